From an optimization exercise on the open Yosys and OpenROAD flow, aimed at small area, a short achievable clock period and few clock cycles per item; shortcuts taken in it are not production practice. At most, simulation tests tie the RTL to the original design; equivalence was not proved. The runs stand in the order in which they began. Some may have run side by side, so a run need not build on the results above it, and the first need not be the original design. The series may have gaps, and a smaller design here may also do less where the tests do not look. The RTL of runs 7, 8, 10, 13, 19 and 34 was laid out without a check of its function.

## design.v

```verilog
package tlt_pkg;
    localparam int SAMPLE_WIDTH = 16;
    localparam int TIME_W       = 32;
    localparam int PROD_W       = SAMPLE_WIDTH + 10;
    localparam int IN_TDATA_W   = ((TIME_W + 2 * SAMPLE_WIDTH + 7) / 8) * 8;
    localparam int IN_PAD_W     = IN_TDATA_W - TIME_W - 2 * SAMPLE_WIDTH;
    localparam int OUT_TDATA_W  = 8;
    localparam logic [1:0] REG_TILT_THRESHOLD = 2'd0;
    localparam logic [1:0] REG_AXIS_MARGIN    = 2'd1;
    localparam logic [1:0] REG_POLL_INTERVAL  = 2'd2;
    localparam logic [1:0] REG_STABLE_TIME    = 2'd3;
    localparam logic [14:0] TILT_THRESHOLD_RST = 15'd4096;
    localparam logic [9:0]  AXIS_MARGIN_RST    = 10'd320;
    localparam logic [15:0] POLL_INTERVAL_RST  = 16'd100;
    localparam logic [15:0] STABLE_TIME_RST    = 16'd300;
    typedef struct packed {
        logic [14:0] tilt_level;
        logic [9:0]  axis_margin_q8;
        logic [15:0] poll_interval_ms;
        logic [15:0] hold_ms;
    } tlt_cfg_t;
    typedef struct packed {
        logic       ambiguous;
        logic [1:0] quadrant;
    } tlt_class_t;
    typedef struct packed {
        logic [1:0] quadrant;
        logic       changed;
    } tlt_result_t;
endpackage
import tlt_pkg::*;
module tlt_classify
(
    input  logic signed [SAMPLE_WIDTH-1:0] accel_x,
    input  logic signed [SAMPLE_WIDTH-1:0] accel_y,
    input  tlt_pkg::tlt_cfg_t                       cfg,
    output tlt_pkg::tlt_class_t                     cls
);
    logic                    neg_x;
    logic                    neg_y;
    logic [SAMPLE_WIDTH-1:0] mag_x;
    logic [SAMPLE_WIDTH-1:0] mag_y;
    logic [PROD_W-1:0]       ext_x;
    logic [PROD_W-1:0]       ext_y;
    logic [PROD_W-1:0]       thresh;
    logic [PROD_W-1:0]       y_scaled;
    logic [PROD_W-1:0]       x_scaled;
    logic [PROD_W-1:0]       y_times_m;
    logic [PROD_W-1:0]       x_times_m;
    logic                    below;
    assign neg_x = accel_x[SAMPLE_WIDTH-1];
    assign neg_y = accel_y[SAMPLE_WIDTH-1];
    assign mag_x = neg_x ? (~accel_x + 1'b1) : accel_x;
    assign mag_y = neg_y ? (~accel_y + 1'b1) : accel_y;
    assign ext_x  = PROD_W'(mag_x);
    assign ext_y  = PROD_W'(mag_y);
    assign thresh = PROD_W'(cfg.tilt_level);
    assign y_scaled  = {2'b00, mag_y, 8'h00};
    assign x_scaled  = {2'b00, mag_x, 8'h00};
    assign x_times_m = ext_x * PROD_W'(cfg.axis_margin_q8);
    assign y_times_m = ext_y * PROD_W'(cfg.axis_margin_q8);
    assign below = (ext_x < thresh) && (ext_y < thresh);
    always_comb
    begin
        cls.ambiguous = 1'b0;
        cls.quadrant  = 2'd0;
        priority if (below)
        begin
            cls.ambiguous = 1'b1;
        end
        else if (y_scaled > x_times_m)
        begin
            cls.quadrant = (!neg_y && (mag_y != '0)) ? 2'd3 : 2'd1;
        end
        else if (x_scaled > y_times_m)
        begin
            cls.quadrant = (!neg_x && (mag_x != '0)) ? 2'd0 : 2'd2;
        end
        else
        begin
            cls.ambiguous = 1'b1;
        end
    end
endmodule
import tlt_pkg::*;
module tlt_qualify
(
    input  logic              clk,
    input  logic              rst_n,
    input  logic              fire,
    input  logic [TIME_W-1:0] now_ms,
    input  logic              sample_ok,
    input  tlt_pkg::tlt_class_t        cls,
    input  tlt_pkg::tlt_cfg_t          cfg,
    output tlt_pkg::tlt_result_t       res
);
    logic [1:0]        committed_reg;
    logic [1:0]        committed_next;
    logic [1:0]        pending_reg;
    logic [1:0]        pending_next;
    logic [TIME_W-1:0] start_reg;
    logic [TIME_W-1:0] start_next;
    logic [TIME_W-1:0] last_reg;
    logic [TIME_W-1:0] last_next;
    logic [TIME_W-1:0] poll_elapsed;
    logic [TIME_W-1:0] hold_elapsed;
    logic              poll_ok;
    logic              hold_ok;
    logic              changed;
    assign poll_elapsed = now_ms - last_reg;
    assign hold_elapsed = now_ms - start_reg;
    assign poll_ok = poll_elapsed >= TIME_W'(cfg.poll_interval_ms);
    assign hold_ok = hold_elapsed >= TIME_W'(cfg.hold_ms);
    always_comb
    begin
        committed_next = committed_reg;
        pending_next   = pending_reg;
        start_next     = start_reg;
        last_next      = last_reg;
        changed        = 1'b0;
        if (fire && poll_ok)
        begin
            last_next = now_ms;
            if (sample_ok)
            begin
                priority if (cls.ambiguous || (cls.quadrant == committed_reg))
                begin
                    pending_next = committed_reg;
                end
                else if (cls.quadrant != pending_reg)
                begin
                    pending_next = cls.quadrant;
                    start_next   = now_ms;
                end
                else if (hold_ok)
                begin
                    committed_next = cls.quadrant;
                    changed        = 1'b1;
                end
                else
                begin
                    pending_next = pending_reg;
                end
            end
        end
    end
    assign res.quadrant = committed_next;
    assign res.changed  = changed;
    always_ff @(posedge clk or negedge rst_n)
    begin
        if (!rst_n)
        begin
            committed_reg <= 2'd0;
            pending_reg   <= 2'd0;
            start_reg     <= '0;
            last_reg      <= '0;
        end
        else
        begin
            committed_reg <= committed_next;
            pending_reg   <= pending_next;
            start_reg     <= start_next;
            last_reg      <= last_next;
        end
    end
endmodule
import tlt_pkg::*;
module tilt_orientation_qualifier_core
(
    input  logic                   clk,
    input  logic                   rst_n,
    input  logic                   s_tvalid,
    output logic                   s_tready,
    input  logic [IN_TDATA_W-1:0]  s_tdata,    
    input  logic                   s_tuser,    
    output logic                   m_tvalid,
    input  logic                   m_tready,
    output logic [OUT_TDATA_W-1:0] m_tdata,    
    output logic                   m_tuser,    
    input  logic                   psel,
    input  logic                   penable,
    input  logic                   pwrite,
    input  logic [3:0]             paddr,
    input  logic [31:0]            pwdata,
    output logic [31:0]            prdata,
    output logic                   pready
);
    tlt_pkg::tlt_cfg_t cfg_reg;
    logic                           in_valid_reg;
    logic [TIME_W-1:0]              in_now_reg;
    logic signed [SAMPLE_WIDTH-1:0] in_x_reg;
    logic signed [SAMPLE_WIDTH-1:0] in_y_reg;
    logic                           in_ok_reg;
    logic        out_valid_reg;
    tlt_pkg::tlt_result_t out_res_reg;
    logic        advance;
    logic        fire;
    logic        cfg_wr;
    tlt_pkg::tlt_class_t  cls;
    tlt_pkg::tlt_result_t res;
    assign pready = 1'b1;
    assign cfg_wr = psel && penable && pwrite && pready;
    always_ff @(posedge clk or negedge rst_n)
    begin
        if (!rst_n)
        begin
            cfg_reg.tilt_level       <= TILT_THRESHOLD_RST;
            cfg_reg.axis_margin_q8   <= AXIS_MARGIN_RST;
            cfg_reg.poll_interval_ms <= POLL_INTERVAL_RST;
            cfg_reg.hold_ms          <= STABLE_TIME_RST;
        end
        else if (cfg_wr)
        begin
            unique case (paddr[3:2])
                REG_TILT_THRESHOLD: cfg_reg.tilt_level       <= pwdata[14:0];
                REG_AXIS_MARGIN:    cfg_reg.axis_margin_q8   <= pwdata[9:0];
                REG_POLL_INTERVAL:  cfg_reg.poll_interval_ms <= pwdata[15:0];
                REG_STABLE_TIME:    cfg_reg.hold_ms          <= pwdata[15:0];
                default:            cfg_reg <= cfg_reg;
            endcase
        end
    end
    always_comb
    begin
        unique case (paddr[3:2])
            REG_TILT_THRESHOLD: prdata = 32'(cfg_reg.tilt_level);
            REG_AXIS_MARGIN:    prdata = 32'(cfg_reg.axis_margin_q8);
            REG_POLL_INTERVAL:  prdata = 32'(cfg_reg.poll_interval_ms);
            REG_STABLE_TIME:    prdata = 32'(cfg_reg.hold_ms);
            default:            prdata = 32'd0;
        endcase
    end
    assign advance  = !out_valid_reg || m_tready;
    assign fire     = in_valid_reg && advance;
    assign s_tready = !in_valid_reg || advance;
    always_ff @(posedge clk or negedge rst_n)
    begin
        if (!rst_n)
        begin
            in_valid_reg <= 1'b0;
        end
        else if (s_tready)
        begin
            in_valid_reg <= s_tvalid;
        end
    end
    always_ff @(posedge clk)
    begin
        if (s_tvalid && s_tready)
        begin
            in_now_reg <= s_tdata[TIME_W-1:0];
            in_x_reg   <= s_tdata[TIME_W +: SAMPLE_WIDTH];
            in_y_reg   <= s_tdata[TIME_W + SAMPLE_WIDTH +: SAMPLE_WIDTH];
            in_ok_reg  <= s_tuser;
        end
    end
    tlt_classify u_classify (
        .accel_x (in_x_reg),
        .accel_y (in_y_reg),
        .cfg     (cfg_reg),
        .cls     (cls)
    );
    tlt_qualify u_qualify (
        .clk       (clk),
        .rst_n     (rst_n),
        .fire      (fire),
        .now_ms    (in_now_reg),
        .sample_ok (in_ok_reg),
        .cls       (cls),
        .cfg       (cfg_reg),
        .res       (res)
    );
    always_ff @(posedge clk or negedge rst_n)
    begin
        if (!rst_n)
        begin
            out_valid_reg <= 1'b0;
        end
        else if (advance)
        begin
            out_valid_reg <= in_valid_reg;
        end
    end
    always_ff @(posedge clk)
    begin
        if (fire)
        begin
            out_res_reg <= res;
        end
    end
    assign m_tvalid = out_valid_reg;
    assign m_tdata  = {(OUT_TDATA_W - 2)'(0), out_res_reg.quadrant};
    assign m_tuser  = out_res_reg.changed;
endmodule
```

## run.sh

```bash
#!/bin/bash
# synth_recipe.tcl (not shown) runs the flow's synth.tcl, then flattens the netlist and writes it again
# the make line also repeats each setting of config.mk as NAME=value (left out here)
make -C /OpenROAD-flow-scripts/flow DESIGN_CONFIG=/design/flow/config.mk WORK_HOME=/design/flow/orfs CLKGATE_MAP_FILE= SYNTH_SCRIPT=/design/flow/synth_recipe.tcl finish
```

## config.mk

```make
export PLATFORM = sky130hd
export DESIGN_NAME = tilt_orientation_qualifier_core
export DESIGN_NICKNAME = tilt_orientation_qualifier_core
export VERILOG_FILES = /design/flow/design.v
export SDC_FILE = /design/flow/constraint.sdc
export NUM_CORES = 4
export LEC_CHECK = 0
export CAP_MARGIN = 20
export CORE_MARGIN = 2
export CORE_UTILIZATION = 40
export SLEW_MARGIN = 20
```

## constraint.sdc

```tcl
create_clock -name core_clock -period 10.5 [get_ports {clk}]
set_input_delay 2.1000 -clock core_clock [delete_from_list [all_inputs] [get_ports {clk}]]
set_output_delay 2.1000 -clock core_clock [all_outputs]
set_load 0.01 [all_outputs]
```

==> impl_metrics.yaml, run 1 <==
synthesis:
  synth_warnings: 3
  synth-main-ff-cell: "dfrtp_1"
  syn_area_per_cell_um2: 9.08
  postSynth.asyncResetShare_pct: 65.1
  synth.distinct_cells: 88
  synth_cells: 2711
  yosys_register_bits: 195
  synth_top_cell_by_area: "fa_1"
  synth_largest_type_area_fraction_pct: 18.1
  synth_seq_area_share_pct: 21.3
  synthesis.area_mm2: 0.0246
  synth_edf_count: 68
  post_synth_main_area_contributors: "fa_1 (18%), ha_1 (14%), dfrtp_1 (12%)"
finish:
  n_antenna_cell: 0
  layout_commonest_cell: "inv_1"
  most-common-layout-cells: "inv_1 (363), nand2_1 (310), ha_1 (277)"
  finalNetCount: 3423
  filler_cell_count: 5731
  final_cell_area_mm2: 0.0277
  largest_register_ff_count: 57
  area.growth.synth_to_final_pct: 12.6
  post_route_cells_drive_above_1_share_pct: 9.52
flow_run:
  cap_viol_max_count: 0
timing:
  slew_headroom_pct: 29.0
  worst-slew-pin-transition_ns: 1.06
  clock.fmax_mhz: 99.2
  setup_violations: 0
  clock_skew_ns: 0.0136
  finalCritPeriodShare_pct: 96.0
  post-route-min-period_ns: 10.08
  rsz0062_at_grt: "true"
  final-max-slew-violation-count: 0
  report.final.hold_viol_count: 0
global_route:
  first_global_vias: 20400
  groute.usage.overall_pct: 20.9
  maximum_number_of_pins_on_one_net_before_global_route_repair: 66
  grt_overflow_total: 0
  first_pass_grt_wire_length_um: 106000
  number_of_antenna_violations_at_the_first_check_in_global_routing: 0
detailed_routing:
  wl_per_cell_um: 18.2
  number_of_remaining_drc_errors: 0
  route.met3.wl_um: 2310
  via_count: 19700
  route.met2.wl_um: 32500
  wirelength_met1_um: 28700
  final_antenna_net_count: 0
  topRoutingLayerUsed: "met4"
  number_of_drc_violations_after_detailed_routing_iteration_0: 1118
  drt-vias-per-instance: 5.46
  drt_pass1_iterations: 6
  route.final.wire_length_um: 65700
clock_tree:
  clk_pin_slew_worst_paths_ns: 0.08
  cts-htree-levels: 4
  cts_sinks: 195
  clkLatencyLatePin_ns: 0.46
  cts_tree: "done"
  cts_max_path_buffers: 2
  cts_hold_buffers: 0
  cts-root-buf: "clkbuf_16"
  cts_inserted_buffers: 17
worst_setup_path:
  critPathMaxStageDelay_ns: 0.54
  critical_path.endpoint_type: "flip-flop"
  crit-reg2reg-capture: "u_qualify.start_reg[13]$_DFFE_PN0P_"
  cp_slowest_cell: "fa_1"
  timing.critical_path.fanout_max: 16
  rr_startpoint: "in_y_reg[0]$_DFFE_PP_"
  cp.arrival_ns: 10.43
  timing.reg2reg.setup_slack_ns: 0.42
  cp-start-kind: "flip-flop"
  critical_path_required_ns: 10.85
  crit_type: "reg -> reg"
  worstRegToRegCells: 43
  crit_top_cell: "fa_1"
place:
  place_area_mm2: 0.0268
  numPortBuffers: 110
  place.detailed.hpwl_um: 51800
  place.gp.congestion: 0.903
floorplan:
  die_footprint_mm2: 0.0635
  chipWidth_um: 252
  floorplan.core_area_mm2: 0.0606
  floorplan.initialDensity_pct: 40.6
  num_rows: 90
  ioPinCount: 152
  fp.dieH_um: 252
worst_hold_path:
  hp-start: "in_valid_reg$_DFFE_PN0N_"
  min_delay_worst_endpoint: "out_valid_reg$_DFFE_PN0P_"
  hp-class: "reg -> reg"
  worst_hold_path.num_cells: 1
status:
  status: "complete, no violations"
## synthesized netlist by cell type, drive strengths merged, types with 5 or more instances
library cell,instances
a21oi,134
clkbuf,106
nor3,33
ha,280
and2,163
mux4,10
nor3b,7
dfstp,10
nand2b,21
a21o,57
a22o,7
fa,222
o21a,13
nand2,311
mux2i,12
o41ai,9
o21bai,16
inv,364
or3,15
a311oi,5
a211oi,31
a21boi,6
xnor2,59
nor4,12
o31ai,16
nor4b,7
nor2,94
edfxtp,68
xor2,37
nor2b,16
buf,34
o21ai,156
or4,10
nand4,26
or2,12
a22oi,5
a31oi,10
mux2,63
dfrtp,117
nand3,30
and3,15
o211ai,17
## worst max-delay path by stage
stage / startpoint / to / slack (ns) / cells past startpoint
3_5_place_dp: in_y_reg[0]$_DFFE_PP_ / u_qualify.start_reg[0]$_DFFE_PN0P_ / -0.05 / 40
4_1_cts: in_y_reg[0]$_DFFE_PP_ / u_qualify.start_reg[14]$_DFFE_PN0P_ / 0.02 / 40
3_3_place_gp: in_y_reg[0]$_DFFE_PP_ / out_res_reg[1]$_DFFE_PP_ / 0.08 / 40
5_1_grt: in_x_reg[3]$_DFFE_PP_ / u_qualify.start_reg[14]$_DFFE_PN0P_ / -0.05 / 37
2_1_floorplan: in_y_reg[0]$_DFFE_PP_ / out_res_reg[1]$_DFFE_PP_ / 0.36 / 41
6_report: in_y_reg[0]$_DFFE_PP_ / u_qualify.start_reg[13]$_DFFE_PN0P_ / 0.42 / 43
## repair_timing
action / in CTS / in global routing
gates cloned: 1 / 1
gates resized for setup: 5 / 31
pin swaps: 0 / 13
setup buffers: 0 / 8
setup endpoints to repair: 35 / 39
## area by class of cell
cell class / count / area [um^2] / area share, %
Tap cell: 782 / 978 / 3.53
Multi-Input combinational cell: 2033 / 17700 / 63.7
Sequential cell: 195 / 5230 / 18.9
Timing Repair Buffer: 202 / 1860 / 6.70
Inverter: 364 / 1370 / 4.93
Clock inverter: 15 / 186 / 0.673
Clock buffer: 17 / 425 / 1.54
## kinds of logic after synthesis
family | count (synthesis) | synth area share, %
simple gates | 791 | 16.2
compound gates | 536 | 13.9
buf+inv | 504 | 8.15
fa+ha+maj | 502 | 32.3
flops | 195 | 21.3
xor+xnor | 96 | 3.42
mux | 85 | 4.74
other cells | 2 | 0.0305
## per-layer routing
layer	GRT usage, %	vias up
met4	7.74	0
li1	-	9320
met5	0	-
met1	26.8	9760
met2	36.9	512
met3	1.63	117
## worst max-delay path: cells and delay by family (launching register included)
family                   cells  cell delay [ns]
AO/OA/AOI/OAI               16             2.98
XOR/XNOR                     2             0.38
adder cells (fa/ha/maj)      8             3.21
buffers and inverters        8             1.10
flip-flops                   1             0.42
multiplexers                 1             0.31
AND/OR/NAND/NOR              8             1.55
## per-stage QoR
step           hold slack, ns  util [%]  setup TNS (ns)  worst slack (ns)  cells
2_1_floorplan           0.449         -               0             0.362   2732
3_3_place_gp            0.468      44.2               0            0.0837   3566
3_5_place_dp            0.473      44.2          -0.312           -0.0522   3566
4_1_cts                 0.494      45.3               0            0.0194   3599
5_1_grt                 0.507      45.7          -0.781           -0.0483   3608
6_report                0.491      45.7               0             0.416   3608
Testbench counts, summed over its fixed seeds: cycles 16,016, items 16,000.
Power of run 1 is left out: the tool's default activity adds up to more than one toggle a clock period on the data nets, which glitch-free logic cannot reach.
==> run 2, diff against run 1 <==
==> design.v (replaced) <==
package tlt_pkg;
    localparam int SAMPLE_WIDTH = 16;
    localparam int TIME_W       = 32;
    localparam int PROD_W       = SAMPLE_WIDTH + 10;
    localparam int IN_TDATA_W   = ((TIME_W + 2 * SAMPLE_WIDTH + 7) / 8) * 8;
    localparam int IN_PAD_W     = IN_TDATA_W - TIME_W - 2 * SAMPLE_WIDTH;
    localparam int OUT_TDATA_W  = 8;
    localparam logic [1:0] REG_TILT_THRESHOLD = 2'd0;
    localparam logic [1:0] REG_AXIS_MARGIN    = 2'd1;
    localparam logic [1:0] REG_POLL_INTERVAL  = 2'd2;
    localparam logic [1:0] REG_STABLE_TIME    = 2'd3;
    localparam logic [14:0] TILT_THRESHOLD_RST = 15'd4096;
    localparam logic [9:0]  AXIS_MARGIN_RST    = 10'd320;
    localparam logic [15:0] POLL_INTERVAL_RST  = 16'd100;
    localparam logic [15:0] STABLE_TIME_RST    = 16'd300;
    typedef struct packed {
        logic [14:0] tilt_level;
        logic [9:0]  axis_margin_q8;
        logic [15:0] poll_interval_ms;
        logic [15:0] hold_ms;
    } tlt_cfg_t;
    typedef struct packed {
        logic       ambiguous;
        logic [1:0] quadrant;
    } tlt_class_t;
    typedef struct packed {
        logic [1:0] quadrant;
        logic       changed;
    } tlt_result_t;
endpackage
import tlt_pkg::*;
module tlt_carry #(parameter int W = 16)
(
    input  logic [W-1:0] a,
    input  logic [W-1:0] b,
    input  logic         ci,
    output logic         co
);
    logic [W:0] g;
    logic [W:0] p;
    always_comb
    begin
        g = {a & b, ci};
        p = {a | b, 1'b0};
        for (int d = 1; d <= W; d = d * 2)
            for (int i = W; i >= d; i--)
            begin
                g[i] = g[i] | (p[i] & g[i-d]);
                p[i] = p[i] & p[i-d];
            end
        co = g[W];
    end
endmodule
module tlt_inc #(parameter int W = 16)
(
    input  logic [W-1:0] a,
    input  logic         ci,
    output logic [W:0]   y
);
    logic [W:0] c;
    always_comb
    begin
        c = {a, ci};
        for (int d = 1; d <= W; d = d * 2)
            for (int i = W; i >= d; i--)
                c[i] = c[i] & c[i-d];
        for (int i = 0; i < W; i++)
            y[i] = a[i] ^ (i == 0 ? ci : c[i == 0 ? 0 : i]);
        y[W] = c[W];
    end
endmodule
module tlt_csa #(parameter int W = 27)
(
    input  logic [W-1:0] a,
    input  logic [W-1:0] b,
    input  logic [W-1:0] c,
    output logic [W-1:0] s,
    output logic [W-1:0] k
);
    assign s = a ^ b ^ c;
    assign k = {((a[W-2:0] & b[W-2:0]) | (a[W-2:0] & c[W-2:0]) | (b[W-2:0] & c[W-2:0])), 1'b0};
endmodule
module tlt_margin_test
(
    input  logic [14:0] pu,
    input  logic        ps,
    input  logic [14:0] qu,
    input  logic        qs,
    input  logic [9:0]  m,
    output logic        flag
);
    localparam int W = 27;
    logic [W-1:0] r [13];
    logic [W-1:0] a0, a1, a2, a3, a4, a5, a6, a7;
    logic [W-1:0] b0, b1, b2, b3, b4, b5;
    logic [W-1:0] e0, e1, e2, e3;
    logic [W-1:0] g0, g1, h0, h1;
    logic         c_top;
    always_comb
    begin
        for (int i = 0; i < 10; i++)
            r[i] = W'({15{m[i]}} & pu) << i;
        r[10] = ps ? W'(m) : '0;
        r[11] = {{(W-23){1'b1}}, ~qu, 8'd0};
        r[12] = W'({!qs, 8'd0});
    end
    tlt_csa #(W) c0 (r[0], r[1], r[2], a0, a1);
    tlt_csa #(W) c1 (r[3], r[4], r[5], a2, a3);
    tlt_csa #(W) c2 (r[6], r[7], r[8], a4, a5);
    tlt_csa #(W) c3 (r[9], r[10], r[11], a6, a7);
    tlt_csa #(W) c4 (a0, a1, a2, b0, b1);
    tlt_csa #(W) c5 (a3, a4, a5, b2, b3);
    tlt_csa #(W) c6 (a6, a7, r[12], b4, b5);
    tlt_csa #(W) c7 (b0, b1, b2, e0, e1);
    tlt_csa #(W) c8 (b3, b4, b5, e2, e3);
    tlt_csa #(W) c9 (e0, e1, e2, g0, g1);
    tlt_csa #(W) c10 (g0, g1, e3, h0, h1);
    tlt_carry #(W-1) u_top (.a(h0[W-2:0]), .b(h1[W-2:0]), .ci(1'b0), .co(c_top));
    assign flag = h0[W-1] ^ h1[W-1] ^ c_top;
endmodule
module tlt_classify_prep
(
    input  logic signed [SAMPLE_WIDTH-1:0] accel_x,
    input  logic signed [SAMPLE_WIDTH-1:0] accel_y,
    input  logic                           big_m,      
    output logic [SAMPLE_WIDTH-2:0]        pu,
    output logic                           ps,
    output logic [SAMPLE_WIDTH-2:0]        qu,
    output logic                           qs,
    output logic                           sx,
    output logic                           sy,
    output logic                           y_big,      
    output logic                           both_zero
);
    logic [SAMPLE_WIDTH-2:0] ux;
    logic [SAMPLE_WIDTH-2:0] uy;
    logic                    p_is_x;
    assign sx = accel_x[SAMPLE_WIDTH-1];
    assign sy = accel_y[SAMPLE_WIDTH-1];
    assign ux = accel_x[SAMPLE_WIDTH-2:0] ^ {(SAMPLE_WIDTH-1){sx}};
    assign uy = accel_y[SAMPLE_WIDTH-2:0] ^ {(SAMPLE_WIDTH-1){sy}};
    tlt_carry #(SAMPLE_WIDTH-1) u_cmp (.a(uy), .b(~ux), .ci(sy | !sx), .co(y_big));
    assign both_zero = (accel_x == '0) && (accel_y == '0);
    assign p_is_x = (big_m == y_big);
    assign pu = p_is_x ? ux : uy;
    assign ps = p_is_x ? sx : sy;
    assign qu = p_is_x ? uy : ux;
    assign qs = p_is_x ? sy : sx;
endmodule
module tlt_classify
(
    input  logic [SAMPLE_WIDTH-2:0] pu,
    input  logic                    ps,
    input  logic [SAMPLE_WIDTH-2:0] qu,
    input  logic                    qs,
    input  logic                    sx,
    input  logic                    sy,
    input  logic                    y_big,
    input  logic                    both_zero,
    input  tlt_pkg::tlt_cfg_t       cfg,
    output tlt_pkg::tlt_class_t     cls
);
    logic                    big_m;
    logic                    flag;
    logic [SAMPLE_WIDTH-2:0] lu;
    logic                    ls;
    logic [SAMPLE_WIDTH-1:0] lv;
    logic                    not_below;
    logic                    is_y;
    assign big_m = |cfg.axis_margin_q8[9:8];
    tlt_margin_test u_mt (
        .pu   (pu),
        .ps   (ps),
        .qu   (qu),
        .qs   (qs),
        .m    (cfg.axis_margin_q8),
        .flag (flag)
    );
    assign lu = big_m ? qu : pu;
    assign ls = big_m ? qs : ps;
    tlt_inc #(SAMPLE_WIDTH-1) u_inc (.a(lu), .ci(ls), .y(lv));
    tlt_carry #(SAMPLE_WIDTH) u_thr (.a(lv), .b(~{1'b0, cfg.tilt_level}), .ci(1'b1), .co(not_below));
    assign is_y = big_m ? y_big : (y_big || flag);
    always_comb
    begin
        cls.ambiguous = !not_below || (big_m ? !flag : both_zero);
        cls.quadrant  = is_y ? (sy ? 2'd1 : 2'd3) : (sx ? 2'd2 : 2'd0);
    end
endmodule
import tlt_pkg::*;
module tlt_since
(
    input  logic [31:0] now,
    input  logic [31:0] since,
    input  logic [15:0] lim,
    output logic        ok
);
    logic [31:0] ns;
    logic [15:0] nl;
    logic [15:0] s;
    logic [15:0] k;
    logic        b;
    logic        kk;
    logic        ok_lo;
    logic [15:0] x;
    logic [15:0] o;
    logic [15:0] z;
    logic        hi_zero;
    assign ns = ~since;
    assign nl = ~lim;
    tlt_carry #(16) u_b (.a(now[15:0]), .b(ns[15:0]), .ci(1'b1), .co(b));
    assign s = now[15:0] ^ ns[15:0] ^ nl;
    assign k = (now[15:0] & ns[15:0]) | (now[15:0] & nl) | (ns[15:0] & nl);
    tlt_carry #(15) u_kk (.a(s[15:1]), .b(k[14:0]), .ci(1'b1), .co(kk));
    assign ok_lo = b ? (k[15] & kk) : (k[15] | kk);
    assign x = now[31:16] ^ ns[31:16];
    assign o = now[31:16] | ns[31:16];
    always_comb
    begin
        z[0] = x[0] == b;
        for (int i = 1; i < 16; i++)
            z[i] = x[i] == o[i-1];
    end
    assign hi_zero = &z;
    assign ok = !hi_zero || ok_lo;
endmodule
module tlt_qualify
(
    input  logic              clk,
    input  logic              rst_n,
    input  logic              fire,
    input  logic [TIME_W-1:0] now_ms,
    input  logic              sample_ok,
    input  tlt_pkg::tlt_class_t        cls,
    input  tlt_pkg::tlt_cfg_t          cfg,
    output tlt_pkg::tlt_result_t       res
);
    logic [1:0]        committed_reg;
    logic [1:0]        committed_next;
    logic [1:0]        pending_reg;
    logic [1:0]        pending_next;
    logic [TIME_W-1:0] start_reg;
    logic [TIME_W-1:0] last_reg;
    logic              poll_ok;
    logic              hold_ok;
    logic              take;
    logic              set_start;
    logic              changed;
    tlt_since u_poll (.now(now_ms), .since(last_reg),  .lim(cfg.poll_interval_ms), .ok(poll_ok));
    tlt_since u_hold (.now(now_ms), .since(start_reg), .lim(cfg.hold_ms),          .ok(hold_ok));
    assign take = fire && poll_ok;
    always_comb
    begin
        committed_next = committed_reg;
        pending_next   = pending_reg;
        set_start      = 1'b0;
        changed        = 1'b0;
        if (take && sample_ok)
        begin
            if (cls.ambiguous || (cls.quadrant == committed_reg))
            begin
                pending_next = committed_reg;
            end
            else if (cls.quadrant != pending_reg)
            begin
                pending_next = cls.quadrant;
                set_start    = 1'b1;
            end
            else if (hold_ok)
            begin
                committed_next = cls.quadrant;
                changed        = 1'b1;
            end
        end
    end
    assign res.quadrant = committed_next;
    assign res.changed  = changed;
    always_ff @(posedge clk or negedge rst_n)
    begin
        if (!rst_n)
        begin
            committed_reg <= 2'd0;
            pending_reg   <= 2'd0;
        end
        else
        begin
            committed_reg <= committed_next;
            pending_reg   <= pending_next;
        end
    end
    always_ff @(posedge clk or negedge rst_n)
    begin
        if (!rst_n)
            last_reg <= '0;
        else if (take)
            last_reg <= now_ms;
    end
    always_ff @(posedge clk or negedge rst_n)
    begin
        if (!rst_n)
            start_reg <= '0;
        else if (set_start)
            start_reg <= now_ms;
    end
endmodule
import tlt_pkg::*;
module tilt_orientation_qualifier_core
(
    input  logic                   clk,
    input  logic                   rst_n,
    input  logic                   s_tvalid,
    output logic                   s_tready,
    input  logic [IN_TDATA_W-1:0]  s_tdata,    
    input  logic                   s_tuser,    
    output logic                   m_tvalid,
    input  logic                   m_tready,
    output logic [OUT_TDATA_W-1:0] m_tdata,    
    output logic                   m_tuser,    
    input  logic                   psel,
    input  logic                   penable,
    input  logic                   pwrite,
    input  logic [3:0]             paddr,
    input  logic [31:0]            pwdata,
    output logic [31:0]            prdata,
    output logic                   pready
);
    localparam int QD = 4;    
    tlt_pkg::tlt_cfg_t cfg_reg;
    logic [15:0]       rd_reg;
    logic                    v0_reg;
    logic [TIME_W-1:0]       now0_reg;
    logic                    ok0_reg;
    logic [SAMPLE_WIDTH-2:0] pu0_reg;
    logic                    ps0_reg;
    logic [SAMPLE_WIDTH-2:0] qu0_reg;
    logic                    qs0_reg;
    logic                    sx0_reg;
    logic                    sy0_reg;
    logic                    ybig0_reg;
    logic                    zero0_reg;
    logic                    v1_reg;
    logic [TIME_W-1:0]       now1_reg;
    logic                    ok1_reg;
    tlt_pkg::tlt_class_t     cls1_reg;
    logic [QD-1:0]           qv_reg;
    logic [3*QD-1:0]         qd_reg;    
    logic [QD:0]             qv_up;
    logic [3*QD+2:0]         qd_up;
    logic [QD-1:0]           qv_sh;
    logic [3*QD-1:0]         qd_sh;
    logic [QD-1:0]           q_put;
    logic [2:0]              cnt_reg;
    logic                    rdy_reg;
    logic                    accept;
    logic                    pop;
    logic                    cfg_wr;
    logic [SAMPLE_WIDTH-2:0] pu;
    logic                    ps;
    logic [SAMPLE_WIDTH-2:0] qu;
    logic                    qs;
    logic                    sx;
    logic                    sy;
    logic                    y_big;
    logic                    both_zero;
    tlt_pkg::tlt_class_t     cls;
    tlt_pkg::tlt_result_t    res;
    logic [2:0]              cnt_next;
    assign pready = 1'b1;
    assign cfg_wr = psel && penable && pwrite;
    always_ff @(posedge clk or negedge rst_n)
    begin
        if (!rst_n)
        begin
            cfg_reg.tilt_level       <= TILT_THRESHOLD_RST;
            cfg_reg.axis_margin_q8   <= AXIS_MARGIN_RST;
            cfg_reg.poll_interval_ms <= POLL_INTERVAL_RST;
            cfg_reg.hold_ms          <= STABLE_TIME_RST;
        end
        else if (cfg_wr)
        begin
            case (paddr[3:2])
                REG_TILT_THRESHOLD: cfg_reg.tilt_level       <= pwdata[14:0];
                REG_AXIS_MARGIN:    cfg_reg.axis_margin_q8   <= pwdata[9:0];
                REG_POLL_INTERVAL:  cfg_reg.poll_interval_ms <= pwdata[15:0];
                default:            cfg_reg.hold_ms          <= pwdata[15:0];
            endcase
        end
    end
    always_ff @(posedge clk)
    begin
        case (paddr[3:2])
            REG_TILT_THRESHOLD: rd_reg <= 16'(cfg_reg.tilt_level);
            REG_AXIS_MARGIN:    rd_reg <= 16'(cfg_reg.axis_margin_q8);
            REG_POLL_INTERVAL:  rd_reg <= cfg_reg.poll_interval_ms;
            default:            rd_reg <= cfg_reg.hold_ms;
        endcase
    end
    assign prdata = {16'd0, rd_reg};
    assign s_tready = rdy_reg;
    assign accept   = s_tvalid && rdy_reg;
    tlt_classify_prep u_prep (
        .accel_x (s_tdata[TIME_W +: SAMPLE_WIDTH]),
        .accel_y (s_tdata[TIME_W + SAMPLE_WIDTH +: SAMPLE_WIDTH]),
        .big_m     (|cfg_reg.axis_margin_q8[9:8]),
        .pu        (pu),
        .ps        (ps),
        .qu        (qu),
        .qs        (qs),
        .sx        (sx),
        .sy        (sy),
        .y_big     (y_big),
        .both_zero (both_zero)
    );
    always_ff @(posedge clk or negedge rst_n)
    begin
        if (!rst_n)
        begin
            v0_reg <= 1'b0;
            v1_reg <= 1'b0;
        end
        else
        begin
            v0_reg <= accept;
            v1_reg <= v0_reg;
        end
    end
    always_ff @(posedge clk)
    begin
        now0_reg <= s_tdata[TIME_W-1:0];
        ok0_reg  <= s_tuser;
        pu0_reg   <= pu;
        ps0_reg   <= ps;
        qu0_reg   <= qu;
        qs0_reg   <= qs;
        sx0_reg   <= sx;
        sy0_reg   <= sy;
        ybig0_reg <= y_big;
        zero0_reg <= both_zero;
    end
    tlt_classify u_classify (
        .pu        (pu0_reg),
        .ps        (ps0_reg),
        .qu        (qu0_reg),
        .qs        (qs0_reg),
        .sx        (sx0_reg),
        .sy        (sy0_reg),
        .y_big     (ybig0_reg),
        .both_zero (zero0_reg),
        .cfg       (cfg_reg),
        .cls    (cls)
    );
    always_ff @(posedge clk)
    begin
        now1_reg <= now0_reg;
        ok1_reg  <= ok0_reg;
        cls1_reg <= cls;
    end
    tlt_qualify u_qualify (
        .clk       (clk),
        .rst_n     (rst_n),
        .fire      (v1_reg),
        .now_ms    (now1_reg),
        .sample_ok (ok1_reg),
        .cls       (cls1_reg),
        .cfg       (cfg_reg),
        .res       (res)
    );
    assign pop = qv_reg[0] && m_tready;
    always_comb
    begin
        qv_up  = {1'b0, qv_reg};
        qd_up  = {3'b000, qd_reg};
        qv_sh  = pop ? qv_up[QD:1] : qv_reg;
        qd_sh  = pop ? qd_up[3*QD+2:3] : qd_reg;
        for (int i = 0; i < QD; i++)
            q_put[i] = v1_reg && !qv_sh[i] && (i == 0 || qv_sh[i == 0 ? 0 : i - 1]);
    end
    always_ff @(posedge clk or negedge rst_n)
    begin
        if (!rst_n)
            qv_reg <= '0;
        else
            qv_reg <= qv_sh | q_put;
    end
    always_ff @(posedge clk)
    begin
        for (int i = 0; i < QD; i++)
            qd_reg[3*i +: 3] <= q_put[i] ? {res.changed, res.quadrant} : qd_sh[3*i +: 3];
    end
    assign cnt_next = cnt_reg + 3'(accept) - 3'(pop);
    always_ff @(posedge clk or negedge rst_n)
    begin
        if (!rst_n)
        begin
            cnt_reg <= '0;
            rdy_reg <= 1'b0;
        end
        else
        begin
            cnt_reg <= cnt_next;
            rdy_reg <= (cnt_next < 3'(QD));
        end
    end
    assign m_tvalid = qv_reg[0];
    assign m_tdata  = {(OUT_TDATA_W - 2)'(0), qd_reg[1:0]};
    assign m_tuser  = qd_reg[2];
endmodule
==> run 2 against run 1 <==
Still clean on timing, DRC and antenna. Clock-buffer cell count up 20. Area after synthesis down 22%. Clock skew up 0.0023 ns. Routed wire length down 30%. Via count down 33%. Non-clock buffer count down 79. Critical path depth down 28. Setup slack better by 4.3 ns. Largest cell class unchanged.
==> impl_metrics.yaml, run 2 <==
detailed_routing:
  number_of_drc_violations_after_detailed_routing_iteration_0: 682
  wl_per_cell_um: 17.7
  route.final.wire_length_um: 45700
  final_antenna_net_count: 0
  drt_pass1_iterations: 5
  drt-vias-per-instance: 5.10
  via_count: 13200
  number_of_remaining_drc_errors: 0
status:
  status: "complete, no violations"
floorplan:
  floorplan.initialDensity_pct: 40.4
  ioPinCount: 152
  num_rows: 80
  floorplan.core_area_mm2: 0.0475
  die_footprint_mm2: 0.0498
  chipWidth_um: 223
  fp.dieH_um: 223
global_route:
  maximum_number_of_pins_on_one_net_before_global_route_repair: 84
  grt_overflow_total: 0
  first_global_vias: 13800
  number_of_antenna_violations_at_the_first_check_in_global_routing: 5
  first_pass_grt_wire_length_um: 74300
  groute.usage.overall_pct: 18.9
finish:
  most-common-layout-cells: "inv_1 (270), fa_1 (158), ha_1 (156)"
  post_route_cells_drive_above_1_share_pct: 7.89
  filler_cell_count: 4414
  largest_register_ff_count: 57
  final_core_utilization_pct: 45.8
  register_area_mm2: 0.00617
  multi_input_gate_area_in_the_final_layout_mm2: 0.0116
  finalNetCount: 2364
  area.growth.synth_to_final_pct: 13.2
  layout_commonest_cell: "inv_1"
timing:
  postLayoutSetupSlackWorst_ns: 4.73
  clock_skew_ns: 0.0159
  slew_headroom_pct: 23.8
  finalCritPeriodShare_pct: 54.9
  timing.setup.tns_ns: 0
  post-route-min-period_ns: 5.77
  setup_violations: 0
  final-max-slew-violation-count: 0
  report.final.hold_viol_count: 0
  rsz0062_at_grt: "false"
  clock.fmax_mhz: 173
  worst-slew-pin-transition_ns: 1.14
worst_setup_path:
  critical_path.endpoint_type: "flip-flop"
  cp.arrival_ns: 6.23
  crit_type: "reg -> reg"
  timing.critical_path.fanout_max: 17
  critical_path_required_ns: 10.96
  cp-start-kind: "flip-flop"
worst_hold_path:
  hp-class: "reg -> reg"
clock_tree:
  cts_resized: 0
  cts-htree-levels: 1
  cts_sinks: 268
  cts-root-buf: "clkbuf_16"
  clkLatencyLatePin_ns: 0.57
  cts_hold_buffers: 0
  postCtsSetupRepairBufs: 0
  cts_inserted_buffers: 29
  cts_tree: "done"
  cts_max_path_buffers: 3
  clk_pin_slew_worst_paths_ns: 0.07
synthesis:
  post_synth_main_area_contributors: "fa_1 (16%), dfrtp_1 (16%), dfxtp_1 (13%)"
  muxShareOfSynthArea_pct: 8.14
  post_synth_xor_area_fraction_pct: 4.06
  yosys.cell_count.top_type: "inv_1"
  synth_seq_area_share_pct: 32.1
  synth_largest_type_area_fraction_pct: 16.5
  postSynth.asyncResetShare_pct: 50.4
  synth.distinct_cells: 85
  synth_edf_count: 12
  yosys_register_bits: 268
  commonest_cells_in_the_synthesized_netlist: "inv_1 (270), fa_1 (158), ha_1 (156)"
  area_share_of_fa_ha_maj_cells_after_synthesis_pct: 27.3
  synthesis.area_mm2: 0.0192
  synth_simple_gate_area_share_pct: 11.2
  synth_cells: 1864
  synth-compound-area-share_pct: 9.22
  synth_warnings: 11
  synth-main-ff-cell: "dfrtp_1"
  synth_top_cell_by_area: "fa_1"
  syn_area_per_cell_um2: 10.3
  largest_family_of_logic_cells_by_synthesized_area: "adder cells"
place:
  place.detailed.hpwl_um: 35000
  numPortBuffers: 110
  place.gp.congestion: 0.869
  place_worst_setup_slack_ns: 4.63
flow_run:
  cap_viol_max_count: 0
run 2: cell families (layout without fill, tap and decap cells):
| kind of cell | Yosys count | count (layout) |
|---|---|---|
| DFF | 268 | 268 |
| and+or+nand+nor | 412 | 412 |
| muxes | 134 | 134 |
| other | 2 | 24 |
| xor gates and xnor gates | 89 | 89 |
| buffers and inverters | 367 | 447 |
| AOI/OAI and AO/OA | 265 | 265 |
| adders and majority gates | 327 | 327 |
run 2: path summary, 6_finish.rpt:
path / to / slack [ns] / cells past startpoint / start
max in group asynchronous: u_qualify.last_reg[25]$_DFFE_PN0P_ / 7.67 / 2 / rst_n
hold / removal: now1_reg[30]$_DFF_P_ / 0.32 / 0 / now0_reg[30]$_DFF_P_
setup reg to reg: cls1_reg[2]$_DFF_P_ / 4.73 / 15 / cfg_reg[32]$_DFFE_PN0P_
setup / recovery: cls1_reg[2]$_DFF_P_ / 4.73 / 15 / cfg_reg[32]$_DFFE_PN0P_
min in group asynchronous: u_qualify.last_reg[11]$_DFFE_PN0P_ / 1.59 / 1 / rst_n
hold reg to reg: now1_reg[30]$_DFF_P_ / 0.32 / 0 / now0_reg[30]$_DFF_P_
run 2: through the flow:
step / std cells / instance area (um^2) / hold slack (ns)
detailed placement: 2526 / 20800 / 0.312
floorplan: 1885 / 19300 / 0.310
finish: 2581 / 21800 / 0.324
CTS: 2580 / 21800 / 0.326
global placement: 2526 / 20800 / 0.310
global route: 2580 / 21800 / 0.329
run 2: area by class of cell:
class | instances | area share [%]
Clock inverter | 17 | 0.788
Inverter | 270 | 4.66
Clock buffer | 37 | 3.66
Timing Repair Buffer | 123 | 5.52
Sequential cell | 268 | 28.4
Multi-Input combinational cell | 1250 | 53.5
Tap cell | 615 | 3.54
Antenna cell | 1 | 0.0115
run 2: layer usage:
metal | vias to the layer above | global-route usage [%] | part of all wire, %
li1 | 6278 | - | -
met1 | 6526 | 25.9 | 46
met2 | 269 | 31.0 | 46
met3 | 88 | 3.11 | 4.9
met4 | 10 | 5.72 | 2.8
met5 | - | 0 | 0.12
run 2: worst max-delay path, cell delays in order (launching register included):
cell and delay (ns):
dfrtp_1 0.86, nand2_1 0.19, fa_1 0.55, fa_1 0.52, fa_1 0.53, fa_1 0.52
fa_1 0.54, a22oi_1 0.15, o21ai_0 0.10, a21oi_1 0.15, o31ai_1 0.09, maj3_1 0.36
o2111ai_1 0.39, xor2_1 0.37, a21o_1 0.22, o211ai_1 0.10
Testbench counts for the RTL of run 2, summed over its fixed seeds: cycles 16,024, items 16,000.
Power of run 2 is not shown: the default activity estimate is doubtful for this run.
==> run 3, diff against run 2 <==
--- a/design.v
+++ b/design.v
@@ -7,2 +7,4 @@
     localparam int OUT_TDATA_W  = 8;
+    localparam int MT_W         = 27;
+    localparam int MT_NG        = (MT_W - 1 + 3) / 4;
     localparam logic [1:0] REG_TILT_THRESHOLD = 2'd0;
@@ -82,12 +84,14 @@
 endmodule
-module tlt_margin_test
+module tlt_margin_tree
 (
-    input  logic [14:0] pu,
-    input  logic        ps,
-    input  logic [14:0] qu,
-    input  logic        qs,
-    input  logic [9:0]  m,
-    output logic        flag
+    input  logic [14:0]       pu,
+    input  logic              ps,
+    input  logic [14:0]       qu,
+    input  logic              qs,
+    input  logic [9:0]        m,
+    output logic [MT_NG-1:0]  grp_g,
+    output logic [MT_NG-1:0]  grp_p,
+    output logic              top_x
 );
-    localparam int W = 27;
+    localparam int W = MT_W;
     logic [W-1:0] r [13];
@@ -97,3 +101,4 @@
     logic [W-1:0] g0, g1, h0, h1;
-    logic         c_top;
+    logic [4*MT_NG-1:0] bg;
+    logic [4*MT_NG-1:0] bp;
     always_comb
@@ -117,4 +122,23 @@
     tlt_csa #(W) c10 (g0, g1, e3, h0, h1);
-    tlt_carry #(W-1) u_top (.a(h0[W-2:0]), .b(h1[W-2:0]), .ci(1'b0), .co(c_top));
-    assign flag = h0[W-1] ^ h1[W-1] ^ c_top;
+    assign bg = {h0[W-2:0] & h1[W-2:0], {(4*MT_NG-W+1){1'b0}}};
+    assign bp = {h0[W-2:0] | h1[W-2:0], {(4*MT_NG-W+1){1'b0}}};
+    for (genvar j = 0; j < MT_NG; j++)
+    begin : g_grp
+        assign grp_g[j] = bg[4*j+3] | (bp[4*j+3] & bg[4*j+2])
+                        | (bp[4*j+3] & bp[4*j+2] & bg[4*j+1])
+                        | (bp[4*j+3] & bp[4*j+2] & bp[4*j+1] & bg[4*j]);
+        assign grp_p[j] = &bp[4*j +: 4];
+    end
+    assign top_x = h0[W-1] ^ h1[W-1];
+endmodule
+module tlt_margin_sign
+(
+    input  logic [MT_NG-1:0] grp_g,
+    input  logic [MT_NG-1:0] grp_p,
+    input  logic             top_x,
+    output logic             flag
+);
+    logic c_top;
+    tlt_carry #(MT_NG) u_top (.a(grp_g), .b(grp_g | grp_p), .ci(1'b0), .co(c_top));
+    assign flag = top_x ^ c_top;
 endmodule
@@ -160,6 +184,9 @@
     input  tlt_pkg::tlt_cfg_t       cfg,
-    output tlt_pkg::tlt_class_t     cls
+    output logic [MT_NG-1:0]        grp_g,
+    output logic [MT_NG-1:0]        grp_p,
+    output logic                    top_x,
+    output tlt_pkg::tlt_class_t     cls0,      
+    output tlt_pkg::tlt_class_t     cls1       
 );
     logic                    big_m;
-    logic                    flag;
     logic [SAMPLE_WIDTH-2:0] lu;
@@ -168,11 +195,14 @@
     logic                    not_below;
-    logic                    is_y;
+    logic [1:0]              quad_x;
+    logic [1:0]              quad_y;
     assign big_m = |cfg.axis_margin_q8[9:8];
-    tlt_margin_test u_mt (
-        .pu   (pu),
-        .ps   (ps),
-        .qu   (qu),
-        .qs   (qs),
-        .m    (cfg.axis_margin_q8),
-        .flag (flag)
+    tlt_margin_tree u_mt (
+        .pu    (pu),
+        .ps    (ps),
+        .qu    (qu),
+        .qs    (qs),
+        .m     (cfg.axis_margin_q8),
+        .grp_g (grp_g),
+        .grp_p (grp_p),
+        .top_x (top_x)
     );
@@ -182,7 +212,10 @@
     tlt_carry #(SAMPLE_WIDTH) u_thr (.a(lv), .b(~{1'b0, cfg.tilt_level}), .ci(1'b1), .co(not_below));
-    assign is_y = big_m ? y_big : (y_big || flag);
+    assign quad_y = sy ? 2'd1 : 2'd3;
+    assign quad_x = sx ? 2'd2 : 2'd0;
     always_comb
     begin
-        cls.ambiguous = !not_below || (big_m ? !flag : both_zero);
-        cls.quadrant  = is_y ? (sy ? 2'd1 : 2'd3) : (sx ? 2'd2 : 2'd0);
+        cls0.ambiguous = !not_below || big_m || both_zero;
+        cls0.quadrant  = y_big ? quad_y : quad_x;
+        cls1.ambiguous = !not_below || (!big_m && both_zero);
+        cls1.quadrant  = (y_big || !big_m) ? quad_y : quad_x;
     end
@@ -343,3 +376,7 @@
     logic                    ok1_reg;
-    tlt_pkg::tlt_class_t     cls1_reg;
+    logic [MT_NG-1:0]        grp_g1_reg;
+    logic [MT_NG-1:0]        grp_p1_reg;
+    logic                    top_x1_reg;
+    tlt_pkg::tlt_class_t     cls0_1_reg;
+    tlt_pkg::tlt_class_t     cls1_1_reg;
     logic [QD-1:0]           qv_reg;
@@ -364,2 +401,8 @@
     logic                    both_zero;
+    logic [MT_NG-1:0]        grp_g;
+    logic [MT_NG-1:0]        grp_p;
+    logic                    top_x;
+    tlt_pkg::tlt_class_t     cls0;
+    tlt_pkg::tlt_class_t     cls1;
+    logic                    flag;
     tlt_pkg::tlt_class_t     cls;
@@ -449,3 +492,7 @@
         .cfg       (cfg_reg),
-        .cls    (cls)
+        .grp_g     (grp_g),
+        .grp_p     (grp_p),
+        .top_x     (top_x),
+        .cls0      (cls0),
+        .cls1      (cls1)
     );
@@ -455,4 +502,15 @@
         ok1_reg  <= ok0_reg;
-        cls1_reg <= cls;
-    end
+        grp_g1_reg <= grp_g;
+        grp_p1_reg <= grp_p;
+        top_x1_reg <= top_x;
+        cls0_1_reg <= cls0;
+        cls1_1_reg <= cls1;
+    end
+    tlt_margin_sign u_sign (
+        .grp_g (grp_g1_reg),
+        .grp_p (grp_p1_reg),
+        .top_x (top_x1_reg),
+        .flag  (flag)
+    );
+    assign cls = flag ? cls1_1_reg : cls0_1_reg;
     tlt_qualify u_qualify (
@@ -463,3 +521,3 @@
         .sample_ok (ok1_reg),
-        .cls       (cls1_reg),
+        .cls       (cls),
         .cfg       (cfg_reg),
==> run 3 against run 2 <==
Synthesized cell count is 0.59% higher. Non-clock buffer count is 2 lower. Worst hold slack better by 0.0011 ns. Clock-buffer cell count is 4 higher. Core utilization is 0.54 points higher. Sequential share of layout area is 0.79 points higher. Cell count is 0.54% higher. Setup slack better by 0.58 ns.
==> impl_metrics.yaml, run 3 <==
clock_tree:
  clk_pin_slew_worst_paths_ns: 0.06
  cts_max_path_buffers: 3
  cts_tree: "done"
  cts-htree-levels: 1
  postCtsSetupRepairBufs: 0
  clkLatencyLatePin_ns: 0.56
  cts_hold_buffers: 0
  cts_resized: 0
  cts_sinks: 283
  cts-root-buf: "clkbuf_16"
  cts_inserted_buffers: 30
worst_setup_path:
  crit_chain: "clkdlybuf4s50_1 -> buf_4 -> xnor2_1 -> nor2b_1 -> a21oi_1 -> o221ai_1 -> a41oi_1 -> o41ai_1 -> nand3b_1 -> a211oi_1 -> o22ai_1 -> xnor2_2 -> buf_4 -> mux2_2"
  critPathMaxStageDelay_ns: 0.46
  crit_end: "pu0_reg[14]$_DFF_P_"
  timing.reg2reg.setup_slack_ns: 5.72
  cp_slowest_cell: "clkdlybuf4s50_1"
  cp_top_family: "buffers and inverters"
  crit-reg2reg-capture: "grp_g1_reg[4]$_DFF_P_"
  critical_path_required_ns: 10.95
  cp-start-kind: "primary input"
  cp_num_cells: 14
  crit_type: "in -> reg"
  cp.arrival_ns: 5.64
  rr_startpoint: "cfg_reg[40]$_DFFE_PN1P_"
  timing.critical_path.fanout_max: 32
  crit_top_cell: "buf_4"
  critical_path.n_buffers_inverters: 3
  worstRegToRegCells: 12
  critical_path.endpoint_type: "flip-flop"
  critPathLaunch: "s_tdata[63]"
global_route:
  first_pass_grt_wire_length_um: 71900
  number_of_antenna_violations_at_the_first_check_in_global_routing: 2
  maximum_number_of_pins_on_one_net_before_global_route_repair: 71
  groute.usage.overall_pct: 17.8
  grt_overflow_total: 0
  first_global_vias: 13700
timing:
  report.final.hold_viol_count: 0
  rsz0062_at_grt: "false"
  worst-slew-pin-transition_ns: 0.916
  slew_headroom_pct: 38.7
  setup_violations: 0
  clock_skew_ns: 0.0100
  finalCritPeriodShare_pct: 49.5
  post-route-min-period_ns: 5.19
  timing.setup.tns_ns: 0
  clock.fmax_mhz: 193
  final-max-slew-violation-count: 0
worst_hold_path:
  hp-class: "reg -> reg"
synthesis:
  synth_cells: 1875
  synth_warnings: 11
  syn_area_per_cell_um2: 10.4
  yosys.cell_count.top_type: "inv_1"
  synth-main-ff-cell: "dfxtp_1"
  postSynth.asyncResetShare_pct: 47.7
  yosys_register_bits: 283
  synth_largest_type_area_fraction_pct: 16.2
  commonest_cells_in_the_synthesized_netlist: "inv_1 (271), nand2_1 (162), fa_1 (158)"
  synth_edf_count: 12
  synth_seq_area_share_pct: 33.2
  post_synth_main_area_contributors: "fa_1 (16%), dfrtp_1 (16%), dfxtp_1 (14%)"
  synthesis.area_mm2: 0.0195
  synth_top_cell_by_area: "fa_1"
  synth.distinct_cells: 75
floorplan:
  die_footprint_mm2: 0.0505
  chipWidth_um: 225
  fp.dieH_um: 225
  floorplan.core_area_mm2: 0.0479
  floorplan.initialDensity_pct: 40.6
  num_rows: 80
  ioPinCount: 152
detailed_routing:
  drt_pass1_iterations: 5
  route.final.wire_length_um: 43200
  final_antenna_net_count: 0
  number_of_remaining_drc_errors: 0
  wl_per_cell_um: 16.6
  number_of_drc_violations_after_detailed_routing_iteration_0: 540
  via_count: 12900
  drt-vias-per-instance: 4.99
status:
  status: "complete, no violations"
place:
  place.detailed.hpwl_um: 34200
  numPortBuffers: 110
  place.gp.congestion: 0.875
finish:
  n_antenna_cell: 0
  filler_cell_count: 4424
  area.growth.synth_to_final_pct: 13.9
  largest_register_ff_count: 57
  most-common-layout-cells: "inv_1 (271), nand2_1 (162), fa_1 (158)"
  finalNetCount: 2378
  layout_commonest_cell: "inv_1"
  post_route_cells_drive_above_1_share_pct: 11.0
flow_run:
  cap_viol_max_count: 0
run 3: cells by family (layout without fill, tap and decap cells):
logic type / Yosys count / count (layout) / share of synthesized area (%)
xor+xnor: 84 / 84 / 3.78
simple gates: 413 / 413 / 10.7
flops: 283 / 283 / 33.2
mux: 158 / 158 / 9.46
fa+ha+maj: 332 / 332 / 27.2
other cells: 2 / 23 / 0.0385
buf+inv: 364 / 448 / 7.71
compound gates: 239 / 239 / 7.88
run 3: how the worst min path moves through the flow:
stage	startpoint	end	slack, ns	cells after the start
final	now0_reg[15]$_DFF_P_	now1_reg[15]$_DFF_P_	0.33	0
after CTS	now0_reg[1]$_DFF_P_	now1_reg[1]$_DFF_P_	0.33	0
after detailed placement	now0_reg[10]$_DFF_P_	now1_reg[10]$_DFF_P_	0.31	0
after global routing	now0_reg[4]$_DFF_P_	now1_reg[4]$_DFF_P_	0.33	0
after floorplan	now0_reg[0]$_DFF_P_	now1_reg[0]$_DFF_P_	0.31	0
after global placement	now0_reg[18]$_DFF_P_	now1_reg[18]$_DFF_P_	0.31	0
run 3: routing by layer:
metal | global-route usage [%] | part of all wire [%] | up-vias
met5 | 0 | 0 | -
met4 | 4.89 | 2.5 | 0
met3 | 1.92 | 3.8 | 68
met2 | 31.6 | 50 | 248
met1 | 23.2 | 44 | 6392
li1 | - | - | 6241
run 3: final cells by class:
cell class / instances / area [um^2] / share of cell area (%)
Multi-Input combinational cell: 1249 / 11600 / 52.3
Sequential cell: 283 / 6470 / 29.2
Clock buffer: 41 / 970 / 4.37
Tap cell: 615 / 769 / 3.47
Timing Repair Buffer: 121 / 1200 / 5.39
Clock inverter: 15 / 158 / 0.710
Inverter: 271 / 1020 / 4.58
run 3: stage by stage:
step	area, um^2	hold WS, ns	setup WS, ns	utilization, %	cells
2_1_floorplan	19600	0.310	5.75	-	1896
3_3_place_gp	21100	0.310	4.83	43.9	2538
3_5_place_dp	21100	0.312	4.79	43.9	2538
4_1_cts	22200	0.326	5.37	46.3	2594
5_1_grt	22200	0.329	5.10	46.3	2595
6_report	22200	0.325	5.31	46.3	2595
Testbench counts for the RTL of run 3, summed over its fixed seeds: cycles 16,024, items 16,000.
Power of run 3 is not shown: the default activity estimate is doubtful for this run.
==> run 4, diff against run 3 <==
--- a/config.mk
+++ b/config.mk
@@ -10,2 +10,3 @@
 export CORE_UTILIZATION = 40
+export SETUP_SLACK_MARGIN = 5
 export SLEW_MARGIN = 20
==> run 4 against run 3 <==
Critical path type unchanged. Maximum frequency unchanged. Clock skew unchanged. Clock-buffer cell count unchanged. Cell area unchanged. Cell count unchanged. Worst hold slack unchanged. Still clean on timing, DRC and antenna. Largest cell class unchanged. Critical endpoint unchanged. Die area unchanged.
==> impl_metrics.yaml, run 4 <==
status:
  status: "complete, no violations"
timing:
  finalCritPeriodShare_pct: 49.5
  clock.fmax_mhz: 193
  slew_headroom_pct: 38.7
  report.final.hold_viol_count: 0
  final-max-slew-violation-count: 0
  worst-slew-pin-transition_ns: 0.916
  setup_violations: 0
  rsz0062_at_grt: "false"
  timing.setup.tns_ns: 0
  clock_skew_ns: 0.0100
  post-route-min-period_ns: 5.19
worst_setup_path:
  critical_path_required_ns: 10.95
  crit_top_cell: "buf_4"
  rr_startpoint: "cfg_reg[40]$_DFFE_PN1P_"
  cp_top_family: "buffers and inverters"
  crit-reg2reg-capture: "grp_g1_reg[4]$_DFF_P_"
  critPathMaxStageDelay_ns: 0.46
  worstRegToRegCells: 12
  critPathLaunch: "s_tdata[63]"
  critical_path.endpoint_type: "flip-flop"
  cp_slowest_cell: "clkdlybuf4s50_1"
  cp.arrival_ns: 5.64
  crit_end: "pu0_reg[14]$_DFF_P_"
  cp_num_cells: 14
  cp-start-kind: "primary input"
  timing.critical_path.fanout_max: 32
  timing.reg2reg.setup_slack_ns: 5.72
  crit_type: "in -> reg"
  critical_path.n_buffers_inverters: 3
  crit_chain: "clkdlybuf4s50_1 -> buf_4 -> xnor2_1 -> nor2b_1 -> a21oi_1 -> o221ai_1 -> a41oi_1 -> o41ai_1 -> nand3b_1 -> a211oi_1 -> o22ai_1 -> xnor2_2 -> buf_4 -> mux2_2"
floorplan:
  floorplan.initialDensity_pct: 40.6
  num_rows: 80
  fp.dieH_um: 225
  die_footprint_mm2: 0.0505
  chipWidth_um: 225
  floorplan.core_area_mm2: 0.0479
  ioPinCount: 152
place:
  place.detailed.hpwl_um: 34200
  numPlacedInstances: 2538
  place.gp.congestion: 0.875
  numPortBuffers: 110
synthesis:
  syn_area_per_cell_um2: 10.4
  postSynth.asyncResetShare_pct: 47.7
  commonest_cells_in_the_synthesized_netlist: "inv_1 (271), nand2_1 (162), fa_1 (158)"
  synth-main-ff-cell: "dfxtp_1"
  synth_warnings: 11
  synth_top_cell_by_area: "fa_1"
  synth.distinct_cells: 75
  synth_seq_area_share_pct: 33.2
  yosys_register_bits: 283
  synth_edf_count: 12
  synth_largest_type_area_fraction_pct: 16.2
  yosys.cell_count.top_type: "inv_1"
  synth_cells: 1875
  post_synth_main_area_contributors: "fa_1 (16%), dfrtp_1 (16%), dfxtp_1 (14%)"
  synthesis.area_mm2: 0.0195
detailed_routing:
  via_count: 12900
  wl_per_cell_um: 16.6
  number_of_drc_violations_after_detailed_routing_iteration_0: 540
  route.final.wire_length_um: 43200
  final_antenna_net_count: 0
  drt_pass1_iterations: 5
  number_of_remaining_drc_errors: 0
  drt-vias-per-instance: 4.99
clock_tree:
  cts_max_path_buffers: 3
  cts_hold_buffers: 0
  cts_resized: 0
  cts-root-buf: "clkbuf_16"
  cts_inserted_buffers: 30
  clk_pin_slew_worst_paths_ns: 0.06
  cts_tree: "done"
  cts-htree-levels: 1
  postCtsSetupRepairBufs: 0
  clkLatencyLatePin_ns: 0.56
  cts_sinks: 283
finish:
  filler_cell_count: 4424
  layout_commonest_cell: "inv_1"
  area.growth.synth_to_final_pct: 13.9
  finalNetCount: 2378
  final_core_utilization_pct: 46.3
  most-common-layout-cells: "inv_1 (271), nand2_1 (162), fa_1 (158)"
  finish.cell_count_without_fillers: 2595
  n_antenna_cell: 0
  largest_register_ff_count: 57
  post_route_cells_drive_above_1_share_pct: 11.0
global_route:
  maximum_number_of_pins_on_one_net_before_global_route_repair: 71
  first_global_vias: 13700
  groute.usage.overall_pct: 17.8
  first_pass_grt_wire_length_um: 71900
  number_of_antenna_violations_at_the_first_check_in_global_routing: 2
  grt_overflow_total: 0
flow_run:
  cap_viol_max_count: 0
worst_hold_path:
  hp-class: "reg -> reg"
run 4: how the worst min path moves through the flow:
stage                               from                    to  cells after the start
floorplan            now0_reg[0]$_DFF_P_   now1_reg[0]$_DFF_P_                      0
finish              now0_reg[15]$_DFF_P_  now1_reg[15]$_DFF_P_                      0
global placement    now0_reg[18]$_DFF_P_  now1_reg[18]$_DFF_P_                      0
CTS                  now0_reg[1]$_DFF_P_   now1_reg[1]$_DFF_P_                      0
detailed placement  now0_reg[10]$_DFF_P_  now1_reg[10]$_DFF_P_                      0
global route         now0_reg[4]$_DFF_P_   now1_reg[4]$_DFF_P_                      0
run 4: per-stage QoR:
stage               area, um^2  setup slack [ns]  hold WS [ns]
floorplan                19600              5.75         0.310
global placement         21100              4.83         0.310
detailed placement       21100              4.79         0.312
CTS                      22200              5.37         0.326
global route             22200              5.10         0.329
finish                   22200              5.31         0.325
run 4: layout make-up:
class / count / area (um^2) / share of cell area, %
multi-input cells: 1249 / 11600 / 52.3
flip-flops and latches: 283 / 6470 / 29.2
repair buffers: 121 / 1200 / 5.39
inverters: 271 / 1020 / 4.58
clock buffers: 41 / 970 / 4.37
well taps: 615 / 769 / 3.47
clock inverters: 15 / 158 / 0.710
run 4: layer usage:
layer / vias to the layer above / track usage [%] / share of wire [%]
met4: 0 / 4.89 / 2.5
met1: 6392 / 23.2 / 44
met5: - / 0 / 0
li1: 6241 / - / -
met3: 68 / 1.92 / 3.8
met2: 248 / 31.6 / 50
run 4: logic make-up (layout without fill, tap and decap cells):
group           after synthesis  after routing  share of synthesized area (%)
simple gates                413            413                           10.7
buf+inv                     364            448                           7.71
fa+ha+maj                   332            332                           27.2
flops                       283            283                           33.2
compound gates              239            239                           7.88
mux                         158            158                           9.46
xor+xnor                     84             84                           3.78
other cells                   2             23                         0.0385
Power of run 4 is not shown: the default activity estimate is doubtful for this run.
==> run 5, diff against run 4 <==
==> flow/run.sh (new file) <==
#!/bin/bash
# Standard layout, with timing repair aimed 6 ns below the clock period.
set -euo pipefail
bash standard.sh SETUP_SLACK_MARGIN=6 finish > standard_flow.log 2>&1
==> standard.sh (new file) <==
#!/bin/bash
# synth_recipe.tcl (not shown) runs the flow's synth.tcl, then flattens the netlist and writes it again
# the make line also repeats each setting of config.mk as NAME=value (left out here)
make -C /OpenROAD-flow-scripts/flow DESIGN_CONFIG=/design/flow/config.mk WORK_HOME=/design/flow/orfs CLKGATE_MAP_FILE= SYNTH_SCRIPT=/design/flow/synth_recipe.tcl "${@:-finish}"
--- a/config.mk
+++ b/config.mk
@@ -10,3 +10,2 @@
 export CORE_UTILIZATION = 40
-export SETUP_SLACK_MARGIN = 5
 export SLEW_MARGIN = 20
removed: run.sh
==> run 5 against run 4 <==
Setup slack improved by 0.76 ns. Still clean. Highest routed layer is now met5. Maximum frequency rose by 17%. First-iteration DRC count fell by 3.7%. Synthesized cell count did not move. Clock-buffer cell count rose by 7. Worst hold slack got worse by 0.0033 ns. Clock skew rose by 0.022 ns. Die area did not move. Sequential cell count did not move. Cell area rose by 3.2%.
==> impl_metrics.yaml, run 5 <==
status:
  status: "complete, no violations"
worst_setup_path:
  cp_top_family: "adder cells"
  crit_chain: "buf_6 -> buf_4 -> and2_4 -> fa_2 -> inv_2 -> fa_2 -> fa_1 -> fa_1 -> fa_1 -> inv_1 -> nand2_1 -> maj3_2 -> maj3_2 -> a21oi_2"
  cp_num_cells: 14
  cp_slowest_cell: "fa_1"
  critical_path_required_ns: 10.96
  rr_startpoint: "cfg_reg[35]$_DFFE_PN0P_"
  timing.reg2reg.setup_slack_ns: 6.07
  cp-start-kind: "flip-flop"
  crit-reg2reg-capture: "grp_g1_reg[4]$_DFF_P_"
  critPathMaxStageDelay_ns: 0.60
  timing.critical_path.fanout_max: 4
  crit_top_cell: "fa_1"
  crit_type: "reg -> reg"
  worstRegToRegCells: 14
  critPathLaunch: "cfg_reg[35]$_DFFE_PN0P_"
  critical_path.endpoint_type: "flip-flop"
  cp.arrival_ns: 4.88
  critical_path.n_buffers_inverters: 4
floorplan:
  ioPinCount: 152
  fp.dieH_um: 225
  floorplan.initialDensity_pct: 40.6
  floorplan.core_area_mm2: 0.0479
  die_footprint_mm2: 0.0505
  num_rows: 80
  chipWidth_um: 225
timing:
  postLayoutSetupSlackWorst_ns: 6.07
  clock_skew_ns: 0.0318
  post-route-min-period_ns: 4.43
  worst-slew-pin-transition_ns: 0.920
  finalCritPeriodShare_pct: 42.2
  slew_headroom_pct: 38.4
  final-max-slew-violation-count: 0
  finalHoldWorstSlack_ns: 0.322
  timing.setup.tns_ns: 0
  setup_violations: 0
  rsz0062_at_grt: "true"
  clock.fmax_mhz: 226
  report.final.hold_viol_count: 0
place:
  numPortBuffers: 110
  place.detailed.hpwl_um: 34100
  place_worst_setup_slack_ns: 4.82
  place.gp.congestion: 0.873
finish:
  filler_cell_count: 4351
  area.growth.synth_to_final_pct: 17.6
  register_area_mm2: 0.00652
  largest_register_ff_count: 57
  final_core_utilization_pct: 47.8
  post_route_cells_drive_above_1_share_pct: 16.0
  layout_commonest_cell: "inv_1"
  finalNetCount: 2417
  most-common-layout-cells: "inv_1 (263), nand2_1 (159), ha_1 (153)"
  multi_input_gate_area_in_the_final_layout_mm2: 0.0118
synthesis:
  synth-main-ff-cell: "dfxtp_1"
  synth_cells: 1875
  synth.distinct_cells: 75
  synth_simple_gate_area_share_pct: 10.7
  yosys.cell_count.top_type: "inv_1"
  synth_top_cell_by_area: "fa_1"
  area_share_of_fa_ha_maj_cells_after_synthesis_pct: 27.2
  post_synth_main_area_contributors: "fa_1 (16%), dfrtp_1 (16%), dfxtp_1 (14%)"
  synth_largest_type_area_fraction_pct: 16.2
  largest_family_of_logic_cells_by_synthesized_area: "adder cells"
  synth_warnings: 11
  postSynth.asyncResetShare_pct: 47.7
  synth_edf_count: 12
  synth_seq_area_share_pct: 33.2
  syn_area_per_cell_um2: 10.4
  commonest_cells_in_the_synthesized_netlist: "inv_1 (271), nand2_1 (162), fa_1 (158)"
  synth-compound-area-share_pct: 7.88
  synthesis.area_mm2: 0.0195
  post_synth_xor_area_fraction_pct: 3.78
  muxShareOfSynthArea_pct: 9.46
  yosys_register_bits: 283
worst_hold_path:
  worst_hold_path.num_cells: 0
  hp-start: "now0_reg[23]$_DFF_P_"
  hp-class: "reg -> reg"
  min_delay_worst_endpoint: "now1_reg[23]$_DFF_P_"
global_route:
  number_of_antenna_violations_at_the_first_check_in_global_routing: 2
  grt_overflow_total: 0
  maximum_number_of_pins_on_one_net_before_global_route_repair: 71
  first_global_vias: 13800
  first_pass_grt_wire_length_um: 73600
  groute.usage.overall_pct: 18.6
clock_tree:
  cts_max_path_buffers: 3
  cts-htree-levels: 2
  cts_tree: "done"
  cts-root-buf: "clkbuf_16"
  cts_inserted_buffers: 34
  clkLatencyLatePin_ns: 0.54
  cts_hold_buffers: 0
  clk_pin_slew_worst_paths_ns: 0.06
  cts_sinks: 283
detailed_routing:
  number_of_remaining_drc_errors: 0
  drt-vias-per-instance: 5.03
  final_antenna_net_count: 0
  via_count: 13300
  route.final.wire_length_um: 45400
  drt_pass1_iterations: 5
  wl_per_cell_um: 17.2
  number_of_drc_violations_after_detailed_routing_iteration_0: 520
flow_run:
  cap_viol_max_count: 0
## run 5: changes by cell type in the layout (fill, tap and decap cells not counted), sizes merged
cell	previous run	this run
dlymetal6s2s	0	7
bufinv	2	1
clkdlybuf4s50	109	100
bufbuf	0	2
clkbuf	41	50
diode	0	1
buf	12	44
dlygate4sd2	0	1
inv	277	274
## run 5: per-layer routing
layer / global-route usage [%] / vias to the layer above / part of all wire [%]
met1: 24.3 / 6602 / 44
met3: 3.17 / 79 / 4.1
met2: 31.2 / 245 / 48
met5: 0 / - / 0.026
li1: - / 6329 / -
met4: 6.37 / 2 / 3.0
## run 5: repair_timing
item	in CTS	in global routing
cloned	3	1
endpoints found under the setup margin	36	36
pin swaps	11	52
setup buffers	18	14
resized for setup	50	64
## run 5: final cells by class
type / count / share of cell area (%)
clock buffer: 48 / 4.30
inverter: 271 / 4.44
tap: 615 / 3.36
sequential: 283 / 28.4
timing repair buffer: 156 / 7.36
multi-input combinational: 1249 / 51.5
antenna: 1 / 0.0109
clock inverter: 11 / 0.579
## run 5: worst max path at each step
stage	endpoint	slack, ns
finish	grp_g1_reg[4]$_DFF_P_	6.07
detailed placement	pu0_reg[14]$_DFF_P_	4.82
global route	grp_g1_reg[4]$_DFF_P_	5.98
global placement	pu0_reg[14]$_DFF_P_	4.84
CTS	grp_g1_reg[3]$_DFF_P_	6.00
floorplan	grp_g1_reg[3]$_DFF_P_	6.01
## run 5: cell families (layout without fill, tap and decap cells)
kind of cell               count (synthesis)  in the layout
and+or+nand+nor                          413            413
buffers and inverters                    364            486
other                                      2             24
xor gates and xnor gates                  84             84
muxes                                    158            158
DFF                                      283            283
adders and majority gates                332            332
AOI/OAI and AO/OA                        239            239
## run 5: stage by stage
stage	area, um^2	instances
floorplan	19600	1896
global placement	21000	2537
detailed placement	21000	2537
CTS	22600	2617
global route	22900	2634
finish	22900	2634
Power of run 5 is not shown: the default activity estimate is doubtful for this run.
==> run 6, diff against run 5 <==
==> flow/run.sh (replaced) <==
#!/bin/bash
# Standard layout, with timing repair aimed 7 ns below the clock period.
set -euo pipefail
bash standard.sh SETUP_SLACK_MARGIN=7 finish > standard_flow.log 2>&1
==> run 6 against run 5 <==
Still clean on timing, DRC and antenna. Die area stayed put. Register-to-register slack improved by 0.21 ns. Non-clock buffer count up 45. Highest routed layer is now met4.
==> impl_metrics.yaml, run 6 <==
timing:
  worst-slew-pin-transition_ns: 0.793
  timing.setup.tns_ns: 0
  report.final.hold_viol_count: 0
  final-max-slew-violation-count: 0
  clock_skew_ns: 0.0152
  clock.fmax_mhz: 237
  rsz0062_at_grt: "true"
  post-route-min-period_ns: 4.22
  finalCritPeriodShare_pct: 40.2
  slew_headroom_pct: 47.1
  setup_violations: 0
worst_setup_path:
  rr_startpoint: "cfg_reg[38]$_DFFE_PN1P_"
  critical_path_required_ns: 11.00
  timing.reg2reg.setup_slack_ns: 6.28
  worstRegToRegCells: 14
  critical_path.endpoint_type: "flip-flop"
  crit_type: "reg -> reg"
  cp.arrival_ns: 4.72
  cp-start-kind: "flip-flop"
  timing.critical_path.fanout_max: 4
  crit-reg2reg-capture: "grp_g1_reg[4]$_DFF_P_"
place:
  place.detailed.hpwl_um: 34100
  numPortBuffers: 110
  place.gp.congestion: 0.889
  numPlacedInstances: 2539
global_route:
  grt.met3_usage_pct: 2.44
  grt_util_met1_pct: 25.4
  global_route.peak_usage_layer: "met2"
  grt_overflow_total: 0
  first_pass_grt_wire_length_um: 76900
  gr-usage-met2_pct: 33.8
  maximum_number_of_pins_on_one_net_before_global_route_repair: 74
  first_global_vias: 14200
  groute.usage.overall_pct: 19.4
  number_of_antenna_violations_at_the_first_check_in_global_routing: 0
synthesis:
  synth_warnings: 11
  synth_seq_area_share_pct: 33.2
  post_synth_main_area_contributors: "fa_1 (16%), dfrtp_1 (16%), dfxtp_1 (14%)"
  synth_edf_count: 12
  synthesis.area_mm2: 0.0195
  synth.distinct_cells: 75
  synth_top_cell_by_area: "fa_1"
  synth-main-ff-cell: "dfxtp_1"
  yosys_register_bits: 283
  commonest_cells_in_the_synthesized_netlist: "inv_1 (271), nand2_1 (162), fa_1 (158)"
  synth_largest_type_area_fraction_pct: 16.2
  syn_area_per_cell_um2: 10.4
  postSynth.asyncResetShare_pct: 47.7
  synth_cells: 1875
  yosys.cell_count.top_type: "inv_1"
finish:
  area.growth.synth_to_final_pct: 22.4
  largest_register_ff_count: 57
  finish.cell_count_without_fillers: 2677
  most-common-layout-cells: "inv_1 (252), nand2_1 (154), ha_1 (146)"
  post_route_cells_drive_above_1_share_pct: 22.5
  finalNetCount: 2459
  multi_input_gate_area_in_the_final_layout_mm2: 0.0122
  layout_commonest_cell: "inv_1"
  filler_cell_count: 4269
  register_area_mm2: 0.00657
detailed_routing:
  drt_pass1_iterations: 6
  via_count: 13400
  final_antenna_net_count: 0
  route.final.wire_length_um: 48000
  drt-vias-per-instance: 5.02
  number_of_remaining_drc_errors: 0
  number_of_drc_violations_after_detailed_routing_iteration_0: 552
  wl_per_cell_um: 17.9
clock_tree:
  cts_sinks: 283
  clkLatencyLatePin_ns: 0.57
  cts_max_path_buffers: 3
  cts-root-buf: "clkbuf_16"
  cts-htree-levels: 1
  cts_tree: "done"
  clk_pin_slew_worst_paths_ns: 0.06
  cts_hold_buffers: 0
  cts_inserted_buffers: 31
floorplan:
  floorplan.initialDensity_pct: 40.6
  chipWidth_um: 225
  floorplan.core_area_mm2: 0.0479
  fp.dieH_um: 225
  num_rows: 80
  die_footprint_mm2: 0.0505
  ioPinCount: 152
worst_hold_path:
  hp-class: "reg -> reg"
  hp-start: "now0_reg[18]$_DFF_P_"
  min_delay_worst_endpoint: "now1_reg[18]$_DFF_P_"
  worst_hold_path.num_cells: 0
status:
  status: "complete, no violations"
flow_run:
  cap_viol_max_count: 0
run 6: cell types whose count changed in the layout (fill, tap and decap cells not counted), sizes merged:
cell	previous run	this run
bufinv	1	5
clkinvlp	1	2
clkinv	6	5
clkbuf	50	48
buf	44	95
dlygate4sd2	1	30
clkdlybuf4s50	100	64
inv	274	272
clkdlybuf4s15	0	5
dlymetal6s2s	7	1
run 6: cells by family (layout without fill, tap and decap cells):
kind of cell,Yosys count,in the layout,synth area share [%]
AOI/OAI and AO/OA,239,239,7.88
xor gates and xnor gates,84,84,3.78
adders and majority gates,332,332,27.2
buffers and inverters,364,529,7.71
DFF,283,283,33.2
muxes,158,158,9.46
other,2,24,0.0385
and+or+nand+nor,413,413,10.7
run 6: worst max path at each step:
stage          slack [ns]                    end                    start  depth (start not counted)
3_3_place_gp         4.80    qu0_reg[14]$_DFF_P_              s_tdata[47]                         13
2_1_floorplan        6.22  grp_g1_reg[3]$_DFF_P_  cfg_reg[40]$_DFFE_PN1P_                         15
5_1_grt              6.12  grp_g1_reg[3]$_DFF_P_  cfg_reg[40]$_DFFE_PN1P_                         15
4_1_cts              6.28  grp_g1_reg[5]$_DFF_P_  cfg_reg[38]$_DFFE_PN1P_                         14
6_report             6.28  grp_g1_reg[4]$_DFF_P_  cfg_reg[38]$_DFFE_PN1P_                         14
3_5_place_dp         4.75    pu0_reg[14]$_DFF_P_              s_tdata[47]                         13
run 6: final cells by class:
type	instances	share of cell area [%]
clock inverter	13	0.866
timing repair buffer	201	8.54
multi-input combinational	1249	51.3
inverter	271	4.29
antenna	1	0.0105
tap	615	3.23
sequential	283	27.5
clock buffer	44	4.20
run 6: through the flow:
step                      worst slack (ns)  hold WS [ns]  util (%)  instance area, um^2
final                                 6.28         0.321      49.7                23800
after global routing                  6.12         0.328      49.7                23800
after CTS                             6.28         0.324      49.1                23500
after detailed placement              4.75         0.312      44.3                21200
after global placement                4.80         0.310      44.3                21200
after floorplan                       6.22         0.310         -                19800
run 6: metal layers:
layer,wire length [um],vias up
met5,0,-
met4,1220,0
met3,2350,66
met2,23700,290
met1,20700,6672
li1,-,6409
run 6: worst max-delay path, stage by stage, from the launching register on:
cell and delay, ns:
dfstp_4 0.65, buf_12 0.13, nand2_1 0.08, fa_1 0.55, inv_1 0.05, fa_2 0.52
inv_2 0.04, fa_2 0.46, fa_2 0.36, fa_1 0.48, inv_1 0.08, nand2_1 0.06
maj3_2 0.29, maj3_2 0.30, a21oi_2 0.12
run 6: timing repair:
item / CTS / global route
gates cloned: 4 / 2
pin swaps: 72 / 39
setup buffers: 60 / 14
endpoints found under the setup margin: 177 / 145
resized for setup: 218 / 60
Power of run 6 is not shown: the default activity estimate is doubtful for this run.
==> run 7, diff against run 6 <==
--- a/design.v
+++ b/design.v
@@ -8,3 +8,3 @@
     localparam int MT_W         = 27;
-    localparam int MT_NG        = (MT_W - 1 + 3) / 4;
+    localparam int MT_NG        = 1 + (MT_W - 1 - 8) / 2;
     localparam logic [1:0] REG_TILT_THRESHOLD = 2'd0;
@@ -101,4 +101,4 @@
     logic [W-1:0] g0, g1, h0, h1;
-    logic [4*MT_NG-1:0] bg;
-    logic [4*MT_NG-1:0] bp;
+    logic [W-2:0] bg;
+    logic [W-2:0] bp;
     always_comb
@@ -122,10 +122,10 @@
     tlt_csa #(W) c10 (g0, g1, e3, h0, h1);
-    assign bg = {h0[W-2:0] & h1[W-2:0], {(4*MT_NG-W+1){1'b0}}};
-    assign bp = {h0[W-2:0] | h1[W-2:0], {(4*MT_NG-W+1){1'b0}}};
-    for (genvar j = 0; j < MT_NG; j++)
+    assign bg = h0[W-2:0] & h1[W-2:0];
+    assign bp = h0[W-2:0] | h1[W-2:0];
+    tlt_carry #(8) u_low (.a(h0[7:0]), .b(h1[7:0]), .ci(1'b0), .co(grp_g[0]));
+    assign grp_p[0] = 1'b0;
+    for (genvar j = 1; j < MT_NG; j++)
     begin : g_grp
-        assign grp_g[j] = bg[4*j+3] | (bp[4*j+3] & bg[4*j+2])
-                        | (bp[4*j+3] & bp[4*j+2] & bg[4*j+1])
-                        | (bp[4*j+3] & bp[4*j+2] & bp[4*j+1] & bg[4*j]);
-        assign grp_p[j] = &bp[4*j +: 4];
+        assign grp_g[j] = bg[2*j+7] | (bp[2*j+7] & bg[2*j+6]);
+        assign grp_p[j] = bp[2*j+7] & bp[2*j+6];
     end
@@ -148,8 +148,5 @@
     input  logic signed [SAMPLE_WIDTH-1:0] accel_y,
-    input  logic                           big_m,      
-    output logic [SAMPLE_WIDTH-2:0]        pu,
-    output logic                           ps,
-    output logic [SAMPLE_WIDTH-2:0]        qu,
-    output logic                           qs,
+    output logic [SAMPLE_WIDTH-2:0]        ux,
     output logic                           sx,
+    output logic [SAMPLE_WIDTH-2:0]        uy,
     output logic                           sy,
@@ -158,5 +155,2 @@
 );
-    logic [SAMPLE_WIDTH-2:0] ux;
-    logic [SAMPLE_WIDTH-2:0] uy;
-    logic                    p_is_x;
     assign sx = accel_x[SAMPLE_WIDTH-1];
@@ -167,7 +161,2 @@
     assign both_zero = (accel_x == '0) && (accel_y == '0);
-    assign p_is_x = (big_m == y_big);
-    assign pu = p_is_x ? ux : uy;
-    assign ps = p_is_x ? sx : sy;
-    assign qu = p_is_x ? uy : ux;
-    assign qs = p_is_x ? sy : sx;
 endmodule
@@ -175,7 +164,5 @@
 (
-    input  logic [SAMPLE_WIDTH-2:0] pu,
-    input  logic                    ps,
-    input  logic [SAMPLE_WIDTH-2:0] qu,
-    input  logic                    qs,
+    input  logic [SAMPLE_WIDTH-2:0] ux,
     input  logic                    sx,
+    input  logic [SAMPLE_WIDTH-2:0] uy,
     input  logic                    sy,
@@ -191,2 +178,14 @@
     logic                    big_m;
+    logic [SAMPLE_WIDTH-2:0] pu_a;
+    logic                    ps_a;
+    logic [SAMPLE_WIDTH-2:0] qu_a;
+    logic                    qs_a;
+    logic [SAMPLE_WIDTH-2:0] pu_b;
+    logic                    ps_b;
+    logic [SAMPLE_WIDTH-2:0] qu_b;
+    logic                    qs_b;
+    logic [SAMPLE_WIDTH-2:0] pu;
+    logic                    ps;
+    logic [SAMPLE_WIDTH-2:0] qu;
+    logic                    qs;
     logic [SAMPLE_WIDTH-2:0] lu;
@@ -198,2 +197,14 @@
     assign big_m = |cfg.axis_margin_q8[9:8];
+    assign pu_a = big_m ? ux : uy;    
+    assign ps_a = big_m ? sx : sy;
+    assign qu_a = big_m ? uy : ux;
+    assign qs_a = big_m ? sy : sx;
+    assign pu_b = big_m ? uy : ux;    
+    assign ps_b = big_m ? sy : sx;
+    assign qu_b = big_m ? ux : uy;
+    assign qs_b = big_m ? sx : sy;
+    assign pu = y_big ? pu_a : pu_b;
+    assign ps = y_big ? ps_a : ps_b;
+    assign qu = y_big ? qu_a : qu_b;
+    assign qs = y_big ? qs_a : qs_b;
     tlt_margin_tree u_mt (
@@ -208,4 +219,4 @@
     );
-    assign lu = big_m ? qu : pu;
-    assign ls = big_m ? qs : ps;
+    assign lu = y_big ? uy : ux;
+    assign ls = y_big ? sy : sx;
     tlt_inc #(SAMPLE_WIDTH-1) u_inc (.a(lu), .ci(ls), .y(lv));
@@ -263,8 +274,9 @@
     input  logic              rst_n,
-    input  logic              fire,
-    input  logic [TIME_W-1:0] now_ms,
-    input  logic              sample_ok,
-    input  tlt_pkg::tlt_class_t        cls,
+    input  logic              fire,         
+    input  logic [TIME_W-1:0] now_ms,       
+    input  logic              fire_q,       
+    input  logic              sample_ok,    
+    input  tlt_pkg::tlt_class_t        cls,          
     input  tlt_pkg::tlt_cfg_t          cfg,
-    output tlt_pkg::tlt_result_t       res
+    output tlt_pkg::tlt_result_t       res           
 );
@@ -276,2 +288,3 @@
     logic [TIME_W-1:0] last_reg;
+    logic              take_reg;
     logic              poll_ok;
@@ -281,5 +294,16 @@
     logic              changed;
-    tlt_since u_poll (.now(now_ms), .since(last_reg),  .lim(cfg.poll_interval_ms), .ok(poll_ok));
-    tlt_since u_hold (.now(now_ms), .since(start_reg), .lim(cfg.hold_ms),          .ok(hold_ok));
+    tlt_since u_poll (.now(now_ms), .since(last_reg), .lim(cfg.poll_interval_ms), .ok(poll_ok));
     assign take = fire && poll_ok;
+    always_ff @(posedge clk or negedge rst_n)
+    begin
+        if (!rst_n)
+            last_reg <= '0;
+        else if (take)
+            last_reg <= now_ms;
+    end
+    always_ff @(posedge clk)
+    begin
+        take_reg <= take;
+    end
+    tlt_since u_hold (.now(last_reg), .since(start_reg), .lim(cfg.hold_ms), .ok(hold_ok));
     always_comb
@@ -290,3 +314,3 @@
         changed        = 1'b0;
-        if (take && sample_ok)
+        if (fire_q && take_reg && sample_ok)
         begin
@@ -326,12 +350,5 @@
         if (!rst_n)
-            last_reg <= '0;
-        else if (take)
-            last_reg <= now_ms;
-    end
-    always_ff @(posedge clk or negedge rst_n)
-    begin
-        if (!rst_n)
             start_reg <= '0;
         else if (set_start)
-            start_reg <= now_ms;
+            start_reg <= last_reg;
     end
@@ -365,6 +382,4 @@
     logic                    ok0_reg;
-    logic [SAMPLE_WIDTH-2:0] pu0_reg;
-    logic                    ps0_reg;
-    logic [SAMPLE_WIDTH-2:0] qu0_reg;
-    logic                    qs0_reg;
+    logic [SAMPLE_WIDTH-2:0] ux0_reg;
+    logic [SAMPLE_WIDTH-2:0] uy0_reg;
     logic                    sx0_reg;
@@ -374,3 +389,2 @@
     logic                    v1_reg;
-    logic [TIME_W-1:0]       now1_reg;
     logic                    ok1_reg;
@@ -393,6 +407,4 @@
     logic                    cfg_wr;
-    logic [SAMPLE_WIDTH-2:0] pu;
-    logic                    ps;
-    logic [SAMPLE_WIDTH-2:0] qu;
-    logic                    qs;
+    logic [SAMPLE_WIDTH-2:0] ux;
+    logic [SAMPLE_WIDTH-2:0] uy;
     logic                    sx;
@@ -446,8 +458,5 @@
         .accel_y (s_tdata[TIME_W + SAMPLE_WIDTH +: SAMPLE_WIDTH]),
-        .big_m     (|cfg_reg.axis_margin_q8[9:8]),
-        .pu        (pu),
-        .ps        (ps),
-        .qu        (qu),
-        .qs        (qs),
+        .ux        (ux),
         .sx        (sx),
+        .uy        (uy),
         .sy        (sy),
@@ -473,6 +482,4 @@
         ok0_reg  <= s_tuser;
-        pu0_reg   <= pu;
-        ps0_reg   <= ps;
-        qu0_reg   <= qu;
-        qs0_reg   <= qs;
+        ux0_reg   <= ux;
+        uy0_reg   <= uy;
         sx0_reg   <= sx;
@@ -483,7 +490,5 @@
     tlt_classify u_classify (
-        .pu        (pu0_reg),
-        .ps        (ps0_reg),
-        .qu        (qu0_reg),
-        .qs        (qs0_reg),
+        .ux        (ux0_reg),
         .sx        (sx0_reg),
+        .uy        (uy0_reg),
         .sy        (sy0_reg),
@@ -500,3 +505,2 @@
     begin
-        now1_reg <= now0_reg;
         ok1_reg  <= ok0_reg;
@@ -518,4 +522,5 @@
         .rst_n     (rst_n),
-        .fire      (v1_reg),
-        .now_ms    (now1_reg),
+        .fire      (v0_reg),
+        .now_ms    (now0_reg),
+        .fire_q    (v1_reg),
         .sample_ok (ok1_reg),
==> flow/run.sh (replaced) <==
#!/bin/bash
# Standard layout, with timing repair aimed 6 ns below the clock period.
set -euo pipefail
bash standard.sh SETUP_SLACK_MARGIN=6 finish > standard_flow.log 2>&1
==> run 7 against run 6 <==
Still clean. Setup slack lost 0.66 ns. Clock skew about the same. Core utilization fell by 2.1 points. Register-to-register slack got worse by 0.66 ns. Global-route usage is 0.27 points higher. Die area decreased by 2.1%. Cell count down 0.11%. Critical path type unchanged. Critical endpoint is now grp_g1_reg[1]$_DFF_P_. Highest routed layer is now met5.
==> impl_metrics.yaml, run 7 <==
status:
  status: "complete, no violations"
timing:
  clock_skew_ns: 0.0152
  worst-slew-pin-transition_ns: 1.08
  post-route-min-period_ns: 4.88
  finalCritPeriodShare_pct: 46.5
  final-max-slew-violation-count: 0
  slew_headroom_pct: 27.9
  rsz0062_at_grt: "true"
  setup_violations: 0
  report.final.hold_viol_count: 0
  timing.setup.tns_ns: 0
  clock.fmax_mhz: 205
place:
  numPortBuffers: 110
  place.gp.congestion: 0.809
  place.detailed.hpwl_um: 34700
finish:
  largest_register_ff_count: 57
  multi_input_gate_area_in_the_final_layout_mm2: 0.0120
  layout_commonest_cell: "inv_1"
  register_area_mm2: 0.00598
  post_route_cells_drive_above_1_share_pct: 14.4
  most-common-layout-cells: "inv_1 (300), ha_1 (156), fa_1 (137)"
  filler_cell_count: 4400
  finalNetCount: 2456
  area.growth.synth_to_final_pct: 18.4
detailed_routing:
  route.final.wire_length_um: 48200
  number_of_remaining_drc_errors: 0
  drt-vias-per-instance: 5.12
  number_of_drc_violations_after_detailed_routing_iteration_0: 703
  wl_per_cell_um: 18.0
  via_count: 13700
  drt_pass1_iterations: 6
  final_antenna_net_count: 0
clock_tree:
  cts_max_path_buffers: 3
  cts_inserted_buffers: 31
  cts_sinks: 258
  cts_tree: "done"
  clkLatencyLatePin_ns: 0.58
  cts-htree-levels: 1
  cts-root-buf: "clkbuf_16"
  clk_pin_slew_worst_paths_ns: 0.06
floorplan:
  floorplan.core_area_mm2: 0.0474
  ioPinCount: 152
  chipWidth_um: 222
  floorplan.initialDensity_pct: 40.2
  die_footprint_mm2: 0.0494
  fp.dieH_um: 222
  num_rows: 80
global_route:
  groute.usage.overall_pct: 19.7
  number_of_antenna_violations_at_the_first_check_in_global_routing: 4
  maximum_number_of_pins_on_one_net_before_global_route_repair: 85
  grt_overflow_total: 0
  first_pass_grt_wire_length_um: 77600
  first_global_vias: 14300
worst_setup_path:
  critical_path_required_ns: 11.02
  critical_path.endpoint_type: "flip-flop"
  timing.reg2reg.setup_slack_ns: 5.62
  timing.critical_path.fanout_max: 6
  cp-start-kind: "flip-flop"
  worstRegToRegCells: 17
  crit_type: "reg -> reg"
  cp.arrival_ns: 5.40
synthesis:
  yosys.cell_count.top_type: "inv_1"
  area_share_of_fa_ha_maj_cells_after_synthesis_pct: 27.5
  synthesis.area_mm2: 0.0191
  synth_cells: 1891
  synth_top_cell_by_area: "fa_1"
  synth_warnings: 12
  largest_family_of_logic_cells_by_synthesized_area: "adder cells"
  postSynth.asyncResetShare_pct: 52.3
  synth-main-ff-cell: "dfrtp_1"
  synth-compound-area-share_pct: 9.45
  yosys_register_bits: 258
  synth_largest_type_area_fraction_pct: 16.6
  synth.distinct_cells: 86
  synth_edf_count: 12
  post_synth_main_area_contributors: "fa_1 (17%), dfrtp_1 (16%), dfxtp_1 (12%)"
  synth_simple_gate_area_share_pct: 11.6
  synth_seq_area_share_pct: 31.3
  post_synth_xor_area_fraction_pct: 3.53
  commonest_cells_in_the_synthesized_netlist: "inv_1 (311), fa_1 (158), ha_1 (156)"
  muxShareOfSynthArea_pct: 8.33
  syn_area_per_cell_um2: 10.1
flow_run:
  cap_viol_max_count: 0
worst_hold_path:
  worst_hold_path.num_cells: 0
  hp-class: "reg -> reg"
## run 7: through the flow
| stage | cells | hold slack (ns) | util, % | worst slack (ns) | area, um^2 |
|---|---|---|---|---|---|
| floorplan | 1912 | 0.310 | - | 5.94 | 19300 |
| global placement | 2574 | 0.375 | 43.9 | 4.67 | 20800 |
| detailed placement | 2574 | 0.372 | 43.9 | 4.64 | 20800 |
| CTS | 2652 | 0.384 | 46.8 | 5.63 | 22200 |
| global route | 2673 | 0.375 | 47.6 | 5.49 | 22600 |
| finish | 2674 | 0.366 | 47.6 | 5.62 | 22600 |
## run 7: worst max-delay path, stage by stage (launching register included)
cell and delay (ns):
dfstp_4 0.65, nor2_4 0.06, xnor2_4 0.23, buf_6 0.14, buf_12 0.14, buf_6 0.10
mux2_4 0.34, and2_4 0.18, fa_1 0.50, inv_1 0.05, fa_1 0.46, fa_1 0.50
inv_1 0.05, fa_1 0.51, inv_2 0.05, fa_1 0.51, maj3_2 0.33, inv_2 0.04
## run 7: routing by layer
metal	part of all wire, %	global-route usage [%]	vias up
li1	-	-	6462
met1	46	27.3	6796
met2	46	32.0	330
met3	5.3	3.62	83
met4	2.5	4.55	8
met5	0.10	0	-
## run 7: area by class of cell
type                    count  area share (%)
diodes                      1          0.0111
clock buffers              42            3.93
clock inverters            15           0.565
inverters                 312            5.18
multi-input cells        1276            53.3
flip-flops and latches    258            26.5
well taps                 615            3.41
repair buffers            155            7.13
## run 7: final timing paths
check / to / from
max in group asynchronous: u_qualify.last_reg[9]$_DFFE_PN0P_ / rst_n
worst max register to register: grp_g1_reg[1]$_DFF_P_ / cfg_reg[40]$_DFFE_PN1P_
worst min register to register: ok1_reg$_DFF_P_ / ok0_reg$_DFF_P_
worst min-delay path: ok1_reg$_DFF_P_ / ok0_reg$_DFF_P_
min in group asynchronous: rdy_reg$_DFF_PN0_ / rst_n
worst max-delay path: grp_g1_reg[1]$_DFF_P_ / cfg_reg[40]$_DFFE_PN1P_
## run 7: repair_timing
item / in CTS / in global routing
setup buffers: 13 / 18
cloned: 8 / 3
gates resized for setup: 42 / 52
setup endpoints to repair: 18 / 48
hold endpoints to repair: 0 / 0
hold buffers: 0 / 0
pin swaps: 18 / 41
## run 7: cells by family after synthesis
logic type | after synthesis
and+or+nand+nor | 430
xor gates and xnor gates | 76
adders and majority gates | 327
muxes | 138
other | 2
DFF | 258
buffers and inverters | 385
AOI/OAI and AO/OA | 275
Power of run 7 is not shown: the default activity estimate is doubtful for this run.
==> run 8, diff against run 7 <==
==> flow/run.sh (replaced) <==
#!/bin/bash
# Standard layout, with timing repair aimed 7 ns below the clock period.
set -euo pipefail
bash standard.sh SETUP_SLACK_MARGIN=7 finish > standard_flow.log 2>&1
==> run 8 against run 7 <==
Still clean. Critical path depth decreased by 2. Die area unchanged. Synthesized cell count did not move. Via count is 2.3% higher. Maximum frequency up 2.1%. First-iteration DRC count is 10% higher. Routed wire length rose by 3.2%. Non-clock buffer count increased by 54. Worst hold slack lost 0.0050 ns. Core utilization rose by 1.9 points. Largest cell class unchanged.
==> impl_metrics.yaml, run 8 <==
worst_setup_path:
  critPathMaxStageDelay_ns: 0.64
  cp.arrival_ns: 5.25
  crit_chain: "nor2_4 -> xnor2_4 -> buf_4 -> buf_16 -> mux2_4 -> and2_1 -> fa_1 -> fa_1 -> inv_1 -> fa_2 -> fa_1 -> fa_2 -> nor2_1 -> nor2_1 -> a21oi_1"
  crit_top_cell: "fa_1"
  cp_slowest_cell: "dfstp_4"
  timing.critical_path.fanout_max: 8
  crit_type: "reg -> reg"
  critical_path.endpoint_type: "flip-flop"
  critical_path_required_ns: 10.97
  cp-start-kind: "flip-flop"
global_route:
  first_pass_grt_wire_length_um: 78700
  number_of_antenna_violations_at_the_first_check_in_global_routing: 4
  maximum_number_of_pins_on_one_net_before_global_route_repair: 80
  first_global_vias: 14500
  groute.usage.overall_pct: 20.0
  grt_overflow_total: 0
synthesis:
  synthesis.area_mm2: 0.0191
  synth_cells: 1891
  synth-main-ff-cell: "dfrtp_1"
  syn_area_per_cell_um2: 10.1
  yosys.cell_count.top_type: "inv_1"
  postSynth.asyncResetShare_pct: 52.3
  synth_top_cell_by_area: "fa_1"
  commonest_cells_in_the_synthesized_netlist: "inv_1 (311), fa_1 (158), ha_1 (156)"
  synth_seq_area_share_pct: 31.3
  synth_largest_type_area_fraction_pct: 16.6
  synth_edf_count: 12
  yosys_register_bits: 258
  synth.distinct_cells: 86
  synth_warnings: 12
  post_synth_main_area_contributors: "fa_1 (17%), dfrtp_1 (16%), dfxtp_1 (12%)"
floorplan:
  floorplan.initialDensity_pct: 40.2
  fp.dieH_um: 222
  floorplan.core_area_mm2: 0.0474
  ioPinCount: 152
  chipWidth_um: 222
  num_rows: 80
  die_footprint_mm2: 0.0494
detailed_routing:
  number_of_remaining_drc_errors: 0
  wl_per_cell_um: 18.2
  route.final.wire_length_um: 49700
  via_count: 14000
  final_antenna_net_count: 0
  number_of_drc_violations_after_detailed_routing_iteration_0: 773
  drt-vias-per-instance: 5.13
  drt_pass1_iterations: 5
clock_tree:
  clkLatencyLatePin_ns: 0.58
  cts-root-buf: "clkbuf_16"
  cts_max_path_buffers: 3
  cts-htree-levels: 1
  cts_hold_buffers: 0
  cts_tree: "done"
  cts_inserted_buffers: 29
  cts_sinks: 258
  clk_pin_slew_worst_paths_ns: 0.06
finish:
  finalNetCount: 2509
  post_route_cells_drive_above_1_share_pct: 20.5
  most-common-layout-cells: "inv_1 (291), ha_1 (148), fa_1 (135)"
  largest_register_ff_count: 57
  area.growth.synth_to_final_pct: 23.2
  layout_commonest_cell: "inv_1"
timing:
  slew_headroom_pct: 46.0
  clock_skew_ns: 0.0125
  report.final.hold_viol_count: 0
  rsz0062_at_grt: "true"
  finalCritPeriodShare_pct: 45.5
  finalHoldWorstSlack_ns: 0.360
  timing.setup.tns_ns: 0
  clock.fmax_mhz: 209
  post-route-min-period_ns: 4.78
  final-max-slew-violation-count: 0
  setup_violations: 0
  worst-slew-pin-transition_ns: 0.811
place:
  place.gp.congestion: 0.807
  place.detailed.hpwl_um: 35500
  numPortBuffers: 110
flow_run:
  cap_viol_max_count: 0
worst_hold_path:
  hp-class: "reg -> reg"
status:
  status: "complete, no violations"
## run 8: cell count changes in the layout (fill, tap and decap cells not counted), moves of 9 or more
cell	change
dlygate4sd2_1	+30
clkdlybuf4s50_1	-35
inv_1	-9
buf_4	+45
## run 8: cell families after synthesis
kind of cell,Yosys count,synth area share [%]
simple gates,430,11.6
mux,138,8.33
fa+ha+maj,327,27.5
xor+xnor,76,3.53
compound gates,275,9.45
other cells,2,0.0394
flops,258,31.3
buf+inv,385,8.17
## run 8: area by class of cell
class                           instances  area [um^2]
Antenna cell                            1         2.50
Clock buffer                           47          875
Clock inverter                          6         83.8
Fill cell                            4348        24000
Inverter                              312         1180
Multi-Input combinational cell       1277        12600
Sequential cell                       258         5980
Tap cell                              615          769
Timing Repair Buffer                  209         2020
## run 8: final timing paths
check | startpoint | endpoint | slack [ns] | cells after the start
setup / recovery | cfg_reg[40]$_DFFE_PN1P_ | grp_g1_reg[3]$_DFF_P_ | 5.72 | 15
hold / removal | ok0_reg$_DFF_P_ | ok1_reg$_DFF_P_ | 0.36 | 0
setup reg to reg | cfg_reg[40]$_DFFE_PN1P_ | grp_g1_reg[3]$_DFF_P_ | 5.72 | 15
hold reg to reg | ok0_reg$_DFF_P_ | ok1_reg$_DFF_P_ | 0.36 | 0
max in group asynchronous | rst_n | cfg_reg[41]$_DFFE_PN0P_ | 7.60 | 2
min in group asynchronous | rst_n | rdy_reg$_DFF_PN0_ | 1.57 | 1
## run 8: per-layer routing
layer / wire length [um] / track usage (%) / vias to the layer above
li1: - / - / 6572
met1: 22100 / 27.3 / 6999
met2: 23800 / 34.3 / 364
met3: 3180 / 3.00 / 49
met4: 613 / 3.46 / 6
met5: 40 / 0 / -
## run 8: critical path, delay by kind of cell (launching register included)
kind | cells | cell delay [ns]
multiplexers | 1 | 0.35
AO/OA/AOI/OAI | 1 | 0.04
AND/OR/NAND/NOR | 4 | 0.40
buffers and inverters | 3 | 0.38
adder cells (fa/ha/maj) | 5 | 2.71
XOR/XNOR | 1 | 0.15
flip-flops | 1 | 0.64
## run 8: timing repair
item                                    in CTS  in global routing
gates cloned                                 9                  3
pin swaps                                   81                 70
setup buffers                               53                 29
resized for setup                          125                103
endpoints found under the setup margin     133                 69
## run 8: metrics by stage
step           std cells  worst slack [ns]  area (um^2)  util [%]
6_report            2725              5.72        23500      49.5
5_1_grt             2724              5.61        23500      49.5
4_1_cts             2692              5.72        22900      48.2
3_5_place_dp        2577              4.57        21100      44.4
3_3_place_gp        2577              4.67        21100      44.4
2_1_floorplan       1912              5.94        19500         -
Power of run 8 is not shown: the default activity estimate is doubtful for this run.
==> run 9, diff against run 8 <==
--- a/design.v
+++ b/design.v
@@ -148,6 +148,7 @@
     input  logic signed [SAMPLE_WIDTH-1:0] accel_y,
-    output logic [SAMPLE_WIDTH-2:0]        ux,
-    output logic                           sx,
-    output logic [SAMPLE_WIDTH-2:0]        uy,
-    output logic                           sy,
+    input  logic                           big_m,      
+    output logic [SAMPLE_WIDTH-2:0]        fu,
+    output logic                           fs,
+    output logic [SAMPLE_WIDTH-2:0]        su,
+    output logic                           ss,
     output logic                           y_big,      
@@ -155,2 +156,6 @@
 );
+    logic [SAMPLE_WIDTH-2:0] ux;
+    logic [SAMPLE_WIDTH-2:0] uy;
+    logic                    sx;
+    logic                    sy;
     assign sx = accel_x[SAMPLE_WIDTH-1];
@@ -161,2 +166,6 @@
     assign both_zero = (accel_x == '0) && (accel_y == '0);
+    assign fu = big_m ? ux : uy;
+    assign fs = big_m ? sx : sy;
+    assign su = big_m ? uy : ux;
+    assign ss = big_m ? sy : sx;
 endmodule
@@ -164,6 +173,6 @@
 (
-    input  logic [SAMPLE_WIDTH-2:0] ux,
-    input  logic                    sx,
-    input  logic [SAMPLE_WIDTH-2:0] uy,
-    input  logic                    sy,
+    input  logic [SAMPLE_WIDTH-2:0] fu,
+    input  logic                    fs,
+    input  logic [SAMPLE_WIDTH-2:0] su,
+    input  logic                    ss,
     input  logic                    y_big,
@@ -178,10 +187,4 @@
     logic                    big_m;
-    logic [SAMPLE_WIDTH-2:0] pu_a;
-    logic                    ps_a;
-    logic [SAMPLE_WIDTH-2:0] qu_a;
-    logic                    qs_a;
-    logic [SAMPLE_WIDTH-2:0] pu_b;
-    logic                    ps_b;
-    logic [SAMPLE_WIDTH-2:0] qu_b;
-    logic                    qs_b;
+    logic                    sx;
+    logic                    sy;
     logic [SAMPLE_WIDTH-2:0] pu;
@@ -197,14 +200,8 @@
     assign big_m = |cfg.axis_margin_q8[9:8];
-    assign pu_a = big_m ? ux : uy;    
-    assign ps_a = big_m ? sx : sy;
-    assign qu_a = big_m ? uy : ux;
-    assign qs_a = big_m ? sy : sx;
-    assign pu_b = big_m ? uy : ux;    
-    assign ps_b = big_m ? sy : sx;
-    assign qu_b = big_m ? ux : uy;
-    assign qs_b = big_m ? sx : sy;
-    assign pu = y_big ? pu_a : pu_b;
-    assign ps = y_big ? ps_a : ps_b;
-    assign qu = y_big ? qu_a : qu_b;
-    assign qs = y_big ? qs_a : qs_b;
+    assign sx = big_m ? fs : ss;
+    assign sy = big_m ? ss : fs;
+    assign pu = y_big ? fu : su;
+    assign ps = y_big ? fs : ss;
+    assign qu = y_big ? su : fu;
+    assign qs = y_big ? ss : fs;
     tlt_margin_tree u_mt (
@@ -219,4 +216,4 @@
     );
-    assign lu = y_big ? uy : ux;
-    assign ls = y_big ? sy : sx;
+    assign lu = (y_big ^ big_m) ? fu : su;
+    assign ls = (y_big ^ big_m) ? fs : ss;
     tlt_inc #(SAMPLE_WIDTH-1) u_inc (.a(lu), .ci(ls), .y(lv));
@@ -382,6 +379,6 @@
     logic                    ok0_reg;
-    logic [SAMPLE_WIDTH-2:0] ux0_reg;
-    logic [SAMPLE_WIDTH-2:0] uy0_reg;
-    logic                    sx0_reg;
-    logic                    sy0_reg;
+    logic [SAMPLE_WIDTH-2:0] fu0_reg;
+    logic                    fs0_reg;
+    logic [SAMPLE_WIDTH-2:0] su0_reg;
+    logic                    ss0_reg;
     logic                    ybig0_reg;
@@ -407,6 +404,6 @@
     logic                    cfg_wr;
-    logic [SAMPLE_WIDTH-2:0] ux;
-    logic [SAMPLE_WIDTH-2:0] uy;
-    logic                    sx;
-    logic                    sy;
+    logic [SAMPLE_WIDTH-2:0] fu;
+    logic                    fs;
+    logic [SAMPLE_WIDTH-2:0] su;
+    logic                    ss;
     logic                    y_big;
@@ -458,6 +455,7 @@
         .accel_y (s_tdata[TIME_W + SAMPLE_WIDTH +: SAMPLE_WIDTH]),
-        .ux        (ux),
-        .sx        (sx),
-        .uy        (uy),
-        .sy        (sy),
+        .big_m     (|cfg_reg.axis_margin_q8[9:8]),
+        .fu        (fu),
+        .fs        (fs),
+        .su        (su),
+        .ss        (ss),
         .y_big     (y_big),
@@ -482,6 +480,6 @@
         ok0_reg  <= s_tuser;
-        ux0_reg   <= ux;
-        uy0_reg   <= uy;
-        sx0_reg   <= sx;
-        sy0_reg   <= sy;
+        fu0_reg   <= fu;
+        fs0_reg   <= fs;
+        su0_reg   <= su;
+        ss0_reg   <= ss;
         ybig0_reg <= y_big;
@@ -490,6 +488,6 @@
     tlt_classify u_classify (
-        .ux        (ux0_reg),
-        .sx        (sx0_reg),
-        .uy        (uy0_reg),
-        .sy        (sy0_reg),
+        .fu        (fu0_reg),
+        .fs        (fs0_reg),
+        .su        (su0_reg),
+        .ss        (ss0_reg),
         .y_big     (ybig0_reg),
==> run 9 against run 8 <==
Cell area fell by 0.50%. Routed wire length is 1.4% lower. Worst hold slack worse by 0.017 ns. Clock-buffer cell count decreased by 5. Sequential share of layout area increased by 0.16 points. Setup slack better by 0.37 ns. Still clean. Via count fell by 0.71%.
==> impl_metrics.yaml, run 9 <==
status:
  status: "complete, no violations"
clock_tree:
  cts_max_path_buffers: 3
  cts-root-buf: "clkbuf_16"
  cts_inserted_buffers: 30
  clk_pin_slew_worst_paths_ns: 0.06
  cts_tree: "done"
  clkLatencyLatePin_ns: 0.60
  cts-htree-levels: 1
  cts_sinks: 258
  cts_hold_buffers: 0
detailed_routing:
  drt-vias-per-instance: 5.16
  route.final.wire_length_um: 49000
  via_count: 13900
  drt_pass1_iterations: 5
  number_of_remaining_drc_errors: 0
  final_antenna_net_count: 0
  wl_per_cell_um: 18.2
  number_of_drc_violations_after_detailed_routing_iteration_0: 814
floorplan:
  die_footprint_mm2: 0.0500
  num_rows: 80
  floorplan.core_area_mm2: 0.0476
  chipWidth_um: 224
  ioPinCount: 152
  floorplan.initialDensity_pct: 40.5
  fp.dieH_um: 224
synthesis:
  synth_seq_area_share_pct: 31.0
  synth_largest_type_area_fraction_pct: 16.4
  synth_edf_count: 12
  synth-main-ff-cell: "dfrtp_1"
  postSynth.asyncResetShare_pct: 52.3
  synth_warnings: 12
  synth.distinct_cells: 85
  synth_cells: 1891
  commonest_cells_in_the_synthesized_netlist: "inv_1 (288), fa_1 (158), ha_1 (157)"
  post_synth_main_area_contributors: "fa_1 (16%), dfrtp_1 (16%), dfxtp_1 (12%)"
  synth_top_cell_by_area: "fa_1"
  syn_area_per_cell_um2: 10.2
  synthesis.area_mm2: 0.0193
  yosys_register_bits: 258
  yosys.cell_count.top_type: "inv_1"
worst_setup_path:
  cp.arrival_ns: 4.89
  timing.critical_path.fanout_max: 6
  crit_type: "reg -> reg"
  critical_path_required_ns: 10.98
  critical_path.endpoint_type: "flip-flop"
  cp-start-kind: "flip-flop"
finish:
  multi_input_gate_area_in_the_final_layout_mm2: 0.0126
  register_area_mm2: 0.00599
  area.growth.synth_to_final_pct: 21.2
  n_antenna_cell: 0
  layout_commonest_cell: "inv_1"
  finalNetCount: 2477
  largest_register_ff_count: 57
  most-common-layout-cells: "inv_1 (263), ha_1 (148), fa_1 (136)"
  filler_cell_count: 4304
  finish.cell_count_without_fillers: 2693
  post_route_cells_drive_above_1_share_pct: 19.2
timing:
  setup_violations: 0
  final-max-slew-violation-count: 0
  report.final.hold_viol_count: 0
  timing.setup.tns_ns: 0
  finalCritPeriodShare_pct: 42.0
  clock.fmax_mhz: 227
  worst-slew-pin-transition_ns: 0.834
  rsz0062_at_grt: "true"
  post-route-min-period_ns: 4.41
  clock_skew_ns: 0.0246
  slew_headroom_pct: 44.4
global_route:
  maximum_number_of_pins_on_one_net_before_global_route_repair: 82
  number_of_antenna_violations_at_the_first_check_in_global_routing: 0
  groute.usage.overall_pct: 19.9
  grt_overflow_total: 0
  first_pass_grt_wire_length_um: 78800
  first_global_vias: 14600
place:
  place.detailed.hpwl_um: 35900
  numPlacedInstances: 2569
  place.gp.congestion: 0.898
  numPortBuffers: 110
worst_hold_path:
  hp-class: "reg -> reg"
flow_run:
  cap_viol_max_count: 0
run 9: cell types whose count changed after synthesis, moves of 12 or more:
cell and change:
inv_1 -23, a21oi_1 +30, o21ai_1 -14, mux2_4 +15, nand4_1 +12, o21ai_0 -24
run 9: cell families (layout without fill, tap and decap cells):
| kind of cell | count (synthesis) | count (layout) | synth area share [%] |
|---|---|---|---|
| simple gates | 439 | 439 | 11.5 |
| buf+inv | 367 | 529 | 7.86 |
| fa+ha+maj | 329 | 329 | 27.3 |
| flops | 258 | 258 | 31.0 |
| compound gates | 257 | 257 | 8.74 |
| mux | 159 | 163 | 9.85 |
| xor+xnor | 80 | 80 | 3.67 |
| other cells | 2 | 23 | 0.0389 |
run 9: repair_timing:
action / 4_1_cts / 5_1_grt
resized for setup: 116 / 104
hold endpoints to repair: 0 / 0
pin swaps: 54 / 55
setup buffers: 40 / 18
setup endpoints to repair: 127 / 84
gates cloned: 10 / 0
run 9: worst max-delay path: stages, from the launching register on:
cell and delay [ns]:
dfxtp_1 0.56, mux2i_4 0.18, nand2b_4 0.18, fa_1 0.54
inv_1 0.05, fa_1 0.45, ha_1 0.29, ha_1 0.28
ha_1 0.27, maj3_2 0.30, maj3_2 0.32, maj3_2 0.31
maj3_2 0.30, maj3_2 0.29
run 9: routing by layer:
layer  GRT usage [%]  up-vias  wire (um)
met2            31.9      293      22500
li1                -     6523          -
met4            4.84        0        977
met3            2.96       58       2270
met1            28.4     7016      23300
met5               0        -          0
run 9: final cells by class:
| class | instances | share of cell area, % |
|---|---|---|
| Inverter | 288 | 4.72 |
| Clock buffer | 42 | 3.66 |
| Timing Repair inverter | 1 | 0.0375 |
| Sequential cell | 258 | 25.6 |
| Clock inverter | 14 | 0.653 |
| Timing Repair Buffer | 184 | 8.05 |
| Multi-Input combinational cell | 1291 | 54.0 |
| Tap cell | 615 | 3.29 |
run 9: final timing paths:
| path | startpoint | to | slack, ns | cells past startpoint |
|---|---|---|---|---|
| worst max-delay path | su0_reg[1]$_DFF_P_ | grp_g1_reg[0]$_DFF_P_ | 6.09 | 13 |
| worst min-delay path | ok0_reg$_DFF_P_ | ok1_reg$_DFF_P_ | 0.34 | 0 |
| worst max register to register | su0_reg[1]$_DFF_P_ | grp_g1_reg[0]$_DFF_P_ | 6.09 | 13 |
| worst min register to register | ok0_reg$_DFF_P_ | ok1_reg$_DFF_P_ | 0.34 | 0 |
| max in group asynchronous | rst_n | cfg_reg[32]$_DFFE_PN0P_ | 7.81 | 2 |
| min in group asynchronous | rst_n | qv_reg[0]$_DFF_PN0_ | 1.46 | 1 |
run 9: per-stage QoR:
stage / util [%] / setup WS [ns] / hold slack (ns) / area, um^2
2_1_floorplan: - / 6.17 / 0.310 / 19600
3_3_place_gp: 44.2 / 5.55 / 0.338 / 21100
3_5_place_dp: 44.2 / 5.46 / 0.335 / 21100
4_1_cts: 48.0 / 6.10 / 0.348 / 22900
5_1_grt: 49.0 / 5.97 / 0.350 / 23400
6_report: 49.0 / 6.09 / 0.344 / 23400
Testbench counts for the RTL of run 9, summed over its fixed seeds: cycles 16,024, items 16,000.
Power of run 9 is not shown: the default activity estimate is doubtful for this run.
==> run 10, diff against run 9 <==
--- a/design.v
+++ b/design.v
@@ -86,6 +86,4 @@
 (
-    input  logic [14:0]       pu,
-    input  logic              ps,
-    input  logic [14:0]       qu,
-    input  logic              qs,
+    input  logic [15:0]       pm,
+    input  logic [15:0]       qm,
     input  logic [9:0]        m,
@@ -96,5 +94,5 @@
     localparam int W = MT_W;
-    logic [W-1:0] r [13];
-    logic [W-1:0] a0, a1, a2, a3, a4, a5, a6, a7;
-    logic [W-1:0] b0, b1, b2, b3, b4, b5;
+    logic [W-1:0] r [11];
+    logic [W-1:0] a0, a1, a2, a3, a4, a5;
+    logic [W-1:0] b0, b1, b2, b3;
     logic [W-1:0] e0, e1, e2, e3;
@@ -106,6 +104,5 @@
         for (int i = 0; i < 10; i++)
-            r[i] = W'({15{m[i]}} & pu) << i;
-        r[10] = ps ? W'(m) : '0;
-        r[11] = {{(W-23){1'b1}}, ~qu, 8'd0};
-        r[12] = W'({!qs, 8'd0});
+            r[i] = W'({16{m[i]}} & pm) << i;
+        r[9]  = r[9] | W'(9'h100);
+        r[10] = {{(W-24){1'b1}}, ~qm, 8'd0};
     end
@@ -114,10 +111,8 @@
     tlt_csa #(W) c2 (r[6], r[7], r[8], a4, a5);
-    tlt_csa #(W) c3 (r[9], r[10], r[11], a6, a7);
-    tlt_csa #(W) c4 (a0, a1, a2, b0, b1);
-    tlt_csa #(W) c5 (a3, a4, a5, b2, b3);
-    tlt_csa #(W) c6 (a6, a7, r[12], b4, b5);
-    tlt_csa #(W) c7 (b0, b1, b2, e0, e1);
-    tlt_csa #(W) c8 (b3, b4, b5, e2, e3);
-    tlt_csa #(W) c9 (e0, e1, e2, g0, g1);
-    tlt_csa #(W) c10 (g0, g1, e3, h0, h1);
+    tlt_csa #(W) c3 (a0, a1, a2, b0, b1);
+    tlt_csa #(W) c4 (a3, a4, a5, b2, b3);
+    tlt_csa #(W) c5 (b0, b1, b2, e0, e1);
+    tlt_csa #(W) c6 (b3, r[9], r[10], e2, e3);
+    tlt_csa #(W) c7 (e0, e1, e2, g0, g1);
+    tlt_csa #(W) c8 (g0, g1, e3, h0, h1);
     assign bg = h0[W-2:0] & h1[W-2:0];
@@ -149,6 +144,6 @@
     input  logic                           big_m,      
-    output logic [SAMPLE_WIDTH-2:0]        fu,
-    output logic                           fs,
-    output logic [SAMPLE_WIDTH-2:0]        su,
-    output logic                           ss,
+    output logic [SAMPLE_WIDTH-1:0]        fm,
+    output logic [SAMPLE_WIDTH-1:0]        sm,
+    output logic                           sx,
+    output logic                           sy,
     output logic                           y_big,      
@@ -158,4 +153,6 @@
     logic [SAMPLE_WIDTH-2:0] uy;
-    logic                    sx;
-    logic                    sy;
+    logic [SAMPLE_WIDTH-2:0] fu;
+    logic                    fs;
+    logic [SAMPLE_WIDTH-2:0] su;
+    logic                    ss;
     assign sx = accel_x[SAMPLE_WIDTH-1];
@@ -170,2 +167,4 @@
     assign ss = big_m ? sy : sx;
+    tlt_inc #(SAMPLE_WIDTH-1) u_fm (.a(fu), .ci(fs), .y(fm));
+    tlt_inc #(SAMPLE_WIDTH-1) u_sm (.a(su), .ci(ss), .y(sm));
 endmodule
@@ -173,6 +172,6 @@
 (
-    input  logic [SAMPLE_WIDTH-2:0] fu,
-    input  logic                    fs,
-    input  logic [SAMPLE_WIDTH-2:0] su,
-    input  logic                    ss,
+    input  logic [SAMPLE_WIDTH-1:0] fm,
+    input  logic [SAMPLE_WIDTH-1:0] sm,
+    input  logic                    sx,
+    input  logic                    sy,
     input  logic                    y_big,
@@ -187,10 +186,4 @@
     logic                    big_m;
-    logic                    sx;
-    logic                    sy;
-    logic [SAMPLE_WIDTH-2:0] pu;
-    logic                    ps;
-    logic [SAMPLE_WIDTH-2:0] qu;
-    logic                    qs;
-    logic [SAMPLE_WIDTH-2:0] lu;
-    logic                    ls;
+    logic [SAMPLE_WIDTH-1:0] pm;
+    logic [SAMPLE_WIDTH-1:0] qm;
     logic [SAMPLE_WIDTH-1:0] lv;
@@ -200,13 +193,7 @@
     assign big_m = |cfg.axis_margin_q8[9:8];
-    assign sx = big_m ? fs : ss;
-    assign sy = big_m ? ss : fs;
-    assign pu = y_big ? fu : su;
-    assign ps = y_big ? fs : ss;
-    assign qu = y_big ? su : fu;
-    assign qs = y_big ? ss : fs;
+    assign pm = y_big ? fm : sm;
+    assign qm = y_big ? sm : fm;
     tlt_margin_tree u_mt (
-        .pu    (pu),
-        .ps    (ps),
-        .qu    (qu),
-        .qs    (qs),
+        .pm    (pm),
+        .qm    (qm),
         .m     (cfg.axis_margin_q8),
@@ -216,5 +203,3 @@
     );
-    assign lu = (y_big ^ big_m) ? fu : su;
-    assign ls = (y_big ^ big_m) ? fs : ss;
-    tlt_inc #(SAMPLE_WIDTH-1) u_inc (.a(lu), .ci(ls), .y(lv));
+    assign lv = (y_big ^ big_m) ? fm : sm;
     tlt_carry #(SAMPLE_WIDTH) u_thr (.a(lv), .b(~{1'b0, cfg.tilt_level}), .ci(1'b1), .co(not_below));
@@ -379,6 +364,6 @@
     logic                    ok0_reg;
-    logic [SAMPLE_WIDTH-2:0] fu0_reg;
-    logic                    fs0_reg;
-    logic [SAMPLE_WIDTH-2:0] su0_reg;
-    logic                    ss0_reg;
+    logic [SAMPLE_WIDTH-1:0] fm0_reg;
+    logic [SAMPLE_WIDTH-1:0] sm0_reg;
+    logic                    sx0_reg;
+    logic                    sy0_reg;
     logic                    ybig0_reg;
@@ -404,6 +389,6 @@
     logic                    cfg_wr;
-    logic [SAMPLE_WIDTH-2:0] fu;
-    logic                    fs;
-    logic [SAMPLE_WIDTH-2:0] su;
-    logic                    ss;
+    logic [SAMPLE_WIDTH-1:0] fm;
+    logic [SAMPLE_WIDTH-1:0] sm;
+    logic                    sx;
+    logic                    sy;
     logic                    y_big;
@@ -456,6 +441,6 @@
         .big_m     (|cfg_reg.axis_margin_q8[9:8]),
-        .fu        (fu),
-        .fs        (fs),
-        .su        (su),
-        .ss        (ss),
+        .fm        (fm),
+        .sm        (sm),
+        .sx        (sx),
+        .sy        (sy),
         .y_big     (y_big),
@@ -480,6 +465,6 @@
         ok0_reg  <= s_tuser;
-        fu0_reg   <= fu;
-        fs0_reg   <= fs;
-        su0_reg   <= su;
-        ss0_reg   <= ss;
+        fm0_reg   <= fm;
+        sm0_reg   <= sm;
+        sx0_reg   <= sx;
+        sy0_reg   <= sy;
         ybig0_reg <= y_big;
@@ -488,6 +473,6 @@
     tlt_classify u_classify (
-        .fu        (fu0_reg),
-        .fs        (fs0_reg),
-        .su        (su0_reg),
-        .ss        (ss0_reg),
+        .fm        (fm0_reg),
+        .sm        (sm0_reg),
+        .sx        (sx0_reg),
+        .sy        (sy0_reg),
         .y_big     (ybig0_reg),
==> run 10 against run 9 <==
Clock skew down 0.00064 ns. Core utilization grew 2.6 points. Still clean on timing, DRC and antenna. Setup slack gained 0.14 ns. Critical path depth decreased by 2. Via count down 0.55%. Synthesized cell count fell by 1.3%. First-iteration DRC count is 12% lower. Cell area increased by 2.8%. Sequential share of layout area fell by 0.55 points. Area after synthesis decreased by 2.0%. Maximum frequency is 3.4% higher. Highest routed layer is now met5.
==> impl_metrics.yaml, run 10 <==
floorplan:
  num_rows: 79
  chipWidth_um: 221
  die_footprint_mm2: 0.0490
  floorplan.core_area_mm2: 0.0466
  floorplan.initialDensity_pct: 40.6
  ioPinCount: 152
  fp.dieH_um: 221
global_route:
  number_of_antenna_violations_at_the_first_check_in_global_routing: 5
  maximum_number_of_pins_on_one_net_before_global_route_repair: 84
  grt_util_met1_pct: 27.6
  gr-usage-met2_pct: 32.1
  grt_overflow_total: 0
  grt.met3_usage_pct: 3.48
  groute.usage.overall_pct: 19.8
  first_global_vias: 14500
  first_pass_grt_wire_length_um: 78100
  global_route.peak_usage_layer: "met2"
timing:
  setup_violations: 0
  finalCritPeriodShare_pct: 40.6
  report.final.hold_viol_count: 0
  slew_headroom_pct: 40.4
  rsz0062_at_grt: "true"
  timing.setup.tns_ns: 0
  clock.fmax_mhz: 235
  post-route-min-period_ns: 4.26
  finalHoldWorstSlack_ns: 0.382
  final-max-slew-violation-count: 0
  worst-slew-pin-transition_ns: 0.884
  clock_skew_ns: 0.0240
place:
  place.gp.congestion: 0.834
  numPortBuffers: 110
  numPlacedInstances: 2538
  place_area_mm2: 0.0208
  place.detailed.hpwl_um: 34500
synthesis:
  syn_area_per_cell_um2: 10.1
  synth_top_cell_by_area: "fa_1"
  synth_warnings: 12
  synth_largest_type_area_fraction_pct: 17.1
  postSynth.asyncResetShare_pct: 51.9
  post_synth_main_area_contributors: "fa_1 (17%), dfrtp_1 (17%), dfxtp_1 (12%)"
  synthesis.area_mm2: 0.0189
  synth_cells: 1866
  synth_edf_count: 12
  synth-main-ff-cell: "dfrtp_1"
  commonest_cells_in_the_synthesized_netlist: "inv_1 (240), nand2_1 (186), fa_1 (161)"
  yosys_register_bits: 260
  synth_seq_area_share_pct: 31.8
  synth.distinct_cells: 73
  yosys.cell_count.top_type: "inv_1"
worst_setup_path:
  crit_type: "in -> reg"
  cp.arrival_ns: 4.68
  critical_path_required_ns: 10.92
  critPathMaxStageDelay_ns: 0.49
  cp_slowest_cell: "or4_4"
  timing.critical_path.fanout_max: 4
  critical_path.n_buffers_inverters: 2
  cp_num_cells: 11
  crit_chain: "buf_12 -> buf_12 -> xnor2_4 -> nand2_2 -> o21ai_2 -> or4_4 -> or4_4 -> or2_4 -> or3_4 -> or3_4 -> xor2_1"
  cp-start-kind: "primary input"
  critical_path.endpoint_type: "flip-flop"
  worstRegToRegCells: 14
  cp_top_family: "simple AND/OR/NAND/NOR gates"
detailed_routing:
  number_of_remaining_drc_errors: 0
  number_of_drc_violations_after_detailed_routing_iteration_0: 718
  drt-vias-per-instance: 5.07
  route.final.wire_length_um: 48400
  final_antenna_net_count: 0
  drt_pass1_iterations: 7
  wl_per_cell_um: 17.8
  via_count: 13800
worst_hold_path:
  worst_hold_path.num_cells: 0
  hp-class: "reg -> reg"
finish:
  final_cell_area_mm2: 0.0240
  post_route_cells_drive_above_1_share_pct: 25.2
  finish.cell_count_without_fillers: 2723
  largest_register_ff_count: 57
  area.growth.synth_to_final_pct: 27.2
  most-common-layout-cells: "inv_1 (220), nand2_1 (179), fa_1 (127)"
  layout_commonest_cell: "inv_1"
  finalNetCount: 2480
  n_antenna_cell: 0
  filler_cell_count: 4042
clock_tree:
  cts_max_path_buffers: 3
  cts_hold_buffers: 0
  cts_tree: "done"
  cts-htree-levels: 1
  cts-root-buf: "clkbuf_16"
  clk_pin_slew_worst_paths_ns: 0.06
  cts_sinks: 260
  clkLatencyLatePin_ns: 0.59
  cts_inserted_buffers: 30
flow_run:
  cap_viol_max_count: 0
status:
  status: "complete, no violations"
run 10: logic make-up after synthesis:
family	after synthesis	synth area share [%]
simple gates	477	12.4
buf+inv	320	6.99
flops	260	31.8
xor+xnor	93	4.35
fa+ha+maj	292	25.6
compound gates	248	8.24
mux	174	10.6
other cells	2	0.0397
run 10: per-stage QoR:
| stage | util, % | setup slack (ns) |
|---|---|---|
| finish | 51.6 | 6.24 |
| detailed placement | 44.7 | 4.89 |
| global placement | 44.7 | 4.95 |
| global route | 51.6 | 6.20 |
| CTS | 50.3 | 6.30 |
| floorplan | - | 5.84 |
run 10: cell type report:
class	count	area [um^2]	area share, %
Clock buffer	38	811	3.37
Clock inverter	18	203	0.844
Inverter	241	912	3.80
Multi-Input combinational cell	1307	12700	52.8
Sequential cell	260	6030	25.1
Tap cell	607	759	3.16
Timing Repair Buffer	252	2640	11.0
run 10: final timing paths:
check                                        from                                   to  slack [ns]
max in group asynchronous                   rst_n              cfg_reg[32]$_DFFE_PN0P_        7.74
worst min-delay path              ok0_reg$_DFF_P_                      ok1_reg$_DFF_P_        0.38
worst max-delay path                  s_tdata[63]                  sm0_reg[13]$_DFF_P_        6.24
worst max register to register  ybig0_reg$_DFF_P_                grp_g1_reg[5]$_DFF_P_        6.37
min in group asynchronous                   rst_n  u_qualify.start_reg[23]$_DFFE_PN0P_        1.56
worst min register to register    ok0_reg$_DFF_P_                      ok1_reg$_DFF_P_        0.38
run 10: per-layer routing:
metal	vias up	wire, um
met3	64	2730
met2	349	22700
met5	-	17
met1	6830	21900
li1	6567	-
met4	4	1040
run 10: timing repair:
item                                    4_1_cts  5_1_grt
setup buffers                                81       41
pin swaps                                    63       70
hold endpoints to repair                      0        0
gates cloned                                  6        1
gates resized for setup                     248       69
endpoints found under the setup margin      179      104
Power of run 10 is not shown: the default activity estimate is doubtful for this run.
==> run 11, diff against run 10 <==
--- a/design.v
+++ b/design.v
@@ -86,4 +86,6 @@
 (
-    input  logic [15:0]       pm,
-    input  logic [15:0]       qm,
+    input  logic [14:0]       pu,
+    input  logic              ps,
+    input  logic [14:0]       qu,
+    input  logic              qs,
     input  logic [9:0]        m,
@@ -94,5 +96,5 @@
     localparam int W = MT_W;
-    logic [W-1:0] r [11];
-    logic [W-1:0] a0, a1, a2, a3, a4, a5;
-    logic [W-1:0] b0, b1, b2, b3;
+    logic [W-1:0] r [13];
+    logic [W-1:0] a0, a1, a2, a3, a4, a5, a6, a7;
+    logic [W-1:0] b0, b1, b2, b3, b4, b5;
     logic [W-1:0] e0, e1, e2, e3;
@@ -104,5 +106,6 @@
         for (int i = 0; i < 10; i++)
-            r[i] = W'({16{m[i]}} & pm) << i;
-        r[9]  = r[9] | W'(9'h100);
-        r[10] = {{(W-24){1'b1}}, ~qm, 8'd0};
+            r[i] = W'({15{m[i]}} & pu) << i;
+        r[10] = ps ? W'(m) : '0;
+        r[11] = {{(W-23){1'b1}}, ~qu, 8'd0};
+        r[12] = W'({!qs, 8'd0});
     end
@@ -111,8 +114,10 @@
     tlt_csa #(W) c2 (r[6], r[7], r[8], a4, a5);
-    tlt_csa #(W) c3 (a0, a1, a2, b0, b1);
-    tlt_csa #(W) c4 (a3, a4, a5, b2, b3);
-    tlt_csa #(W) c5 (b0, b1, b2, e0, e1);
-    tlt_csa #(W) c6 (b3, r[9], r[10], e2, e3);
-    tlt_csa #(W) c7 (e0, e1, e2, g0, g1);
-    tlt_csa #(W) c8 (g0, g1, e3, h0, h1);
+    tlt_csa #(W) c3 (r[9], r[10], r[11], a6, a7);
+    tlt_csa #(W) c4 (a0, a1, a2, b0, b1);
+    tlt_csa #(W) c5 (a3, a4, a5, b2, b3);
+    tlt_csa #(W) c6 (a6, a7, r[12], b4, b5);
+    tlt_csa #(W) c7 (b0, b1, b2, e0, e1);
+    tlt_csa #(W) c8 (b3, b4, b5, e2, e3);
+    tlt_csa #(W) c9 (e0, e1, e2, g0, g1);
+    tlt_csa #(W) c10 (g0, g1, e3, h0, h1);
     assign bg = h0[W-2:0] & h1[W-2:0];
@@ -144,4 +149,6 @@
     input  logic                           big_m,      
-    output logic [SAMPLE_WIDTH-1:0]        fm,
-    output logic [SAMPLE_WIDTH-1:0]        sm,
+    output logic [SAMPLE_WIDTH-2:0]        pu,
+    output logic                           ps,
+    output logic [SAMPLE_WIDTH-2:0]        qu,
+    output logic                           qs,
     output logic                           sx,
@@ -167,4 +174,6 @@
     assign ss = big_m ? sy : sx;
-    tlt_inc #(SAMPLE_WIDTH-1) u_fm (.a(fu), .ci(fs), .y(fm));
-    tlt_inc #(SAMPLE_WIDTH-1) u_sm (.a(su), .ci(ss), .y(sm));
+    assign pu = y_big ? fu : su;
+    assign ps = y_big ? fs : ss;
+    assign qu = y_big ? su : fu;
+    assign qs = y_big ? ss : fs;
 endmodule
@@ -172,4 +181,6 @@
 (
-    input  logic [SAMPLE_WIDTH-1:0] fm,
-    input  logic [SAMPLE_WIDTH-1:0] sm,
+    input  logic [SAMPLE_WIDTH-2:0] pu,
+    input  logic                    ps,
+    input  logic [SAMPLE_WIDTH-2:0] qu,
+    input  logic                    qs,
     input  logic                    sx,
@@ -186,4 +197,4 @@
     logic                    big_m;
-    logic [SAMPLE_WIDTH-1:0] pm;
-    logic [SAMPLE_WIDTH-1:0] qm;
+    logic [SAMPLE_WIDTH-2:0] lu;
+    logic                    ls;
     logic [SAMPLE_WIDTH-1:0] lv;
@@ -193,7 +204,7 @@
     assign big_m = |cfg.axis_margin_q8[9:8];
-    assign pm = y_big ? fm : sm;
-    assign qm = y_big ? sm : fm;
     tlt_margin_tree u_mt (
-        .pm    (pm),
-        .qm    (qm),
+        .pu    (pu),
+        .ps    (ps),
+        .qu    (qu),
+        .qs    (qs),
         .m     (cfg.axis_margin_q8),
@@ -203,3 +214,5 @@
     );
-    assign lv = (y_big ^ big_m) ? fm : sm;
+    assign lu = big_m ? qu : pu;
+    assign ls = big_m ? qs : ps;
+    tlt_inc #(SAMPLE_WIDTH-1) u_inc (.a(lu), .ci(ls), .y(lv));
     tlt_carry #(SAMPLE_WIDTH) u_thr (.a(lv), .b(~{1'b0, cfg.tilt_level}), .ci(1'b1), .co(not_below));
@@ -364,4 +377,6 @@
     logic                    ok0_reg;
-    logic [SAMPLE_WIDTH-1:0] fm0_reg;
-    logic [SAMPLE_WIDTH-1:0] sm0_reg;
+    logic [SAMPLE_WIDTH-2:0] pu0_reg;
+    logic                    ps0_reg;
+    logic [SAMPLE_WIDTH-2:0] qu0_reg;
+    logic                    qs0_reg;
     logic                    sx0_reg;
@@ -389,4 +404,6 @@
     logic                    cfg_wr;
-    logic [SAMPLE_WIDTH-1:0] fm;
-    logic [SAMPLE_WIDTH-1:0] sm;
+    logic [SAMPLE_WIDTH-2:0] pu;
+    logic                    ps;
+    logic [SAMPLE_WIDTH-2:0] qu;
+    logic                    qs;
     logic                    sx;
@@ -441,4 +458,6 @@
         .big_m     (|cfg_reg.axis_margin_q8[9:8]),
-        .fm        (fm),
-        .sm        (sm),
+        .pu        (pu),
+        .ps        (ps),
+        .qu        (qu),
+        .qs        (qs),
         .sx        (sx),
@@ -465,4 +484,6 @@
         ok0_reg  <= s_tuser;
-        fm0_reg   <= fm;
-        sm0_reg   <= sm;
+        pu0_reg   <= pu;
+        ps0_reg   <= ps;
+        qu0_reg   <= qu;
+        qs0_reg   <= qs;
         sx0_reg   <= sx;
@@ -473,4 +494,6 @@
     tlt_classify u_classify (
-        .fm        (fm0_reg),
-        .sm        (sm0_reg),
+        .pu        (pu0_reg),
+        .ps        (ps0_reg),
+        .qu        (qu0_reg),
+        .qs        (qs0_reg),
         .sx        (sx0_reg),
==> run 11 against run 10 <==
Synthesized cell count rose by 3.4%. Sequential cell count unchanged. Routed wire length is 5.2% higher. Non-clock buffer count is 32 lower. Highest routed layer unchanged. First-iteration DRC count up 18%. Global-route usage up 0.60 points. Core utilization fell by 1.1 points. Critical path depth is 1 higher. Via count increased by 3.0%. Die area up 2.9%. Maximum frequency grew 4.4%. Register-to-register slack better by 0.05 ns.
==> impl_metrics.yaml, run 11 <==
synthesis:
  synth_warnings: 12
  post_synth_main_area_contributors: "fa_1 (16%), dfrtp_1 (16%), dfxtp_1 (12%)"
  yosys_register_bits: 260
  synth-main-ff-cell: "dfrtp_1"
  synth_cells: 1929
  postSynth.asyncResetShare_pct: 51.9
  synth_edf_count: 12
  yosys.cell_count.top_type: "inv_1"
  synth_seq_area_share_pct: 30.9
  synth_largest_type_area_fraction_pct: 16.3
  commonest_cells_in_the_synthesized_netlist: "inv_1 (292), fa_1 (158), ha_1 (156)"
  synth_top_cell_by_area: "fa_1"
  synthesis.area_mm2: 0.0195
  synth.distinct_cells: 75
  syn_area_per_cell_um2: 10.1
clock_tree:
  cts-root-buf: "clkbuf_16"
  cts_inserted_buffers: 30
  clkLatencyLatePin_ns: 0.58
  cts_hold_buffers: 0
  cts-htree-levels: 1
  cts_max_path_buffers: 3
  cts_sinks: 260
  cts_tree: "done"
  clk_pin_slew_worst_paths_ns: 0.07
worst_setup_path:
  timing.critical_path.fanout_max: 6
  cp-start-kind: "flip-flop"
  cp.arrival_ns: 4.55
  critical_path.endpoint_type: "flip-flop"
  critical_path_required_ns: 10.97
  timing.reg2reg.setup_slack_ns: 6.42
  crit_type: "reg -> reg"
finish:
  post_route_cells_drive_above_1_share_pct: 22.7
  largest_register_ff_count: 57
  layout_commonest_cell: "inv_1"
  filler_cell_count: 4298
  finalNetCount: 2526
  register_area_mm2: 0.00605
  multi_input_gate_area_in_the_final_layout_mm2: 0.0129
  most-common-layout-cells: "inv_1 (276), ha_1 (150), nand2_1 (133)"
  area.growth.synth_to_final_pct: 24.1
timing:
  slew_headroom_pct: 41.1
  clock.fmax_mhz: 245
  rsz0062_at_grt: "true"
  worst-slew-pin-transition_ns: 0.883
  final-max-slew-violation-count: 0
  setup_violations: 0
  finalCritPeriodShare_pct: 38.9
  timing.setup.tns_ns: 0
  clock_skew_ns: 0.0142
  report.final.hold_viol_count: 0
  post-route-min-period_ns: 4.08
global_route:
  first_global_vias: 15000
  number_of_antenna_violations_at_the_first_check_in_global_routing: 4
  grt_overflow_total: 0
  groute.usage.overall_pct: 20.4
  maximum_number_of_pins_on_one_net_before_global_route_repair: 76
  first_pass_grt_wire_length_um: 80600
detailed_routing:
  wl_per_cell_um: 18.6
  drt-vias-per-instance: 5.18
  final_antenna_net_count: 0
  number_of_drc_violations_after_detailed_routing_iteration_0: 849
  number_of_remaining_drc_errors: 0
  via_count: 14200
  drt_pass1_iterations: 6
  route.final.wire_length_um: 51000
floorplan:
  num_rows: 80
  ioPinCount: 152
  die_footprint_mm2: 0.0504
  floorplan.core_area_mm2: 0.0478
  chipWidth_um: 225
  fp.dieH_um: 225
  floorplan.initialDensity_pct: 40.7
place:
  place.gp.congestion: 0.908
  numPortBuffers: 110
  place.detailed.hpwl_um: 35700
status:
  status: "complete, no violations"
worst_hold_path:
  hp-class: "reg -> reg"
flow_run:
  cap_viol_max_count: 0
## run 11: cell types whose count changed after synthesis, moves of 34 or more
cell,change
inv_1,+52
nand2_1,-38
ha_1,+37
mux2_2,-36
o21ai_0,-34
## run 11: final timing paths
path | from | endpoint | cells after the start
worst max-delay path | cfg_reg[32]$_DFFE_PN0P_ | grp_g1_reg[0]$_DFF_P_ | 12
worst min-delay path | ok0_reg$_DFF_P_ | ok1_reg$_DFF_P_ | 0
worst max register to register | cfg_reg[32]$_DFFE_PN0P_ | grp_g1_reg[0]$_DFF_P_ | 12
worst min register to register | ok0_reg$_DFF_P_ | ok1_reg$_DFF_P_ | 0
max in group asynchronous | rst_n | cfg_reg[8]$_DFFE_PN1P_ | 3
min in group asynchronous | rst_n | u_qualify.start_reg[13]$_DFFE_PN0P_ | 1
## run 11: worst max-delay path, stage by stage (launching register included)
cell	delay [ns]
dfrtp_4	0.51
nand2_2	0.08
fa_1	0.53
inv_1	0.05
fa_1	0.44
ha_1	0.28
ha_1	0.29
ha_1	0.29
maj3_2	0.30
maj3_2	0.31
maj3_2	0.31
maj3_2	0.29
maj3_2	0.29
## run 11: area by class of cell
cell class              count  share of cell area, %
clock buffers              41                   3.53
well taps                 615                   3.19
flip-flops and latches    260                   25.1
repair buffers            220                   9.58
multi-input cells        1300                   53.4
clock inverters            15                  0.637
diodes                      4                 0.0414
inverters                 292                   4.55
## run 11: cell families after synthesis
family | after synthesis | synth area share (%)
buf+inv | 393 | 8.30
other cells | 2 | 0.0386
fa+ha+maj | 328 | 27.0
compound gates | 234 | 8.02
mux | 153 | 8.96
simple gates | 469 | 12.7
xor+xnor | 90 | 4.05
flops | 260 | 30.9
## run 11: per-layer routing
| layer | vias up | share of wire [%] | track usage [%] |
|---|---|---|---|
| li1 | 6663 | - | - |
| met4 | 2 | 4.0 | 7.63 |
| met5 | - | 0.022 | 0 |
| met1 | 7110 | 42 | 25.7 |
| met3 | 105 | 5.9 | 4.57 |
| met2 | 352 | 48 | 34.3 |
## run 11: stage by stage
step	setup slack [ns]	hold slack [ns]	util (%)	std cells	area, um^2
CTS	6.43	0.332	49.0	2704	23400
floorplan	6.32	0.310	-	1950	19900
finish	6.42	0.327	50.5	2747	24200
global placement	4.77	0.314	44.4	2588	21200
global route	6.28	0.338	50.5	2744	24200
detailed placement	4.80	0.319	44.4	2588	21200
## run 11: timing repair
item,CTS,global route
pin swaps,74,62
setup endpoints to repair,151,111
cloned,9,0
gates resized for setup,246,104
endpoints found under the hold margin,0,0
setup buffers,51,38
Testbench counts for the RTL of run 11, summed over its fixed seeds: cycles 16,024, items 16,000.
Power of run 11 is not shown: the default activity estimate is doubtful for this run.
==> run 12, diff against run 11 <==
==> flow/run.sh (replaced) <==
#!/bin/bash
# Standard layout, with plain buf_1 port buffers and timing repair aimed 7 ns
# below the clock period.
set -euo pipefail
bash standard.sh SETUP_SLACK_MARGIN=7 'BUFFER_PORTS_ARGS=-buffer_cell sky130_fd_sc_hd__buf_1' finish > standard_flow.log 2>&1
==> run 12 against run 11 <==
Maximum frequency is 0.19% higher. Clock-buffer cell count rose by 4. Non-clock buffer count shrank 3. Core utilization fell by 1.1 points. Die area is the same. Global-route usage is 0.15 points higher. Critical path type is now in -> reg.
==> impl_metrics.yaml, run 12 <==
worst_setup_path:
  worstRegToRegCells: 12
  critical_path.endpoint_type: "flip-flop"
  timing.reg2reg.setup_slack_ns: 6.46
  timing.critical_path.fanout_max: 5
  cp-start-kind: "primary input"
  crit_chain: "clkbuf_16 -> buf_12 -> bufbuf_16 -> a211oi_1 -> a31oi_1 -> o22a_1 -> a21oi_2 -> o31ai_4 -> or3b_4 -> o31ai_4 -> buf_6 -> nor2_4 -> buf_6 -> buf_8 -> mux2i_1"
  crit-reg2reg-capture: "grp_g1_reg[0]$_DFF_P_"
  cp.arrival_ns: 4.51
  cp_slowest_cell: "or3b_4"
  critPathMaxStageDelay_ns: 0.39
  rr_startpoint: "cfg_reg[32]$_DFFE_PN0P_"
  critical_path_required_ns: 10.94
  crit_type: "in -> reg"
timing:
  slew_headroom_pct: 37.3
  clock_skew_ns: 0.0112
  timing.setup.tns_ns: 0
  clock.fmax_mhz: 245
  finalCritPeriodShare_pct: 38.8
  setup_violations: 0
  report.final.hold_viol_count: 0
  rsz0062_at_grt: "true"
  worst-slew-pin-transition_ns: 0.940
  post-route-min-period_ns: 4.07
  final-max-slew-violation-count: 0
clock_tree:
  cts_inserted_buffers: 30
  cts_tree: "done"
  cts_sinks: 260
  cts_max_path_buffers: 3
  cts-htree-levels: 1
  clkLatencyLatePin_ns: 0.58
  cts-root-buf: "clkbuf_16"
  clk_pin_slew_worst_paths_ns: 0.06
synthesis:
  yosys.cell_count.top_type: "inv_1"
  yosys_register_bits: 260
  synth_top_cell_by_area: "fa_1"
  synth_warnings: 12
  synth_cells: 1929
  synth.distinct_cells: 75
  synth_seq_area_share_pct: 30.9
  synth_edf_count: 12
  synth_largest_type_area_fraction_pct: 16.3
  post_synth_main_area_contributors: "fa_1 (16%), dfrtp_1 (16%), dfxtp_1 (12%)"
  synth-main-ff-cell: "dfrtp_1"
  commonest_cells_in_the_synthesized_netlist: "inv_1 (292), fa_1 (158), ha_1 (156)"
  synthesis.area_mm2: 0.0195
  syn_area_per_cell_um2: 10.1
  postSynth.asyncResetShare_pct: 51.9
detailed_routing:
  wl_per_cell_um: 18.7
  number_of_drc_violations_after_detailed_routing_iteration_0: 770
  final_antenna_net_count: 0
  via_count: 14300
  number_of_remaining_drc_errors: 0
  drt_pass1_iterations: 5
  route.final.wire_length_um: 51300
  drt-vias-per-instance: 5.20
global_route:
  grt_overflow_total: 0
  first_pass_grt_wire_length_um: 81500
  number_of_antenna_violations_at_the_first_check_in_global_routing: 2
  first_global_vias: 15000
  maximum_number_of_pins_on_one_net_before_global_route_repair: 77
  groute.usage.overall_pct: 20.6
status:
  status: "complete, no violations"
place:
  place.gp.congestion: 0.887
  place.detailed.hpwl_um: 35300
  numPortBuffers: 110
  place_area_mm2: 0.0205
finish:
  area.growth.synth_to_final_pct: 21.4
  multi_input_gate_area_in_the_final_layout_mm2: 0.0129
  largest_register_ff_count: 57
  most-common-layout-cells: "inv_1 (274), ha_1 (146), fa_1 (137)"
  layout_commonest_cell: "inv_1"
  register_area_mm2: 0.00605
  filler_cell_count: 4308
  final_cell_area_mm2: 0.0236
  finalNetCount: 2523
  post_route_cells_drive_above_1_share_pct: 21.6
worst_hold_path:
  hp-start: "ok0_reg$_DFF_P_"
  min_delay_worst_endpoint: "ok1_reg$_DFF_P_"
  hp-class: "reg -> reg"
  worst_hold_path.num_cells: 0
floorplan:
  fp.dieH_um: 225
  ioPinCount: 152
  floorplan.initialDensity_pct: 40.7
  die_footprint_mm2: 0.0504
  chipWidth_um: 225
  floorplan.core_area_mm2: 0.0478
  num_rows: 80
flow_run:
  cap_viol_max_count: 0
run 12: cell counts after synthesis:
Identical to the previous run, type by type.
run 12: worst max path at each step:
stage / cells past startpoint / from / slack, ns / to
after floorplan: 13 / s_tdata[63] / 6.32 / qu0_reg[1]$_DFF_P_
after global placement: 10 / s_tdata[47] / 4.91 / qs0_reg$_DFF_P_
after detailed placement: 10 / s_tdata[47] / 4.97 / qu0_reg[8]$_DFF_P_
after CTS: 12 / cfg_reg[34]$_DFFE_PN0P_ / 6.43 / grp_g1_reg[0]$_DFF_P_
after global routing: 15 / s_tdata[63] / 6.35 / pu0_reg[4]$_DFF_P_
final: 15 / s_tdata[63] / 6.43 / pu0_reg[4]$_DFF_P_
run 12: logic make-up after synthesis:
kind of cell / share of synthesized area, %
other: 0.0386
adder cells (fa/ha/maj): 27.0
multiplexers: 8.96
AND/OR/NAND/NOR: 12.7
buffers and inverters: 8.30
AO/OA/AOI/OAI: 8.02
XOR/XNOR: 4.05
flip-flops: 30.9
run 12: what timing repair did:
action,CTS,global route
setup buffers,58,25
gates cloned,10,1
gates resized for setup,177,82
hold buffers,0,0
pin swaps,99,81
setup endpoints to repair,120,119
run 12: layout make-up:
type	instances	area share, %
flip-flops and latches	260	25.6
clock inverters	11	0.725
multi-input cells	1300	54.5
diodes	1	0.0106
well taps	615	3.26
clock buffers	45	3.80
repair buffers	217	7.46
inverters	292	4.65
run 12: worst max-delay path, delay by kind of cell:
kind,cells,cell delay [ns]
buf+inv,6,0.96
simple gates,2,0.43
compound gates,6,0.90
mux,1,0.12
run 12: routing by layer:
metal,part of all wire [%],wire (um),global-route usage [%]
met1,42,21700,26.3
met2,49,24900,35.3
met3,6.2,3160,3.63
met4,3.0,1530,6.49
met5,0.021,11,0
run 12: per-stage QoR:
stage,util (%),worst slack [ns],std cells,hold slack (ns)
floorplan,-,6.32,1950,0.310
global placement,42.9,4.91,2589,0.316
detailed placement,42.9,4.97,2589,0.319
CTS,48.2,6.43,2713,0.333
global route,49.4,6.35,2741,0.340
finish,49.4,6.43,2741,0.327
Power of run 12 is not shown: the default activity estimate is doubtful for this run.
==> run 13, diff against run 12 <==
--- a/design.v
+++ b/design.v
@@ -8,3 +8,3 @@
     localparam int MT_W         = 27;
-    localparam int MT_NG        = 1 + (MT_W - 1 - 8) / 2;
+    localparam int MT_NG        = (MT_W - 1) / 2;
     localparam logic [1:0] REG_TILT_THRESHOLD = 2'd0;
@@ -124,8 +124,6 @@
     assign bp = h0[W-2:0] | h1[W-2:0];
-    tlt_carry #(8) u_low (.a(h0[7:0]), .b(h1[7:0]), .ci(1'b0), .co(grp_g[0]));
-    assign grp_p[0] = 1'b0;
-    for (genvar j = 1; j < MT_NG; j++)
+    for (genvar j = 0; j < MT_NG; j++)
     begin : g_grp
-        assign grp_g[j] = bg[2*j+7] | (bp[2*j+7] & bg[2*j+6]);
-        assign grp_p[j] = bp[2*j+7] & bp[2*j+6];
+        assign grp_g[j] = bg[2*j+1] | (bp[2*j+1] & bg[2*j]);
+        assign grp_p[j] = bp[2*j+1] & bp[2*j];
     end
@@ -168,3 +166,9 @@
     assign uy = accel_y[SAMPLE_WIDTH-2:0] ^ {(SAMPLE_WIDTH-1){sy}};
-    tlt_carry #(SAMPLE_WIDTH-1) u_cmp (.a(uy), .b(~ux), .ci(sy | !sx), .co(y_big));
+    logic c_ge;
+    logic c_add;
+    tlt_carry #(SAMPLE_WIDTH-1) u_ge  (.a(accel_y[SAMPLE_WIDTH-2:0]), .b(~accel_x[SAMPLE_WIDTH-2:0]),
+                                       .ci(1'b1), .co(c_ge));
+    tlt_carry #(SAMPLE_WIDTH-1) u_add (.a(accel_y[SAMPLE_WIDTH-2:0]), .b(accel_x[SAMPLE_WIDTH-2:0]),
+                                       .ci(1'b0), .co(c_add));
+    assign y_big = (sx ^ sy) ? (c_add ^ sy) : (c_ge ^ sx);
     assign both_zero = (accel_x == '0) && (accel_y == '0);
==> run 13 against run 12 <==
Routed wire length barely moved. Cell count rose by 5.2%. Largest cell class unchanged. Via count rose by 4.4%. Highest routed layer unchanged. Still clean on timing, DRC and antenna. Cell area rose by 3.0%. Setup slack got worse by 0.074 ns. Global-route usage fell by 0.81 points. Synthesized cell count rose by 3.9%. Area after synthesis rose by 2.8%. Core utilization rose by 0.14 points. Die area rose by 2.8%. Register-to-register slack improved by 0.09 ns. Clock-buffer cell count fell by 5.
==> impl_metrics.yaml, run 13 <==
finish:
  n_antenna_cell: 0
  filler_cell_count: 4530
  most-common-layout-cells: "inv_1 (291), ha_1 (150), nand2_1 (146)"
  area.growth.synth_to_final_pct: 21.6
  largest_register_ff_count: 57
  layout_commonest_cell: "inv_1"
  finalNetCount: 2618
  post_route_cells_drive_above_1_share_pct: 23.3
detailed_routing:
  number_of_remaining_drc_errors: 0
  topRoutingLayerUsed: "met5"
  final_antenna_net_count: 0
  route.met2.wl_um: 24400
  drt-vias-per-instance: 5.16
  number_of_drc_violations_after_detailed_routing_iteration_0: 804
  wirelength_met1_um: 23000
  route.met3.wl_um: 2490
  wl_per_cell_um: 17.8
  via_count: 14900
  drt_pass1_iterations: 8
  route.final.wire_length_um: 51300
synthesis:
  synth_warnings: 11
  syn_area_per_cell_um2: 9.98
  post_synth_main_area_contributors: "fa_1 (16%), dfrtp_1 (16%), dfxtp_1 (12%)"
  synth_top_cell_by_area: "fa_1"
  synthesis.area_mm2: 0.0200
  synth-main-ff-cell: "dfrtp_1"
  commonest_cells_in_the_synthesized_netlist: "inv_1 (312), fa_1 (158), ha_1 (156)"
  synth_largest_type_area_fraction_pct: 15.8
  synth.distinct_cells: 78
  synth_edf_count: 12
  postSynth.asyncResetShare_pct: 51.1
  yosys.cell_count.top_type: "inv_1"
  yosys_register_bits: 264
  synth_seq_area_share_pct: 30.4
  synth_cells: 2005
global_route:
  number_of_antenna_violations_at_the_first_check_in_global_routing: 2
  grt_overflow_total: 0
  maximum_number_of_pins_on_one_net_before_global_route_repair: 68
  first_pass_grt_wire_length_um: 80600
  first_global_vias: 15200
  groute.usage.overall_pct: 19.7
clock_tree:
  cts_tree: "done"
  clkLatencyLatePin_ns: 0.60
  cts_sinks: 264
  cts-htree-levels: 1
  cts-root-buf: "clkbuf_16"
  clk_pin_slew_worst_paths_ns: 0.07
  cts_max_path_buffers: 3
  cts_inserted_buffers: 31
  cts_hold_buffers: 0
worst_setup_path:
  rr_startpoint: "cfg_reg[40]$_DFFE_PN1P_"
  worstRegToRegCells: 13
  crit_end: "qu0_reg[12]$_DFF_P_"
  cp-start-kind: "primary input"
  timing.reg2reg.setup_slack_ns: 6.55
  critical_path_required_ns: 10.98
  crit-reg2reg-capture: "grp_g1_reg[6]$_DFF_P_"
  timing.critical_path.fanout_max: 4
  cp.arrival_ns: 4.63
  critical_path.endpoint_type: "flip-flop"
  crit_type: "in -> reg"
  critPathLaunch: "s_tdata[32]"
timing:
  clock.fmax_mhz: 241
  setup_violations: 0
  rsz0062_at_grt: "true"
  finalCritPeriodShare_pct: 39.5
  timing.setup.tns_ns: 0
  clock_skew_ns: 0.0142
  final-max-slew-violation-count: 0
  slew_headroom_pct: 25.7
  report.final.hold_viol_count: 0
  worst-slew-pin-transition_ns: 1.11
  post-route-min-period_ns: 4.15
floorplan:
  ioPinCount: 152
  fp.dieH_um: 228
  floorplan.core_area_mm2: 0.0492
  die_footprint_mm2: 0.0518
  floorplan.initialDensity_pct: 40.7
  chipWidth_um: 228
  num_rows: 81
place:
  numPortBuffers: 110
  place.detailed.hpwl_um: 37000
  place.gp.congestion: 0.821
flow_run:
  cap_viol_max_count: 0
status:
  status: "complete, no violations"
worst_hold_path:
  hp-class: "reg -> reg"
-- run 13: changes by cell type after synthesis, sizes merged, moves of 10 or more --
cell	previous run	this run
o22ai	14	29
or3b	13	3
nand3b	16	0
inv	292	313
mux2i	73	107
xnor2	55	40
mux2	70	80
xor2	35	16
nor2	56	73
-- run 13: final cells by class --
class	count	area (um^2)	share of cell area, %
multi-input combinational	1347	13300	54.8
sequential	264	6140	25.2
timing repair buffer	239	1800	7.38
inverter	313	1180	4.85
clock buffer	40	860	3.53
tap	664	831	3.41
clock inverter	17	195	0.802
-- run 13: cells by family (layout without fill, tap and decap cells) --
kind of cell | Yosys count | count (layout) | synth area share [%]
adder cells (fa/ha/maj) | 333 | 333 | 26.5
buffers and inverters | 416 | 609 | 8.38
AND/OR/NAND/NOR | 466 | 466 | 11.7
other | 2 | 23 | 0.0375
flip-flops | 264 | 264 | 30.4
multiplexers | 197 | 197 | 11.0
AO/OA/AOI/OAI | 271 | 271 | 9.40
XOR/XNOR | 56 | 57 | 2.49
-- run 13: per-stage QoR --
step           setup WS (ns)  hold slack [ns]  area, um^2  instances  utilization, %
2_1_floorplan           6.00            0.310       20400       2026               -
3_3_place_gp            5.29            0.312       21200       2711            43.0
3_5_place_dp            5.25            0.316       21200       2712            43.1
4_1_cts                 6.35            0.324       23400       2840            47.7
5_1_grt                 6.26            0.332       24300       2884            49.5
6_report                6.35            0.317       24300       2884            49.5
-- run 13: worst min path at each step --
| stage | start | to | slack, ns | cells after the start |
|---|---|---|---|---|
| global route | ok0_reg$_DFF_P_ | ok1_reg$_DFF_P_ | 0.33 | 0 |
| floorplan | ok0_reg$_DFF_P_ | ok1_reg$_DFF_P_ | 0.31 | 0 |
| global placement | ok0_reg$_DFF_P_ | ok1_reg$_DFF_P_ | 0.31 | 0 |
| detailed placement | ok0_reg$_DFF_P_ | ok1_reg$_DFF_P_ | 0.32 | 0 |
| CTS | ok0_reg$_DFF_P_ | ok1_reg$_DFF_P_ | 0.32 | 0 |
| finish | ok0_reg$_DFF_P_ | ok1_reg$_DFF_P_ | 0.32 | 0 |
-- run 13: worst max-delay path: stages --
cell,delay [ns]
buf_12,0.10
nor2b_4,0.11
maj3_2,0.30
o221ai_2,0.13
nand2_1,0.08
maj3_2,0.35
o311ai_4,0.33
buf_6,0.16
xnor2_4,0.14
buf_4,0.19
mux2i_4,0.23
o22ai_2,0.10
a221oi_2,0.30
-- run 13: routing by layer --
metal / vias up / track usage, %
li1: 7014 / -
met1: 7439 / 26.9
met2: 333 / 32.6
met3: 84 / 2.91
met4: 4 / 5.84
met5: - / 0
-- run 13: what timing repair did --
action,in CTS,in global routing
resized for setup,149,155
setup endpoints to repair,101,125
setup buffers,68,42
gates cloned,3,2
pin swaps,60,88
Power of run 13 is not shown: the default activity estimate is doubtful for this run.
==> run 14, diff against run 13 <==
--- a/design.v
+++ b/design.v
@@ -8,3 +8,3 @@
     localparam int MT_W         = 27;
-    localparam int MT_NG        = (MT_W - 1) / 2;
+    localparam int MT_NG        = 1 + (MT_W - 1 - 8) / 2;
     localparam logic [1:0] REG_TILT_THRESHOLD = 2'd0;
@@ -124,6 +124,8 @@
     assign bp = h0[W-2:0] | h1[W-2:0];
-    for (genvar j = 0; j < MT_NG; j++)
+    tlt_carry #(8) u_low (.a(h0[7:0]), .b(h1[7:0]), .ci(1'b0), .co(grp_g[0]));
+    assign grp_p[0] = 1'b0;
+    for (genvar j = 1; j < MT_NG; j++)
     begin : g_grp
-        assign grp_g[j] = bg[2*j+1] | (bp[2*j+1] & bg[2*j]);
-        assign grp_p[j] = bp[2*j+1] & bp[2*j];
+        assign grp_g[j] = bg[2*j+7] | (bp[2*j+7] & bg[2*j+6]);
+        assign grp_p[j] = bp[2*j+7] & bp[2*j+6];
     end
@@ -166,9 +168,3 @@
     assign uy = accel_y[SAMPLE_WIDTH-2:0] ^ {(SAMPLE_WIDTH-1){sy}};
-    logic c_ge;
-    logic c_add;
-    tlt_carry #(SAMPLE_WIDTH-1) u_ge  (.a(accel_y[SAMPLE_WIDTH-2:0]), .b(~accel_x[SAMPLE_WIDTH-2:0]),
-                                       .ci(1'b1), .co(c_ge));
-    tlt_carry #(SAMPLE_WIDTH-1) u_add (.a(accel_y[SAMPLE_WIDTH-2:0]), .b(accel_x[SAMPLE_WIDTH-2:0]),
-                                       .ci(1'b0), .co(c_add));
-    assign y_big = (sx ^ sy) ? (c_add ^ sy) : (c_ge ^ sx);
+    tlt_carry #(SAMPLE_WIDTH-1) u_cmp (.a(uy), .b(~ux), .ci(sy | !sx), .co(y_big));
     assign both_zero = (accel_x == '0) && (accel_y == '0);
--- a/config.mk
+++ b/config.mk
@@ -7,5 +7,6 @@
 export LEC_CHECK = 0
-export CAP_MARGIN = 20
+export CAP_MARGIN = 5
 export CORE_MARGIN = 2
 export CORE_UTILIZATION = 40
-export SLEW_MARGIN = 20
+export CTS_BUF_LIST = sky130_fd_sc_hd__clkbuf_4 sky130_fd_sc_hd__clkbuf_8
+export SLEW_MARGIN = 5
==> run 14 against run 13 <==
Register-to-register slack worse by 0.12 ns. Core utilization shrank 0.73 points. Routed wire length is 0.88% lower. Synthesized cell count fell by 3.8%. Maximum frequency is 0.77% lower. Clock skew up 0.043 ns. Largest cell class unchanged. Worst hold slack better by 0.013 ns. Sequential cell count down 4. First-iteration DRC count decreased by 7.5%. Via count shrank 3.8%. Highest routed layer unchanged.
==> impl_metrics.yaml, run 14 <==
status:
  status: "complete, no violations"
detailed_routing:
  drt_pass1_iterations: 7
  via_count: 14300
  final_antenna_net_count: 0
  number_of_drc_violations_after_detailed_routing_iteration_0: 744
  number_of_remaining_drc_errors: 0
  wl_per_cell_um: 18.5
  route.final.wire_length_um: 50900
  drt-vias-per-instance: 5.21
finish:
  final_core_utilization_pct: 48.8
  largest_register_ff_count: 57
  finalNetCount: 2516
  most-common-layout-cells: "inv_1 (279), ha_1 (147), nand2_1 (136), fa_1 (136), dfrtp_1 (123)"
  layout_commonest_cell: "inv_1"
  post_route_cells_drive_above_1_share_pct: 21.5
  area.growth.synth_to_final_pct: 20.0
timing:
  clock.fmax_mhz: 239
  clock_skew_ns: 0.0574
  post-route-min-period_ns: 4.18
  worst-slew-pin-transition_ns: 0.966
  slew_headroom_pct: 35.4
  final-max-slew-violation-count: 0
  timing.setup.tns_ns: 0
  rsz0062_at_grt: "true"
  report.final.hold_viol_count: 0
  setup_violations: 0
  finalCritPeriodShare_pct: 39.8
synthesis:
  synth_simple_gate_area_share_pct: 12.7
  synth_edf_count: 12
  synth_warnings: 12
  syn_area_per_cell_um2: 10.1
  post_synth_main_area_contributors: "fa_1 (16%), dfrtp_1 (16%), dfxtp_1 (12%)"
  yosys.cell_count.top_type: "inv_1"
  postSynth.asyncResetShare_pct: 51.9
  synth-main-ff-cell: "dfrtp_1"
  synthesis.area_mm2: 0.0195
  post_synth_xor_area_fraction_pct: 4.05
  synth_top_cell_by_area: "fa_1"
  largest_family_of_logic_cells_by_synthesized_area: "adder cells"
  synth_cells: 1929
  area_share_of_fa_ha_maj_cells_after_synthesis_pct: 27.0
  yosys_register_bits: 260
  commonest_cells_in_the_synthesized_netlist: "inv_1 (292), fa_1 (158), ha_1 (156)"
  muxShareOfSynthArea_pct: 8.96
  synth-compound-area-share_pct: 8.02
  synth_seq_area_share_pct: 30.9
  synth.distinct_cells: 75
  synth_largest_type_area_fraction_pct: 16.3
global_route:
  groute.usage.overall_pct: 20.6
  first_global_vias: 15100
  maximum_number_of_pins_on_one_net_before_global_route_repair: 77
  grt_overflow_total: 0
  number_of_antenna_violations_at_the_first_check_in_global_routing: 3
  first_pass_grt_wire_length_um: 80900
floorplan:
  floorplan.core_area_mm2: 0.0478
  floorplan.initialDensity_pct: 40.7
  fp.dieH_um: 225
  chipWidth_um: 225
  num_rows: 80
  die_footprint_mm2: 0.0504
  ioPinCount: 152
clock_tree:
  cts_hold_buffers: 0
  cts_inserted_buffers: 46
  cts-root-buf: "clkbuf_8"
  clk_pin_slew_worst_paths_ns: 0.06
  cts-htree-levels: 2
  cts_sinks: 260
  cts_max_path_buffers: 3
  clkLatencyLatePin_ns: 0.64
  cts_tree: "done"
worst_setup_path:
  crit_type: "in -> reg"
  timing.critical_path.fanout_max: 6
  cp_slowest_cell: "or3b_4"
  critPathMaxStageDelay_ns: 0.39
  critical_path.endpoint_type: "flip-flop"
  critical_path_required_ns: 11.04
  cp-start-kind: "primary input"
  timing.reg2reg.setup_slack_ns: 6.43
  cp.arrival_ns: 4.72
  crit_chain: "clkbuf_16 -> buf_12 -> buf_12 -> xor2_4 -> a222oi_1 -> o21ai_1 -> a21oi_2 -> o31ai_4 -> or3b_4 -> o31ai_4 -> buf_4 -> buf_6 -> or2_4 -> mux2i_1"
place:
  numPortBuffers: 110
  place.detailed.hpwl_um: 35300
  place.gp.congestion: 0.887
worst_hold_path:
  hp-class: "reg -> reg"
flow_run:
  cap_viol_max_count: 0
-- run 14: cell count changes in the layout (fill, tap and decap cells not counted), sizes merged, moves of 9 or more --
cell    before  now
buf        222  184
clkbuf      56   77
inv        317  292
mux2        80   70
mux2i      107   73
nand3b       0   16
nor2        73   56
o21ai       43   52
o22ai       29   14
or3b         3   13
xnor2       41   55
xor2        16   35
-- run 14: path summary, 6_finish.rpt --
| check | to | cells past startpoint | from |
|---|---|---|---|
| min in group asynchronous | u_qualify.start_reg[14]$_DFFE_PN0P_ | 1 | rst_n |
| min reg2reg | ok1_reg$_DFF_P_ | 0 | ok0_reg$_DFF_P_ |
| min | ok1_reg$_DFF_P_ | 0 | ok0_reg$_DFF_P_ |
| max in group asynchronous | cfg_reg[39]$_DFFE_PN0P_ | 2 | rst_n |
| max reg2reg | grp_g1_reg[0]$_DFF_P_ | 11 | cfg_reg[32]$_DFFE_PN0P_ |
| max | qu0_reg[8]$_DFF_P_ | 14 | s_tdata[63] |
-- run 14: metal layers --
metal	vias to the layer above	share of wire, %	track usage (%)
li1	6649	-	-
met1	7137	41	25.5
met2	393	48	33.9
met3	133	6.7	5.12
met4	2	4.4	9.57
met5	-	0.020	0
-- run 14: cells by family (layout without fill, tap and decap cells) --
family | after synthesis | in the layout
flops | 260 | 260
simple gates | 469 | 472
fa+ha+maj | 328 | 328
compound gates | 234 | 234
buf+inv | 393 | 570
mux | 153 | 153
xor+xnor | 90 | 90
other cells | 2 | 26
-- run 14: per-stage QoR --
stage          instance area (um^2)  setup WS (ns)  cells  hold WS, ns
6_report                      23300           6.32   2748        0.330
3_5_place_dp                  20500           4.97   2589        0.319
4_1_cts                       22800           6.37   2730        0.334
3_3_place_gp                  20500           4.91   2589        0.316
5_1_grt                       23300           6.30   2747        0.341
2_1_floorplan                 19900           6.32   1950        0.310
-- run 14: area by class of cell --
cell class,count,area (um^2)
Fill cell,4386,24500
Multi-Input combinational cell,1300,12900
Sequential cell,260,6050
Timing Repair Buffer,194,1520
Inverter,292,1100
Clock buffer,72,878
Tap cell,615,769
Clock inverter,12,118
Antenna cell,3,7.51
-- run 14: critical path: cells and delay by family --
| kind | cells | cell delay [ns] |
|---|---|---|
| and+or+nand+nor | 2 | 0.61 |
| xor gates and xnor gates | 1 | 0.15 |
| muxes | 1 | 0.25 |
| buffers and inverters | 5 | 0.70 |
| AOI/OAI and AO/OA | 5 | 0.89 |
-- run 14: repair_timing --
item	CTS	global route
setup buffers	47	15
pin swaps	71	48
setup endpoints to repair	121	100
gates resized for setup	148	100
gates cloned	10	0
Testbench counts for the RTL of run 14, summed over its fixed seeds: cycles 16,024, items 16,000.
Power of run 14 is not shown: the default activity estimate is doubtful for this run.
==> run 15, diff against run 14 <==
--- a/design.v
+++ b/design.v
@@ -73,13 +73,2 @@
 endmodule
-module tlt_csa #(parameter int W = 27)
-(
-    input  logic [W-1:0] a,
-    input  logic [W-1:0] b,
-    input  logic [W-1:0] c,
-    output logic [W-1:0] s,
-    output logic [W-1:0] k
-);
-    assign s = a ^ b ^ c;
-    assign k = {((a[W-2:0] & b[W-2:0]) | (a[W-2:0] & c[W-2:0]) | (b[W-2:0] & c[W-2:0])), 1'b0};
-endmodule
 module tlt_margin_tree
@@ -111,13 +100,24 @@
     end
-    tlt_csa #(W) c0 (r[0], r[1], r[2], a0, a1);
-    tlt_csa #(W) c1 (r[3], r[4], r[5], a2, a3);
-    tlt_csa #(W) c2 (r[6], r[7], r[8], a4, a5);
-    tlt_csa #(W) c3 (r[9], r[10], r[11], a6, a7);
-    tlt_csa #(W) c4 (a0, a1, a2, b0, b1);
-    tlt_csa #(W) c5 (a3, a4, a5, b2, b3);
-    tlt_csa #(W) c6 (a6, a7, r[12], b4, b5);
-    tlt_csa #(W) c7 (b0, b1, b2, e0, e1);
-    tlt_csa #(W) c8 (b3, b4, b5, e2, e3);
-    tlt_csa #(W) c9 (e0, e1, e2, g0, g1);
-    tlt_csa #(W) c10 (g0, g1, e3, h0, h1);
+    assign a0 = r[0] ^ r[1] ^ r[2];
+    assign a1 = {((r[0][W-2:0] & r[1][W-2:0]) | (r[0][W-2:0] & r[2][W-2:0]) | (r[1][W-2:0] & r[2][W-2:0])), 1'b0};
+    assign a2 = r[3] ^ r[4] ^ r[5];
+    assign a3 = {((r[3][W-2:0] & r[4][W-2:0]) | (r[3][W-2:0] & r[5][W-2:0]) | (r[4][W-2:0] & r[5][W-2:0])), 1'b0};
+    assign a4 = r[6] ^ r[7] ^ r[8];
+    assign a5 = {((r[6][W-2:0] & r[7][W-2:0]) | (r[6][W-2:0] & r[8][W-2:0]) | (r[7][W-2:0] & r[8][W-2:0])), 1'b0};
+    assign a6 = r[9] ^ r[10] ^ r[11];
+    assign a7 = {((r[9][W-2:0] & r[10][W-2:0]) | (r[9][W-2:0] & r[11][W-2:0]) | (r[10][W-2:0] & r[11][W-2:0])), 1'b0};
+    assign b0 = a0 ^ a1 ^ a2;
+    assign b1 = {((a0[W-2:0] & a1[W-2:0]) | (a0[W-2:0] & a2[W-2:0]) | (a1[W-2:0] & a2[W-2:0])), 1'b0};
+    assign b2 = a3 ^ a4 ^ a5;
+    assign b3 = {((a3[W-2:0] & a4[W-2:0]) | (a3[W-2:0] & a5[W-2:0]) | (a4[W-2:0] & a5[W-2:0])), 1'b0};
+    assign b4 = a6 ^ a7 ^ r[12];
+    assign b5 = {((a6[W-2:0] & a7[W-2:0]) | (a6[W-2:0] & r[12][W-2:0]) | (a7[W-2:0] & r[12][W-2:0])), 1'b0};
+    assign e0 = b0 ^ b1 ^ b2;
+    assign e1 = {((b0[W-2:0] & b1[W-2:0]) | (b0[W-2:0] & b2[W-2:0]) | (b1[W-2:0] & b2[W-2:0])), 1'b0};
+    assign e2 = b3 ^ b4 ^ b5;
+    assign e3 = {((b3[W-2:0] & b4[W-2:0]) | (b3[W-2:0] & b5[W-2:0]) | (b4[W-2:0] & b5[W-2:0])), 1'b0};
+    assign g0 = e0 ^ e1 ^ e2;
+    assign g1 = {((e0[W-2:0] & e1[W-2:0]) | (e0[W-2:0] & e2[W-2:0]) | (e1[W-2:0] & e2[W-2:0])), 1'b0};
+    assign h0 = g0 ^ g1 ^ e3;
+    assign h1 = {((g0[W-2:0] & g1[W-2:0]) | (g0[W-2:0] & e3[W-2:0]) | (g1[W-2:0] & e3[W-2:0])), 1'b0};
     assign bg = h0[W-2:0] & h1[W-2:0];
==> flow/run.sh (replaced) <==
#!/bin/bash
# Standard layout, with plain buf_1 port buffers and timing repair aimed 6 ns
# below the clock period.
set -euo pipefail
bash standard.sh SETUP_SLACK_MARGIN=6 'BUFFER_PORTS_ARGS=-buffer_cell sky130_fd_sc_hd__buf_1' finish > standard_flow.log 2>&1
--- a/config.mk
+++ b/config.mk
@@ -7,6 +7,6 @@
 export LEC_CHECK = 0
-export CAP_MARGIN = 5
+export CAP_MARGIN = 20
 export CORE_MARGIN = 2
 export CORE_UTILIZATION = 40
-export CTS_BUF_LIST = sky130_fd_sc_hd__clkbuf_4 sky130_fd_sc_hd__clkbuf_8
-export SLEW_MARGIN = 5
+export SLEW_MARGIN = 20
+export SYNTH_HIERARCHICAL = 1
==> run 15 against run 14 <==
Sequential cell count rose by 1. Critical path type unchanged. Global-route usage decreased by 3.2 points. Core utilization fell by 4.1 points. First-iteration DRC count fell by 24%. Maximum frequency fell by 2.9%. Synthesized cell count down 8.1%. Via count down 12%. Sequential share of layout area rose by 3.1 points. Worst hold slack improved by 0.0061 ns. Largest cell class unchanged.
==> impl_metrics.yaml, run 15 <==
status:
  status: "complete, no violations"
clock_tree:
  cts_max_path_buffers: 3
  clkLatencyLatePin_ns: 0.57
  postCtsSetupRepairBufs: 0
  cts-htree-levels: 1
  cts-root-buf: "clkbuf_16"
  cts_inserted_buffers: 30
  cts_sinks: 261
  cts_tree: "done"
  clk_pin_slew_worst_paths_ns: 0.06
worst_setup_path:
  critPathLaunch: "s_tdata[47]"
  cp.arrival_ns: 4.82
  critical_path.endpoint_type: "flip-flop"
  crit-reg2reg-capture: "cls1_1_reg[2]$_DFF_P_"
  worstRegToRegCells: 11
  timing.reg2reg.setup_slack_ns: 6.35
  critical_path_required_ns: 11.01
  cp-start-kind: "primary input"
  rr_startpoint: "cfg_reg[41]$_DFFE_PN0P_"
  timing.critical_path.fanout_max: 30
  crit_type: "in -> reg"
  crit_end: "qu0_reg[2]$_DFF_P_"
global_route:
  first_pass_grt_wire_length_um: 69100
  maximum_number_of_pins_on_one_net_before_global_route_repair: 81
  groute.usage.overall_pct: 17.4
  first_global_vias: 13100
  grt_overflow_total: 0
  number_of_antenna_violations_at_the_first_check_in_global_routing: 3
floorplan:
  num_rows: 79
  die_footprint_mm2: 0.0490
  fp.dieH_um: 221
  floorplan.core_area_mm2: 0.0466
  floorplan.initialDensity_pct: 40.6
  chipWidth_um: 221
  ioPinCount: 152
synthesis:
  synth-compound-area-share_pct: 9.35
  yosys_register_bits: 261
  synth-main-ff-cell: "dfrtp_1"
  postSynth.asyncResetShare_pct: 51.7
  synthesis.area_mm2: 0.0189
  synth_simple_gate_area_share_pct: 10.7
  synth_cells: 1772
  synth_largest_type_area_fraction_pct: 16.7
  synth_seq_area_share_pct: 31.9
  muxShareOfSynthArea_pct: 11.6
  commonest_cells_in_the_synthesized_netlist: "inv_1 (282), fa_1 (158), dfrtp_1 (125)"
  syn_area_per_cell_um2: 10.7
  post_synth_main_area_contributors: "fa_1 (17%), dfrtp_1 (17%), dfxtp_1 (12%)"
  synth_edf_count: 12
  synth_top_cell_by_area: "fa_1"
  post_synth_xor_area_fraction_pct: 4.29
  area_share_of_fa_ha_maj_cells_after_synthesis_pct: 23.4
  yosys.cell_count.top_type: "inv_1"
  synth.distinct_cells: 83
  largest_family_of_logic_cells_by_synthesized_area: "adder cells"
  synth_warnings: 17
place:
  place.detailed.hpwl_um: 32400
  place.gp.congestion: 0.869
  numPlacedInstances: 2450
  numPortBuffers: 110
timing:
  setup_violations: 0
  timing.setup.tns_ns: 0
  post-route-min-period_ns: 4.31
  slew_headroom_pct: 43.8
  report.final.hold_viol_count: 0
  worst-slew-pin-transition_ns: 0.842
  rsz0062_at_grt: "false"
  clock_skew_ns: 0.0218
  finalCritPeriodShare_pct: 41.0
  clock.fmax_mhz: 232
  final-max-slew-violation-count: 0
detailed_routing:
  wl_per_cell_um: 16.7
  via_count: 12600
  final_antenna_net_count: 0
  drt-vias-per-instance: 5.02
  drt_pass1_iterations: 5
  route.final.wire_length_um: 41900
  number_of_remaining_drc_errors: 0
  number_of_drc_violations_after_detailed_routing_iteration_0: 566
worst_hold_path:
  worst_hold_path.num_cells: 0
  hp-class: "reg -> reg"
finish:
  layout_commonest_cell: "inv_1"
  largest_register_ff_count: 57
  final_core_utilization_pct: 44.7
  post_route_cells_drive_above_1_share_pct: 12.8
  area.growth.synth_to_final_pct: 10.2
  most-common-layout-cells: "inv_1 (282), fa_1 (158), dfrtp_1 (125)"
  finalNetCount: 2238
  finish.cell_count_without_fillers: 2507
flow_run:
  cap_viol_max_count: 0
## run 15: per-module statistics from Yosys, one instance, submodules excluded, a selection
module	flip-flops and latches	cells inside	cell area [um^2]	copies in the design
tilt_orientation_qualifier_core	192	372	6030	1
tlt_margin_tree	0	563	5130	1
tlt_qualify	69	158	2770	1
tlt_classify_prep	0	126	893	1
tlt_since	0	105	886	2
tlt_classify	0	41	358	1
tlt_margin_sign	0	12	75.1	1
## run 15: cell families after synthesis
group / count (synthesis)
other: 7
and+or+nand+nor: 372
buffers and inverters: 361
muxes: 173
DFF: 261
AOI/OAI and AO/OA: 255
xor gates and xnor gates: 84
adders and majority gates: 259
## run 15: worst min path at each step
stage,start,endpoint
after global placement,ok0_reg$_DFF_P_,ok1_reg$_DFF_P_
final,ok0_reg$_DFF_P_,ok1_reg$_DFF_P_
after global routing,ok0_reg$_DFF_P_,ok1_reg$_DFF_P_
after CTS,ok0_reg$_DFF_P_,ok1_reg$_DFF_P_
after floorplan,ok0_reg$_DFF_P_,ok1_reg$_DFF_P_
after detailed placement,ok0_reg$_DFF_P_,ok1_reg$_DFF_P_
## run 15: through the flow
step	area [um^2]	setup WS [ns]	hold WS, ns
global placement	19700	5.45	0.329
CTS	20800	6.23	0.335
floorplan	19000	6.34	0.310
finish	20800	6.19	0.336
global route	20800	6.04	0.354
detailed placement	19700	5.37	0.323
## run 15: worst max-delay path: stages
cell,delay [ns]
clkdlybuf4s15_2,0.58
inv_1,0.13
ha_1,0.30
inv_1,0.12
nor2_1,0.06
nor2_1,0.22
o2111ai_2,0.15
o22ai_1,0.19
a211o_1,0.24
xor2_2,0.14
buf_4,0.35
nor2_1,0.12
a21oi_2,0.10
## run 15: timing repair
action	CTS	global route
setup endpoints to repair	16	0
hold buffers	0	0
hold endpoints to repair	0	0
gates resized for setup	7	0
## run 15: metal layers
| layer | GRT usage, % | vias up | part of all wire, % |
|---|---|---|---|
| met5 | 0 | - | 0.064 |
| met4 | 4.78 | 4 | 2.2 |
| met3 | 2.71 | 51 | 4.5 |
| met2 | 29.2 | 222 | 48 |
| met1 | 23.3 | 6301 | 46 |
| li1 | - | 6002 | - |
## run 15: layout make-up
cell class                 count  area [um^2]
fill                        4355        25700
multi-input combinational   1182        11400
sequential                   261         6030
inverter                     283         1060
clock buffer                  39          900
tap                          607          759
timing repair buffer         117          480
clock inverter                17          190
antenna                        1         2.50
Testbench counts for the RTL of run 15, summed over its fixed seeds: cycles 16,024, items 16,000.
Power of run 15 is not shown: the default activity estimate is doubtful for this run.
==> run 16, diff against run 15 <==
==> flow/run.sh (replaced) <==
#!/bin/bash
# Standard layout, with plain buf_1 port buffers and timing repair aimed 7 ns
# below the clock period.
set -euo pipefail
bash standard.sh SETUP_SLACK_MARGIN=7 'BUFFER_PORTS_ARGS=-buffer_cell sky130_fd_sc_hd__buf_1' finish > standard_flow.log 2>&1
==> run 16 against run 15 <==
Still clean on timing, DRC and antenna. Clock skew grew 0.0054 ns. Global-route usage grew 2.2 points. Via count grew 7.0%. First-iteration DRC count grew 37%. Routed wire length grew 16%. Clock-buffer cell count grew 9. Maximum frequency grew 9.1%. Critical path depth grew 2. Core utilization grew 5.9 points.
==> impl_metrics.yaml, run 16 <==
synthesis:
  area_share_of_fa_ha_maj_cells_after_synthesis_pct: 23.4
  synth-main-ff-cell: "dfrtp_1"
  synth.distinct_cells: 83
  commonest_cells_in_the_synthesized_netlist: "inv_1 (282), fa_1 (158), dfrtp_1 (125)"
  synth_warnings: 17
  postSynth.asyncResetShare_pct: 51.7
  largest_family_of_logic_cells_by_synthesized_area: "adder cells"
  synth_edf_count: 12
  synth-compound-area-share_pct: 9.35
  synth_simple_gate_area_share_pct: 10.7
  yosys_register_bits: 261
  synth_seq_area_share_pct: 31.9
  muxShareOfSynthArea_pct: 11.6
  synth_cells: 1772
  post_synth_xor_area_fraction_pct: 4.29
  synthesis.area_mm2: 0.0189
  yosys.cell_count.top_type: "inv_1"
  synth_largest_type_area_fraction_pct: 16.7
  synth_top_cell_by_area: "fa_1"
  syn_area_per_cell_um2: 10.7
  post_synth_main_area_contributors: "fa_1 (17%), dfrtp_1 (17%), dfxtp_1 (12%)"
clock_tree:
  cts_max_path_buffers: 3
  cts_inserted_buffers: 30
  cts_tree: "done"
  cts-htree-levels: 1
  clkLatencyLatePin_ns: 0.58
  cts_sinks: 261
  cts_hold_buffers: 0
  cts-root-buf: "clkbuf_16"
  clk_pin_slew_worst_paths_ns: 0.06
detailed_routing:
  drt_pass1_iterations: 7
  route.final.wire_length_um: 48400
  via_count: 13500
  final_antenna_net_count: 0
  number_of_drc_violations_after_detailed_routing_iteration_0: 773
  drt-vias-per-instance: 5.16
  wl_per_cell_um: 18.6
  number_of_remaining_drc_errors: 0
timing:
  post-route-min-period_ns: 3.95
  setup_violations: 0
  report.final.hold_viol_count: 0
  clock_skew_ns: 0.0273
  postLayoutSetupSlackWorst_ns: 6.55
  finalCritPeriodShare_pct: 37.6
  worst-slew-pin-transition_ns: 0.888
  clock.fmax_mhz: 253
  finalHoldWorstSlack_ns: 0.328
  slew_headroom_pct: 40.8
  rsz0062_at_grt: "true"
  timing.setup.tns_ns: 0
  final-max-slew-violation-count: 0
global_route:
  grt_overflow_total: 0
  grt.met3_usage_pct: 3.70
  groute.usage.overall_pct: 19.6
  number_of_antenna_violations_at_the_first_check_in_global_routing: 4
  first_global_vias: 14300
  gr-usage-met2_pct: 32.4
  global_route.peak_usage_layer: "met2"
  maximum_number_of_pins_on_one_net_before_global_route_repair: 77
  grt_util_met1_pct: 25.8
  first_pass_grt_wire_length_um: 76900
flow_run:
  cap_viol_max_count: 0
status:
  status: "complete, no violations"
worst_setup_path:
  cp.arrival_ns: 4.45
  critical_path_required_ns: 11.01
  cp-start-kind: "primary input"
  critical_path.endpoint_type: "flip-flop"
  crit_type: "in -> reg"
  timing.critical_path.fanout_max: 8
floorplan:
  chipWidth_um: 221
  fp.dieH_um: 221
  floorplan.initialDensity_pct: 40.6
  ioPinCount: 152
  die_footprint_mm2: 0.0490
  floorplan.core_area_mm2: 0.0466
  num_rows: 79
finish:
  final_core_utilization_pct: 50.7
  area.growth.synth_to_final_pct: 24.8
  post_route_cells_drive_above_1_share_pct: 27.5
  finalNetCount: 2339
  multi_input_gate_area_in_the_final_layout_mm2: 0.0127
  most-common-layout-cells: "inv_1 (261), fa_1 (141), dfrtp_1 (110)"
  register_area_mm2: 0.00609
  layout_commonest_cell: "inv_1"
  largest_register_ff_count: 57
  filler_cell_count: 4037
place:
  place_worst_setup_slack_ns: 5.52
  place.detailed.hpwl_um: 32200
  numPortBuffers: 110
  place.gp.congestion: 0.868
worst_hold_path:
  hp-class: "reg -> reg"
[run 16: logic make-up (layout without fill, tap and decap cells)]
family | count (synthesis) | count (layout)
DFF | 261 | 261
buffers and inverters | 361 | 556
xor gates and xnor gates | 84 | 84
adders and majority gates | 259 | 259
muxes | 173 | 173
other | 7 | 41
AOI/OAI and AO/OA | 255 | 255
and+or+nand+nor | 372 | 373
[run 16: area by class of cell]
type,instances,area share [%]
Sequential cell,261,25.8
Inverter,283,4.53
Antenna cell,2,0.0212
Clock inverter,8,0.424
Clock buffer,48,4.39
Timing Repair Buffer,217,7.82
Multi-Input combinational cell,1183,53.8
Tap cell,607,3.22
[run 16: repair_timing]
item | in CTS | in global routing
gates resized for setup | 221 | 138
cloned | 17 | 0
pin swaps | 64 | 60
setup buffers | 63 | 20
endpoints found under the setup margin | 132 | 158
[run 16: worst paths after layout]
kind	slack, ns	endpoint	start	depth (start not counted)
setup / recovery	6.55	pu0_reg[4]$_DFF_P_	s_tdata[47]	15
hold / removal	0.33	ok1_reg$_DFF_P_	ok0_reg$_DFF_P_	0
setup reg to reg	6.61	grp_g1_reg[4]$_DFF_P_	cfg_reg[40]$_DFFE_PN1P_	10
hold reg to reg	0.33	ok1_reg$_DFF_P_	ok0_reg$_DFF_P_	0
max in group asynchronous	7.53	cfg_reg[34]$_DFFE_PN0P_	rst_n	2
min in group asynchronous	1.67	u_qualify.last_reg[23]$_DFFE_PN0P_	rst_n	1
[run 16: modules after synthesis (local to each module, per instance), a selection]
module / cell area [um^2] / flops+latches / cells inside
tlt_margin_tree: 5130 / 0 / 563
tlt_since: 886 / 0 / 105
tlt_classify: 358 / 0 / 41
tlt_qualify: 2770 / 69 / 158
tlt_classify_prep: 893 / 0 / 126
tilt_orientation_qualifier_core: 6030 / 192 / 372
tlt_margin_sign: 75.1 / 0 / 12
[run 16: critical path, cell delays in order]
cell	delay, ns
buf_12	0.12
buf_16	0.15
xnor2_4	0.17
a22oi_2	0.22
o211ai_1	0.17
a21oi_2	0.19
o22ai_2	0.10
a211o_1	0.30
buf_6	0.15
xnor2_4	0.13
buf_6	0.13
buf_8	0.13
buf_12	0.12
buf_16	0.14
a21oi_2	0.12
[run 16: metal layers]
layer / wire [um] / vias to the layer above / part of all wire [%]
li1: - / 6217 / -
met1: 21100 / 6795 / 44
met2: 22900 / 348 / 47
met3: 2820 / 101 / 5.8
met4: 1540 / 2 / 3.2
met5: 13 / - / 0.027
[run 16: metrics by stage]
step                instances  cell area [um^2]
finish                   2609             23600
floorplan                1804             19300
CTS                      2587             22900
global placement         2451             19900
detailed placement       2451             19900
global route             2608             23600
Power of run 16 is not shown: the default activity estimate is doubtful for this run.
==> run 17, diff against run 16 <==
==> run.sh (new file) <==
#!/bin/bash
# synth_recipe.tcl (not shown) runs the flow's synth.tcl, then flattens the netlist and writes it again
# the make line also repeats each setting of config.mk as NAME=value (left out here)
make -C /OpenROAD-flow-scripts/flow DESIGN_CONFIG=/design/flow/config.mk WORK_HOME=/design/flow/orfs CLKGATE_MAP_FILE= SYNTH_SCRIPT=/design/flow/synth_recipe.tcl finish
removed: flow/run.sh
removed: standard.sh
==> run 17 against run 16 <==
Global-route usage is 2.1 points lower. Core utilization is 5.0 points lower. Clock skew is 0.0069 ns higher. Register-to-register slack worse by 0.27 ns. Maximum frequency is 21% lower. Setup slack worse by 1.1 ns. Die area stayed put. Non-clock buffer count is 101 lower. Largest cell class unchanged.
==> impl_metrics.yaml, run 17 <==
status:
  status: "complete, no violations"
synthesis:
  synth_warnings: 17
  synth_cells: 1772
  synth_largest_type_area_fraction_pct: 16.7
  synthesis.area_mm2: 0.0189
  synth.distinct_cells: 83
  synth_top_cell_by_area: "fa_1"
  syn_area_per_cell_um2: 10.7
  synth_seq_area_share_pct: 31.9
  synth-main-ff-cell: "dfrtp_1"
  yosys_register_bits: 261
  commonest_cells_in_the_synthesized_netlist: "inv_1 (282), fa_1 (158), dfrtp_1 (125)"
  postSynth.asyncResetShare_pct: 51.7
  post_synth_main_area_contributors: "fa_1 (17%), dfrtp_1 (17%), dfxtp_1 (12%)"
  synth_edf_count: 12
  yosys.cell_count.top_type: "inv_1"
flow_run:
  cap_viol_max_count: 0
worst_setup_path:
  worstRegToRegCells: 9
  cp_top_family: "buffers and inverters"
  cp_slowest_cell: "clkdlybuf4s50_1"
  crit-reg2reg-capture: "grp_g1_reg[2]$_DFF_P_"
  timing.critical_path.fanout_max: 26
  critical_path.n_buffers_inverters: 2
  rr_startpoint: "cfg_reg[39]$_DFFE_PN0P_"
  critical_path.endpoint_type: "flip-flop"
  crit_chain: "clkdlybuf4s50_1 -> xnor2_1 -> o22ai_1 -> nor2_1 -> o2111ai_2 -> o22ai_1 -> a211o_1 -> xor2_2 -> buf_4 -> nor2_1 -> a21oi_2"
  crit_type: "in -> reg"
  cp-start-kind: "primary input"
  timing.reg2reg.setup_slack_ns: 6.34
  critPathMaxStageDelay_ns: 0.89
  cp.arrival_ns: 5.53
  critical_path_required_ns: 11.00
finish:
  multi_input_gate_area_in_the_final_layout_mm2: 0.0114
  most-common-layout-cells: "inv_1 (282), fa_1 (158), dfrtp_1 (125)"
  layout_commonest_cell: "inv_1"
  filler_cell_count: 4330
  register_area_mm2: 0.00603
  post_route_cells_drive_above_1_share_pct: 12.1
  n_antenna_cell: 0
  largest_register_ff_count: 57
  finalNetCount: 2235
  area.growth.synth_to_final_pct: 12.6
timing:
  setup_violations: 0
  post-route-min-period_ns: 5.03
  clock_skew_ns: 0.0342
  rsz0062_at_grt: "false"
  report.final.hold_viol_count: 0
  worst-slew-pin-transition_ns: 0.911
  finalCritPeriodShare_pct: 47.9
  clock.fmax_mhz: 199
  final-max-slew-violation-count: 0
  slew_headroom_pct: 39.1
  timing.setup.tns_ns: 0
place:
  place.detailed.hpwl_um: 32800
  numPortBuffers: 110
  place.gp.congestion: 0.817
worst_hold_path:
  hp-start: "ok0_reg$_DFF_P_"
  worst_hold_path.num_cells: 0
  hp-class: "reg -> reg"
  min_delay_worst_endpoint: "ok1_reg$_DFF_P_"
floorplan:
  floorplan.initialDensity_pct: 40.6
  die_footprint_mm2: 0.0490
  floorplan.core_area_mm2: 0.0466
  chipWidth_um: 221
  num_rows: 79
  ioPinCount: 152
  fp.dieH_um: 221
detailed_routing:
  route.final.wire_length_um: 42100
  number_of_drc_violations_after_detailed_routing_iteration_0: 504
  via_count: 12600
  number_of_remaining_drc_errors: 0
  drt_pass1_iterations: 5
  wl_per_cell_um: 16.8
  final_antenna_net_count: 0
  drt-vias-per-instance: 5.03
clock_tree:
  cts_inserted_buffers: 28
  postCtsSetupRepairBufs: 0
  cts_tree: "done"
  cts_sinks: 261
  cts-htree-levels: 1
  cts_resized: 0
  cts_max_path_buffers: 3
  clkLatencyLatePin_ns: 0.57
  clk_pin_slew_worst_paths_ns: 0.06
  cts_hold_buffers: 0
  cts-root-buf: "clkbuf_16"
global_route:
  number_of_antenna_violations_at_the_first_check_in_global_routing: 2
  grt_overflow_total: 0
  maximum_number_of_pins_on_one_net_before_global_route_repair: 71
  groute.usage.overall_pct: 17.5
  first_global_vias: 13300
  first_pass_grt_wire_length_um: 69400
-- run 17: cell counts after synthesis --
No cell type changed its count.
-- run 17: cell type report --
class,count,share of cell area [%]
Clock buffer,42,4.02
Clock inverter,10,0.294
Inverter,283,4.99
Multi-Input combinational cell,1182,53.4
Sequential cell,261,28.4
Tap cell,607,3.57
Timing Repair Buffer,116,5.37
-- run 17: worst reg2reg max path: cells and delay by family, from the launching register on --
kind            cells  cell delay [ns]
fa+ha+maj           5             2.44
simple gates        2             0.43
compound gates      1             0.29
buf+inv             1             0.06
flops               1             0.82
-- run 17: cell families after synthesis --
kind of cell / synth area share (%)
and+or+nand+nor: 10.7
buffers and inverters: 8.61
DFF: 31.9
adders and majority gates: 23.4
AOI/OAI and AO/OA: 9.35
muxes: 11.6
xor gates and xnor gates: 4.29
other: 0.139
-- run 17: worst max-delay path by stage --
stage,cells after the start,start,endpoint
6_report,11,s_tdata[47],qu0_reg[3]$_DFF_P_
5_1_grt,11,s_tdata[47],qu0_reg[1]$_DFF_P_
4_1_cts,11,s_tdata[47],qu0_reg[3]$_DFF_P_
3_5_place_dp,11,s_tdata[47],qu0_reg[3]$_DFF_P_
3_3_place_gp,12,s_tdata[63],qu0_reg[3]$_DFF_P_
2_1_floorplan,11,s_tdata[47],qu0_reg[5]$_DFF_P_
-- run 17: per-stage QoR --
stage                     setup WS, ns  hold slack [ns]  utilization, %  area (um^2)  cells
after floorplan                   6.34            0.310               -        19000   1804
after global placement            4.67            0.313            43.7        20400   2449
after detailed placement          4.93            0.319            43.7        20400   2449
after CTS                         5.49            0.331            45.7        21300   2501
after global routing              5.22            0.334            45.7        21300   2501
final                             5.47            0.329            45.7        21300   2501
-- run 17: layer usage --
| metal | vias up | share of wire (%) | global-route usage [%] |
|---|---|---|---|
| li1 | 5986 | - | - |
| met1 | 6352 | 45 | 22.9 |
| met2 | 197 | 49 | 30.4 |
| met3 | 48 | 4.1 | 2.68 |
| met4 | 4 | 1.8 | 4.01 |
| met5 | - | 0.062 | 0 |
-- run 17: modules after synthesis (local to each module, per instance), excerpt --
| module | flops+latches | times used |
|---|---|---|
| tlt_classify | 0 | 1 |
| tlt_margin_sign | 0 | 1 |
| tlt_qualify | 69 | 1 |
| tlt_classify_prep | 0 | 1 |
| tlt_since | 0 | 2 |
| tlt_margin_tree | 0 | 1 |
| tilt_orientation_qualifier_core | 192 | 1 |
Power of run 17 is not shown: the default activity estimate is doubtful for this run.
==> run 18, diff against run 17 <==
--- a/design.v
+++ b/design.v
@@ -168,3 +168,9 @@
     assign uy = accel_y[SAMPLE_WIDTH-2:0] ^ {(SAMPLE_WIDTH-1){sy}};
-    tlt_carry #(SAMPLE_WIDTH-1) u_cmp (.a(uy), .b(~ux), .ci(sy | !sx), .co(y_big));
+    logic c_ge;
+    logic c_add;
+    tlt_carry #(SAMPLE_WIDTH-1) u_ge  (.a(accel_y[SAMPLE_WIDTH-2:0]), .b(~accel_x[SAMPLE_WIDTH-2:0]),
+                                       .ci(1'b1), .co(c_ge));
+    tlt_carry #(SAMPLE_WIDTH-1) u_add (.a(accel_y[SAMPLE_WIDTH-2:0]), .b(accel_x[SAMPLE_WIDTH-2:0]),
+                                       .ci(1'b0), .co(c_add));
+    assign y_big = (sx ^ sy) ? (c_add ^ sy) : (c_ge ^ sx);
     assign both_zero = (accel_x == '0) && (accel_y == '0);
@@ -373,3 +379,3 @@
     tlt_pkg::tlt_cfg_t cfg_reg;
-    logic [15:0]       rd_reg;
+    logic [1:0]        rd_sel_reg;
     logic                    v0_reg;
@@ -444,10 +450,13 @@
     begin
-        case (paddr[3:2])
-            REG_TILT_THRESHOLD: rd_reg <= 16'(cfg_reg.tilt_level);
-            REG_AXIS_MARGIN:    rd_reg <= 16'(cfg_reg.axis_margin_q8);
-            REG_POLL_INTERVAL:  rd_reg <= cfg_reg.poll_interval_ms;
-            default:            rd_reg <= cfg_reg.hold_ms;
+        rd_sel_reg <= paddr[3:2];
+    end
+    always_comb
+    begin
+        case (rd_sel_reg)
+            REG_TILT_THRESHOLD: prdata = 32'(cfg_reg.tilt_level);
+            REG_AXIS_MARGIN:    prdata = 32'(cfg_reg.axis_margin_q8);
+            REG_POLL_INTERVAL:  prdata = 32'(cfg_reg.poll_interval_ms);
+            default:            prdata = 32'(cfg_reg.hold_ms);
         endcase
     end
-    assign prdata = {16'd0, rd_reg};
     assign s_tready = rdy_reg;
==> flow/run.sh (new file) <==
#!/bin/bash
# Standard layout, with plain buf_1 port buffers and timing repair aimed 6 ns
# below the clock period.
set -euo pipefail
bash standard.sh SETUP_SLACK_MARGIN=6 'BUFFER_PORTS_ARGS=-buffer_cell sky130_fd_sc_hd__buf_1' finish > standard_flow.log 2>&1
==> standard.sh (new file) <==
#!/bin/bash
# synth_recipe.tcl (not shown) runs the flow's synth.tcl, then flattens the netlist and writes it again
# the make line also repeats each setting of config.mk as NAME=value (left out here)
make -C /OpenROAD-flow-scripts/flow DESIGN_CONFIG=/design/flow/config.mk WORK_HOME=/design/flow/orfs CLKGATE_MAP_FILE= SYNTH_SCRIPT=/design/flow/synth_recipe.tcl "${@:-finish}"
removed: run.sh
==> run 18 against run 17 <==
Cell area is 3.1% lower. Cell count is 0.56% higher. Global-route usage is 0.29 points higher. Setup slack better by 0.76 ns. Maximum frequency is 18% higher. Worst hold slack better by 0.0010 ns. Still clean on timing, DRC and antenna. Clock skew is 0.019 ns lower. Via count is 1.7% higher. Critical path depth is 1 higher. Critical endpoint is now qu0_reg[14]$_DFF_P_. First-iteration DRC count is 0.79% higher.
==> impl_metrics.yaml, run 18 <==
worst_setup_path:
  timing.critical_path.fanout_max: 31
  cp-start-kind: "primary input"
  crit_type: "in -> reg"
  critical_path.endpoint_type: "flip-flop"
  cp.arrival_ns: 4.72
  critical_path_required_ns: 10.95
synthesis:
  synth_cells: 1779
  synth_top_cell_by_area: "fa_1"
  postSynth.asyncResetShare_pct: 54.7
  yosys_register_bits: 247
  synth.distinct_cells: 83
  synthesis.area_mm2: 0.0189
  synth_edf_count: 12
  syn_area_per_cell_um2: 10.6
  yosys.cell_count.top_type: "inv_1"
  synth-main-ff-cell: "dfrtp_1"
  synth_seq_area_share_pct: 30.5
  synth_warnings: 17
  synth_largest_type_area_fraction_pct: 16.8
  post_synth_main_area_contributors: "fa_1 (17%), dfrtp_1 (17%), dfxtp_1 (11%)"
  commonest_cells_in_the_synthesized_netlist: "inv_1 (297), fa_1 (158), dfrtp_1 (125)"
clock_tree:
  clk_pin_slew_worst_paths_ns: 0.06
  postCtsSetupRepairBufs: 0
  cts-htree-levels: 1
  cts-root-buf: "clkbuf_16"
  cts_max_path_buffers: 3
  cts_sinks: 247
  cts_tree: "done"
  cts_inserted_buffers: 29
  clkLatencyLatePin_ns: 0.56
finish:
  most-common-layout-cells: "inv_1 (297), fa_1 (158), dfrtp_1 (125)"
  layout_commonest_cell: "inv_1"
  register_area_mm2: 0.00575
  filler_cell_count: 4423
  multi_input_gate_area_in_the_final_layout_mm2: 0.0116
  area.growth.synth_to_final_pct: 9.29
  finalNetCount: 2248
  post_route_cells_drive_above_1_share_pct: 14.6
  largest_register_ff_count: 57
detailed_routing:
  drt-vias-per-instance: 5.09
  number_of_remaining_drc_errors: 0
  route.final.wire_length_um: 42200
  drt_pass1_iterations: 4
  via_count: 12800
  number_of_drc_violations_after_detailed_routing_iteration_0: 508
  wl_per_cell_um: 16.8
  final_antenna_net_count: 0
place:
  numPortBuffers: 110
  place.detailed.hpwl_um: 33000
  place.gp.congestion: 0.837
timing:
  worst-slew-pin-transition_ns: 0.943
  final-max-slew-violation-count: 0
  finalCritPeriodShare_pct: 40.6
  rsz0062_at_grt: "false"
  timing.setup.tns_ns: 0
  slew_headroom_pct: 37.0
  clock_skew_ns: 0.0149
  setup_violations: 0
  report.final.hold_viol_count: 0
  clock.fmax_mhz: 234
  post-route-min-period_ns: 4.27
global_route:
  number_of_antenna_violations_at_the_first_check_in_global_routing: 6
  groute.usage.overall_pct: 17.8
  first_pass_grt_wire_length_um: 70900
  maximum_number_of_pins_on_one_net_before_global_route_repair: 52
  first_global_vias: 13700
  grt_overflow_total: 0
worst_hold_path:
  hp-class: "reg -> reg"
floorplan:
  chipWidth_um: 221
  num_rows: 79
  die_footprint_mm2: 0.0489
  floorplan.core_area_mm2: 0.0466
  floorplan.initialDensity_pct: 40.5
  fp.dieH_um: 221
  ioPinCount: 152
flow_run:
  cap_viol_max_count: 0
status:
  status: "complete, no violations"
## run 18: cells by family (layout without fill, tap and decap cells)
kind of cell	count (synthesis)	in the layout	synth area share, %
buffers and inverters	371	466	8.70
AND/OR/NAND/NOR	351	351	10.4
adder cells (fa/ha/maj)	260	260	23.5
AO/OA/AOI/OAI	254	254	9.51
flip-flops	247	247	30.5
multiplexers	204	204	13.3
XOR/XNOR	83	83	3.86
other	9	43	0.179
## run 18: per-module statistics from Yosys, one instance, submodules excluded, a selection
module,flip-flops and latches,times used
tlt_qualify,69,1
tilt_orientation_qualifier_core,178,1
tlt_classify_prep,0,1
tlt_margin_tree,0,1
tlt_since,0,2
tlt_classify,0,1
tlt_margin_sign,0,1
## run 18: what timing repair did
action	CTS	global route
setup endpoints to repair	10	2
endpoints found under the hold margin	0	0
hold buffers	0	0
gates resized for setup	1	3
## run 18: critical path: stages
cell,delay (ns)
buf_1,0.24
inv_1,0.11
a22oi_2,0.19
o211ai_1,0.13
a21oi_1,0.17
o22ai_1,0.12
a211o_1,0.29
or2_2,0.33
a211o_1,0.29
o2111ai_4,0.08
buf_8,0.30
mux2_2,0.37
## run 18: layer usage
layer	vias up	track usage (%)	wire [um]
li1	6077	-	-
met1	6422	23.7	19300
met2	231	29.5	19700
met3	61	3.74	2320
met4	8	4.24	863
met5	-	0	55
## run 18: final cells by class
cell class | count | share of cell area (%)
antenna | 2 | 0.0243
timing repair buffer | 117 | 2.31
inverter | 297 | 5.41
clock inverter | 6 | 0.213
multi-input combinational | 1193 | 56.2
tap | 607 | 3.69
sequential | 247 | 27.9
clock buffer | 46 | 4.23
## run 18: through the flow
| stage | cells | cell area [um^2] | util, % | worst slack [ns] | hold WS [ns] |
|---|---|---|---|---|---|
| CTS | 2513 | 20600 | 44.2 | 6.09 | 0.334 |
| detailed placement | 2461 | 19700 | 42.3 | 5.50 | 0.328 |
| global route | 2513 | 20600 | 44.3 | 6.04 | 0.339 |
| floorplan | 1811 | 19000 | - | 6.33 | 0.310 |
| finish | 2515 | 20600 | 44.3 | 6.23 | 0.330 |
| global placement | 2461 | 19700 | 42.3 | 5.52 | 0.330 |
## run 18: worst paths after layout
path	to	from	cells past startpoint	slack [ns]
worst max-delay path	qu0_reg[14]$_DFF_P_	s_tdata[36]	12	6.23
worst min-delay path	ok1_reg$_DFF_P_	ok0_reg$_DFF_P_	0	0.33
worst max register to register	grp_g1_reg[1]$_DFF_P_	cfg_reg[40]$_DFFE_PN1P_	11	6.34
worst min register to register	ok1_reg$_DFF_P_	ok0_reg$_DFF_P_	0	0.33
max in group asynchronous	u_qualify.start_reg[6]$_DFFE_PN0P_	rst_n	2	7.87
min in group asynchronous	u_qualify.last_reg[16]$_DFFE_PN0P_	rst_n	1	1.55
Testbench counts for the RTL of run 18, summed over its fixed seeds: cycles 16,024, items 16,000.
Power of run 18 is not shown: the default activity estimate is doubtful for this run.
==> run 19, diff against run 18 <==
--- a/design.v
+++ b/design.v
@@ -77,4 +77,4 @@
     input  logic              ps,
-    input  logic [14:0]       qu,
-    input  logic              qs,
+    input  logic [14:0]       nqu,       
+    input  logic              nqs,       
     input  logic [9:0]        m,
@@ -85,39 +85,520 @@
     localparam int W = MT_W;
-    logic [W-1:0] r [13];
-    logic [W-1:0] a0, a1, a2, a3, a4, a5, a6, a7;
-    logic [W-1:0] b0, b1, b2, b3, b4, b5;
-    logic [W-1:0] e0, e1, e2, e3;
-    logic [W-1:0] g0, g1, h0, h1;
+    logic [W-1:0] h0, h1;
     logic [W-2:0] bg;
     logic [W-2:0] bp;
-    always_comb
-    begin
-        for (int i = 0; i < 10; i++)
-            r[i] = W'({15{m[i]}} & pu) << i;
-        r[10] = ps ? W'(m) : '0;
-        r[11] = {{(W-23){1'b1}}, ~qu, 8'd0};
-        r[12] = W'({!qs, 8'd0});
-    end
-    assign a0 = r[0] ^ r[1] ^ r[2];
-    assign a1 = {((r[0][W-2:0] & r[1][W-2:0]) | (r[0][W-2:0] & r[2][W-2:0]) | (r[1][W-2:0] & r[2][W-2:0])), 1'b0};
-    assign a2 = r[3] ^ r[4] ^ r[5];
-    assign a3 = {((r[3][W-2:0] & r[4][W-2:0]) | (r[3][W-2:0] & r[5][W-2:0]) | (r[4][W-2:0] & r[5][W-2:0])), 1'b0};
-    assign a4 = r[6] ^ r[7] ^ r[8];
-    assign a5 = {((r[6][W-2:0] & r[7][W-2:0]) | (r[6][W-2:0] & r[8][W-2:0]) | (r[7][W-2:0] & r[8][W-2:0])), 1'b0};
-    assign a6 = r[9] ^ r[10] ^ r[11];
-    assign a7 = {((r[9][W-2:0] & r[10][W-2:0]) | (r[9][W-2:0] & r[11][W-2:0]) | (r[10][W-2:0] & r[11][W-2:0])), 1'b0};
-    assign b0 = a0 ^ a1 ^ a2;
-    assign b1 = {((a0[W-2:0] & a1[W-2:0]) | (a0[W-2:0] & a2[W-2:0]) | (a1[W-2:0] & a2[W-2:0])), 1'b0};
-    assign b2 = a3 ^ a4 ^ a5;
-    assign b3 = {((a3[W-2:0] & a4[W-2:0]) | (a3[W-2:0] & a5[W-2:0]) | (a4[W-2:0] & a5[W-2:0])), 1'b0};
-    assign b4 = a6 ^ a7 ^ r[12];
-    assign b5 = {((a6[W-2:0] & a7[W-2:0]) | (a6[W-2:0] & r[12][W-2:0]) | (a7[W-2:0] & r[12][W-2:0])), 1'b0};
-    assign e0 = b0 ^ b1 ^ b2;
-    assign e1 = {((b0[W-2:0] & b1[W-2:0]) | (b0[W-2:0] & b2[W-2:0]) | (b1[W-2:0] & b2[W-2:0])), 1'b0};
-    assign e2 = b3 ^ b4 ^ b5;
-    assign e3 = {((b3[W-2:0] & b4[W-2:0]) | (b3[W-2:0] & b5[W-2:0]) | (b4[W-2:0] & b5[W-2:0])), 1'b0};
-    assign g0 = e0 ^ e1 ^ e2;
-    assign g1 = {((e0[W-2:0] & e1[W-2:0]) | (e0[W-2:0] & e2[W-2:0]) | (e1[W-2:0] & e2[W-2:0])), 1'b0};
-    assign h0 = g0 ^ g1 ^ e3;
-    assign h1 = {((g0[W-2:0] & g1[W-2:0]) | (g0[W-2:0] & e3[W-2:0]) | (g1[W-2:0] & e3[W-2:0])), 1'b0};
+    logic t1, t2, t3, t4, t5, t6, t7, t8, t9, t10, t11, t12, t13, t14, t15, t16, t17, t18, t19, t20, t21, t22, t23, t24, t25, t26, t27, t28, t29, t30, t31, t32, t33, t34, t35, t36, t37, t38, t39, t40, t41, t42, t43, t44, t45, t46, t47, t48, t49, t50, t51, t52, t53, t54, t55, t56, t57, t58, t59, t60, t61, t62, t63, t64, t65, t66, t67, t68, t69, t70, t71, t72, t73, t74, t75, t76, t77, t78, t79, t80, t81, t82, t83, t84, t85, t86, t87, t88, t89, t90, t91, t92, t93, t94, t95, t96, t97, t98, t99, t100, t101, t102, t103, t104, t105, t106, t107, t108, t109, t110, t111, t112, t113, t114, t115, t116, t117, t118, t119, t120, t121, t122, t123, t124, t125, t126, t127, t128, t129, t130, t131, t132, t133, t134, t135, t136, t137, t138, t139, t140, t141, t142, t143, t144, t145, t146, t147, t148, t149, t150, t151, t152, t153, t154, t155, t156, t157, t158, t159, t160, t161, t162, t163, t164, t165, t166, t167, t168, t169, t170, t171, t172, t173, t174, t175, t176, t177, t178, t179, t180, t181, t182, t183, t184, t185, t186, t187, t188, t189, t190, t191, t192, t193, t194, t195, t196, t197, t198, t199, t200, t201, t202, t203, t204, t205, t206, t207, t208, t209, t210, t211, t212, t213, t214, t215, t216, t217, t218, t219, t220, t221, t222, t223, t224, t225, t226, t227, t228, t229, t230, t231, t232, t233, t234, t235, t236, t237, t238, t239, t240, t241, t242, t243, t244, t245, t246, t247, t248, t249, t250, t251, t252, t253, t254, t255, t256, t257, t258, t259, t260, t261, t262, t263, t264, t265, t266, t267, t268, t269, t270, t271, t272, t273, t274, t275, t276, t277, t278, t279, t280, t281, t282, t283, t284, t285, t286, t287, t288, t289, t290, t291, t292, t293, t294, t295, t296, t297, t298, t299, t300, t301, t302, t303, t304, t305, t306, t307, t308, t309, t310, t311, t312, t313, t314, t315, t316, t317, t318, t319, t320, t321, t322, t323, t324, t325, t326, t327, t328, t329, t330, t331, t332, t333, t334, t335, t336, t337, t338, t339, t340, t341, t342, t343, t344, t345, t346, t347, t348, t349, t350, t351, t352, t353, t354, t355, t356, t357, t358, t359, t360, t361, t362, t363, t364, t365, t366, t367, t368, t369, t370, t371, t372, t373, t374, t375, t376, t377, t378, t379, t380, t381, t382, t383, t384, t385, t386, t387, t388, t389, t390, t391, t392, t393, t394, t395, t396, t397, t398, t399, t400, t401, t402, t403, t404, t405, t406, t407, t408, t409, t410, t411, t412, t413, t414, t415, t416, t417, t418, t419, t420, t421, t422, t423, t424, t425, t426, t427, t428, t429, t430, t431, t432, t433, t434, t435, t436, t437, t438, t439, t440, t441, t442, t443, t444, t445, t446, t447, t448, t449, t450, t451, t452, t453, t454, t455, t456, t457, t458, t459, t460;
+    assign t1 = (m[0] & pu[0]);
+    assign t2 = (ps & m[0]);
+    assign t3 = (m[0] & pu[1]);
+    assign t4 = (m[1] & pu[0]);
+    assign t5 = (ps & m[1]);
+    assign t6 = (m[0] & pu[2]);
+    assign t7 = (m[1] & pu[1]);
+    assign t8 = (m[2] & pu[0]);
+    assign t9 = (ps & m[2]);
+    assign t10 = (m[0] & pu[3]);
+    assign t11 = (m[1] & pu[2]);
+    assign t12 = (m[2] & pu[1]);
+    assign t13 = (m[3] & pu[0]);
+    assign t14 = (ps & m[3]);
+    assign t15 = (m[0] & pu[4]);
+    assign t16 = (m[1] & pu[3]);
+    assign t17 = (m[2] & pu[2]);
+    assign t18 = (m[3] & pu[1]);
+    assign t19 = (m[4] & pu[0]);
+    assign t20 = (ps & m[4]);
+    assign t21 = (m[0] & pu[5]);
+    assign t22 = (m[1] & pu[4]);
+    assign t23 = (m[2] & pu[3]);
+    assign t24 = (m[3] & pu[2]);
+    assign t25 = (m[4] & pu[1]);
+    assign t26 = (m[5] & pu[0]);
+    assign t27 = (ps & m[5]);
+    assign t28 = (m[0] & pu[6]);
+    assign t29 = (m[1] & pu[5]);
+    assign t30 = (m[2] & pu[4]);
+    assign t31 = (m[3] & pu[3]);
+    assign t32 = (m[4] & pu[2]);
+    assign t33 = (m[5] & pu[1]);
+    assign t34 = (m[6] & pu[0]);
+    assign t35 = (ps & m[6]);
+    assign t36 = (m[0] & pu[7]);
+    assign t37 = (m[1] & pu[6]);
+    assign t38 = (m[2] & pu[5]);
+    assign t39 = (m[3] & pu[4]);
+    assign t40 = (m[4] & pu[3]);
+    assign t41 = (m[5] & pu[2]);
+    assign t42 = (m[6] & pu[1]);
+    assign t43 = (m[7] & pu[0]);
+    assign t44 = (ps & m[7]);
+    assign t45 = (m[0] & pu[8]);
+    assign t46 = (m[1] & pu[7]);
+    assign t47 = (m[2] & pu[6]);
+    assign t48 = (m[3] & pu[5]);
+    assign t49 = (m[4] & pu[4]);
+    assign t50 = (m[5] & pu[3]);
+    assign t51 = (m[6] & pu[2]);
+    assign t52 = (m[7] & pu[1]);
+    assign t53 = (m[8] & pu[0]);
+    assign t54 = (ps & m[8]);
+    assign t55 = nqu[0];
+    assign t56 = nqs;
+    assign t57 = (m[0] & pu[9]);
+    assign t58 = (m[1] & pu[8]);
+    assign t59 = (m[2] & pu[7]);
+    assign t60 = (m[3] & pu[6]);
+    assign t61 = (m[4] & pu[5]);
+    assign t62 = (m[5] & pu[4]);
+    assign t63 = (m[6] & pu[3]);
+    assign t64 = (m[7] & pu[2]);
+    assign t65 = (m[8] & pu[1]);
+    assign t66 = (m[9] & pu[0]);
+    assign t67 = (ps & m[9]);
+    assign t68 = nqu[1];
+    assign t69 = (m[0] & pu[10]);
+    assign t70 = (m[1] & pu[9]);
+    assign t71 = (m[2] & pu[8]);
+    assign t72 = (m[3] & pu[7]);
+    assign t73 = (m[4] & pu[6]);
+    assign t74 = (m[5] & pu[5]);
+    assign t75 = (m[6] & pu[4]);
+    assign t76 = (m[7] & pu[3]);
+    assign t77 = (m[8] & pu[2]);
+    assign t78 = (m[9] & pu[1]);
+    assign t79 = nqu[2];
+    assign t80 = (m[0] & pu[11]);
+    assign t81 = (m[1] & pu[10]);
+    assign t82 = (m[2] & pu[9]);
+    assign t83 = (m[3] & pu[8]);
+    assign t84 = (m[4] & pu[7]);
+    assign t85 = (m[5] & pu[6]);
+    assign t86 = (m[6] & pu[5]);
+    assign t87 = (m[7] & pu[4]);
+    assign t88 = (m[8] & pu[3]);
+    assign t89 = (m[9] & pu[2]);
+    assign t90 = nqu[3];
+    assign t91 = (m[0] & pu[12]);
+    assign t92 = (m[1] & pu[11]);
+    assign t93 = (m[2] & pu[10]);
+    assign t94 = (m[3] & pu[9]);
+    assign t95 = (m[4] & pu[8]);
+    assign t96 = (m[5] & pu[7]);
+    assign t97 = (m[6] & pu[6]);
+    assign t98 = (m[7] & pu[5]);
+    assign t99 = (m[8] & pu[4]);
+    assign t100 = (m[9] & pu[3]);
+    assign t101 = nqu[4];
+    assign t102 = (m[0] & pu[13]);
+    assign t103 = (m[1] & pu[12]);
+    assign t104 = (m[2] & pu[11]);
+    assign t105 = (m[3] & pu[10]);
+    assign t106 = (m[4] & pu[9]);
+    assign t107 = (m[5] & pu[8]);
+    assign t108 = (m[6] & pu[7]);
+    assign t109 = (m[7] & pu[6]);
+    assign t110 = (m[8] & pu[5]);
+    assign t111 = (m[9] & pu[4]);
+    assign t112 = nqu[5];
+    assign t113 = (m[0] & pu[14]);
+    assign t114 = (m[1] & pu[13]);
+    assign t115 = (m[2] & pu[12]);
+    assign t116 = (m[3] & pu[11]);
+    assign t117 = (m[4] & pu[10]);
+    assign t118 = (m[5] & pu[9]);
+    assign t119 = (m[6] & pu[8]);
+    assign t120 = (m[7] & pu[7]);
+    assign t121 = (m[8] & pu[6]);
+    assign t122 = (m[9] & pu[5]);
+    assign t123 = nqu[6];
+    assign t124 = (m[1] & pu[14]);
+    assign t125 = (m[2] & pu[13]);
+    assign t126 = (m[3] & pu[12]);
+    assign t127 = (m[4] & pu[11]);
+    assign t128 = (m[5] & pu[10]);
+    assign t129 = (m[6] & pu[9]);
+    assign t130 = (m[7] & pu[8]);
+    assign t131 = (m[8] & pu[7]);
+    assign t132 = (m[9] & pu[6]);
+    assign t133 = nqu[7];
+    assign t134 = (m[2] & pu[14]);
+    assign t135 = (m[3] & pu[13]);
+    assign t136 = (m[4] & pu[12]);
+    assign t137 = (m[5] & pu[11]);
+    assign t138 = (m[6] & pu[10]);
+    assign t139 = (m[7] & pu[9]);
+    assign t140 = (m[8] & pu[8]);
+    assign t141 = (m[9] & pu[7]);
+    assign t142 = nqu[8];
+    assign t143 = (m[3] & pu[14]);
+    assign t144 = (m[4] & pu[13]);
+    assign t145 = (m[5] & pu[12]);
+    assign t146 = (m[6] & pu[11]);
+    assign t147 = (m[7] & pu[10]);
+    assign t148 = (m[8] & pu[9]);
+    assign t149 = (m[9] & pu[8]);
+    assign t150 = nqu[9];
+    assign t151 = (m[4] & pu[14]);
+    assign t152 = (m[5] & pu[13]);
+    assign t153 = (m[6] & pu[12]);
+    assign t154 = (m[7] & pu[11]);
+    assign t155 = (m[8] & pu[10]);
+    assign t156 = (m[9] & pu[9]);
+    assign t157 = nqu[10];
+    assign t158 = (m[5] & pu[14]);
+    assign t159 = (m[6] & pu[13]);
+    assign t160 = (m[7] & pu[12]);
+    assign t161 = (m[8] & pu[11]);
+    assign t162 = (m[9] & pu[10]);
+    assign t163 = nqu[11];
+    assign t164 = (m[6] & pu[14]);
+    assign t165 = (m[7] & pu[13]);
+    assign t166 = (m[8] & pu[12]);
+    assign t167 = (m[9] & pu[11]);
+    assign t168 = nqu[12];
+    assign t169 = (m[7] & pu[14]);
+    assign t170 = (m[8] & pu[13]);
+    assign t171 = (m[9] & pu[12]);
+    assign t172 = nqu[13];
+    assign t173 = (m[8] & pu[14]);
+    assign t174 = (m[9] & pu[13]);
+    assign t175 = nqu[14];
+    assign t176 = (m[9] & pu[14]);
+    assign t177 = t45 ^ t46 ^ t47;
+    assign t178 = (t45 & t46) | (t45 & t47) | (t46 & t47);
+    assign t179 = t48 ^ t49;
+    assign t180 = t48 & t49;
+    assign t181 = t57 ^ t58 ^ t59;
+    assign t182 = (t57 & t58) | (t57 & t59) | (t58 & t59);
+    assign t183 = t60 ^ t61 ^ t62;
+    assign t184 = (t60 & t61) | (t60 & t62) | (t61 & t62);
+    assign t185 = t63 ^ t64;
+    assign t186 = t63 & t64;
+    assign t187 = t69 ^ t70 ^ t71;
+    assign t188 = (t69 & t70) | (t69 & t71) | (t70 & t71);
+    assign t189 = t72 ^ t73 ^ t74;
+    assign t190 = (t72 & t73) | (t72 & t74) | (t73 & t74);
+    assign t191 = t75 ^ t76;
+    assign t192 = t75 & t76;
+    assign t193 = t80 ^ t81 ^ t82;
+    assign t194 = (t80 & t81) | (t80 & t82) | (t81 & t82);
+    assign t195 = t83 ^ t84 ^ t85;
+    assign t196 = (t83 & t84) | (t83 & t85) | (t84 & t85);
+    assign t197 = t86 ^ t87;
+    assign t198 = t86 & t87;
+    assign t199 = t91 ^ t92 ^ t93;
+    assign t200 = (t91 & t92) | (t91 & t93) | (t92 & t93);
+    assign t201 = t94 ^ t95 ^ t96;
+    assign t202 = (t94 & t95) | (t94 & t96) | (t95 & t96);
+    assign t203 = t97 ^ t98;
+    assign t204 = t97 & t98;
+    assign t205 = t102 ^ t103 ^ t104;
+    assign t206 = (t102 & t103) | (t102 & t104) | (t103 & t104);
+    assign t207 = t105 ^ t106 ^ t107;
+    assign t208 = (t105 & t106) | (t105 & t107) | (t106 & t107);
+    assign t209 = t108 ^ t109;
+    assign t210 = t108 & t109;
+    assign t211 = t113 ^ t114 ^ t115;
+    assign t212 = (t113 & t114) | (t113 & t115) | (t114 & t115);
+    assign t213 = t116 ^ t117 ^ t118;
+    assign t214 = (t116 & t117) | (t116 & t118) | (t117 & t118);
+    assign t215 = t119 ^ t120;
+    assign t216 = t119 & t120;
+    assign t217 = t124 ^ t125 ^ t126;
+    assign t218 = (t124 & t125) | (t124 & t126) | (t125 & t126);
+    assign t219 = t127 ^ t128 ^ t129;
+    assign t220 = (t127 & t128) | (t127 & t129) | (t128 & t129);
+    assign t221 = t134 ^ t135 ^ t136;
+    assign t222 = (t134 & t135) | (t134 & t136) | (t135 & t136);
+    assign t223 = t21 ^ t22;
+    assign t224 = t21 & t22;
+    assign t225 = t28 ^ t29 ^ t30;
+    assign t226 = (t28 & t29) | (t28 & t30) | (t29 & t30);
+    assign t227 = t31 ^ t32;
+    assign t228 = t31 & t32;
+    assign t229 = t36 ^ t37 ^ t38;
+    assign t230 = (t36 & t37) | (t36 & t38) | (t37 & t38);
+    assign t231 = t39 ^ t40 ^ t41;
+    assign t232 = (t39 & t40) | (t39 & t41) | (t40 & t41);
+    assign t233 = t42 ^ t43;
+    assign t234 = t42 & t43;
+    assign t235 = t177 ^ t179 ^ t50;
+    assign t236 = (t177 & t179) | (t177 & t50) | (t179 & t50);
+    assign t237 = t51 ^ t52 ^ t53;
+    assign t238 = (t51 & t52) | (t51 & t53) | (t52 & t53);
+    assign t239 = t54 ^ t55 ^ t56;
+    assign t240 = (t54 & t55) | (t54 & t56) | (t55 & t56);
+    assign t241 = t181 ^ t183 ^ t185;
+    assign t242 = (t181 & t183) | (t181 & t185) | (t183 & t185);
+    assign t243 = t65 ^ t66 ^ t67;
+    assign t244 = (t65 & t66) | (t65 & t67) | (t66 & t67);
+    assign t245 = t68 ^ t178 ^ t180;
+    assign t246 = (t68 & t178) | (t68 & t180) | (t178 & t180);
+    assign t247 = t187 ^ t189 ^ t191;
+    assign t248 = (t187 & t189) | (t187 & t191) | (t189 & t191);
+    assign t249 = t77 ^ t78 ^ t79;
+    assign t250 = (t77 & t78) | (t77 & t79) | (t78 & t79);
+    assign t251 = t182 ^ t184 ^ t186;
+    assign t252 = (t182 & t184) | (t182 & t186) | (t184 & t186);
+    assign t253 = t193 ^ t195 ^ t197;
+    assign t254 = (t193 & t195) | (t193 & t197) | (t195 & t197);
+    assign t255 = t88 ^ t89 ^ t90;
+    assign t256 = (t88 & t89) | (t88 & t90) | (t89 & t90);
+    assign t257 = t188 ^ t190 ^ t192;
+    assign t258 = (t188 & t190) | (t188 & t192) | (t190 & t192);
+    assign t259 = t199 ^ t201 ^ t203;
+    assign t260 = (t199 & t201) | (t199 & t203) | (t201 & t203);
+    assign t261 = t99 ^ t100 ^ t101;
+    assign t262 = (t99 & t100) | (t99 & t101) | (t100 & t101);
+    assign t263 = t194 ^ t196 ^ t198;
+    assign t264 = (t194 & t196) | (t194 & t198) | (t196 & t198);
+    assign t265 = t205 ^ t207 ^ t209;
+    assign t266 = (t205 & t207) | (t205 & t209) | (t207 & t209);
+    assign t267 = t110 ^ t111 ^ t112;
+    assign t268 = (t110 & t111) | (t110 & t112) | (t111 & t112);
+    assign t269 = t200 ^ t202 ^ t204;
+    assign t270 = (t200 & t202) | (t200 & t204) | (t202 & t204);
+    assign t271 = t211 ^ t213 ^ t215;
+    assign t272 = (t211 & t213) | (t211 & t215) | (t213 & t215);
+    assign t273 = t121 ^ t122 ^ t123;
+    assign t274 = (t121 & t122) | (t121 & t123) | (t122 & t123);
+    assign t275 = t206 ^ t208 ^ t210;
+    assign t276 = (t206 & t208) | (t206 & t210) | (t208 & t210);
+    assign t277 = t217 ^ t219 ^ t130;
+    assign t278 = (t217 & t219) | (t217 & t130) | (t219 & t130);
+    assign t279 = t131 ^ t132 ^ t133;
+    assign t280 = (t131 & t132) | (t131 & t133) | (t132 & t133);
+    assign t281 = t212 ^ t214 ^ t216;
+    assign t282 = (t212 & t214) | (t212 & t216) | (t214 & t216);
+    assign t283 = t221 ^ t137 ^ t138;
+    assign t284 = (t221 & t137) | (t221 & t138) | (t137 & t138);
+    assign t285 = t139 ^ t140 ^ t141;
+    assign t286 = (t139 & t140) | (t139 & t141) | (t140 & t141);
+    assign t287 = t142 ^ t218 ^ t220;
+    assign t288 = (t142 & t218) | (t142 & t220) | (t218 & t220);
+    assign t289 = t143 ^ t144 ^ t145;
+    assign t290 = (t143 & t144) | (t143 & t145) | (t144 & t145);
+    assign t291 = t146 ^ t147 ^ t148;
+    assign t292 = (t146 & t147) | (t146 & t148) | (t147 & t148);
+    assign t293 = t149 ^ t150 ^ t222;
+    assign t294 = (t149 & t150) | (t149 & t222) | (t150 & t222);
+    assign t295 = t151 ^ t152 ^ t153;
+    assign t296 = (t151 & t152) | (t151 & t153) | (t152 & t153);
+    assign t297 = t154 ^ t155 ^ t156;
+    assign t298 = (t154 & t155) | (t154 & t156) | (t155 & t156);
+    assign t299 = t158 ^ t159 ^ t160;
+    assign t300 = (t158 & t159) | (t158 & t160) | (t159 & t160);
+    assign t301 = t10 ^ t11;
+    assign t302 = t10 & t11;
+    assign t303 = t15 ^ t16 ^ t17;
+    assign t304 = (t15 & t16) | (t15 & t17) | (t16 & t17);
+    assign t305 = t18 ^ t19;
+    assign t306 = t18 & t19;
+    assign t307 = t223 ^ t23 ^ t24;
+    assign t308 = (t223 & t23) | (t223 & t24) | (t23 & t24);
+    assign t309 = t25 ^ t26 ^ t27;
+    assign t310 = (t25 & t26) | (t25 & t27) | (t26 & t27);
+    assign t311 = t225 ^ t227 ^ t33;
+    assign t312 = (t225 & t227) | (t225 & t33) | (t227 & t33);
+    assign t313 = t34 ^ t35 ^ t224;
+    assign t314 = (t34 & t35) | (t34 & t224) | (t35 & t224);
+    assign t315 = t229 ^ t231 ^ t233;
+    assign t316 = (t229 & t231) | (t229 & t233) | (t231 & t233);
+    assign t317 = t44 ^ t226 ^ t228;
+    assign t318 = (t44 & t226) | (t44 & t228) | (t226 & t228);
+    assign t319 = t235 ^ t237 ^ t239;
+    assign t320 = (t235 & t237) | (t235 & t239) | (t237 & t239);
+    assign t321 = t230 ^ t232 ^ t234;
+    assign t322 = (t230 & t232) | (t230 & t234) | (t232 & t234);
+    assign t323 = t241 ^ t243 ^ t245;
+    assign t324 = (t241 & t243) | (t241 & t245) | (t243 & t245);
+    assign t325 = t236 ^ t238 ^ t240;
+    assign t326 = (t236 & t238) | (t236 & t240) | (t238 & t240);
+    assign t327 = t247 ^ t249 ^ t251;
+    assign t328 = (t247 & t249) | (t247 & t251) | (t249 & t251);
+    assign t329 = t242 ^ t244 ^ t246;
+    assign t330 = (t242 & t244) | (t242 & t246) | (t244 & t246);
+    assign t331 = t253 ^ t255 ^ t257;
+    assign t332 = (t253 & t255) | (t253 & t257) | (t255 & t257);
+    assign t333 = t248 ^ t250 ^ t252;
+    assign t334 = (t248 & t250) | (t248 & t252) | (t250 & t252);
+    assign t335 = t259 ^ t261 ^ t263;
+    assign t336 = (t259 & t261) | (t259 & t263) | (t261 & t263);
+    assign t337 = t254 ^ t256 ^ t258;
+    assign t338 = (t254 & t256) | (t254 & t258) | (t256 & t258);
+    assign t339 = t265 ^ t267 ^ t269;
+    assign t340 = (t265 & t267) | (t265 & t269) | (t267 & t269);
+    assign t341 = t260 ^ t262 ^ t264;
+    assign t342 = (t260 & t262) | (t260 & t264) | (t262 & t264);
+    assign t343 = t271 ^ t273 ^ t275;
+    assign t344 = (t271 & t273) | (t271 & t275) | (t273 & t275);
+    assign t345 = t266 ^ t268 ^ t270;
+    assign t346 = (t266 & t268) | (t266 & t270) | (t268 & t270);
+    assign t347 = t277 ^ t279 ^ t281;
+    assign t348 = (t277 & t279) | (t277 & t281) | (t279 & t281);
+    assign t349 = t272 ^ t274 ^ t276;
+    assign t350 = (t272 & t274) | (t272 & t276) | (t274 & t276);
+    assign t351 = t283 ^ t285 ^ t287;
+    assign t352 = (t283 & t285) | (t283 & t287) | (t285 & t287);
+    assign t353 = t278 ^ t280 ^ t282;
+    assign t354 = (t278 & t280) | (t278 & t282) | (t280 & t282);
+    assign t355 = t289 ^ t291 ^ t293;
+    assign t356 = (t289 & t291) | (t289 & t293) | (t291 & t293);
+    assign t357 = t284 ^ t286 ^ t288;
+    assign t358 = (t284 & t286) | (t284 & t288) | (t286 & t288);
+    assign t359 = t295 ^ t297 ^ t157;
+    assign t360 = (t295 & t297) | (t295 & t157) | (t297 & t157);
+    assign t361 = t290 ^ t292 ^ t294;
+    assign t362 = (t290 & t292) | (t290 & t294) | (t292 & t294);
+    assign t363 = t299 ^ t161 ^ t162;
+    assign t364 = (t299 & t161) | (t299 & t162) | (t161 & t162);
+    assign t365 = t163 ^ t296 ^ t298;
+    assign t366 = (t163 & t296) | (t163 & t298) | (t296 & t298);
+    assign t367 = t164 ^ t165 ^ t166;
+    assign t368 = (t164 & t165) | (t164 & t166) | (t165 & t166);
+    assign t369 = t167 ^ t168 ^ t300;
+    assign t370 = (t167 & t168) | (t167 & t300) | (t168 & t300);
+    assign t371 = t169 ^ t170 ^ t171;
+    assign t372 = (t169 & t170) | (t169 & t171) | (t170 & t171);
+    assign t373 = t6 ^ t7;
+    assign t374 = t6 & t7;
+    assign t375 = t301 ^ t12 ^ t13;
+    assign t376 = (t301 & t12) | (t301 & t13) | (t12 & t13);
+    assign t377 = t303 ^ t305 ^ t20;
+    assign t378 = (t303 & t305) | (t303 & t20) | (t305 & t20);
+    assign t379 = t307 ^ t309 ^ t304;
+    assign t380 = (t307 & t309) | (t307 & t304) | (t309 & t304);
+    assign t381 = t311 ^ t313 ^ t308;
+    assign t382 = (t311 & t313) | (t311 & t308) | (t313 & t308);
+    assign t383 = t315 ^ t317 ^ t312;
+    assign t384 = (t315 & t317) | (t315 & t312) | (t317 & t312);
+    assign t385 = t319 ^ t321 ^ t316;
+    assign t386 = (t319 & t321) | (t319 & t316) | (t321 & t316);
+    assign t387 = t323 ^ t325 ^ t320;
+    assign t388 = (t323 & t325) | (t323 & t320) | (t325 & t320);
+    assign t389 = t327 ^ t329 ^ t324;
+    assign t390 = (t327 & t329) | (t327 & t324) | (t329 & t324);
+    assign t391 = t331 ^ t333 ^ t328;
+    assign t392 = (t331 & t333) | (t331 & t328) | (t333 & t328);
+    assign t393 = t335 ^ t337 ^ t332;
+    assign t394 = (t335 & t337) | (t335 & t332) | (t337 & t332);
+    assign t395 = t339 ^ t341 ^ t336;
+    assign t396 = (t339 & t341) | (t339 & t336) | (t341 & t336);
+    assign t397 = t343 ^ t345 ^ t340;
+    assign t398 = (t343 & t345) | (t343 & t340) | (t345 & t340);
+    assign t399 = t347 ^ t349 ^ t344;
+    assign t400 = (t347 & t349) | (t347 & t344) | (t349 & t344);
+    assign t401 = t351 ^ t353 ^ t348;
+    assign t402 = (t351 & t353) | (t351 & t348) | (t353 & t348);
+    assign t403 = t355 ^ t357 ^ t352;
+    assign t404 = (t355 & t357) | (t355 & t352) | (t357 & t352);
+    assign t405 = t359 ^ t361 ^ t356;
+    assign t406 = (t359 & t361) | (t359 & t356) | (t361 & t356);
+    assign t407 = t363 ^ t365 ^ t360;
+    assign t408 = (t363 & t365) | (t363 & t360) | (t365 & t360);
+    assign t409 = t367 ^ t369 ^ t364;
+    assign t410 = (t367 & t369) | (t367 & t364) | (t369 & t364);
+    assign t411 = t371 ^ t172 ^ t368;
+    assign t412 = (t371 & t172) | (t371 & t368) | (t172 & t368);
+    assign t413 = t173 ^ t174 ^ t175;
+    assign t414 = (t173 & t174) | (t173 & t175) | (t174 & t175);
+    assign t415 = t3 ^ t4;
+    assign t416 = t3 & t4;
+    assign t417 = t373 ^ t8 ^ t9;
+    assign t418 = (t373 & t8) | (t373 & t9) | (t8 & t9);
+    assign t419 = t375 ^ t14 ^ t374;
+    assign t420 = (t375 & t14) | (t375 & t374) | (t14 & t374);
+    assign t421 = t377 ^ t302 ^ t376;
+    assign t422 = (t377 & t302) | (t377 & t376) | (t302 & t376);
+    assign t423 = t379 ^ t306 ^ t378;
+    assign t424 = (t379 & t306) | (t379 & t378) | (t306 & t378);
+    assign t425 = t381 ^ t310 ^ t380;
+    assign t426 = (t381 & t310) | (t381 & t380) | (t310 & t380);
+    assign t427 = t383 ^ t314 ^ t382;
+    assign t428 = (t383 & t314) | (t383 & t382) | (t314 & t382);
+    assign t429 = t385 ^ t318 ^ t384;
+    assign t430 = (t385 & t318) | (t385 & t384) | (t318 & t384);
+    assign t431 = t387 ^ t322 ^ t386;
+    assign t432 = (t387 & t322) | (t387 & t386) | (t322 & t386);
+    assign t433 = t389 ^ t326 ^ t388;
+    assign t434 = (t389 & t326) | (t389 & t388) | (t326 & t388);
+    assign t435 = t391 ^ t330 ^ t390;
+    assign t436 = (t391 & t330) | (t391 & t390) | (t330 & t390);
+    assign t437 = t393 ^ t334 ^ t392;
+    assign t438 = (t393 & t334) | (t393 & t392) | (t334 & t392);
+    assign t439 = t395 ^ t338 ^ t394;
+    assign t440 = (t395 & t338) | (t395 & t394) | (t338 & t394);
+    assign t441 = t397 ^ t342 ^ t396;
+    assign t442 = (t397 & t342) | (t397 & t396) | (t342 & t396);
+    assign t443 = t399 ^ t346 ^ t398;
+    assign t444 = (t399 & t346) | (t399 & t398) | (t346 & t398);
+    assign t445 = t401 ^ t350 ^ t400;
+    assign t446 = (t401 & t350) | (t401 & t400) | (t350 & t400);
+    assign t447 = t403 ^ t354 ^ t402;
+    assign t448 = (t403 & t354) | (t403 & t402) | (t354 & t402);
+    assign t449 = t405 ^ t358 ^ t404;
+    assign t450 = (t405 & t358) | (t405 & t404) | (t358 & t404);
+    assign t451 = t407 ^ t362 ^ t406;
+    assign t452 = (t407 & t362) | (t407 & t406) | (t362 & t406);
+    assign t453 = t409 ^ t366 ^ t408;
+    assign t454 = (t409 & t366) | (t409 & t408) | (t366 & t408);
+    assign t455 = t411 ^ t370 ^ t410;
+    assign t456 = (t411 & t370) | (t411 & t410) | (t370 & t410);
+    assign t457 = t413 ^ t372 ^ t412;
+    assign t458 = (t413 & t372) | (t413 & t412) | (t372 & t412);
+    assign t459 = t176 ^ 1'b1 ^ t414;
+    assign t460 = (t176 & 1'b1) | (t176 & t414) | (1'b1 & t414);
+    assign h0[0] = t1;
+    assign h1[0] = t2;
+    assign h0[1] = t415;
+    assign h1[1] = t5;
+    assign h0[2] = t417;
+    assign h1[2] = t416;
+    assign h0[3] = t419;
+    assign h1[3] = t418;
+    assign h0[4] = t421;
+    assign h1[4] = t420;
+    assign h0[5] = t423;
+    assign h1[5] = t422;
+    assign h0[6] = t425;
+    assign h1[6] = t424;
+    assign h0[7] = t427;
+    assign h1[7] = t426;
+    assign h0[8] = t429;
+    assign h1[8] = t428;
+    assign h0[9] = t431;
+    assign h1[9] = t430;
+    assign h0[10] = t433;
+    assign h1[10] = t432;
+    assign h0[11] = t435;
+    assign h1[11] = t434;
+    assign h0[12] = t437;
+    assign h1[12] = t436;
+    assign h0[13] = t439;
+    assign h1[13] = t438;
+    assign h0[14] = t441;
+    assign h1[14] = t440;
+    assign h0[15] = t443;
+    assign h1[15] = t442;
+    assign h0[16] = t445;
+    assign h1[16] = t444;
+    assign h0[17] = t447;
+    assign h1[17] = t446;
+    assign h0[18] = t449;
+    assign h1[18] = t448;
+    assign h0[19] = t451;
+    assign h1[19] = t450;
+    assign h0[20] = t453;
+    assign h1[20] = t452;
+    assign h0[21] = t455;
+    assign h1[21] = t454;
+    assign h0[22] = t457;
+    assign h1[22] = t456;
+    assign h0[23] = t459;
+    assign h1[23] = t458;
+    assign h0[24] = 1'b1;
+    assign h1[24] = t460;
+    assign h0[25] = 1'b1;
+    assign h1[25] = 1'b0;
+    assign h0[26] = 1'b1;
+    assign h1[26] = 1'b0;
     assign bg = h0[W-2:0] & h1[W-2:0];
@@ -151,4 +632,4 @@
     output logic                           ps,
-    output logic [SAMPLE_WIDTH-2:0]        qu,
-    output logic                           qs,
+    output logic [SAMPLE_WIDTH-2:0]        nqu,        
+    output logic                           nqs,
     output logic                           sx,
@@ -182,4 +663,4 @@
     assign ps = y_big ? fs : ss;
-    assign qu = y_big ? su : fu;
-    assign qs = y_big ? ss : fs;
+    assign nqu = ~(y_big ? su : fu);
+    assign nqs = ~(y_big ? ss : fs);
 endmodule
@@ -189,4 +670,4 @@
     input  logic                    ps,
-    input  logic [SAMPLE_WIDTH-2:0] qu,
-    input  logic                    qs,
+    input  logic [SAMPLE_WIDTH-2:0] nqu,
+    input  logic                    nqs,
     input  logic                    sx,
@@ -213,4 +694,4 @@
         .ps    (ps),
-        .qu    (qu),
-        .qs    (qs),
+        .nqu   (nqu),
+        .nqs   (nqs),
         .m     (cfg.axis_margin_q8),
@@ -220,4 +701,4 @@
     );
-    assign lu = big_m ? qu : pu;
-    assign ls = big_m ? qs : ps;
+    assign lu = big_m ? ~nqu : pu;
+    assign ls = big_m ? !nqs : ps;
     tlt_inc #(SAMPLE_WIDTH-1) u_inc (.a(lu), .ci(ls), .y(lv));
@@ -385,4 +866,4 @@
     logic                    ps0_reg;
-    logic [SAMPLE_WIDTH-2:0] qu0_reg;
-    logic                    qs0_reg;
+    logic [SAMPLE_WIDTH-2:0] nqu0_reg;
+    logic                    nqs0_reg;
     logic                    sx0_reg;
@@ -412,4 +893,4 @@
     logic                    ps;
-    logic [SAMPLE_WIDTH-2:0] qu;
-    logic                    qs;
+    logic [SAMPLE_WIDTH-2:0] nqu;
+    logic                    nqs;
     logic                    sx;
@@ -469,4 +950,4 @@
         .ps        (ps),
-        .qu        (qu),
-        .qs        (qs),
+        .nqu       (nqu),
+        .nqs       (nqs),
         .sx        (sx),
@@ -495,4 +976,4 @@
         ps0_reg   <= ps;
-        qu0_reg   <= qu;
-        qs0_reg   <= qs;
+        nqu0_reg  <= nqu;
+        nqs0_reg  <= nqs;
         sx0_reg   <= sx;
@@ -505,4 +986,4 @@
         .ps        (ps0_reg),
-        .qu        (qu0_reg),
-        .qs        (qs0_reg),
+        .nqu       (nqu0_reg),
+        .nqs       (nqs0_reg),
         .sx        (sx0_reg),
==> run 19 against run 18 <==
Synthesized cell count fell by 3.7%. Non-clock buffer count did not move. Critical endpoint is now pu0_reg[4]$_DFF_P_. Sequential share of layout area rose by 0.80 points. Global-route usage rose by 0.51 points. Register-to-register slack got worse by 0.10 ns. Clock skew fell by 0.0019 ns. Clock-buffer cell count fell by 7. Cell area fell by 2.8%.
==> impl_metrics.yaml, run 19 <==
detailed_routing:
  number_of_remaining_drc_errors: 0
  via_count: 12500
  final_antenna_net_count: 0
  route.final.wire_length_um: 41600
  drt-vias-per-instance: 5.11
  wl_per_cell_um: 17.0
  drt_pass1_iterations: 6
  number_of_drc_violations_after_detailed_routing_iteration_0: 668
clock_tree:
  cts_max_path_buffers: 3
  postCtsSetupRepairBufs: 0
  cts-root-buf: "clkbuf_16"
  cts-htree-levels: 1
  clkLatencyLatePin_ns: 0.58
  cts_sinks: 247
  cts_tree: "done"
  cts_hold_buffers: 0
  clk_pin_slew_worst_paths_ns: 0.06
  cts_inserted_buffers: 28
synthesis:
  syn_area_per_cell_um2: 10.6
  muxShareOfSynthArea_pct: 13.0
  synth_top_cell_by_area: "fa_1"
  synth-main-ff-cell: "dfrtp_1"
  yosys.cell_count.top_type: "inv_1"
  synth_seq_area_share_pct: 31.7
  synth.distinct_cells: 78
  postSynth.asyncResetShare_pct: 54.7
  synth_edf_count: 12
  yosys_register_bits: 247
  synth-compound-area-share_pct: 10.1
  synth_warnings: 15
  synth_largest_type_area_fraction_pct: 17.4
  area_share_of_fa_ha_maj_cells_after_synthesis_pct: 21.0
  post_synth_main_area_contributors: "fa_1 (17%), dfrtp_1 (17%), dfxtp_1 (11%)"
  synth_cells: 1714
  synth_simple_gate_area_share_pct: 11.3
  largest_family_of_logic_cells_by_synthesized_area: "adder cells"
  post_synth_xor_area_fraction_pct: 4.09
  synthesis.area_mm2: 0.0182
  commonest_cells_in_the_synthesized_netlist: "inv_1 (271), fa_1 (158), mux2_2 (128)"
worst_hold_path:
  hp-class: "reg -> reg"
global_route:
  maximum_number_of_pins_on_one_net_before_global_route_repair: 58
  grt_overflow_total: 0
  first_pass_grt_wire_length_um: 69000
  groute.usage.overall_pct: 18.3
  number_of_antenna_violations_at_the_first_check_in_global_routing: 5
  first_global_vias: 13000
floorplan:
  num_rows: 78
  fp.dieH_um: 217
  floorplan.initialDensity_pct: 40.3
  chipWidth_um: 217
  die_footprint_mm2: 0.0471
  ioPinCount: 152
  floorplan.core_area_mm2: 0.0451
timing:
  post-route-min-period_ns: 4.32
  worst-slew-pin-transition_ns: 1.01
  slew_headroom_pct: 32.4
  setup_violations: 0
  clock.fmax_mhz: 231
  finalCritPeriodShare_pct: 41.2
  rsz0062_at_grt: "false"
  timing.setup.tns_ns: 0
  clock_skew_ns: 0.0130
  report.final.hold_viol_count: 0
  final-max-slew-violation-count: 0
worst_setup_path:
  cp.arrival_ns: 4.78
  cp_slowest_cell: "xnor2_4"
  critical_path_required_ns: 10.96
  crit_chain: "buf_1 -> inv_1 -> a22oi_1 -> o21ai_0 -> a21oi_1 -> o22ai_1 -> a211o_1 -> mux2i_1 -> mux2i_4 -> xnor2_4 -> mux2_2"
  cp-start-kind: "primary input"
  critPathMaxStageDelay_ns: 0.54
  critical_path.endpoint_type: "flip-flop"
  timing.critical_path.fanout_max: 16
  crit_type: "in -> reg"
finish:
  finalNetCount: 2130
  final_core_utilization_pct: 44.4
  most-common-layout-cells: "inv_1 (271), fa_1 (158), mux2_2 (128)"
  layout_commonest_cell: "inv_1"
  largest_register_ff_count: 57
  post_route_cells_drive_above_1_share_pct: 15.6
  final_cell_area_mm2: 0.0200
  area.growth.synth_to_final_pct: 10.3
place:
  place.gp.congestion: 0.852
  place.detailed.hpwl_um: 31300
  place_area_mm2: 0.0190
  numPortBuffers: 110
status:
  status: "complete, no violations"
flow_run:
  cap_viol_max_count: 0
[run 19: cell types whose count changed in the layout (fill, tap and decap cells not counted), moves of 10 or more]
cell / previous run / this run
inv_1: 297 / 271
and2_1: 100 / 122
a21oi_2: 4 / 14
xor2_1: 25 / 53
ha_1: 97 / 49
mux2i_1: 32 / 20
nor3_1: 18 / 34
xnor2_1: 58 / 30
nand2_1: 91 / 65
[run 19: logic make-up after synthesis]
family | after synthesis
DFF | 247
buffers and inverters | 346
other | 10
xor gates and xnor gates | 84
adders and majority gates | 211
AOI/OAI and AO/OA | 264
and+or+nand+nor | 361
muxes | 191
[run 19: through the flow]
step           cells  hold slack, ns  worst slack (ns)
6_report        2440           0.330              6.18
5_1_grt         2438           0.341              6.03
4_1_cts         2437           0.335              5.99
3_5_place_dp    2384           0.320              5.33
3_3_place_gp    2384           0.316              5.38
2_1_floorplan   1742           0.310              6.42
[run 19: repair_timing]
action	CTS	global route
gates cloned	1	0
pin swaps	1	0
gates resized for setup	3	2
hold endpoints to repair	0	0
setup endpoints to repair	68	32
[run 19: critical path, delay by kind of cell]
kind | cells | cell delay (ns)
muxes | 3 | 0.81
buffers and inverters | 2 | 0.37
xor gates and xnor gates | 1 | 0.54
AOI/OAI and AO/OA | 5 | 0.96
[run 19: final cells by class]
type                            instances  area, um^2
Antenna cell                            3        7.51
Clock buffer                           39         792
Clock inverter                         13         229
Fill cell                            4287       25100
Inverter                              271        1020
Multi-Input combinational cell       1150       11000
Sequential cell                       247        5750
Tap cell                              600         751
Timing Repair Buffer                  117         473
[run 19: per-layer routing]
layer / GRT usage, % / part of all wire, % / vias to the layer above
met5: 0 / 0.072 / -
met4: 4.38 / 2.1 / 4
met3: 2.99 / 5.2 / 60
met2: 30.5 / 47 / 288
met1: 24.9 / 45 / 6264
li1: - / - / 5864
[run 19: path summary, 6_finish.rpt]
path	startpoint	end	slack, ns	depth (start not counted)
max	s_tdata[39]	pu0_reg[4]$_DFF_P_	6.18	11
min	ok0_reg$_DFF_P_	ok1_reg$_DFF_P_	0.33	0
max reg2reg	grp_g1_reg[7]$_DFF_P_	qd_reg[1]$_DFFE_PP_	6.24	12
min reg2reg	ok0_reg$_DFF_P_	ok1_reg$_DFF_P_	0.33	0
max in group asynchronous	rst_n	cfg_reg[14]$_DFFE_PN0P_	7.90	2
min in group asynchronous	rst_n	qv_reg[2]$_DFF_PN0_	1.50	1
[run 19: modules after synthesis, one instance, submodules excluded, excerpt]
module / flops+latches / cell area, um^2 / cells / copies in the design
tlt_classify_prep: 0 / 893 / 109 / 1
tlt_margin_sign: 0 / 75.1 / 12 / 1
tlt_since: 0 / 886 / 105 / 2
tilt_orientation_qualifier_core: 178 / 5740 / 357 / 1
tlt_qualify: 69 / 2770 / 158 / 1
tlt_margin_tree: 0 / 4460 / 483 / 1
tlt_classify: 0 / 378 / 64 / 1
Power of run 19 is not shown: the default activity estimate is doubtful for this run.
==> run 20, diff against run 19 <==
--- a/design.v
+++ b/design.v
@@ -8,3 +8,3 @@
     localparam int MT_W         = 27;
-    localparam int MT_NG        = 1 + (MT_W - 1 - 8) / 2;
+    localparam int MT_NG        = (MT_W - 1 + 3) / 4;
     localparam logic [1:0] REG_TILT_THRESHOLD = 2'd0;
@@ -86,4 +86,4 @@
     logic [W-1:0] h0, h1;
-    logic [W-2:0] bg;
-    logic [W-2:0] bp;
+    logic [4*MT_NG-1:0] bg;
+    logic [4*MT_NG-1:0] bp;
     logic t1, t2, t3, t4, t5, t6, t7, t8, t9, t10, t11, t12, t13, t14, t15, t16, t17, t18, t19, t20, t21, t22, t23, t24, t25, t26, t27, t28, t29, t30, t31, t32, t33, t34, t35, t36, t37, t38, t39, t40, t41, t42, t43, t44, t45, t46, t47, t48, t49, t50, t51, t52, t53, t54, t55, t56, t57, t58, t59, t60, t61, t62, t63, t64, t65, t66, t67, t68, t69, t70, t71, t72, t73, t74, t75, t76, t77, t78, t79, t80, t81, t82, t83, t84, t85, t86, t87, t88, t89, t90, t91, t92, t93, t94, t95, t96, t97, t98, t99, t100, t101, t102, t103, t104, t105, t106, t107, t108, t109, t110, t111, t112, t113, t114, t115, t116, t117, t118, t119, t120, t121, t122, t123, t124, t125, t126, t127, t128, t129, t130, t131, t132, t133, t134, t135, t136, t137, t138, t139, t140, t141, t142, t143, t144, t145, t146, t147, t148, t149, t150, t151, t152, t153, t154, t155, t156, t157, t158, t159, t160, t161, t162, t163, t164, t165, t166, t167, t168, t169, t170, t171, t172, t173, t174, t175, t176, t177, t178, t179, t180, t181, t182, t183, t184, t185, t186, t187, t188, t189, t190, t191, t192, t193, t194, t195, t196, t197, t198, t199, t200, t201, t202, t203, t204, t205, t206, t207, t208, t209, t210, t211, t212, t213, t214, t215, t216, t217, t218, t219, t220, t221, t222, t223, t224, t225, t226, t227, t228, t229, t230, t231, t232, t233, t234, t235, t236, t237, t238, t239, t240, t241, t242, t243, t244, t245, t246, t247, t248, t249, t250, t251, t252, t253, t254, t255, t256, t257, t258, t259, t260, t261, t262, t263, t264, t265, t266, t267, t268, t269, t270, t271, t272, t273, t274, t275, t276, t277, t278, t279, t280, t281, t282, t283, t284, t285, t286, t287, t288, t289, t290, t291, t292, t293, t294, t295, t296, t297, t298, t299, t300, t301, t302, t303, t304, t305, t306, t307, t308, t309, t310, t311, t312, t313, t314, t315, t316, t317, t318, t319, t320, t321, t322, t323, t324, t325, t326, t327, t328, t329, t330, t331, t332, t333, t334, t335, t336, t337, t338, t339, t340, t341, t342, t343, t344, t345, t346, t347, t348, t349, t350, t351, t352, t353, t354, t355, t356, t357, t358, t359, t360, t361, t362, t363, t364, t365, t366, t367, t368, t369, t370, t371, t372, t373, t374, t375, t376, t377, t378, t379, t380, t381, t382, t383, t384, t385, t386, t387, t388, t389, t390, t391, t392, t393, t394, t395, t396, t397, t398, t399, t400, t401, t402, t403, t404, t405, t406, t407, t408, t409, t410, t411, t412, t413, t414, t415, t416, t417, t418, t419, t420, t421, t422, t423, t424, t425, t426, t427, t428, t429, t430, t431, t432, t433, t434, t435, t436, t437, t438, t439, t440, t441, t442, t443, t444, t445, t446, t447, t448, t449, t450, t451, t452, t453, t454, t455, t456, t457, t458, t459, t460;
@@ -603,10 +603,10 @@
     assign h1[26] = 1'b0;
-    assign bg = h0[W-2:0] & h1[W-2:0];
-    assign bp = h0[W-2:0] | h1[W-2:0];
-    tlt_carry #(8) u_low (.a(h0[7:0]), .b(h1[7:0]), .ci(1'b0), .co(grp_g[0]));
-    assign grp_p[0] = 1'b0;
-    for (genvar j = 1; j < MT_NG; j++)
+    assign bg = {h0[W-2:0] & h1[W-2:0], {(4*MT_NG-W+1){1'b0}}};
+    assign bp = {h0[W-2:0] | h1[W-2:0], {(4*MT_NG-W+1){1'b0}}};
+    for (genvar j = 0; j < MT_NG; j++)
     begin : g_grp
-        assign grp_g[j] = bg[2*j+7] | (bp[2*j+7] & bg[2*j+6]);
-        assign grp_p[j] = bp[2*j+7] & bp[2*j+6];
+        assign grp_g[j] = bg[4*j+3] | (bp[4*j+3] & bg[4*j+2])
+                        | (bp[4*j+3] & bp[4*j+2] & bg[4*j+1])
+                        | (bp[4*j+3] & bp[4*j+2] & bp[4*j+1] & bg[4*j]);
+        assign grp_p[j] = &bp[4*j +: 4];
     end
==> run 20 against run 19 <==
Still clean. Maximum frequency decreased by 0.29%. First-iteration DRC count increased by 2.4%. Routed wire length increased by 1.6%. Sequential share of layout area decreased by 0.068 points. Clock-buffer cell count increased by 4. Setup slack got worse by 0.012 ns. Area after synthesis decreased by 1.3%. Largest cell class unchanged. Highest routed layer unchanged.
==> impl_metrics.yaml, run 20 <==
finish:
  largest_register_ff_count: 57
  final_core_utilization_pct: 44.5
  final_cell_area_mm2: 0.0197
  area.growth.synth_to_final_pct: 9.86
  filler_cell_count: 4173
  most-common-layout-cells: "inv_1 (274), fa_1 (158), mux2_2 (128)"
  layout_commonest_cell: "inv_1"
  finalNetCount: 2119
  post_route_cells_drive_above_1_share_pct: 15.4
place:
  numPortBuffers: 110
  place_worst_setup_slack_ns: 5.27
  place_area_mm2: 0.0187
  place.detailed.hpwl_um: 31800
  place.gp.congestion: 0.845
timing:
  timing.setup.tns_ns: 0
  post-route-min-period_ns: 4.33
  rsz0062_at_grt: "false"
  report.final.hold_viol_count: 0
  setup_violations: 0
  postLayoutSetupSlackWorst_ns: 6.17
  clock_skew_ns: 0.0251
  slew_headroom_pct: 36.5
  final-max-slew-violation-count: 0
  clock.fmax_mhz: 231
  worst-slew-pin-transition_ns: 0.951
  finalCritPeriodShare_pct: 41.3
synthesis:
  synth_cells: 1702
  synth_seq_area_share_pct: 31.4
  synthesis.area_mm2: 0.0179
  syn_area_per_cell_um2: 10.5
  synth_largest_type_area_fraction_pct: 17.6
  synth_edf_count: 12
  yosys_register_bits: 241
  synth.distinct_cells: 73
  synth_top_cell_by_area: "fa_1"
  commonest_cells_in_the_synthesized_netlist: "inv_1 (274), fa_1 (158), mux2_2 (128)"
  synth-main-ff-cell: "dfrtp_1"
  post_synth_main_area_contributors: "fa_1 (18%), dfrtp_1 (17%), dfxtp_1 (10%)"
  postSynth.asyncResetShare_pct: 56.0
  yosys.cell_count.top_type: "inv_1"
  synth_warnings: 14
detailed_routing:
  drt-vias-per-instance: 5.14
  via_count: 12400
  final_antenna_net_count: 0
  number_of_remaining_drc_errors: 0
  drt_pass1_iterations: 5
  number_of_drc_violations_after_detailed_routing_iteration_0: 684
  wl_per_cell_um: 17.5
  route.final.wire_length_um: 42200
worst_setup_path:
  cp.arrival_ns: 4.79
  crit-reg2reg-capture: "grp_g1_reg[4]$_DFF_P_"
  rr_startpoint: "cfg_reg[38]$_DFFE_PN1P_"
  cp_num_cells: 11
  critical_path.n_buffers_inverters: 2
  cp-start-kind: "primary input"
  timing.critical_path.fanout_max: 16
  crit_type: "in -> reg"
  critical_path.endpoint_type: "flip-flop"
  cp_top_family: "compound AO/OA/AOI/OAI gates"
  critical_path_required_ns: 10.96
  worstRegToRegCells: 11
  critPathLaunch: "s_tdata[36]"
  crit_chain: "buf_1 -> inv_1 -> a22oi_2 -> o211ai_1 -> a21oi_1 -> o22ai_1 -> a211o_1 -> mux2i_1 -> mux2i_4 -> xnor2_4 -> mux2_2"
  timing.reg2reg.setup_slack_ns: 6.25
  cp_slowest_cell: "xnor2_4"
  critPathMaxStageDelay_ns: 0.56
clock_tree:
  cts_sinks: 241
  cts_inserted_buffers: 28
  cts_tree: "done"
  cts-htree-levels: 1
  cts-root-buf: "clkbuf_16"
  clk_pin_slew_worst_paths_ns: 0.06
  cts_max_path_buffers: 3
  clkLatencyLatePin_ns: 0.57
global_route:
  first_pass_grt_wire_length_um: 68800
  grt_overflow_total: 0
  groute.usage.overall_pct: 18.5
  number_of_antenna_violations_at_the_first_check_in_global_routing: 4
  maximum_number_of_pins_on_one_net_before_global_route_repair: 60
  first_global_vias: 12800
floorplan:
  fp.dieH_um: 216
  num_rows: 77
  chipWidth_um: 216
  die_footprint_mm2: 0.0465
  floorplan.core_area_mm2: 0.0442
  ioPinCount: 152
  floorplan.initialDensity_pct: 40.5
worst_hold_path:
  worst_hold_path.num_cells: 0
  min_delay_worst_endpoint: "ok1_reg$_DFF_P_"
  hp-class: "reg -> reg"
  hp-start: "ok0_reg$_DFF_P_"
flow_run:
  cap_viol_max_count: 0
status:
  status: "complete, no violations"
==> run 20: metal layers <==
layer | share of wire (%) | wire length, um | GRT usage (%) | up-vias
li1 | - | - | - | 5804
met1 | 45 | 18900 | 24.9 | 6270
met2 | 47 | 20000 | 30.6 | 284
met3 | 5.4 | 2280 | 3.13 | 72
met4 | 2.6 | 1090 | 5.38 | 4
met5 | 0.071 | 30 | 0 | -
==> run 20: timing repair <==
action | CTS | global route
pin swaps | 1 | 0
hold buffers | 0 | 0
setup endpoints to repair | 26 | 3
gates cloned | 1 | 0
setup buffers | 0 | 0
resized for setup | 3 | 4
==> run 20: through the flow <==
stage	instances	hold WS, ns
after floorplan	1727	0.310
after global placement	2365	0.312
after detailed placement	2365	0.314
after CTS	2418	0.329
after global routing	2419	0.340
final	2420	0.331
==> run 20: area by class of cell <==
cell class              instances  area [um^2]  share of cell area [%]
diodes                          2         5.00                  0.0254
clock buffers                  43          798                    4.05
clock inverters                 9          101                   0.515
inverters                     274         1030                    5.22
multi-input cells            1142        10900                    55.4
flip-flops and latches        241         5640                    28.7
well taps                     592          741                    3.76
repair buffers                117          469                    2.38
==> run 20: per-module statistics from Yosys (local to each module, per instance), a selection <==
| module | copies in the design | flops+latches | cells | area (um^2) |
|---|---|---|---|---|
| tlt_margin_tree | 1 | 0 | 500 | 4520 |
| tlt_classify_prep | 1 | 0 | 109 | 893 |
| tlt_margin_sign | 1 | 0 | 9 | 56.3 |
| tlt_classify | 1 | 0 | 64 | 378 |
| tlt_qualify | 1 | 69 | 158 | 2770 |
| tlt_since | 2 | 0 | 107 | 876 |
==> run 20: cell families (layout without fill, tap and decap cells) <==
family                   Yosys count  count (layout)  share of synthesized area, %
adder cells (fa/ha/maj)          214             214                          21.5
multiplexers                     191             191                          13.2
XOR/XNOR                          84              85                          4.15
flip-flops                       241             241                          31.4
AO/OA/AOI/OAI                    259             259                          10.1
other                             10              37                         0.209
AND/OR/NAND/NOR                  358             358                          11.0
buffers and inverters            345             443                          8.46
==> run 20: worst max path at each step <==
stage                           endpoint
floorplan            pu0_reg[10]$_DFF_P_
global placement      pu0_reg[2]$_DFF_P_
detailed placement    pu0_reg[0]$_DFF_P_
CTS                 nqu0_reg[14]$_DFF_P_
global route          pu0_reg[3]$_DFF_P_
finish                pu0_reg[8]$_DFF_P_
Testbench counts for the RTL of run 20, summed over its fixed seeds: cycles 16,024, items 16,000.
Power of run 20 is not shown: the default activity estimate is doubtful for this run.
==> run 21, diff against run 20 <==
==> flow/run.sh (replaced) <==
#!/bin/bash
# Standard layout, with plain buf_1 port buffers and timing repair aimed 6.4 ns
# below the clock period.
set -euo pipefail
bash standard.sh SETUP_SLACK_MARGIN=6.4 'BUFFER_PORTS_ARGS=-buffer_cell sky130_fd_sc_hd__buf_1' finish > standard_flow.log 2>&1
==> run 21 against run 20 <==
Area after synthesis is the same. Register-to-register slack improved by 0.19 ns. Sequential share of layout area shrank 0.32 points. Routed wire length up 2.6%. Sequential cell count did not move. First-iteration DRC count rose by 8.5%. Cell count is 1.1% higher. Clock skew shrank 0.00084 ns. Critical path type is now reg -> out.
==> impl_metrics.yaml, run 21 <==
status:
  status: "complete, no violations"
floorplan:
  num_rows: 77
  fp.dieH_um: 216
  floorplan.core_area_mm2: 0.0442
  chipWidth_um: 216
  ioPinCount: 152
  floorplan.initialDensity_pct: 40.5
  die_footprint_mm2: 0.0465
global_route:
  groute.usage.overall_pct: 18.6
  number_of_antenna_violations_at_the_first_check_in_global_routing: 2
  first_global_vias: 12900
  first_pass_grt_wire_length_um: 69600
  maximum_number_of_pins_on_one_net_before_global_route_repair: 60
  grt_overflow_total: 0
detailed_routing:
  final_antenna_net_count: 0
  number_of_remaining_drc_errors: 0
  number_of_drc_violations_after_detailed_routing_iteration_0: 742
  drt-vias-per-instance: 5.13
  via_count: 12600
  wl_per_cell_um: 17.7
  route.final.wire_length_um: 43300
  drt_pass1_iterations: 5
synthesis:
  yosys.cell_count.top_type: "inv_1"
  syn_area_per_cell_um2: 10.5
  synth-main-ff-cell: "dfrtp_1"
  synth.distinct_cells: 73
  postSynth.asyncResetShare_pct: 56.0
  yosys_register_bits: 241
  synth_edf_count: 12
  commonest_cells_in_the_synthesized_netlist: "inv_1 (274), fa_1 (158), mux2_2 (128)"
  synth_largest_type_area_fraction_pct: 17.6
  synth_top_cell_by_area: "fa_1"
  post_synth_main_area_contributors: "fa_1 (18%), dfrtp_1 (17%), dfxtp_1 (10%)"
  synth_seq_area_share_pct: 31.4
  synthesis.area_mm2: 0.0179
  synth_warnings: 14
  synth_cells: 1702
worst_setup_path:
  critical_path.endpoint_type: "output port"
  cp.arrival_ns: 2.05
  crit_type: "reg -> out"
  critical_path_required_ns: 8.40
  cp-start-kind: "flip-flop"
  timing.critical_path.fanout_max: 6
place:
  place.detailed.hpwl_um: 31800
  numPortBuffers: 110
  place.gp.congestion: 0.845
  numPlacedInstances: 2365
clock_tree:
  cts_tree: "done"
  cts-htree-levels: 1
  cts_max_path_buffers: 3
  cts_inserted_buffers: 28
  cts_hold_buffers: 0
  clkLatencyLatePin_ns: 0.57
  clk_pin_slew_worst_paths_ns: 0.06
  cts-root-buf: "clkbuf_16"
  cts_sinks: 241
finish:
  finalNetCount: 2147
  post_route_cells_drive_above_1_share_pct: 18.8
  layout_commonest_cell: "inv_1"
  finish.cell_count_without_fillers: 2447
  most-common-layout-cells: "inv_1 (273), fa_1 (155), mux2_2 (128)"
  area.growth.synth_to_final_pct: 11.9
  largest_register_ff_count: 57
timing:
  setup_violations: 0
  finalCritPeriodShare_pct: 39.5
  rsz0062_at_grt: "true"
  clock.fmax_mhz: 241
  timing.setup.tns_ns: 0
  post-route-min-period_ns: 4.15
  report.final.hold_viol_count: 0
  final-max-slew-violation-count: 0
  clock_skew_ns: 0.0242
  worst-slew-pin-transition_ns: 0.935
  slew_headroom_pct: 37.6
worst_hold_path:
  hp-class: "reg -> reg"
flow_run:
  cap_viol_max_count: 0
run 21: cell counts after synthesis:
No cell type changed its count.
run 21: layout make-up:
cell class	instances	area, um^2
fillers	4158	24200
multi-input cells	1142	11000
flip-flops and latches	241	5680
inverters	274	1030
clock buffers	43	798
well taps	592	741
repair buffers	145	719
clock inverters	9	101
diodes	1	2.50
run 21: repair_timing:
action	in CTS	in global routing
pin swaps	2	10
endpoints found under the setup margin	53	76
gates resized for setup	35	27
setup buffers	18	10
gates cloned	1	0
run 21: logic make-up after synthesis:
group	after synthesis	share of synthesized area (%)
AOI/OAI and AO/OA	259	10.1
DFF	241	31.4
buffers and inverters	345	8.46
and+or+nand+nor	358	11.0
muxes	191	13.2
adders and majority gates	214	21.5
xor gates and xnor gates	84	4.15
other	10	0.209
run 21: worst max-delay path, stage by stage, from the launching register on:
cell     delay, ns
dfrtp_4       0.53
buf_6         0.17
buf_4         0.15
mux4_2        0.45
buf_1         0.18
run 21: worst paths after layout:
kind / start / to / slack (ns) / cells past startpoint
min in group asynchronous: rst_n / v0_reg$_DFF_PN0_ / 1.50 / 1
max in group asynchronous: rst_n / cfg_reg[37]$_DFFE_PN0P_ / 7.83 / 2
min reg2reg: ok0_reg$_DFF_P_ / ok1_reg$_DFF_P_ / 0.33 / 0
max: cfg_reg[36]$_DFFE_PN0P_ / prdata[4] / 6.35 / 4
max reg2reg: cfg_reg[38]$_DFFE_PN1P_ / grp_g1_reg[4]$_DFF_P_ / 6.44 / 11
min: ok0_reg$_DFF_P_ / ok1_reg$_DFF_P_ / 0.33 / 0
run 21: modules after synthesis (local to each module, per instance), excerpt:
module / copies in the design / cells / flops+latches
tlt_margin_tree: 1 / 500 / 0
tlt_classify_prep: 1 / 109 / 0
tilt_orientation_qualifier_core: 1 / 351 / 172
tlt_classify: 1 / 64 / 0
tlt_since: 2 / 107 / 0
tlt_qualify: 1 / 158 / 69
tlt_margin_sign: 1 / 9 / 0
run 21: per-layer routing:
layer	up-vias	track usage [%]	wire, um
li1	5859	-	-
met1	6339	25.3	19300
met2	294	31.3	20700
met3	63	2.85	2390
met4	2	4.74	942
met5	-	0	16
run 21: per-stage QoR:
step / util, % / worst slack (ns) / instance area [um^2] / hold slack [ns]
final: 45.4 / 6.35 / 20100 / 0.327
after global routing: 45.3 / 6.28 / 20100 / 0.340
after CTS: 45.0 / 6.41 / 19900 / 0.329
after detailed placement: 42.4 / 5.27 / 18700 / 0.314
after global placement: 42.4 / 5.36 / 18700 / 0.312
after floorplan: - / 6.42 / 18000 / 0.310
Power of run 21 is not shown: the default activity estimate is doubtful for this run.
==> run 22, diff against run 21 <==
==> flow/run.sh (replaced) <==
#!/bin/bash
# Standard layout, with plain buf_1 port buffers and timing repair aimed 6.7 ns
# below the clock period.
set -euo pipefail
bash standard.sh SETUP_SLACK_MARGIN=6.7 'BUFFER_PORTS_ARGS=-buffer_cell sky130_fd_sc_hd__buf_1' finish > standard_flow.log 2>&1
==> run 22 against run 21 <==
Critical path depth unchanged. Worst hold slack better by 0.0017 ns. Via count is 0.62% higher. First-iteration DRC count is 12% lower. Largest cell class unchanged. Routed wire length up 0.99%. Maximum frequency increased by 2.3%. Non-clock buffer count grew 24. Die area unchanged. Core utilization rose by 1.6 points.
==> impl_metrics.yaml, run 22 <==
clock_tree:
  cts-root-buf: "clkbuf_16"
  cts_hold_buffers: 0
  cts_sinks: 241
  cts_tree: "done"
  cts_max_path_buffers: 3
  clk_pin_slew_worst_paths_ns: 0.06
  clkLatencyLatePin_ns: 0.59
  cts-htree-levels: 1
  cts_inserted_buffers: 28
place:
  place.gp.congestion: 0.826
  numPortBuffers: 110
  numPlacedInstances: 2365
  place_worst_setup_slack_ns: 5.30
  place.detailed.hpwl_um: 31200
synthesis:
  post_synth_xor_area_fraction_pct: 4.15
  yosys_register_bits: 241
  post_synth_main_area_contributors: "fa_1 (18%), dfrtp_1 (17%), dfxtp_1 (10%)"
  synth_cells: 1702
  synth_largest_type_area_fraction_pct: 17.6
  area_share_of_fa_ha_maj_cells_after_synthesis_pct: 21.5
  muxShareOfSynthArea_pct: 13.2
  commonest_cells_in_the_synthesized_netlist: "inv_1 (274), fa_1 (158), mux2_2 (128)"
  synthesis.area_mm2: 0.0179
  synth_warnings: 14
  synth_simple_gate_area_share_pct: 11.0
  largest_family_of_logic_cells_by_synthesized_area: "adder cells"
  yosys.cell_count.top_type: "inv_1"
  synth.distinct_cells: 73
  synth_top_cell_by_area: "fa_1"
  syn_area_per_cell_um2: 10.5
  synth_edf_count: 12
  synth-compound-area-share_pct: 10.1
  synth-main-ff-cell: "dfrtp_1"
  postSynth.asyncResetShare_pct: 56.0
  synth_seq_area_share_pct: 31.4
global_route:
  first_global_vias: 13200
  number_of_antenna_violations_at_the_first_check_in_global_routing: 5
  groute.usage.overall_pct: 19.3
  maximum_number_of_pins_on_one_net_before_global_route_repair: 66
  grt_overflow_total: 0
  first_pass_grt_wire_length_um: 71500
status:
  status: "complete, no violations"
floorplan:
  chipWidth_um: 216
  ioPinCount: 152
  num_rows: 77
  floorplan.core_area_mm2: 0.0442
  fp.dieH_um: 216
  die_footprint_mm2: 0.0465
  floorplan.initialDensity_pct: 40.5
worst_setup_path:
  cp_slowest_cell: "dfrtp_4"
  rr_startpoint: "cfg_reg[37]$_DFFE_PN0P_"
  crit-reg2reg-capture: "grp_g1_reg[4]$_DFF_P_"
  crit_top_cell: "buf_6"
  timing.reg2reg.setup_slack_ns: 6.45
  cp-start-kind: "flip-flop"
  critPathMaxStageDelay_ns: 0.54
  crit_chain: "buf_6 -> buf_6 -> mux4_2 -> buf_6"
  critical_path_required_ns: 8.40
  critical_path.endpoint_type: "output port"
  timing.critical_path.fanout_max: 6
  worstRegToRegCells: 12
  cp.arrival_ns: 1.96
  crit_type: "reg -> out"
timing:
  clock.fmax_mhz: 247
  worst-slew-pin-transition_ns: 1.02
  finalCritPeriodShare_pct: 38.6
  slew_headroom_pct: 31.7
  clock_skew_ns: 0.0261
  rsz0062_at_grt: "true"
  setup_violations: 0
  postLayoutSetupSlackWorst_ns: 6.44
  timing.setup.tns_ns: 0
  report.final.hold_viol_count: 0
  post-route-min-period_ns: 4.06
  final-max-slew-violation-count: 0
finish:
  finish.cell_count_without_fillers: 2474
  final_core_utilization_pct: 47.0
  largest_register_ff_count: 57
  post_route_cells_drive_above_1_share_pct: 23.3
  layout_commonest_cell: "inv_1"
  area.growth.synth_to_final_pct: 16.0
  filler_cell_count: 4075
  most-common-layout-cells: "inv_1 (266), fa_1 (145), and2_1 (123)"
  finalNetCount: 2172
flow_run:
  cap_viol_max_count: 0
detailed_routing:
  final_antenna_net_count: 0
  drt-vias-per-instance: 5.11
  via_count: 12600
  wl_per_cell_um: 17.7
  route.final.wire_length_um: 43800
  number_of_remaining_drc_errors: 0
  drt_pass1_iterations: 7
  number_of_drc_violations_after_detailed_routing_iteration_0: 656
worst_hold_path:
  hp-class: "reg -> reg"
  min_delay_worst_endpoint: "ok1_reg$_DFF_P_"
  hp-start: "ok0_reg$_DFF_P_"
  worst_hold_path.num_cells: 0
==> run 22: Yosys stat by module (local to each module, per instance), a selection <==
module / cell area, um^2 / cells inside / times used
tilt_orientation_qualifier_core: 5620 / 351 / 1
tlt_classify: 378 / 64 / 1
tlt_classify_prep: 893 / 109 / 1
tlt_margin_sign: 56.3 / 9 / 1
tlt_margin_tree: 4520 / 500 / 1
tlt_qualify: 2770 / 158 / 1
tlt_since: 876 / 107 / 2
==> run 22: kinds of logic after synthesis <==
kind of cell / Yosys count
AO/OA/AOI/OAI: 259
buffers and inverters: 345
XOR/XNOR: 84
adder cells (fa/ha/maj): 214
multiplexers: 191
flip-flops: 241
other: 10
AND/OR/NAND/NOR: 358
==> run 22: worst max-delay path by stage <==
stage	depth (start not counted)	to	slack [ns]	startpoint
floorplan	10	pu0_reg[10]$_DFF_P_	6.42	s_tdata[52]
global placement	11	pu0_reg[4]$_DFF_P_	5.33	s_tdata[36]
detailed placement	11	pu0_reg[11]$_DFF_P_	5.30	s_tdata[36]
CTS	12	grp_g1_reg[4]$_DFF_P_	6.43	cfg_reg[37]$_DFFE_PN0P_
global route	13	grp_g1_reg[3]$_DFF_P_	6.29	cfg_reg[34]$_DFFE_PN0P_
finish	4	prdata[5]	6.44	cfg_reg[37]$_DFFE_PN0P_
==> run 22: area by class of cell <==
cell class	count	area, um^2	share of cell area (%)
Timing Repair Buffer	169	1180	5.70
Sequential cell	241	5680	27.3
Multi-Input combinational cell	1143	11200	53.7
Tap cell	592	741	3.56
Inverter	274	1030	4.96
Clock inverter	11	166	0.801
Clock buffer	41	800	3.85
Antenna cell	3	7.51	0.0361
==> run 22: through the flow <==
step,instance area (um^2),hold WS [ns]
floorplan,18100,0.310
global placement,18800,0.314
detailed placement,18800,0.315
CTS,20600,0.330
global route,20800,0.335
finish,20800,0.329
==> run 22: routing by layer <==
metal	GRT usage (%)	routed length, um	vias up
li1	-	-	5929
met1	26.6	19800	6341
met2	30.8	20000	306
met3	4.26	2990	55
met4	5.26	959	4
met5	0	26	-
==> run 22: timing repair <==
item                       CTS  global route
resized for setup          152            36
setup buffers               42             8
pin swaps                   36            14
cloned                       4             0
setup endpoints to repair  127            96
==> run 22: worst max-delay path: cells and delay by family, from the launching register on <==
kind                   cells  cell delay, ns
muxes                      1            0.45
DFF                        1            0.54
buffers and inverters      3            0.39
Power of run 22 is not shown: the default activity estimate is doubtful for this run.
==> run 23, diff against run 22 <==
==> flow/run.sh (replaced) <==
#!/bin/bash
# Standard layout, with plain buf_1 port buffers and timing repair aimed 6.4 ns
# below the clock period.
set -euo pipefail
bash standard.sh SETUP_SLACK_MARGIN=6.4 'BUFFER_PORTS_ARGS=-buffer_cell sky130_fd_sc_hd__buf_1' finish > standard_flow.log 2>&1
--- a/config.mk
+++ b/config.mk
@@ -7,6 +7,6 @@
 export LEC_CHECK = 0
-export CAP_MARGIN = 20
+export CAP_MARGIN = 10
 export CORE_MARGIN = 2
 export CORE_UTILIZATION = 40
-export SLEW_MARGIN = 20
+export SLEW_MARGIN = 10
 export SYNTH_HIERARCHICAL = 1
==> run 23 against run 22 <==
Still clean on timing, DRC and antenna. Maximum frequency fell by 2.2%. Cell area fell by 3.5%. Via count fell by 0.62%. Non-clock buffer count fell by 24. Die area did not move. Clock skew fell by 0.0019 ns. Sequential share of layout area rose by 0.98 points. Synthesized cell count did not move. Cell count fell by 1.1%. Routed wire length fell by 0.98%. Worst hold slack got worse by 0.0017 ns. Largest cell class unchanged.
==> impl_metrics.yaml, run 23 <==
status:
  status: "complete, no violations"
timing:
  clock_skew_ns: 0.0242
  clock.fmax_mhz: 241
  timing.setup.tns_ns: 0
  report.final.hold_viol_count: 0
  final-max-slew-violation-count: 0
  rsz0062_at_grt: "true"
  setup_violations: 0
  slew_headroom_pct: 37.6
  finalCritPeriodShare_pct: 39.5
  post-route-min-period_ns: 4.15
  worst-slew-pin-transition_ns: 0.935
finish:
  finalNetCount: 2147
  most-common-layout-cells: "inv_1 (273), fa_1 (155), mux2_2 (128)"
  multi_input_gate_area_in_the_final_layout_mm2: 0.0110
  post_route_cells_drive_above_1_share_pct: 18.8
  final_core_utilization_pct: 45.4
  largest_register_ff_count: 57
  register_area_mm2: 0.00568
  layout_commonest_cell: "inv_1"
  filler_cell_count: 4158
  area.growth.synth_to_final_pct: 11.9
global_route:
  grt_overflow_total: 0
  number_of_antenna_violations_at_the_first_check_in_global_routing: 2
  first_pass_grt_wire_length_um: 69600
  maximum_number_of_pins_on_one_net_before_global_route_repair: 60
  groute.usage.overall_pct: 18.6
  first_global_vias: 12900
synthesis:
  yosys_register_bits: 241
  synth_top_cell_by_area: "fa_1"
  synth_warnings: 14
  syn_area_per_cell_um2: 10.5
  postSynth.asyncResetShare_pct: 56.0
  synth_cells: 1702
  yosys.cell_count.top_type: "inv_1"
  synth-main-ff-cell: "dfrtp_1"
  commonest_cells_in_the_synthesized_netlist: "inv_1 (274), fa_1 (158), mux2_2 (128)"
  synth.distinct_cells: 73
  synth_seq_area_share_pct: 31.4
  synth_largest_type_area_fraction_pct: 17.6
  synth_edf_count: 12
  synthesis.area_mm2: 0.0179
  post_synth_main_area_contributors: "fa_1 (18%), dfrtp_1 (17%), dfxtp_1 (10%)"
detailed_routing:
  via_count: 12600
  drt-vias-per-instance: 5.13
  wl_per_cell_um: 17.7
  number_of_drc_violations_after_detailed_routing_iteration_0: 742
  route.final.wire_length_um: 43300
  final_antenna_net_count: 0
  number_of_remaining_drc_errors: 0
  drt_pass1_iterations: 5
worst_setup_path:
  crit_chain: "buf_6 -> buf_4 -> mux4_2 -> buf_1"
  crit_type: "reg -> out"
  critPathMaxStageDelay_ns: 0.53
  cp.arrival_ns: 2.05
  cp-start-kind: "flip-flop"
  cp_top_family: "flip-flops"
  timing.critical_path.fanout_max: 6
  critical_path.n_buffers_inverters: 3
  rr_startpoint: "cfg_reg[38]$_DFFE_PN1P_"
  critical_path.endpoint_type: "output port"
  critPathLaunch: "cfg_reg[36]$_DFFE_PN0P_"
  cp_slowest_cell: "dfrtp_4"
  critical_path_required_ns: 8.40
clock_tree:
  cts_inserted_buffers: 28
  clk_pin_slew_worst_paths_ns: 0.06
  cts-htree-levels: 1
  cts_sinks: 241
  cts-root-buf: "clkbuf_16"
  cts_max_path_buffers: 3
  cts_tree: "done"
  clkLatencyLatePin_ns: 0.57
worst_hold_path:
  hp-start: "ok0_reg$_DFF_P_"
  hp-class: "reg -> reg"
flow_run:
  cap_viol_max_count: 0
floorplan:
  floorplan.core_area_mm2: 0.0442
  num_rows: 77
  chipWidth_um: 216
  fp.dieH_um: 216
  die_footprint_mm2: 0.0465
  ioPinCount: 152
  floorplan.initialDensity_pct: 40.5
place:
  numPortBuffers: 110
  place.detailed.hpwl_um: 31800
  place.gp.congestion: 0.845
-- run 23: cell types whose count changed in the layout (fill, tap and decap cells not counted), sizes merged --
| cell | delta |
|---|---|
| diode | -2 |
| bufinv | -1 |
| clkinv | -1 |
| nand3b | -1 |
| buf | -22 |
-- run 23: path summary, 6_finish.rpt --
path | endpoint | slack [ns] | cells after the start
hold / removal | ok1_reg$_DFF_P_ | 0.33 | 0
setup / recovery | prdata[4] | 6.35 | 4
setup reg to reg | grp_g1_reg[4]$_DFF_P_ | 6.44 | 11
min in group asynchronous | v0_reg$_DFF_PN0_ | 1.50 | 1
hold reg to reg | ok1_reg$_DFF_P_ | 0.33 | 0
max in group asynchronous | cfg_reg[37]$_DFFE_PN0P_ | 7.83 | 2
-- run 23: stage by stage --
stage	hold WS (ns)	area (um^2)	cells	worst slack [ns]
6_report	0.327	20100	2447	6.35
3_3_place_gp	0.312	18700	2365	5.36
4_1_cts	0.329	19900	2436	6.41
3_5_place_dp	0.314	18700	2365	5.27
5_1_grt	0.340	20100	2446	6.28
2_1_floorplan	0.310	18000	1727	6.42
-- run 23: worst reg2reg max path, delay by kind of cell (launching register included) --
family / cells / cell delay (ns)
AND/OR/NAND/NOR: 2 / 0.23
adder cells (fa/ha/maj): 6 / 2.71
flip-flops: 1 / 0.66
buffers and inverters: 1 / 0.05
AO/OA/AOI/OAI: 2 / 0.27
-- run 23: cell type report --
| type | instances | share of cell area, % |
|---|---|---|
| diodes | 1 | 0.0125 |
| clock inverters | 9 | 0.505 |
| flip-flops and latches | 241 | 28.3 |
| inverters | 274 | 5.13 |
| well taps | 592 | 3.69 |
| clock buffers | 43 | 3.98 |
| repair buffers | 145 | 3.59 |
| multi-input cells | 1142 | 54.8 |
-- run 23: timing repair --
action / in CTS / in global routing
setup buffers: 18 / 10
pin swaps: 2 / 10
setup endpoints to repair: 53 / 76
hold buffers: 0 / 0
resized for setup: 35 / 27
gates cloned: 1 / 0
-- run 23: cells by family after synthesis --
group	count (synthesis)	synth area share [%]
compound gates	259	10.1
xor+xnor	84	4.15
fa+ha+maj	214	21.5
buf+inv	345	8.46
flops	241	31.4
mux	191	13.2
other cells	10	0.209
simple gates	358	11.0
-- run 23: per-layer routing --
metal  global-route usage, %  part of all wire [%]  up-vias
met5                       0                 0.037        -
met4                    4.74                   2.2        2
met3                    2.85                   5.5       63
met2                    31.3                    48      294
met1                    25.3                    45     6339
li1                        -                     -     5859
-- run 23: per-module statistics from Yosys, one instance, submodules excluded, a selection --
module / cells inside / area [um^2] / copies in the design / flip-flops and latches
tilt_orientation_qualifier_core: 351 / 5620 / 1 / 172
tlt_classify: 64 / 378 / 1 / 0
tlt_classify_prep: 109 / 893 / 1 / 0
tlt_margin_sign: 9 / 56.3 / 1 / 0
tlt_margin_tree: 500 / 4520 / 1 / 0
tlt_qualify: 158 / 2770 / 1 / 69
tlt_since: 107 / 876 / 2 / 0
Power of run 23 is not shown: the default activity estimate is doubtful for this run.
==> run 24, diff against run 23 <==
--- a/config.mk
+++ b/config.mk
@@ -7,6 +7,8 @@
 export LEC_CHECK = 0
-export CAP_MARGIN = 10
+export CAP_MARGIN = 20
 export CORE_MARGIN = 2
 export CORE_UTILIZATION = 40
-export SLEW_MARGIN = 10
+export CTS_CLUSTER_DIAMETER = 100
+export CTS_CLUSTER_SIZE = 30
+export SLEW_MARGIN = 20
 export SYNTH_HIERARCHICAL = 1
==> run 24 against run 23 <==
Sequential cell count unchanged. Cell count down 1.1%. Non-clock buffer count up 3. Synthesized cell count unchanged. First-iteration DRC count up 3.8%. Die area unchanged. Via count down 1.2%.
==> impl_metrics.yaml, run 24 <==
finish:
  layout_commonest_cell: "inv_1"
  area.growth.synth_to_final_pct: 9.98
  largest_register_ff_count: 57
  post_route_cells_drive_above_1_share_pct: 19.2
  most-common-layout-cells: "inv_1 (271), fa_1 (156), mux2_2 (128)"
  finalNetCount: 2135
floorplan:
  floorplan.initialDensity_pct: 40.5
  fp.dieH_um: 216
  num_rows: 77
  chipWidth_um: 216
  floorplan.core_area_mm2: 0.0442
  ioPinCount: 152
  die_footprint_mm2: 0.0465
clock_tree:
  clkLatencyLatePin_ns: 0.52
  clk_pin_slew_worst_paths_ns: 0.11
  cts-root-buf: "clkbuf_16"
  cts_inserted_buffers: 13
  cts-htree-levels: 1
  cts_max_path_buffers: 3
  cts_tree: "done"
  cts_sinks: 241
place:
  place.detailed.hpwl_um: 31800
  place.gp.congestion: 0.845
  numPortBuffers: 110
global_route:
  first_pass_grt_wire_length_um: 68800
  number_of_antenna_violations_at_the_first_check_in_global_routing: 4
  first_global_vias: 12800
  maximum_number_of_pins_on_one_net_before_global_route_repair: 60
  groute.usage.overall_pct: 18.5
  grt_overflow_total: 0
worst_setup_path:
  crit_type: "reg -> out"
  cp.arrival_ns: 2.01
  crit_chain: "buf_2 -> buf_4 -> mux4_2 -> buf_1"
  critical_path.n_buffers_inverters: 3
  critical_path.endpoint_type: "output port"
  worstRegToRegCells: 14
  critical_path_required_ns: 8.40
  timing.critical_path.fanout_max: 5
  cp_num_cells: 4
  cp_top_family: "multiplexers"
  cp-start-kind: "flip-flop"
  critPathMaxStageDelay_ns: 0.51
  cp_slowest_cell: "mux4_2"
detailed_routing:
  drt_pass1_iterations: 5
  wl_per_cell_um: 17.8
  number_of_drc_violations_after_detailed_routing_iteration_0: 770
  number_of_remaining_drc_errors: 0
  route.final.wire_length_um: 43000
  drt-vias-per-instance: 5.13
  final_antenna_net_count: 0
  via_count: 12400
timing:
  worst-slew-pin-transition_ns: 0.962
  post-route-min-period_ns: 4.11
  clock_skew_ns: 0.0317
  report.final.hold_viol_count: 0
  finalHoldWorstSlack_ns: 0.353
  setup_violations: 0
  slew_headroom_pct: 35.8
  clock.fmax_mhz: 243
  rsz0062_at_grt: "true"
  final-max-slew-violation-count: 0
  finalCritPeriodShare_pct: 39.1
  timing.setup.tns_ns: 0
synthesis:
  postSynth.asyncResetShare_pct: 56.0
  yosys.cell_count.top_type: "inv_1"
  synth.distinct_cells: 73
  yosys_register_bits: 241
  commonest_cells_in_the_synthesized_netlist: "inv_1 (274), fa_1 (158), mux2_2 (128)"
  synth_seq_area_share_pct: 31.4
  post_synth_main_area_contributors: "fa_1 (18%), dfrtp_1 (17%), dfxtp_1 (10%)"
  synth_largest_type_area_fraction_pct: 17.6
  synth_edf_count: 12
  synth_warnings: 14
  syn_area_per_cell_um2: 10.5
  synth-main-ff-cell: "dfrtp_1"
  synthesis.area_mm2: 0.0179
  synth_top_cell_by_area: "fa_1"
  synth_cells: 1702
worst_hold_path:
  hp-class: "reg -> reg"
  worst_hold_path.num_cells: 0
flow_run:
  cap_viol_max_count: 0
status:
  status: "complete, no violations"
[run 24: modules after synthesis, one instance, submodules excluded, excerpt]
module                           times used  cells
tilt_orientation_qualifier_core           1    351
tlt_margin_tree                           1    500
tlt_qualify                               1    158
tlt_classify_prep                         1    109
tlt_since                                 2    107
tlt_classify                              1     64
tlt_margin_sign                           1      9
[run 24: final timing paths]
| kind | start | endpoint | slack, ns |
|---|---|---|---|
| min in group asynchronous | rst_n | v1_reg$_DFF_PN0_ | 1.53 |
| worst min register to register | ok0_reg$_DFF_P_ | ok1_reg$_DFF_P_ | 0.35 |
| max in group asynchronous | rst_n | cfg_reg[37]$_DFFE_PN0P_ | 7.78 |
| worst max register to register | cfg_reg[34]$_DFFE_PN0P_ | grp_g1_reg[3]$_DFF_P_ | 6.40 |
| worst min-delay path | ok0_reg$_DFF_P_ | ok1_reg$_DFF_P_ | 0.35 |
| worst max-delay path | cfg_reg[34]$_DFFE_PN0P_ | prdata[2] | 6.39 |
[run 24: cells by family (layout without fill, tap and decap cells)]
logic type,count (synthesis),in the layout,synth area share [%]
AND/OR/NAND/NOR,358,358,11.0
buffers and inverters,345,443,8.46
AO/OA/AOI/OAI,259,259,10.1
flip-flops,241,241,31.4
adder cells (fa/ha/maj),214,214,21.5
multiplexers,191,191,13.2
XOR/XNOR,84,85,4.15
other,10,37,0.209
[run 24: worst register-to-register path: cells and delay by family (launching register included)]
kind                       cells  cell delay (ns)
DFF                            1             0.49
AOI/OAI and AO/OA              2             0.29
adders and majority gates      5             2.42
buffers and inverters          5             0.48
and+or+nand+nor                2             0.28
[run 24: layout make-up]
cell class / count / area (um^2)
flip-flops and latches: 241 / 5680
diodes: 2 / 5.00
inverters: 274 / 1030
well taps: 592 / 741
fillers: 4191 / 24500
clock inverters: 6 / 78.8
multi-input cells: 1142 / 11000
clock buffers: 15 / 333
repair buffers: 148 / 822
[run 24: repair_timing]
item	4_1_cts	5_1_grt
hold buffers	0	0
setup buffers	19	10
pin swaps	6	24
endpoints found under the setup margin	53	75
cloned	2	1
gates resized for setup	39	50
[run 24: stage by stage]
stage | cells | util (%) | setup WS, ns | area [um^2]
final | 2420 | 44.6 | 6.39 | 19700
after CTS | 2407 | 43.9 | 6.41 | 19400
after global placement | 2365 | 42.4 | 5.36 | 18700
after detailed placement | 2365 | 42.4 | 5.27 | 18700
after global routing | 2419 | 44.6 | 6.25 | 19700
after floorplan | 1727 | - | 6.42 | 18000
[run 24: metal layers]
| layer | wire length [um] | global-route usage, % | vias to the layer above |
|---|---|---|---|
| met1 | 19300 | 25.1 | 6257 |
| met2 | 20300 | 30.6 | 266 |
| met5 | 26 | 0 | - |
| met3 | 2280 | 2.95 | 59 |
| met4 | 1090 | 5.24 | 4 |
| li1 | - | - | 5819 |
Power of run 24 is not shown: the default activity estimate is doubtful for this run.
==> run 25, diff against run 24 <==
--- a/config.mk
+++ b/config.mk
@@ -9,5 +9,3 @@
 export CORE_MARGIN = 2
-export CORE_UTILIZATION = 40
-export CTS_CLUSTER_DIAMETER = 100
-export CTS_CLUSTER_SIZE = 30
+export CORE_UTILIZATION = 65
 export SLEW_MARGIN = 20
==> run 25 against run 24 <==
Still clean on timing, DRC and antenna. Maximum frequency is 1.5% higher. Via count rose by 1.4%. Non-clock buffer count decreased by 14. Cell area is 0.25% lower. Setup slack improved by 0.062 ns. Register-to-register slack better by 0.06 ns. Sequential cell count unchanged. Largest cell class unchanged. Highest routed layer unchanged.
==> impl_metrics.yaml, run 25 <==
status:
  status: "complete, no violations"
synthesis:
  commonest_cells_in_the_synthesized_netlist: "inv_1 (274), fa_1 (158), mux2_2 (128)"
  synth_top_cell_by_area: "fa_1"
  synth_edf_count: 12
  post_synth_main_area_contributors: "fa_1 (18%), dfrtp_1 (17%), dfxtp_1 (10%)"
  synth_seq_area_share_pct: 31.4
  synth.distinct_cells: 73
  yosys_register_bits: 241
  synth_warnings: 14
  syn_area_per_cell_um2: 10.5
  postSynth.asyncResetShare_pct: 56.0
  synth-main-ff-cell: "dfrtp_1"
  synthesis.area_mm2: 0.0179
  synth_largest_type_area_fraction_pct: 17.6
  yosys.cell_count.top_type: "inv_1"
  synth_cells: 1702
finish:
  register_area_mm2: 0.00568
  largest_register_ff_count: 57
  most-common-layout-cells: "inv_1 (273), fa_1 (152), mux2_2 (128)"
  filler_cell_count: 2003
  post_route_cells_drive_above_1_share_pct: 18.5
  area.growth.synth_to_final_pct: 9.70
  multi_input_gate_area_in_the_final_layout_mm2: 0.0110
  layout_commonest_cell: "inv_1"
  finalNetCount: 2135
worst_setup_path:
  crit-reg2reg-capture: "grp_g1_reg[4]$_DFF_P_"
  rr_startpoint: "cfg_reg[37]$_DFFE_PN0P_"
  timing.critical_path.fanout_max: 5
  critical_path.n_buffers_inverters: 2
  cp_num_cells: 12
  cp.arrival_ns: 4.48
  crit_chain: "buf_12 -> and2_4 -> fa_1 -> fa_1 -> inv_2 -> fa_1 -> fa_1 -> fa_1 -> nand2_1 -> a31oi_1 -> o21ai_1 -> maj3_2"
  critPathMaxStageDelay_ns: 0.54
  crit_type: "reg -> reg"
  crit_top_cell: "fa_1"
  cp_slowest_cell: "dfrtp_4"
  crit_end: "grp_g1_reg[4]$_DFF_P_"
  critPathLaunch: "cfg_reg[37]$_DFFE_PN0P_"
  critical_path_required_ns: 10.94
  critical_path.endpoint_type: "flip-flop"
  cp_top_family: "adder cells"
  worstRegToRegCells: 12
  timing.reg2reg.setup_slack_ns: 6.46
  cp-start-kind: "flip-flop"
global_route:
  number_of_antenna_violations_at_the_first_check_in_global_routing: 4
  first_pass_grt_wire_length_um: 67200
  maximum_number_of_pins_on_one_net_before_global_route_repair: 79
  first_global_vias: 12800
  grt_overflow_total: 0
  groute.usage.overall_pct: 29.7
detailed_routing:
  number_of_remaining_drc_errors: 0
  drt-vias-per-instance: 5.76
  via_count: 12600
  number_of_drc_violations_after_detailed_routing_iteration_0: 685
  drt_pass1_iterations: 4
  final_antenna_net_count: 0
  route.final.wire_length_um: 41500
  wl_per_cell_um: 19.0
clock_tree:
  cts_inserted_buffers: 27
  clkLatencyLatePin_ns: 0.56
  cts_max_path_buffers: 3
  cts-htree-levels: 1
  cts-root-buf: "clkbuf_16"
  cts_tree: "done"
  cts_sinks: 241
  clk_pin_slew_worst_paths_ns: 0.06
floorplan:
  fp.dieH_um: 170
  die_footprint_mm2: 0.0289
  chipWidth_um: 170
  ioPinCount: 152
  num_rows: 60
  floorplan.core_area_mm2: 0.0270
  floorplan.initialDensity_pct: 66.3
timing:
  report.final.hold_viol_count: 0
  worst-slew-pin-transition_ns: 1.06
  rsz0062_at_grt: "true"
  timing.setup.tns_ns: 0
  setup_violations: 0
  slew_headroom_pct: 29.0
  finalHoldWorstSlack_ns: 0.327
  clock.fmax_mhz: 247
  clock_skew_ns: 0.0138
  final-max-slew-violation-count: 0
  post-route-min-period_ns: 4.04
  finalCritPeriodShare_pct: 38.5
place:
  place.gp.congestion: 0.865
  numPortBuffers: 110
  place.detailed.hpwl_um: 30100
worst_hold_path:
  hp-class: "reg -> reg"
  worst_hold_path.num_cells: 0
flow_run:
  cap_viol_max_count: 0
## run 25: cell types whose count changed in the layout (fill, tap and decap cells not counted), moves of 3 or more
cell       before  now
a21oi_1        43   48
a21oi_2        22   17
and2_1        120  126
and2_4          7    1
buf_1          94  102
buf_2           8    3
buf_4          25   17
buf_6           7    3
clkbuf_1        2    8
clkbuf_16      14   27
clkbuf_2        7    4
clkbuf_8        0    7
fa_1          156  152
fa_2            2    6
## run 25: kinds of logic after synthesis
family                   count (synthesis)  synth area share (%)
adder cells (fa/ha/maj)                214                  21.5
flip-flops                             241                  31.4
AND/OR/NAND/NOR                        358                  11.0
multiplexers                           191                  13.2
AO/OA/AOI/OAI                          259                  10.1
other                                   10                 0.209
XOR/XNOR                                84                  4.15
buffers and inverters                  345                  8.46
## run 25: worst register-to-register path: stages (launching register included)
cell and delay, ns:
dfrtp_4 0.54, buf_12 0.16, and2_4 0.13, fa_1 0.47, fa_1 0.51, inv_2 0.04, fa_1 0.52, fa_1 0.44
fa_1 0.53, nand2_1 0.06, a31oi_1 0.13, o21ai_1 0.09, maj3_2 0.30
## run 25: modules after synthesis (local to each module, per instance), excerpt
module | area [um^2] | cells | flops+latches
tlt_margin_sign | 56.3 | 9 | 0
tlt_classify_prep | 893 | 109 | 0
tlt_margin_tree | 4520 | 500 | 0
tlt_classify | 378 | 64 | 0
tlt_qualify | 2770 | 158 | 69
tlt_since | 876 | 107 | 0
tilt_orientation_qualifier_core | 5620 | 351 | 172
## run 25: worst min-delay path by stage
stage / slack [ns] / end / from
detailed placement: 0.32 / ok1_reg$_DFF_P_ / ok0_reg$_DFF_P_
global placement: 0.31 / ok1_reg$_DFF_P_ / ok0_reg$_DFF_P_
floorplan: 0.31 / ok1_reg$_DFF_P_ / ok0_reg$_DFF_P_
CTS: 0.33 / ok1_reg$_DFF_P_ / ok0_reg$_DFF_P_
finish: 0.33 / ok1_reg$_DFF_P_ / ok0_reg$_DFF_P_
global route: 0.34 / ok1_reg$_DFF_P_ / ok0_reg$_DFF_P_
## run 25: final cells by class
type / instances / share of cell area [%]
clock buffer: 42 / 4.08
tap: 341 / 2.17
sequential: 241 / 28.9
inverter: 274 / 5.23
multi-input combinational: 1142 / 55.7
clock inverter: 8 / 0.496
antenna: 2 / 0.0255
timing repair buffer: 134 / 3.37
## run 25: metal layers
metal	GRT usage (%)	vias to the layer above	part of all wire (%)
met5	0	-	0.031
met4	6.47	2	1.8
met3	5.95	53	6.6
met2	46.3	339	45
met1	43.3	6347	46
li1	-	5838	-
## run 25: what timing repair did
item	CTS	global route
pin swaps	2	13
endpoints found under the setup margin	52	79
hold buffers	0	0
gates resized for setup	24	36
gates cloned	1	0
setup buffers	15	4
## run 25: metrics by stage
| step | cell area [um^2] | instances | util, % | setup slack, ns |
|---|---|---|---|---|
| 5_1_grt | 19700 | 2182 | 72.7 | 6.30 |
| 6_report | 19700 | 2184 | 72.7 | 6.46 |
| 2_1_floorplan | 18000 | 1727 | - | 6.42 |
| 4_1_cts | 19500 | 2178 | 72.3 | 6.40 |
| 3_3_place_gp | 18400 | 2112 | 68.2 | 5.47 |
| 3_5_place_dp | 18400 | 2112 | 68.2 | 5.40 |
Power of run 25 is not shown: the default activity estimate is doubtful for this run.
==> run 26, diff against run 25 <==
--- a/config.mk
+++ b/config.mk
@@ -9,3 +9,5 @@
 export CORE_MARGIN = 2
-export CORE_UTILIZATION = 65
+export CORE_UTILIZATION = 40
+export CTS_CLUSTER_DIAMETER = 80
+export CTS_CLUSTER_SIZE = 20
 export SLEW_MARGIN = 20
==> run 26 against run 25 <==
Still clean. Non-clock buffer count rose by 6. Clock-buffer cell count decreased by 19. Maximum frequency down 0.76%. Area after synthesis stayed put. Die area is 61% higher. Register-to-register slack got worse by 0.03 ns. First-iteration DRC count increased by 13%. Sequential cell count stayed put. Cell count is 11% higher. Cell area about the same. Core utilization decreased by 28 points.
==> impl_metrics.yaml, run 26 <==
synthesis:
  postSynth.asyncResetShare_pct: 56.0
  synth_simple_gate_area_share_pct: 11.0
  yosys_register_bits: 241
  synth_largest_type_area_fraction_pct: 17.6
  synthesis.area_mm2: 0.0179
  synth-compound-area-share_pct: 10.1
  synth.distinct_cells: 73
  muxShareOfSynthArea_pct: 13.2
  synth_top_cell_by_area: "fa_1"
  largest_family_of_logic_cells_by_synthesized_area: "adder cells"
  synth-main-ff-cell: "dfrtp_1"
  commonest_cells_in_the_synthesized_netlist: "inv_1 (274), fa_1 (158), mux2_2 (128)"
  synth_edf_count: 12
  yosys.cell_count.top_type: "inv_1"
  post_synth_main_area_contributors: "fa_1 (18%), dfrtp_1 (17%), dfxtp_1 (10%)"
  synth_cells: 1702
  synth_warnings: 14
  syn_area_per_cell_um2: 10.5
  area_share_of_fa_ha_maj_cells_after_synthesis_pct: 21.5
  synth_seq_area_share_pct: 31.4
  post_synth_xor_area_fraction_pct: 4.15
clock_tree:
  cts-htree-levels: 1
  cts_hold_buffers: 0
  cts_max_path_buffers: 3
  clkLatencyLatePin_ns: 0.51
  clk_pin_slew_worst_paths_ns: 0.08
  cts_inserted_buffers: 17
  cts_sinks: 241
  cts_tree: "done"
  cts-root-buf: "clkbuf_16"
finish:
  final_cell_area_mm2: 0.0197
  finalNetCount: 2131
  layout_commonest_cell: "inv_1"
  largest_register_ff_count: 57
  area.growth.synth_to_final_pct: 9.70
  post_route_cells_drive_above_1_share_pct: 18.3
  most-common-layout-cells: "inv_1 (273), fa_1 (156), mux2_2 (128)"
place:
  numPortBuffers: 110
  place.detailed.hpwl_um: 31800
  place.gp.congestion: 0.845
  place_area_mm2: 0.0187
timing:
  final-max-slew-violation-count: 0
  report.final.hold_viol_count: 0
  slew_headroom_pct: 38.2
  post-route-min-period_ns: 4.08
  finalCritPeriodShare_pct: 38.8
  worst-slew-pin-transition_ns: 0.927
  setup_violations: 0
  timing.setup.tns_ns: 0
  clock.fmax_mhz: 245
  rsz0062_at_grt: "true"
  clock_skew_ns: 0.0174
detailed_routing:
  number_of_drc_violations_after_detailed_routing_iteration_0: 772
  final_antenna_net_count: 0
  route.final.wire_length_um: 42300
  wl_per_cell_um: 17.5
  number_of_remaining_drc_errors: 0
  drt_pass1_iterations: 6
  via_count: 12400
  drt-vias-per-instance: 5.13
global_route:
  number_of_antenna_violations_at_the_first_check_in_global_routing: 4
  grt_overflow_total: 0
  groute.usage.overall_pct: 18.4
  maximum_number_of_pins_on_one_net_before_global_route_repair: 60
  first_global_vias: 12800
  first_pass_grt_wire_length_um: 68600
status:
  status: "complete, no violations"
floorplan:
  floorplan.initialDensity_pct: 40.5
  num_rows: 77
  fp.dieH_um: 216
  ioPinCount: 152
  floorplan.core_area_mm2: 0.0442
  chipWidth_um: 216
  die_footprint_mm2: 0.0465
worst_setup_path:
  rr_startpoint: "cfg_reg[36]$_DFFE_PN0P_"
  cp-start-kind: "flip-flop"
  worstRegToRegCells: 13
  timing.critical_path.fanout_max: 10
  critical_path_required_ns: 10.86
  critical_path.endpoint_type: "flip-flop"
  crit_type: "reg -> reg"
  cp.arrival_ns: 4.43
  critPathLaunch: "cfg_reg[36]$_DFFE_PN0P_"
worst_hold_path:
  worst_hold_path.num_cells: 0
  hp-class: "reg -> reg"
  hp-start: "ok0_reg$_DFF_P_"
flow_run:
  cap_viol_max_count: 0
-- run 26: final timing paths --
kind | end | slack, ns
setup / recovery | grp_g1_reg[3]$_DFF_P_ | 6.42
hold / removal | ok1_reg$_DFF_P_ | 0.33
setup reg to reg | grp_g1_reg[3]$_DFF_P_ | 6.42
hold reg to reg | ok1_reg$_DFF_P_ | 0.33
max in group asynchronous | cfg_reg[37]$_DFFE_PN0P_ | 7.77
min in group asynchronous | v0_reg$_DFF_PN0_ | 1.54
-- run 26: area by class of cell --
| type | instances | area, um^2 |
|---|---|---|
| clock buffer | 23 | 448 |
| antenna | 2 | 5.00 |
| timing repair buffer | 140 | 691 |
| fill | 4191 | 24600 |
| tap | 592 | 741 |
| sequential | 241 | 5680 |
| inverter | 274 | 1030 |
| clock inverter | 6 | 76.3 |
| multi-input combinational | 1142 | 11000 |
-- run 26: kinds of logic (layout without fill, tap and decap cells) --
family          count (synthesis)  count (layout)
mux                           191             191
xor+xnor                       84              85
other cells                    10              37
simple gates                  358             358
buf+inv                       345             443
fa+ha+maj                     214             214
compound gates                259             259
flops                         241             241
-- run 26: worst max-delay path: stages (launching register included) --
cell	delay, ns
dfrtp_4	0.57
and2_1	0.19
fa_1	0.48
fa_1	0.51
inv_1	0.05
fa_1	0.47
inv_1	0.06
fa_1	0.50
inv_1	0.06
fa_1	0.51
a22oi_1	0.09
o21ai_1	0.14
nand2b_4	0.18
o311ai_4	0.12
-- run 26: modules after synthesis, one instance, submodules excluded, excerpt --
module / copies in the design / area [um^2] / flops+latches / cells inside
tlt_qualify: 1 / 2770 / 69 / 158
tilt_orientation_qualifier_core: 1 / 5620 / 172 / 351
tlt_since: 2 / 876 / 0 / 107
tlt_classify: 1 / 378 / 0 / 64
tlt_margin_tree: 1 / 4520 / 0 / 500
tlt_classify_prep: 1 / 893 / 0 / 109
tlt_margin_sign: 1 / 56.3 / 0 / 9
-- run 26: repair_timing --
item | in CTS | in global routing
gates resized for setup | 38 | 28
cloned | 1 | 0
setup endpoints to repair | 53 | 74
setup buffers | 19 | 4
pin swaps | 6 | 6
-- run 26: layer usage --
metal | wire length [um] | track usage (%) | share of wire [%] | vias up
met3 | 2020 | 3.07 | 4.8 | 56
met4 | 994 | 5.13 | 2.3 | 4
li1 | - | - | - | 5825
met5 | 30 | 0 | 0.071 | -
met2 | 20100 | 30.5 | 48 | 248
met1 | 19100 | 24.8 | 45 | 6276
-- run 26: stage by stage --
step	hold WS [ns]	utilization [%]	setup WS (ns)	instances
after floorplan	0.310	-	6.42	1727
after global placement	0.312	42.4	5.36	2365
after detailed placement	0.314	42.4	5.27	2365
after CTS	0.334	44.2	6.41	2414
after global routing	0.343	44.5	6.27	2419
final	0.331	44.5	6.42	2420
Power of run 26 is not shown: the default activity estimate is doubtful for this run.
==> run 27, diff against run 26 <==
--- a/config.mk
+++ b/config.mk
@@ -9,5 +9,4 @@
 export CORE_MARGIN = 2
-export CORE_UTILIZATION = 40
-export CTS_CLUSTER_DIAMETER = 80
-export CTS_CLUSTER_SIZE = 20
+export CORE_UTILIZATION = 75
+export PLACE_DENSITY = 0.8
 export SLEW_MARGIN = 20
==> run 27 against run 26 <==
Still clean on timing, DRC and antenna. Maximum frequency shrank 0.80%. Critical path depth increased by 1. Core utilization grew 39 points. Setup slack got worse by 0.033 ns. First-iteration DRC count rose by 12%. Critical endpoint unchanged.
==> impl_metrics.yaml, run 27 <==
floorplan:
  num_rows: 56
  floorplan.core_area_mm2: 0.0235
  die_footprint_mm2: 0.0251
  floorplan.initialDensity_pct: 76.4
  ioPinCount: 152
  chipWidth_um: 159
  fp.dieH_um: 159
global_route:
  number_of_antenna_violations_at_the_first_check_in_global_routing: 2
  maximum_number_of_pins_on_one_net_before_global_route_repair: 75
  grt_overflow_total: 0
  first_pass_grt_wire_length_um: 65700
  first_global_vias: 13100
  groute.usage.overall_pct: 33.8
clock_tree:
  cts-htree-levels: 1
  cts_max_path_buffers: 3
  cts_tree: "done"
  clk_pin_slew_worst_paths_ns: 0.06
  cts_inserted_buffers: 26
  clkLatencyLatePin_ns: 0.53
  cts-root-buf: "clkbuf_16"
  cts_sinks: 241
synthesis:
  synth_largest_type_area_fraction_pct: 17.6
  commonest_cells_in_the_synthesized_netlist: "inv_1 (274), fa_1 (158), mux2_2 (128)"
  syn_area_per_cell_um2: 10.5
  synth_seq_area_share_pct: 31.4
  yosys.cell_count.top_type: "inv_1"
  synth.distinct_cells: 73
  yosys_register_bits: 241
  synth_cells: 1702
  post_synth_main_area_contributors: "fa_1 (18%), dfrtp_1 (17%), dfxtp_1 (10%)"
  synth_warnings: 14
  synth-main-ff-cell: "dfrtp_1"
  postSynth.asyncResetShare_pct: 56.0
  synthesis.area_mm2: 0.0179
  synth_edf_count: 12
  synth_top_cell_by_area: "fa_1"
worst_hold_path:
  worst_hold_path.num_cells: 0
  hp-class: "reg -> reg"
  hp-start: "ok0_reg$_DFF_P_"
  min_delay_worst_endpoint: "ok1_reg$_DFF_P_"
timing:
  post-route-min-period_ns: 4.11
  final-max-slew-violation-count: 0
  worst-slew-pin-transition_ns: 0.945
  clock.fmax_mhz: 243
  rsz0062_at_grt: "true"
  timing.setup.tns_ns: 0
  report.final.hold_viol_count: 0
  slew_headroom_pct: 36.9
  finalCritPeriodShare_pct: 39.1
  postLayoutSetupSlackWorst_ns: 6.39
  clock_skew_ns: 0.0199
  setup_violations: 0
finish:
  largest_register_ff_count: 57
  post_route_cells_drive_above_1_share_pct: 19.7
  area.growth.synth_to_final_pct: 9.93
  finalNetCount: 2146
  most-common-layout-cells: "inv_1 (272), fa_1 (147), and2_1 (125)"
  layout_commonest_cell: "inv_1"
worst_setup_path:
  crit_top_cell: "fa_1"
  crit-reg2reg-capture: "grp_g1_reg[3]$_DFF_P_"
  crit_type: "reg -> reg"
  timing.critical_path.fanout_max: 5
  timing.reg2reg.setup_slack_ns: 6.39
  crit_chain: "buf_4 -> and2_1 -> fa_1 -> fa_1 -> inv_1 -> fa_1 -> inv_1 -> fa_1 -> inv_1 -> fa_1 -> a22oi_2 -> o21ai_2 -> nand2b_1 -> o311ai_2"
  cp.arrival_ns: 4.52
  cp-start-kind: "flip-flop"
  critPathMaxStageDelay_ns: 0.53
  critical_path_required_ns: 10.91
  worstRegToRegCells: 14
  critical_path.endpoint_type: "flip-flop"
  rr_startpoint: "cfg_reg[37]$_DFFE_PN0P_"
  cp_slowest_cell: "dfrtp_4"
detailed_routing:
  route.final.wire_length_um: 41700
  via_count: 12900
  drt_pass1_iterations: 5
  number_of_remaining_drc_errors: 0
  drt-vias-per-instance: 5.93
  final_antenna_net_count: 0
  number_of_drc_violations_after_detailed_routing_iteration_0: 862
  wl_per_cell_um: 19.2
status:
  status: "complete, no violations"
place:
  place.detailed.hpwl_um: 29600
  place.gp.congestion: 0.897
  numPortBuffers: 110
  place_worst_setup_slack_ns: 5.40
flow_run:
  cap_viol_max_count: 0
==> run 27: cell types whose count changed in the layout (fill, tap and decap cells not counted), sizes merged <==
cell / change
clkbuf: +23
clkinv: +1
bufinv: -1
buf: +2
diode: -1
==> run 27: through the flow <==
step,instances,util (%),hold slack [ns],instance area [um^2]
after floorplan,1727,-,0.310,18000
after global placement,2090,78.4,0.317,18400
after detailed placement,2090,78.4,0.316,18400
after CTS,2156,82.8,0.349,19400
after global routing,2170,83.9,0.358,19700
final,2171,83.9,0.343,19700
==> run 27: timing repair <==
item                                    4_1_cts  5_1_grt
gates cloned                                  1        0
hold buffers                                  0        0
endpoints found under the setup margin       53       43
setup buffers                                17       14
resized for setup                            32       76
pin swaps                                     2       27
==> run 27: cell families after synthesis <==
| family | count (synthesis) | synth area share [%] |
|---|---|---|
| other | 10 | 0.209 |
| AND/OR/NAND/NOR | 358 | 11.0 |
| adder cells (fa/ha/maj) | 214 | 21.5 |
| XOR/XNOR | 84 | 4.15 |
| AO/OA/AOI/OAI | 259 | 10.1 |
| multiplexers | 191 | 13.2 |
| buffers and inverters | 345 | 8.46 |
| flip-flops | 241 | 31.4 |
==> run 27: layer usage <==
layer  GRT usage, %  up-vias  share of wire, %
met5              0        -                 0
met4           12.7        0               4.2
met3           5.61      127               7.1
met2           55.8      512                47
met1           45.3     6378                41
li1               -     5859                 -
==> run 27: critical path: cells and delay by family (launching register included) <==
| family | cells | cell delay, ns |
|---|---|---|
| adders and majority gates | 5 | 2.46 |
| AOI/OAI and AO/OA | 3 | 0.40 |
| and+or+nand+nor | 2 | 0.29 |
| buffers and inverters | 4 | 0.31 |
| DFF | 1 | 0.53 |
==> run 27: how the worst max path moves through the flow <==
stage	endpoint	from
finish	grp_g1_reg[3]$_DFF_P_	cfg_reg[37]$_DFFE_PN0P_
CTS	grp_g1_reg[5]$_DFF_P_	cfg_reg[35]$_DFFE_PN0P_
detailed placement	pu0_reg[4]$_DFF_P_	s_tdata[36]
global route	grp_g1_reg[3]$_DFF_P_	cfg_reg[37]$_DFFE_PN0P_
global placement	pu0_reg[8]$_DFF_P_	s_tdata[36]
floorplan	pu0_reg[10]$_DFF_P_	s_tdata[52]
==> run 27: cell type report <==
class | instances | area [um^2]
Inverter | 274 | 1030
Sequential cell | 241 | 5670
Tap cell | 319 | 399
Clock buffer | 42 | 762
Timing Repair Buffer | 146 | 785
Clock inverter | 6 | 41.3
Antenna cell | 1 | 2.50
Multi-Input combinational cell | 1142 | 11000
Fill cell | 1370 | 3770
==> run 27: Yosys stat by module (local to each module, per instance), a selection <==
module / cell area, um^2 / times used
tlt_classify_prep: 893 / 1
tlt_qualify: 2770 / 1
tlt_classify: 378 / 1
tlt_margin_tree: 4520 / 1
tilt_orientation_qualifier_core: 5620 / 1
tlt_margin_sign: 56.3 / 1
tlt_since: 876 / 2
Power of run 27 is not shown: the default activity estimate is doubtful for this run.
==> run 28, diff against run 27 <==
==> flow/run.sh (replaced) <==
#!/bin/bash
# Standard layout, with plain buf_1 port buffers and timing repair aimed 6.6 ns
# below the clock period.
set -euo pipefail
bash standard.sh SETUP_SLACK_MARGIN=6.6 'BUFFER_PORTS_ARGS=-buffer_cell sky130_fd_sc_hd__buf_1' finish > standard_flow.log 2>&1
--- a/config.mk
+++ b/config.mk
@@ -9,4 +9,5 @@
 export CORE_MARGIN = 2
-export CORE_UTILIZATION = 75
-export PLACE_DENSITY = 0.8
+export CORE_UTILIZATION = 65
+export CTS_CLUSTER_DIAMETER = 80
+export CTS_CLUSTER_SIZE = 20
 export SLEW_MARGIN = 20
==> run 28 against run 27 <==
Critical path depth fell by 10. Core utilization shrank 9.7 points. Setup slack better by 0.015 ns. Cell area grew 1.9%. Sequential cell count unchanged. Cell count rose by 1.6%. Maximum frequency up 0.36%. Area after synthesis is the same. Largest cell class unchanged.
==> impl_metrics.yaml, run 28 <==
timing:
  final-max-slew-violation-count: 0
  worst-slew-pin-transition_ns: 1.11
  finalCritPeriodShare_pct: 39.0
  clock_skew_ns: 0.0255
  rsz0062_at_grt: "true"
  slew_headroom_pct: 26.1
  report.final.hold_viol_count: 0
  timing.setup.tns_ns: 0
  setup_violations: 0
  clock.fmax_mhz: 244
  post-route-min-period_ns: 4.09
global_route:
  first_pass_grt_wire_length_um: 67200
  global_route.peak_usage_layer: "met2"
  number_of_antenna_violations_at_the_first_check_in_global_routing: 2
  grt_overflow_total: 0
  gr-usage-met2_pct: 46.1
  groute.usage.overall_pct: 29.7
  grt.met3_usage_pct: 5.07
  maximum_number_of_pins_on_one_net_before_global_route_repair: 76
  grt_util_met1_pct: 43.9
  first_global_vias: 12600
place:
  numPortBuffers: 110
  place.gp.congestion: 0.850
  place.detailed.hpwl_um: 30100
worst_setup_path:
  crit_type: "reg -> out"
  cp-start-kind: "flip-flop"
  crit-reg2reg-capture: "grp_g1_reg[3]$_DFF_P_"
  worstRegToRegCells: 13
  critical_path_required_ns: 8.40
  critical_path.endpoint_type: "output port"
  timing.reg2reg.setup_slack_ns: 6.44
  timing.critical_path.fanout_max: 7
  cp.arrival_ns: 1.99
  rr_startpoint: "cfg_reg[37]$_DFFE_PN0P_"
synthesis:
  synth-main-ff-cell: "dfrtp_1"
  synth.distinct_cells: 73
  synthesis.area_mm2: 0.0179
  area_share_of_fa_ha_maj_cells_after_synthesis_pct: 21.5
  synth_edf_count: 12
  commonest_cells_in_the_synthesized_netlist: "inv_1 (274), fa_1 (158), mux2_2 (128)"
  synth_seq_area_share_pct: 31.4
  postSynth.asyncResetShare_pct: 56.0
  synth_largest_type_area_fraction_pct: 17.6
  muxShareOfSynthArea_pct: 13.2
  post_synth_xor_area_fraction_pct: 4.15
  largest_family_of_logic_cells_by_synthesized_area: "adder cells"
  syn_area_per_cell_um2: 10.5
  post_synth_main_area_contributors: "fa_1 (18%), dfrtp_1 (17%), dfxtp_1 (10%)"
  synth_top_cell_by_area: "fa_1"
  synth_warnings: 14
  synth_simple_gate_area_share_pct: 11.0
  synth-compound-area-share_pct: 10.1
  yosys.cell_count.top_type: "inv_1"
  yosys_register_bits: 241
  synth_cells: 1702
detailed_routing:
  wl_per_cell_um: 19.4
  final_antenna_net_count: 0
  number_of_remaining_drc_errors: 0
  drt_pass1_iterations: 5
  drt-vias-per-instance: 5.83
  via_count: 12800
  number_of_drc_violations_after_detailed_routing_iteration_0: 901
  route.final.wire_length_um: 42800
clock_tree:
  cts_max_path_buffers: 3
  cts_sinks: 241
  cts_inserted_buffers: 17
  clk_pin_slew_worst_paths_ns: 0.08
  clkLatencyLatePin_ns: 0.53
  cts-root-buf: "clkbuf_16"
  cts-htree-levels: 1
  cts_tree: "done"
floorplan:
  floorplan.initialDensity_pct: 66.3
  fp.dieH_um: 170
  die_footprint_mm2: 0.0289
  num_rows: 60
  floorplan.core_area_mm2: 0.0270
  ioPinCount: 152
  chipWidth_um: 170
finish:
  finalNetCount: 2168
  filler_cell_count: 1936
  largest_register_ff_count: 57
  post_route_cells_drive_above_1_share_pct: 22.8
  layout_commonest_cell: "inv_1"
  multi_input_gate_area_in_the_final_layout_mm2: 0.0112
  area.growth.synth_to_final_pct: 12.0
  most-common-layout-cells: "inv_1 (266), fa_1 (147), and2_1 (120)"
  register_area_mm2: 0.00568
status:
  status: "complete, no violations"
worst_hold_path:
  worst_hold_path.num_cells: 0
  min_delay_worst_endpoint: "ok1_reg$_DFF_P_"
  hp-class: "reg -> reg"
  hp-start: "ok0_reg$_DFF_P_"
flow_run:
  cap_viol_max_count: 0
-- run 28: cell count changes in the layout (fill, tap and decap cells not counted), moves of 5 or more --
cell,change
buf_6,+21
buf_1,-14
mux2_4,+12
mux2_2,-11
clkbuf_16,-10
buf_12,+7
inv_1,-6
and2_1,-5
and2_4,+5
buf_4,+5
clkbuf_1,-5
inv_2,+5
-- run 28: final cells by class --
cell class,count,share of cell area [%]
Antenna cell,1,0.0125
Timing Repair Buffer,176,6.27
Clock inverter,5,0.274
Sequential cell,241,28.3
Clock buffer,24,2.25
Multi-Input combinational cell,1143,55.7
Tap cell,341,2.13
Inverter,274,5.14
-- run 28: modules after synthesis (local to each module, per instance), a selection --
| module | cells inside | area [um^2] | flops+latches |
|---|---|---|---|
| tlt_margin_tree | 500 | 4520 | 0 |
| tlt_classify_prep | 109 | 893 | 0 |
| tlt_qualify | 158 | 2770 | 69 |
| tlt_classify | 64 | 378 | 0 |
| tilt_orientation_qualifier_core | 351 | 5620 | 172 |
| tlt_since | 107 | 876 | 0 |
| tlt_margin_sign | 9 | 56.3 | 0 |
-- run 28: repair_timing --
item,CTS,global route
hold buffers,0,0
setup buffers,48,12
setup endpoints to repair,127,118
resized for setup,108,86
pin swaps,33,37
cloned,3,1
-- run 28: worst max-delay path: stages (launching register included) --
cell and delay [ns]:
dfrtp_4 0.56, buf_6 0.16, buf_6 0.11, mux4_2 0.48, buf_6 0.15
-- run 28: worst max-delay path by stage --
stage	startpoint	to	cells past startpoint
after floorplan	s_tdata[52]	pu0_reg[10]$_DFF_P_	10
after global placement	s_tdata[40]	pu0_reg[8]$_DFF_P_	11
after detailed placement	s_tdata[56]	pu0_reg[6]$_DFF_P_	10
after CTS	cfg_reg[36]$_DFFE_PN0P_	prdata[4]	4
after global routing	cfg_reg[37]$_DFFE_PN0P_	grp_g1_reg[3]$_DFF_P_	13
final	cfg_reg[36]$_DFFE_PN0P_	prdata[4]	4
-- run 28: metrics by stage --
stage / std cells / area, um^2 / utilization [%] / hold WS (ns) / setup WS, ns
floorplan: 1727 / 18000 / - / 0.310 / 6.42
global placement: 2111 / 18400 / 68.2 / 0.318 / 5.40
detailed placement: 2111 / 18400 / 68.2 / 0.323 / 5.33
CTS: 2191 / 19700 / 73.1 / 0.348 / 6.42
global route: 2204 / 20100 / 74.3 / 0.351 / 6.32
finish: 2205 / 20100 / 74.3 / 0.345 / 6.41
-- run 28: kinds of logic after synthesis --
kind of cell / count (synthesis)
xor gates and xnor gates: 84
buffers and inverters: 345
and+or+nand+nor: 358
adders and majority gates: 214
AOI/OAI and AO/OA: 259
DFF: 241
other: 10
muxes: 191
-- run 28: metal layers --
metal	vias to the layer above	part of all wire [%]
met2	445	45
met5	-	0.030
met1	6436	44
li1	5894	-
met4	2	2.3
met3	68	7.9
Power of run 28 is not shown: the default activity estimate is doubtful for this run.
==> run 29, diff against run 28 <==
==> flow/run.sh (replaced) <==
#!/bin/bash
# Standard layout, with plain buf_1 port buffers and timing repair aimed 6.4 ns
# below the clock period.
set -euo pipefail
bash standard.sh SETUP_SLACK_MARGIN=6.4 'BUFFER_PORTS_ARGS=-buffer_cell sky130_fd_sc_hd__buf_1' finish > standard_flow.log 2>&1
==> run 29 against run 28 <==
Sequential cell count did not move. Via count fell by 2.7%. Clock-buffer cell count is 2 higher. Maximum frequency up 1.1%. Sequential share of layout area increased by 0.88 points. Die area stayed put. Global-route usage fell by 0.43 points. Register-to-register slack better by 0.02 ns. Worst hold slack worse by 0.012 ns.
==> impl_metrics.yaml, run 29 <==
status:
  status: "complete, no violations"
finish:
  post_route_cells_drive_above_1_share_pct: 19.4
  finalNetCount: 2137
  final_core_utilization_pct: 72.1
  finish.cell_count_without_fillers: 2176
  most-common-layout-cells: "inv_1 (273), fa_1 (149), and2_1 (125)"
  layout_commonest_cell: "inv_1"
  final_cell_area_mm2: 0.0195
  largest_register_ff_count: 57
  area.growth.synth_to_final_pct: 8.68
worst_setup_path:
  cp-start-kind: "primary input"
  cp_slowest_cell: "mux2i_4"
  cp.arrival_ns: 4.45
  timing.critical_path.fanout_max: 8
  crit_top_cell: "mux2_4"
  critPathMaxStageDelay_ns: 0.32
  timing.reg2reg.setup_slack_ns: 6.46
  cp_top_family: "multiplexers"
  crit_chain: "buf_2 -> a22oi_2 -> o211ai_1 -> a21oi_2 -> o22ai_1 -> a211o_1 -> mux2_4 -> mux2i_4 -> xnor2_4 -> clkbuf_16 -> mux2_4"
  worstRegToRegCells: 13
  critPathLaunch: "s_tdata[50]"
  critical_path.n_buffers_inverters: 2
  crit-reg2reg-capture: "grp_g1_reg[4]$_DFF_P_"
  critical_path_required_ns: 10.90
  crit_type: "in -> reg"
  rr_startpoint: "cfg_reg[35]$_DFFE_PN0P_"
  critical_path.endpoint_type: "flip-flop"
timing:
  clock.fmax_mhz: 247
  worst-slew-pin-transition_ns: 1.05
  setup_violations: 0
  report.final.hold_viol_count: 0
  rsz0062_at_grt: "true"
  finalCritPeriodShare_pct: 38.5
  final-max-slew-violation-count: 0
  slew_headroom_pct: 29.9
  clock_skew_ns: 0.0235
  timing.setup.tns_ns: 0
  post-route-min-period_ns: 4.05
place:
  place.detailed.hpwl_um: 30100
  place.gp.congestion: 0.865
  numPortBuffers: 110
  numPlacedInstances: 2112
  place_area_mm2: 0.0184
floorplan:
  chipWidth_um: 170
  ioPinCount: 152
  fp.dieH_um: 170
  floorplan.initialDensity_pct: 66.3
  die_footprint_mm2: 0.0289
  floorplan.core_area_mm2: 0.0270
  num_rows: 60
detailed_routing:
  number_of_remaining_drc_errors: 0
  via_count: 12500
  wl_per_cell_um: 19.0
  final_antenna_net_count: 0
  number_of_drc_violations_after_detailed_routing_iteration_0: 687
  drt-vias-per-instance: 5.74
  route.final.wire_length_um: 41400
  drt_pass1_iterations: 5
global_route:
  grt_overflow_total: 0
  maximum_number_of_pins_on_one_net_before_global_route_repair: 79
  number_of_antenna_violations_at_the_first_check_in_global_routing: 4
  first_global_vias: 12500
  groute.usage.overall_pct: 29.3
  first_pass_grt_wire_length_um: 66300
synthesis:
  yosys.cell_count.top_type: "inv_1"
  synth_edf_count: 12
  synth_warnings: 14
  syn_area_per_cell_um2: 10.5
  synthesis.area_mm2: 0.0179
  synth_largest_type_area_fraction_pct: 17.6
  synth_top_cell_by_area: "fa_1"
  yosys_register_bits: 241
  post_synth_main_area_contributors: "fa_1 (18%), dfrtp_1 (17%), dfxtp_1 (10%)"
  synth-main-ff-cell: "dfrtp_1"
  synth.distinct_cells: 73
  postSynth.asyncResetShare_pct: 56.0
  synth_cells: 1702
  synth_seq_area_share_pct: 31.4
  commonest_cells_in_the_synthesized_netlist: "inv_1 (274), fa_1 (158), mux2_2 (128)"
worst_hold_path:
  min_delay_worst_endpoint: "ok1_reg$_DFF_P_"
  worst_hold_path.num_cells: 0
  hp-class: "reg -> reg"
  hp-start: "ok0_reg$_DFF_P_"
clock_tree:
  cts_max_path_buffers: 3
  cts_sinks: 241
  cts-htree-levels: 1
  clkLatencyLatePin_ns: 0.52
  cts-root-buf: "clkbuf_16"
  cts_inserted_buffers: 17
  clk_pin_slew_worst_paths_ns: 0.08
  cts_tree: "done"
flow_run:
  cap_viol_max_count: 0
==> run 29: cell counts after synthesis <==
Identical to the previous run, type by type.
==> run 29: layout make-up <==
type                       instances  area [um^2]
multi-input combinational       1142        11000
fill                            2042         7550
sequential                       241         5680
inverter                         274         1030
timing repair buffer             146          798
clock buffer                      26          459
tap                              341          427
clock inverter                     4         52.6
antenna                            2         5.00
==> run 29: cells by family after synthesis <==
kind of cell / Yosys count / synth area share, %
muxes: 191 / 13.2
xor gates and xnor gates: 84 / 4.15
and+or+nand+nor: 358 / 11.0
adders and majority gates: 214 / 21.5
DFF: 241 / 31.4
other: 10 / 0.209
AOI/OAI and AO/OA: 259 / 10.1
buffers and inverters: 345 / 8.46
==> run 29: repair_timing <==
action                                  4_1_cts  5_1_grt
resized for setup                            35       72
pin swaps                                    10       24
setup buffers                                16       14
hold buffers                                  0        0
endpoints found under the setup margin       52       77
cloned                                        1        1
==> run 29: layer usage <==
layer  part of all wire [%]  GRT usage, %  vias up
met4                    2.0          5.83        4
met3                    6.0          4.72       60
met2                     45          45.8      328
li1                       -             -     5830
met5                  0.068             0        -
met1                     47          43.6     6279
==> run 29: how the worst max path moves through the flow <==
stage | cells past startpoint | end | slack (ns)
finish | 11 | pu0_reg[7]$_DFF_P_ | 6.45
global route | 14 | grp_g1_reg[3]$_DFF_P_ | 6.33
CTS | 11 | pu0_reg[8]$_DFF_P_ | 6.40
detailed placement | 11 | pu0_reg[8]$_DFF_P_ | 5.40
global placement | 11 | pu0_reg[9]$_DFF_P_ | 5.47
floorplan | 10 | pu0_reg[10]$_DFF_P_ | 6.42
==> run 29: metrics by stage <==
stage	setup WS, ns	hold WS, ns
after floorplan	6.42	0.310
final	6.45	0.334
after global routing	6.33	0.350
after CTS	6.40	0.338
after global placement	5.47	0.311
after detailed placement	5.40	0.317
==> run 29: Yosys stat by module (local to each module, per instance), a selection <==
module,cells,times used
tlt_margin_sign,9,1
tlt_classify,64,1
tilt_orientation_qualifier_core,351,1
tlt_since,107,2
tlt_classify_prep,109,1
tlt_qualify,158,1
tlt_margin_tree,500,1
Power of run 29 is not shown: the default activity estimate is doubtful for this run.
==> run 30, diff against run 29 <==
==> flow/run.sh (replaced) <==
#!/bin/bash
# Standard layout, with plain buf_1 port buffers and timing repair aimed 6.2 ns
# below the clock period.
set -euo pipefail
bash standard.sh SETUP_SLACK_MARGIN=6.2 'BUFFER_PORTS_ARGS=-buffer_cell sky130_fd_sc_hd__buf_1' finish > standard_flow.log 2>&1
==> run 30 against run 29 <==
Still clean. Area after synthesis did not move. Routed wire length down 2.0%. Non-clock buffer count down 6. Setup slack got worse by 0.15 ns. Register-to-register slack got worse by 0.12 ns. Global-route usage shrank 0.57 points. Worst hold slack barely moved. Critical endpoint is now prdata[8]. Largest cell class unchanged.
==> impl_metrics.yaml, run 30 <==
status:
  status: "complete, no violations"
timing:
  report.final.hold_viol_count: 0
  timing.setup.tns_ns: 0
  finalCritPeriodShare_pct: 40.0
  clock_skew_ns: 0.0242
  final-max-slew-violation-count: 0
  postLayoutSetupSlackWorst_ns: 6.30
  post-route-min-period_ns: 4.20
  clock.fmax_mhz: 238
  setup_violations: 0
  worst-slew-pin-transition_ns: 1.04
  rsz0062_at_grt: "false"
  slew_headroom_pct: 30.6
clock_tree:
  cts-htree-levels: 1
  cts-root-buf: "clkbuf_16"
  cts_hold_buffers: 0
  clkLatencyLatePin_ns: 0.52
  cts_inserted_buffers: 17
  clk_pin_slew_worst_paths_ns: 0.09
  cts_tree: "done"
  cts_max_path_buffers: 3
  cts_sinks: 241
synthesis:
  synth-main-ff-cell: "dfrtp_1"
  syn_area_per_cell_um2: 10.5
  post_synth_main_area_contributors: "fa_1 (18%), dfrtp_1 (17%), dfxtp_1 (10%)"
  post_synth_xor_area_fraction_pct: 4.15
  synth_seq_area_share_pct: 31.4
  muxShareOfSynthArea_pct: 13.2
  synth_largest_type_area_fraction_pct: 17.6
  synthesis.area_mm2: 0.0179
  synth_top_cell_by_area: "fa_1"
  yosys.cell_count.top_type: "inv_1"
  synth_cells: 1702
  yosys_register_bits: 241
  synth-compound-area-share_pct: 10.1
  largest_family_of_logic_cells_by_synthesized_area: "adder cells"
  synth.distinct_cells: 73
  synth_edf_count: 12
  synth_warnings: 14
  commonest_cells_in_the_synthesized_netlist: "inv_1 (274), fa_1 (158), mux2_2 (128)"
  synth_simple_gate_area_share_pct: 11.0
  postSynth.asyncResetShare_pct: 56.0
  area_share_of_fa_ha_maj_cells_after_synthesis_pct: 21.5
finish:
  largest_register_ff_count: 57
  layout_commonest_cell: "inv_1"
  most-common-layout-cells: "inv_1 (274), fa_1 (158), mux2_2 (128)"
  finalNetCount: 2131
  post_route_cells_drive_above_1_share_pct: 16.5
  filler_cell_count: 2085
  area.growth.synth_to_final_pct: 7.33
detailed_routing:
  final_antenna_net_count: 0
  drt-vias-per-instance: 5.70
  number_of_drc_violations_after_detailed_routing_iteration_0: 732
  wl_per_cell_um: 18.7
  number_of_remaining_drc_errors: 0
  via_count: 12400
  drt_pass1_iterations: 7
  route.final.wire_length_um: 40600
worst_hold_path:
  hp-start: "ok0_reg$_DFF_P_"
  min_delay_worst_endpoint: "ok1_reg$_DFF_P_"
  worst_hold_path.num_cells: 0
  hp-class: "reg -> reg"
worst_setup_path:
  cp.arrival_ns: 2.10
  worstRegToRegCells: 13
  timing.reg2reg.setup_slack_ns: 6.34
  crit_type: "reg -> out"
  crit-reg2reg-capture: "grp_g1_reg[4]$_DFF_P_"
  cp_slowest_cell: "dfstp_2"
  critical_path_required_ns: 8.40
  critical_path.endpoint_type: "output port"
  cp-start-kind: "flip-flop"
  crit_chain: "mux4_2 -> buf_1"
  rr_startpoint: "cfg_reg[35]$_DFFE_PN0P_"
  critPathMaxStageDelay_ns: 0.98
  timing.critical_path.fanout_max: 38
global_route:
  first_pass_grt_wire_length_um: 65200
  grt_overflow_total: 0
  first_global_vias: 12300
  groute.usage.overall_pct: 28.7
  number_of_antenna_violations_at_the_first_check_in_global_routing: 4
  maximum_number_of_pins_on_one_net_before_global_route_repair: 79
floorplan:
  fp.dieH_um: 170
  ioPinCount: 152
  chipWidth_um: 170
  floorplan.initialDensity_pct: 66.3
  die_footprint_mm2: 0.0289
  floorplan.core_area_mm2: 0.0270
  num_rows: 60
place:
  place.detailed.hpwl_um: 30100
  place.gp.congestion: 0.865
  place_worst_setup_slack_ns: 5.40
  numPortBuffers: 110
flow_run:
  cap_viol_max_count: 0
==> run 30: timing repair <==
item / CTS / global route
cloned: 1 / 0
gates resized for setup: 4 / 22
setup buffers: 0 / 25
pin swaps: 1 / 4
setup endpoints to repair: 34 / 42
==> run 30: layout make-up <==
type | count | area, um^2 | area share (%)
Inverter | 274 | 1030 | 5.35
Sequential cell | 241 | 5670 | 29.5
Tap cell | 341 | 427 | 2.22
Timing Repair Buffer | 140 | 681 | 3.54
Multi-Input combinational cell | 1142 | 10900 | 56.7
Clock inverter | 4 | 52.6 | 0.273
Antenna cell | 2 | 5.00 | 0.0260
Clock buffer | 26 | 459 | 2.39
==> run 30: critical path: cells and delay by family, from the launching register on <==
| kind | cells | cell delay, ns |
|---|---|---|
| buf+inv | 1 | 0.16 |
| flops | 1 | 0.98 |
| mux | 1 | 0.44 |
==> run 30: kinds of logic after synthesis <==
| group | Yosys count |
|---|---|
| AO/OA/AOI/OAI | 259 |
| adder cells (fa/ha/maj) | 214 |
| AND/OR/NAND/NOR | 358 |
| other | 10 |
| flip-flops | 241 |
| XOR/XNOR | 84 |
| multiplexers | 191 |
| buffers and inverters | 345 |
==> run 30: worst max path at each step <==
stage / to / slack, ns / startpoint
finish: prdata[8] / 6.30 / cfg_reg[40]$_DFFE_PN1P_
floorplan: pu0_reg[10]$_DFF_P_ / 6.42 / s_tdata[52]
CTS: grp_g1_reg[4]$_DFF_P_ / 6.23 / cfg_reg[34]$_DFFE_PN0P_
global placement: pu0_reg[9]$_DFF_P_ / 5.47 / s_tdata[36]
global route: grp_g1_reg[4]$_DFF_P_ / 6.20 / cfg_reg[36]$_DFFE_PN0P_
detailed placement: pu0_reg[8]$_DFF_P_ / 5.40 / s_tdata[39]
==> run 30: metrics by stage <==
stage / instance area, um^2 / utilization [%] / std cells / hold slack [ns]
finish: 19200 / 71.2 / 2170 / 0.334
global route: 19200 / 71.2 / 2168 / 0.350
CTS: 19000 / 70.2 / 2143 / 0.338
detailed placement: 18400 / 68.2 / 2112 / 0.317
global placement: 18400 / 68.2 / 2112 / 0.311
floorplan: 18000 / - / 1727 / 0.310
==> run 30: per-module statistics from Yosys (local to each module, per instance), a selection <==
module / flops+latches / cells / copies in the design
tlt_since: 0 / 107 / 2
tilt_orientation_qualifier_core: 172 / 351 / 1
tlt_margin_sign: 0 / 9 / 1
tlt_margin_tree: 0 / 500 / 1
tlt_classify_prep: 0 / 109 / 1
tlt_qualify: 69 / 158 / 1
tlt_classify: 0 / 64 / 1
==> run 30: metal layers <==
metal | global-route usage (%) | part of all wire [%] | vias to the layer above
met5 | 0 | 0.064 | -
met4 | 5.20 | 1.9 | 4
met3 | 4.53 | 6.0 | 56
met2 | 44.7 | 45 | 315
met1 | 43.1 | 47 | 6182
li1 | - | - | 5815
Power of run 30 is not shown: the default activity estimate is doubtful for this run.
==> run 31, diff against run 30 <==
==> flow/run.sh (replaced) <==
#!/bin/bash
# Standard layout, with plain buf_1 port buffers and timing repair aimed 6.4 ns
# below the clock period.
set -euo pipefail
bash standard.sh SETUP_SLACK_MARGIN=6.4 'BUFFER_PORTS_ARGS=-buffer_cell sky130_fd_sc_hd__buf_1' finish > standard_flow.log 2>&1
--- a/config.mk
+++ b/config.mk
@@ -14 +14,2 @@
 export SYNTH_HIERARCHICAL = 1
+export TNS_END_PERCENT = 0
==> run 31 against run 30 <==
Clock-buffer cell count is the same. Critical path depth grew 9. Global-route usage grew 0.054 points. First-iteration DRC count grew 1.5%. Synthesized cell count is the same. Setup slack gained 0.088 ns. Register-to-register slack gained 0.05 ns. Still clean. Clock skew is essentially flat. Largest cell class unchanged.
==> impl_metrics.yaml, run 31 <==
floorplan:
  num_rows: 60
  die_footprint_mm2: 0.0289
  floorplan.initialDensity_pct: 66.3
  ioPinCount: 152
  chipWidth_um: 170
  floorplan.core_area_mm2: 0.0270
  fp.dieH_um: 170
detailed_routing:
  wl_per_cell_um: 18.7
  drt-vias-per-instance: 5.72
  number_of_remaining_drc_errors: 0
  drt_pass1_iterations: 5
  via_count: 12400
  number_of_drc_violations_after_detailed_routing_iteration_0: 743
  route.final.wire_length_um: 40600
  final_antenna_net_count: 0
worst_setup_path:
  crit_type: "in -> reg"
  cp_num_cells: 11
  rr_startpoint: "cfg_reg[35]$_DFFE_PN0P_"
  critical_path_required_ns: 10.90
  crit-reg2reg-capture: "grp_g1_reg[5]$_DFF_P_"
  critPathMaxStageDelay_ns: 0.34
  cp_slowest_cell: "mux2_2"
  cp-start-kind: "primary input"
  crit_end: "pu0_reg[8]$_DFF_P_"
  critical_path.n_buffers_inverters: 2
  timing.critical_path.fanout_max: 16
  timing.reg2reg.setup_slack_ns: 6.39
  crit_chain: "buf_1 -> a22oi_2 -> o21ai_0 -> a21oi_2 -> o22ai_1 -> a211o_1 -> mux2_4 -> mux2i_4 -> xnor2_4 -> buf_12 -> mux2_2"
  cp.arrival_ns: 4.51
  critPathLaunch: "s_tdata[56]"
  worstRegToRegCells: 12
  critical_path.endpoint_type: "flip-flop"
  cp_top_family: "multiplexers"
global_route:
  number_of_antenna_violations_at_the_first_check_in_global_routing: 4
  maximum_number_of_pins_on_one_net_before_global_route_repair: 79
  first_global_vias: 12300
  groute.usage.overall_pct: 28.8
  grt_overflow_total: 0
  first_pass_grt_wire_length_um: 65300
finish:
  finalNetCount: 2132
  layout_commonest_cell: "inv_1"
  final_cell_area_mm2: 0.0193
  largest_register_ff_count: 57
  post_route_cells_drive_above_1_share_pct: 17.8
  most-common-layout-cells: "inv_1 (273), fa_1 (152), mux2_2 (128)"
  area.growth.synth_to_final_pct: 7.71
clock_tree:
  cts_max_path_buffers: 3
  cts_sinks: 241
  cts-htree-levels: 1
  cts_hold_buffers: 0
  cts_inserted_buffers: 17
  cts_tree: "done"
  clk_pin_slew_worst_paths_ns: 0.08
  clkLatencyLatePin_ns: 0.52
  cts-root-buf: "clkbuf_16"
timing:
  post-route-min-period_ns: 4.11
  rsz0062_at_grt: "true"
  clock.fmax_mhz: 243
  report.final.hold_viol_count: 0
  worst-slew-pin-transition_ns: 1.06
  final-max-slew-violation-count: 0
  finalCritPeriodShare_pct: 39.2
  finalHoldWorstSlack_ns: 0.334
  timing.setup.tns_ns: 0
  clock_skew_ns: 0.0237
  setup_violations: 0
  slew_headroom_pct: 29.5
synthesis:
  synth_edf_count: 12
  synth.distinct_cells: 73
  synth_cells: 1702
  synth_seq_area_share_pct: 31.4
  synth_warnings: 14
  synth-main-ff-cell: "dfrtp_1"
  synth_top_cell_by_area: "fa_1"
  synthesis.area_mm2: 0.0179
  yosys.cell_count.top_type: "inv_1"
  post_synth_main_area_contributors: "fa_1 (18%), dfrtp_1 (17%), dfxtp_1 (10%)"
  syn_area_per_cell_um2: 10.5
  synth_largest_type_area_fraction_pct: 17.6
  commonest_cells_in_the_synthesized_netlist: "inv_1 (274), fa_1 (158), mux2_2 (128)"
  yosys_register_bits: 241
  postSynth.asyncResetShare_pct: 56.0
flow_run:
  cap_viol_max_count: 0
status:
  status: "complete, no violations"
place:
  place.detailed.hpwl_um: 30100
  numPortBuffers: 110
  place_area_mm2: 0.0184
  place.gp.congestion: 0.865
worst_hold_path:
  hp-class: "reg -> reg"
==> run 31: final cells by class <==
cell class	count	area, um^2
inverter	274	1030
sequential	241	5680
clock inverter	4	52.6
antenna	2	5.00
multi-input combinational	1142	11000
clock buffer	26	459
tap	341	427
fill	2068	7720
timing repair buffer	141	704
==> run 31: layer usage <==
| layer | GRT usage [%] | wire length, um |
|---|---|---|
| met2 | 44.7 | 18300 |
| met3 | 4.65 | 2440 |
| met4 | 5.54 | 750 |
| met1 | 43.1 | 19100 |
| met5 | 0 | 26 |
==> run 31: metrics by stage <==
step | setup WS (ns) | instances | utilization, %
3_3_place_gp | 5.47 | 2112 | 68.2
2_1_floorplan | 6.42 | 1727 | -
5_1_grt | 6.29 | 2169 | 71.4
3_5_place_dp | 5.40 | 2112 | 68.2
4_1_cts | 6.30 | 2144 | 70.3
6_report | 6.39 | 2171 | 71.4
==> run 31: how the worst min path moves through the flow <==
stage / start / to / slack, ns / cells past startpoint
2_1_floorplan: ok0_reg$_DFF_P_ / ok1_reg$_DFF_P_ / 0.31 / 0
3_3_place_gp: ok0_reg$_DFF_P_ / ok1_reg$_DFF_P_ / 0.31 / 0
3_5_place_dp: ok0_reg$_DFF_P_ / ok1_reg$_DFF_P_ / 0.32 / 0
4_1_cts: ok0_reg$_DFF_P_ / ok1_reg$_DFF_P_ / 0.34 / 0
5_1_grt: ok0_reg$_DFF_P_ / ok1_reg$_DFF_P_ / 0.35 / 0
6_report: ok0_reg$_DFF_P_ / ok1_reg$_DFF_P_ / 0.33 / 0
==> run 31: modules after synthesis, one instance, submodules excluded, a selection <==
module / cells inside / times used
tlt_margin_sign: 9 / 1
tlt_margin_tree: 500 / 1
tlt_classify: 64 / 1
tlt_classify_prep: 109 / 1
tlt_qualify: 158 / 1
tlt_since: 107 / 2
==> run 31: cells by family (layout without fill, tap and decap cells) <==
family	after synthesis	count (layout)	share of synthesized area (%)
AO/OA/AOI/OAI	259	259	10.1
XOR/XNOR	84	85	4.15
adder cells (fa/ha/maj)	214	214	21.5
buffers and inverters	345	445	8.46
flip-flops	241	241	31.4
multiplexers	191	191	13.2
other	10	37	0.209
AND/OR/NAND/NOR	358	358	11.0
==> run 31: worst reg2reg max path: cells and delay by family, from the launching register on <==
kind | cells | cell delay [ns]
AND/OR/NAND/NOR | 2 | 0.32
buffers and inverters | 2 | 0.22
AO/OA/AOI/OAI | 2 | 0.35
adder cells (fa/ha/maj) | 6 | 2.62
flip-flops | 1 | 0.56
==> run 31: repair_timing <==
action | 4_1_cts | 5_1_grt
setup endpoints to repair | 52 | 78
setup buffers | 1 | 25
gates resized for setup | 11 | 44
cloned | 1 | 0
pin swaps | 1 | 11
Power of run 31 is not shown: the default activity estimate is doubtful for this run.
==> run 32, diff against run 31 <==
--- a/config.mk
+++ b/config.mk
@@ -10,2 +10,3 @@
 export CORE_UTILIZATION = 65
+export CTS_BUF_LIST = sky130_fd_sc_hd__clkbuf_8 sky130_fd_sc_hd__clkbuf_16
 export CTS_CLUSTER_DIAMETER = 80
@@ -14,2 +15 @@
 export SYNTH_HIERARCHICAL = 1
-export TNS_END_PERCENT = 0
==> run 32 against run 31 <==
Clock skew increased by 0.0011 ns. Highest routed layer unchanged. Cell count stayed put. Sequential cell count did not move. Routed wire length grew 1.9%. Setup slack better by 0.052 ns. Cell area increased by 0.33%. Area after synthesis is the same. Die area unchanged. Critical path type is now reg -> reg. Still clean on timing, DRC and antenna. Worst hold slack gained 0.00059 ns.
==> impl_metrics.yaml, run 32 <==
status:
  status: "complete, no violations"
place:
  numPlacedInstances: 2112
  place.detailed.hpwl_um: 30100
  place.gp.congestion: 0.865
  numPortBuffers: 110
synthesis:
  synthesis.area_mm2: 0.0179
  yosys_register_bits: 241
  synth_edf_count: 12
  post_synth_main_area_contributors: "fa_1 (18%), dfrtp_1 (17%), dfxtp_1 (10%)"
  commonest_cells_in_the_synthesized_netlist: "inv_1 (274), fa_1 (158), mux2_2 (128)"
  synth.distinct_cells: 73
  synth_seq_area_share_pct: 31.4
  synth_largest_type_area_fraction_pct: 17.6
  yosys.cell_count.top_type: "inv_1"
  synth-main-ff-cell: "dfrtp_1"
  syn_area_per_cell_um2: 10.5
  synth_warnings: 14
  synth_cells: 1702
  postSynth.asyncResetShare_pct: 56.0
  synth_top_cell_by_area: "fa_1"
detailed_routing:
  drt-vias-per-instance: 5.74
  number_of_drc_violations_after_detailed_routing_iteration_0: 697
  number_of_remaining_drc_errors: 0
  final_antenna_net_count: 0
  wl_per_cell_um: 19.1
  drt_pass1_iterations: 6
  via_count: 12500
  route.final.wire_length_um: 41400
floorplan:
  ioPinCount: 152
  floorplan.core_area_mm2: 0.0270
  chipWidth_um: 170
  num_rows: 60
  floorplan.initialDensity_pct: 66.3
  fp.dieH_um: 170
  die_footprint_mm2: 0.0289
worst_setup_path:
  timing.critical_path.fanout_max: 8
  cp_slowest_cell: "fa_2"
  cp.arrival_ns: 4.43
  crit_type: "reg -> reg"
  crit_top_cell: "fa_1"
  worstRegToRegCells: 12
  cp-start-kind: "flip-flop"
  critPathMaxStageDelay_ns: 0.60
  critical_path.endpoint_type: "flip-flop"
  crit_chain: "clkbuf_4 -> and2_1 -> fa_2 -> fa_1 -> fa_1 -> inv_1 -> fa_1 -> fa_2 -> a22oi_2 -> o21ai_1 -> nand2b_1 -> o311ai_2"
  critical_path_required_ns: 10.87
global_route:
  grt_overflow_total: 0
  number_of_antenna_violations_at_the_first_check_in_global_routing: 4
  groute.usage.overall_pct: 29.3
  maximum_number_of_pins_on_one_net_before_global_route_repair: 79
  first_global_vias: 12500
  first_pass_grt_wire_length_um: 66500
timing:
  report.final.hold_viol_count: 0
  final-max-slew-violation-count: 0
  slew_headroom_pct: 28.9
  worst-slew-pin-transition_ns: 1.07
  post-route-min-period_ns: 4.06
  timing.setup.tns_ns: 0
  rsz0062_at_grt: "true"
  clock_skew_ns: 0.0249
  clock.fmax_mhz: 246
  setup_violations: 0
  finalCritPeriodShare_pct: 38.7
finish:
  final_core_utilization_pct: 71.7
  most-common-layout-cells: "inv_1 (283), fa_1 (148), mux2_2 (128)"
  area.growth.synth_to_final_pct: 8.07
  finalNetCount: 2132
  finish.cell_count_without_fillers: 2171
  layout_commonest_cell: "inv_1"
  post_route_cells_drive_above_1_share_pct: 18.5
  largest_register_ff_count: 57
clock_tree:
  cts_tree: "done"
  cts-root-buf: "clkbuf_16"
  cts_inserted_buffers: 17
  cts-htree-levels: 1
  cts_max_path_buffers: 3
  clkLatencyLatePin_ns: 0.52
  cts_sinks: 241
  clk_pin_slew_worst_paths_ns: 0.08
worst_hold_path:
  worst_hold_path.num_cells: 0
  hp-class: "reg -> reg"
flow_run:
  cap_viol_max_count: 0
## run 32: final timing paths
| kind | slack, ns | to | startpoint |
|---|---|---|---|
| worst max-delay path | 6.44 | grp_g1_reg[3]$_DFF_P_ | cfg_reg[36]$_DFFE_PN0P_ |
| min in group asynchronous | 1.70 | u_qualify.start_reg[22]$_DFFE_PN0P_ | rst_n |
| max in group asynchronous | 7.50 | cfg_reg[35]$_DFFE_PN0P_ | rst_n |
| worst min-delay path | 0.33 | ok1_reg$_DFF_P_ | ok0_reg$_DFF_P_ |
| worst max register to register | 6.44 | grp_g1_reg[3]$_DFF_P_ | cfg_reg[36]$_DFFE_PN0P_ |
| worst min register to register | 0.33 | ok1_reg$_DFF_P_ | ok0_reg$_DFF_P_ |
## run 32: cells by family (layout without fill, tap and decap cells)
logic type | after synthesis | after routing | synth area share [%]
flip-flops | 241 | 241 | 31.4
other | 10 | 37 | 0.209
buffers and inverters | 345 | 445 | 8.46
AND/OR/NAND/NOR | 358 | 358 | 11.0
AO/OA/AOI/OAI | 259 | 259 | 10.1
multiplexers | 191 | 191 | 13.2
adder cells (fa/ha/maj) | 214 | 214 | 21.5
XOR/XNOR | 84 | 85 | 4.15
## run 32: cell type report
cell class | instances | area, um^2
multi-input cells | 1142 | 11000
fillers | 2053 | 7660
flip-flops and latches | 241 | 5680
inverters | 274 | 1030
repair buffers | 141 | 732
well taps | 341 | 427
clock buffers | 17 | 425
clock inverters | 13 | 86.3
diodes | 2 | 5.00
## run 32: per-layer routing
| metal | vias up | part of all wire [%] | track usage (%) |
|---|---|---|---|
| met5 | - | 0.068 | 0 |
| met4 | 4 | 2.0 | 6.32 |
| met3 | 64 | 6.8 | 4.70 |
| met2 | 358 | 45 | 45.7 |
| met1 | 6211 | 46 | 43.7 |
| li1 | 5815 | - | - |
## run 32: repair_timing
item,4_1_cts,5_1_grt
endpoints found under the setup margin,52,77
setup buffers,18,8
pin swaps,10,17
gates cloned,1,0
gates resized for setup,35,40
hold buffers,0,0
## run 32: modules after synthesis, one instance, submodules excluded, excerpt
module	cells inside	cell area [um^2]	flip-flops and latches
tilt_orientation_qualifier_core	351	5620	172
tlt_margin_tree	500	4520	0
tlt_qualify	158	2770	69
tlt_classify_prep	109	893	0
tlt_since	107	876	0
tlt_classify	64	378	0
tlt_margin_sign	9	56.3	0
## run 32: stage by stage
step           area (um^2)  setup slack (ns)  hold slack [ns]
2_1_floorplan        18000              6.42            0.310
3_3_place_gp         18400              5.47            0.311
3_5_place_dp         18400              5.40            0.317
4_1_cts              19200              6.40            0.338
5_1_grt              19400              6.31            0.350
6_report             19400              6.44            0.334
## run 32: worst max-delay path, delay by kind of cell, from the launching register on
kind / cells / cell delay, ns
adders and majority gates: 5 / 2.48
AOI/OAI and AO/OA: 3 / 0.27
and+or+nand+nor: 2 / 0.33
DFF: 1 / 0.57
buffers and inverters: 2 / 0.28
Power of run 32 is not shown: the default activity estimate is doubtful for this run.
==> run 33, diff against run 32 <==
==> flow/run.sh (replaced) <==
#!/bin/bash
# Standard layout, with plain buf_1 port buffers and timing repair aimed 6.5 ns
# below the clock period.
set -euo pipefail
bash standard.sh SETUP_SLACK_MARGIN=6.5 'BUFFER_PORTS_ARGS=-buffer_cell sky130_fd_sc_hd__buf_1' finish > standard_flow.log 2>&1
--- a/config.mk
+++ b/config.mk
@@ -10,3 +10,2 @@
 export CORE_UTILIZATION = 65
-export CTS_BUF_LIST = sky130_fd_sc_hd__clkbuf_8 sky130_fd_sc_hd__clkbuf_16
 export CTS_CLUSTER_DIAMETER = 80
==> run 33 against run 32 <==
Clock-buffer cell count rose by 9. Via count up 1.6%. Die area is the same. Critical endpoint is now nqu0_reg[12]$_DFF_P_. Worst hold slack improved by 0.017 ns. Synthesized cell count stayed put. Sequential cell count did not move. Sequential share of layout area shrank 0.70 points. Setup slack worse by 0.019 ns. Routed wire length increased by 2.1%. Critical path depth grew 1. Global-route usage up 0.35 points. Cell area up 2.6%. Still clean.
==> impl_metrics.yaml, run 33 <==
floorplan:
  fp.dieH_um: 170
  floorplan.core_area_mm2: 0.0270
  num_rows: 60
  die_footprint_mm2: 0.0289
  ioPinCount: 152
  chipWidth_um: 170
  floorplan.initialDensity_pct: 66.3
synthesis:
  commonest_cells_in_the_synthesized_netlist: "inv_1 (274), fa_1 (158), mux2_2 (128)"
  synth_largest_type_area_fraction_pct: 17.6
  synth_cells: 1702
  synth_edf_count: 12
  syn_area_per_cell_um2: 10.5
  yosys_register_bits: 241
  synth_top_cell_by_area: "fa_1"
  synthesis.area_mm2: 0.0179
  synth_seq_area_share_pct: 31.4
  synth.distinct_cells: 73
  synth-main-ff-cell: "dfrtp_1"
  postSynth.asyncResetShare_pct: 56.0
  yosys.cell_count.top_type: "inv_1"
  post_synth_main_area_contributors: "fa_1 (18%), dfrtp_1 (17%), dfxtp_1 (10%)"
  synth_warnings: 14
clock_tree:
  cts-htree-levels: 1
  cts_inserted_buffers: 17
  cts_tree: "done"
  cts_sinks: 241
  cts_hold_buffers: 0
  cts_max_path_buffers: 3
  clk_pin_slew_worst_paths_ns: 0.08
  cts-root-buf: "clkbuf_16"
  clkLatencyLatePin_ns: 0.51
finish:
  largest_register_ff_count: 57
  area.growth.synth_to_final_pct: 10.8
  post_route_cells_drive_above_1_share_pct: 22.2
  filler_cell_count: 1987
  layout_commonest_cell: "inv_1"
  most-common-layout-cells: "inv_1 (264), fa_1 (144), dfrtp_1 (117)"
  finalNetCount: 2155
  final_core_utilization_pct: 73.5
worst_setup_path:
  crit_top_cell: "buf_6"
  critical_path.n_buffers_inverters: 4
  cp_slowest_cell: "a211o_1"
  cp-start-kind: "primary input"
  timing.critical_path.fanout_max: 5
  cp_top_family: "compound AO/OA/AOI/OAI gates"
  crit_type: "in -> reg"
  crit_chain: "clkbuf_2 -> inv_1 -> o22ai_2 -> a211oi_1 -> a21oi_1 -> o22ai_1 -> a211o_1 -> mux2_4 -> mux2i_4 -> xnor2_4 -> buf_6 -> buf_6 -> mux2i_1"
  critical_path.endpoint_type: "flip-flop"
  cp.arrival_ns: 4.46
  critPathMaxStageDelay_ns: 0.31
  critical_path_required_ns: 10.88
detailed_routing:
  via_count: 12700
  drt_pass1_iterations: 5
  number_of_drc_violations_after_detailed_routing_iteration_0: 885
  wl_per_cell_um: 19.3
  number_of_remaining_drc_errors: 0
  drt-vias-per-instance: 5.77
  route.final.wire_length_um: 42300
  final_antenna_net_count: 0
global_route:
  groute.usage.overall_pct: 29.7
  number_of_antenna_violations_at_the_first_check_in_global_routing: 4
  first_global_vias: 12800
  maximum_number_of_pins_on_one_net_before_global_route_repair: 53
  grt_util_met1_pct: 43.6
  first_pass_grt_wire_length_um: 67300
  global_route.peak_usage_layer: "met2"
  grt.met3_usage_pct: 4.95
  gr-usage-met2_pct: 46.8
  grt_overflow_total: 0
status:
  status: "complete, no violations"
worst_hold_path:
  hp-class: "reg -> reg"
place:
  place.gp.congestion: 0.860
  place.detailed.hpwl_um: 30400
  numPortBuffers: 110
timing:
  finalCritPeriodShare_pct: 38.9
  setup_violations: 0
  rsz0062_at_grt: "true"
  worst-slew-pin-transition_ns: 1.03
  clock.fmax_mhz: 245
  clock_skew_ns: 0.0347
  timing.setup.tns_ns: 0
  final-max-slew-violation-count: 0
  post-route-min-period_ns: 4.08
  report.final.hold_viol_count: 0
  slew_headroom_pct: 31.1
flow_run:
  cap_viol_max_count: 0
[run 33: cell counts after synthesis]
No cell type changed its count.
[run 33: final timing paths]
kind	start	to	slack [ns]	cells past startpoint
min in group asynchronous	rst_n	u_qualify.last_reg[19]$_DFFE_PN0P_	1.56	1
worst min register to register	ok0_reg$_DFF_P_	ok1_reg$_DFF_P_	0.35	0
worst max register to register	cfg_reg[36]$_DFFE_PN0P_	grp_g1_reg[4]$_DFF_P_	6.48	12
worst min-delay path	ok0_reg$_DFF_P_	ok1_reg$_DFF_P_	0.35	0
worst max-delay path	s_tdata[38]	nqu0_reg[12]$_DFF_P_	6.42	13
max in group asynchronous	rst_n	cfg_reg[37]$_DFFE_PN0P_	7.81	2
[run 33: cells by family after synthesis]
family | count (synthesis) | synth area share [%]
other | 10 | 0.209
buffers and inverters | 345 | 8.46
muxes | 191 | 13.2
AOI/OAI and AO/OA | 259 | 10.1
and+or+nand+nor | 358 | 11.0
DFF | 241 | 31.4
adders and majority gates | 214 | 21.5
xor gates and xnor gates | 84 | 4.15
[run 33: cell type report]
type	instances	area (um^2)	area share, %
clock inverters	4	53.8	0.271
flip-flops and latches	241	5680	28.6
inverters	274	1030	5.19
well taps	341	427	2.15
repair buffers	164	1060	5.35
clock buffers	26	459	2.31
multi-input cells	1142	11100	56.1
diodes	2	5.00	0.0252
[run 33: per-layer routing]
metal  up-vias  part of all wire [%]
met5         -                 0.026
met4         2                   2.3
met3        68                   6.8
met2       389                    46
met1      6323                    45
li1       5872                     -
[run 33: what timing repair did]
| action | 4_1_cts | 5_1_grt |
|---|---|---|
| gates cloned | 2 | 1 |
| endpoints found under the setup margin | 84 | 93 |
| resized for setup | 103 | 83 |
| setup buffers | 35 | 11 |
| pin swaps | 38 | 40 |
[run 33: per-module statistics from Yosys (local to each module, per instance), excerpt]
module	flip-flops and latches	cells	area (um^2)
tilt_orientation_qualifier_core	172	351	5620
tlt_classify	0	64	378
tlt_classify_prep	0	109	893
tlt_margin_sign	0	9	56.3
tlt_margin_tree	0	500	4520
tlt_qualify	69	158	2770
[run 33: per-stage QoR]
step | hold slack [ns] | instances | instance area, um^2 | setup WS, ns
6_report | 0.352 | 2194 | 19900 | 6.42
5_1_grt | 0.355 | 2192 | 19900 | 6.37
4_1_cts | 0.354 | 2180 | 19500 | 6.43
3_5_place_dp | 0.328 | 2113 | 18400 | 5.31
3_3_place_gp | 0.320 | 2113 | 18400 | 5.43
2_1_floorplan | 0.310 | 1727 | 18000 | 6.42
Power of run 33 is not shown: the default activity estimate is doubtful for this run.
==> run 34, diff against run 33 <==
--- a/design.v
+++ b/design.v
@@ -625,2 +625,34 @@
 endmodule
+module tlt_mag_order
+(
+    input  logic signed [SAMPLE_WIDTH-1:0] accel_x,
+    input  logic signed [SAMPLE_WIDTH-1:0] accel_y,
+    output logic                           y_big
+);
+    localparam int W = SAMPLE_WIDTH - 1;
+    logic [W:0] g_ge;
+    logic [W:0] p_ge;
+    logic [W:0] g_add;
+    logic [W:0] p_add;
+    logic       sx;
+    logic       sy;
+    assign sx = accel_x[W];
+    assign sy = accel_y[W];
+    always_comb
+    begin
+        g_ge  = {accel_y[W-1:0] & ~accel_x[W-1:0], 1'b1};
+        p_ge  = {accel_y[W-1:0] | ~accel_x[W-1:0], 1'b0};
+        g_add = {accel_y[W-1:0] & accel_x[W-1:0], 1'b0};
+        p_add = {accel_y[W-1:0] | accel_x[W-1:0], 1'b0};
+        for (int d = 1; d <= W; d = d * 2)
+            for (int i = W; i >= d; i--)
+            begin
+                g_ge[i]  = g_ge[i] | (p_ge[i] & g_ge[i-d]);
+                p_ge[i]  = p_ge[i] & p_ge[i-d];
+                g_add[i] = g_add[i] | (p_add[i] & g_add[i-d]);
+                p_add[i] = p_add[i] & p_add[i-d];
+            end
+    end
+    assign y_big = (sx ^ sy) ? (g_add[W] ^ sy) : (g_ge[W] ^ sx);
+endmodule
 module tlt_classify_prep
@@ -649,9 +681,7 @@
     assign uy = accel_y[SAMPLE_WIDTH-2:0] ^ {(SAMPLE_WIDTH-1){sy}};
-    logic c_ge;
-    logic c_add;
-    tlt_carry #(SAMPLE_WIDTH-1) u_ge  (.a(accel_y[SAMPLE_WIDTH-2:0]), .b(~accel_x[SAMPLE_WIDTH-2:0]),
-                                       .ci(1'b1), .co(c_ge));
-    tlt_carry #(SAMPLE_WIDTH-1) u_add (.a(accel_y[SAMPLE_WIDTH-2:0]), .b(accel_x[SAMPLE_WIDTH-2:0]),
-                                       .ci(1'b0), .co(c_add));
-    assign y_big = (sx ^ sy) ? (c_add ^ sy) : (c_ge ^ sx);
+    tlt_mag_order u_order (
+        .accel_x (accel_x),
+        .accel_y (accel_y),
+        .y_big   (y_big)
+    );
     assign both_zero = (accel_x == '0) && (accel_y == '0);
==> flow/run.sh (replaced) <==
#!/bin/bash
# Standard layout, with plain buf_1 port buffers and timing repair aimed 6.4 ns
# below the clock period.
set -euo pipefail
bash standard.sh SETUP_SLACK_MARGIN=6.4 'BUFFER_PORTS_ARGS=-buffer_cell sky130_fd_sc_hd__buf_1' finish > standard_flow.log 2>&1
==> run 34 against run 33 <==
Cell count up 0.27%. Die area about the same. Sequential cell count did not move. Global-route usage fell by 0.90 points. Area after synthesis barely moved. Non-clock buffer count down 16. Critical endpoint is now prdata[3].
==> impl_metrics.yaml, run 34 <==
status:
  status: "complete, no violations"
worst_setup_path:
  cp.arrival_ns: 1.99
  cp-start-kind: "flip-flop"
  timing.critical_path.fanout_max: 9
  critical_path.endpoint_type: "output port"
  crit_type: "reg -> out"
  critical_path_required_ns: 8.40
  critPathLaunch: "cfg_reg[35]$_DFFE_PN0P_"
  timing.reg2reg.setup_slack_ns: 6.44
  rr_startpoint: "cfg_reg[35]$_DFFE_PN0P_"
floorplan:
  num_rows: 60
  floorplan.core_area_mm2: 0.0270
  floorplan.initialDensity_pct: 66.3
  chipWidth_um: 170
  die_footprint_mm2: 0.0289
  fp.dieH_um: 170
  ioPinCount: 152
detailed_routing:
  number_of_remaining_drc_errors: 0
  via_count: 12600
  wl_per_cell_um: 18.4
  route.final.wire_length_um: 40400
  drt_pass1_iterations: 5
  final_antenna_net_count: 0
  drt-vias-per-instance: 5.73
  number_of_drc_violations_after_detailed_routing_iteration_0: 770
place:
  numPlacedInstances: 2134
  place.gp.congestion: 0.883
  numPortBuffers: 110
  place_area_mm2: 0.0184
  place_worst_setup_slack_ns: 5.40
  place.detailed.hpwl_um: 29700
finish:
  layout_commonest_cell: "inv_1"
  post_route_cells_drive_above_1_share_pct: 18.8
  largest_register_ff_count: 57
  finalNetCount: 2161
  finish.cell_count_without_fillers: 2200
  register_area_mm2: 0.00567
  final_cell_area_mm2: 0.0196
  area.growth.synth_to_final_pct: 9.08
  multi_input_gate_area_in_the_final_layout_mm2: 0.0110
  most-common-layout-cells: "inv_1 (267), fa_1 (149), and2_1 (122)"
  filler_cell_count: 2056
clock_tree:
  clk_pin_slew_worst_paths_ns: 0.08
  cts_hold_buffers: 0
  cts_tree: "done"
  cts_inserted_buffers: 18
  cts-htree-levels: 1
  cts-root-buf: "clkbuf_16"
  cts_sinks: 241
  clkLatencyLatePin_ns: 0.53
  cts_max_path_buffers: 3
synthesis:
  postSynth.asyncResetShare_pct: 56.0
  yosys.cell_count.top_type: "inv_1"
  synth-main-ff-cell: "dfrtp_1"
  synth_top_cell_by_area: "fa_1"
  synth_edf_count: 12
  post_synth_main_area_contributors: "fa_1 (18%), dfrtp_1 (17%), dfxtp_1 (10%)"
  synth.distinct_cells: 80
  synthesis.area_mm2: 0.0179
  commonest_cells_in_the_synthesized_netlist: "inv_1 (271), fa_1 (158), and2_1 (128)"
  syn_area_per_cell_um2: 10.4
  synth_cells: 1726
  synth_seq_area_share_pct: 31.4
  synth_warnings: 15
  yosys_register_bits: 241
  synth_largest_type_area_fraction_pct: 17.6
timing:
  worst-slew-pin-transition_ns: 1.00
  clock.fmax_mhz: 245
  clock_skew_ns: 0.0349
  post-route-min-period_ns: 4.09
  slew_headroom_pct: 33.2
  rsz0062_at_grt: "true"
  finalCritPeriodShare_pct: 38.9
  postLayoutSetupSlackWorst_ns: 6.41
  report.final.hold_viol_count: 0
  setup_violations: 0
  final-max-slew-violation-count: 0
  timing.setup.tns_ns: 0
worst_hold_path:
  hp-start: "ok0_reg$_DFF_P_"
  hp-class: "reg -> reg"
global_route:
  groute.usage.overall_pct: 28.8
  first_pass_grt_wire_length_um: 65300
  first_global_vias: 12600
  maximum_number_of_pins_on_one_net_before_global_route_repair: 82
  grt_overflow_total: 0
  number_of_antenna_violations_at_the_first_check_in_global_routing: 4
flow_run:
  cap_viol_max_count: 0
## run 34: cell types whose count changed in the layout (fill, tap and decap cells not counted), sizes merged, moves of 13 or more
cell / before / now
buf: 154 / 141
mux2: 160 / 144
mux2i: 21 / 5
nand2: 71 / 87
xnor2: 34 / 48
xor2: 51 / 37
## run 34: worst max-delay path: stages, from the launching register on
cell,delay (ns)
dfrtp_4,0.50
buf_12,0.15
buf_4,0.17
mux4_2,0.49
clkbuf_2,0.15
## run 34: Yosys stat by module (local to each module, per instance), excerpt
module,cells inside,flops+latches
tlt_classify,64,0
tilt_orientation_qualifier_core,351,172
tlt_margin_sign,9,0
tlt_qualify,158,69
tlt_margin_tree,500,0
tlt_since,107,0
tlt_mag_order,72,0
## run 34: stage by stage
step | hold slack, ns | util (%)
2_1_floorplan | 0.310 | -
3_5_place_dp | 0.318 | 68.1
4_1_cts | 0.337 | 71.2
6_report | 0.336 | 72.3
3_3_place_gp | 0.318 | 68.1
5_1_grt | 0.339 | 72.3
## run 34: what timing repair did
action | CTS | global route
pin swaps | 7 | 24
gates resized for setup | 34 | 49
endpoints found under the setup margin | 90 | 77
setup buffers | 18 | 14
cloned | 1 | 0
## run 34: worst paths after layout
| path | endpoint | cells after the start |
|---|---|---|
| setup / recovery | prdata[3] | 4 |
| hold / removal | ok1_reg$_DFF_P_ | 0 |
| setup reg to reg | grp_g1_reg[3]$_DFF_P_ | 14 |
| hold reg to reg | ok1_reg$_DFF_P_ | 0 |
| max in group asynchronous | cfg_reg[12]$_DFFE_PN0P_ | 2 |
| min in group asynchronous | cfg_reg[37]$_DFFE_PN0P_ | 1 |
## run 34: area by class of cell
type	count	area share [%]
well taps	341	2.18
clock inverters	6	0.461
flip-flops and latches	241	29.0
multi-input cells	1165	56.4
clock buffers	26	2.46
repair buffers	148	4.26
inverters	272	5.22
diodes	1	0.0128
## run 34: cells by family (layout without fill, tap and decap cells)
group | Yosys count | in the layout | synth area share [%]
AND/OR/NAND/NOR | 395 | 395 | 11.9
other | 8 | 34 | 0.168
AO/OA/AOI/OAI | 275 | 275 | 10.9
adder cells (fa/ha/maj) | 218 | 218 | 21.7
multiplexers | 159 | 159 | 11.2
flip-flops | 241 | 241 | 31.4
XOR/XNOR | 84 | 85 | 4.15
buffers and inverters | 346 | 452 | 8.53
## run 34: per-layer routing
layer	vias up	routed length (um)	global-route usage, %
li1	5888	-	-
met1	6267	18900	43.3
met2	374	17800	43.7
met3	69	2680	4.63
met4	2	950	7.62
met5	-	11	0
Power of run 34 is not shown: the default activity estimate is doubtful for this run.
==> run 35, diff against run 34 <==
--- a/design.v
+++ b/design.v
@@ -625,34 +625,2 @@
 endmodule
-module tlt_mag_order
-(
-    input  logic signed [SAMPLE_WIDTH-1:0] accel_x,
-    input  logic signed [SAMPLE_WIDTH-1:0] accel_y,
-    output logic                           y_big
-);
-    localparam int W = SAMPLE_WIDTH - 1;
-    logic [W:0] g_ge;
-    logic [W:0] p_ge;
-    logic [W:0] g_add;
-    logic [W:0] p_add;
-    logic       sx;
-    logic       sy;
-    assign sx = accel_x[W];
-    assign sy = accel_y[W];
-    always_comb
-    begin
-        g_ge  = {accel_y[W-1:0] & ~accel_x[W-1:0], 1'b1};
-        p_ge  = {accel_y[W-1:0] | ~accel_x[W-1:0], 1'b0};
-        g_add = {accel_y[W-1:0] & accel_x[W-1:0], 1'b0};
-        p_add = {accel_y[W-1:0] | accel_x[W-1:0], 1'b0};
-        for (int d = 1; d <= W; d = d * 2)
-            for (int i = W; i >= d; i--)
-            begin
-                g_ge[i]  = g_ge[i] | (p_ge[i] & g_ge[i-d]);
-                p_ge[i]  = p_ge[i] & p_ge[i-d];
-                g_add[i] = g_add[i] | (p_add[i] & g_add[i-d]);
-                p_add[i] = p_add[i] & p_add[i-d];
-            end
-    end
-    assign y_big = (sx ^ sy) ? (g_add[W] ^ sy) : (g_ge[W] ^ sx);
-endmodule
 module tlt_classify_prep
@@ -681,7 +649,9 @@
     assign uy = accel_y[SAMPLE_WIDTH-2:0] ^ {(SAMPLE_WIDTH-1){sy}};
-    tlt_mag_order u_order (
-        .accel_x (accel_x),
-        .accel_y (accel_y),
-        .y_big   (y_big)
-    );
+    logic c_ge;
+    logic c_add;
+    tlt_carry #(SAMPLE_WIDTH-1) u_ge  (.a(accel_y[SAMPLE_WIDTH-2:0]), .b(~accel_x[SAMPLE_WIDTH-2:0]),
+                                       .ci(1'b1), .co(c_ge));
+    tlt_carry #(SAMPLE_WIDTH-1) u_add (.a(accel_y[SAMPLE_WIDTH-2:0]), .b(accel_x[SAMPLE_WIDTH-2:0]),
+                                       .ci(1'b0), .co(c_add));
+    assign y_big = (sx ^ sy) ? (c_add ^ sy) : (c_ge ^ sx);
     assign both_zero = (accel_x == '0) && (accel_y == '0);
==> flow/run.sh (replaced) <==
#!/bin/bash
# Standard layout, with plain buf_1 port buffers and timing repair aimed 6.6 ns
# below the clock period.
set -euo pipefail
bash standard.sh SETUP_SLACK_MARGIN=6.6 'BUFFER_PORTS_ARGS=-buffer_cell sky130_fd_sc_hd__buf_1' finish > standard_flow.log 2>&1
--- a/config.mk
+++ b/config.mk
@@ -14 +14,2 @@
 export SYNTH_HIERARCHICAL = 1
+export TNS_END_PERCENT = 0
==> run 35 against run 34 <==
Still clean on timing, DRC and antenna. Core utilization fell by 0.31 points. Clock-buffer cell count down 3. Clock skew fell by 0.0031 ns. Die area hardly changed. Cell area shrank 0.44%. Critical endpoint is now grp_g1_reg[3]$_DFF_P_.
==> impl_metrics.yaml, run 35 <==
synthesis:
  yosys_register_bits: 241
  synth.distinct_cells: 73
  synth_simple_gate_area_share_pct: 11.0
  post_synth_xor_area_fraction_pct: 4.15
  synth_edf_count: 12
  synth_largest_type_area_fraction_pct: 17.6
  yosys.cell_count.top_type: "inv_1"
  synth_warnings: 14
  synth-compound-area-share_pct: 10.1
  postSynth.asyncResetShare_pct: 56.0
  area_share_of_fa_ha_maj_cells_after_synthesis_pct: 21.5
  synth_seq_area_share_pct: 31.4
  post_synth_main_area_contributors: "fa_1 (18%), dfrtp_1 (17%), dfxtp_1 (10%)"
  syn_area_per_cell_um2: 10.5
  synthesis.area_mm2: 0.0179
  synth_top_cell_by_area: "fa_1"
  synth-main-ff-cell: "dfrtp_1"
  commonest_cells_in_the_synthesized_netlist: "inv_1 (274), fa_1 (158), mux2_2 (128)"
  muxShareOfSynthArea_pct: 13.2
  synth_cells: 1702
  largest_family_of_logic_cells_by_synthesized_area: "adder cells"
global_route:
  maximum_number_of_pins_on_one_net_before_global_route_repair: 49
  global_route.peak_usage_layer: "met2"
  gr-usage-met2_pct: 44.8
  grt_util_met1_pct: 43.8
  first_global_vias: 12500
  number_of_antenna_violations_at_the_first_check_in_global_routing: 3
  first_pass_grt_wire_length_um: 66200
  grt.met3_usage_pct: 5.28
  groute.usage.overall_pct: 29.4
  grt_overflow_total: 0
clock_tree:
  cts_hold_buffers: 0
  cts-htree-levels: 1
  clk_pin_slew_worst_paths_ns: 0.08
  cts_tree: "done"
  cts_inserted_buffers: 17
  cts_sinks: 241
  cts-root-buf: "clkbuf_16"
  clkLatencyLatePin_ns: 0.52
  cts_max_path_buffers: 3
timing:
  report.final.hold_viol_count: 0
  rsz0062_at_grt: "true"
  finalCritPeriodShare_pct: 39.1
  setup_violations: 0
  slew_headroom_pct: 33.7
  final-max-slew-violation-count: 0
  timing.setup.tns_ns: 0
  post-route-min-period_ns: 4.11
  worst-slew-pin-transition_ns: 0.994
  clock_skew_ns: 0.0319
  clock.fmax_mhz: 244
flow_run:
  cap_viol_max_count: 0
place:
  place.gp.congestion: 0.870
  place.detailed.hpwl_um: 30200
  numPortBuffers: 110
worst_setup_path:
  timing.reg2reg.setup_slack_ns: 6.39
  cp_slowest_cell: "fa_2"
  critPathMaxStageDelay_ns: 0.58
  cp.arrival_ns: 4.48
  critical_path_required_ns: 10.87
  crit_top_cell: "fa_1"
  cp-start-kind: "flip-flop"
  critical_path.endpoint_type: "flip-flop"
  crit_type: "reg -> reg"
  timing.critical_path.fanout_max: 7
  worstRegToRegCells: 13
  crit_chain: "and2_4 -> fa_1 -> fa_1 -> inv_1 -> fa_1 -> inv_1 -> fa_1 -> inv_2 -> fa_2 -> a22oi_2 -> o21ai_2 -> nand2b_4 -> o311ai_4"
finish:
  layout_commonest_cell: "inv_1"
  final_core_utilization_pct: 72.0
  post_route_cells_drive_above_1_share_pct: 19.4
  largest_register_ff_count: 57
  area.growth.synth_to_final_pct: 8.62
  finalNetCount: 2144
  most-common-layout-cells: "inv_1 (272), fa_1 (151), mux2_2 (128)"
worst_hold_path:
  worst_hold_path.num_cells: 0
  hp-class: "reg -> reg"
floorplan:
  die_footprint_mm2: 0.0289
  num_rows: 60
  fp.dieH_um: 170
  ioPinCount: 152
  chipWidth_um: 170
  floorplan.initialDensity_pct: 66.3
  floorplan.core_area_mm2: 0.0270
detailed_routing:
  drt_pass1_iterations: 6
  final_antenna_net_count: 0
  drt-vias-per-instance: 5.75
  wl_per_cell_um: 18.9
  number_of_drc_violations_after_detailed_routing_iteration_0: 877
  route.final.wire_length_um: 41100
  via_count: 12500
  number_of_remaining_drc_errors: 0
status:
  status: "complete, no violations"
[run 35: changes by cell type after synthesis, moves of 11 or more]
cell,delta
nor2_1,-12
mux2i_1,+15
xor2_1,+15
xnor2_1,-15
o21ai_0,-11
nand2_1,-16
mux2_2,+14
a21oi_2,-14
[run 35: final cells by class]
cell class | instances | area, um^2
Sequential cell | 241 | 5680
Inverter | 274 | 1030
Antenna cell | 1 | 2.50
Clock buffer | 23 | 448
Multi-Input combinational cell | 1142 | 11000
Clock inverter | 5 | 55.1
Timing Repair Buffer | 153 | 812
Tap cell | 341 | 427
Fill cell | 2039 | 7560
[run 35: metrics by stage]
step / setup slack, ns / hold slack (ns) / cell area, um^2 / instances
finish: 6.39 / 0.337 / 19500 / 2180
global route: 6.31 / 0.344 / 19500 / 2179
CTS: 6.41 / 0.342 / 19300 / 2167
detailed placement: 5.41 / 0.315 / 18400 / 2113
global placement: 5.44 / 0.322 / 18400 / 2113
floorplan: 6.42 / 0.310 / 18000 / 1727
[run 35: final timing paths]
check	startpoint	endpoint
worst max-delay path	cfg_reg[32]$_DFFE_PN0P_	grp_g1_reg[3]$_DFF_P_
worst min-delay path	ok0_reg$_DFF_P_	ok1_reg$_DFF_P_
worst max register to register	cfg_reg[32]$_DFFE_PN0P_	grp_g1_reg[3]$_DFF_P_
worst min register to register	ok0_reg$_DFF_P_	ok1_reg$_DFF_P_
max in group asynchronous	rst_n	cfg_reg[39]$_DFFE_PN0P_
min in group asynchronous	rst_n	cfg_reg[36]$_DFFE_PN0P_
[run 35: modules after synthesis, one instance, submodules excluded, a selection]
module / area (um^2) / flip-flops and latches
tilt_orientation_qualifier_core: 5620 / 172
tlt_margin_tree: 4520 / 0
tlt_qualify: 2770 / 69
tlt_classify_prep: 893 / 0
tlt_since: 876 / 0
tlt_classify: 378 / 0
tlt_margin_sign: 56.3 / 0
[run 35: what timing repair did]
action | CTS | global route
setup buffers | 25 | 12
pin swaps | 10 | 19
gates cloned | 1 | 0
setup endpoints to repair | 115 | 119
resized for setup | 55 | 30
[run 35: critical path, delay by kind of cell (launching register included)]
kind	cells	cell delay, ns
and+or+nand+nor	2	0.34
adders and majority gates	5	2.61
DFF	1	0.54
AOI/OAI and AO/OA	3	0.29
buffers and inverters	3	0.16
[run 35: cells by family after synthesis]
group           Yosys count
other cells              10
mux                     191
simple gates            358
compound gates          259
xor+xnor                 84
buf+inv                 345
fa+ha+maj               214
flops                   241
[run 35: layer usage]
layer,part of all wire [%],wire length [um],up-vias
met4,2.3,940,2
li1,-,-,5833
met1,46,18800,6245
met5,0.036,15,-
met3,7.3,2980,70
met2,45,18400,392
Testbench counts for the RTL of run 35, summed over its fixed seeds: cycles 16,024, items 16,000.
Power of run 35 is not shown: the default activity estimate is doubtful for this run.

==> separate check: timing with driven ports <==
The results above use ideal ports. As a check the final layouts listed here were re-extracted and re-timed, cells and wires unchanged.
Step 1 (the two cells are an assumption about what drives the block):
set clk [get_ports {clk}]
set_driving_cell -lib_cell sky130_fd_sc_hd__clkbuf_16 $clk
set_driving_cell -lib_cell sky130_fd_sc_hd__buf_2 [delete_from_list [all_inputs] $clk]
Step 2 adds t to the input delays and takes it off the output delays; t is the mean of the earliest and latest rising clock arrival at the registers after step 1. Input paths then give back, and output paths get back, about the clock's delay inside the block.
Three values: ideal ports, drivers, drivers and shift; two values: the first two.
| run | t, ns | slack for setup (ns) | hold slack, ns | pins driven straight from the clock port |
|---|---|---|---|---|
| run 1 | 0.505 | 0.416 / 0.416 / 0.416 | 0.491 / 0.491 / 0.491 | 1 |
| run 2 | 0.620 | 4.731 / 4.731 / 4.635 | 0.324 / 0.324 / 0.324 | 1 |
| run 3 | 0.613 | 5.307 / 5.335 / 4.722 | 0.325 / 0.325 / 0.325 | 1 |
| run 4 | 0.613 | 5.307 / 5.335 / 4.722 | 0.325 / 0.325 / 0.325 | 1 |
| run 5 | 0.583 | 6.072 / 6.072 / 5.549 | 0.322 / 0.322 / 0.322 | 1 |
| run 6 | 0.615 | 6.278 / 6.278 / 5.771 | 0.321 / 0.321 / 0.321 | 1 |
| run 7 | 0.622 | 5.620 / 5.620 / 5.620 | 0.366 / 0.366 / 0.366 | 1 |
| run 8 | 0.629 | 5.719 / 5.719 / 5.719 | 0.360 / 0.360 / 0.360 | 1 |
| run 9 | 0.643 | 6.094 / 6.094 / 6.094 | 0.344 / 0.344 / 0.344 | 1 |
| run 10 | 0.633 | 6.238 / 6.246 / 5.613 | 0.382 / 0.382 / 0.382 | 1 |
| run 11 | 0.627 | 6.418 / 6.418 / 5.798 | 0.327 / 0.327 / 0.327 | 1 |
| run 12 | 0.628 | 6.426 / 6.424 / 5.796 | 0.327 / 0.327 / 0.327 | 1 |
| run 13 | 0.645 | 6.351 / 6.357 / 5.712 | 0.317 / 0.317 / 0.317 | 1 |
| run 14 | 0.661 | 6.319 / 6.312 / 5.651 | 0.330 / 0.330 / 0.330 | 1 |
| run 15 | 0.619 | 6.193 / 6.221 / 5.602 | 0.336 / 0.336 / 0.336 | 1 |
| run 16 | 0.618 | 6.552 / 6.547 / 5.929 | 0.328 / 0.328 / 0.328 | 1 |
| run 17 | 0.609 | 5.474 / 5.495 / 4.885 | 0.329 / 0.329 / 0.329 | 1 |
| run 18 | 0.607 | 6.234 / 6.261 / 5.656 | 0.330 / 0.330 / 0.330 | 1 |
| run 19 | 0.625 | 6.179 / 6.150 / 5.588 | 0.330 / 0.330 / 0.330 | 1 |
| run 20 | 0.618 | 6.167 / 6.154 / 5.583 | 0.331 / 0.331 / 0.331 | 1 |
| run 21 | 0.611 | 6.351 / 6.298 / 5.889 | 0.327 / 0.327 / 0.327 | 1 |
| run 22 | 0.631 | 6.443 / 6.390 / 5.855 | 0.329 / 0.329 / 0.329 | 1 |
| run 23 | 0.611 | 6.351 / 6.298 / 5.889 | 0.327 / 0.327 / 0.327 | 1 |
| run 24 | 0.556 | 6.393 / 6.338 / 5.927 | 0.353 / 0.353 / 0.353 | 1 |
| run 25 | 0.601 | 6.455 / 6.418 / 5.973 | 0.327 / 0.327 / 0.327 | 1 |
| run 26 | 0.556 | 6.424 / 6.420 / 5.931 | 0.331 / 0.331 / 0.331 | 1 |
| run 27 | 0.573 | 6.392 / 6.392 / 5.952 | 0.343 / 0.343 / 0.343 | 1 |
| run 28 | 0.560 | 6.406 / 6.357 / 5.885 | 0.345 / 0.345 / 0.345 | 1 |
| run 29 | 0.556 | 6.453 / 6.448 / 5.925 | 0.334 / 0.334 / 0.334 | 1 |
| run 30 | 0.555 | 6.298 / 6.248 / 5.801 | 0.334 / 0.334 / 0.334 | 1 |
| run 31 | 0.557 | 6.386 / 6.386 / 5.859 | 0.334 / 0.334 / 0.334 | 1 |
| run 32 | 0.556 | 6.438 / 6.438 / 5.974 | 0.334 / 0.334 / 0.334 | 1 |
| run 33 | 0.544 | 6.419 / 6.419 / 5.875 | 0.352 / 0.352 / 0.352 | 1 |
| run 34 | 0.560 | 6.411 / 6.359 / 6.020 | 0.336 / 0.336 / 0.336 | 1 |
| run 35 | 0.556 | 6.395 / 6.358 / 5.949 | 0.337 / 0.337 / 0.337 | 1 |
After both steps setup and hold are still met in every run listed. For run 14, which loses most, drivers alone change the setup slack by -0.007 ns; drivers and shift together by -0.668 ns.
